What follows belongs to an exercise in optimizing a design on an open flow for small area and few clock cycles; a production flow would make more cautious choices. The RTL was checked by simulation tests, not by an equivalence proof against the original design. Runs are listed by start time; runs that overlapped did not see each other's results, and the first one shown may already differ from the original design. Not every run is shown, and edits may drop behaviour that the tests do not exercise.

[config.mk]
export PLATFORM = sky130hd
export DESIGN_NAME = phase_to_complex_transmission
export DESIGN_NICKNAME = phase_to_complex_transmission
export VERILOG_FILES = /design/flow/design.v
export SDC_FILE = /design/flow/constraint.sdc
export NUM_CORES = 4
export LEC_CHECK = 0
export CAP_MARGIN = 20
export CORE_MARGIN = 2
export CORE_UTILIZATION = 40
export PLACE_DENSITY = 0.6
export SLEW_MARGIN = 20
[run.sh]
#!/bin/bash
# synth_recipe.tcl (not shown) runs the flow's synth.tcl, then flattens the netlist and writes it again
# the make line also repeats each setting of config.mk as NAME=value (left out here)
make -C /OpenROAD-flow-scripts/flow DESIGN_CONFIG=/design/flow/config.mk WORK_HOME=/design/flow/orfs CLKGATE_MAP_FILE= SYNTH_SCRIPT=/design/flow/synth_recipe.tcl finish
[constraint.sdc]
create_clock -name core_clock -period 12.0 [get_ports {clock}]
set_input_delay 2.4000 -clock core_clock [delete_from_list [all_inputs] [get_ports {clock}]]
set_output_delay 2.4000 -clock core_clock [all_outputs]
set_load 0.01 [all_outputs]
[design.v]
package ptc_pkg;
   localparam int unsigned SAMPLE_W    = 24;
   localparam int unsigned OUT_W       = 24;
   localparam int unsigned SCALE_W     = 32;
   localparam int unsigned CSR_INDEX_W = 8;
   localparam int unsigned CSR_DATA_W  = 32;
   localparam int unsigned PROD_W      = SAMPLE_W + SCALE_W;
   localparam int unsigned ANGLE_W     = 32;
   localparam int unsigned TABLE_LEN   = 30;
   localparam logic [CSR_INDEX_W-1:0] CSR_PHASE_SCALE = CSR_INDEX_W'(0);
   localparam logic [CSR_INDEX_W-1:0] CSR_WEAK_MODE   = CSR_INDEX_W'(1);
   localparam logic [SCALE_W-1:0] PHASE_SCALE_RESET = 32'h0100_0000;
   localparam logic [38:0] TWO_PI_Q36 = 39'd431777206545;
   localparam logic [23:0] RECIP_Q62  =
      24'(64'h4000_0000_0000_0000 / {25'd0, TWO_PI_Q36});
   localparam logic [18:0] TWO_PI_HI  = TWO_PI_Q36[38:20];
   localparam logic [19:0] TWO_PI_LO  = TWO_PI_Q36[19:0];
   localparam logic [32:0] HALF_PI_Q30     = 33'd1686629713;
   localparam logic [32:0] PI_Q30          = 33'd3373259426;
   localparam logic [32:0] THREE_HALF_PI_Q30 = PI_Q30 + HALF_PI_Q30;
   localparam logic [32:0] TWO_PI_Q30      = 33'd6746518852;
   localparam logic signed [ANGLE_W-1:0] CORDIC_GAIN_Q30 = 32'sd652032874;
   localparam logic signed [OUT_W-1:0]   ONE_Q16         = 24'sd65536;
endpackage
module ptc_cordic_cell #(
   parameter int unsigned STAGE = 0
) (
   input  logic               clock,
   input  logic               reset,
   input  logic               advance,
   input  logic               valid_i,
   input  logic               last_i,
   input  logic               wmode_i,
   input  logic               neg_i,
   input  logic signed [23:0] weak_im_i,
   input  logic signed [31:0] x_i,
   input  logic signed [31:0] y_i,
   input  logic signed [31:0] z_i,
   output logic               valid_o,
   output logic               last_o,
   output logic               wmode_o,
   output logic               neg_o,
   output logic signed [23:0] weak_im_o,
   output logic signed [31:0] x_o,
   output logic signed [31:0] y_o,
   output logic signed [31:0] z_o
);
   function automatic logic [31:0] arctan_q30(input int unsigned i);
      logic [31:0] r;
      case (i)
         0: r = 32'd843314857;
         1: r = 32'd497837829;
         2: r = 32'd263043837;
         3: r = 32'd133525159;
         4: r = 32'd67021687;
         5: r = 32'd33543516;
         6: r = 32'd16775851;
         7: r = 32'd8388437;
         8: r = 32'd4194283;
         9: r = 32'd2097149;
         10: r = 32'd1048576;
         11: r = 32'd524288;
         12: r = 32'd262144;
         13: r = 32'd131072;
         14: r = 32'd65536;
         15: r = 32'd32768;
         16: r = 32'd16384;
         17: r = 32'd8192;
         18: r = 32'd4096;
         19: r = 32'd2048;
         20: r = 32'd1024;
         21: r = 32'd512;
         22: r = 32'd256;
         23: r = 32'd128;
         24: r = 32'd64;
         25: r = 32'd32;
         26: r = 32'd16;
         27: r = 32'd8;
         28: r = 32'd4;
         29: r = 32'd2;
         default: r = 32'd0;
      endcase
      arctan_q30 = r;
   endfunction
   localparam logic [31:0] ATAN = arctan_q30(STAGE);
   logic signed [31:0] dx;
   logic signed [31:0] dy;
   logic signed [31:0] x_in;
   logic signed [31:0] y_in;
   logic signed [31:0] z_in;
   always_comb begin
      dx = y_i >>> STAGE;
      dy = x_i >>> STAGE;
      if (!z_i[31]) begin
         x_in = x_i - dx;
         y_in = y_i + dy;
         z_in = z_i - $signed(ATAN);
      end else begin
         x_in = x_i + dx;
         y_in = y_i - dy;
         z_in = z_i + $signed(ATAN);
      end
   end
   always_ff @(posedge clock) begin
      if (reset) begin
         valid_o <= 1'b0;
      end else if (advance) begin
         valid_o <= valid_i;
      end
   end
   always_ff @(posedge clock) begin
      if (advance) begin
         last_o    <= last_i;
         wmode_o   <= wmode_i;
         neg_o     <= neg_i;
         weak_im_o <= weak_im_i;
         x_o       <= x_in;
         y_o       <= y_in;
         z_o       <= z_in;
      end
   end
endmodule
import ptc_pkg::*;
module ptc_phase_reduce (
   input  logic                            clock,
   input  logic                            reset,
   input  logic                            advance,
   input  logic                            accept,
   input  logic signed [ptc_pkg::SAMPLE_W-1:0] sample,
   input  logic                            last,
   input  logic                            weak_mode,
   input  logic [ptc_pkg::SCALE_W-1:0]     phase_scale,
   output logic                            head_valid,
   output logic                            head_last,
   output logic                            head_wmode,
   output logic                            head_neg,
   output logic signed [23:0]              head_weak_im,
   output logic signed [31:0]              head_x,
   output logic signed [31:0]              head_y,
   output logic signed [31:0]              head_z
);
   function automatic logic signed [23:0] sat_out(input logic signed [55:0] v);
      if (v > 56'sd8388607) begin
         sat_out = 24'sh7FFFFF;
      end else if (v < -56'sd8388608) begin
         sat_out = 24'sh800000;
      end else begin
         sat_out = v[23:0];
      end
   endfunction
   logic [5:0] valid_ff;
   logic [4:0] last_ff;
   logic [4:0] weak_ff;
   logic signed [PROD_W:0]   prod_full;
   logic signed [PROD_W-1:0] p1_ff, p1_in;
   logic signed [PROD_W-1:0] p2_ff, p3_ff;
   logic signed [25:0]       p_hi;
   logic signed [50:0]       q_prod;
   logic signed [18:0]       q2_ff, q2_in;
   logic signed [PROD_W-1:0] w_sum;
   logic signed [PROD_W-1:0] w_shift;
   logic signed [OUT_W-1:0]  weak2_ff, weak2_in, weak3_ff, weak4_ff, weak5_ff;
   logic signed [38:0]       mh3_ff, mh3_in;
   logic signed [39:0]       ml3_ff, ml3_in;
   logic signed [59:0]       r_full;
   logic signed [40:0]       r4_ff, r4_in;
   logic signed [40:0]       m_val;
   logic [32:0]              a5_ff, a5_in;
   logic signed [33:0]       z_wide;
   logic                     neg6;
   always_comb begin
      prod_full = sample * $signed({1'b0, phase_scale});
      p1_in     = prod_full[PROD_W-1:0];
   end
   always_comb begin
      p_hi     = p1_ff[PROD_W-1:30];
      q_prod   = p_hi * $signed({1'b0, RECIP_Q62});
      q2_in    = q_prod[50:32];
      w_sum    = p1_ff + 56'sd524288;
      w_shift  = w_sum >>> 20;
      weak2_in = sat_out(w_shift);
   end
   always_comb begin
      mh3_in = q2_ff * $signed({1'b0, TWO_PI_HI});
      ml3_in = q2_ff * $signed({1'b0, TWO_PI_LO});
   end
   always_comb begin
      r_full = p3_ff - (mh3_ff <<< 20) - ml3_ff;
      r4_in  = r_full[40:0];
   end
   always_comb begin
      if (r4_ff[40]) begin
         m_val = r4_ff + $signed({2'b00, TWO_PI_Q36});
      end else if (r4_ff >= $signed({2'b00, TWO_PI_Q36})) begin
         m_val = r4_ff - $signed({2'b00, TWO_PI_Q36});
      end else begin
         m_val = r4_ff;
      end
      a5_in = m_val[38:6];
   end
   always_comb begin
      if (a5_ff < HALF_PI_Q30) begin
         z_wide = $signed({1'b0, a5_ff});
         neg6   = 1'b0;
      end else if (a5_ff < THREE_HALF_PI_Q30) begin
         z_wide = $signed({1'b0, a5_ff}) - $signed({1'b0, PI_Q30});
         neg6   = 1'b1;
      end else begin
         z_wide = $signed({1'b0, a5_ff}) - $signed({1'b0, TWO_PI_Q30});
         neg6   = 1'b0;
      end
   end
   always_ff @(posedge clock) begin
      if (reset) begin
         valid_ff <= '0;
      end else if (advance) begin
         valid_ff <= {valid_ff[4:0], accept};
      end
   end
   always_ff @(posedge clock) begin
      if (advance) begin
         last_ff  <= {last_ff[3:0], last};
         weak_ff  <= {weak_ff[3:0], weak_mode};
         p1_ff    <= p1_in;
         p2_ff    <= p1_ff;
         q2_ff    <= q2_in;
         weak2_ff <= weak2_in;
         p3_ff    <= p2_ff;
         mh3_ff   <= mh3_in;
         ml3_ff   <= ml3_in;
         weak3_ff <= weak2_ff;
         r4_ff    <= r4_in;
         weak4_ff <= weak3_ff;
         a5_ff    <= a5_in;
         weak5_ff <= weak4_ff;
         head_last    <= last_ff[4];
         head_wmode   <= weak_ff[4];
         head_neg     <= neg6;
         head_weak_im <= weak5_ff;
         head_z       <= z_wide[ANGLE_W-1:0];
      end
   end
   assign head_x     = CORDIC_GAIN_Q30;
   assign head_y     = '0;
   assign head_valid = valid_ff[5];
endmodule
import ptc_pkg::*;
module ptc_out_stage (
   input  logic              clock,
   input  logic              reset,
   input  logic              tail_valid,
   input  logic              tail_last,
   input  logic              tail_wmode,
   input  logic              tail_neg,
   input  logic signed [23:0] tail_weak_im,
   input  logic signed [31:0] tail_x,
   input  logic signed [31:0] tail_y,
   output logic              advance,
   output logic              rsp_valid,
   input  logic              rsp_ready,
   output logic signed [ptc_pkg::OUT_W-1:0] rsp_real,
   output logic signed [ptc_pkg::OUT_W-1:0] rsp_imag,
   output logic              rsp_last
);
   function automatic logic signed [23:0] sat_out(input logic signed [55:0] v);
      if (v > 56'sd8388607) begin
         sat_out = 24'sh7FFFFF;
      end else if (v < -56'sd8388608) begin
         sat_out = 24'sh800000;
      end else begin
         sat_out = v[23:0];
      end
   endfunction
   logic signed [ANGLE_W:0]  c_sgn, s_sgn;
   logic signed [ANGLE_W:0]  c_rnd, s_rnd;
   logic [2*OUT_W:0]         fmt;
   logic [2*OUT_W:0]         main_ff, main_in, skid_ff, skid_in;
   logic signed [OUT_W-1:0]  fmt_re, fmt_im;
   logic                     main_valid_ff, main_valid_in;
   logic                     skid_valid_ff, skid_valid_in;
   logic                     take;
   always_comb begin
      c_sgn = tail_neg ? -$signed({tail_x[ANGLE_W-1], tail_x})
                       :  $signed({tail_x[ANGLE_W-1], tail_x});
      s_sgn = tail_neg ? -$signed({tail_y[ANGLE_W-1], tail_y})
                       :  $signed({tail_y[ANGLE_W-1], tail_y});
      c_rnd = (c_sgn + 33'sd8192) >>> 14;
      s_rnd = (s_sgn + 33'sd8192) >>> 14;
      if (tail_wmode) begin
         fmt_re = ONE_Q16;
         fmt_im = tail_weak_im;
      end else begin
         fmt_re = sat_out(PROD_W'(c_rnd));
         fmt_im = sat_out(PROD_W'(s_rnd));
      end
      fmt = {fmt_re, fmt_im, tail_last};
   end
   always_comb begin
      advance       = !skid_valid_ff;
      take          = main_valid_ff && rsp_ready;
      main_in       = main_ff;
      main_valid_in = main_valid_ff;
      skid_in       = skid_ff;
      skid_valid_in = skid_valid_ff;
      if (advance) begin
         if (tail_valid) begin
            if (!main_valid_ff || take) begin
               main_in       = fmt;
               main_valid_in = 1'b1;
            end else begin
               skid_in       = fmt;
               skid_valid_in = 1'b1;
            end
         end else if (take) begin
            main_valid_in = 1'b0;
         end
      end else if (take) begin
         main_in       = skid_ff;
         main_valid_in = 1'b1;
         skid_valid_in = 1'b0;
      end
   end
   always_ff @(posedge clock) begin
      if (reset) begin
         main_valid_ff <= 1'b0;
         skid_valid_ff <= 1'b0;
      end else begin
         main_valid_ff <= main_valid_in;
         skid_valid_ff <= skid_valid_in;
      end
   end
   always_ff @(posedge clock) begin
      main_ff <= main_in;
      skid_ff <= skid_in;
   end
   assign rsp_valid = main_valid_ff;
   assign rsp_real  = main_ff[2*OUT_W:OUT_W+1];
   assign rsp_imag  = main_ff[OUT_W:1];
   assign rsp_last  = main_ff[0];
endmodule
import ptc_pkg::*;
module phase_to_complex_transmission #(
   parameter int unsigned CORDIC_STAGES = 18
) (
   input  logic                                 clock,
   input  logic                                 reset,
   input  logic                                 req_valid,
   output logic                                 req_ready,
   input  logic signed [ptc_pkg::SAMPLE_W-1:0]  req_sample,
   input  logic                                 req_last,
   output logic                                 rsp_valid,
   input  logic                                 rsp_ready,
   output logic signed [ptc_pkg::OUT_W-1:0]     rsp_real,
   output logic signed [ptc_pkg::OUT_W-1:0]     rsp_imag,
   output logic                                 rsp_last,
   input  logic                                 csr_valid,
   output logic                                 csr_ready,
   input  logic [ptc_pkg::CSR_INDEX_W-1:0]      csr_index,
   input  logic [ptc_pkg::CSR_DATA_W-1:0]       csr_wdata
);
   localparam int unsigned NCELL = (CORDIC_STAGES > TABLE_LEN) ? TABLE_LEN : CORDIC_STAGES;
   logic [SCALE_W-1:0] phase_scale_ff;
   logic               weak_mode_ff;
   logic               advance;
   logic               accept;
   logic [NCELL:0]             c_valid, c_last, c_wmode, c_neg;
   logic [NCELL:0][23:0]       c_weak_im;
   logic [NCELL:0][31:0]       c_x, c_y, c_z;
   assign csr_ready = 1'b1;
   always_ff @(posedge clock) begin
      if (reset) begin
         phase_scale_ff <= PHASE_SCALE_RESET;
         weak_mode_ff   <= 1'b0;
      end else if (csr_valid) begin
         case (csr_index)
            CSR_PHASE_SCALE: phase_scale_ff <= csr_wdata;
            CSR_WEAK_MODE:   weak_mode_ff   <= csr_wdata[0];
            default: ;
         endcase
      end
   end
   assign req_ready = advance;
   assign accept    = req_valid && advance;
   ptc_phase_reduce u_reduce (
      .clock       (clock),
      .reset       (reset),
      .advance     (advance),
      .accept      (accept),
      .sample      (req_sample),
      .last        (req_last),
      .weak_mode   (weak_mode_ff),
      .phase_scale (phase_scale_ff),
      .head_valid  (c_valid[0]),
      .head_last   (c_last[0]),
      .head_wmode  (c_wmode[0]),
      .head_neg    (c_neg[0]),
      .head_weak_im(c_weak_im[0]),
      .head_x      (c_x[0]),
      .head_y      (c_y[0]),
      .head_z      (c_z[0])
   );
   for (genvar g = 0; g < NCELL; g++) begin : g_cell
      ptc_cordic_cell #(
         .STAGE (g)
      ) u_cell (
         .clock   (clock),
         .reset   (reset),
         .advance (advance),
         .valid_i   (c_valid[g]),
         .last_i    (c_last[g]),
         .wmode_i   (c_wmode[g]),
         .neg_i     (c_neg[g]),
         .weak_im_i (c_weak_im[g]),
         .x_i       (c_x[g]),
         .y_i       (c_y[g]),
         .z_i       (c_z[g]),
         .valid_o   (c_valid[g+1]),
         .last_o    (c_last[g+1]),
         .wmode_o   (c_wmode[g+1]),
         .neg_o     (c_neg[g+1]),
         .weak_im_o (c_weak_im[g+1]),
         .x_o       (c_x[g+1]),
         .y_o       (c_y[g+1]),
         .z_o       (c_z[g+1])
      );
   end
   ptc_out_stage u_out (
      .clock     (clock),
      .reset     (reset),
      .tail_valid   (c_valid[NCELL]),
      .tail_last    (c_last[NCELL]),
      .tail_wmode   (c_wmode[NCELL]),
      .tail_neg     (c_neg[NCELL]),
      .tail_weak_im (c_weak_im[NCELL]),
      .tail_x       (c_x[NCELL]),
      .tail_y       (c_y[NCELL]),
      .advance   (advance),
      .rsp_valid (rsp_valid),
      .rsp_ready (rsp_ready),
      .rsp_real  (rsp_real),
      .rsp_imag  (rsp_imag),
      .rsp_last  (rsp_last)
   );
endmodule
==> results of run 1 <==
Yosys cell counts, types with 41 or more instances:
| cell type | number | area, um^2 |
|---|---|---|
| o21bai_1 | 211 | 1580 |
| inv_1 | 2100 | 7880 |
| mux2i_1 | 94 | 941 |
| or3_1 | 90 | 563 |
| nand3_1 | 256 | 1280 |
| a21o_1 | 689 | 5170 |
| ha_1 | 2167 | 27100 |
| nand2_1 | 1188 | 4460 |
| o31ai_1 | 91 | 683 |
| nor3_1 | 399 | 2000 |
| nor2_1 | 1357 | 5090 |
| xor2_1 | 734 | 6430 |
| a211oi_1 | 136 | 1020 |
| a21oi_1 | 1606 | 8040 |
| and3_1 | 120 | 751 |
| and2_1 | 464 | 2900 |
| nor4_1 | 109 | 682 |
| o211ai_1 | 62 | 465 |
| clkbuf_1 | 349 | 1310 |
| xnor2_1 | 1470 | 12900 |
| mux2_2 | 97 | 1090 |
| or2_2 | 55 | 344 |
| and4_1 | 41 | 359 |
| nand4_1 | 104 | 651 |
| a31oi_1 | 168 | 1050 |
| buf_1 | 47 | 176 |
| o21ai_0 | 755 | 3780 |
| nor2b_1 | 244 | 1530 |
| fa_1 | 1133 | 22700 |
| nand2b_1 | 248 | 1550 |
| a21boi_0 | 70 | 526 |
| edfxtp_1 | 2513 | 75500 |
| o21a_1 | 258 | 1940 |
| dfxtp_1 | 59 | 1180 |
logic make-up (layout without fill, tap and decap cells):
family          count (synthesis)  after routing  share of synthesized area
simple gates                 4848           4848                      0.113
xor+xnor                     2205           2205                     0.0920
mux                           191            191                    0.00968
flops                        2572           2572                      0.365
other cells                     2             26                  0.0000358
compound gates               4585           4585                      0.138
fa+ha+maj                    3304           3304                      0.237
buf+inv                      2516           2942                     0.0452
stage by stage:
stage	area (um^2)	hold WS (ps)	utilization	cells	setup slack, ps
2_1_floorplan	210000	400	-	20200	525
3_3_place_gp	220000	400	0.420	27100	1020
3_5_place_dp	220000	405	0.420	27100	1030
4_1_cts	230000	369	0.438	27600	2000
5_1_grt	230000	379	0.438	27600	1420
6_report	230000	363	0.438	27600	1750
worst register-to-register path: stages (launching register included):
cell and delay [ps]:
dfxtp_1 310, buf_4 390, nand2_1 260, fa_1 550
fa_1 570, fa_1 440, fa_1 510, inv_1 50
fa_1 470, fa_1 580, inv_1 70, fa_1 540
inv_1 50, ha_1 390, and2_1 210, o21ai_0 250
nand2_1 80, a2111oi_0 410, o21ai_0 310, a21oi_1 270
o21ai_0 370, a31oi_1 470, o21ai_0 160, a21oi_1 190
xnor2_1 80
layout make-up:
class / instances / share of cell area
Timing Repair Buffer: 311 / 0.0116
Sequential cell: 2572 / 0.334
Tap cell: 6968 / 0.0380
Clock buffer: 340 / 0.0335
Multi-Input combinational cell: 15100 / 0.540
Clock inverter: 187 / 0.00906
Antenna cell: 24 / 0.000261
Inverter: 2104 / 0.0344
per-layer routing:
metal / global-route usage / wire length, um / vias to the layer above
met3: 0.0187 / 17800 / 892
met4: 0.0800 / 24200 / 0
li1: - / - / 71800
met2: 0.347 / 261000 / 2607
met1: 0.238 / 219000 / 70100
met5: 0 / 0 / -
how the worst max path moves through the flow:
stage	startpoint	cells past startpoint	slack, ps	endpoint
2_1_floorplan	u_out.skid_valid_ff	4	520	u_out.skid_ff[0]
5_1_grt	req_sample[4]	25	1420	u_reduce.p1_ff[55]
3_5_place_dp	req_sample[4]	25	1030	u_reduce.p1_ff[55]
3_3_place_gp	req_sample[8]	26	1020	u_reduce.p1_ff[55]
4_1_cts	req_sample[4]	25	2000	u_reduce.p1_ff[55]
6_report	req_sample[4]	25	1750	u_reduce.p1_ff[55]
flip-flops by register name, summed over array words and instances, names as in the netlist, 32 cells and up:
register / cells
g_cell.u_cell.x_o: 524
u_reduce.p3_ff: 41
u_reduce.ml3_ff: 40
g_cell.u_cell.z_o: 415
g_cell.u_cell.y_o: 545
phase_scale_ff: 32
u_reduce.a5_ff: 33
u_reduce.r4_ff: 41
u_reduce.p2_ff: 41
u_out.main_ff: 44
u_out.skid_ff: 44
u_reduce.p1_ff: 56
u_reduce.head_z: 32
g_cell.u_cell.weak_im_o: 432
cell usage in the layout, fill, tap and decap left out, types with 120 or more instances in the layout:
cell type / count
nand3_1: 256
a211oi_1: 136
nor3_1: 399
a31oi_1: 168
nand2b_1: 248
and3_1: 120
o21a_1: 258
buf_4: 187
clkbuf_16: 300
nor2_1: 1356
inv_1: 2100
o21ai_0: 755
nor2b_1: 244
nand2_1: 1188
ha_1: 2167
a21o_1: 689
fa_1: 1133
o21bai_1: 211
a21oi_1: 1606
xnor2_1: 1470
xor2_1: 734
edfxtp_1: 2513
and2_1: 464
==> summary.md, run 1 <==
| Metric | Value |
|---|---|
| Die Y | 729 um |
| Seq/Total Area, Yosys | 0.365 |
| CP arrival | 10900 ps |
| CP most frequent cell | fa_1 |
| Vias per cell | 5.26 |
| Syn_area_per_cell | 10.4 um^2 |
| Io pins | 122 |
| Ys async rst share | 0 |
| R2R setup slack | 3790 ps |
| Largest delay share family, worst path | adder cells |
| Reg area | 76600 um^2 |
| Post-CTS setup buffer count | 0 |
| Filler Cell Count | 49700 |
| Nets | 23800 |
| Max Freq | 97.5 MHz |
| Hold path endpoint | g_cell[4].u_cell.neg_o |
| Footprint of the multi-input gates | 124000 um^2 |
| Area Overhead vs Synth | 9.36% |
| Port bufs | 120 |
| Initial antenna violation count | 14 |
| ANT nets after route | 0 |
| TritonRoute pass-1 iters | 7 |
| Gpl congestion | 0.896 |
| Row count | 266 |
| Clock Pin Slew Worst Setup and Hold Paths | 60 ps |
| CP Launch Type | input pin |
| GRT Util Overall | 0.194 |
| Count of pins over their slew limit | 0 |
| Sum Neg Setup Slack | 0 ps |
| Mapped Cells | 20200 |
| Root Driver | clkbuf_16 |
| Status | finished clean |
| Hold Crit Depth | 0 |
| DR WL/cell | 18.9 um |
| CTS H-tree depth | 5 |
| Core area | 524000 um^2 |
| Tcrit/Tclk final | 0.855 |
| Worst skew pair latency | 960 ps |
| CP max stage delay | 1120 ps |
| Residual DRC | 0 |
| Share of post-route cells with drive strength above 1 | 0.0439 |
| Worst slew pin tran | 1200 ps |
| Top_reg_cell synth | edfxtp_1 |
| Final-report hold violation count | 0 |
| Reg2reg start | phase_scale_ff[15] |
| Number of enable flip-flop cells after synthesis | 2513 |
| CP max FO | 15 |
| Reg2reg end | u_reduce.p1_ff[55] |
| RSZ-0062 raised after global routing | no |
| Yosys warnings | 21 |
| Synth Cell Area | 210000 um^2 |
| Post-CTS Hold Buffers | 0 |
| Worst path bufs/invs | 5 |
| Final WL | 522000 um |
| CTS buffer count | 297 |
| Total grt overflow | 0 |
| Initial core utilization | 0.401 |
| CTS resizes | 0 |
| Max transition margin | 0.191 |
| Via count of the routed design | 145000 |
| Endpoints failing setup | 0 |
| WS Path Type | in2reg |
| HPWL Detailed | 411000 um |
| Worst path required time | 12650 ps |
| CTS tree | done |
| Die Wd | 729 um |
| Max-cap viol count | 0 |
| Mapped Nets | 23600 |
| Reg2Reg Depth | 24 |
| Hold wc startpoint | g_cell[3].u_cell.neg_o |
| First-pass GRT wire length | 822000 um |
| Hold Path Class | reg2reg |
| Slowest-stage cell, CP | clkdlybuf4s50_1 |
| Final worst clock skew | 84.7 ps |
| Clk sinks | 2572 |
| Drt initial violations | 8557 |
| Largest net degree at the start of global routing | 171 |
| Die ar. | 531000 um^2 |
| CTS max path bufs | 4 |
| Vias in the first global route | 146000 |
| Final critical-path required period | 10250 ps |
| Yosys cell types | 110 |
| Worst Setup End Kind | flop |
| Seq cells post-synth | 2572 |
Testbench counts, summed over its fixed seeds: cycles 8,200.
Power of run 1 is not shown: default switching activity piles up to over one toggle a cycle in this logic, so the estimate is an artifact.
==> run 2: changes to the inputs <==
==> design.v (replaced) <==
package ptc_pkg;
   localparam int unsigned SAMPLE_W    = 24;
   localparam int unsigned OUT_W       = 24;
   localparam int unsigned SCALE_W     = 32;
   localparam int unsigned CSR_INDEX_W = 8;
   localparam int unsigned CSR_DATA_W  = 32;
   localparam int unsigned PROD_W      = SAMPLE_W + SCALE_W;
   localparam int unsigned ANGLE_W     = 32;
   localparam int unsigned TABLE_LEN   = 30;
   localparam logic [CSR_INDEX_W-1:0] CSR_PHASE_SCALE = CSR_INDEX_W'(0);
   localparam logic [CSR_INDEX_W-1:0] CSR_WEAK_MODE   = CSR_INDEX_W'(1);
   localparam logic [SCALE_W-1:0] PHASE_SCALE_RESET = 32'h0100_0000;
   localparam logic [38:0] TWO_PI_Q36 = 39'd431777206545;
   localparam logic [23:0] RECIP_Q62  =
      24'(64'h4000_0000_0000_0000 / {25'd0, TWO_PI_Q36});
   localparam logic [18:0] TWO_PI_HI  = TWO_PI_Q36[38:20];
   localparam logic [19:0] TWO_PI_LO  = TWO_PI_Q36[19:0];
   localparam logic [32:0] HALF_PI_Q30     = 33'd1686629713;
   localparam logic [32:0] PI_Q30          = 33'd3373259426;
   localparam logic [32:0] THREE_HALF_PI_Q30 = PI_Q30 + HALF_PI_Q30;
   localparam logic [32:0] TWO_PI_Q30      = 33'd6746518852;
   localparam logic signed [ANGLE_W-1:0] CORDIC_GAIN_Q30 = 32'sd652032874;
   localparam logic signed [OUT_W-1:0]   ONE_Q16         = 24'sd65536;
endpackage
module ptc_cordic_cell #(
   parameter int unsigned STAGE = 0
) (
   input  logic               dir,
   input  logic signed [31:0] x_i,
   input  logic signed [31:0] y_i,
   output logic signed [31:0] x_o,
   output logic signed [31:0] y_o
);
   logic signed [31:0] dx, dy;
   always_comb begin
      dx = y_i >>> STAGE;
      dy = x_i >>> STAGE;
      if (dir) begin
         x_o = x_i - dx;
         y_o = y_i + dy;
      end else begin
         x_o = x_i + dx;
         y_o = y_i - dy;
      end
   end
endmodule
module ptc_xy_seg #(
   parameter int unsigned FIRST = 0,
   parameter int unsigned LAST  = 0
) (
   input  logic [17:0]        dir,
   input  logic signed [31:0] x_i,
   input  logic signed [31:0] y_i,
   output logic signed [31:0] x_o,
   output logic signed [31:0] y_o
);
   logic [LAST+1:FIRST][31:0] xs, ys;
   assign xs[FIRST] = x_i;
   assign ys[FIRST] = y_i;
   for (genvar k = FIRST; k <= LAST; k++) begin : g_step
      ptc_cordic_cell #(.STAGE(k)) u_cell (
         .dir (dir[k]),
         .x_i (xs[k]),
         .y_i (ys[k]),
         .x_o (xs[k+1]),
         .y_o (ys[k+1])
      );
   end
   assign x_o = xs[LAST+1];
   assign y_o = ys[LAST+1];
endmodule
module ptc_zchain #(
   parameter int unsigned FIRST = 0,     
   parameter int unsigned LAST  = 4      
) (
   input  logic [31:0]        z_i,       
   output logic [31:0]        z_o,       
   output logic [17:0]        dir_o      
);
   function automatic logic [31:0] atan_q30(input int unsigned i);
      case (i)
         0: atan_q30 = 32'd843314857;
         1: atan_q30 = 32'd497837829;
         2: atan_q30 = 32'd263043837;
         3: atan_q30 = 32'd133525159;
         4: atan_q30 = 32'd67021687;
         5: atan_q30 = 32'd33543516;
         6: atan_q30 = 32'd16775851;
         7: atan_q30 = 32'd8388437;
         8: atan_q30 = 32'd4194283;
         default: atan_q30 = 32'd2097149;
      endcase
   endfunction
   function automatic int unsigned zw(input int unsigned i);
      zw = 32 - i;
   endfunction
   logic [LAST+1:FIRST][31:0] z;
   assign z[FIRST] = z_i;
   for (genvar i = FIRST; i <= LAST; i++) begin : g_step
      localparam int unsigned W = zw(i);
      localparam logic [W-1:0] AT = W'(atan_q30(i));
      logic [W-1:0] zc, zn;
      assign zc = z[i][W-1:0];
      assign dir_o[i] = !zc[W-1];
      assign zn = zc[W-1] ? zc + AT : zc - AT;
      assign z[i+1] = {{(32-W){1'b0}}, zn};
   end
   for (genvar j = 0; j < 18; j++) begin : g_zero
      if (j < FIRST || j > LAST) begin : g_z
         assign dir_o[j] = 1'b0;
      end
   end
   assign z_o = z[LAST+1];
endmodule
module ptc_cordic_table (
   input  logic [4:0]        sig,
   output logic signed [31:0] x,
   output logic signed [31:0] y
);
   always_comb begin
      case (sig)
         5'd0: begin x = 32'hf8fa8803; y = 32'hc06d9f12; end
         5'd1: begin x = 32'h3f9260ee; y = 32'hf8fa8806; end
         5'd2: begin x = 32'h2ea5058d; y = 32'hd43d65db; end
         5'd3: begin x = 32'h2bc29a25; y = 32'h2ea50590; end
         5'd4: begin x = 32'h17b88782; y = 32'hc49a62f3; end
         5'd5: begin x = 32'h3b659d0d; y = 32'h17b88783; end
         5'd6: begin x = 32'h3dc00227; y = 32'hef56a7c8; end
         5'd7: begin x = 32'h10a95838; y = 32'h3dc00228; end
         5'd8: begin x = 32'h08d7d6c5; y = 32'hc0a7eaea; end
         5'd9: begin x = 32'h3f581516; y = 32'h08d7d6c6; end
         5'd10: begin x = 32'h37fb2b54; y = 32'he1116bf7; end
         5'd11: begin x = 32'h1eee9409; y = 32'h37fb2b55; end
         5'd12: begin x = 32'h259c9a40; y = 32'hcc45072a; end
         5'd13: begin x = 32'h33baf8d6; y = 32'h259c9a3f; end
         5'd14: begin x = 32'h3ff38a05; y = 32'hff0d194c; end
         5'd15: begin x = 32'h00f2e6b4; y = 32'h3ff38a04; end
         5'd16: begin x = 32'h00f2e6b3; y = 32'hc00c75fc; end
         5'd17: begin x = 32'h3ff38a04; y = 32'h00f2e6b4; end
         5'd18: begin x = 32'h33baf8d5; y = 32'hda6365c1; end
         5'd19: begin x = 32'h259c9a3f; y = 32'h33baf8d6; end
         5'd20: begin x = 32'h1eee940a; y = 32'hc804d4ab; end
         5'd21: begin x = 32'h37fb2b55; y = 32'h1eee9409; end
         5'd22: begin x = 32'h3f581517; y = 32'hf728293a; end
         5'd23: begin x = 32'h08d7d6c6; y = 32'h3f581516; end
         5'd24: begin x = 32'h10a95839; y = 32'hc23ffdd8; end
         5'd25: begin x = 32'h3dc00228; y = 32'h10a95838; end
         5'd26: begin x = 32'h3b659d0e; y = 32'he847787d; end
         5'd27: begin x = 32'h17b88783; y = 32'h3b659d0d; end
         5'd28: begin x = 32'h2bc29a28; y = 32'hd15afa70; end
         5'd29: begin x = 32'h2ea50590; y = 32'h2bc29a25; end
         5'd30: begin x = 32'h3f9260f1; y = 32'h070577fa; end
         default: begin x = 32'hf8fa8806; y = 32'h3f9260ee; end
      endcase
   end
endmodule
import ptc_pkg::*;
module phase_to_complex_transmission #(
   parameter int unsigned CORDIC_STAGES = 18
) (
   input  logic                                 clock,
   input  logic                                 reset,
   input  logic                                 req_valid,
   output logic                                 req_ready,
   input  logic signed [ptc_pkg::SAMPLE_W-1:0]  req_sample,
   input  logic                                 req_last,
   output logic                                 rsp_valid,
   input  logic                                 rsp_ready,
   output logic signed [ptc_pkg::OUT_W-1:0]     rsp_real,
   output logic signed [ptc_pkg::OUT_W-1:0]     rsp_imag,
   output logic                                 rsp_last,
   input  logic                                 csr_valid,
   output logic                                 csr_ready,
   input  logic [ptc_pkg::CSR_INDEX_W-1:0]      csr_index,
   input  logic [ptc_pkg::CSR_DATA_W-1:0]       csr_wdata
);
   localparam int unsigned TK = 5;        
   function automatic logic signed [23:0] sat_out(input logic signed [55:0] v);
      if (v > 56'sd8388607) begin
         sat_out = 24'sh7FFFFF;
      end else if (v < -56'sd8388608) begin
         sat_out = 24'sh800000;
      end else begin
         sat_out = v[23:0];
      end
   endfunction
   logic [SCALE_W-1:0] phase_scale_ff;
   logic               weak_mode_ff;
   logic               advance;
   logic               accept;
   logic               out_valid;
   assign csr_ready = 1'b1;
   always_ff @(posedge clock) begin
      if (reset) begin
         phase_scale_ff <= PHASE_SCALE_RESET;
         weak_mode_ff   <= 1'b0;
      end else if (csr_valid) begin
         case (csr_index)
            CSR_PHASE_SCALE: phase_scale_ff <= csr_wdata;
            CSR_WEAK_MODE:   weak_mode_ff   <= csr_wdata[0];
            default: ;
         endcase
      end
   end
   assign advance   = !out_valid || rsp_ready;
   assign req_ready = advance;
   assign accept    = req_valid && advance;
   logic signed [PROD_W:0]   prod_full;
   logic signed [PROD_W-1:0] s1_p;
   logic                     s1_v, s1_l, s1_w;
   assign prod_full = req_sample * $signed({1'b0, phase_scale_ff});
   logic signed [25:0]       p_hi;
   logic signed [50:0]       q_prod;
   logic signed [PROD_W-1:0] w_sum, w_shift;
   logic signed [18:0]       s2_q;
   logic [40:0]              s2_p;
   logic signed [23:0]       s2_weak;
   logic                     s2_v, s2_l, s2_w;
   always_comb begin
      p_hi    = s1_p[PROD_W-1:30];
      q_prod  = p_hi * $signed({1'b0, RECIP_Q62});
      w_sum   = s1_p + 56'sd524288;
      w_shift = w_sum >>> 20;
   end
   logic signed [58:0]       qt;
   logic signed [40:0]       r4, m_val;
   logic [32:0]              a5;
   logic signed [33:0]       z_wide;
   logic                     neg3;
   logic [31:0]              s3_z;
   logic                     s3_neg;
   logic signed [23:0]       s3_weak;
   logic                     s3_v, s3_l, s3_w;
   always_comb begin
      qt = s2_q * $signed({20'd0, TWO_PI_Q36});
      r4 = s2_p - qt[40:0];
      if (r4[40]) begin
         m_val = r4 + $signed({2'b00, TWO_PI_Q36});
      end else if (r4 >= $signed({2'b00, TWO_PI_Q36})) begin
         m_val = r4 - $signed({2'b00, TWO_PI_Q36});
      end else begin
         m_val = r4;
      end
      a5 = m_val[38:6];
      if (a5 < HALF_PI_Q30) begin
         z_wide = $signed({1'b0, a5});
         neg3   = 1'b0;
      end else if (a5 < THREE_HALF_PI_Q30) begin
         z_wide = $signed({1'b0, a5}) - $signed({1'b0, PI_Q30});
         neg3   = 1'b1;
      end else begin
         z_wide = $signed({1'b0, a5}) - $signed({1'b0, TWO_PI_Q30});
         neg3   = 1'b0;
      end
   end
   logic [31:0]              z5;
   logic [17:0]              dir_a;
   logic [31:0]              s4_z;
   logic [TK-1:0]            s4_dir;
   logic                     s4_neg;
   logic signed [23:0]       s4_weak;
   logic                     s4_v, s4_l, s4_w;
   ptc_zchain #(.FIRST(0), .LAST(TK-1)) u_z0 (
      .z_i   (s3_z),
      .z_o   (z5),
      .dir_o (dir_a)
   );
   logic [31:0]              z10;
   logic [17:0]              dir_b, dir_all;
   ptc_zchain #(.FIRST(TK), .LAST(9)) u_z1 (
      .z_i   (s4_z),
      .z_o   (z10),
      .dir_o (dir_b)
   );
   always_comb begin
      dir_all = dir_b;
      dir_all[10] = !z10[21];
      for (int k = 11; k < 18; k++) dir_all[k] = z10[31-k];
   end
   localparam int unsigned E1 = 7, E2 = 11, E3 = 15;    
   logic signed [31:0]  x5, y5, xa, ya, xb, yb, xc, yc, xs18, ys18;
   logic signed [31:0]  s5_x, s5_y, s6_x, s6_y, s7_x, s7_y;
   logic [17:0]         s5_dir, s6_dir, s7_dir;
   logic                s5_neg, s6_neg, s7_neg;
   logic signed [23:0]  s5_weak, s6_weak, s7_weak;
   logic                s5_v, s5_l, s5_w, s6_v, s6_l, s6_w, s7_v, s7_l, s7_w;
   ptc_cordic_table u_table (
      .sig (s4_dir),
      .x   (x5),
      .y   (y5)
   );
   ptc_xy_seg #(.FIRST(TK), .LAST(E1)) u_seg1 (
      .dir (dir_all), .x_i (x5), .y_i (y5), .x_o (xa), .y_o (ya));
   ptc_xy_seg #(.FIRST(E1+1), .LAST(E2)) u_seg2 (
      .dir (s5_dir), .x_i (s5_x), .y_i (s5_y), .x_o (xb), .y_o (yb));
   ptc_xy_seg #(.FIRST(E2+1), .LAST(E3)) u_seg3 (
      .dir (s6_dir), .x_i (s6_x), .y_i (s6_y), .x_o (xc), .y_o (yc));
   ptc_xy_seg #(.FIRST(E3+1), .LAST(17)) u_seg4 (
      .dir (s7_dir), .x_i (s7_x), .y_i (s7_y), .x_o (xs18), .y_o (ys18));
   always_ff @(posedge clock) begin
      if (reset) begin
         s5_v <= 1'b0;
         s6_v <= 1'b0;
         s7_v <= 1'b0;
      end else if (advance) begin
         s5_v <= s4_v;
         s6_v <= s5_v;
         s7_v <= s6_v;
      end
   end
   always_ff @(posedge clock) begin
      if (advance) begin
         s5_x <= xa;   s5_y <= ya;   s5_dir <= dir_all;
         s5_neg <= s4_neg;  s5_weak <= s4_weak;  s5_l <= s4_l;  s5_w <= s4_w;
         s6_x <= xb;   s6_y <= yb;   s6_dir <= s5_dir;
         s6_neg <= s5_neg;  s6_weak <= s5_weak;  s6_l <= s5_l;  s6_w <= s5_w;
         s7_x <= xc;   s7_y <= yc;   s7_dir <= s6_dir;
         s7_neg <= s6_neg;  s7_weak <= s6_weak;  s7_l <= s6_l;  s7_w <= s6_w;
      end
   end
   logic signed [ANGLE_W:0]  c_sgn, s_sgn, c_rnd, s_rnd;
   logic signed [OUT_W-1:0]  fmt_re, fmt_im;
   logic                     t_l, t_w, t_neg;
   logic signed [23:0]       t_weak;
   logic [2*OUT_W:0]         out_ff;
   always_comb begin
      {t_l, t_w, t_neg, t_weak} = {s7_l, s7_w, s7_neg, s7_weak};
      c_sgn = t_neg ? -$signed({xs18[31], xs18}) : $signed({xs18[31], xs18});
      s_sgn = t_neg ? -$signed({ys18[31], ys18}) : $signed({ys18[31], ys18});
      c_rnd = (c_sgn + 33'sd8192) >>> 14;
      s_rnd = (s_sgn + 33'sd8192) >>> 14;
      if (t_w) begin
         fmt_re = ONE_Q16;
         fmt_im = t_weak;
      end else begin
         fmt_re = sat_out(PROD_W'(c_rnd));
         fmt_im = sat_out(PROD_W'(s_rnd));
      end
   end
   always_ff @(posedge clock) begin
      if (reset) begin
         s1_v <= 1'b0;
         s2_v <= 1'b0;
         s3_v <= 1'b0;
         s4_v <= 1'b0;
         out_valid <= 1'b0;
      end else if (advance) begin
         s1_v <= accept;
         s2_v <= s1_v;
         s3_v <= s2_v;
         s4_v <= s3_v;
         out_valid <= s7_v;
      end
   end
   always_ff @(posedge clock) begin
      if (advance) begin
         s1_p    <= prod_full[PROD_W-1:0];
         s1_l    <= req_last;
         s1_w    <= weak_mode_ff;
         s2_q    <= q_prod[50:32];
         s2_p    <= s1_p[40:0];
         s2_weak <= sat_out(w_shift);
         s2_l    <= s1_l;
         s2_w    <= s1_w;
         s3_z    <= z_wide[31:0];
         s3_neg  <= neg3;
         s3_weak <= s2_weak;
         s3_l    <= s2_l;
         s3_w    <= s2_w;
         s4_z    <= z5;
         s4_dir  <= dir_a[TK-1:0];
         s4_neg  <= s3_neg;
         s4_weak <= s3_weak;
         s4_l    <= s3_l;
         s4_w    <= s3_w;
         out_ff  <= {fmt_re, fmt_im, t_l};
      end
   end
   assign rsp_valid = out_valid;
   assign rsp_real  = out_ff[2*OUT_W:OUT_W+1];
   assign rsp_imag  = out_ff[OUT_W:1];
   assign rsp_last  = out_ff[0];
endmodule
==> summary.md, run 2 <==
| Metric | Value |
|---|---|
| CP max FO | 3 |
| Simple-gate share of the synthesized area | 0.163 |
| Most frequent cells in the layout | buf_4, inv_1, ha_1 |
| Final-report hold violation count | 0 |
| Initial core utilization | 0.402 |
| Clock Pin Slew Worst Setup and Hold Paths | 60 ps |
| Most common cell in the synthesized netlist | inv_1 |
| CP most frequent cell | buf_4 |
| Mux cell area share after synthesis | 0.0134 |
| CP arrival | 14610 ps |
| First-pass GRT wire length | 661000 um |
| Port bufs | 120 |
| WS Path Type | reg2reg |
| RSZ-0062 raised after global routing | yes |
| CTS H-tree depth | 3 |
| Die Y | 586 um |
| ANT nets after route | 0 |
| Final worst clock skew | 36.0 ps |
| Post-CTS Hold Buffers | 0 |
| Yosys warnings | 15 |
| Gpl congestion | 0.947 |
| Hold Crit Depth | 0 |
| GRT Util Overall | 0.238 |
| Drt initial violations | 6685 |
| Yosys cell types | 125 |
| Synth Cell Area | 136000 um^2 |
| Core area | 337000 um^2 |
| Vias in the first global route | 124000 |
| Final critical-path required period | 14020 ps |
| CP Launch Type | flop |
| Mapped Cells | 16000 |
| Largest family of logic cells by synthesized area | adder cells |
| Row count | 213 |
| Area share of fa/ha/maj cells after synthesis | 0.333 |
| Ys async rst share | 0 |
| Commonest cells in the netlist | inv_1, ha_1, nand2_1 |
| Residual DRC | 0 |
| Slowest-stage cell, CP | or4b_4 |
| Via count of the routed design | 124000 |
| Commonest non-fill, non-tap cell in the layout | buf_4 |
| CTS max path bufs | 3 |
| Top reg by flops | s1_p |
| Initial antenna violation count | 8 |
| Nets | 22000 |
| Reg2Reg Depth | 77 |
| Worst Setup End Kind | flop |
| Top_reg_cell synth | edfxtp_1 |
| Worst slew pin tran | 1180 ps |
| Die ar. | 344000 um^2 |
| HPWL Detailed | 342000 um |
| Post-route setup slack | -2020 ps |
| CTS buffer count | 88 |
| Final WL | 418000 um |
| Seq/Total Area, Yosys | 0.147 |
| Mapped Nets | 19000 |
| Area Overhead vs Synth | 29.7% |
| Seq cells post-synth | 700 |
| TritonRoute pass-1 iters | 6 |
| Layout check fault list | setup timing |
| Largest net degree at the start of global routing | 160 |
| Clk sinks | 700 |
| Largest delay share family, worst path | simple AND/OR/NAND/NOR gates |
| Max-cap viol count | 0 |
| Levels on crit path | 77 |
| Max transition margin | 0.210 |
| Io pins | 122 |
| DR WL/cell | 17.7 um |
| Largest area contributor in the netlist | fa_1 |
| Tcrit/Tclk final | 1.17 |
| Syn_area_per_cell | 8.46 um^2 |
| Vias per cell | 5.25 |
| Max Freq | 71.4 MHz |
| Root Driver | clkbuf_16 |
| Synth area leaders | fa_1, ha_1, edfxtp_1, xnor2_1, inv_1 |
| Count of pins over their slew limit | 0 |
| Hold WS | 410 ps |
| Compound-Gate Fraction of Synth Area | 0.171 |
| CP max stage delay | 520 ps |
| Total grt overflow | 0 |
| Hold Path Class | reg2reg |
| Die Wd | 586 um |
| XOR/XNOR share of the synthesized area | 0.107 |
| Endpoints failing setup | 72 |
| Synth top area share | 0.169 |
| Worst skew pair latency | 760 ps |
| CTS tree | done |
| Number of enable flip-flop cells after synthesis | 597 |
| Worst path bufs/invs | 26 |
| Max reg flops | 56 |
| Status | failed layout checks |
| Worst path required time | 12590 ps |
| Share of post-route cells with drive strength above 1 | 0.242 |
| Largest regs | s1_p (56), out_ff (44), s2_p (41) |
==> run 2: cell count changes in the layout (fill, tap and decap cells not counted), moves of 245 or more <==
cell and delta:
buf_4 +2827, edfxtp_1 -1916, a21oi_1 -634, ha_1 -504
xnor2_1 -446, a21o_1 -357, xor2_1 -256, nor2_1 -245
==> run 2: kinds of logic after synthesis <==
family | after synthesis
flops | 700
simple gates | 4618
xor+xnor | 1653
mux | 171
other cells | 1
compound gates | 3610
buf+inv | 2350
fa+ha+maj | 2922
==> run 2: area by class of cell <==
type	count	area [um^2]
Tap cell	4515	5650
Inverter	1937	7340
Antenna cell	2	5.00
Fill cell	31400	161000
Timing Repair Buffer	3289	25800
Sequential cell	700	20000
Multi-Input combinational cell	13000	114000
Clock buffer	105	2380
Clock inverter	59	779
==> run 2: metal layers <==
metal	global-route usage	up-vias	share of wire
li1	-	61200	-
met1	0.299	59600	0.43
met2	0.431	2529	0.50
met3	0.0203	600	0.038
met4	0.0710	2	0.033
met5	0	-	0.000026
==> run 2: what timing repair did <==
item                                    CTS  global route
setup buffers                           359           138
endpoints found under the setup margin   99           150
gates resized for setup                 646           620
cloned                                    1             0
pin swaps                               404           352
==> run 2: worst paths after layout <==
check                           startpoint      end  slack, ps
worst max-delay path              s6_x[17]  s7_x[8]      -2020
worst min-delay path                  s4_w     s5_w        410
worst max register to register    s6_x[17]  s7_x[8]      -2020
worst min register to register        s4_w     s5_w        410
==> run 2: worst register-to-register path, delay by kind of cell, from the launching register on <==
family          cells  cell delay, ps
xor+xnor            6             830
flops               1             390
fa+ha+maj           5            1390
compound gates     18            3410
buf+inv            26            3280
simple gates       22            4620
==> run 2: through the flow <==
| step | setup TNS (ps) | util | instance area, um^2 | setup slack [ps] | std cells |
|---|---|---|---|---|---|
| 6_report | -48360 | 0.522 | 176000 | -2020 | 23600 |
| 5_1_grt | -104180 | 0.522 | 176000 | -2570 | 23600 |
| 4_1_cts | -39950 | 0.511 | 172000 | -1920 | 23500 |
| 3_5_place_dp | -83990 | 0.485 | 163000 | -2080 | 23000 |
| 3_3_place_gp | -81420 | 0.485 | 163000 | -2080 | 23000 |
| 2_1_floorplan | -33340 | - | 138000 | -1930 | 16000 |
Testbench counts for the RTL of run 2, summed over its fixed seeds: cycles 8,064.
Power of run 2 is left out for the same reason.
==> run 3: changes to the inputs <==
==> design.v (replaced) <==
package ptc_pkg;
   localparam int unsigned SAMPLE_W    = 24;
   localparam int unsigned OUT_W       = 24;
   localparam int unsigned SCALE_W     = 32;
   localparam int unsigned CSR_INDEX_W = 8;
   localparam int unsigned CSR_DATA_W  = 32;
   localparam int unsigned PROD_W      = SAMPLE_W + SCALE_W;
   localparam int unsigned ANGLE_W     = 32;
   localparam int unsigned TABLE_LEN   = 30;
   localparam logic [CSR_INDEX_W-1:0] CSR_PHASE_SCALE = CSR_INDEX_W'(0);
   localparam logic [CSR_INDEX_W-1:0] CSR_WEAK_MODE   = CSR_INDEX_W'(1);
   localparam logic [SCALE_W-1:0] PHASE_SCALE_RESET = 32'h0100_0000;
   localparam logic [38:0] TWO_PI_Q36 = 39'd431777206545;
   localparam logic [23:0] RECIP_Q62  =
      24'(64'h4000_0000_0000_0000 / {25'd0, TWO_PI_Q36});
   localparam logic [18:0] TWO_PI_HI  = TWO_PI_Q36[38:20];
   localparam logic [19:0] TWO_PI_LO  = TWO_PI_Q36[19:0];
   localparam logic [32:0] HALF_PI_Q30     = 33'd1686629713;
   localparam logic [32:0] PI_Q30          = 33'd3373259426;
   localparam logic [32:0] THREE_HALF_PI_Q30 = PI_Q30 + HALF_PI_Q30;
   localparam logic [32:0] TWO_PI_Q30      = 33'd6746518852;
   localparam logic signed [ANGLE_W-1:0] CORDIC_GAIN_Q30 = 32'sd652032874;
   localparam logic signed [OUT_W-1:0]   ONE_Q16         = 24'sd65536;
endpackage
module ptc_cordic_cell #(
   parameter int unsigned STAGE = 0
) (
   input  logic               dir,
   input  logic signed [31:0] x_i,
   input  logic signed [31:0] y_i,
   output logic signed [31:0] x_o,
   output logic signed [31:0] y_o
);
   logic signed [31:0] dx, dy;
   logic [32:0]        tx, ty;
   always_comb begin
      dx = y_i >>> STAGE;
      dy = x_i >>> STAGE;
      tx = {x_i, 1'b1} + {dx ^ {32{dir}}, dir};
      ty = {y_i, 1'b1} + {dy ^ {32{!dir}}, !dir};
      x_o = tx[32:1];
      y_o = ty[32:1];
   end
endmodule
module ptc_xy_seg #(
   parameter int unsigned FIRST = 0,
   parameter int unsigned LAST  = 0
) (
   input  logic [17:0]        dir,
   input  logic signed [31:0] x_i,
   input  logic signed [31:0] y_i,
   output logic signed [31:0] x_o,
   output logic signed [31:0] y_o
);
   logic [LAST+1:FIRST][31:0] xs, ys;
   assign xs[FIRST] = x_i;
   assign ys[FIRST] = y_i;
   for (genvar k = FIRST; k <= LAST; k++) begin : g_step
      ptc_cordic_cell #(.STAGE(k)) u_cell (
         .dir (dir[k]),
         .x_i (xs[k]),
         .y_i (ys[k]),
         .x_o (xs[k+1]),
         .y_o (ys[k+1])
      );
   end
   assign x_o = xs[LAST+1];
   assign y_o = ys[LAST+1];
endmodule
module ptc_qest (
   input  logic [17:0] ph,
   output logic [17:0] q
);
   logic [17:0] ph_u;
   logic [34:0] acc;
   assign ph_u = ph ^ 18'h20000;
   assign acc = {17'd0, ~ph_u[17:0]}
              + {15'd0, ph_u[17:0], 2'd0}
              + {13'd0, ~ph_u[17:0], 4'd0}
              + {8'd0, ~ph_u[17:0], 9'd0}
              + {6'd0, ph_u[17:0], 11'd0}
              + {3'd0, ph_u[17:0], 14'd0}
              + {1'd0, ph_u[17:0], 16'd0}
              + 35'd23284023825;
   assign q = acc[34:17];
endmodule
module ptc_rem (
   input  logic [40:0] p,
   input  logic [17:0] q,
   output logic [40:0] r
);
   logic [17:0] q_u;
   assign q_u = q ^ 18'h20000;
   assign r = p
            + {23'd0, ~q_u[17:0]}
            + {19'd0, ~q_u[17:0], 4'd0}
            + {15'd0, ~q_u[17:0], 8'd0}
            + {11'd0, ~q_u[17:0], 12'd0}
            + {9'd0, ~q_u[17:0], 14'd0}
            + {7'd0, ~q_u[17:0], 16'd0}
            + {5'd0, q_u[17:0], 18'd0}
            + {3'd0, q_u[17:0], 20'd0}
            + {~q_u[13:0], 27'd0}
            + {~q_u[9:0], 31'd0}
            + {~q_u[6:0], 34'd0}
            + {q_u[3:0], 37'd0}
            + {~q_u[1:0], 39'd0}
            + 41'd386108707089;
endmodule
module ptc_zchain #(
   parameter int unsigned FIRST = 0,
   parameter int unsigned LAST  = 4
) (
   input  logic [31:0]        z_i,       
   output logic [31:0]        z_o,       
   output logic [17:0]        dir_o      
);
   function automatic logic [31:0] atan_q30(input int unsigned i);
      case (i)
         0: atan_q30 = 32'd843314857;
         1: atan_q30 = 32'd497837829;
         2: atan_q30 = 32'd263043837;
         3: atan_q30 = 32'd133525159;
         4: atan_q30 = 32'd67021687;
         5: atan_q30 = 32'd33543516;
         6: atan_q30 = 32'd16775851;
         7: atan_q30 = 32'd8388437;
         8: atan_q30 = 32'd4194283;
         default: atan_q30 = 32'd2097149;
      endcase
   endfunction
   logic [LAST+1:FIRST][31:0] z;
   assign z[FIRST] = z_i;
   for (genvar i = FIRST; i <= LAST; i++) begin : g_step
      localparam int unsigned W = 32 - i;
      localparam logic [W-1:0] AT = W'(atan_q30(i));
      logic [W-1:0] zc;
      logic         d;
      logic [W:0]   t;
      assign zc = z[i][W-1:0];
      assign d  = !zc[W-1];
      assign t  = {zc, 1'b1} + {AT ^ {W{d}}, d};
      assign dir_o[i] = d;
      assign z[i+1] = {{(32-W){1'b0}}, t[W:1]};
   end
   for (genvar j = 0; j < 18; j++) begin : g_zero
      if (j < FIRST || j > LAST) begin : g_z
         assign dir_o[j] = 1'b0;
      end
   end
   assign z_o = z[LAST+1];
endmodule
module ptc_cordic_table (
   input  logic [5:0]        sig,
   output logic signed [31:0] x,
   output logic signed [31:0] y
);
   always_comb begin
      case (sig)
         6'd0: begin x = 32'hf6fdf4fb; y = 32'hc0a5cad2; end
         6'd1: begin x = 32'h3f5a352e; y = 32'hf6fdf4ff; end
         6'd2: begin x = 32'h2d46f0bb; y = 32'hd2c83daf; end
         6'd3: begin x = 32'h2d37c251; y = 32'h2d46f0bf; end
         6'd4: begin x = 32'h15dd5a99; y = 32'hc3dc9eb7; end
         6'd5: begin x = 32'h3c236149; y = 32'h15dd5a9b; end
         6'd6: begin x = 32'h3d3ab765; y = 32'hed68a7b7; end
         6'd7: begin x = 32'h12975849; y = 32'h3d3ab767; end
         6'd8: begin x = 32'h06dd161c; y = 32'hc0612c34; end
         6'd9: begin x = 32'h3f9ed3cc; y = 32'h06dd161e; end
         6'd10: begin x = 32'h3703b6b3; y = 32'hdf51929d; end
         6'd11: begin x = 32'h20ae6d63; y = 32'h3703b6b5; end
         6'd12: begin x = 32'h23fec279; y = 32'hcb182258; end
         6'd13: begin x = 32'h34e7dda7; y = 32'h23fec279; end
         6'd14: begin x = 32'h3febf2cf; y = 32'hfd0d7cfc; end
         6'd15: begin x = 32'h02f28304; y = 32'h3febf2cf; end
         6'd16: begin x = 32'hfef34a62; y = 32'hc004dec7; end
         6'd17: begin x = 32'h3ffb2139; y = 32'hfef34a64; end
         6'd18: begin x = 32'h328e1403; y = 32'hd8c58dfb; end
         6'd19: begin x = 32'h273a7205; y = 32'h328e1405; end
         6'd20: begin x = 32'h1d2ebaaf; y = 32'hc70d600b; end
         6'd21: begin x = 32'h38f29ff5; y = 32'h1d2ebaaf; end
         6'd22: begin x = 32'h3f115660; y = 32'hf52d6892; end
         6'd23: begin x = 32'h0ad2976e; y = 32'h3f115660; end
         6'd24: begin x = 32'h0ebb5827; y = 32'hc1bab317; end
         6'd25: begin x = 32'h3e454ce9; y = 32'h0ebb5827; end
         6'd26: begin x = 32'h3aa7d8d1; y = 32'he66c4b95; end
         6'd27: begin x = 32'h1993b46b; y = 32'h3aa7d8d1; end
         6'd28: begin x = 32'h2a4d71fb; y = 32'hcffce59f; end
         6'd29: begin x = 32'h30031a61; y = 32'h2a4d71f9; end
         6'd30: begin x = 32'h3fca8cb0; y = 32'h0508e4f3; end
         6'd31: begin x = 32'hfaf71b0d; y = 32'h3fca8cae; end
         6'd32: begin x = 32'hfaf71b0b; y = 32'hc0357352; end
         6'd33: begin x = 32'h3fca8cae; y = 32'hfaf71b0d; end
         6'd34: begin x = 32'h30031a5f; y = 32'hd5b28e07; end
         6'd35: begin x = 32'h2a4d71f9; y = 32'h30031a61; end
         6'd36: begin x = 32'h1993b46b; y = 32'hc558272f; end
         6'd37: begin x = 32'h3aa7d8d1; y = 32'h1993b46b; end
         6'd38: begin x = 32'h3e454ce9; y = 32'hf144a7d9; end
         6'd39: begin x = 32'h0ebb5827; y = 32'h3e454ce9; end
         6'd40: begin x = 32'h0ad2976e; y = 32'hc0eea9a0; end
         6'd41: begin x = 32'h3f115660; y = 32'h0ad2976e; end
         6'd42: begin x = 32'h38f29ff5; y = 32'he2d14551; end
         6'd43: begin x = 32'h1d2ebaaf; y = 32'h38f29ff5; end
         6'd44: begin x = 32'h273a7207; y = 32'hcd71ebfc; end
         6'd45: begin x = 32'h328e1405; y = 32'h273a7205; end
         6'd46: begin x = 32'h3ffb213b; y = 32'h010cb59c; end
         6'd47: begin x = 32'hfef34a64; y = 32'h3ffb2139; end
         6'd48: begin x = 32'h02f28304; y = 32'hc0140d31; end
         6'd49: begin x = 32'h3febf2cf; y = 32'h02f28304; end
         6'd50: begin x = 32'h34e7dda7; y = 32'hdc013d87; end
         6'd51: begin x = 32'h23fec279; y = 32'h34e7dda7; end
         6'd52: begin x = 32'h20ae6d65; y = 32'hc8fc494b; end
         6'd53: begin x = 32'h3703b6b5; y = 32'h20ae6d63; end
         6'd54: begin x = 32'h3f9ed3ce; y = 32'hf922e9e2; end
         6'd55: begin x = 32'h06dd161e; y = 32'h3f9ed3cc; end
         6'd56: begin x = 32'h1297584b; y = 32'hc2c54899; end
         6'd57: begin x = 32'h3d3ab767; y = 32'h12975849; end
         6'd58: begin x = 32'h3c23614b; y = 32'hea22a565; end
         6'd59: begin x = 32'h15dd5a9b; y = 32'h3c236149; end
         6'd60: begin x = 32'h2d37c255; y = 32'hd2b90f41; end
         6'd61: begin x = 32'h2d46f0bf; y = 32'h2d37c251; end
         6'd62: begin x = 32'h3f5a3532; y = 32'h09020b01; end
         default: begin x = 32'hf6fdf4ff; y = 32'h3f5a352e; end
      endcase
   end
endmodule
import ptc_pkg::*;
module phase_to_complex_transmission #(
   parameter int unsigned CORDIC_STAGES = 18
) (
   input  logic                                 clock,
   input  logic                                 reset,
   input  logic                                 req_valid,
   output logic                                 req_ready,
   input  logic signed [ptc_pkg::SAMPLE_W-1:0]  req_sample,
   input  logic                                 req_last,
   output logic                                 rsp_valid,
   input  logic                                 rsp_ready,
   output logic signed [ptc_pkg::OUT_W-1:0]     rsp_real,
   output logic signed [ptc_pkg::OUT_W-1:0]     rsp_imag,
   output logic                                 rsp_last,
   input  logic                                 csr_valid,
   output logic                                 csr_ready,
   input  logic [ptc_pkg::CSR_INDEX_W-1:0]      csr_index,
   input  logic [ptc_pkg::CSR_DATA_W-1:0]       csr_wdata
);
   function automatic logic signed [23:0] sat_out(input logic signed [55:0] v);
      if (v > 56'sd8388607) begin
         sat_out = 24'sh7FFFFF;
      end else if (v < -56'sd8388608) begin
         sat_out = 24'sh800000;
      end else begin
         sat_out = v[23:0];
      end
   endfunction
   logic [SCALE_W-1:0] phase_scale_ff;
   logic               weak_mode_ff;
   logic               advance;
   logic               accept;
   logic               out_valid;
   assign csr_ready = 1'b1;
   always_ff @(posedge clock) begin
      if (reset) begin
         phase_scale_ff <= PHASE_SCALE_RESET;
         weak_mode_ff   <= 1'b0;
      end else if (csr_valid) begin
         case (csr_index)
            CSR_PHASE_SCALE: phase_scale_ff <= csr_wdata;
            CSR_WEAK_MODE:   weak_mode_ff   <= csr_wdata[0];
            default: ;
         endcase
      end
   end
   assign advance   = !out_valid || rsp_ready;
   assign req_ready = advance;
   assign accept    = req_valid && advance;
   logic signed [PROD_W:0]   prod_full;
   logic signed [PROD_W-1:0] s1_p;
   logic                     s1_v, s1_l, s1_w;
   assign prod_full = req_sample * $signed({1'b0, phase_scale_ff});
   logic [17:0]              q2;
   logic [40:0]              r2;
   logic signed [PROD_W-1:0] w_sum, w_shift;
   logic [40:0]              s2_r;
   logic signed [23:0]       s2_weak;
   logic                     s2_v, s2_l, s2_w;
   ptc_qest u_qest (
      .ph (s1_p[PROD_W-1:38]),
      .q  (q2)
   );
   ptc_rem u_rem (
      .p  (s1_p[40:0]),
      .q  (q2),
      .r  (r2)
   );
   always_comb begin
      w_sum   = s1_p + 56'sd524288;
      w_shift = w_sum >>> 20;
   end
   logic signed [40:0]       r4, m_val;
   logic [32:0]              a5;
   logic signed [33:0]       z_wide;
   logic                     neg3;
   logic [31:0]              z2;
   logic [17:0]              dir_a;
   logic [31:0]              s3_z;
   logic [1:0]               s3_dir;
   logic                     s3_neg;
   logic signed [23:0]       s3_weak;
   logic                     s3_v, s3_l, s3_w;
   always_comb begin
      r4 = s2_r;
      if (r4[40]) begin
         m_val = r4 + $signed({2'b00, TWO_PI_Q36});
      end else if (r4 >= $signed({2'b00, TWO_PI_Q36})) begin
         m_val = r4 - $signed({2'b00, TWO_PI_Q36});
      end else begin
         m_val = r4;
      end
      a5 = m_val[38:6];
      if (a5 < HALF_PI_Q30) begin
         z_wide = $signed({1'b0, a5});
         neg3   = 1'b0;
      end else if (a5 < THREE_HALF_PI_Q30) begin
         z_wide = $signed({1'b0, a5}) - $signed({1'b0, PI_Q30});
         neg3   = 1'b1;
      end else begin
         z_wide = $signed({1'b0, a5}) - $signed({1'b0, TWO_PI_Q30});
         neg3   = 1'b0;
      end
   end
   ptc_zchain #(.FIRST(0), .LAST(1)) u_z0 (
      .z_i   (z_wide[31:0]),
      .z_o   (z2),
      .dir_o (dir_a)
   );
   logic [31:0]              z6;
   logic [17:0]              dir_b;
   logic [31:0]              s4_z;
   logic [5:0]               s4_dir;
   logic                     s4_neg;
   logic signed [23:0]       s4_weak;
   logic                     s4_v, s4_l, s4_w;
   ptc_zchain #(.FIRST(2), .LAST(5)) u_z1 (
      .z_i   (s3_z),
      .z_o   (z6),
      .dir_o (dir_b)
   );
   logic [31:0]              z10;
   logic [17:0]              dir_c, dir5;
   logic signed [31:0]       x6, y6, x9, y9;
   logic signed [31:0]       s5_x, s5_y;
   logic [17:0]              s5_dir;
   logic                     s5_neg;
   logic signed [23:0]       s5_weak;
   logic                     s5_v, s5_l, s5_w;
   ptc_zchain #(.FIRST(6), .LAST(9)) u_z2 (
      .z_i   (s4_z),
      .z_o   (z10),
      .dir_o (dir_c)
   );
   always_comb begin
      dir5 = dir_c | {12'd0, s4_dir};
      dir5[10] = !z10[21];
      for (int k = 11; k < 18; k++) dir5[k] = z10[31-k];
   end
   ptc_cordic_table u_table (
      .sig (s4_dir),
      .x   (x6),
      .y   (y6)
   );
   ptc_xy_seg #(.FIRST(6), .LAST(8)) u_seg1 (
      .dir (dir5), .x_i (x6), .y_i (y6), .x_o (x9), .y_o (y9));
   logic signed [31:0]       x12, y12, x15, y15;
   logic signed [31:0]       s6_x, s6_y, s7_x, s7_y;
   logic [17:0]              s6_dir, s7_dir;
   logic                     s6_neg, s7_neg;
   logic signed [23:0]       s6_weak, s7_weak;
   logic                     s6_v, s6_l, s6_w, s7_v, s7_l, s7_w;
   ptc_xy_seg #(.FIRST(9), .LAST(11)) u_seg2 (
      .dir (s5_dir), .x_i (s5_x), .y_i (s5_y), .x_o (x12), .y_o (y12));
   ptc_xy_seg #(.FIRST(12), .LAST(14)) u_seg3 (
      .dir (s6_dir), .x_i (s6_x), .y_i (s6_y), .x_o (x15), .y_o (y15));
   logic signed [31:0]       xs18, ys18;
   logic signed [ANGLE_W:0]  c_sgn, s_sgn, c_rnd, s_rnd;
   logic signed [OUT_W-1:0]  fmt_re, fmt_im;
   logic [2*OUT_W:0]         out_ff;
   ptc_xy_seg #(.FIRST(15), .LAST(17)) u_seg4 (
      .dir (s7_dir), .x_i (s7_x), .y_i (s7_y), .x_o (xs18), .y_o (ys18));
   always_comb begin
      c_sgn = s7_neg ? -$signed({xs18[31], xs18}) : $signed({xs18[31], xs18});
      s_sgn = s7_neg ? -$signed({ys18[31], ys18}) : $signed({ys18[31], ys18});
      c_rnd = (c_sgn + 33'sd8192) >>> 14;
      s_rnd = (s_sgn + 33'sd8192) >>> 14;
      if (s7_w) begin
         fmt_re = ONE_Q16;
         fmt_im = s7_weak;
      end else begin
         fmt_re = sat_out(PROD_W'(c_rnd));
         fmt_im = sat_out(PROD_W'(s_rnd));
      end
   end
   always_ff @(posedge clock) begin
      if (reset) begin
         s1_v <= 1'b0;
         s2_v <= 1'b0;
         s3_v <= 1'b0;
         s4_v <= 1'b0;
         s5_v <= 1'b0;
         s6_v <= 1'b0;
         s7_v <= 1'b0;
         out_valid <= 1'b0;
      end else if (advance) begin
         s1_v <= accept;
         s2_v <= s1_v;
         s3_v <= s2_v;
         s4_v <= s3_v;
         s5_v <= s4_v;
         s6_v <= s5_v;
         s7_v <= s6_v;
         out_valid <= s7_v;
      end
   end
   always_ff @(posedge clock) begin
      if (advance) begin
         s1_p    <= prod_full[PROD_W-1:0];
         s1_l    <= req_last;
         s1_w    <= weak_mode_ff;
         s2_r    <= r2;
         s2_weak <= sat_out(w_shift);
         s2_l    <= s1_l;
         s2_w    <= s1_w;
         s3_z    <= z2;
         s3_dir  <= dir_a[1:0];
         s3_neg  <= neg3;
         s3_weak <= s2_weak;
         s3_l    <= s2_l;
         s3_w    <= s2_w;
         s4_z    <= z6;
         s4_dir  <= dir_b[5:0] | {4'd0, s3_dir};
         s4_neg  <= s3_neg;
         s4_weak <= s3_weak;
         s4_l    <= s3_l;
         s4_w    <= s3_w;
         s5_x    <= x9;
         s5_y    <= y9;
         s5_dir  <= dir5;
         s5_neg  <= s4_neg;
         s5_weak <= s4_weak;
         s5_l    <= s4_l;
         s5_w    <= s4_w;
         s6_x    <= x12;
         s6_y    <= y12;
         s6_dir  <= s5_dir;
         s6_neg  <= s5_neg;
         s6_weak <= s5_weak;
         s6_l    <= s5_l;
         s6_w    <= s5_w;
         s7_x    <= x15;
         s7_y    <= y15;
         s7_dir  <= s6_dir;
         s7_neg  <= s6_neg;
         s7_weak <= s6_weak;
         s7_l    <= s6_l;
         s7_w    <= s6_w;
         out_ff  <= {fmt_re, fmt_im, s7_l};
      end
   end
   assign rsp_valid = out_valid;
   assign rsp_real  = out_ff[2*OUT_W:OUT_W+1];
   assign rsp_imag  = out_ff[OUT_W:1];
   assign rsp_last  = out_ff[0];
endmodule
==> summary.md, run 3 <==
| Metric | Value |
|---|---|
| Status | failed layout checks |
| Layout check fault list | setup timing |
| Synth area leaders | ha_1, edfxtp_1, fa_1, xnor2_1, nand2_1 |
| Reg area | 19400 um^2 |
| Placed Instance Area | 129000 um^2 |
| CTS tree | done |
| Syn_area_per_cell | 8.51 um^2 |
| Gpl congestion | 0.982 |
| CTS max path bufs | 4 |
| CP arrival | 12800 ps |
| Hold Crit Depth | 0 |
| Reg2reg end | s2_r[40] |
| DR WL/cell | 18.8 um |
| Final Core Density | 0.465 |
| Post-CTS Hold Buffers | 0 |
| Initial antenna violation count | 6 |
| RSZ-0062 raised after global routing | yes |
| Largest net degree at the start of global routing | 86 |
| Max reg flops | 56 |
| ANT nets after route | 0 |
| Ys async rst share | 0 |
| Footprint of the multi-input gates | 93000 um^2 |
| Crit path launch | s1_p[39] |
| Number of enable flip-flop cells after synthesis | 578 |
| GRT Util Overall | 0.229 |
| First-pass GRT wire length | 546000 um |
| Reg2Reg Depth | 59 |
| Max-cap viol count | 0 |
| Reg2reg start | s1_p[39] |
| Yosys cell types | 111 |
| Vias per cell | 5.49 |
| Share of post-route cells with drive strength above 1 | 0.123 |
| Count of pins over their slew limit | 0 |
| CP max stage delay | 540 ps |
| Worst Setup End Kind | flop |
| Io pins | 122 |
| Die ar. | 296000 um^2 |
| Seq/Total Area, Yosys | 0.167 |
| Area Overhead vs Synth | 15.9% |
| Clk sinks | 681 |
| Yosys warnings | 14 |
| Commonest cells in the netlist | ha_1, nand2_1, inv_1 |
| Most common cell in the synthesized netlist | ha_1 |
| WS Path Type | reg2reg |
| Top_reg_cell synth | edfxtp_1 |
| Row count | 198 |
| Core area | 290000 um^2 |
| Vias in the first global route | 98200 |
| Hold WS | 329 ps |
| Clock Pin Slew Worst Setup and Hold Paths | 60 ps |
| Port bufs | 120 |
| Nets | 16900 |
| Slowest-stage cell, CP | fa_1 |
| Final WL | 349000 um |
| Max Freq | 81.7 MHz |
| Final worst clock skew | 95.2 ps |
| Worst skew pair latency | 880 ps |
| Post-route cell area | 135000 um^2 |
| Max transition margin | 0.306 |
| Most frequent cells in the layout | ha_1, nand2_1, inv_1 |
| Hold Path Class | reg2reg |
| Initial core utilization | 0.401 |
| Endpoints failing setup | 4 |
| Total grt overflow | 0 |
| Root Driver | clkbuf_16 |
| Critical Path End | s2_r[40] |
| Filler Cell Count | 28500 |
| Seq cells post-synth | 681 |
| Via count of the routed design | 102000 |
| Commonest non-fill, non-tap cell in the layout | ha_1 |
| Worst path required time | 12550 ps |
| CP max FO | 3 |
| HPWL Detailed | 277000 um |
| R2R setup slack | -240 ps |
| Largest regs | s1_p (56), out_ff (44), s2_r (41) |
| Drt initial violations | 7745 |
| Synth Cell Area | 117000 um^2 |
| CTS buffer count | 92 |
| Die Y | 544 um |
| Mapped Cells | 13700 |
| Largest area contributor in the netlist | ha_1 |
| Die Wd | 544 um |
| Top reg by flops | s1_p |
| Final critical-path required period | 12240 ps |
| CP Launch Type | flop |
| Mapped Nets | 16100 |
| Tcrit/Tclk final | 1.02 |
| Synth top area share | 0.156 |
| Post-route setup slack | -242 ps |
| CTS H-tree depth | 3 |
| TritonRoute pass-1 iters | 6 |
| Residual DRC | 0 |
| Final-report hold violation count | 0 |
| Worst slew pin tran | 1030 ps |
run 3: worst min path at each step:
stage                        to  slack [ps]        start
floorplan             out_ff[0]         400         s7_l
CTS                        s4_w         310         s3_w
detailed placement  s3_weak[12]         400  s2_weak[12]
finish                     s4_w         330         s3_w
global placement     s4_weak[0]         400   s3_weak[0]
global route               s4_w         330         s3_w
run 3: final cells by class:
type	instances	area share
antenna	3	0.0000556
clock buffer	101	0.0180
clock inverter	62	0.00483
inverter	1293	0.0363
multi-input combinational	11300	0.689
sequential	681	0.144
tap	3900	0.0361
timing repair buffer	1220	0.0722
timing repair inverter	1	0.0000648
run 3: kinds of logic (layout without fill, tap and decap cells):
family / Yosys count / in the layout / synth area share
DFF: 681 / 681 / 0.167
xor gates and xnor gates: 1599 / 1599 / 0.121
and+or+nand+nor: 3935 / 3935 / 0.161
muxes: 39 / 39 / 0.00348
adders and majority gates: 2307 / 2307 / 0.303
buffers and inverters: 1734 / 2677 / 0.0563
AOI/OAI and AO/OA: 3393 / 3393 / 0.189
other: 1 / 4 / 0.0000322
run 3: worst max-delay path: cells and delay by family, from the launching register on:
kind / cells / cell delay [ps]
buffers and inverters: 6 / 490
XOR/XNOR: 3 / 290
AO/OA/AOI/OAI: 26 / 4640
AND/OR/NAND/NOR: 13 / 1740
adder cells (fa/ha/maj): 11 / 4330
flip-flops: 1 / 430
run 3: through the flow:
stage | setup slack [ps] | instances | setup TNS, ps
final | -242 | 18500 | -715
after global routing | -811 | 18500 | -8340
after CTS | -229 | 18400 | -844
after detailed placement | -471 | 18300 | -4250
after global placement | -516 | 18300 | -3090
after floorplan | -351 | 13700 | -658
run 3: metal layers:
metal	vias to the layer above	track usage	share of wire	routed length, um
met2	2902	0.367	0.45	156000
li1	49700	-	-	-
met4	6	0.0675	0.032	11100
met1	48600	0.321	0.46	160000
met5	-	0	0.000097	34
met3	568	0.0302	0.063	21900
run 3: what timing repair did:
item,in CTS,in global routing
setup endpoints to repair,26,120
setup buffers,28,97
gates cloned,0,1
pin swaps,63,215
gates resized for setup,60,448
Testbench counts for the RTL of run 3, summed over its fixed seeds: cycles 8,064.
Power of run 3 is left out for the same reason.
==> run 4: changes to the inputs <==
--- a/design.v
+++ b/design.v
@@ -26,6 +26,7 @@
    parameter int unsigned STAGE = 0
 ) (
    input  logic               dir,
+   input  logic               hold,
    input  logic signed [31:0] x_i,
    input  logic signed [31:0] y_i,
    output logic signed [31:0] x_o,
@@ -37,7 +38,7 @@
       dx = y_i >>> STAGE;
       dy = x_i >>> STAGE;
       tx = {x_i, 1'b1} + {dx ^ {32{dir}}, dir};
-      ty = {y_i, 1'b1} + {dy ^ {32{!dir}}, !dir};
+      ty = {y_i, 1'b1} + {(dy ^ {32{!dir}}) & {32{!hold}}, !dir && !hold};
       x_o = tx[32:1];
       y_o = ty[32:1];
    end
@@ -47,6 +48,7 @@
    parameter int unsigned LAST  = 0
 ) (
    input  logic [17:0]        dir,
+   input  logic               hold,
    input  logic signed [31:0] x_i,
    input  logic signed [31:0] y_i,
    output logic signed [31:0] x_o,
@@ -57,7 +59,8 @@
    assign ys[FIRST] = y_i;
    for (genvar k = FIRST; k <= LAST; k++) begin : g_step
       ptc_cordic_cell #(.STAGE(k)) u_cell (
-         .dir (dir[k]),
+         .dir  (dir[k]),
+         .hold (hold),
          .x_i (xs[k]),
          .y_i (ys[k]),
          .x_o (xs[k+1]),
@@ -107,6 +110,52 @@
             + {~q_u[1:0], 39'd0}
             + 41'd386108707089;
 endmodule
+module ptc_fold (
+   input  logic [40:0]        r,
+   output logic [31:0]        z,
+   output logic               neg
+);
+   localparam logic [40:0] U_T       = 41'd1531288834321;            
+   localparam logic [40:0] U_LO_J0   = 41'd775678722863;    
+   localparam logic [40:0] U_LO_J1   = 41'd991567326127;    
+   localparam logic [40:0] U_MID_J0  = 41'd1207455929408;    
+   localparam logic [40:0] U_MID_J1  = 41'd1423344532672;    
+   localparam logic [40:0] U_HI_J0   = 41'd1639233135953;    
+   localparam logic [40:0] U_HI_J1   = 41'd1855121739217;    
+   logic [40:0] ru;
+   logic        kp, km, j0, j1, e_p, e_m;
+   logic [31:0] c;
+   always_comb begin
+      ru  = {!r[40], r[39:0]};
+      kp  = r[40];                     
+      km  = !(ru < U_T);               
+      if (kp) begin
+         j0 = ru < U_LO_J0;
+         j1 = ru < U_LO_J1;
+      end else if (km) begin
+         j0 = ru < U_HI_J0;
+         j1 = ru < U_HI_J1;
+      end else begin
+         j0 = ru < U_MID_J0;
+         j1 = ru < U_MID_J1;
+      end
+      e_p = r[5:0] >= 6'd47;
+      e_m = r[5:0] < 6'd17;
+      case ({kp, km, j0, j1})
+         4'b1011: c = 32'h921fb544 + {31'd0, e_p};
+         4'b1001: c = 32'hc90fdaa2 + {31'd0, e_p};
+         4'b1000: c = {31'd0, e_p};
+         4'b0011: c = 32'h00000000;
+         4'b0001: c = 32'h36f0255e;
+         4'b0000: c = 32'h6de04abc;
+         4'b0111: c = 32'h6de04abc - {31'd0, e_m};
+         4'b0101: c = 32'ha4d0701a - {31'd0, e_m};
+         default: c = 32'hdbc09578 - {31'd0, e_m};
+      endcase
+      neg = !j0 && j1;
+      z = r[37:6] + c;
+   end
+endmodule
 module ptc_zchain #(
    parameter int unsigned FIRST = 0,
    parameter int unsigned LAST  = 4
@@ -150,6 +199,36 @@
    end
    assign z_o = z[LAST+1];
 endmodule
+module ptc_mult (
+   input  logic signed [23:0] s,
+   input  logic [31:0]        c,
+   output logic [55:0]        p
+);
+   localparam logic [55:0] K_OFF = 56'haaaaaa00000000;
+   logic [24:0]           sx;         
+   logic [11:0][33:0]     row;
+   logic [11:0]           neg;
+   logic [11:0][55:0]     row_sh;
+   logic [55:0]           neg_bits;
+   assign sx = {s, 1'b0};
+   for (genvar i = 0; i < 12; i++) begin : g_row
+      logic one, two;
+      logic [33:0] mag;
+      assign one    = sx[2*i+1] ^ sx[2*i];
+      assign two    = (sx[2*i+2] & !sx[2*i+1] & !sx[2*i]) | (!sx[2*i+2] & sx[2*i+1] & sx[2*i]);
+      assign neg[i] = sx[2*i+2];
+      assign mag    = ({2'b00, c} & {34{one}}) | ({1'b0, c, 1'b0} & {34{two}});
+      assign row[i] = (mag ^ {34{neg[i]}}) ^ {1'b1, 33'd0};
+      assign row_sh[i] = 56'(row[i]) << (2 * i);
+   end
+   always_comb begin
+      neg_bits = '0;
+      for (int i = 0; i < 12; i++) neg_bits[2*i] = neg[i];
+   end
+   assign p = row_sh[0] + row_sh[1] + row_sh[2] + row_sh[3] + row_sh[4] + row_sh[5]
+            + row_sh[6] + row_sh[7] + row_sh[8] + row_sh[9] + row_sh[10] + row_sh[11]
+            + neg_bits - K_OFF;
+endmodule
 module ptc_cordic_table (
    input  logic [5:0]        sig,
    output logic signed [31:0] x,
@@ -274,15 +353,19 @@
    assign advance   = !out_valid || rsp_ready;
    assign req_ready = advance;
    assign accept    = req_valid && advance;
-   logic signed [PROD_W:0]   prod_full;
+   logic [PROD_W-1:0]        prod;
    logic signed [PROD_W-1:0] s1_p;
    logic                     s1_v, s1_l, s1_w;
-   assign prod_full = req_sample * $signed({1'b0, phase_scale_ff});
+   ptc_mult u_mult (
+      .s (req_sample),
+      .c (phase_scale_ff),
+      .p (prod)
+   );
    logic [17:0]              q2;
    logic [40:0]              r2;
    logic signed [PROD_W-1:0] w_sum, w_shift;
+   logic signed [23:0]       weak2;
    logic [40:0]              s2_r;
-   logic signed [23:0]       s2_weak;
    logic                     s2_v, s2_l, s2_w;
    ptc_qest u_qest (
       .ph (s1_p[PROD_W-1:38]),
@@ -296,41 +379,22 @@
    always_comb begin
       w_sum   = s1_p + 56'sd524288;
       w_shift = w_sum >>> 20;
+      weak2   = sat_out(w_shift);
    end
-   logic signed [40:0]       r4, m_val;
-   logic [32:0]              a5;
-   logic signed [33:0]       z_wide;
+   logic [31:0]              z0, z2;
    logic                     neg3;
-   logic [31:0]              z2;
    logic [17:0]              dir_a;
    logic [31:0]              s3_z;
    logic [1:0]               s3_dir;
    logic                     s3_neg;
-   logic signed [23:0]       s3_weak;
    logic                     s3_v, s3_l, s3_w;
-   always_comb begin
-      r4 = s2_r;
-      if (r4[40]) begin
-         m_val = r4 + $signed({2'b00, TWO_PI_Q36});
-      end else if (r4 >= $signed({2'b00, TWO_PI_Q36})) begin
-         m_val = r4 - $signed({2'b00, TWO_PI_Q36});
-      end else begin
-         m_val = r4;
-      end
-      a5 = m_val[38:6];
-      if (a5 < HALF_PI_Q30) begin
-         z_wide = $signed({1'b0, a5});
-         neg3   = 1'b0;
-      end else if (a5 < THREE_HALF_PI_Q30) begin
-         z_wide = $signed({1'b0, a5}) - $signed({1'b0, PI_Q30});
-         neg3   = 1'b1;
-      end else begin
-         z_wide = $signed({1'b0, a5}) - $signed({1'b0, TWO_PI_Q30});
-         neg3   = 1'b0;
-      end
-   end
+   ptc_fold u_fold (
+      .r   (s2_r),
+      .z   (z0),
+      .neg (neg3)
+   );
    ptc_zchain #(.FIRST(0), .LAST(1)) u_z0 (
-      .z_i   (z_wide[31:0]),
+      .z_i   (z0),
       .z_o   (z2),
       .dir_o (dir_a)
    );
@@ -339,7 +403,6 @@
    logic [31:0]              s4_z;
    logic [5:0]               s4_dir;
    logic                     s4_neg;
-   logic signed [23:0]       s4_weak;
    logic                     s4_v, s4_l, s4_w;
    ptc_zchain #(.FIRST(2), .LAST(5)) u_z1 (
       .z_i   (s3_z),
@@ -348,11 +411,10 @@
    );
    logic [31:0]              z10;
    logic [17:0]              dir_c, dir5;
-   logic signed [31:0]       x6, y6, x9, y9;
+   logic signed [31:0]       tx6, ty6, x6, y6, x9, y9;
    logic signed [31:0]       s5_x, s5_y;
    logic [17:0]              s5_dir;
    logic                     s5_neg;
-   logic signed [23:0]       s5_weak;
    logic                     s5_v, s5_l, s5_w;
    ptc_zchain #(.FIRST(6), .LAST(9)) u_z2 (
       .z_i   (s4_z),
@@ -366,27 +428,28 @@
    end
    ptc_cordic_table u_table (
       .sig (s4_dir),
-      .x   (x6),
-      .y   (y6)
+      .x   (tx6),
+      .y   (ty6)
    );
+   assign x6 = s4_w ? {{8{s4_z[23]}}, s4_z[23:0]} : tx6;
+   assign y6 = s4_w ? 32'sd0 : ty6;
    ptc_xy_seg #(.FIRST(6), .LAST(8)) u_seg1 (
-      .dir (dir5), .x_i (x6), .y_i (y6), .x_o (x9), .y_o (y9));
+      .dir (dir5), .hold (s4_w), .x_i (x6), .y_i (y6), .x_o (x9), .y_o (y9));
    logic signed [31:0]       x12, y12, x15, y15;
    logic signed [31:0]       s6_x, s6_y, s7_x, s7_y;
    logic [17:0]              s6_dir, s7_dir;
    logic                     s6_neg, s7_neg;
-   logic signed [23:0]       s6_weak, s7_weak;
    logic                     s6_v, s6_l, s6_w, s7_v, s7_l, s7_w;
    ptc_xy_seg #(.FIRST(9), .LAST(11)) u_seg2 (
-      .dir (s5_dir), .x_i (s5_x), .y_i (s5_y), .x_o (x12), .y_o (y12));
+      .dir (s5_dir), .hold (s5_w), .x_i (s5_x), .y_i (s5_y), .x_o (x12), .y_o (y12));
    ptc_xy_seg #(.FIRST(12), .LAST(14)) u_seg3 (
-      .dir (s6_dir), .x_i (s6_x), .y_i (s6_y), .x_o (x15), .y_o (y15));
+      .dir (s6_dir), .hold (s6_w), .x_i (s6_x), .y_i (s6_y), .x_o (x15), .y_o (y15));
    logic signed [31:0]       xs18, ys18;
    logic signed [ANGLE_W:0]  c_sgn, s_sgn, c_rnd, s_rnd;
    logic signed [OUT_W-1:0]  fmt_re, fmt_im;
    logic [2*OUT_W:0]         out_ff;
    ptc_xy_seg #(.FIRST(15), .LAST(17)) u_seg4 (
-      .dir (s7_dir), .x_i (s7_x), .y_i (s7_y), .x_o (xs18), .y_o (ys18));
+      .dir (s7_dir), .hold (s7_w), .x_i (s7_x), .y_i (s7_y), .x_o (xs18), .y_o (ys18));
    always_comb begin
       c_sgn = s7_neg ? -$signed({xs18[31], xs18}) : $signed({xs18[31], xs18});
       s_sgn = s7_neg ? -$signed({ys18[31], ys18}) : $signed({ys18[31], ys18});
@@ -394,7 +457,7 @@
       s_rnd = (s_sgn + 33'sd8192) >>> 14;
       if (s7_w) begin
          fmt_re = ONE_Q16;
-         fmt_im = s7_weak;
+         fmt_im = xs18[23:0];
       end else begin
          fmt_re = sat_out(PROD_W'(c_rnd));
          fmt_im = sat_out(PROD_W'(s_rnd));
@@ -423,44 +486,38 @@
    end
    always_ff @(posedge clock) begin
       if (advance) begin
-         s1_p    <= prod_full[PROD_W-1:0];
+         s1_p    <= prod;
          s1_l    <= req_last;
          s1_w    <= weak_mode_ff;
-         s2_r    <= r2;
-         s2_weak <= sat_out(w_shift);
+         s2_r    <= s1_w ? {17'd0, weak2} : r2;
          s2_l    <= s1_l;
          s2_w    <= s1_w;
-         s3_z    <= z2;
+         s3_z    <= s2_w ? {8'd0, s2_r[23:0]} : z2;
          s3_dir  <= dir_a[1:0];
          s3_neg  <= neg3;
-         s3_weak <= s2_weak;
          s3_l    <= s2_l;
          s3_w    <= s2_w;
-         s4_z    <= z6;
+         s4_z    <= s3_w ? {8'd0, s3_z[23:0]} : z6;
          s4_dir  <= dir_b[5:0] | {4'd0, s3_dir};
          s4_neg  <= s3_neg;
-         s4_weak <= s3_weak;
          s4_l    <= s3_l;
          s4_w    <= s3_w;
          s5_x    <= x9;
          s5_y    <= y9;
          s5_dir  <= dir5;
          s5_neg  <= s4_neg;
-         s5_weak <= s4_weak;
          s5_l    <= s4_l;
          s5_w    <= s4_w;
          s6_x    <= x12;
          s6_y    <= y12;
          s6_dir  <= s5_dir;
          s6_neg  <= s5_neg;
-         s6_weak <= s5_weak;
          s6_l    <= s5_l;
          s6_w    <= s5_w;
          s7_x    <= x15;
          s7_y    <= y15;
          s7_dir  <= s6_dir;
          s7_neg  <= s6_neg;
-         s7_weak <= s6_weak;
          s7_l    <= s6_l;
          s7_w    <= s6_w;
          out_ff  <= {fmt_re, fmt_im, s7_l};
==> summary.md, run 4 <==
| Metric | Value |
|---|---|
| Row count | 196 |
| Max transition margin | 0.262 |
| Commonest non-fill, non-tap cell in the layout | nor2_1 |
| CP arrival | 12580 ps |
| Share of post-route cells with drive strength above 1 | 0.147 |
| Port bufs | 120 |
| Vias per cell | 5.78 |
| Syn_area_per_cell | 7.71 um^2 |
| Final critical-path required period | 12020 ps |
| Io pins | 122 |
| Top reg by flops | s1_p |
| Filler Cell Count | 28300 |
| Final WL | 404000 um |
| Number of enable flip-flop cells after synthesis | 434 |
| CTS H-tree depth | 3 |
| Final worst clock skew | 106 ps |
| ANT nets after route | 0 |
| Seq/Total Area, Yosys | 0.131 |
| Post-Route M1 WL | 173000 um |
| Top_reg_cell synth | edfxtp_1 |
| Hold WS | 391 ps |
| Tcrit/Tclk final | 1.00 |
| Largest area contributor in the netlist | ha_1 |
| CTS max path bufs | 4 |
| Max reg flops | 56 |
| Post-CTS Hold Buffers | 0 |
| Via count of the routed design | 113000 |
| Status | failed layout checks |
| Post-route setup slack | -20.8 ps |
| Gpl congestion | 0.993 |
| Area Overhead vs Synth | 17.5% |
| Count of pins over their slew limit | 0 |
| WS Path Type | reg2reg |
| CP max FO | 4 |
| Met3 WL | 23600 um |
| Yosys cell types | 118 |
| Yosys warnings | 16 |
| Synth Cell Area | 115000 um^2 |
| Mapped Nets | 16900 |
| Slowest-stage cell, CP | or4_4 |
| Commonest cells in the netlist | nor2_1, ha_1, a21oi_1 |
| GRT Util Overall | 0.263 |
| Layout check fault list | setup timing |
| Largest net degree at the start of global routing | 115 |
| Ys async rst share | 0 |
| Drt initial violations | 10700 |
| Max Freq | 83.2 MHz |
| Reg area | 15100 um^2 |
| Root Driver | clkbuf_16 |
| Top layer in use | met5 |
| Inst Count DP | 19300 |
| Sum Neg Setup Slack | -20.8 ps |
| Hold Path Class | reg2reg |
| Residual DRC | 0 |
| Worst Setup End Kind | flop |
| Synth top area share | 0.158 |
| Synth area leaders | ha_1, edfxtp_1, fa_1, xnor2_1, a21oi_1 |
| DR WL/cell | 20.6 um |
| RSZ-0062 raised after global routing | yes |
| First-pass GRT wire length | 610000 um |
| Mapped Cells | 14900 |
| Die Wd | 540 um |
| CTS buffer count | 78 |
| CP max stage delay | 600 ps |
| Initial antenna violation count | 13 |
| Most frequent cells in the layout | nor2_1, buf_4, ha_1 |
| Initial core utilization | 0.403 |
| Endpoints failing setup | 1 |
| Worst slew pin tran | 1100 ps |
| Clk sinks | 537 |
| HPWL Detailed | 319000 um |
| Non-filler instance count after layout | 19600 |
| Worst skew pair latency | 830 ps |
| Largest delay share family, worst path | compound AO/OA/AOI/OAI gates |
| Clock Pin Slew Worst Setup and Hold Paths | 60 ps |
| TritonRoute pass-1 iters | 9 |
| Final-report hold violation count | 0 |
| Worst path bufs/invs | 4 |
| Core area | 286000 um^2 |
| Met2 routed WL | 187000 um |
| Largest regs | s1_p (56), out_ff (44), s2_r (41) |
| Vias in the first global route | 104000 |
| Footprint of the multi-input gates | 96800 um^2 |
| Nets | 17800 |
| CTS tree | done |
| Most common cell in the synthesized netlist | nor2_1 |
| Die Y | 540 um |
| Die ar. | 292000 um^2 |
| CP Launch Type | flop |
| Max-cap viol count | 0 |
| Seq cells post-synth | 537 |
| Total grt overflow | 0 |
| Worst path required time | 12560 ps |
==> run 4: cell types whose count changed after synthesis, moves of 248 or more <==
cell and change:
clkbuf_1 +248, nor2_1 +675, fa_1 -364, and2_1 -268
inv_1 -411, a21oi_1 +459
==> run 4: repair_timing <==
item	4_1_cts	5_1_grt
setup buffers	18	130
pin swaps	52	382
resized for setup	74	602
gates cloned	0	2
endpoints found under the setup margin	43	130
==> run 4: final timing paths <==
check	startpoint	end	slack [ps]	depth (start not counted)
worst max-delay path	s7_dir[15]	out_ff[41]	-20	50
worst max register to register	s7_dir[15]	out_ff[41]	-20	50
worst min register to register	s1_l	s2_l	390	0
worst min-delay path	s1_l	s2_l	390	0
==> run 4: area by class of cell <==
type,instances,share of cell area
Sequential cell,537,0.112
Clock inverter,51,0.00400
Clock buffer,88,0.0150
Tap cell,3762,0.0348
Antenna cell,6,0.000111
Timing Repair Buffer,1606,0.0934
Multi-Input combinational cell,12700,0.716
Inverter,898,0.0252
==> run 4: layer usage <==
metal / vias up / global-route usage
li1: 55500 / -
met5: - / 0.00181
met1: 53400 / 0.342
met3: 828 / 0.0306
met2: 3720 / 0.437
met4: 13 / 0.116
==> run 4: per-stage QoR <==
stage	util	setup slack, ps	cell area, um^2
after detailed placement	0.450	-699	129000
after floorplan	-	-413	116000
after global placement	0.450	-748	129000
after global routing	0.473	-514	135000
after CTS	0.461	-130	132000
final	0.473	-20.8	135000
==> run 4: cell families after synthesis <==
group                      share of synthesized area
adders and majority gates                      0.253
other                                      0.0000326
muxes                                        0.00498
AOI/OAI and AO/OA                              0.255
xor gates and xnor gates                       0.128
buffers and inverters                         0.0562
DFF                                            0.131
and+or+nand+nor                                0.171
Testbench counts for the RTL of run 4, summed over its fixed seeds: cycles 8,064.
Power of run 4 is left out for the same reason.
==> run 5: too many edits to list; what changed since run 4 <==
design.v: 530 -> 2456 lines; modules unchanged: 5
  ptc_qest: edited, 17 -> 293 lines
  ptc_rem: edited, 23 -> 577 lines, not shown
  ptc_mult: edited, 30 -> 1110 lines, shown in part
  phase_to_complex_transmission: edited, 224 -> 240 lines
==> module ptc_qest as of run 5 <==
module ptc_qest (
   input  logic [17:0] ph,
   output logic [17:0] q
);
   logic [17:0] ph_u;
   logic [34:0] acc;
   assign ph_u = ph ^ 18'h20000;
   logic qt_s1, qt_c2;
   assign qt_s1 = ~ph_u[16] ^ ph_u[14];
   assign qt_c2 = ~ph_u[16] & ph_u[14];
   logic qt_s3, qt_c4;
   assign qt_s3 = ~ph_u[17] ^ ph_u[15] ^ ~ph_u[13];
   assign qt_c4 = (~ph_u[17] & ph_u[15]) | (~ph_u[17] & ~ph_u[13]) | (ph_u[15] & ~ph_u[13]);
   logic qt_s5, qt_c6;
   assign qt_s5 = ~ph_u[8] ^ ph_u[6];
   assign qt_c6 = ~ph_u[8] & ph_u[6];
   logic qt_s7, qt_c8;
   assign qt_s7 = ph_u[16] ^ ~ph_u[14] ^ ~ph_u[9];
   assign qt_c8 = (ph_u[16] & ~ph_u[14]) | (ph_u[16] & ~ph_u[9]) | (~ph_u[14] & ~ph_u[9]);
   logic qt_s9, qt_c10;
   assign qt_s9 = ph_u[7] ^ ph_u[4];
   assign qt_c10 = ph_u[7] & ph_u[4];
   logic qt_s11, qt_c12;
   assign qt_s11 = ph_u[17] ^ ~ph_u[15] ^ ~ph_u[10];
   assign qt_c12 = (ph_u[17] & ~ph_u[15]) | (ph_u[17] & ~ph_u[10]) | (~ph_u[15] & ~ph_u[10]);
   logic qt_s13, qt_c14;
   assign qt_s13 = ~ph_u[16] ^ ~ph_u[11];
   assign qt_c14 = ~ph_u[16] & ~ph_u[11];
   logic qt_s15, qt_c16;
   assign qt_s15 = ~ph_u[9] ^ ph_u[7];
   assign qt_c16 = ~ph_u[9] & ph_u[7];
   logic qt_s17, qt_c18;
   assign qt_s17 = ~ph_u[10] ^ ph_u[8];
   assign qt_c18 = ~ph_u[10] & ph_u[8];
   logic qt_s19, qt_c20;
   assign qt_s19 = ~ph_u[11] ^ ph_u[9] ^ ~ph_u[7];
   assign qt_c20 = (~ph_u[11] & ph_u[9]) | (~ph_u[11] & ~ph_u[7]) | (ph_u[9] & ~ph_u[7]);
   logic qt_s21, qt_c22;
   assign qt_s21 = ~ph_u[12] ^ ph_u[10] ^ ~ph_u[8];
   assign qt_c22 = (~ph_u[12] & ph_u[10]) | (~ph_u[12] & ~ph_u[8]) | (ph_u[10] & ~ph_u[8]);
   logic qt_s23, qt_c24;
   assign qt_s23 = ~ph_u[13] ^ ph_u[11] ^ ~ph_u[9];
   assign qt_c24 = (~ph_u[13] & ph_u[11]) | (~ph_u[13] & ~ph_u[9]) | (ph_u[11] & ~ph_u[9]);
   logic qt_s25, qt_c26;
   assign qt_s25 = ~ph_u[14] ^ ph_u[12] ^ ~ph_u[10];
   assign qt_c26 = (~ph_u[14] & ph_u[12]) | (~ph_u[14] & ~ph_u[10]) | (ph_u[12] & ~ph_u[10]);
   logic qt_s27, qt_c28;
   assign qt_s27 = ~ph_u[5] ^ ph_u[3];
   assign qt_c28 = ~ph_u[5] & ph_u[3];
   logic qt_s29, qt_c30;
   assign qt_s29 = ~ph_u[15] ^ ph_u[13] ^ ~ph_u[11];
   assign qt_c30 = (~ph_u[15] & ph_u[13]) | (~ph_u[15] & ~ph_u[11]) | (ph_u[13] & ~ph_u[11]);
   logic qt_s31, qt_c32;
   assign qt_s31 = ~ph_u[6] ^ ph_u[4] ^ ph_u[1];
   assign qt_c32 = (~ph_u[6] & ph_u[4]) | (~ph_u[6] & ph_u[1]) | (ph_u[4] & ph_u[1]);
   logic qt_s33, qt_c34;
   assign qt_s33 = ~ph_u[12] ^ ~ph_u[7] ^ ph_u[5];
   assign qt_c34 = (~ph_u[12] & ~ph_u[7]) | (~ph_u[12] & ph_u[5]) | (~ph_u[7] & ph_u[5]);
   logic qt_s35, qt_c36;
   assign qt_s35 = ph_u[2] ^ ph_u[0] ^ qt_s1;
   assign qt_c36 = (ph_u[2] & ph_u[0]) | (ph_u[2] & qt_s1) | (ph_u[0] & qt_s1);
   logic qt_s37, qt_c38;
   assign qt_s37 = ph_u[3] ^ ph_u[1] ^ 1'b1;
   assign qt_c38 = (ph_u[3] & ph_u[1]) | (ph_u[3] & 1'b1) | (ph_u[1] & 1'b1);
   logic qt_s39, qt_c40;
   assign qt_s39 = qt_c2 ^ qt_s3 ^ qt_s5;
   assign qt_c40 = (qt_c2 & qt_s3) | (qt_c2 & qt_s5) | (qt_s3 & qt_s5);
   logic qt_s41, qt_c42;
   assign qt_s41 = ph_u[2] ^ 1'b1 ^ qt_c4;
   assign qt_c42 = (ph_u[2] & 1'b1) | (ph_u[2] & qt_c4) | (1'b1 & qt_c4);
   logic qt_s43, qt_c44;
   assign qt_s43 = qt_c6 ^ qt_s7 ^ qt_s9;
   assign qt_c44 = (qt_c6 & qt_s7) | (qt_c6 & qt_s9) | (qt_s7 & qt_s9);
   logic qt_s45, qt_c46;
   assign qt_s45 = ph_u[8] ^ ph_u[5] ^ ph_u[3];
   assign qt_c46 = (ph_u[8] & ph_u[5]) | (ph_u[8] & ph_u[3]) | (ph_u[5] & ph_u[3]);
   logic qt_s47, qt_c48;
   assign qt_s47 = qt_c8 ^ qt_c10 ^ qt_s11;
   assign qt_c48 = (qt_c8 & qt_c10) | (qt_c8 & qt_s11) | (qt_c10 & qt_s11);
   logic qt_s49, qt_c50;
   assign qt_s49 = ph_u[9] ^ ph_u[6] ^ ph_u[4];
   assign qt_c50 = (ph_u[9] & ph_u[6]) | (ph_u[9] & ph_u[4]) | (ph_u[6] & ph_u[4]);
   logic qt_s51, qt_c52;
   assign qt_s51 = 1'b1 ^ qt_c12 ^ qt_s13;
   assign qt_c52 = (1'b1 & qt_c12) | (1'b1 & qt_s13) | (qt_c12 & qt_s13);
   logic qt_s53, qt_c54;
   assign qt_s53 = ~ph_u[17] ^ ~ph_u[12] ^ ph_u[10];
   assign qt_c54 = (~ph_u[17] & ~ph_u[12]) | (~ph_u[17] & ph_u[10]) | (~ph_u[12] & ph_u[10]);
   logic qt_s55, qt_c56;
   assign qt_s55 = ph_u[7] ^ ph_u[5] ^ qt_c14;
   assign qt_c56 = (ph_u[7] & ph_u[5]) | (ph_u[7] & qt_c14) | (ph_u[5] & qt_c14);
   logic qt_s57, qt_c58;
   assign qt_s57 = ~ph_u[13] ^ ph_u[11] ^ ph_u[8];
   assign qt_c58 = (~ph_u[13] & ph_u[11]) | (~ph_u[13] & ph_u[8]) | (ph_u[11] & ph_u[8]);
   logic qt_s59, qt_c60;
   assign qt_s59 = ph_u[6] ^ 1'b1;
   assign qt_c60 = ph_u[6] & 1'b1;
   logic qt_s61, qt_c62;
   assign qt_s61 = ~ph_u[14] ^ ph_u[12] ^ ph_u[9];
   assign qt_c62 = (~ph_u[14] & ph_u[12]) | (~ph_u[14] & ph_u[9]) | (ph_u[12] & ph_u[9]);
   logic qt_s63, qt_c64;
   assign qt_s63 = ph_u[7] ^ 1'b1;
   assign qt_c64 = ph_u[7] & 1'b1;
   logic qt_s65, qt_c66;
   assign qt_s65 = ~ph_u[15] ^ ph_u[13] ^ ph_u[10];
   assign qt_c66 = (~ph_u[15] & ph_u[13]) | (~ph_u[15] & ph_u[10]) | (ph_u[13] & ph_u[10]);
   logic qt_s67, qt_c68;
   assign qt_s67 = ph_u[8] ^ 1'b1;
   assign qt_c68 = ph_u[8] & 1'b1;
   logic qt_s69, qt_c70;
   assign qt_s69 = ~ph_u[16] ^ ph_u[14] ^ ph_u[11];
   assign qt_c70 = (~ph_u[16] & ph_u[14]) | (~ph_u[16] & ph_u[11]) | (ph_u[14] & ph_u[11]);
   logic qt_s71, qt_c72;
   assign qt_s71 = ph_u[9] ^ 1'b1;
   assign qt_c72 = ph_u[9] & 1'b1;
   logic qt_s73, qt_c74;
   assign qt_s73 = ~ph_u[17] ^ ph_u[15] ^ ph_u[12];
   assign qt_c74 = (~ph_u[17] & ph_u[15]) | (~ph_u[17] & ph_u[12]) | (ph_u[15] & ph_u[12]);
   logic qt_s75, qt_c76;
   assign qt_s75 = ph_u[16] ^ ph_u[13];
   assign qt_c76 = ph_u[16] & ph_u[13];
   logic qt_s77, qt_c78;
   assign qt_s77 = ~ph_u[4] ^ ph_u[2];
   assign qt_c78 = ~ph_u[4] & ph_u[2];
   logic qt_s79, qt_c80;
   assign qt_s79 = ~ph_u[5] ^ ph_u[3];
   assign qt_c80 = ~ph_u[5] & ph_u[3];
   logic qt_s81, qt_c82;
   assign qt_s81 = ~ph_u[6] ^ ph_u[4];
   assign qt_c82 = ~ph_u[6] & ph_u[4];
   logic qt_s83, qt_c84;
   assign qt_s83 = ~ph_u[7] ^ ph_u[5];
   assign qt_c84 = ~ph_u[7] & ph_u[5];
   logic qt_s85, qt_c86;
   assign qt_s85 = ~ph_u[8] ^ ph_u[6];
   assign qt_c86 = ~ph_u[8] & ph_u[6];
   logic qt_s87, qt_c88;
   assign qt_s87 = ~ph_u[5] ^ ~ph_u[0] ^ 1'b1;
   assign qt_c88 = (~ph_u[5] & ~ph_u[0]) | (~ph_u[5] & 1'b1) | (~ph_u[0] & 1'b1);
   logic qt_s89, qt_c90;
   assign qt_s89 = ~ph_u[6] ^ ~ph_u[1] ^ qt_c16;
   assign qt_c90 = (~ph_u[6] & ~ph_u[1]) | (~ph_u[6] & qt_c16) | (~ph_u[1] & qt_c16);
   logic qt_s91, qt_c92;
   assign qt_s91 = ~ph_u[2] ^ ph_u[0] ^ qt_c18;
   assign qt_c92 = (~ph_u[2] & ph_u[0]) | (~ph_u[2] & qt_c18) | (ph_u[0] & qt_c18);
   logic qt_s93, qt_c94;
   assign qt_s93 = ~ph_u[3] ^ ph_u[1] ^ qt_c20;
   assign qt_c94 = (~ph_u[3] & ph_u[1]) | (~ph_u[3] & qt_c20) | (ph_u[1] & qt_c20);
   logic qt_s95, qt_c96;
   assign qt_s95 = ~ph_u[4] ^ ph_u[2] ^ qt_c22;
   assign qt_c96 = (~ph_u[4] & ph_u[2]) | (~ph_u[4] & qt_c22) | (ph_u[2] & qt_c22);
   logic qt_s97, qt_c98;
   assign qt_s97 = ph_u[0] ^ qt_c24 ^ qt_s25;
   assign qt_c98 = (ph_u[0] & qt_c24) | (ph_u[0] & qt_s25) | (qt_c24 & qt_s25);
   logic qt_s99, qt_c100;
   assign qt_s99 = qt_c26 ^ qt_c28 ^ qt_s29;
   assign qt_c100 = (qt_c26 & qt_c28) | (qt_c26 & qt_s29) | (qt_c28 & qt_s29);
   logic qt_s101, qt_c102;
   assign qt_s101 = qt_c30 ^ qt_c32 ^ qt_s33;
   assign qt_c102 = (qt_c30 & qt_c32) | (qt_c30 & qt_s33) | (qt_c32 & qt_s33);
   logic qt_s103, qt_c104;
   assign qt_s103 = qt_c34 ^ qt_c36 ^ qt_s37;
   assign qt_c104 = (qt_c34 & qt_c36) | (qt_c34 & qt_s37) | (qt_c36 & qt_s37);
   logic qt_s105, qt_c106;
   assign qt_s105 = qt_c38 ^ qt_c40 ^ qt_s41;
   assign qt_c106 = (qt_c38 & qt_c40) | (qt_c38 & qt_s41) | (qt_c40 & qt_s41);
   logic qt_s107, qt_c108;
   assign qt_s107 = qt_c42 ^ qt_c44 ^ qt_s45;
   assign qt_c108 = (qt_c42 & qt_c44) | (qt_c42 & qt_s45) | (qt_c44 & qt_s45);
   logic qt_s109, qt_c110;
   assign qt_s109 = qt_c46 ^ qt_c48 ^ qt_s49;
   assign qt_c110 = (qt_c46 & qt_c48) | (qt_c46 & qt_s49) | (qt_c48 & qt_s49);
   logic qt_s111, qt_c112;
   assign qt_s111 = qt_c50 ^ qt_c52 ^ qt_s53;
   assign qt_c112 = (qt_c50 & qt_c52) | (qt_c50 & qt_s53) | (qt_c52 & qt_s53);
   logic qt_s113, qt_c114;
   assign qt_s113 = qt_c54 ^ qt_c56 ^ qt_s57;
   assign qt_c114 = (qt_c54 & qt_c56) | (qt_c54 & qt_s57) | (qt_c56 & qt_s57);
   logic qt_s115, qt_c116;
   assign qt_s115 = qt_c58 ^ qt_c60 ^ qt_s61;
   assign qt_c116 = (qt_c58 & qt_c60) | (qt_c58 & qt_s61) | (qt_c60 & qt_s61);
   logic qt_s117, qt_c118;
   assign qt_s117 = qt_c62 ^ qt_c64 ^ qt_s65;
   assign qt_c118 = (qt_c62 & qt_c64) | (qt_c62 & qt_s65) | (qt_c64 & qt_s65);
   logic qt_s119, qt_c120;
   assign qt_s119 = qt_c66 ^ qt_c68 ^ qt_s69;
   assign qt_c120 = (qt_c66 & qt_c68) | (qt_c66 & qt_s69) | (qt_c68 & qt_s69);
   logic qt_s121, qt_c122;
   assign qt_s121 = ph_u[10] ^ qt_c70 ^ qt_c72;
   assign qt_c122 = (ph_u[10] & qt_c70) | (ph_u[10] & qt_c72) | (qt_c70 & qt_c72);
   logic qt_s123, qt_c124;
   assign qt_s123 = ph_u[11] ^ 1'b1 ^ qt_c74;
   assign qt_c124 = (ph_u[11] & 1'b1) | (ph_u[11] & qt_c74) | (1'b1 & qt_c74);
   logic qt_s125, qt_c126;
   assign qt_s125 = ph_u[17] ^ ph_u[14] ^ ph_u[12];
   assign qt_c126 = (ph_u[17] & ph_u[14]) | (ph_u[17] & ph_u[12]) | (ph_u[14] & ph_u[12]);
   logic qt_s127, qt_c128;
   assign qt_s127 = ph_u[15] ^ ph_u[13];
   assign qt_c128 = ph_u[15] & ph_u[13];
   logic qt_s129, qt_c130;
   assign qt_s129 = ph_u[16] ^ ph_u[14];
   assign qt_c130 = ph_u[16] & ph_u[14];
   logic qt_s131, qt_c132;
   assign qt_s131 = ~ph_u[0] ^ 1'b1;
   assign qt_c132 = ~ph_u[0] & 1'b1;
   logic qt_s133, qt_c134;
   assign qt_s133 = ~ph_u[1] ^ qt_c78 ^ qt_s79;
   assign qt_c134 = (~ph_u[1] & qt_c78) | (~ph_u[1] & qt_s79) | (qt_c78 & qt_s79);
   logic qt_s135, qt_c136;
   assign qt_s135 = ~ph_u[2] ^ qt_c80 ^ qt_s81;
   assign qt_c136 = (~ph_u[2] & qt_c80) | (~ph_u[2] & qt_s81) | (qt_c80 & qt_s81);
   logic qt_s137, qt_c138;
   assign qt_s137 = ~ph_u[3] ^ qt_c82 ^ qt_s83;
   assign qt_c138 = (~ph_u[3] & qt_c82) | (~ph_u[3] & qt_s83) | (qt_c82 & qt_s83);
   logic qt_s139, qt_c140;
   assign qt_s139 = ~ph_u[4] ^ qt_c84 ^ qt_s85;
   assign qt_c140 = (~ph_u[4] & qt_c84) | (~ph_u[4] & qt_s85) | (qt_c84 & qt_s85);
   logic qt_s141, qt_c142;
   assign qt_s141 = qt_s15 ^ qt_c86 ^ qt_s87;
   assign qt_c142 = (qt_s15 & qt_c86) | (qt_s15 & qt_s87) | (qt_c86 & qt_s87);
   logic qt_s143, qt_c144;
   assign qt_s143 = qt_s17 ^ qt_c88 ^ qt_s89;
   assign qt_c144 = (qt_s17 & qt_c88) | (qt_s17 & qt_s89) | (qt_c88 & qt_s89);
   logic qt_s145, qt_c146;
   assign qt_s145 = qt_s19 ^ qt_c90 ^ qt_s91;
   assign qt_c146 = (qt_s19 & qt_c90) | (qt_s19 & qt_s91) | (qt_c90 & qt_s91);
   logic qt_s147, qt_c148;
   assign qt_s147 = qt_s21 ^ qt_c92 ^ qt_s93;
   assign qt_c148 = (qt_s21 & qt_c92) | (qt_s21 & qt_s93) | (qt_c92 & qt_s93);
   logic qt_s149, qt_c150;
   assign qt_s149 = qt_s23 ^ qt_c94 ^ qt_s95;
   assign qt_c150 = (qt_s23 & qt_c94) | (qt_s23 & qt_s95) | (qt_c94 & qt_s95);
   logic qt_s151, qt_c152;
   assign qt_s151 = qt_s27 ^ qt_c96 ^ qt_s97;
   assign qt_c152 = (qt_s27 & qt_c96) | (qt_s27 & qt_s97) | (qt_c96 & qt_s97);
   logic qt_s153, qt_c154;
   assign qt_s153 = qt_s31 ^ qt_c98 ^ qt_s99;
   assign qt_c154 = (qt_s31 & qt_c98) | (qt_s31 & qt_s99) | (qt_c98 & qt_s99);
   logic qt_s155, qt_c156;
   assign qt_s155 = qt_s35 ^ qt_c100 ^ qt_s101;
   assign qt_c156 = (qt_s35 & qt_c100) | (qt_s35 & qt_s101) | (qt_c100 & qt_s101);
   logic qt_s157, qt_c158;
   assign qt_s157 = qt_s39 ^ qt_c102 ^ qt_s103;
   assign qt_c158 = (qt_s39 & qt_c102) | (qt_s39 & qt_s103) | (qt_c102 & qt_s103);
   logic qt_s159, qt_c160;
   assign qt_s159 = qt_s43 ^ qt_c104 ^ qt_s105;
   assign qt_c160 = (qt_s43 & qt_c104) | (qt_s43 & qt_s105) | (qt_c104 & qt_s105);
   logic qt_s161, qt_c162;
   assign qt_s161 = qt_s47 ^ qt_c106 ^ qt_s107;
   assign qt_c162 = (qt_s47 & qt_c106) | (qt_s47 & qt_s107) | (qt_c106 & qt_s107);
   logic qt_s163, qt_c164;
   assign qt_s163 = qt_s51 ^ qt_c108 ^ qt_s109;
   assign qt_c164 = (qt_s51 & qt_c108) | (qt_s51 & qt_s109) | (qt_c108 & qt_s109);
   logic qt_s165, qt_c166;
   assign qt_s165 = qt_s55 ^ qt_c110 ^ qt_s111;
   assign qt_c166 = (qt_s55 & qt_c110) | (qt_s55 & qt_s111) | (qt_c110 & qt_s111);
   logic qt_s167, qt_c168;
   assign qt_s167 = qt_s59 ^ qt_c112 ^ qt_s113;
   assign qt_c168 = (qt_s59 & qt_c112) | (qt_s59 & qt_s113) | (qt_c112 & qt_s113);
   logic qt_s169, qt_c170;
   assign qt_s169 = qt_s63 ^ qt_c114 ^ qt_s115;
   assign qt_c170 = (qt_s63 & qt_c114) | (qt_s63 & qt_s115) | (qt_c114 & qt_s115);
   logic qt_s171, qt_c172;
   assign qt_s171 = qt_s67 ^ qt_c116 ^ qt_s117;
   assign qt_c172 = (qt_s67 & qt_c116) | (qt_s67 & qt_s117) | (qt_c116 & qt_s117);
   logic qt_s173, qt_c174;
   assign qt_s173 = qt_s71 ^ qt_c118 ^ qt_s119;
   assign qt_c174 = (qt_s71 & qt_c118) | (qt_s71 & qt_s119) | (qt_c118 & qt_s119);
   logic qt_s175, qt_c176;
   assign qt_s175 = qt_s73 ^ qt_c120 ^ qt_s121;
   assign qt_c176 = (qt_s73 & qt_c120) | (qt_s73 & qt_s121) | (qt_c120 & qt_s121);
   logic qt_s177, qt_c178;
   assign qt_s177 = qt_s75 ^ qt_c122 ^ qt_s123;
   assign qt_c178 = (qt_s75 & qt_c122) | (qt_s75 & qt_s123) | (qt_c122 & qt_s123);
   logic qt_s179, qt_c180;
   assign qt_s179 = qt_c76 ^ qt_c124 ^ qt_s125;
   assign qt_c180 = (qt_c76 & qt_c124) | (qt_c76 & qt_s125) | (qt_c124 & qt_s125);
   logic qt_s181, qt_c182;
   assign qt_s181 = 1'b1 ^ qt_c126 ^ qt_s127;
   assign qt_c182 = (1'b1 & qt_c126) | (1'b1 & qt_s127) | (qt_c126 & qt_s127);
   logic qt_s183, qt_c184;
   assign qt_s183 = 1'b1 ^ qt_c128 ^ qt_s129;
   assign qt_c184 = (1'b1 & qt_c128) | (1'b1 & qt_s129) | (qt_c128 & qt_s129);
   logic qt_s185, qt_c186;
   assign qt_s185 = ph_u[17] ^ ph_u[15] ^ qt_c130;
   assign qt_c186 = (ph_u[17] & ph_u[15]) | (ph_u[17] & qt_c130) | (ph_u[15] & qt_c130);
   logic qt_s187, qt_c188;
   assign qt_s187 = ph_u[16] ^ 1'b1;
   assign qt_c188 = ph_u[16] & 1'b1;
   assign acc = {1'b1, ph_u[17], qt_c186, qt_c184, qt_c182, qt_c180, qt_c178, qt_c176, qt_c174, qt_c172, qt_c170, qt_c168, qt_c166, qt_c164, qt_c162, qt_c160, qt_c158, qt_c156, qt_c154, qt_c152, qt_c150, qt_c148, qt_c146, qt_c144, qt_c142, qt_c140, qt_c138, qt_c136, qt_c134, qt_c132, qt_s77, ~ph_u[3], ~ph_u[2], ~ph_u[1], ~ph_u[0]}
              + {1'b0, qt_c188, qt_s187, qt_s185, qt_s183, qt_s181, qt_s179, qt_s177, qt_s175, qt_s173, qt_s171, qt_s169, qt_s167, qt_s165, qt_s163, qt_s161, qt_s159, qt_s157, qt_s155, qt_s153, qt_s151, qt_s149, qt_s147, qt_s145, qt_s143, qt_s141, qt_s139, qt_s137, qt_s135, qt_s133, qt_s131, ph_u[1], ph_u[0], 1'b0, 1'b1};
   assign q = acc[34:17];
endmodule
==> module ptc_mult, changes in run 5, first 44 of 1123 lines <==
@@ -3,12 +3,9 @@
    input  logic [31:0]        c,
    output logic [55:0]        p
 );
-   localparam logic [55:0] K_OFF = 56'haaaaaa00000000;
-   logic [24:0]           sx;         
-   logic [11:0][33:0]     row;
-   logic [11:0]           neg;
-   logic [11:0][55:0]     row_sh;
-   logic [55:0]           neg_bits;
+   logic [24:0]       sx;
+   logic [11:0][33:0] pp;
+   logic [11:0]       neg;
    assign sx = {s, 1'b0};
    for (genvar i = 0; i < 12; i++) begin : g_row
       logic one, two;
@@ -17,14 +14,1097 @@
       assign two    = (sx[2*i+2] & !sx[2*i+1] & !sx[2*i]) | (!sx[2*i+2] & sx[2*i+1] & sx[2*i]);
       assign neg[i] = sx[2*i+2];
       assign mag    = ({2'b00, c} & {34{one}}) | ({1'b0, c, 1'b0} & {34{two}});
-      assign row[i] = (mag ^ {34{neg[i]}}) ^ {1'b1, 33'd0};
-      assign row_sh[i] = 56'(row[i]) << (2 * i);
+      assign pp[i]  = (mag ^ {34{neg[i]}}) ^ {1'b1, 33'd0};
    end
-   always_comb begin
-      neg_bits = '0;
-      for (int i = 0; i < 12; i++) neg_bits[2*i] = neg[i];
-   end
-   assign p = row_sh[0] + row_sh[1] + row_sh[2] + row_sh[3] + row_sh[4] + row_sh[5]
-            + row_sh[6] + row_sh[7] + row_sh[8] + row_sh[9] + row_sh[10] + row_sh[11]
-            + neg_bits - K_OFF;
+   logic mt_s1, mt_c2;
+   assign mt_s1 = pp[0][16] ^ pp[1][14];
+   assign mt_c2 = pp[0][16] & pp[1][14];
+   logic mt_s3, mt_c4;
+   assign mt_s3 = pp[0][17] ^ pp[1][15];
+   assign mt_c4 = pp[0][17] & pp[1][15];
+   logic mt_s5, mt_c6;
+   assign mt_s5 = pp[0][18] ^ pp[1][16] ^ pp[2][14];
+   assign mt_c6 = (pp[0][18] & pp[1][16]) | (pp[0][18] & pp[2][14]) | (pp[1][16] & pp[2][14]);
+   logic mt_s7, mt_c8;
+   assign mt_s7 = pp[3][12] ^ pp[4][10];
+   assign mt_c8 = pp[3][12] & pp[4][10];
+   logic mt_s9, mt_c10;
==> module phase_to_complex_transmission as of run 5 <==
module phase_to_complex_transmission #(
   parameter int unsigned CORDIC_STAGES = 18
) (
   input  logic                                 clock,
   input  logic                                 reset,
   input  logic                                 req_valid,
   output logic                                 req_ready,
   input  logic signed [ptc_pkg::SAMPLE_W-1:0]  req_sample,
   input  logic                                 req_last,
   output logic                                 rsp_valid,
   input  logic                                 rsp_ready,
   output logic signed [ptc_pkg::OUT_W-1:0]     rsp_real,
   output logic signed [ptc_pkg::OUT_W-1:0]     rsp_imag,
   output logic                                 rsp_last,
   input  logic                                 csr_valid,
   output logic                                 csr_ready,
   input  logic [ptc_pkg::CSR_INDEX_W-1:0]      csr_index,
   input  logic [ptc_pkg::CSR_DATA_W-1:0]       csr_wdata
);
   function automatic logic signed [23:0] sat_out(input logic signed [55:0] v);
      if (v > 56'sd8388607) begin
         sat_out = 24'sh7FFFFF;
      end else if (v < -56'sd8388608) begin
         sat_out = 24'sh800000;
      end else begin
         sat_out = v[23:0];
      end
   endfunction
   logic [SCALE_W-1:0] phase_scale_ff;
   logic               weak_mode_ff;
   logic               advance;
   logic               accept;
   logic               out_valid;
   assign csr_ready = 1'b1;
   always_ff @(posedge clock) begin
      if (reset) begin
         phase_scale_ff <= PHASE_SCALE_RESET;
         weak_mode_ff   <= 1'b0;
      end else if (csr_valid) begin
         case (csr_index)
            CSR_PHASE_SCALE: phase_scale_ff <= csr_wdata;
            CSR_WEAK_MODE:   weak_mode_ff   <= csr_wdata[0];
            default: ;
         endcase
      end
   end
   assign advance   = !out_valid || rsp_ready;
   assign req_ready = advance;
   assign accept    = req_valid && advance;
   logic [PROD_W-1:0]        prod;
   logic signed [PROD_W-1:0] s1_p;
   logic                     s1_v, s1_l, s1_w;
   ptc_mult u_mult (
      .s (req_sample),
      .c (phase_scale_ff),
      .p (prod)
   );
   logic [17:0]              q2;
   logic [40:0]              r2;
   logic signed [PROD_W-1:0] w_sum, w_shift;
   logic signed [23:0]       weak2;
   logic [40:0]              s2_r;
   logic                     s2_v, s2_l, s2_w;
   ptc_qest u_qest (
      .ph (s1_p[PROD_W-1:38]),
      .q  (q2)
   );
   ptc_rem u_rem (
      .p  (s1_p[40:0]),
      .q  (q2),
      .r  (r2)
   );
   always_comb begin
      w_sum   = s1_p + 56'sd524288;
      w_shift = w_sum >>> 20;
      weak2   = sat_out(w_shift);
   end
   logic [31:0]              z0, z2;
   logic                     neg3;
   logic [17:0]              dir_a;
   logic [31:0]              s3_z;
   logic [1:0]               s3_dir;
   logic                     s3_neg;
   logic                     s3_v, s3_l, s3_w;
   ptc_fold u_fold (
      .r   (s2_r),
      .z   (z0),
      .neg (neg3)
   );
   ptc_zchain #(.FIRST(0), .LAST(1)) u_z0 (
      .z_i   (z0),
      .z_o   (z2),
      .dir_o (dir_a)
   );
   logic [31:0]              z5;
   logic [17:0]              dir_b;
   logic [31:0]              s4_z;
   logic [4:0]               s4_dir;
   logic                     s4_neg;
   logic                     s4_v, s4_l, s4_w;
   ptc_zchain #(.FIRST(2), .LAST(4)) u_z1 (
      .z_i   (s3_z),
      .z_o   (z5),
      .dir_o (dir_b)
   );
   logic [31:0]              z8;
   logic [17:0]              dir_c;
   logic [31:0]              s5_z;
   logic [7:0]               s5_dir;
   logic                     s5_neg;
   logic                     s5_v, s5_l, s5_w;
   ptc_zchain #(.FIRST(5), .LAST(7)) u_z2 (
      .z_i   (s4_z),
      .z_o   (z8),
      .dir_o (dir_c)
   );
   logic [31:0]              z10;
   logic [17:0]              dir_d, dir6;
   logic signed [31:0]       tx6, ty6, x6, y6, x9, y9;
   logic signed [31:0]       s6_x, s6_y;
   logic [17:0]              s6_dir;
   logic                     s6_neg;
   logic                     s6_v, s6_l, s6_w;
   ptc_zchain #(.FIRST(8), .LAST(9)) u_z3 (
      .z_i   (s5_z),
      .z_o   (z10),
      .dir_o (dir_d)
   );
   always_comb begin
      dir6 = dir_d | {10'd0, s5_dir};
      dir6[10] = !z10[21];
      for (int k = 11; k < 18; k++) dir6[k] = z10[31-k];
   end
   ptc_cordic_table u_table (
      .sig (s5_dir[5:0]),
      .x   (tx6),
      .y   (ty6)
   );
   assign x6 = s5_w ? {{8{s5_z[23]}}, s5_z[23:0]} : tx6;
   assign y6 = s5_w ? 32'sd0 : ty6;
   ptc_xy_seg #(.FIRST(6), .LAST(8)) u_seg1 (
      .dir (dir6), .hold (s5_w), .x_i (x6), .y_i (y6), .x_o (x9), .y_o (y9));
   logic signed [31:0]       x12, y12, x15, y15;
   logic signed [31:0]       s7_x, s7_y, s8_x, s8_y;
   logic [17:0]              s7_dir, s8_dir;
   logic                     s7_neg, s8_neg;
   logic                     s7_v, s7_l, s7_w, s8_v, s8_l, s8_w;
   ptc_xy_seg #(.FIRST(9), .LAST(11)) u_seg2 (
      .dir (s6_dir), .hold (s6_w), .x_i (s6_x), .y_i (s6_y), .x_o (x12), .y_o (y12));
   ptc_xy_seg #(.FIRST(12), .LAST(14)) u_seg3 (
      .dir (s7_dir), .hold (s7_w), .x_i (s7_x), .y_i (s7_y), .x_o (x15), .y_o (y15));
   logic signed [31:0]       xs18, ys18;
   logic [ANGLE_W:0]         c_t, s_t;
   logic signed [OUT_W-1:0]  fmt_re, fmt_im;
   logic [2*OUT_W:0]         out_ff;
   ptc_xy_seg #(.FIRST(15), .LAST(17)) u_seg4 (
      .dir (s8_dir), .hold (s8_w), .x_i (s8_x), .y_i (s8_y), .x_o (xs18), .y_o (ys18));
   always_comb begin
      c_t = ({xs18[31], xs18} ^ {33{s8_neg}}) + {19'd0, 1'b1, 12'd0, s8_neg};
      s_t = ({ys18[31], ys18} ^ {33{s8_neg}}) + {19'd0, 1'b1, 12'd0, s8_neg};
      if (s8_w) begin
         fmt_re = ONE_Q16;
         fmt_im = xs18[23:0];
      end else begin
         fmt_re = {{5{c_t[32]}}, c_t[32:14]};
         fmt_im = {{5{s_t[32]}}, s_t[32:14]};
      end
   end
   always_ff @(posedge clock) begin
      if (reset) begin
         s1_v <= 1'b0;
         s2_v <= 1'b0;
         s3_v <= 1'b0;
         s4_v <= 1'b0;
         s5_v <= 1'b0;
         s6_v <= 1'b0;
         s7_v <= 1'b0;
         s8_v <= 1'b0;
         out_valid <= 1'b0;
      end else if (advance) begin
         s1_v <= accept;
         s2_v <= s1_v;
         s3_v <= s2_v;
         s4_v <= s3_v;
         s5_v <= s4_v;
         s6_v <= s5_v;
         s7_v <= s6_v;
         s8_v <= s7_v;
         out_valid <= s8_v;
      end
   end
   always_ff @(posedge clock) begin
      if (advance) begin
         s1_p    <= prod;
         s1_l    <= req_last;
         s1_w    <= weak_mode_ff;
         s2_r    <= s1_w ? {17'd0, weak2} : r2;
         s2_l    <= s1_l;
         s2_w    <= s1_w;
         s3_z    <= s2_w ? {8'd0, s2_r[23:0]} : z2;
         s3_dir  <= dir_a[1:0];
         s3_neg  <= neg3;
         s3_l    <= s2_l;
         s3_w    <= s2_w;
         s4_z    <= s3_w ? {8'd0, s3_z[23:0]} : z5;
         s4_dir  <= dir_b[4:0] | {3'd0, s3_dir};
         s4_neg  <= s3_neg;
         s4_l    <= s3_l;
         s4_w    <= s3_w;
         s5_z    <= s4_w ? {8'd0, s4_z[23:0]} : z8;
         s5_dir  <= dir_c[7:0] | {3'd0, s4_dir};
         s5_neg  <= s4_neg;
         s5_l    <= s4_l;
         s5_w    <= s4_w;
         s6_x    <= x9;
         s6_y    <= y9;
         s6_dir  <= dir6;
         s6_neg  <= s5_neg;
         s6_l    <= s5_l;
         s6_w    <= s5_w;
         s7_x    <= x12;
         s7_y    <= y12;
         s7_dir  <= s6_dir;
         s7_neg  <= s6_neg;
         s7_l    <= s6_l;
         s7_w    <= s6_w;
         s8_x    <= x15;
         s8_y    <= y15;
         s8_dir  <= s7_dir;
         s8_neg  <= s7_neg;
         s8_l    <= s7_l;
         s8_w    <= s7_w;
         out_ff  <= {fmt_re, fmt_im, s8_l};
      end
   end
   assign rsp_valid = out_valid;
   assign rsp_real  = out_ff[2*OUT_W:OUT_W+1];
   assign rsp_imag  = out_ff[OUT_W:1];
   assign rsp_last  = out_ff[0];
endmodule
==> summary.md, run 5 <==
| Metric | Value |
|---|---|
| Most frequent cells in the layout | a21oi_1, nor2_1, ha_1 |
| Mapped Nets | 16400 |
| Initial antenna violation count | 8 |
| R2R setup slack | 600 ps |
| Most common cell in the synthesized netlist | a21oi_1 |
| Max transition margin | 0.214 |
| Final Core Density | 0.434 |
| Area Overhead vs Synth | 8.11% |
| Hold wc startpoint | s6_dir[17] |
| Row count | 195 |
| WS Path Type | reg2reg |
| Vias per cell | 5.83 |
| Nets | 16200 |
| Tcrit/Tclk final | 0.950 |
| Max reg flops | 56 |
| Synth area leaders | ha_1, edfxtp_1, fa_1, xnor2_1, a21oi_1 |
| First-pass GRT wire length | 569000 um |
| Clk sinks | 573 |
| Worst skew pair latency | 840 ps |
| Mapped Cells | 14500 |
| Reg2Reg Depth | 53 |
| Hold path endpoint | s7_dir[17] |
| CP most frequent cell | o21ai_1 |
| Final-report hold violation count | 0 |
| Yosys cell types | 107 |
| Worst path bufs/invs | 5 |
| Slowest-stage cell, CP | or4_4 |
| Final WL | 370000 um |
| Die Y | 536 um |
| Root Driver | clkbuf_16 |
| CP Launch Type | flop |
| Clock Pin Slew Worst Setup and Hold Paths | 60 ps |
| Die Wd | 536 um |
| Share of post-route cells with drive strength above 1 | 0.0583 |
| CP max stage delay | 560 ps |
| Largest area contributor in the netlist | ha_1 |
| Max-cap viol count | 0 |
| Residual DRC | 0 |
| CTS buffer count | 82 |
| CTS tree | done |
| Reg2reg end | s3_z[29] |
| Max Freq | 87.8 MHz |
| Vias in the first global route | 97800 |
| Die ar. | 287000 um^2 |
| CP max FO | 5 |
| Post-route setup slack | 604 ps |
| Ys async rst share | 0 |
| CTS H-tree depth | 3 |
| Via count of the routed design | 106000 |
| Hold WS | 418 ps |
| Drt initial violations | 9490 |
| GRT Util Overall | 0.247 |
| Pre-CTS setup slack | -54.3 ps |
| Port bufs | 120 |
| Largest regs | s1_p (56), out_ff (44), s2_r (41) |
| Status | finished clean |
| DR WL/cell | 20.4 um |
| HPWL Detailed | 291000 um |
| CP arrival | 11930 ps |
| ANT nets after route | 0 |
| Gpl congestion | 0.984 |
| Hold Crit Depth | 0 |
| Seq cells post-synth | 573 |
| Core area | 282000 um^2 |
| Total grt overflow | 0 |
| CTS max path bufs | 4 |
| Largest net degree at the start of global routing | 140 |
| Number of enable flip-flop cells after synthesis | 469 |
| Worst slew pin tran | 1170 ps |
| Count of pins over their slew limit | 0 |
| Worst path required time | 12530 ps |
| Yosys warnings | 15 |
| Io pins | 122 |
| Initial core utilization | 0.401 |
| Top_reg_cell synth | edfxtp_1 |
| Top reg by flops | s1_p |
| Synth top area share | 0.142 |
| TritonRoute pass-1 iters | 9 |
| Sum Neg Setup Slack | 0 ps |
| Commonest non-fill, non-tap cell in the layout | a21oi_1 |
| Hold Path Class | reg2reg |
| Synth Cell Area | 113000 um^2 |
| Syn_area_per_cell | 7.78 um^2 |
| Final critical-path required period | 11400 ps |
| Endpoints failing setup | 0 |
| Commonest cells in the netlist | a21oi_1, nor2_1, ha_1 |
| Largest delay share family, worst path | compound AO/OA/AOI/OAI gates |
| Worst Setup End Kind | flop |
| Reg2reg start | s2_r[3] |
| Post-CTS Hold Buffers | 0 |
| Final worst clock skew | 75.7 ps |
| Seq/Total Area, Yosys | 0.143 |
-- run 5: what timing repair did --
item	in CTS	in global routing
pin swaps	1	33
endpoints found under the setup margin	2	54
setup buffers	2	23
endpoints found under the hold margin	0	0
gates resized for setup	3	124
-- run 5: kinds of logic (layout without fill, tap and decap cells) --
family	count (synthesis)	in the layout	share of synthesized area
other	1	3	0.0000332
buffers and inverters	1858	1696	0.0621
DFF	573	573	0.143
xor gates and xnor gates	1632	1632	0.128
and+or+nand+nor	3836	3836	0.155
AOI/OAI and AO/OA	4680	4680	0.263
adders and majority gates	1894	1894	0.243
muxes	71	71	0.00669
-- run 5: layout make-up --
| cell class | instances | area (um^2) |
|---|---|---|
| antenna | 2 | 5.00 |
| sequential | 573 | 16200 |
| fill | 28500 | 160000 |
| inverter | 1043 | 3930 |
| clock buffer | 96 | 2240 |
| timing repair buffer | 507 | 4080 |
| multi-input combinational | 12100 | 90600 |
| tap | 3743 | 4680 |
| clock inverter | 50 | 503 |
-- run 5: metrics by stage --
step | instance area [um^2] | instances
finish | 122000 | 18100
floorplan | 113000 | 14500
global route | 122000 | 18100
detailed placement | 119000 | 18000
CTS | 122000 | 18100
global placement | 119000 | 18000
-- run 5: how the worst max path moves through the flow --
stage,start,to,slack (ps),cells past startpoint
2_1_floorplan,s2_r[3],s3_z[29],80,57
3_3_place_gp,s2_r[3],s3_z[29],-70,52
3_5_place_dp,s2_r[3],s3_z[29],-50,53
4_1_cts,s8_dir[15],out_ff[22],0.4,56
5_1_grt,s2_r[3],s3_z[26],-40,53
6_report,s2_r[3],s3_z[29],600,53
-- run 5: layer usage --
layer / vias to the layer above / track usage / routed length [um]
met5: - / 0 / 8
met4: 2 / 0.0821 / 13300
met3: 612 / 0.0268 / 22300
met2: 3494 / 0.403 / 168000
met1: 50000 / 0.339 / 166000
li1: 51500 / - / -
-- run 5: worst register-to-register path: cells and delay by family (launching register included) --
kind,cells,cell delay (ps)
flops,1,390
simple gates,11,2710
buf+inv,5,610
xor+xnor,3,640
compound gates,31,5940
fa+ha+maj,3,920
Testbench counts for the RTL of run 5, summed over its fixed seeds: cycles 8,072.
Power of run 5 is left out for the same reason.
==> run 6: changes to the inputs <==
--- a/config.mk
+++ b/config.mk
@@ -5,6 +5,7 @@
 export SDC_FILE = /design/flow/constraint.sdc
 export NUM_CORES = 4
 export LEC_CHECK = 0
+export ABC_AREA = 1
 export CAP_MARGIN = 20
 export CORE_MARGIN = 2
 export CORE_UTILIZATION = 40
==> summary.md, run 6 <==
| Metric | Value |
|---|---|
| Yosys warnings | 15 |
| Hold wc startpoint | s8_l |
| ANT nets after route | 0 |
| Ys async rst share | 0 |
| Final worst clock skew | 66.0 ps |
| CP max FO | 16 |
| GRT Util Overall | 0.263 |
| Share of post-route cells with drive strength above 1 | 0.0351 |
| Clock Pin Slew Worst Setup and Hold Paths | 60 ps |
| WS Path Type | reg2reg |
| Synth area leaders | ha_1, edfxtp_1, xor2_1, fa_1, nand2_1 |
| Max transition margin | 0.152 |
| Hold Path Class | reg2reg |
| Root Driver | clkbuf_16 |
| RSZ-0062 raised after global routing | no |
| Seq/Total Area, Yosys | 0.150 |
| Final critical-path required period | 10900 ps |
| Mapped Nets | 16900 |
| Yosys cell types | 85 |
| Vias per cell | 5.52 |
| Post-CTS Hold Buffers | 0 |
| Max reg flops | 56 |
| Worst slew pin tran | 1270 ps |
| CTS H-tree depth | 3 |
| Endpoints failing setup | 0 |
| Initial core utilization | 0.402 |
| DR WL/cell | 19.9 um |
| Die ar. | 274000 um^2 |
| Initial antenna violation count | 9 |
| CTS resizes | 0 |
| Residual DRC | 0 |
| Gpl congestion | 0.989 |
| Sum Neg Setup Slack | 0 ps |
| CP arrival | 11340 ps |
| Top_reg_cell synth | edfxtp_1 |
| Placed Instance Area | 113000 um^2 |
| Worst Setup End Kind | flop |
| Post-CTS setup buffer count | 0 |
| Commonest cells in the netlist | nand2_1, inv_1, a21oi_1 |
| Nets | 16800 |
| Post-route cell area | 116000 um^2 |
| Io pins | 122 |
| Vias in the first global route | 98200 |
| Max-cap viol count | 0 |
| Final WL | 369000 um |
| CP Launch Type | flop |
| CTS buffer count | 76 |
| Port bufs | 120 |
| Number of enable flip-flop cells after synthesis | 469 |
| Mapped Cells | 15000 |
| Hold WS | 417 ps |
| Most common cell in the synthesized netlist | nand2_1 |
| Tcrit/Tclk final | 0.909 |
| Synth Cell Area | 108000 um^2 |
| Crit path launch | s8_dir[15] |
| Die Y | 523 um |
| Worst path required time | 12440 ps |
| Die Wd | 523 um |
| First-pass GRT wire length | 566000 um |
| Area Overhead vs Synth | 7.42% |
| CTS tree | done |
| Status | finished clean |
| Commonest non-fill, non-tap cell in the layout | nand2_1 |
| TritonRoute pass-1 iters | 8 |
| Total grt overflow | 0 |
| Clk sinks | 573 |
| Largest net degree at the start of global routing | 116 |
| Final-report hold violation count | 0 |
| Row count | 190 |
| Via count of the routed design | 102000 |
| Synth top area share | 0.149 |
| Top reg by flops | s1_p |
| Core area | 268000 um^2 |
| Most frequent cells in the layout | nand2_1, inv_1, a21oi_1 |
| Largest regs | s1_p (56), out_ff (44), s2_r (41) |
| Drt initial violations | 8194 |
| Syn_area_per_cell | 7.21 um^2 |
| Worst skew pair latency | 740 ps |
| Reg2reg start | s8_dir[15] |
| Largest area contributor in the netlist | ha_1 |
| CTS max path bufs | 3 |
| Count of pins over their slew limit | 0 |
| Seq cells post-synth | 573 |
| Max Freq | 91.7 MHz |
| HPWL Detailed | 296000 um |
| CP max stage delay | 780 ps |
| Slowest-stage cell, CP | edfxtp_1 |
## run 6: cell types whose count changed after synthesis, sizes merged, moves of 135 or more
cell	previous run	this run
a21o	390	63
a22oi	226	23
clkbuf	659	317
inv	1037	1990
nand2	1058	2612
nand2b	138	1
nand3	253	464
nor2	1348	1106
nor2b	219	1
nor3	292	117
o21ai	905	1096
o22ai	282	417
xnor2	1038	360
xor2	586	1356
## run 6: cell families after synthesis
logic type                 synth area share
and+or+nand+nor                       0.179
AOI/OAI and AO/OA                     0.198
buffers and inverters                0.0852
adders and majority gates             0.247
xor gates and xnor gates              0.140
DFF                                   0.150
muxes                              0.000383
other                             0.0000348
## run 6: final cells by class
cell class                      count  area, um^2
Tap cell                         3552        4440
Fill cell                       28100      152000
Multi-Input combinational cell  12000       82700
Clock inverter                     53         641
Clock buffer                       87        2020
Timing Repair Buffer              269        2330
Sequential cell                   573       16200
Antenna cell                        4        10.0
Inverter                         2014        7580
## run 6: routing by layer
layer / GRT usage / vias to the layer above / wire length, um
li1: - / 50500 / -
met1: 0.337 / 47600 / 157000
met2: 0.444 / 3320 / 172000
met3: 0.0325 / 755 / 22600
met4: 0.108 / 2 / 16900
met5: 0 / - / 17
## run 6: through the flow
stage / cells / worst slack, ps / util
after floorplan: 15000 / 2370 / -
after global placement: 18400 / 1390 / 0.422
after detailed placement: 18400 / 1290 / 0.422
after CTS: 18500 / 1290 / 0.432
after global routing: 18500 / 23.9 / 0.432
final: 18500 / 1100 / 0.432
## run 6: critical path: cells and delay by family (launching register included)
family          cells  cell delay [ps]
buf+inv             2              450
xor+xnor            5             1010
compound gates     24             5390
fa+ha+maj           3             1110
flops               1              780
simple gates       17             1910
## run 6: path summary, 6_finish.rpt
path                     end  slack, ps  cells past startpoint
hold reg to reg    out_ff[0]        420                      0
setup / recovery  out_ff[20]       1100                     51
setup reg to reg  out_ff[20]       1100                     51
hold / removal     out_ff[0]        420                      0
Power of run 6 is left out for the same reason.
==> run 7: changes to the inputs <==
--- a/config.mk
+++ b/config.mk
@@ -9,5 +9,6 @@
 export CAP_MARGIN = 20
 export CORE_MARGIN = 2
 export CORE_UTILIZATION = 40
+export GPL_TIMING_DRIVEN = 0
 export PLACE_DENSITY = 0.6
 export SLEW_MARGIN = 20
==> summary.md, run 7 <==
| Metric | Value |
|---|---|
| Status | finished clean |
| Tcrit/Tclk final | 0.927 |
| CP Launch Type | flop |
| Synth area leaders | ha_1, edfxtp_1, xor2_1, fa_1, nand2_1 |
| Drt initial violations | 9672 |
| Seq/Total Area, Yosys | 0.150 |
| CTS H-tree depth | 3 |
| Area Overhead vs Synth | 8.23% |
| Initial core utilization | 0.402 |
| Clk sinks | 573 |
| Die Y | 523 um |
| Mapped Nets | 16900 |
| Yosys warnings | 15 |
| Count of pins over their slew limit | 0 |
| Max reg flops | 56 |
| Die Wd | 523 um |
| Placed Instance Area | 114000 um^2 |
| Final critical-path required period | 11130 ps |
| Post-route cell area | 117000 um^2 |
| RSZ-0062 raised after global routing | yes |
| ANT nets after route | 0 |
| Worst Setup End Kind | flop |
| Io pins | 122 |
| Top reg by flops | s1_p |
| Clock Pin Slew Worst Setup and Hold Paths | 60 ps |
| Final worst clock skew | 59.3 ps |
| Most frequent cells in the layout | nand2_1, inv_1, a21oi_1 |
| Gpl congestion | 1.05 |
| Residual DRC | 0 |
| Largest regs | s1_p (56), out_ff (44), s2_r (41) |
| Vias in the first global route | 101000 |
| Top_reg_cell synth | edfxtp_1 |
| Endpoints failing setup | 0 |
| R2R setup slack | 870 ps |
| M3 GR Usage | 0.0430 |
| Seq cells post-synth | 573 |
| Max transition margin | 0.177 |
| CP max stage delay | 380 ps |
| Commonest cells in the netlist | nand2_1, inv_1, a21oi_1 |
| CTS buffer count | 77 |
| Synth Cell Area | 108000 um^2 |
| Gr busiest metal | met2 |
| Mapped Cells | 15000 |
| Syn_area_per_cell | 7.21 um^2 |
| WS Path Type | reg2reg |
| Nets | 17100 |
| Worst slew pin tran | 1230 ps |
| Final WL | 406000 um |
| GRT met2 Usage | 0.482 |
| Largest net degree at the start of global routing | 150 |
| Row count | 190 |
| HPWL Detailed | 336000 um |
| Core area | 268000 um^2 |
| TritonRoute pass-1 iters | 6 |
| Synth top area share | 0.149 |
| Share of post-route cells with drive strength above 1 | 0.0300 |
| Total grt overflow | 0 |
| GRT Util Overall | 0.290 |
| Vias per cell | 5.57 |
| Port bufs | 118 |
| Ys async rst share | 0 |
| Met1 usage | 0.372 |
| Slowest-stage cell, CP | clkbuf_4 |
| Largest area contributor in the netlist | ha_1 |
| Commonest non-fill, non-tap cell in the layout | nand2_1 |
| Worst path required time | 12400 ps |
| Yosys cell types | 85 |
| Via count of the routed design | 105000 |
| Number of enable flip-flop cells after synthesis | 469 |
| First-pass GRT wire length | 608000 um |
| Max-cap viol count | 0 |
| DR WL/cell | 21.6 um |
| Most common cell in the synthesized netlist | nand2_1 |
| Max Freq | 89.9 MHz |
| CP arrival | 11530 ps |
| CTS tree | done |
| CP max FO | 10 |
| Initial antenna violation count | 9 |
| Root Driver | clkbuf_16 |
| Die ar. | 274000 um^2 |
| Worst skew pair latency | 740 ps |
| CTS max path bufs | 3 |
| Hold Path Class | reg2reg |
| Final-report hold violation count | 0 |
run 7: cell counts after synthesis:
No cell type changed its count.
run 7: cell families (layout without fill, tap and decap cells):
group,Yosys count,after routing,share of synthesized area
xor gates and xnor gates,1720,1720,0.140
buffers and inverters,2421,2698,0.0852
and+or+nand+nor,4646,4646,0.179
muxes,4,4,0.000383
DFF,573,573,0.150
adders and majority gates,1814,1814,0.247
AOI/OAI and AO/OA,3789,3789,0.198
other,1,6,0.0000348
run 7: area by class of cell:
class	instances	area (um^2)
well taps	3552	4440
clock buffers	91	2110
clock inverters	53	642
diodes	5	12.5
plain buffers	407	1650
fillers	28200	151000
flip-flops and latches	573	16200
multi-input cells	12000	82700
repair buffers	133	1400
inverters	2014	7580
run 7: worst max-delay path, delay by kind of cell, from the launching register on:
kind                       cells  cell delay (ps)
and+or+nand+nor               13             1890
xor gates and xnor gates       4              900
adders and majority gates      3             1070
DFF                            1              360
AOI/OAI and AO/OA             25             5220
buffers and inverters          7             1330
run 7: worst paths after layout:
check	cells past startpoint	end	from
setup / recovery	52	out_ff[22]	s8_w
hold / removal	0	s6_l	s5_l
setup reg to reg	52	out_ff[22]	s8_w
hold reg to reg	0	s6_l	s5_l
run 7: per-stage QoR:
stage	setup WS [ps]	utilization	hold WS (ps)	std cells	TNS, ps
2_1_floorplan	2370	-	400	15000	0
3_3_place_gp	-2870	0.423	400	18600	-137950
4_1_cts	36.8	0.435	416	18800	0
3_5_place_dp	-194	0.424	405	18600	-569
6_report	874	0.435	417	18800	0
5_1_grt	-54.5	0.435	420	18800	-119
run 7: timing repair:
item	in CTS	in global routing
gates resized for setup	2	44
setup endpoints to repair	14	58
hold buffers	0	0
setup buffers	0	5
run 7: layer usage:
layer	vias up	share of wire
li1	51000	-
met1	49000	0.42
met2	3882	0.46
met3	904	0.072
met4	6	0.051
met5	-	0.000094
Power of run 7 is left out for the same reason.
==> run 8: changes to the inputs <==
--- a/config.mk
+++ b/config.mk
@@ -6,9 +6,9 @@
 export NUM_CORES = 4
 export LEC_CHECK = 0
 export ABC_AREA = 1
-export CAP_MARGIN = 20
+export CAP_MARGIN = 5
 export CORE_MARGIN = 2
-export CORE_UTILIZATION = 40
+export CORE_UTILIZATION = 55
 export GPL_TIMING_DRIVEN = 0
-export PLACE_DENSITY = 0.6
-export SLEW_MARGIN = 20
+export PLACE_DENSITY = 0.75
+export SLEW_MARGIN = 5
==> summary.md, run 8 <==
| Metric | Value |
|---|---|
| Status | failed layout checks |
| Layout check fault list | capacitance limit, slew limit |
| CTS tree | done |
| Final WL | 395000 um |
| Vias per cell | 5.99 |
| Seq cells post-synth | 573 |
| Final critical-path required period | 11370 ps |
| Mapped Cells | 15000 |
| Share of post-route cells with drive strength above 1 | 0.0269 |
| Die Y | 447 um |
| CTS buffer count | 71 |
| Most frequent cells in the layout | nand2_1, inv_1, a21oi_1 |
| CP max FO | 10 |
| Core area | 195000 um^2 |
| Yosys cell types | 85 |
| Vias in the first global route | 100000 |
| Final worst clock skew | 41.5 ps |
| Synth area leaders | ha_1, edfxtp_1, xor2_1, fa_1, nand2_1 |
| Endpoints failing setup | 0 |
| DR WL/cell | 22.1 um |
| Drt initial violations | 11600 |
| Pre-CTS setup slack | -196 ps |
| Max-cap viol count | 3 |
| Gpl congestion | 1.09 |
| Commonest cells in the netlist | nand2_1, inv_1, a21oi_1 |
| Top_reg_cell synth | edfxtp_1 |
| Tcrit/Tclk final | 0.948 |
| Seq/Total Area, Yosys | 0.150 |
| Max Freq | 87.9 MHz |
| Hold WS | 417 ps |
| First-pass GRT wire length | 593000 um |
| Post-route setup slack | 625 ps |
| Clk sinks | 573 |
| Row count | 162 |
| Syn_area_per_cell | 7.21 um^2 |
| Ys async rst share | 0 |
| CTS max path bufs | 3 |
| Worst slew pin tran | 1490 ps |
| Gr busiest metal | met2 |
| M3 GR Usage | 0.0825 |
| Count of pins over their slew limit | 1 |
| Non-filler instance count after layout | 17900 |
| Largest regs | s1_p (56), out_ff (44), s2_r (41) |
| Port bufs | 118 |
| Clock Pin Slew Worst Setup and Hold Paths | 60 ps |
| Mapped Nets | 16900 |
| WS Path Type | in2reg |
| Area Overhead vs Synth | 6.65% |
| Initial core utilization | 0.554 |
| Synth Cell Area | 108000 um^2 |
| Total grt overflow | 0 |
| Met1 usage | 0.519 |
| Initial antenna violation count | 9 |
| Via count of the routed design | 107000 |
| Synth top area share | 0.149 |
| CP max stage delay | 840 ps |
| Most common cell in the synthesized netlist | nand2_1 |
| GRT met2 Usage | 0.585 |
| Worst path bufs/invs | 8 |
| Io pins | 122 |
| Commonest non-fill, non-tap cell in the layout | nand2_1 |
| Top reg by flops | s1_p |
| Nets | 17100 |
| Number of enable flip-flop cells after synthesis | 469 |
| Hold Path Class | reg2reg |
| Max reg flops | 56 |
| Residual DRC | 0 |
| Largest net degree at the start of global routing | 163 |
| Die Wd | 447 um |
| ANT nets after route | 0 |
| Final-report hold violation count | 0 |
| Inst Count DP | 17700 |
| Worst Setup End Kind | flop |
| Worst skew pair latency | 730 ps |
| Post-CTS Hold Buffers | 0 |
| CP arrival | 11890 ps |
| CTS H-tree depth | 3 |
| Slowest-stage cell, CP | clkbuf_1 |
| Largest area contributor in the netlist | ha_1 |
| Final Core Density | 0.590 |
| CP most frequent cell | fa_1 |
| Filler Cell Count | 19000 |
| Max transition margin | -0.000195 |
| GRT Util Overall | 0.386 |
| Worst path required time | 12510 ps |
| TritonRoute pass-1 iters | 9 |
| HPWL Detailed | 326000 um |
| Yosys warnings | 15 |
| Largest delay share family, worst path | buffers and inverters |
| Root Driver | clkbuf_16 |
| Die ar. | 200000 um^2 |
| CP Launch Type | input pin |
| RSZ-0062 raised after global routing | no |
==> run 8: routing by layer <==
layer / share of wire / vias to the layer above
li1: - / 51000
met1: 0.42 / 49900
met2: 0.42 / 5071
met3: 0.10 / 1022
met4: 0.056 / 6
met5: 0.000089 / -
==> run 8: cell type report <==
cell class	count	area [um^2]	share of cell area
Clock inverter	49	483	0.00420
Sequential cell	573	16200	0.141
Inverter	2014	7580	0.0659
Clock buffer	81	1880	0.0163
Antenna cell	14	35.0	0.000305
Buffer	406	1640	0.0142
Tap cell	2624	3280	0.0285
Timing Repair Buffer	129	1350	0.0117
Multi-Input combinational cell	12000	82600	0.718
==> run 8: per-stage QoR <==
stage | area, um^2 | setup TNS (ps)
3_5_place_dp | 113000 | -498
2_1_floorplan | 108000 | 0
5_1_grt | 115000 | 0
3_3_place_gp | 112000 | -178640
4_1_cts | 115000 | 0
6_report | 115000 | 0
==> run 8: path summary, 6_finish.rpt <==
path / cells past startpoint / from / slack [ps] / endpoint
setup reg to reg: 48 / s1_p[52] / 730 / s2_r[39]
setup / recovery: 26 / req_sample[19] / 630 / s1_p[54]
hold / removal: 0 / s6_dir[12] / 420 / s7_dir[12]
hold reg to reg: 0 / s6_dir[12] / 420 / s7_dir[12]
==> run 8: kinds of logic after synthesis <==
logic type      count (synthesis)  synth area share
fa+ha+maj                    1814             0.247
other cells                     1         0.0000348
mux                             4          0.000383
compound gates               3789             0.198
buf+inv                      2421            0.0852
simple gates                 4646             0.179
flops                         573             0.150
xor+xnor                     1720             0.140
==> run 8: timing repair <==
| action | 4_1_cts | 5_1_grt |
|---|---|---|
| pin swaps | 0 | 1 |
| setup endpoints to repair | 11 | 50 |
| setup buffers | 0 | 4 |
| gates resized for setup | 1 | 28 |
| gates cloned | 0 | 0 |
Power of run 8 is left out for the same reason.
==> run 9: changes to the inputs <==
--- a/design.v
+++ b/design.v
@@ -2051,50 +2051,59 @@
             + {mt_c726, mt_s725, mt_s723, mt_s721, mt_s719, mt_s717, mt_s715, mt_s713, mt_s711, mt_s709, mt_s707, mt_s705, mt_s703, mt_s701, mt_s699, mt_s697, mt_s695, mt_s693, mt_s691, mt_s689, mt_s687, mt_s685, mt_s683, mt_s681, mt_s679, mt_s677, mt_s675, mt_s673, mt_s671, mt_s669, mt_s667, mt_s665, mt_s663, mt_s661, mt_s659, mt_s657, mt_s655, mt_s653, mt_s651, mt_s649, mt_s647, mt_s645, mt_s643, mt_s641, mt_s639, mt_s637, mt_s635, mt_s633, mt_s631, mt_s629, mt_s627, mt_s625, mt_s623, mt_s621, 1'b0, neg[0]};
 endmodule
 module ptc_fold (
-   input  logic [40:0]        r,
-   output logic [31:0]        z,
-   output logic               neg
+   input  logic [40:0] r,
+   output logic [31:0] z1,
+   output logic        dir0,
+   output logic        neg
 );
-   localparam logic [40:0] U_T       = 41'd1531288834321;            
-   localparam logic [40:0] U_LO_J0   = 41'd775678722863;    
-   localparam logic [40:0] U_LO_J1   = 41'd991567326127;    
-   localparam logic [40:0] U_MID_J0  = 41'd1207455929408;    
-   localparam logic [40:0] U_MID_J1  = 41'd1423344532672;    
-   localparam logic [40:0] U_HI_J0   = 41'd1639233135953;    
-   localparam logic [40:0] U_HI_J1   = 41'd1855121739217;    
    logic [40:0] ru;
-   logic        kp, km, j0, j1, e_p, e_m;
+   logic        kp, km, j0, j1, g1, g2, ci;
    logic [31:0] c;
+   assign ru = {!r[40], r[39:0]};    
+   assign kp = r[40];                 
+   assign km = !(ru < 41'd1531288834321);    
    always_comb begin
-      ru  = {!r[40], r[39:0]};
-      kp  = r[40];                     
-      km  = !(ru < U_T);               
       if (kp) begin
-         j0 = ru < U_LO_J0;
-         j1 = ru < U_LO_J1;
+         j0 = ru < 41'd775678722863;
+         j1 = ru < 41'd991567326127;
+         g1 = !(ru < 41'd883623024495);
+         g2 = !(ru < 41'd1099511627759);
       end else if (km) begin
-         j0 = ru < U_HI_J0;
-         j1 = ru < U_HI_J1;
+         j0 = ru < 41'd1639233135953;
+         j1 = ru < 41'd1855121739217;
+         g1 = !(ru < 41'd1747177437585);
+         g2 = !(ru < 41'd1963066040849);
       end else begin
-         j0 = ru < U_MID_J0;
-         j1 = ru < U_MID_J1;
+         j0 = ru < 41'd1207455929408;
+         j1 = ru < 41'd1423344532672;
+         g1 = !(ru < 41'd1315400231040);
+         g2 = !(ru < 41'd1531288834304);
       end
-      e_p = r[5:0] >= 6'd47;
-      e_m = r[5:0] < 6'd17;
-      case ({kp, km, j0, j1})
-         4'b1011: c = 32'h921fb544 + {31'd0, e_p};
-         4'b1001: c = 32'hc90fdaa2 + {31'd0, e_p};
-         4'b1000: c = {31'd0, e_p};
-         4'b0011: c = 32'h00000000;
-         4'b0001: c = 32'h36f0255e;
-         4'b0000: c = 32'h6de04abc;
-         4'b0111: c = 32'h6de04abc - {31'd0, e_m};
-         4'b0101: c = 32'ha4d0701a - {31'd0, e_m};
-         default: c = 32'hdbc09578 - {31'd0, e_m};
+      dir0 = j0 || (j1 && g1) || (!j1 && g2);
+      neg  = !j0 && j1;
+      case ({kp, km, j0, j1, dir0})
+         5'b10111: c = 32'h5fdbbe9b;
+         5'b10010: c = 32'hfb53d14b;
+         5'b10011: c = 32'h96cbe3f9;
+         5'b10000: c = 32'h3243f6a9;
+         5'b10001: c = 32'hcdbc0957;
+         5'b01111: c = 32'h3b9c5412;
+         5'b01010: c = 32'hd71466c2;
+         5'b01011: c = 32'h728c7970;
+         5'b01000: c = 32'h0e048c20;
+         5'b01001: c = 32'ha97c9ece;
+         5'b00111: c = 32'hcdbc0957;
+         5'b00010: c = 32'h69341c07;
+         5'b00011: c = 32'h04ac2eb5;
+         5'b00000: c = 32'ha0244165;
+         5'b00001: c = 32'h3b9c5413;
+         default: c = 32'h00000000;
       endcase
-      neg = !j0 && j1;
-      z = r[37:6] + c;
+      ci = kp ? (r[5:0] >= 6'd47) : km ? !(r[5:0] < 6'd17) : 1'b0;
    end
+   logic [32:0] t;
+   assign t  = {r[37:6], 1'b1} + {c, ci};
+   assign z1 = t[32:1];
 endmodule
 module ptc_zchain #(
    parameter int unsigned FIRST = 0,
@@ -2291,90 +2300,93 @@
       w_shift = w_sum >>> 20;
       weak2   = sat_out(w_shift);
    end
-   logic [31:0]              z0, z2;
-   logic                     neg3;
+   logic [31:0]              z1, z3;
+   logic                     dir0, neg3;
    logic [17:0]              dir_a;
    logic [31:0]              s3_z;
-   logic [1:0]               s3_dir;
+   logic [2:0]               s3_dir;
    logic                     s3_neg;
    logic                     s3_v, s3_l, s3_w;
    ptc_fold u_fold (
-      .r   (s2_r),
-      .z   (z0),
-      .neg (neg3)
+      .r    (s2_r),
+      .z1   (z1),
+      .dir0 (dir0),
+      .neg  (neg3)
    );
-   ptc_zchain #(.FIRST(0), .LAST(1)) u_z0 (
-      .z_i   (z0),
-      .z_o   (z2),
+   ptc_zchain #(.FIRST(1), .LAST(2)) u_z0 (
+      .z_i   (z1),
+      .z_o   (z3),
       .dir_o (dir_a)
    );
-   logic [31:0]              z5;
+   logic [31:0]              z6;
    logic [17:0]              dir_b;
    logic [31:0]              s4_z;
-   logic [4:0]               s4_dir;
+   logic [5:0]               s4_dir;
    logic                     s4_neg;
    logic                     s4_v, s4_l, s4_w;
-   ptc_zchain #(.FIRST(2), .LAST(4)) u_z1 (
+   ptc_zchain #(.FIRST(3), .LAST(5)) u_z1 (
       .z_i   (s3_z),
-      .z_o   (z5),
+      .z_o   (z6),
       .dir_o (dir_b)
    );
-   logic [31:0]              z8;
-   logic [17:0]              dir_c;
+   logic [31:0]              z9;
+   logic [17:0]              dir_c, dir5;
+   logic signed [31:0]       tx6, ty6, x6, y6, x9, y9;
+   logic signed [31:0]       s5_x, s5_y;
    logic [31:0]              s5_z;
-   logic [7:0]               s5_dir;
    logic                     s5_neg;
    logic                     s5_v, s5_l, s5_w;
-   ptc_zchain #(.FIRST(5), .LAST(7)) u_z2 (
+   ptc_zchain #(.FIRST(6), .LAST(8)) u_z2 (
       .z_i   (s4_z),
-      .z_o   (z8),
+      .z_o   (z9),
       .dir_o (dir_c)
    );
+   assign dir5 = dir_c | {12'd0, s4_dir};
+   ptc_cordic_table u_table (
+      .sig (s4_dir),
+      .x   (tx6),
+      .y   (ty6)
+   );
+   assign x6 = s4_w ? {{8{s4_z[23]}}, s4_z[23:0]} : tx6;
+   assign y6 = s4_w ? 32'sd0 : ty6;
+   ptc_xy_seg #(.FIRST(6), .LAST(8)) u_seg1 (
+      .dir (dir5), .hold (s4_w), .x_i (x6), .y_i (y6), .x_o (x9), .y_o (y9));
    logic [31:0]              z10;
    logic [17:0]              dir_d, dir6;
-   logic signed [31:0]       tx6, ty6, x6, y6, x9, y9;
+   logic signed [31:0]       x12, y12;
    logic signed [31:0]       s6_x, s6_y;
    logic [17:0]              s6_dir;
    logic                     s6_neg;
    logic                     s6_v, s6_l, s6_w;
-   ptc_zchain #(.FIRST(8), .LAST(9)) u_z3 (
+   ptc_zchain #(.FIRST(9), .LAST(9)) u_z3 (
       .z_i   (s5_z),
       .z_o   (z10),
       .dir_o (dir_d)
    );
    always_comb begin
-      dir6 = dir_d | {10'd0, s5_dir};
+      dir6 = dir_d;
       dir6[10] = !z10[21];
       for (int k = 11; k < 18; k++) dir6[k] = z10[31-k];
    end
-   ptc_cordic_table u_table (
-      .sig (s5_dir[5:0]),
-      .x   (tx6),
-      .y   (ty6)
-   );
-   assign x6 = s5_w ? {{8{s5_z[23]}}, s5_z[23:0]} : tx6;
-   assign y6 = s5_w ? 32'sd0 : ty6;
-   ptc_xy_seg #(.FIRST(6), .LAST(8)) u_seg1 (
-      .dir (dir6), .hold (s5_w), .x_i (x6), .y_i (y6), .x_o (x9), .y_o (y9));
-   logic signed [31:0]       x12, y12, x15, y15;
-   logic signed [31:0]       s7_x, s7_y, s8_x, s8_y;
-   logic [17:0]              s7_dir, s8_dir;
-   logic                     s7_neg, s8_neg;
-   logic                     s7_v, s7_l, s7_w, s8_v, s8_l, s8_w;
    ptc_xy_seg #(.FIRST(9), .LAST(11)) u_seg2 (
-      .dir (s6_dir), .hold (s6_w), .x_i (s6_x), .y_i (s6_y), .x_o (x12), .y_o (y12));
+      .dir (dir6), .hold (s5_w), .x_i (s5_x), .y_i (s5_y), .x_o (x12), .y_o (y12));
+   logic signed [31:0]       x15, y15;
+   logic signed [31:0]       s7_x, s7_y;
+   logic [17:0]              s7_dir;
+   logic                     s7_neg;
+   logic                     s7_v, s7_l, s7_w;
    ptc_xy_seg #(.FIRST(12), .LAST(14)) u_seg3 (
-      .dir (s7_dir), .hold (s7_w), .x_i (s7_x), .y_i (s7_y), .x_o (x15), .y_o (y15));
+      .dir (s6_dir), .hold (s6_w), .x_i (s6_x), .y_i (s6_y), .x_o (x15), .y_o (y15));
    logic signed [31:0]       xs18, ys18;
    logic [ANGLE_W:0]         c_t, s_t;
    logic signed [OUT_W-1:0]  fmt_re, fmt_im;
    logic [2*OUT_W:0]         out_ff;
    ptc_xy_seg #(.FIRST(15), .LAST(17)) u_seg4 (
-      .dir (s8_dir), .hold (s8_w), .x_i (s8_x), .y_i (s8_y), .x_o (xs18), .y_o (ys18));
+      .dir (s7_dir), .hold (s7_w), .x_i (s7_x), .y_i (s7_y), .x_o (xs18), .y_o (ys18));
    always_comb begin
-      c_t = ({xs18[31], xs18} ^ {33{s8_neg}}) + {19'd0, 1'b1, 12'd0, s8_neg};
-      s_t = ({ys18[31], ys18} ^ {33{s8_neg}}) + {19'd0, 1'b1, 12'd0, s8_neg};
-      if (s8_w) begin
+      c_t = ({xs18[31], xs18} ^ {33{s7_neg}}) + {19'd0, 1'b1, 12'd0, s7_neg};
+      s_t = ({ys18[31], ys18} ^ {33{s7_neg}}) + {19'd0, 1'b1, 12'd0, s7_neg};
+      if (s7_w) begin
          fmt_re = ONE_Q16;
          fmt_im = xs18[23:0];
       end else begin
@@ -2391,7 +2403,6 @@
          s5_v <= 1'b0;
          s6_v <= 1'b0;
          s7_v <= 1'b0;
-         s8_v <= 1'b0;
          out_valid <= 1'b0;
       end else if (advance) begin
          s1_v <= accept;
@@ -2401,8 +2412,7 @@
          s5_v <= s4_v;
          s6_v <= s5_v;
          s7_v <= s6_v;
-         s8_v <= s7_v;
-         out_valid <= s8_v;
+         out_valid <= s7_v;
       end
    end
    always_ff @(posedge clock) begin
@@ -2413,40 +2423,35 @@
          s2_r    <= s1_w ? {17'd0, weak2} : r2;
          s2_l    <= s1_l;
          s2_w    <= s1_w;
-         s3_z    <= s2_w ? {8'd0, s2_r[23:0]} : z2;
-         s3_dir  <= dir_a[1:0];
+         s3_z    <= s2_w ? {8'd0, s2_r[23:0]} : z3;
+         s3_dir  <= {dir_a[2:1], dir0};
          s3_neg  <= neg3;
          s3_l    <= s2_l;
          s3_w    <= s2_w;
-         s4_z    <= s3_w ? {8'd0, s3_z[23:0]} : z5;
-         s4_dir  <= dir_b[4:0] | {3'd0, s3_dir};
+         s4_z    <= s3_w ? {8'd0, s3_z[23:0]} : z6;
+         s4_dir  <= dir_b[5:0] | {3'd0, s3_dir};
          s4_neg  <= s3_neg;
          s4_l    <= s3_l;
          s4_w    <= s3_w;
-         s5_z    <= s4_w ? {8'd0, s4_z[23:0]} : z8;
-         s5_dir  <= dir_c[7:0] | {3'd0, s4_dir};
+         s5_x    <= x9;
+         s5_y    <= y9;
+         s5_z    <= z9;
          s5_neg  <= s4_neg;
          s5_l    <= s4_l;
          s5_w    <= s4_w;
-         s6_x    <= x9;
-         s6_y    <= y9;
+         s6_x    <= x12;
+         s6_y    <= y12;
          s6_dir  <= dir6;
          s6_neg  <= s5_neg;
          s6_l    <= s5_l;
          s6_w    <= s5_w;
-         s7_x    <= x12;
-         s7_y    <= y12;
+         s7_x    <= x15;
+         s7_y    <= y15;
          s7_dir  <= s6_dir;
          s7_neg  <= s6_neg;
          s7_l    <= s6_l;
          s7_w    <= s6_w;
-         s8_x    <= x15;
-         s8_y    <= y15;
-         s8_dir  <= s7_dir;
-         s8_neg  <= s7_neg;
-         s8_l    <= s7_l;
-         s8_w    <= s7_w;
-         out_ff  <= {fmt_re, fmt_im, s8_l};
+         out_ff  <= {fmt_re, fmt_im, s7_l};
       end
    end
    assign rsp_valid = out_valid;
--- a/config.mk
+++ b/config.mk
@@ -6,9 +6,8 @@
 export NUM_CORES = 4
 export LEC_CHECK = 0
 export ABC_AREA = 1
-export CAP_MARGIN = 5
+export CAP_MARGIN = 20
 export CORE_MARGIN = 2
-export CORE_UTILIZATION = 55
-export GPL_TIMING_DRIVEN = 0
-export PLACE_DENSITY = 0.75
-export SLEW_MARGIN = 5
+export CORE_UTILIZATION = 40
+export PLACE_DENSITY = 0.6
+export SLEW_MARGIN = 20
==> summary.md, run 9 <==
| Metric | Value |
|---|---|
| WS Path Type | reg2reg |
| CTS tree | done |
| Seq cells post-synth | 551 |
| Max-cap viol count | 0 |
| Share of post-route cells with drive strength above 1 | 0.0382 |
| First-pass GRT wire length | 611000 um |
| RSZ-0062 raised after global routing | no |
| Tcrit/Tclk final | 0.915 |
| Core area | 274000 um^2 |
| Reg2reg end | s3_z[21] |
| Reg2reg start | s2_r[35] |
| Total grt overflow | 0 |
| Largest area contributor in the netlist | ha_1 |
| Die Wd | 530 um |
| Sum Neg Setup Slack | 0 ps |
| Most frequent cells in the layout | nand2_1, inv_1, a21oi_1 |
| Syn_area_per_cell | 7.08 um^2 |
| Synth top area share | 0.145 |
| Max reg flops | 56 |
| Vias in the first global route | 103000 |
| Critical Path End | s3_z[21] |
| Top_reg_cell synth | edfxtp_1 |
| Synth Cell Area | 110000 um^2 |
| ANT nets after route | 0 |
| Seq/Total Area, Yosys | 0.140 |
| Hold Crit Depth | 0 |
| TritonRoute pass-1 iters | 6 |
| R2R setup slack | 1020 ps |
| Number of enable flip-flop cells after synthesis | 448 |
| CP max stage delay | 570 ps |
| Max transition margin | 0.199 |
| Clk sinks | 551 |
| Vias per cell | 5.55 |
| Crit path launch | s2_r[35] |
| Largest regs | s1_p (56), out_ff (44), s2_r (41) |
| Initial antenna violation count | 13 |
| Row count | 192 |
| Count of pins over their slew limit | 0 |
| Final WL | 401000 um |
| Io pins | 122 |
| Status | finished clean |
| CP Launch Type | flop |
| Die ar. | 280000 um^2 |
| Drt initial violations | 8826 |
| Final critical-path required period | 10980 ps |
| CP max FO | 11 |
| Filler Cell Count | 28800 |
| Nets | 17400 |
| Hold Path Class | reg2reg |
| Area Overhead vs Synth | 7.15% |
| HPWL Detailed | 327000 um |
| CTS max path bufs | 3 |
| Yosys warnings | 15 |
| Die Y | 530 um |
| CTS H-tree depth | 3 |
| Root Driver | clkbuf_16 |
| Residual DRC | 0 |
| DR WL/cell | 20.8 um |
| Max Freq | 91.1 MHz |
| Via count of the routed design | 107000 |
| Ys async rst share | 0 |
| Initial core utilization | 0.403 |
| Most common cell in the synthesized netlist | nand2_1 |
| Final-report hold violation count | 0 |
| Mapped Cells | 15600 |
| CP most frequent cell | nand2_1 |
| CP arrival | 11420 ps |
| Slowest-stage cell, CP | edfxtp_1 |
| Final worst clock skew | 69.4 ps |
| Yosys cell types | 90 |
| Mapped Nets | 17500 |
| Worst slew pin tran | 1200 ps |
| Reg2Reg Depth | 65 |
| Largest net degree at the start of global routing | 141 |
| Top reg by flops | s1_p |
| Synth area leaders | ha_1, edfxtp_1, xor2_1, fa_1, nand2_1 |
| Pre-CTS setup slack | 956 ps |
| GRT Util Overall | 0.279 |
| Post-CTS Hold Buffers | 0 |
| Post-route setup slack | 1020 ps |
| Worst path required time | 12440 ps |
| Endpoints failing setup | 0 |
| Worst skew pair latency | 710 ps |
| Clock Pin Slew Worst Setup and Hold Paths | 60 ps |
| Commonest cells in the netlist | nand2_1, inv_1, a21oi_1 |
| Gpl congestion | 0.996 |
| CTS buffer count | 73 |
| Commonest non-fill, non-tap cell in the layout | nand2_1 |
| Worst Setup End Kind | flop |
| Port bufs | 120 |
run 9: worst min-delay path by stage:
stage / slack [ps] / endpoint / from
after floorplan: 400 / out_ff[0] / s7_l
after global placement: 400 / s4_l / s3_l
after detailed placement: 410 / s7_l / s6_l
after CTS: 420 / s5_l / s4_l
after global routing: 430 / s6_l / s5_l
final: 420 / s5_l / s4_l
run 9: what timing repair did:
action / in CTS / in global routing
endpoints found under the setup margin: 0 / 4
gates resized for setup: 0 / 2
setup buffers: 0 / 7
run 9: kinds of logic after synthesis:
logic type                 Yosys count  share of synthesized area
DFF                                551                      0.140
muxes                                4                   0.000362
other                                1                  0.0000339
buffers and inverters             2502                     0.0871
and+or+nand+nor                   5116                      0.193
adders and majority gates         1804                      0.240
xor gates and xnor gates          1723                      0.137
AOI/OAI and AO/OA                 3911                      0.201
run 9: critical path: cells and delay by family, from the launching register on:
| family | cells | cell delay [ps] |
|---|---|---|
| fa+ha+maj | 4 | 1300 |
| flops | 1 | 570 |
| compound gates | 17 | 3450 |
| buf+inv | 8 | 840 |
| simple gates | 36 | 4530 |
run 9: metrics by stage:
| step | instance area [um^2] | util | hold WS (ps) | cells |
|---|---|---|---|---|
| after detailed placement | 116000 | 0.422 | 405 | 19200 |
| after global placement | 116000 | 0.422 | 401 | 19200 |
| final | 118000 | 0.432 | 416 | 19300 |
| after floorplan | 110000 | - | 400 | 15600 |
| after global routing | 118000 | 0.432 | 428 | 19300 |
| after CTS | 118000 | 0.432 | 416 | 19300 |
run 9: cell type report:
type / instances / area (um^2) / area share
Antenna cell: 1 / 2.50 / 0.0000211
Sequential cell: 551 / 15500 / 0.131
Clock inverter: 46 / 527 / 0.00445
Multi-Input combinational cell: 12600 / 85400 / 0.722
Inverter: 2087 / 7880 / 0.0666
Timing Repair Buffer: 279 / 2420 / 0.0204
Clock buffer: 88 / 1990 / 0.0168
Tap cell: 3686 / 4610 / 0.0390
run 9: routing by layer:
metal / wire length [um] / vias up / track usage
met5: 49 / - / 0
met4: 20400 / 4 / 0.122
met3: 23400 / 925 / 0.0316
met2: 188000 / 3712 / 0.476
met1: 170000 / 49700 / 0.353
li1: - / 52700 / -
Testbench counts for the RTL of run 9, summed over its fixed seeds: cycles 8,064.
Power of run 9 is left out for the same reason.
==> run 10: changes to the inputs <==
==> design.v: back to that of run 5 <==
--- a/config.mk
+++ b/config.mk
@@ -6,6 +6,7 @@
 export NUM_CORES = 4
 export LEC_CHECK = 0
 export ABC_AREA = 1
+export ABC_CLOCK_PERIOD_IN_PS = 16000
 export CAP_MARGIN = 20
 export CORE_MARGIN = 2
 export CORE_UTILIZATION = 40
==> summary.md, run 10 <==
| Metric | Value |
|---|---|
| Status | finished clean |
| Clock Pin Slew Worst Setup and Hold Paths | 60 ps |
| Largest regs | s1_p (56), out_ff (44), s2_r (41) |
| Die Y | 523 um |
| Top_reg_cell synth | edfxtp_1 |
| CP Launch Type | flop |
| CTS max path bufs | 3 |
| Final WL | 369000 um |
| Initial core utilization | 0.402 |
| Post-CTS setup buffer count | 0 |
| Top reg by flops | s1_p |
| Mapped Nets | 16900 |
| Max Freq | 91.7 MHz |
| Reg area | 16200 um^2 |
| Mapped Cells | 15000 |
| Max transition margin | 0.152 |
| Port bufs | 120 |
| Most common cell in the synthesized netlist | nand2_1 |
| Largest delay share family, worst path | compound AO/OA/AOI/OAI gates |
| Tcrit/Tclk final | 0.909 |
| Footprint of the multi-input gates | 82700 um^2 |
| CP max stage delay | 780 ps |
| Synth Cell Area | 108000 um^2 |
| Share of post-route cells with drive strength above 1 | 0.0351 |
| Endpoints failing setup | 0 |
| Most frequent cells in the layout | nand2_1, inv_1, a21oi_1 |
| Initial antenna violation count | 9 |
| Yosys warnings | 15 |
| Final-report hold violation count | 0 |
| Nets | 16800 |
| Core area | 268000 um^2 |
| Final critical-path required period | 10900 ps |
| Count of pins over their slew limit | 0 |
| Residual DRC | 0 |
| Worst path bufs/invs | 2 |
| CTS H-tree depth | 3 |
| Vias per cell | 5.52 |
| TritonRoute pass-1 iters | 8 |
| CTS buffer count | 76 |
| Io pins | 122 |
| Die Wd | 523 um |
| Clk sinks | 573 |
| Yosys cell types | 85 |
| Worst slew pin tran | 1270 ps |
| Die ar. | 274000 um^2 |
| CTS resizes | 0 |
| Drt initial violations | 8194 |
| Largest net degree at the start of global routing | 116 |
| Worst path required time | 12440 ps |
| Commonest cells in the netlist | nand2_1, inv_1, a21oi_1 |
| WS Path Type | reg2reg |
| First-pass GRT wire length | 566000 um |
| Hold Path Class | reg2reg |
| Filler Cell Count | 28100 |
| Gpl congestion | 0.989 |
| CTS tree | done |
| Final worst clock skew | 66.0 ps |
| CP arrival | 11340 ps |
| Post-CTS Hold Buffers | 0 |
| RSZ-0062 raised after global routing | no |
| Worst Setup End Kind | flop |
| Max reg flops | 56 |
| DR WL/cell | 19.9 um |
| Area Overhead vs Synth | 7.42% |
| Largest area contributor in the netlist | ha_1 |
| Synth area leaders | ha_1, edfxtp_1, xor2_1, fa_1, nand2_1 |
| Via count of the routed design | 102000 |
| Commonest non-fill, non-tap cell in the layout | nand2_1 |
| Ys async rst share | 0 |
| Syn_area_per_cell | 7.21 um^2 |
| Synth top area share | 0.149 |
| Root Driver | clkbuf_16 |
| Worst skew pair latency | 740 ps |
| GRT Util Overall | 0.263 |
| Sum Neg Setup Slack | 0 ps |
| ANT nets after route | 0 |
| Total grt overflow | 0 |
| Seq cells post-synth | 573 |
| Seq/Total Area, Yosys | 0.150 |
| Slowest-stage cell, CP | edfxtp_1 |
| Row count | 190 |
| Vias in the first global route | 98200 |
| HPWL Detailed | 296000 um |
| CP max FO | 16 |
| Max-cap viol count | 0 |
| Number of enable flip-flop cells after synthesis | 469 |
run 10: cell count changes in the layout (fill, tap and decap cells not counted), moves of 30 or more:
cell	change
xor2_1	+33
o21ai_0	-57
nor2_1	-207
o21ai_1	+45
nand2_1	-120
nand4_1	+30
a31oi_1	-42
nand3_1	-33
inv_1	-80
nand2_2	-35
xnor2_1	-40
nor3_1	-90
run 10: path summary, 6_finish.rpt:
kind	startpoint	to	slack, ps	depth (start not counted)
max reg2reg	s8_dir[15]	out_ff[20]	1100	51
min	s8_l	out_ff[0]	420	0
min reg2reg	s8_l	out_ff[0]	420	0
max	s8_dir[15]	out_ff[20]	1100	51
run 10: kinds of logic after synthesis:
group,after synthesis,synth area share
other,1,0.0000348
AO/OA/AOI/OAI,3789,0.198
flip-flops,573,0.150
XOR/XNOR,1720,0.140
AND/OR/NAND/NOR,4646,0.179
adder cells (fa/ha/maj),1814,0.247
buffers and inverters,2421,0.0852
multiplexers,4,0.000383
run 10: metrics by stage:
stage	util	instances	setup slack, ps	instance area [um^2]	hold slack, ps
4_1_cts	0.432	18500	1290	116000	418
2_1_floorplan	-	15000	2370	108000	400
5_1_grt	0.432	18500	23.9	116000	421
3_3_place_gp	0.422	18400	1390	113000	401
6_report	0.432	18500	1100	116000	417
3_5_place_dp	0.422	18400	1290	113000	405
run 10: final cells by class:
class                      count  share of cell area
tap                         3552              0.0384
antenna                        4           0.0000864
clock buffer                  87              0.0174
multi-input combinational  12000               0.713
inverter                    2014              0.0655
timing repair buffer         269              0.0201
sequential                   573               0.140
clock inverter                53             0.00553
run 10: routing by layer:
metal,up-vias,track usage,share of wire
met4,2,0.108,0.046
met3,755,0.0325,0.061
met2,3320,0.444,0.47
li1,50500,-,-
met5,-,0,0.000046
met1,47600,0.337,0.43
Testbench counts for the RTL of run 10, summed over its fixed seeds: cycles 8,072.
Power of run 10 is left out for the same reason.
==> run 11: changes to the inputs <==
--- a/design.v
+++ b/design.v
@@ -33,15 +33,12 @@
    output logic signed [31:0] y_o
 );
    logic signed [31:0] dx, dy;
-   logic [32:0]        tx, ty;
    always_comb begin
       dx = y_i >>> STAGE;
       dy = x_i >>> STAGE;
-      tx = {x_i, 1'b1} + {dx ^ {32{dir}}, dir};
-      ty = {y_i, 1'b1} + {(dy ^ {32{!dir}}) & {32{!hold}}, !dir && !hold};
-      x_o = tx[32:1];
-      y_o = ty[32:1];
    end
+   ptc_add32 ax (.a(x_i), .b(dx ^ {32{dir}}), .ci(dir), .s(x_o));
+   ptc_add32 ay (.a(y_i), .b((dy ^ {32{!dir}}) & {32{!hold}}), .ci(!dir && !hold), .s(y_o));
 endmodule
 module ptc_xy_seg #(
    parameter int unsigned FIRST = 0,
@@ -70,6 +67,32 @@
    assign x_o = xs[LAST+1];
    assign y_o = ys[LAST+1];
 endmodule
+module ptc_add32 (
+   input  logic [31:0] a,
+   input  logic [31:0] b,
+   input  logic        ci,
+   output logic [31:0] s
+);
+   logic [31:0] p, g;
+   logic [31:0] G [0:5];
+   logic [31:0] P [0:5];
+   assign p = a ^ b;
+   assign g = a & b;
+   always_comb begin
+      G[0] = g; P[0] = p;
+      G[0][0] = g[0] | (p[0] & ci);
+      for (int l = 1; l <= 5; l++) begin
+         G[l] = G[l-1]; P[l] = P[l-1];
+         for (int i = 0; i < 32; i++)
+            if ((i >> (l-1)) % 2 == 1) begin
+               int j; j = ((i >> (l-1)) << (l-1)) - 1;
+               G[l][i] = G[l-1][i] | (P[l-1][i] & G[l-1][j]);
+               P[l][i] = P[l-1][i] & P[l-1][j];
+            end
+      end
+   end
+   assign s = p ^ {G[5][30:0], ci};
+endmodule
 module ptc_qest (
    input  logic [17:0] ph,
    output logic [17:0] q
--- a/config.mk
+++ b/config.mk
@@ -6,7 +6,6 @@
 export NUM_CORES = 4
 export LEC_CHECK = 0
 export ABC_AREA = 1
-export ABC_CLOCK_PERIOD_IN_PS = 16000
 export CAP_MARGIN = 20
 export CORE_MARGIN = 2
 export CORE_UTILIZATION = 40
==> summary.md, run 11 <==
| Metric | Value |
|---|---|
| Most common cell in the synthesized netlist | inv_1 |
| Worst slew pin tran | 1220 ps |
| Largest net degree at the start of global routing | 147 |
| Compound-Gate Fraction of Synth Area | 0.164 |
| Count of pins over their slew limit | 0 |
| Yosys warnings | 18 |
| Largest area contributor in the netlist | ha_1 |
| Synth area leaders | ha_1, edfxtp_1, fa_1, xor2_1, inv_1 |
| Worst path required time | 12410 ps |
| Yosys cell types | 79 |
| Syn_area_per_cell | 7.43 um^2 |
| HPWL Detailed | 274000 um |
| Total grt overflow | 0 |
| Final critical-path required period | 10880 ps |
| Drt initial violations | 8020 |
| Status | finished clean |
| Residual DRC | 0 |
| Via count of the routed design | 92800 |
| Hold wc startpoint | s3_l |
| CP max FO | 10 |
| Final worst clock skew | 61.8 ps |
| Commonest cells in the netlist | inv_1, nand2_1, ha_1 |
| Row count | 185 |
| CTS tree | done |
| Final WL | 344000 um |
| Synth Cell Area | 102000 um^2 |
| Synth top area share | 0.153 |
| Post-CTS Hold Buffers | 0 |
| Clock Pin Slew Worst Setup and Hold Paths | 70 ps |
| Number of enable flip-flop cells after synthesis | 469 |
| TritonRoute pass-1 iters | 7 |
| Max reg flops | 56 |
| CTS max path bufs | 3 |
| Die ar. | 260000 um^2 |
| RSZ-0062 raised after global routing | no |
| Max Freq | 91.9 MHz |
| Endpoints failing setup | 0 |
| ANT nets after route | 0 |
| Initial core utilization | 0.403 |
| Vias per cell | 5.39 |
| First-pass GRT wire length | 525000 um |
| Worst Setup End Kind | flop |
| M3 GR Usage | 0.0472 |
| Met1 usage | 0.327 |
| Commonest non-fill, non-tap cell in the layout | inv_1 |
| R2R setup slack | 1120 ps |
| Mapped Nets | 15800 |
| XOR/XNOR share of the synthesized area | 0.130 |
| Max-cap viol count | 0 |
| CP arrival | 11290 ps |
| Port bufs | 120 |
| Hold path endpoint | s4_l |
| DR WL/cell | 20.0 um |
| Slowest-stage cell, CP | fa_1 |
| Mux cell area share after synthesis | 0.000709 |
| Most frequent cells in the layout | inv_1, nand2_1, ha_1 |
| Gpl congestion | 0.982 |
| Simple-gate share of the synthesized area | 0.164 |
| Clk sinks | 573 |
| Max transition margin | 0.188 |
| Top_reg_cell synth | edfxtp_1 |
| Tcrit/Tclk final | 0.906 |
| Seq/Total Area, Yosys | 0.158 |
| Final-report hold violation count | 0 |
| CP most frequent cell | nand2_1 |
| WS Path Type | reg2reg |
| Reg2reg start | s8_dir[15] |
| Initial antenna violation count | 14 |
| Die Y | 510 um |
| CTS buffer count | 75 |
| Seq cells post-synth | 573 |
| Die Wd | 510 um |
| Area share of fa/ha/maj cells after synthesis | 0.280 |
| Hold Crit Depth | 0 |
| Largest family of logic cells by synthesized area | adder cells |
| Io pins | 122 |
| Hold Path Class | reg2reg |
| Area Overhead vs Synth | 7.85% |
| Worst skew pair latency | 730 ps |
| Share of post-route cells with drive strength above 1 | 0.0374 |
| Nets | 15700 |
| GRT met2 Usage | 0.432 |
| CTS H-tree depth | 3 |
| Largest regs | s1_p (56), out_ff (44), s2_r (41) |
| Root Driver | clkbuf_16 |
| Gr busiest metal | met2 |
| Top reg by flops | s1_p |
| Reg2reg end | out_ff[24] |
| Vias in the first global route | 90100 |
| CP max stage delay | 430 ps |
| Mapped Cells | 13800 |
| CP Launch Type | flop |
| Filler Cell Count | 26300 |
| GRT Util Overall | 0.260 |
| Ys async rst share | 0 |
| Sum Neg Setup Slack | 0 ps |
| Core area | 254000 um^2 |
| Reg2Reg Depth | 62 |
-- run 11: worst max path at each step --
stage / slack [ps] / cells past startpoint / from / to
floorplan: 2070 / 63 / s8_w / out_ff[19]
global placement: 1060 / 60 / s8_dir[15] / out_ff[24]
detailed placement: 990 / 60 / s8_dir[15] / out_ff[21]
CTS: 930 / 60 / s8_dir[15] / out_ff[20]
global route: 10 / 64 / s8_dir[15] / out_ff[20]
finish: 1120 / 62 / s8_dir[15] / out_ff[24]
-- run 11: logic make-up (layout without fill, tap and decap cells) --
| group | count (synthesis) | in the layout |
|---|---|---|
| and+or+nand+nor | 4014 | 4014 |
| xor gates and xnor gates | 1522 | 1522 |
| muxes | 7 | 7 |
| adders and majority gates | 1900 | 1900 |
| AOI/OAI and AO/OA | 2950 | 2950 |
| buffers and inverters | 2822 | 2868 |
| DFF | 573 | 573 |
| other | 1 | 10 |
-- run 11: worst max-delay path: cells and delay by family, from the launching register on --
kind	cells	cell delay (ps)
buffers and inverters	7	890
DFF	1	400
AOI/OAI and AO/OA	15	2600
xor gates and xnor gates	4	720
adders and majority gates	7	2860
and+or+nand+nor	29	3080
-- run 11: stage by stage --
stage | utilization | hold slack [ps] | cell area (um^2) | setup slack (ps) | std cells
floorplan | - | 400 | 102000 | 2070 | 13800
global route | 0.434 | 427 | 110000 | 9.76 | 17200
CTS | 0.434 | 419 | 110000 | 934 | 17200
global placement | 0.423 | 400 | 108000 | 1060 | 17100
finish | 0.434 | 419 | 110000 | 1120 | 17200
detailed placement | 0.423 | 406 | 108000 | 988 | 17100
-- run 11: final cells by class --
class / instances / area (um^2) / share of cell area
multi-input combinational: 10400 / 75700 / 0.685
sequential: 573 / 16200 / 0.146
inverter: 2432 / 9170 / 0.0830
tap: 3366 / 4210 / 0.0381
timing repair buffer: 301 / 2590 / 0.0235
clock buffer: 86 / 1920 / 0.0174
clock inverter: 49 / 683 / 0.00618
antenna: 9 / 22.5 / 0.000204
-- run 11: metal layers --
metal | vias up | part of all wire | wire length, um
met5 | - | 0.00025 | 87
met4 | 12 | 0.049 | 17000
met3 | 837 | 0.077 | 26600
met2 | 3328 | 0.46 | 158000
met1 | 43100 | 0.41 | 143000
li1 | 45500 | - | -
-- run 11: repair_timing --
item | in CTS | in global routing
setup buffers | 0 | 12
gates resized for setup | 0 | 4
setup endpoints to repair | 0 | 20
Testbench counts for the RTL of run 11, summed over its fixed seeds: cycles 8,072.
Power of run 11 is left out for the same reason.
==> run 12: changes to the inputs <==
--- a/design.v
+++ b/design.v
@@ -74,24 +74,32 @@
    output logic [31:0] s
 );
    logic [31:0] p, g;
-   logic [31:0] G [0:5];
-   logic [31:0] P [0:5];
+   logic [31:0] G [0:9];
+   logic [31:0] P [0:9];
    assign p = a ^ b;
    assign g = a & b;
    always_comb begin
+      for (int l = 0; l < 10; l++) begin G[l] = '0; P[l] = '0; end
       G[0] = g; P[0] = p;
       G[0][0] = g[0] | (p[0] & ci);
       for (int l = 1; l <= 5; l++) begin
          G[l] = G[l-1]; P[l] = P[l-1];
          for (int i = 0; i < 32; i++)
-            if ((i >> (l-1)) % 2 == 1) begin
-               int j; j = ((i >> (l-1)) << (l-1)) - 1;
-               G[l][i] = G[l-1][i] | (P[l-1][i] & G[l-1][j]);
-               P[l][i] = P[l-1][i] & P[l-1][j];
+            if (((i + 1) % (1 << l)) == 0) begin
+               G[l][i] = G[l-1][i] | (P[l-1][i] & G[l-1][i - (1 << (l-1))]);
+               P[l][i] = P[l-1][i] & P[l-1][i - (1 << (l-1))];
+            end
+      end
+      for (int l = 4; l >= 1; l--) begin
+         G[10-l] = G[9-l]; P[10-l] = P[9-l];
+         for (int i = 0; i < 32; i++)
+            if (((i + 1) % (1 << l)) == (1 << (l-1)) && i >= (1 << l)) begin
+               G[10-l][i] = G[9-l][i] | (P[9-l][i] & G[9-l][i - (1 << (l-1))]);
+               P[10-l][i] = P[9-l][i] & P[9-l][i - (1 << (l-1))];
             end
       end
    end
-   assign s = p ^ {G[5][30:0], ci};
+   assign s = p ^ {G[9][30:0], ci};
 endmodule
 module ptc_qest (
    input  logic [17:0] ph,
@@ -2355,7 +2363,7 @@
    );
    logic [31:0]              z10;
    logic [17:0]              dir_d, dir6;
-   logic signed [31:0]       tx6, ty6, x6, y6, x9, y9;
+   logic signed [31:0]       tx6, ty6, x6, y6, x8, y8;
    logic signed [31:0]       s6_x, s6_y;
    logic [17:0]              s6_dir;
    logic                     s6_neg;
@@ -2377,27 +2385,32 @@
    );
    assign x6 = s5_w ? {{8{s5_z[23]}}, s5_z[23:0]} : tx6;
    assign y6 = s5_w ? 32'sd0 : ty6;
-   ptc_xy_seg #(.FIRST(6), .LAST(8)) u_seg1 (
-      .dir (dir6), .hold (s5_w), .x_i (x6), .y_i (y6), .x_o (x9), .y_o (y9));
-   logic signed [31:0]       x12, y12, x15, y15;
-   logic signed [31:0]       s7_x, s7_y, s8_x, s8_y;
-   logic [17:0]              s7_dir, s8_dir;
-   logic                     s7_neg, s8_neg;
+   ptc_xy_seg #(.FIRST(6), .LAST(7)) u_seg1 (
+      .dir (dir6), .hold (s5_w), .x_i (x6), .y_i (y6), .x_o (x8), .y_o (y8));
+   logic signed [31:0]       x10, y10, x12, y12, x14, y14, x16, y16;
+   logic signed [31:0]       s7_x, s7_y, s8_x, s8_y, s9_x, s9_y, s10_x, s10_y;
+   logic [17:0]              s7_dir, s8_dir, s9_dir, s10_dir;
+   logic                     s7_neg, s8_neg, s9_neg, s10_neg;
    logic                     s7_v, s7_l, s7_w, s8_v, s8_l, s8_w;
-   ptc_xy_seg #(.FIRST(9), .LAST(11)) u_seg2 (
-      .dir (s6_dir), .hold (s6_w), .x_i (s6_x), .y_i (s6_y), .x_o (x12), .y_o (y12));
-   ptc_xy_seg #(.FIRST(12), .LAST(14)) u_seg3 (
-      .dir (s7_dir), .hold (s7_w), .x_i (s7_x), .y_i (s7_y), .x_o (x15), .y_o (y15));
+   logic                     s9_v, s9_l, s9_w, s10_v, s10_l, s10_w;
+   ptc_xy_seg #(.FIRST(8), .LAST(9)) u_seg2 (
+      .dir (s6_dir), .hold (s6_w), .x_i (s6_x), .y_i (s6_y), .x_o (x10), .y_o (y10));
+   ptc_xy_seg #(.FIRST(10), .LAST(11)) u_seg3 (
+      .dir (s7_dir), .hold (s7_w), .x_i (s7_x), .y_i (s7_y), .x_o (x12), .y_o (y12));
+   ptc_xy_seg #(.FIRST(12), .LAST(13)) u_seg4 (
+      .dir (s8_dir), .hold (s8_w), .x_i (s8_x), .y_i (s8_y), .x_o (x14), .y_o (y14));
+   ptc_xy_seg #(.FIRST(14), .LAST(15)) u_seg5 (
+      .dir (s9_dir), .hold (s9_w), .x_i (s9_x), .y_i (s9_y), .x_o (x16), .y_o (y16));
    logic signed [31:0]       xs18, ys18;
    logic [ANGLE_W:0]         c_t, s_t;
    logic signed [OUT_W-1:0]  fmt_re, fmt_im;
    logic [2*OUT_W:0]         out_ff;
-   ptc_xy_seg #(.FIRST(15), .LAST(17)) u_seg4 (
-      .dir (s8_dir), .hold (s8_w), .x_i (s8_x), .y_i (s8_y), .x_o (xs18), .y_o (ys18));
+   ptc_xy_seg #(.FIRST(16), .LAST(17)) u_seg6 (
+      .dir (s10_dir), .hold (s10_w), .x_i (s10_x), .y_i (s10_y), .x_o (xs18), .y_o (ys18));
    always_comb begin
-      c_t = ({xs18[31], xs18} ^ {33{s8_neg}}) + {19'd0, 1'b1, 12'd0, s8_neg};
-      s_t = ({ys18[31], ys18} ^ {33{s8_neg}}) + {19'd0, 1'b1, 12'd0, s8_neg};
-      if (s8_w) begin
+      c_t = ({xs18[31], xs18} ^ {33{s10_neg}}) + {19'd0, 1'b1, 12'd0, s10_neg};
+      s_t = ({ys18[31], ys18} ^ {33{s10_neg}}) + {19'd0, 1'b1, 12'd0, s10_neg};
+      if (s10_w) begin
          fmt_re = ONE_Q16;
          fmt_im = xs18[23:0];
       end else begin
@@ -2415,6 +2428,8 @@
          s6_v <= 1'b0;
          s7_v <= 1'b0;
          s8_v <= 1'b0;
+         s9_v <= 1'b0;
+         s10_v <= 1'b0;
          out_valid <= 1'b0;
       end else if (advance) begin
          s1_v <= accept;
@@ -2425,7 +2440,9 @@
          s6_v <= s5_v;
          s7_v <= s6_v;
          s8_v <= s7_v;
-         out_valid <= s8_v;
+         s9_v <= s8_v;
+         s10_v <= s9_v;
+         out_valid <= s10_v;
       end
    end
    always_ff @(posedge clock) begin
@@ -2451,25 +2468,37 @@
          s5_neg  <= s4_neg;
          s5_l    <= s4_l;
          s5_w    <= s4_w;
-         s6_x    <= x9;
-         s6_y    <= y9;
-         s6_dir  <= dir6;
-         s6_neg  <= s5_neg;
-         s6_l    <= s5_l;
-         s6_w    <= s5_w;
-         s7_x    <= x12;
-         s7_y    <= y12;
-         s7_dir  <= s6_dir;
-         s7_neg  <= s6_neg;
-         s7_l    <= s6_l;
-         s7_w    <= s6_w;
-         s8_x    <= x15;
-         s8_y    <= y15;
-         s8_dir  <= s7_dir;
-         s8_neg  <= s7_neg;
-         s8_l    <= s7_l;
-         s8_w    <= s7_w;
-         out_ff  <= {fmt_re, fmt_im, s8_l};
+         s6_x <= x8;
+         s6_y <= y8;
+         s6_dir <= dir6;
+         s6_neg <= s5_neg;
+         s6_l <= s5_l;
+         s6_w <= s5_w;
+         s7_x <= x10;
+         s7_y <= y10;
+         s7_dir <= s6_dir;
+         s7_neg <= s6_neg;
+         s7_l <= s6_l;
+         s7_w <= s6_w;
+         s8_x <= x12;
+         s8_y <= y12;
+         s8_dir <= s7_dir;
+         s8_neg <= s7_neg;
+         s8_l <= s7_l;
+         s8_w <= s7_w;
+         s9_x <= x14;
+         s9_y <= y14;
+         s9_dir <= s8_dir;
+         s9_neg <= s8_neg;
+         s9_l <= s8_l;
+         s9_w <= s8_w;
+         s10_x <= x16;
+         s10_y <= y16;
+         s10_dir <= s9_dir;
+         s10_neg <= s9_neg;
+         s10_l <= s9_l;
+         s10_w <= s9_w;
+         out_ff  <= {fmt_re, fmt_im, s10_l};
       end
    end
    assign rsp_valid = out_valid;
==> summary.md, run 12 <==
| Metric | Value |
|---|---|
| CP most frequent cell | inv_1 |
| CTS H-tree depth | 3 |
| Yosys warnings | 18 |
| Seq/Total Area, Yosys | 0.197 |
| Die Wd | 515 um |
| Max Freq | 95.4 MHz |
| Top reg by flops | s1_p |
| Largest net degree at the start of global routing | 78 |
| Mapped Cells | 12600 |
| Io pins | 122 |
| Final critical-path required period | 10490 ps |
| Gr busiest metal | met2 |
| Post-CTS Hold Buffers | 0 |
| Gpl congestion | 0.989 |
| DR WL/cell | 20.2 um |
| Largest regs | s1_p (56), out_ff (44), s2_r (41) |
| Sum Neg Setup Slack | 0 ps |
| Row count | 187 |
| GRT Util Overall | 0.244 |
| Final WL | 327000 um |
| CP Launch Type | flop |
| RSZ-0062 raised after global routing | no |
| Hold Crit Depth | 0 |
| Worst slew pin tran | 1140 ps |
| Tcrit/Tclk final | 0.874 |
| Synth Cell Area | 105000 um^2 |
| Commonest cells in the netlist | inv_1, nand2_1, ha_1 |
| Clk sinks | 721 |
| CP arrival | 11000 ps |
| Max-cap viol count | 0 |
| Port bufs | 120 |
| Seq cells post-synth | 721 |
| Most common cell in the synthesized netlist | inv_1 |
| Met1 usage | 0.308 |
| Largest area contributor in the netlist | edfxtp_1 |
| Core area | 260000 um^2 |
| Total grt overflow | 0 |
| CP max FO | 7 |
| Die ar. | 266000 um^2 |
| Area Overhead vs Synth | 8.17% |
| Number of enable flip-flop cells after synthesis | 615 |
| Drt initial violations | 7130 |
| Share of post-route cells with drive strength above 1 | 0.0398 |
| CTS max path bufs | 3 |
| WS Path Type | reg2reg |
| Most frequent cells in the layout | inv_1, nand2_1, ha_1 |
| CTS buffer count | 92 |
| Mapped Nets | 14800 |
| Synth top area share | 0.177 |
| Max transition margin | 0.234 |
| CP max stage delay | 590 ps |
| Residual DRC | 0 |
| Slowest-stage cell, CP | xor2_1 |
| Hold Path Class | reg2reg |
| Die Y | 515 um |
| Yosys cell types | 82 |
| Count of pins over their slew limit | 0 |
| First-pass GRT wire length | 503000 um |
| Final-report hold violation count | 0 |
| Reg2Reg Depth | 48 |
| Root Driver | clkbuf_16 |
| Vias per cell | 5.34 |
| Status | finished clean |
| Commonest non-fill, non-tap cell in the layout | inv_1 |
| Ys async rst share | 0 |
| HPWL Detailed | 259000 um |
| Syn_area_per_cell | 8.30 um^2 |
| Worst skew pair latency | 790 ps |
| GRT met2 Usage | 0.408 |
| Hold WS | 416 ps |
| CTS tree | done |
| TritonRoute pass-1 iters | 6 |
| Worst path required time | 12510 ps |
| Via count of the routed design | 86300 |
| Nets | 14800 |
| Post-CTS setup buffer count | 0 |
| Synth area leaders | edfxtp_1, fa_1, ha_1, xor2_1, inv_1 |
| Endpoints failing setup | 0 |
| M3 GR Usage | 0.0411 |
| Top_reg_cell synth | edfxtp_1 |
| Vias in the first global route | 85500 |
| Initial antenna violation count | 7 |
| CTS resizes | 0 |
| ANT nets after route | 0 |
| Clock Pin Slew Worst Setup and Hold Paths | 60 ps |
| Max reg flops | 56 |
| Final worst clock skew | 64.6 ps |
| Worst Setup End Kind | flop |
| Initial core utilization | 0.402 |
==> run 12: changes by cell type in the layout (fill, tap and decap cells not counted), moves of 134 or more <==
cell      previous run  this run
nand2_1           2174      1691
inv_1             2374      2018
fa_1               649       913
xor2_1            1204       979
a21oi_1           1148       936
edfxtp_1           469       615
o21ai_0            804       670
==> run 12: cells by family after synthesis <==
kind of cell / synth area share
fa+ha+maj: 0.321
mux: 0.000395
compound gates: 0.147
simple gates: 0.129
flops: 0.197
buf+inv: 0.0904
other cells: 0.0000358
xor+xnor: 0.116
==> run 12: critical path, delay by kind of cell, from the launching register on <==
family                     cells  cell delay (ps)
adders and majority gates      8             3430
AOI/OAI and AO/OA             17             3220
buffers and inverters          9             1120
and+or+nand+nor               11             1020
xor gates and xnor gates       3              910
DFF                            1              550
==> run 12: routing by layer <==
| layer | share of wire | wire length, um | vias up |
|---|---|---|---|
| met4 | 0.049 | 16100 | 0 |
| li1 | - | - | 41800 |
| met5 | 0 | 0 | - |
| met2 | 0.47 | 152000 | 2944 |
| met1 | 0.42 | 137000 | 41000 |
| met3 | 0.068 | 22300 | 630 |
==> run 12: worst paths after layout <==
check / start / slack [ps] / endpoint
worst min-delay path: s7_dir[14] / 420 / s8_dir[14]
worst max-delay path: s1_p[47] / 1510 / s2_r[40]
worst min register to register: s7_dir[14] / 420 / s8_dir[14]
worst max register to register: s1_p[47] / 1510 / s2_r[40]
==> run 12: through the flow <==
stage | util | setup slack [ps] | std cells | instance area (um^2)
after detailed placement | 0.422 | 1590 | 16000 | 110000
final | 0.435 | 1510 | 16200 | 113000
after floorplan | - | 2270 | 12600 | 105000
after CTS | 0.435 | 1570 | 16200 | 113000
after global placement | 0.422 | 1700 | 16000 | 110000
after global routing | 0.435 | 658 | 16200 | 113000
==> run 12: area by class of cell <==
cell class                 count  area, um^2
antenna                        7        17.5
clock buffer                 125        2670
tap                         3496        4370
inverter                    2083        7860
clock inverter                48         622
sequential                   721       20600
timing repair buffer         267        2320
multi-input combinational   9411       74700
fill                       26000      147000
Testbench counts for the RTL of run 12, summed over its fixed seeds: cycles 8,088.
Power of run 12 is left out for the same reason.
==> run 13: changes to the inputs <==
--- a/design.v
+++ b/design.v
@@ -37,8 +37,8 @@
       dx = y_i >>> STAGE;
       dy = x_i >>> STAGE;
    end
-   ptc_add32 ax (.a(x_i), .b(dx ^ {32{dir}}), .ci(dir), .s(x_o));
-   ptc_add32 ay (.a(y_i), .b((dy ^ {32{!dir}}) & {32{!hold}}), .ci(!dir && !hold), .s(y_o));
+   ptc_adds #(.W(32)) ax (.a(x_i), .b(dx ^ {32{dir}}), .ci(dir), .s(x_o));
+   ptc_adds #(.W(32)) ay (.a(y_i), .b((dy ^ {32{!dir}}) & {32{!hold}}), .ci(!dir && !hold), .s(y_o));
 endmodule
 module ptc_xy_seg #(
    parameter int unsigned FIRST = 0,
@@ -67,39 +67,48 @@
    assign x_o = xs[LAST+1];
    assign y_o = ys[LAST+1];
 endmodule
-module ptc_add32 (
-   input  logic [31:0] a,
-   input  logic [31:0] b,
-   input  logic        ci,
-   output logic [31:0] s
+module ptc_adds #(
+   parameter int unsigned W = 32
+) (
+   input  logic [W-1:0] a,
+   input  logic [W-1:0] b,
+   input  logic         ci,
+   output logic [W-1:0] s
 );
-   logic [31:0] p, g;
-   logic [31:0] G [0:9];
-   logic [31:0] P [0:9];
+   function automatic int unsigned levels(input int unsigned n);
+      levels = 0;
+      for (int i = 0; i < 8; i++) begin
+         if ((1 << i) < n) levels = i + 1;
+      end
+   endfunction
+   localparam int unsigned L = levels(W);
+   logic [W-1:0] p, g;
+   logic [W-1:0] G [0:L];
+   logic [W-1:0] P [0:L];
    assign p = a ^ b;
    assign g = a & b;
    always_comb begin
-      for (int l = 0; l < 10; l++) begin G[l] = '0; P[l] = '0; end
-      G[0] = g; P[0] = p;
+      G[0] = g;
+      P[0] = p;
       G[0][0] = g[0] | (p[0] & ci);
-      for (int l = 1; l <= 5; l++) begin
-         G[l] = G[l-1]; P[l] = P[l-1];
-         for (int i = 0; i < 32; i++)
-            if (((i + 1) % (1 << l)) == 0) begin
-               G[l][i] = G[l-1][i] | (P[l-1][i] & G[l-1][i - (1 << (l-1))]);
-               P[l][i] = P[l-1][i] & P[l-1][i - (1 << (l-1))];
-            end
-      end
-      for (int l = 4; l >= 1; l--) begin
-         G[10-l] = G[9-l]; P[10-l] = P[9-l];
-         for (int i = 0; i < 32; i++)
-            if (((i + 1) % (1 << l)) == (1 << (l-1)) && i >= (1 << l)) begin
-               G[10-l][i] = G[9-l][i] | (P[9-l][i] & G[9-l][i - (1 << (l-1))]);
-               P[10-l][i] = P[9-l][i] & P[9-l][i - (1 << (l-1))];
+      for (int l = 1; l <= L; l++) begin
+         G[l] = G[l-1];
+         P[l] = P[l-1];
+         for (int i = 0; i < W; i++) begin
+            if ((i >> (l-1)) % 2 == 1) begin
+               int j;
+               j = ((i >> (l-1)) << (l-1)) - 1;
+               G[l][i] = G[l-1][i] | (P[l-1][i] & G[l-1][j]);
+               P[l][i] = P[l-1][i] & P[l-1][j];
             end
+         end
       end
    end
-   assign s = p ^ {G[9][30:0], ci};
+   if (W > 1) begin : g_s
+      assign s = p ^ {G[L][W-2:0], ci};
+   end else begin : g_s1
+      assign s = p ^ ci;
+   end
 endmodule
 module ptc_qest (
    input  logic [17:0] ph,
@@ -390,8 +399,9 @@
    logic qt_s187, qt_c188;
    assign qt_s187 = ph_u[16] ^ 1'b1;
    assign qt_c188 = ph_u[16] & 1'b1;
-   assign acc = {1'b1, ph_u[17], qt_c186, qt_c184, qt_c182, qt_c180, qt_c178, qt_c176, qt_c174, qt_c172, qt_c170, qt_c168, qt_c166, qt_c164, qt_c162, qt_c160, qt_c158, qt_c156, qt_c154, qt_c152, qt_c150, qt_c148, qt_c146, qt_c144, qt_c142, qt_c140, qt_c138, qt_c136, qt_c134, qt_c132, qt_s77, ~ph_u[3], ~ph_u[2], ~ph_u[1], ~ph_u[0]}
-              + {1'b0, qt_c188, qt_s187, qt_s185, qt_s183, qt_s181, qt_s179, qt_s177, qt_s175, qt_s173, qt_s171, qt_s169, qt_s167, qt_s165, qt_s163, qt_s161, qt_s159, qt_s157, qt_s155, qt_s153, qt_s151, qt_s149, qt_s147, qt_s145, qt_s143, qt_s141, qt_s139, qt_s137, qt_s135, qt_s133, qt_s131, ph_u[1], ph_u[0], 1'b0, 1'b1};
+   ptc_adds #(.W(35)) u_add (.a({1'b1, ph_u[17], qt_c186, qt_c184, qt_c182, qt_c180, qt_c178, qt_c176, qt_c174, qt_c172, qt_c170, qt_c168, qt_c166, qt_c164, qt_c162, qt_c160, qt_c158, qt_c156, qt_c154, qt_c152, qt_c150, qt_c148, qt_c146, qt_c144, qt_c142, qt_c140, qt_c138, qt_c136, qt_c134, qt_c132, qt_s77, ~ph_u[3], ~ph_u[2], ~ph_u[1], ~ph_u[0]}),
+      .b({1'b0, qt_c188, qt_s187, qt_s185, qt_s183, qt_s181, qt_s179, qt_s177, qt_s175, qt_s173, qt_s171, qt_s169, qt_s167, qt_s165, qt_s163, qt_s161, qt_s159, qt_s157, qt_s155, qt_s153, qt_s151, qt_s149, qt_s147, qt_s145, qt_s143, qt_s141, qt_s139, qt_s137, qt_s135, qt_s133, qt_s131, ph_u[1], ph_u[0], 1'b0, 1'b1}),
+      .ci(1'b0), .s(acc));
    assign q = acc[34:17];
 endmodule
 module ptc_rem (
@@ -968,8 +978,9 @@
    logic rt_s377, rt_c378;
    assign rt_s377 = rt_s221 ^ rt_c294 ^ rt_s295;
    assign rt_c378 = (rt_s221 & rt_c294) | (rt_s221 & rt_s295) | (rt_c294 & rt_s295);
-   assign r = {rt_c376, rt_c374, rt_c372, rt_c370, rt_c368, rt_c366, rt_c364, rt_c362, rt_c360, rt_c358, rt_c356, rt_c354, rt_c352, rt_c350, rt_c348, rt_c346, rt_c344, rt_c342, rt_c340, rt_c338, rt_c336, rt_c334, rt_c332, rt_c330, rt_c328, rt_c326, rt_c324, rt_c322, rt_c320, rt_c318, rt_c316, rt_c314, rt_c312, rt_c310, rt_c308, rt_c306, rt_c304, rt_c302, rt_c300, rt_c298, 1'b1}
-            + {rt_s377, rt_s375, rt_s373, rt_s371, rt_s369, rt_s367, rt_s365, rt_s363, rt_s361, rt_s359, rt_s357, rt_s355, rt_s353, rt_s351, rt_s349, rt_s347, rt_s345, rt_s343, rt_s341, rt_s339, rt_s337, rt_s335, rt_s333, rt_s331, rt_s329, rt_s327, rt_s325, rt_s323, rt_s321, rt_s319, rt_s317, rt_s315, rt_s313, rt_s311, rt_s309, rt_s307, rt_s305, rt_s303, rt_s301, rt_s299, rt_s297};
+   ptc_adds #(.W(41)) u_add (.a({rt_c376, rt_c374, rt_c372, rt_c370, rt_c368, rt_c366, rt_c364, rt_c362, rt_c360, rt_c358, rt_c356, rt_c354, rt_c352, rt_c350, rt_c348, rt_c346, rt_c344, rt_c342, rt_c340, rt_c338, rt_c336, rt_c334, rt_c332, rt_c330, rt_c328, rt_c326, rt_c324, rt_c322, rt_c320, rt_c318, rt_c316, rt_c314, rt_c312, rt_c310, rt_c308, rt_c306, rt_c304, rt_c302, rt_c300, rt_c298, 1'b1}),
+      .b({rt_s377, rt_s375, rt_s373, rt_s371, rt_s369, rt_s367, rt_s365, rt_s363, rt_s361, rt_s359, rt_s357, rt_s355, rt_s353, rt_s351, rt_s349, rt_s347, rt_s345, rt_s343, rt_s341, rt_s339, rt_s337, rt_s335, rt_s333, rt_s331, rt_s329, rt_s327, rt_s325, rt_s323, rt_s321, rt_s319, rt_s317, rt_s315, rt_s313, rt_s311, rt_s309, rt_s307, rt_s305, rt_s303, rt_s301, rt_s299, rt_s297}),
+      .ci(1'b0), .s(r));
 endmodule
 module ptc_mult (
    input  logic signed [23:0] s,
@@ -2078,8 +2089,9 @@
    logic mt_s725, mt_c726;
    assign mt_s725 = pp[11][32] ^ 1'b1;
    assign mt_c726 = pp[11][32] & 1'b1;
-   assign p = {pp[11][33], mt_c724, mt_c722, mt_c720, mt_c718, mt_c716, mt_c714, mt_c712, mt_c710, mt_c708, mt_c706, mt_c704, mt_c702, mt_c700, mt_c698, mt_c696, mt_c694, mt_c692, mt_c690, mt_c688, mt_c686, mt_c684, mt_c682, mt_c680, mt_c678, mt_c676, mt_c674, mt_c672, mt_c670, mt_c668, mt_c666, mt_c664, mt_c662, mt_c660, mt_c658, mt_c656, mt_c654, mt_c652, mt_c650, mt_c648, mt_c646, mt_c644, mt_c642, mt_c640, mt_c638, mt_c636, mt_c634, mt_c632, mt_c630, mt_c628, mt_c626, mt_c624, mt_c622, neg[1], pp[0][1], pp[0][0]}
-            + {mt_c726, mt_s725, mt_s723, mt_s721, mt_s719, mt_s717, mt_s715, mt_s713, mt_s711, mt_s709, mt_s707, mt_s705, mt_s703, mt_s701, mt_s699, mt_s697, mt_s695, mt_s693, mt_s691, mt_s689, mt_s687, mt_s685, mt_s683, mt_s681, mt_s679, mt_s677, mt_s675, mt_s673, mt_s671, mt_s669, mt_s667, mt_s665, mt_s663, mt_s661, mt_s659, mt_s657, mt_s655, mt_s653, mt_s651, mt_s649, mt_s647, mt_s645, mt_s643, mt_s641, mt_s639, mt_s637, mt_s635, mt_s633, mt_s631, mt_s629, mt_s627, mt_s625, mt_s623, mt_s621, 1'b0, neg[0]};
+   ptc_adds #(.W(56)) u_add (.a({pp[11][33], mt_c724, mt_c722, mt_c720, mt_c718, mt_c716, mt_c714, mt_c712, mt_c710, mt_c708, mt_c706, mt_c704, mt_c702, mt_c700, mt_c698, mt_c696, mt_c694, mt_c692, mt_c690, mt_c688, mt_c686, mt_c684, mt_c682, mt_c680, mt_c678, mt_c676, mt_c674, mt_c672, mt_c670, mt_c668, mt_c666, mt_c664, mt_c662, mt_c660, mt_c658, mt_c656, mt_c654, mt_c652, mt_c650, mt_c648, mt_c646, mt_c644, mt_c642, mt_c640, mt_c638, mt_c636, mt_c634, mt_c632, mt_c630, mt_c628, mt_c626, mt_c624, mt_c622, neg[1], pp[0][1], pp[0][0]}),
+      .b({mt_c726, mt_s725, mt_s723, mt_s721, mt_s719, mt_s717, mt_s715, mt_s713, mt_s711, mt_s709, mt_s707, mt_s705, mt_s703, mt_s701, mt_s699, mt_s697, mt_s695, mt_s693, mt_s691, mt_s689, mt_s687, mt_s685, mt_s683, mt_s681, mt_s679, mt_s677, mt_s675, mt_s673, mt_s671, mt_s669, mt_s667, mt_s665, mt_s663, mt_s661, mt_s659, mt_s657, mt_s655, mt_s653, mt_s651, mt_s649, mt_s647, mt_s645, mt_s643, mt_s641, mt_s639, mt_s637, mt_s635, mt_s633, mt_s631, mt_s629, mt_s627, mt_s625, mt_s623, mt_s621, 1'b0, neg[0]}),
+      .ci(1'b0), .s(p));
 endmodule
 module ptc_fold (
    input  logic [40:0]        r,
@@ -2124,8 +2136,8 @@
          default: c = 32'hdbc09578 - {31'd0, e_m};
       endcase
       neg = !j0 && j1;
-      z = r[37:6] + c;
    end
+   ptc_adds #(.W(32)) u_add (.a(r[37:6]), .b(c), .ci(1'b0), .s(z));
 endmodule
 module ptc_zchain #(
    parameter int unsigned FIRST = 0,
@@ -2156,12 +2168,12 @@
       localparam logic [W-1:0] AT = W'(atan_q30(i));
       logic [W-1:0] zc;
       logic         d;
-      logic [W:0]   t;
+      logic [W-1:0] zn;
       assign zc = z[i][W-1:0];
       assign d  = !zc[W-1];
-      assign t  = {zc, 1'b1} + {AT ^ {W{d}}, d};
+      ptc_adds #(.W(W)) u_add (.a(zc), .b(AT ^ {W{d}}), .ci(d), .s(zn));
       assign dir_o[i] = d;
-      assign z[i+1] = {{(32-W){1'b0}}, t[W:1]};
+      assign z[i+1] = {{(32-W){1'b0}}, zn};
    end
    for (genvar j = 0; j < 18; j++) begin : g_zero
       if (j < FIRST || j > LAST) begin : g_z
@@ -2363,7 +2375,7 @@
    );
    logic [31:0]              z10;
    logic [17:0]              dir_d, dir6;
-   logic signed [31:0]       tx6, ty6, x6, y6, x8, y8;
+   logic signed [31:0]       tx6, ty6, x6, y6, x9, y9;
    logic signed [31:0]       s6_x, s6_y;
    logic [17:0]              s6_dir;
    logic                     s6_neg;
@@ -2385,32 +2397,27 @@
    );
    assign x6 = s5_w ? {{8{s5_z[23]}}, s5_z[23:0]} : tx6;
    assign y6 = s5_w ? 32'sd0 : ty6;
-   ptc_xy_seg #(.FIRST(6), .LAST(7)) u_seg1 (
-      .dir (dir6), .hold (s5_w), .x_i (x6), .y_i (y6), .x_o (x8), .y_o (y8));
-   logic signed [31:0]       x10, y10, x12, y12, x14, y14, x16, y16;
-   logic signed [31:0]       s7_x, s7_y, s8_x, s8_y, s9_x, s9_y, s10_x, s10_y;
-   logic [17:0]              s7_dir, s8_dir, s9_dir, s10_dir;
-   logic                     s7_neg, s8_neg, s9_neg, s10_neg;
+   ptc_xy_seg #(.FIRST(6), .LAST(8)) u_seg1 (
+      .dir (dir6), .hold (s5_w), .x_i (x6), .y_i (y6), .x_o (x9), .y_o (y9));
+   logic signed [31:0]       x12, y12, x15, y15;
+   logic signed [31:0]       s7_x, s7_y, s8_x, s8_y;
+   logic [17:0]              s7_dir, s8_dir;
+   logic                     s7_neg, s8_neg;
    logic                     s7_v, s7_l, s7_w, s8_v, s8_l, s8_w;
-   logic                     s9_v, s9_l, s9_w, s10_v, s10_l, s10_w;
-   ptc_xy_seg #(.FIRST(8), .LAST(9)) u_seg2 (
-      .dir (s6_dir), .hold (s6_w), .x_i (s6_x), .y_i (s6_y), .x_o (x10), .y_o (y10));
-   ptc_xy_seg #(.FIRST(10), .LAST(11)) u_seg3 (
-      .dir (s7_dir), .hold (s7_w), .x_i (s7_x), .y_i (s7_y), .x_o (x12), .y_o (y12));
-   ptc_xy_seg #(.FIRST(12), .LAST(13)) u_seg4 (
-      .dir (s8_dir), .hold (s8_w), .x_i (s8_x), .y_i (s8_y), .x_o (x14), .y_o (y14));
-   ptc_xy_seg #(.FIRST(14), .LAST(15)) u_seg5 (
-      .dir (s9_dir), .hold (s9_w), .x_i (s9_x), .y_i (s9_y), .x_o (x16), .y_o (y16));
+   ptc_xy_seg #(.FIRST(9), .LAST(11)) u_seg2 (
+      .dir (s6_dir), .hold (s6_w), .x_i (s6_x), .y_i (s6_y), .x_o (x12), .y_o (y12));
+   ptc_xy_seg #(.FIRST(12), .LAST(14)) u_seg3 (
+      .dir (s7_dir), .hold (s7_w), .x_i (s7_x), .y_i (s7_y), .x_o (x15), .y_o (y15));
    logic signed [31:0]       xs18, ys18;
    logic [ANGLE_W:0]         c_t, s_t;
    logic signed [OUT_W-1:0]  fmt_re, fmt_im;
    logic [2*OUT_W:0]         out_ff;
-   ptc_xy_seg #(.FIRST(16), .LAST(17)) u_seg6 (
-      .dir (s10_dir), .hold (s10_w), .x_i (s10_x), .y_i (s10_y), .x_o (xs18), .y_o (ys18));
+   ptc_xy_seg #(.FIRST(15), .LAST(17)) u_seg4 (
+      .dir (s8_dir), .hold (s8_w), .x_i (s8_x), .y_i (s8_y), .x_o (xs18), .y_o (ys18));
    always_comb begin
-      c_t = ({xs18[31], xs18} ^ {33{s10_neg}}) + {19'd0, 1'b1, 12'd0, s10_neg};
-      s_t = ({ys18[31], ys18} ^ {33{s10_neg}}) + {19'd0, 1'b1, 12'd0, s10_neg};
-      if (s10_w) begin
+      c_t = ({xs18[31], xs18} ^ {33{s8_neg}}) + {19'd0, 1'b1, 12'd0, s8_neg};
+      s_t = ({ys18[31], ys18} ^ {33{s8_neg}}) + {19'd0, 1'b1, 12'd0, s8_neg};
+      if (s8_w) begin
          fmt_re = ONE_Q16;
          fmt_im = xs18[23:0];
       end else begin
@@ -2428,8 +2435,6 @@
          s6_v <= 1'b0;
          s7_v <= 1'b0;
          s8_v <= 1'b0;
-         s9_v <= 1'b0;
-         s10_v <= 1'b0;
          out_valid <= 1'b0;
       end else if (advance) begin
          s1_v <= accept;
@@ -2440,9 +2445,7 @@
          s6_v <= s5_v;
          s7_v <= s6_v;
          s8_v <= s7_v;
-         s9_v <= s8_v;
-         s10_v <= s9_v;
-         out_valid <= s10_v;
+         out_valid <= s8_v;
       end
    end
    always_ff @(posedge clock) begin
@@ -2468,37 +2471,25 @@
          s5_neg  <= s4_neg;
          s5_l    <= s4_l;
          s5_w    <= s4_w;
-         s6_x <= x8;
-         s6_y <= y8;
-         s6_dir <= dir6;
-         s6_neg <= s5_neg;
-         s6_l <= s5_l;
-         s6_w <= s5_w;
-         s7_x <= x10;
-         s7_y <= y10;
-         s7_dir <= s6_dir;
-         s7_neg <= s6_neg;
-         s7_l <= s6_l;
-         s7_w <= s6_w;
-         s8_x <= x12;
-         s8_y <= y12;
-         s8_dir <= s7_dir;
-         s8_neg <= s7_neg;
-         s8_l <= s7_l;
-         s8_w <= s7_w;
-         s9_x <= x14;
-         s9_y <= y14;
-         s9_dir <= s8_dir;
-         s9_neg <= s8_neg;
-         s9_l <= s8_l;
-         s9_w <= s8_w;
-         s10_x <= x16;
-         s10_y <= y16;
-         s10_dir <= s9_dir;
-         s10_neg <= s9_neg;
-         s10_l <= s9_l;
-         s10_w <= s9_w;
-         out_ff  <= {fmt_re, fmt_im, s10_l};
+         s6_x    <= x9;
+         s6_y    <= y9;
+         s6_dir  <= dir6;
+         s6_neg  <= s5_neg;
+         s6_l    <= s5_l;
+         s6_w    <= s5_w;
+         s7_x    <= x12;
+         s7_y    <= y12;
+         s7_dir  <= s6_dir;
+         s7_neg  <= s6_neg;
+         s7_l    <= s6_l;
+         s7_w    <= s6_w;
+         s8_x    <= x15;
+         s8_y    <= y15;
+         s8_dir  <= s7_dir;
+         s8_neg  <= s7_neg;
+         s8_l    <= s7_l;
+         s8_w    <= s7_w;
+         out_ff  <= {fmt_re, fmt_im, s8_l};
       end
    end
    assign rsp_valid = out_valid;
==> summary.md, run 13 <==
| Metric | Value |
|---|---|
| Status | finished clean |
| WS Path Type | reg2reg |
| Hold Path Class | reg2reg |
| Initial core utilization | 0.401 |
| DR WL/cell | 18.7 um |
| Seq cells post-synth | 573 |
| Syn_area_per_cell | 7.49 um^2 |
| Post-CTS Hold Buffers | 0 |
| First-pass GRT wire length | 486000 um |
| Max reg flops | 56 |
| Synth area leaders | ha_1, edfxtp_1, fa_1, xor2_1, inv_1 |
| Area Overhead vs Synth | 7.52% |
| Gpl congestion | 0.994 |
| Port bufs | 120 |
| Ys async rst share | 0 |
| Worst path required time | 12460 ps |
| Final critical-path required period | 10630 ps |
| Largest net degree at the start of global routing | 92 |
| Total grt overflow | 0 |
| Initial antenna violation count | 8 |
| Met1 usage | 0.315 |
| Slowest-stage cell, CP | edfxtp_1 |
| Max-cap viol count | 0 |
| Commonest cells in the netlist | inv_1, nand2_1, ha_1 |
| Endpoints failing setup | 0 |
| Mapped Cells | 13400 |
| CP max stage delay | 550 ps |
| Final-report hold violation count | 0 |
| Io pins | 122 |
| Tcrit/Tclk final | 0.886 |
| CTS buffer count | 77 |
| Commonest non-fill, non-tap cell in the layout | inv_1 |
| M3 GR Usage | 0.0323 |
| Count of pins over their slew limit | 0 |
| CTS H-tree depth | 3 |
| ANT nets after route | 0 |
| GRT Util Overall | 0.241 |
| Drt initial violations | 6644 |
| Clk sinks | 573 |
| Residual DRC | 0 |
| Top_reg_cell synth | edfxtp_1 |
| Filler Cell Count | 25800 |
| Clock Pin Slew Worst Setup and Hold Paths | 60 ps |
| Vias per cell | 5.20 |
| Final WL | 314000 um |
| Number of enable flip-flop cells after synthesis | 469 |
| Most frequent cells in the layout | inv_1, nand2_1, ha_1 |
| Die Y | 505 um |
| Post-CTS setup buffer count | 0 |
| Reg area | 16200 um^2 |
| Core area | 251000 um^2 |
| Row count | 184 |
| Max transition margin | 0.238 |
| RSZ-0062 raised after global routing | no |
| Gr busiest metal | met2 |
| CP Launch Type | flop |
| Seq/Total Area, Yosys | 0.161 |
| Worst Setup End Kind | flop |
| TritonRoute pass-1 iters | 10 |
| Most common cell in the synthesized netlist | inv_1 |
| Vias in the first global route | 84100 |
| Root Driver | clkbuf_16 |
| Yosys warnings | 57 |
| Footprint of the multi-input gates | 73600 um^2 |
| CTS resizes | 0 |
| GRT met2 Usage | 0.403 |
| Final worst clock skew | 53.6 ps |
| Synth Cell Area | 101000 um^2 |
| CP max FO | 19 |
| Die ar. | 255000 um^2 |
| Sum Neg Setup Slack | 0 ps |
| CP most frequent cell | nand2_1 |
| Top reg by flops | s1_p |
| Worst skew pair latency | 730 ps |
| Via count of the routed design | 87200 |
| HPWL Detailed | 253000 um |
| Largest area contributor in the netlist | ha_1 |
| CTS max path bufs | 3 |
| Worst slew pin tran | 1140 ps |
| Mapped Nets | 15400 |
| Largest regs | s1_p (56), out_ff (44), s2_r (41) |
| CTS tree | done |
| Max Freq | 94.1 MHz |
| CP arrival | 11090 ps |
| Share of post-route cells with drive strength above 1 | 0.0350 |
| Die Wd | 505 um |
| Yosys cell types | 82 |
| Nets | 15400 |
| Synth top area share | 0.153 |
==> run 13: metal layers <==
layer | wire [um] | share of wire
met1 | 138000 | 0.44
met5 | 23 | 0.000073
met3 | 18500 | 0.059
met4 | 13200 | 0.042
met2 | 145000 | 0.46
==> run 13: final timing paths <==
path	cells past startpoint	slack, ps	end	start
worst max-delay path	63	1370	s3_z[19]	s2_r[36]
worst min-delay path	0	420	s8_dir[15]	s7_dir[15]
worst max register to register	63	1370	s3_z[19]	s2_r[36]
worst min register to register	0	420	s8_dir[15]	s7_dir[15]
==> run 13: critical path, delay by kind of cell, from the launching register on <==
family	cells	cell delay [ps]
buf+inv	10	1600
compound gates	17	3020
fa+ha+maj	3	1220
simple gates	33	3920
flops	1	550
==> run 13: final cells by class <==
cell class	count	area share
clock buffers	90	0.0186
inverters	2457	0.0857
flip-flops and latches	573	0.150
multi-input cells	9989	0.681
well taps	3348	0.0387
repair buffers	255	0.0209
clock inverters	51	0.00537
diodes	8	0.000185
==> run 13: through the flow <==
step / hold slack (ps) / util / std cells / setup WS, ps / cell area, um^2
5_1_grt: 426 / 0.431 / 16800 / 45.1 / 108000
2_1_floorplan: 400 / - / 13400 / 293 / 101000
3_3_place_gp: 402 / 0.421 / 16600 / 1480 / 105000
6_report: 416 / 0.431 / 16800 / 1370 / 108000
4_1_cts: 418 / 0.431 / 16800 / 1360 / 108000
3_5_place_dp: 405 / 0.421 / 16600 / 1390 / 105000
==> run 13: kinds of logic (layout without fill, tap and decap cells) <==
group | Yosys count | count (layout) | synth area share
AND/OR/NAND/NOR | 4139 | 4139 | 0.172
buffers and inverters | 2856 | 2853 | 0.108
AO/OA/AOI/OAI | 2475 | 2475 | 0.140
adder cells (fa/ha/maj) | 1929 | 1929 | 0.292
XOR/XNOR | 1439 | 1439 | 0.126
flip-flops | 573 | 573 | 0.161
multiplexers | 6 | 6 | 0.000622
other | 1 | 9 | 0.0000373
Testbench counts for the RTL of run 13, summed over its fixed seeds: cycles 8,072.
Power of run 13 is left out for the same reason.
==> run 14: changes to the inputs <==
--- a/design.v
+++ b/design.v
@@ -2414,9 +2414,9 @@
    logic [2*OUT_W:0]         out_ff;
    ptc_xy_seg #(.FIRST(15), .LAST(17)) u_seg4 (
       .dir (s8_dir), .hold (s8_w), .x_i (s8_x), .y_i (s8_y), .x_o (xs18), .y_o (ys18));
+   ptc_adds #(.W(33)) u_rnd_c (.a({xs18[31], xs18} ^ {33{s8_neg}}), .b(33'h2000), .ci(s8_neg), .s(c_t));
+   ptc_adds #(.W(33)) u_rnd_s (.a({ys18[31], ys18} ^ {33{s8_neg}}), .b(33'h2000), .ci(s8_neg), .s(s_t));
    always_comb begin
-      c_t = ({xs18[31], xs18} ^ {33{s8_neg}}) + {19'd0, 1'b1, 12'd0, s8_neg};
-      s_t = ({ys18[31], ys18} ^ {33{s8_neg}}) + {19'd0, 1'b1, 12'd0, s8_neg};
       if (s8_w) begin
          fmt_re = ONE_Q16;
          fmt_im = xs18[23:0];
==> summary.md, run 14 <==
| Metric | Value |
|---|---|
| Status | finished clean |
| Initial core utilization | 0.402 |
| Syn_area_per_cell | 7.48 um^2 |
| Yosys cell types | 79 |
| Vias in the first global route | 84600 |
| Area Overhead vs Synth | 7.64% |
| Yosys warnings | 60 |
| Tcrit/Tclk final | 0.853 |
| CTS H-tree depth | 3 |
| Worst slew pin tran | 1260 ps |
| WS Path Type | reg2reg |
| Final worst clock skew | 39.5 ps |
| Hold path endpoint | s7_l |
| First-pass GRT wire length | 490000 um |
| Total grt overflow | 0 |
| Count of pins over their slew limit | 0 |
| Slowest-stage cell, CP | fa_1 |
| GRT Util Overall | 0.244 |
| Nets | 15300 |
| Top reg by flops | s1_p |
| CP max stage delay | 520 ps |
| Residual DRC | 0 |
| Commonest non-fill, non-tap cell in the layout | inv_1 |
| Share of post-route cells with drive strength above 1 | 0.0364 |
| Final WL | 316000 um |
| CTS max path bufs | 3 |
| CP most frequent cell | nand2_1 |
| Endpoints failing setup | 0 |
| Io pins | 122 |
| CTS buffer count | 79 |
| Worst path required time | 12440 ps |
| Largest area contributor in the netlist | ha_1 |
| Largest net degree at the start of global routing | 85 |
| DR WL/cell | 18.9 um |
| Final critical-path required period | 10230 ps |
| Number of enable flip-flop cells after synthesis | 469 |
| Clock Pin Slew Worst Setup and Hold Paths | 60 ps |
| Die ar. | 254000 um^2 |
| Mapped Cells | 13400 |
| Hold Path Class | reg2reg |
| Synth area leaders | ha_1, edfxtp_1, fa_1, xor2_1, inv_1 |
| Pre-CTS setup slack | 1610 ps |
| Reg2reg end | out_ff[21] |
| CTS tree | done |
| Vias per cell | 5.25 |
| Top_reg_cell synth | edfxtp_1 |
| Core area | 249000 um^2 |
| R2R setup slack | 1770 ps |
| Max Freq | 97.7 MHz |
| Initial antenna violation count | 8 |
| Seq/Total Area, Yosys | 0.161 |
| Hold Crit Depth | 0 |
| CTS resizes | 0 |
| TritonRoute pass-1 iters | 6 |
| Row count | 183 |
| Worst skew pair latency | 740 ps |
| Reg2Reg Depth | 50 |
| Mapped Nets | 15400 |
| Post-CTS Hold Buffers | 0 |
| Die Y | 504 um |
| ANT nets after route | 0 |
| Max transition margin | 0.154 |
| CP max FO | 34 |
| Sum Neg Setup Slack | 0 ps |
| Max-cap viol count | 0 |
| HPWL Detailed | 254000 um |
| Most common cell in the synthesized netlist | inv_1 |
| Worst Setup End Kind | flop |
| Post-CTS setup buffer count | 0 |
| Gpl congestion | 1.01 |
| Post-route setup slack | 1770 ps |
| Die Wd | 504 um |
| Via count of the routed design | 87900 |
| CP Launch Type | flop |
| Seq cells post-synth | 573 |
| Port bufs | 120 |
| Commonest cells in the netlist | inv_1, nand2_1, ha_1 |
| Largest regs | s1_p (56), out_ff (44), s2_r (41) |
| Most frequent cells in the layout | inv_1, nand2_1, ha_1 |
| Reg2reg start | s8_dir[15] |
| Hold wc startpoint | s6_l |
| CP arrival | 10680 ps |
| Synth Cell Area | 100000 um^2 |
| Drt initial violations | 6975 |
| Clk sinks | 573 |
| Root Driver | clkbuf_16 |
| Synth top area share | 0.154 |
| Final-report hold violation count | 0 |
| Ys async rst share | 0 |
| Max reg flops | 56 |
| RSZ-0062 raised after global routing | no |
==> run 14: changes by cell type after synthesis, sizes merged, moves of 10 or more <==
cell and delta:
nor2 -101, a21o -10, nand3b +15, nor3 -13, nand2 +114, xnor2 +11, o31ai -12, a21oi +72
o21ai -13, xor2 -86, nand3 -22, a22oi +14, o22ai +15
==> run 14: cell families after synthesis <==
logic type / after synthesis / synth area share
muxes: 5 / 0.000537
adders and majority gates: 1931 / 0.294
and+or+nand+nor: 4126 / 0.172
buffers and inverters: 2847 / 0.108
xor gates and xnor gates: 1361 / 0.119
DFF: 573 / 0.161
AOI/OAI and AO/OA: 2548 / 0.145
other: 1 / 0.0000374
==> run 14: worst max-delay path by stage <==
stage | slack (ps) | to | startpoint | cells after the start
CTS | 1720 | out_ff[21] | s8_dir[15] | 50
floorplan | 3000 | ty6[11] | rsp_ready | 12
global placement | 1590 | s1_p[32] | req_sample[5] | 29
detailed placement | 1610 | s1_p[32] | req_sample[5] | 27
finish | 1770 | out_ff[21] | s8_dir[15] | 50
global route | 870 | out_ff[21] | s8_dir[15] | 48
==> run 14: routing by layer <==
metal  wire length [um]  track usage
met1             137000        0.319
met5                 24            0
met2             146000        0.408
met4              12600       0.0899
met3              19900       0.0349
==> run 14: critical path: cells and delay by family (launching register included) <==
family	cells	cell delay [ps]
buffers and inverters	8	1050
DFF	1	320
adders and majority gates	7	3010
AOI/OAI and AO/OA	13	2010
xor gates and xnor gates	5	990
and+or+nand+nor	17	2510
==> run 14: area by class of cell <==
cell class,instances,area [um^2]
repair buffers,254,2230
fillers,25500,141000
clock buffers,92,2050
diodes,2,5.00
flip-flops and latches,573,16200
well taps,3330,4170
inverters,2449,9230
multi-input cells,9972,73300
clock inverters,55,676
==> run 14: per-stage QoR <==
step	cell area (um^2)	instances	util	hold slack [ps]
detailed placement	105000	16600	0.422	405
global route	108000	16700	0.433	420
global placement	105000	16600	0.422	401
finish	108000	16700	0.433	410
CTS	108000	16700	0.433	415
floorplan	100000	13400	-	400
Testbench counts for the RTL of run 14, summed over its fixed seeds: cycles 8,072.
Power of run 14 is left out for the same reason.
==> run 15: changes to the inputs <==
--- a/design.v
+++ b/design.v
@@ -37,8 +37,20 @@
       dx = y_i >>> STAGE;
       dy = x_i >>> STAGE;
    end
-   ptc_adds #(.W(32)) ax (.a(x_i), .b(dx ^ {32{dir}}), .ci(dir), .s(x_o));
-   ptc_adds #(.W(32)) ay (.a(y_i), .b((dy ^ {32{!dir}}) & {32{!hold}}), .ci(!dir && !hold), .s(y_o));
+   localparam int unsigned W = (STAGE >= 6 && STAGE <= 13) ? 31 : 32;
+   logic [31:0] bx, by;
+   logic [W-1:0] sx, sy;
+   assign bx = dx ^ {32{dir}};
+   assign by = (dy ^ {32{!dir}}) & {32{!hold}};
+   ptc_adds #(.W(W)) ax (.a(x_i[W-1:0]), .b(bx[W-1:0]), .ci(dir), .s(sx));
+   ptc_adds #(.W(W)) ay (.a(y_i[W-1:0]), .b(by[W-1:0]), .ci(!dir && !hold), .s(sy));
+   if (W < 32) begin : g_ext
+      assign x_o = {sx[W-1], sx};
+      assign y_o = {sy[W-1], sy};
+   end else begin : g_full
+      assign x_o = sx;
+      assign y_o = sy;
+   end
 endmodule
 module ptc_xy_seg #(
    parameter int unsigned FIRST = 0,
@@ -2411,7 +2423,7 @@
    logic signed [31:0]       xs18, ys18;
    logic [ANGLE_W:0]         c_t, s_t;
    logic signed [OUT_W-1:0]  fmt_re, fmt_im;
-   logic [2*OUT_W:0]         out_ff;
+   logic [18+OUT_W+1:0]      out_ff;
    ptc_xy_seg #(.FIRST(15), .LAST(17)) u_seg4 (
       .dir (s8_dir), .hold (s8_w), .x_i (s8_x), .y_i (s8_y), .x_o (xs18), .y_o (ys18));
    ptc_adds #(.W(33)) u_rnd_c (.a({xs18[31], xs18} ^ {33{s8_neg}}), .b(33'h2000), .ci(s8_neg), .s(c_t));
@@ -2489,11 +2501,11 @@
          s8_neg  <= s7_neg;
          s8_l    <= s7_l;
          s8_w    <= s7_w;
-         out_ff  <= {fmt_re, fmt_im, s8_l};
+         out_ff  <= {fmt_re[18:0], fmt_im, s8_l};
       end
    end
    assign rsp_valid = out_valid;
-   assign rsp_real  = out_ff[2*OUT_W:OUT_W+1];
+   assign rsp_real  = {{5{out_ff[18+OUT_W+1]}}, out_ff[18+OUT_W+1:OUT_W+1]};
    assign rsp_imag  = out_ff[OUT_W:1];
    assign rsp_last  = out_ff[0];
 endmodule
==> summary.md, run 15 <==
| Metric | Value |
|---|---|
| Core area | 246000 um^2 |
| CP max FO | 16 |
| HPWL Detailed | 252000 um |
| Via count of the routed design | 86300 |
| Met1 usage | 0.315 |
| Die ar. | 251000 um^2 |
| Post-CTS Hold Buffers | 0 |
| Count of pins over their slew limit | 0 |
| ANT nets after route | 0 |
| Mapped Nets | 15200 |
| Post-CTS setup buffer count | 0 |
| Initial core utilization | 0.402 |
| Worst path required time | 12420 ps |
| Max transition margin | 0.203 |
| Syn_area_per_cell | 7.50 um^2 |
| GRT met2 Usage | 0.423 |
| Area Overhead vs Synth | 7.67% |
| Ys async rst share | 0 |
| Most frequent cells in the layout | inv_1, nand2_1, ha_1 |
| CTS H-tree depth | 3 |
| Status | finished clean |
| Slowest-stage cell, CP | o31ai_1 |
| Yosys warnings | 60 |
| CP max stage delay | 600 ps |
| CTS max path bufs | 3 |
| Top_reg_cell synth | edfxtp_1 |
| Synth Cell Area | 98900 um^2 |
| Yosys cell types | 78 |
| Initial antenna violation count | 8 |
| GRT Util Overall | 0.247 |
| Tcrit/Tclk final | 0.886 |
| Worst Setup End Kind | flop |
| Mapped Cells | 13200 |
| Gpl congestion | 0.992 |
| Commonest non-fill, non-tap cell in the layout | inv_1 |
| Seq/Total Area, Yosys | 0.162 |
| CTS resizes | 0 |
| Worst path bufs/invs | 10 |
| Endpoints failing setup | 0 |
| Largest net degree at the start of global routing | 105 |
| Clock Pin Slew Worst Setup and Hold Paths | 60 ps |
| M3 GR Usage | 0.0290 |
| Largest regs | s1_p (56), out_ff (44), s2_r (41) |
| Worst skew pair latency | 750 ps |
| Share of post-route cells with drive strength above 1 | 0.0363 |
| Sum Neg Setup Slack | 0 ps |
| Worst slew pin tran | 1200 ps |
| Number of enable flip-flop cells after synthesis | 465 |
| Largest area contributor in the netlist | ha_1 |
| Max reg flops | 56 |
| Vias in the first global route | 83800 |
| Row count | 182 |
| Die Y | 501 um |
| Root Driver | clkbuf_16 |
| Largest delay share family, worst path | simple AND/OR/NAND/NOR gates |
| CTS tree | done |
| Most common cell in the synthesized netlist | inv_1 |
| Max-cap viol count | 0 |
| Final critical-path required period | 10630 ps |
| Synth area leaders | ha_1, fa_1, edfxtp_1, xor2_1, inv_1 |
| First-pass GRT wire length | 486000 um |
| TritonRoute pass-1 iters | 6 |
| Residual DRC | 0 |
| RSZ-0062 raised after global routing | no |
| Synth top area share | 0.154 |
| CP most frequent cell | nand2_1 |
| Die Wd | 501 um |
| Vias per cell | 5.25 |
| Commonest cells in the netlist | inv_1, nand2_1, ha_1 |
| Clk sinks | 569 |
| Gr busiest metal | met2 |
| Hold Path Class | reg2reg |
| Io pins | 122 |
| Final-report hold violation count | 0 |
| CP Launch Type | flop |
| Final WL | 314000 um |
| Final worst clock skew | 61.8 ps |
| Total grt overflow | 0 |
| WS Path Type | reg2reg |
| Port bufs | 120 |
| Top reg by flops | s1_p |
| CTS buffer count | 76 |
| DR WL/cell | 19.1 um |
| Filler Cell Count | 25300 |
| Drt initial violations | 6301 |
| Max Freq | 94.1 MHz |
| Nets | 15100 |
| Seq cells post-synth | 569 |
| CP arrival | 11050 ps |
## run 15: cell families (layout without fill, tap and decap cells)
kind of cell             Yosys count  count (layout)  share of synthesized area
AO/OA/AOI/OAI                   2556            2556                      0.147
XOR/XNOR                        1348            1348                      0.120
adder cells (fa/ha/maj)         1915            1915                      0.295
buffers and inverters           2828            2850                      0.108
flip-flops                       569             569                      0.162
multiplexers                       5               5                   0.000544
other                              1               8                  0.0000379
AND/OR/NAND/NOR                 3963            3963                      0.166
## run 15: area by class of cell
| class | count | area [um^2] | share of cell area |
|---|---|---|---|
| multi-input cells | 9788 | 72200 | 0.678 |
| flip-flops and latches | 569 | 16000 | 0.151 |
| inverters | 2432 | 9170 | 0.0861 |
| well taps | 3220 | 4030 | 0.0378 |
| repair buffers | 277 | 2390 | 0.0225 |
| clock buffers | 85 | 1960 | 0.0184 |
| clock inverters | 56 | 633 | 0.00595 |
| diodes | 7 | 17.5 | 0.000164 |
## run 15: per-layer routing
layer | up-vias | routed length [um]
li1 | 42900 | -
met1 | 39900 | 134000
met2 | 2746 | 148000
met3 | 690 | 18500
met4 | 0 | 13500
met5 | - | 0
## run 15: worst register-to-register path, delay by kind of cell, from the launching register on
family          cells  cell delay, ps
compound gates     13            2480
fa+ha+maj           4            1430
buf+inv            10            1470
flops               1             500
simple gates       43            4470
## run 15: worst paths after layout
| path | start | end | slack, ps | cells after the start |
|---|---|---|---|---|
| worst max register to register | s2_r[40] | s3_z[19] | 1370 | 70 |
| worst min register to register | s2_l | s3_l | 410 | 0 |
| worst max-delay path | s2_r[40] | s3_z[19] | 1370 | 70 |
| worst min-delay path | s2_l | s3_l | 410 | 0 |
## run 15: metrics by stage
stage          hold slack, ps  utilization  cells  instance area (um^2)  setup WS, ps
2_1_floorplan             400            -  13200                 98900           299
3_3_place_gp              401        0.422  16300                104000          1770
3_5_place_dp              405        0.422  16300                104000          1570
4_1_cts                   416        0.433  16400                106000          1530
5_1_grt                   424        0.433  16400                106000           281
6_report                  415        0.433  16400                106000          1370
Testbench counts for the RTL of run 15, summed over its fixed seeds: cycles 8,072.
Power of run 15 is left out for the same reason.
==> run 16: changes to the inputs <==
--- a/config.mk
+++ b/config.mk
@@ -9,5 +9,6 @@
 export CAP_MARGIN = 20
 export CORE_MARGIN = 2
 export CORE_UTILIZATION = 40
+export CTS_BUF_LIST = sky130_fd_sc_hd__clkbuf_4 sky130_fd_sc_hd__clkbuf_8
 export PLACE_DENSITY = 0.6
 export SLEW_MARGIN = 20
==> summary.md, run 16 <==
| Metric | Value |
|---|---|
| Status | finished clean |
| Row count | 182 |
| Via count of the routed design | 86600 |
| Mux cell area share after synthesis | 0.000544 |
| Initial antenna violation count | 7 |
| Filler Cell Count | 25300 |
| Share of post-route cells with drive strength above 1 | 0.0417 |
| Core area | 246000 um^2 |
| Die Y | 501 um |
| Top_reg_cell synth | edfxtp_1 |
| ANT nets after route | 0 |
| Vias per cell | 5.25 |
| Seq cells post-synth | 569 |
| Largest regs | s1_p (56), out_ff (44), s2_r (41) |
| Area Overhead vs Synth | 7.70% |
| Largest family of logic cells by synthesized area | adder cells |
| Final WL | 315000 um |
| Commonest cells in the netlist | inv_1, nand2_1, ha_1 |
| Worst path required time | 12580 ps |
| First-pass GRT wire length | 486000 um |
| Yosys warnings | 60 |
| CTS max path bufs | 3 |
| Synth Cell Area | 98900 um^2 |
| WS Path Type | reg2reg |
| Largest net degree at the start of global routing | 105 |
| Endpoints failing setup | 0 |
| Mapped Cells | 13200 |
| Nets | 15200 |
| CP arrival | 11270 ps |
| Clk sinks | 569 |
| R2R setup slack | 1310 ps |
| Worst slew pin tran | 1190 ps |
| Sum Neg Setup Slack | 0 ps |
| Max reg flops | 56 |
| XOR/XNOR share of the synthesized area | 0.120 |
| Slowest-stage cell, CP | o31ai_1 |
| Final critical-path required period | 10690 ps |
| CTS tree | done |
| Max Freq | 93.5 MHz |
| HPWL Detailed | 252000 um |
| Top reg by flops | s1_p |
| CTS buffer count | 111 |
| CP most frequent cell | nand2_1 |
| Clock Pin Slew Worst Setup and Hold Paths | 70 ps |
| Drt initial violations | 6218 |
| Synth top area share | 0.154 |
| Post-CTS setup buffer count | 0 |
| Mapped Nets | 15200 |
| Crit path launch | s2_r[40] |
| DR WL/cell | 19.1 um |
| Number of enable flip-flop cells after synthesis | 465 |
| Hold Path Class | reg2reg |
| Worst Setup End Kind | flop |
| Max transition margin | 0.209 |
| Io pins | 122 |
| Vias in the first global route | 84200 |
| Synth area leaders | ha_1, fa_1, edfxtp_1, xor2_1, inv_1 |
| TritonRoute pass-1 iters | 6 |
| Footprint of the multi-input gates | 72200 um^2 |
| Area share of fa/ha/maj cells after synthesis | 0.295 |
| CTS H-tree depth | 3 |
| Post-CTS Hold Buffers | 0 |
| Seq/Total Area, Yosys | 0.162 |
| RSZ-0062 raised after global routing | no |
| Count of pins over their slew limit | 0 |
| Simple-gate share of the synthesized area | 0.166 |
| Largest area contributor in the netlist | ha_1 |
| Reg2reg start | s2_r[40] |
| GRT Util Overall | 0.247 |
| CP max stage delay | 650 ps |
| Die ar. | 251000 um^2 |
| Final worst clock skew | 108 ps |
| Ys async rst share | 0 |
| Initial core utilization | 0.402 |
| Most frequent cells in the layout | inv_1, nand2_1, ha_1 |
| Root Driver | clkbuf_8 |
| Final-report hold violation count | 0 |
| Worst skew pair latency | 950 ps |
| Total grt overflow | 0 |
| Residual DRC | 0 |
| Reg area | 16000 um^2 |
| Tcrit/Tclk final | 0.891 |
| CP max FO | 16 |
| Port bufs | 120 |
| CTS resizes | 0 |
| Die Wd | 501 um |
| Compound-Gate Fraction of Synth Area | 0.147 |
| Gpl congestion | 0.992 |
| Hold wc startpoint | s3_l |
| Commonest non-fill, non-tap cell in the layout | inv_1 |
| Max-cap viol count | 0 |
| Yosys cell types | 78 |
| CP Launch Type | flop |
| Most common cell in the synthesized netlist | inv_1 |
| Syn_area_per_cell | 7.50 um^2 |
==> run 16: changes by cell type in the layout (fill, tap and decap cells not counted), sizes merged <==
| cell | change |
|---|---|
| bufinv | +9 |
| diode | -4 |
| inv | -2 |
| clkinv | +9 |
| clkinvlp | -4 |
| clkbuf | +55 |
==> run 16: final cells by class <==
| class | instances | share of cell area |
|---|---|---|
| Tap cell | 3220 | 0.0378 |
| Clock inverter | 68 | 0.00791 |
| Antenna cell | 3 | 0.0000705 |
| Inverter | 2432 | 0.0861 |
| Timing Repair Buffer | 277 | 0.0225 |
| Multi-Input combinational cell | 9788 | 0.678 |
| Clock buffer | 140 | 0.0168 |
| Sequential cell | 569 | 0.151 |
==> run 16: per-layer routing <==
layer	vias up	wire length [um]	GRT usage
li1	43000	-	-
met1	40100	134000	0.313
met2	2815	149000	0.424
met3	681	18400	0.0305
met4	4	13500	0.0990
met5	-	30	0
==> run 16: worst max-delay path: cells and delay by family, from the launching register on <==
family                   cells  cell delay [ps]
buffers and inverters       10             1470
adder cells (fa/ha/maj)      4             1410
AO/OA/AOI/OAI               13             2530
flip-flops                   1              500
AND/OR/NAND/NOR             43             4440
==> run 16: path summary, 6_finish.rpt <==
| check | depth (start not counted) | end |
|---|---|---|
| hold / removal | 0 | s4_l |
| setup reg to reg | 70 | s3_z[19] |
| setup / recovery | 70 | s3_z[19] |
| hold reg to reg | 0 | s4_l |
==> run 16: per-stage QoR <==
| stage | hold WS, ps | cells | instance area, um^2 | setup WS [ps] | utilization |
|---|---|---|---|---|---|
| final | 414 | 16500 | 107000 | 1310 | 0.433 |
| after global routing | 423 | 16500 | 107000 | 292 | 0.433 |
| after CTS | 420 | 16500 | 107000 | 1530 | 0.433 |
| after detailed placement | 405 | 16300 | 104000 | 1570 | 0.422 |
| after global placement | 401 | 16300 | 104000 | 1770 | 0.422 |
| after floorplan | 400 | 13200 | 98900 | 299 | - |
==> run 16: cell families after synthesis <==
logic type,Yosys count
and+or+nand+nor,3963
buffers and inverters,2828
AOI/OAI and AO/OA,2556
adders and majority gates,1915
xor gates and xnor gates,1348
DFF,569
muxes,5
other,1
Power of run 16 is left out for the same reason.
==> run 17: changes to the inputs <==
--- a/design.v
+++ b/design.v
@@ -122,6 +122,23 @@
       assign s = p ^ ci;
    end
 endmodule
+module ptc_out_round (
+   input  logic signed [31:0] u,
+   input  logic signed [31:0] e,
+   input  logic               sub,
+   input  logic               neg,
+   output logic [32:0]        t
+);
+   logic [32:0] a, b, k, s, cy;
+   logic [1:0]  k0;
+   assign k0 = neg ? (sub ? 2'd1 : 2'd2) : {1'b0, sub};
+   assign a  = {u[31], u} ^ {33{neg}};
+   assign b  = {e[31], e} ^ {33{sub ^ neg}};
+   assign k  = {19'd0, 1'b1, 11'd0, k0};
+   assign s  = a ^ b ^ k;
+   assign cy = (a & b) | (a & k) | (b & k);
+   ptc_adds #(.W(33)) u_add (.a(s), .b({cy[31:0], 1'b0}), .ci(1'b0), .s(t));
+endmodule
 module ptc_qest (
    input  logic [17:0] ph,
    output logic [17:0] q
@@ -2420,18 +2437,30 @@
       .dir (s6_dir), .hold (s6_w), .x_i (s6_x), .y_i (s6_y), .x_o (x12), .y_o (y12));
    ptc_xy_seg #(.FIRST(12), .LAST(14)) u_seg3 (
       .dir (s7_dir), .hold (s7_w), .x_i (s7_x), .y_i (s7_y), .x_o (x15), .y_o (y15));
-   logic signed [31:0]       xs18, ys18;
+   logic signed [31:0]       xs17, ys17;
    logic [ANGLE_W:0]         c_t, s_t;
    logic signed [OUT_W-1:0]  fmt_re, fmt_im;
    logic [18+OUT_W+1:0]      out_ff;
-   ptc_xy_seg #(.FIRST(15), .LAST(17)) u_seg4 (
-      .dir (s8_dir), .hold (s8_w), .x_i (s8_x), .y_i (s8_y), .x_o (xs18), .y_o (ys18));
-   ptc_adds #(.W(33)) u_rnd_c (.a({xs18[31], xs18} ^ {33{s8_neg}}), .b(33'h2000), .ci(s8_neg), .s(c_t));
-   ptc_adds #(.W(33)) u_rnd_s (.a({ys18[31], ys18} ^ {33{s8_neg}}), .b(33'h2000), .ci(s8_neg), .s(s_t));
+   ptc_xy_seg #(.FIRST(15), .LAST(16)) u_seg4 (
+      .dir (s8_dir), .hold (s8_w), .x_i (s8_x), .y_i (s8_y), .x_o (xs17), .y_o (ys17));
+   ptc_out_round u_rnd_c (
+      .u   (xs17),
+      .e   (ys17 >>> 17),
+      .sub (s8_dir[17]),
+      .neg (s8_neg),
+      .t   (c_t)
+   );
+   ptc_out_round u_rnd_s (
+      .u   (ys17),
+      .e   (s8_w ? 32'sd0 : xs17 >>> 17),
+      .sub (!s8_dir[17] && !s8_w),
+      .neg (s8_neg),
+      .t   (s_t)
+   );
    always_comb begin
       if (s8_w) begin
          fmt_re = ONE_Q16;
-         fmt_im = xs18[23:0];
+         fmt_im = xs17[23:0];
       end else begin
          fmt_re = {{5{c_t[32]}}, c_t[32:14]};
          fmt_im = {{5{s_t[32]}}, s_t[32:14]};
--- a/config.mk
+++ b/config.mk
@@ -9,6 +9,5 @@
 export CAP_MARGIN = 20
 export CORE_MARGIN = 2
 export CORE_UTILIZATION = 40
-export CTS_BUF_LIST = sky130_fd_sc_hd__clkbuf_4 sky130_fd_sc_hd__clkbuf_8
 export PLACE_DENSITY = 0.6
 export SLEW_MARGIN = 20
==> summary.md, run 17 <==
| Metric | Value |
|---|---|
| CP max FO | 8 |
| Io pins | 122 |
| Compound-Gate Fraction of Synth Area | 0.141 |
| Commonest cells in the netlist | inv_1, nand2_1, ha_1 |
| CP Launch Type | flop |
| Root Driver | clkbuf_16 |
| Nets | 15100 |
| GRT Util Overall | 0.251 |
| Pre-CTS setup slack | 1400 ps |
| Tcrit/Tclk final | 0.886 |
| Vias in the first global route | 83500 |
| Met2 routed WL | 150000 um |
| Most common cell in the synthesized netlist | inv_1 |
| Initial antenna violation count | 13 |
| Largest family of logic cells by synthesized area | adder cells |
| Max-cap viol count | 0 |
| Gpl congestion | 1.01 |
| CP most frequent cell | fa_1 |
| Core area | 246000 um^2 |
| Ys async rst share | 0 |
| Synth top area share | 0.161 |
| Inst Count DP | 16200 |
| Drt initial violations | 6624 |
| Max transition margin | 0.291 |
| Worst skew pair latency | 750 ps |
| Top_reg_cell synth | edfxtp_1 |
| Endpoints failing setup | 0 |
| Final Core Density | 0.434 |
| Met3 WL | 19000 um |
| Vias per cell | 5.26 |
| CTS tree | done |
| Hold Path Class | reg2reg |
| Post-CTS setup buffer count | 0 |
| Non-filler instance count after layout | 16400 |
| Yosys cell types | 85 |
| Largest net degree at the start of global routing | 126 |
| Simple-gate share of the synthesized area | 0.165 |
| XOR/XNOR share of the synthesized area | 0.120 |
| Mux cell area share after synthesis | 0.000632 |
| First-pass GRT wire length | 492000 um |
| Clock Pin Slew Worst Setup and Hold Paths | 60 ps |
| Worst slew pin tran | 1060 ps |
| CTS buffer count | 82 |
| Most frequent cells in the layout | inv_1, nand2_1, ha_1 |
| Initial core utilization | 0.402 |
| Sum Neg Setup Slack | 0 ps |
| Number of enable flip-flop cells after synthesis | 465 |
| Area Overhead vs Synth | 7.85% |
| Slowest-stage cell, CP | xor2_1 |
| Synth area leaders | ha_1, edfxtp_1, fa_1, xor2_1, inv_1 |
| Final critical-path required period | 10630 ps |
| Residual DRC | 0 |
| Share of post-route cells with drive strength above 1 | 0.0365 |
| Seq cells post-synth | 569 |
| Largest area contributor in the netlist | ha_1 |
| Mapped Nets | 15200 |
| Worst Setup End Kind | flop |
| Synth Cell Area | 99000 um^2 |
| CP max stage delay | 690 ps |
| Count of pins over their slew limit | 0 |
| Die ar. | 251000 um^2 |
| Largest regs | s1_p (56), out_ff (44), s2_r (41) |
| Final-report hold violation count | 0 |
| Clk sinks | 569 |
| DR WL/cell | 19.5 um |
| Top reg by flops | s1_p |
| CTS resizes | 0 |
| Final WL | 320000 um |
| Post-CTS Hold Buffers | 0 |
| Top layer in use | met5 |
| Seq/Total Area, Yosys | 0.162 |
| Area share of fa/ha/maj cells after synthesis | 0.302 |
| Die Wd | 501 um |
| CTS H-tree depth | 3 |
| Syn_area_per_cell | 7.53 um^2 |
| Mapped Cells | 13100 |
| HPWL Detailed | 258000 um |
| WS Path Type | reg2reg |
| Commonest non-fill, non-tap cell in the layout | inv_1 |
| Max reg flops | 56 |
| Total grt overflow | 0 |
| Port bufs | 120 |
| Die Y | 501 um |
| Final worst clock skew | 88.1 ps |
| Row count | 182 |
| RSZ-0062 raised after global routing | no |
| Yosys warnings | 59 |
| Post-route setup slack | 1370 ps |
| Status | finished clean |
| Post-Route M1 WL | 136000 um |
| CTS max path bufs | 3 |
| ANT nets after route | 0 |
| Via count of the routed design | 86200 |
| Max Freq | 94.0 MHz |
| CP arrival | 11110 ps |
| Worst path required time | 12480 ps |
| TritonRoute pass-1 iters | 8 |
## run 17: cell types whose count changed after synthesis, moves of 19 or more
cell / change
nor2_1: +49
o22ai_1: -21
xor2_1: +41
a21o_1: -21
a21oi_1: -19
nand2_1: -103
xnor2_1: -32
ha_1: +62
o21ai_1: +22
a31oi_1: +19
o21bai_1: -20
a21oi_2: -20
o21ai_0: -20
## run 17: worst max-delay path, delay by kind of cell, from the launching register on
kind	cells	cell delay, ps
adders and majority gates	11	4640
AOI/OAI and AO/OA	12	2270
and+or+nand+nor	9	1200
buffers and inverters	6	880
xor gates and xnor gates	1	690
DFF	1	650
## run 17: worst paths after layout
kind,from,to,slack [ps],depth (start not counted)
max,s1_p[53],s2_r[39],1370,39
min reg2reg,s4_neg,s5_neg,380,0
min,s4_neg,s5_neg,380,0
max reg2reg,s1_p[53],s2_r[39],1370,39
## run 17: layout make-up
| class | instances | area [um^2] |
|---|---|---|
| Multi-Input combinational cell | 9729 | 72300 |
| Clock buffer | 98 | 2180 |
| Fill cell | 25200 | 139000 |
| Timing Repair Buffer | 266 | 2320 |
| Sequential cell | 569 | 16000 |
| Antenna cell | 5 | 12.5 |
| Clock inverter | 53 | 641 |
| Tap cell | 3220 | 4030 |
| Inverter | 2445 | 9220 |
## run 17: metal layers
metal | GRT usage | vias up
met2 | 0.427 | 2655
met4 | 0.103 | 8
met1 | 0.320 | 40100
met5 | 0 | -
met3 | 0.0326 | 672
li1 | - | 42700
## run 17: cells by family (layout without fill, tap and decap cells)
group | Yosys count | count (layout)
flip-flops | 569 | 569
buffers and inverters | 2842 | 2862
other | 1 | 6
adder cells (fa/ha/maj) | 1971 | 1971
multiplexers | 6 | 6
AND/OR/NAND/NOR | 3922 | 3922
AO/OA/AOI/OAI | 2476 | 2476
XOR/XNOR | 1353 | 1353
## run 17: through the flow
| stage | area, um^2 | hold slack, ps |
|---|---|---|
| floorplan | 99000 | 400 |
| global placement | 104000 | 401 |
| detailed placement | 104000 | 405 |
| CTS | 107000 | 379 |
| global route | 107000 | 384 |
| finish | 107000 | 378 |
Testbench counts for the RTL of run 17, summed over its fixed seeds: cycles 8,072.
Power of run 17 is left out for the same reason.
==> run 18: changes to the inputs <==
--- a/config.mk
+++ b/config.mk
@@ -8,6 +8,6 @@
 export ABC_AREA = 1
 export CAP_MARGIN = 20
 export CORE_MARGIN = 2
-export CORE_UTILIZATION = 40
-export PLACE_DENSITY = 0.6
+export CORE_UTILIZATION = 50
+export PLACE_DENSITY = 0.7
 export SLEW_MARGIN = 20
==> summary.md, run 18 <==
| Metric | Value |
|---|---|
| CTS max path bufs | 3 |
| Seq/Total Area, Yosys | 0.162 |
| Synth top area share | 0.161 |
| Post-route setup slack | 1420 ps |
| Filler Cell Count | 19100 |
| Reg2Reg Depth | 64 |
| HPWL Detailed | 243000 um |
| Reg2reg start | s2_r[40] |
| CP arrival | 11050 ps |
| Placed Instance Area | 103000 um^2 |
| Residual DRC | 0 |
| ANT nets after route | 0 |
| Endpoints failing setup | 0 |
| Initial core utilization | 0.502 |
| CTS buffer count | 75 |
| Pre-CTS setup slack | 1590 ps |
| Root Driver | clkbuf_16 |
| Sum Neg Setup Slack | 0 ps |
| Die ar. | 202000 um^2 |
| Most common cell in the synthesized netlist | inv_1 |
| Worst skew pair latency | 720 ps |
| Max transition margin | 0.166 |
| Ys async rst share | 0 |
| WS Path Type | reg2reg |
| Via count of the routed design | 86700 |
| Gpl congestion | 1.03 |
| Syn_area_per_cell | 7.53 um^2 |
| Worst Setup End Kind | flop |
| Max-cap viol count | 0 |
| CP Launch Type | flop |
| Number of enable flip-flop cells after synthesis | 465 |
| Share of post-route cells with drive strength above 1 | 0.0350 |
| Mapped Cells | 13100 |
| Max Freq | 94.5 MHz |
| Die Wd | 449 um |
| Area Overhead vs Synth | 6.78% |
| RSZ-0062 raised after global routing | no |
| Die Y | 449 um |
| Seq cells post-synth | 569 |
| Synth Cell Area | 99000 um^2 |
| Largest area contributor in the netlist | ha_1 |
| Nets | 15100 |
| Worst slew pin tran | 1240 ps |
| Hold wc startpoint | s5_l |
| Max reg flops | 56 |
| Footprint of the multi-input gates | 72300 um^2 |
| Hold path endpoint | s6_l |
| CTS tree | done |
| Reg area | 16000 um^2 |
| CP most frequent cell | nand2_1 |
| Port bufs | 120 |
| Io pins | 122 |
| Vias per cell | 5.49 |
| Clock Pin Slew Worst Setup and Hold Paths | 60 ps |
| Post-route cell area | 106000 um^2 |
| Largest regs | s1_p (56), out_ff (44), s2_r (41) |
| Final Core Density | 0.536 |
| Clk sinks | 569 |
| Final critical-path required period | 10580 ps |
| R2R setup slack | 1420 ps |
| Top reg by flops | s1_p |
| Reg2reg end | s3_z[29] |
| CTS resizes | 0 |
| CP max stage delay | 520 ps |
| Synth area leaders | ha_1, edfxtp_1, fa_1, xor2_1, inv_1 |
| Initial antenna violation count | 7 |
| GRT Util Overall | 0.293 |
| Hold Crit Depth | 0 |
| Total grt overflow | 0 |
| Count of pins over their slew limit | 0 |
| Top_reg_cell synth | edfxtp_1 |
| Tcrit/Tclk final | 0.882 |
| CP max FO | 21 |
| DR WL/cell | 19.1 um |
| CTS H-tree depth | 3 |
| Commonest non-fill, non-tap cell in the layout | inv_1 |
| Final WL | 301000 um |
| Mapped Nets | 15200 |
| Final worst clock skew | 54.5 ps |
| Drt initial violations | 7996 |
| Core area | 197000 um^2 |
| Largest net degree at the start of global routing | 154 |
| Most frequent cells in the layout | inv_1, nand2_1, ha_1 |
| Vias in the first global route | 82300 |
| Slowest-stage cell, CP | edfxtp_1 |
| Hold Path Class | reg2reg |
| Final-report hold violation count | 0 |
| Yosys warnings | 59 |
| Yosys cell types | 85 |
| TritonRoute pass-1 iters | 8 |
| Post-CTS setup buffer count | 0 |
| Row count | 163 |
| Commonest cells in the netlist | inv_1, nand2_1, ha_1 |
| Status | finished clean |
| Post-CTS Hold Buffers | 0 |
| Worst path required time | 12470 ps |
| First-pass GRT wire length | 468000 um |
==> run 18: cell types whose count changed in the layout (fill, tap and decap cells not counted), moves of 3 or more <==
cell / previous run / this run
clkbuf_16: 83 / 78
clkinv_4: 8 / 3
clkinv_16: 4 / 1
inv_6: 6 / 2
diode_2: 5 / 1
clkinv_2: 32 / 35
o21ai_2: 2 / 5
==> run 18: cells by family (layout without fill, tap and decap cells) <==
family,Yosys count,after routing,share of synthesized area
flops,569,569,0.162
other cells,1,2,0.0000379
simple gates,3922,3922,0.165
mux,6,6,0.000632
buf+inv,2842,2844,0.109
fa+ha+maj,1971,1971,0.302
xor+xnor,1353,1353,0.120
compound gates,2476,2476,0.141
==> run 18: final cells by class <==
cell class	count	area share
tap	2640	0.0313
timing repair buffer	263	0.0216
inverter	2445	0.0872
multi-input combinational	9729	0.684
antenna	1	0.0000237
clock inverter	45	0.00511
sequential	569	0.152
clock buffer	91	0.0192
==> run 18: how the worst max path moves through the flow <==
stage | from | end | slack (ps) | cells past startpoint
after floorplan | rsp_ready | tx6[23] | 910 | 14
after global placement | req_sample[3] | s1_p[55] | 1710 | 27
after global routing | s8_dir[15] | out_ff[19] | 440 | 49
after CTS | s8_dir[15] | out_ff[22] | 1560 | 50
final | s2_r[40] | s3_z[29] | 1420 | 64
after detailed placement | req_sample[3] | s1_p[55] | 1590 | 27
==> run 18: per-layer routing <==
metal / part of all wire / track usage / vias up
met2: 0.45 / 0.476 / 3313
met1: 0.43 / 0.389 / 40000
met3: 0.076 / 0.0443 / 701
met4: 0.047 / 0.122 / 6
li1: - / - / 42700
met5: 0.00014 / 0 / -
==> run 18: worst max-delay path, delay by kind of cell, from the launching register on <==
kind / cells / cell delay (ps)
compound gates: 8 / 1730
fa+ha+maj: 3 / 1380
buf+inv: 7 / 1400
flops: 1 / 520
simple gates: 46 / 5240
==> run 18: stage by stage <==
stage | instances | hold slack, ps
after floorplan | 13100 | 400
after global placement | 15600 | 401
after detailed placement | 15600 | 405
after CTS | 15800 | 392
after global routing | 15800 | 398
final | 15800 | 402
Power of run 18 is left out for the same reason.
==> run 19: changes to the inputs <==
--- a/design.v
+++ b/design.v
@@ -2305,15 +2305,6 @@
    input  logic [ptc_pkg::CSR_INDEX_W-1:0]      csr_index,
    input  logic [ptc_pkg::CSR_DATA_W-1:0]       csr_wdata
 );
-   function automatic logic signed [23:0] sat_out(input logic signed [55:0] v);
-      if (v > 56'sd8388607) begin
-         sat_out = 24'sh7FFFFF;
-      end else if (v < -56'sd8388608) begin
-         sat_out = 24'sh800000;
-      end else begin
-         sat_out = v[23:0];
-      end
-   endfunction
    logic [SCALE_W-1:0] phase_scale_ff;
    logic               weak_mode_ff;
    logic               advance;
@@ -2345,7 +2336,7 @@
    );
    logic [17:0]              q2;
    logic [40:0]              r2;
-   logic signed [PROD_W-1:0] w_sum, w_shift;
+   logic [36:0]              w_t;
    logic signed [23:0]       weak2;
    logic [40:0]              s2_r;
    logic                     s2_v, s2_l, s2_w;
@@ -2358,10 +2349,13 @@
       .q  (q2),
       .r  (r2)
    );
+   ptc_adds #(.W(37)) u_wrnd (.a(s1_p[55:19]), .b(37'd0), .ci(1'b1), .s(w_t));
    always_comb begin
-      w_sum   = s1_p + 56'sd524288;
-      w_shift = w_sum >>> 20;
-      weak2   = sat_out(w_shift);
+      if (w_t[36:24] == {13{w_t[36]}}) begin
+         weak2 = w_t[24:1];
+      end else begin
+         weak2 = w_t[36] ? 24'sh800000 : 24'sh7FFFFF;
+      end
    end
    logic [31:0]              z0, z2;
    logic                     neg3;
--- a/config.mk
+++ b/config.mk
@@ -8,6 +8,6 @@
 export ABC_AREA = 1
 export CAP_MARGIN = 20
 export CORE_MARGIN = 2
-export CORE_UTILIZATION = 50
-export PLACE_DENSITY = 0.7
+export CORE_UTILIZATION = 40
+export PLACE_DENSITY = 0.6
 export SLEW_MARGIN = 20
==> summary.md, run 19 <==
| Metric | Value |
|---|---|
| RSZ-0062 raised after global routing | no |
| XOR/XNOR share of the synthesized area | 0.120 |
| Row count | 182 |
| Io pins | 122 |
| Initial core utilization | 0.401 |
| Worst skew pair latency | 730 ps |
| ANT nets after route | 0 |
| Synth Cell Area | 98600 um^2 |
| Vias per cell | 5.25 |
| CTS buffer count | 74 |
| Number of enable flip-flop cells after synthesis | 465 |
| Count of pins over their slew limit | 0 |
| Largest regs | s1_p (56), out_ff (44), s2_r (41) |
| CTS max path bufs | 3 |
| First-pass GRT wire length | 474000 um |
| Max reg flops | 56 |
| Die Y | 500 um |
| CTS H-tree depth | 3 |
| Die Wd | 500 um |
| Mux cell area share after synthesis | 0.000749 |
| CTS tree | done |
| Yosys warnings | 62 |
| Post-CTS Hold Buffers | 0 |
| Slowest-stage cell, CP | edfxtp_1 |
| Top reg by flops | s1_p |
| CP max FO | 21 |
| WS Path Type | reg2reg |
| Final-report hold violation count | 0 |
| Max transition margin | 0.174 |
| Vias in the first global route | 81500 |
| Final WL | 306000 um |
| Clk sinks | 569 |
| GRT Util Overall | 0.240 |
| Root Driver | clkbuf_16 |
| Max-cap viol count | 0 |
| Compound-Gate Fraction of Synth Area | 0.144 |
| Mapped Cells | 13000 |
| Drt initial violations | 6710 |
| Filler Cell Count | 25100 |
| Port bufs | 120 |
| TritonRoute pass-1 iters | 7 |
| Initial antenna violation count | 9 |
| Mapped Nets | 15100 |
| Largest area contributor in the netlist | ha_1 |
| Hold Path Class | reg2reg |
| Seq/Total Area, Yosys | 0.163 |
| Largest family of logic cells by synthesized area | adder cells |
| Syn_area_per_cell | 7.56 um^2 |
| Clock Pin Slew Worst Setup and Hold Paths | 70 ps |
| Synth top area share | 0.163 |
| Largest net degree at the start of global routing | 128 |
| Status | finished clean |
| CP most frequent cell | nand2_1 |
| CP arrival | 10950 ps |
| Final worst clock skew | 63.6 ps |
| Via count of the routed design | 85500 |
| Sum Neg Setup Slack | 0 ps |
| CP Launch Type | flop |
| Area Overhead vs Synth | 7.80% |
| Core area | 245000 um^2 |
| Top_reg_cell synth | edfxtp_1 |
| Residual DRC | 0 |
| Die ar. | 250000 um^2 |
| Ys async rst share | 0 |
| Commonest cells in the netlist | inv_1, nand2_1, ha_1 |
| Tcrit/Tclk final | 0.877 |
| Total grt overflow | 0 |
| Endpoints failing setup | 0 |
| Worst path required time | 12430 ps |
| Share of post-route cells with drive strength above 1 | 0.0344 |
| HPWL Detailed | 245000 um |
| Seq cells post-synth | 569 |
| Nets | 15100 |
| Synth area leaders | ha_1, edfxtp_1, fa_1, xor2_1, inv_1 |
| Simple-gate share of the synthesized area | 0.161 |
| DR WL/cell | 18.8 um |
| Most common cell in the synthesized netlist | inv_1 |
| Area share of fa/ha/maj cells after synthesis | 0.304 |
| Most frequent cells in the layout | inv_1, nand2_1, ha_1 |
| CP max stage delay | 480 ps |
| Gpl congestion | 1.01 |
| Worst Setup End Kind | flop |
| Yosys cell types | 75 |
| Final critical-path required period | 10520 ps |
| Worst slew pin tran | 1220 ps |
| Max Freq | 95.1 MHz |
| Commonest non-fill, non-tap cell in the layout | inv_1 |
[run 19: changes by cell type after synthesis, moves of 13 or more]
cell	previous run	this run
o21ai_0	629	668
o21ai_1	51	17
nand2_1	2101	2068
o22ai_1	409	433
nor2_1	898	877
inv_1	2381	2362
a21boi_0	10	23
[run 19: metal layers]
layer / track usage / vias up / wire length, um
met4: 0.0845 / 4 / 11800
met2: 0.397 / 2722 / 140000
met1: 0.321 / 39600 / 136000
met5: 0 / - / 21
met3: 0.0320 / 594 / 18200
li1: - / 42500 / -
[run 19: cells by family (layout without fill, tap and decap cells)]
logic type | after synthesis | in the layout
simple gates | 3822 | 3822
buf+inv | 2818 | 2840
compound gates | 2503 | 2503
fa+ha+maj | 1976 | 1976
xor+xnor | 1348 | 1348
flops | 569 | 569
mux | 7 | 7
other cells | 1 | 3
[run 19: layout make-up]
| cell class | count | area, um^2 | area share |
|---|---|---|---|
| antenna | 2 | 5.00 | 0.0000471 |
| clock buffer | 90 | 1990 | 0.0187 |
| clock inverter | 45 | 601 | 0.00565 |
| inverter | 2416 | 9120 | 0.0858 |
| multi-input combinational | 9657 | 72000 | 0.677 |
| sequential | 569 | 16000 | 0.151 |
| tap | 3220 | 4030 | 0.0379 |
| timing repair buffer | 289 | 2490 | 0.0235 |
[run 19: worst paths after layout]
check / slack [ps] / startpoint / end / cells past startpoint
setup / recovery: 1480 / s2_r[22] / s3_z[19] / 66
hold / removal: 420 / s7_neg / s8_neg / 0
setup reg to reg: 1480 / s2_r[22] / s3_z[19] / 66
hold reg to reg: 420 / s7_neg / s8_neg / 0
[run 19: repair_timing]
action | 4_1_cts | 5_1_grt
setup endpoints to repair | 0 | 11
setup buffers | 0 | 10
gates resized for setup | 0 | 2
[run 19: critical path: cells and delay by family (launching register included)]
kind	cells	cell delay, ps
flops	1	480
fa+ha+maj	3	1070
simple gates	43	5360
buf+inv	8	1220
compound gates	12	2100
[run 19: metrics by stage]
| step | instance area [um^2] | std cells | hold WS [ps] | worst slack (ps) | utilization |
|---|---|---|---|---|---|
| after floorplan | 98600 | 13000 | 400 | 2880 | - |
| after global placement | 104000 | 16100 | 401 | 1260 | 0.422 |
| after detailed placement | 104000 | 16100 | 405 | 1210 | 0.422 |
| after CTS | 106000 | 16300 | 421 | 1140 | 0.432 |
| after global routing | 106000 | 16300 | 427 | 305 | 0.433 |
| final | 106000 | 16300 | 420 | 1480 | 0.433 |
Testbench counts for the RTL of run 19, summed over its fixed seeds: cycles 8,072.
Power of run 19 is left out for the same reason.
==> run 20: changes to the inputs <==
--- a/design.v
+++ b/design.v
@@ -2195,14 +2195,40 @@
    for (genvar i = FIRST; i <= LAST; i++) begin : g_step
       localparam int unsigned W = 32 - i;
       localparam logic [W-1:0] AT = W'(atan_q30(i));
-      logic [W-1:0] zc;
-      logic         d;
-      logic [W-1:0] zn;
-      assign zc = z[i][W-1:0];
-      assign d  = !zc[W-1];
-      ptc_adds #(.W(W)) u_add (.a(zc), .b(AT ^ {W{d}}), .ci(d), .s(zn));
-      assign dir_o[i] = d;
-      assign z[i+1] = {{(32-W){1'b0}}, zn};
+      if ((i - FIRST) % 2 == 1) begin : g_skip
+      end else if (i + 1 <= LAST) begin : g_pair
+         localparam logic [W-1:0] BT = W'(atan_q30(i + 1));
+         logic [W-1:0] zc, thr, k, zn;
+         logic [W:0]   cmp;
+         logic         d0, d1;
+         assign zc = z[i][W-1:0];
+         assign d0 = !zc[W-1];
+         assign thr = d0 ? AT : -AT;
+         ptc_adds #(.W(W+1)) u_cmp (.a({zc[W-1], zc}), .b(~{thr[W-1], thr}), .ci(1'b1), .s(cmp));
+         assign d1 = !cmp[W];
+         always_comb begin
+            case ({d0, d1})
+               2'b11:   k = -AT - BT;
+               2'b10:   k = -AT + BT;
+               2'b01:   k = AT - BT;
+               default: k = AT + BT;
+            endcase
+         end
+         ptc_adds #(.W(W)) u_add (.a(zc), .b(k), .ci(1'b0), .s(zn));
+         assign dir_o[i]   = d0;
+         assign dir_o[i+1] = d1;
+         assign z[i+1] = '0;
+         assign z[i+2] = {{(32-W){1'b0}}, zn};
+      end else begin : g_single
+         logic [W-1:0] zc;
+         logic         d;
+         logic [W-1:0] zn;
+         assign zc = z[i][W-1:0];
+         assign d  = !zc[W-1];
+         ptc_adds #(.W(W)) u_add (.a(zc), .b(AT ^ {W{d}}), .ci(d), .s(zn));
+         assign dir_o[i] = d;
+         assign z[i+1] = {{(32-W){1'b0}}, zn};
+      end
    end
    for (genvar j = 0; j < 18; j++) begin : g_zero
       if (j < FIRST || j > LAST) begin : g_z
==> summary.md, run 20 <==
| Metric | Value |
|---|---|
| Nets | 15200 |
| Largest regs | s1_p (56), out_ff (44), s2_r (41) |
| Die ar. | 249000 um^2 |
| Final WL | 309000 um |
| Slowest-stage cell, CP | o31ai_1 |
| Final critical-path required period | 10570 ps |
| Endpoints failing setup | 0 |
| Row count | 181 |
| Final-report hold violation count | 0 |
| Filler Cell Count | 24900 |
| CP Launch Type | flop |
| Mapped Cells | 13200 |
| Syn_area_per_cell | 7.42 um^2 |
| Root Driver | clkbuf_16 |
| Initial core utilization | 0.403 |
| Vias in the first global route | 82900 |
| Non-filler instance count after layout | 16400 |
| Via count of the routed design | 86400 |
| Top_reg_cell synth | edfxtp_1 |
| Largest area contributor in the netlist | ha_1 |
| Most common cell in the synthesized netlist | nand2_1 |
| Top reg by flops | s1_p |
| CTS max path bufs | 3 |
| CP arrival | 11030 ps |
| Seq/Total Area, Yosys | 0.164 |
| Max-cap viol count | 0 |
| Final worst clock skew | 30.3 ps |
| Number of enable flip-flop cells after synthesis | 465 |
| CP most frequent cell | nor2_1 |
| Clock Pin Slew Worst Setup and Hold Paths | 60 ps |
| Max Freq | 94.6 MHz |
| Largest net degree at the start of global routing | 83 |
| Worst skew pair latency | 710 ps |
| HPWL Detailed | 245000 um |
| Area Overhead vs Synth | 7.50% |
| CTS H-tree depth | 3 |
| Post-CTS Hold Buffers | 0 |
| Most frequent cells in the layout | nand2_1, inv_1, ha_1 |
| Initial antenna violation count | 10 |
| TritonRoute pass-1 iters | 8 |
| Commonest non-fill, non-tap cell in the layout | nand2_1 |
| Largest delay share family, worst path | simple AND/OR/NAND/NOR gates |
| Inst Count DP | 16300 |
| Tcrit/Tclk final | 0.881 |
| Die Y | 499 um |
| Residual DRC | 0 |
| Port bufs | 120 |
| Footprint of the multi-input gates | 71600 um^2 |
| Hold Path Class | reg2reg |
| WS Path Type | reg2reg |
| Die Wd | 499 um |
| Vias per cell | 5.27 |
| Ys async rst share | 0 |
| Synth area leaders | ha_1, edfxtp_1, fa_1, nand2_1, inv_1 |
| CP max FO | 14 |
| GRT Util Overall | 0.243 |
| Total grt overflow | 0 |
| Count of pins over their slew limit | 0 |
| Worst Setup End Kind | flop |
| Yosys warnings | 60 |
| Share of post-route cells with drive strength above 1 | 0.0313 |
| Worst path bufs/invs | 6 |
| Synth top area share | 0.161 |
| Max reg flops | 56 |
| Core area | 243000 um^2 |
| Post-CTS setup buffer count | 0 |
| DR WL/cell | 18.8 um |
| Mapped Nets | 15200 |
| Synth Cell Area | 98000 um^2 |
| Worst path required time | 12460 ps |
| Io pins | 122 |
| CTS resizes | 0 |
| Reg area | 16000 um^2 |
| Commonest cells in the netlist | nand2_1, inv_1, ha_1 |
| CTS buffer count | 77 |
| RSZ-0062 raised after global routing | no |
| First-pass GRT wire length | 480000 um |
| Drt initial violations | 7023 |
| Yosys cell types | 72 |
| Seq cells post-synth | 569 |
| Worst slew pin tran | 1240 ps |
| Gpl congestion | 0.991 |
| CP max stage delay | 770 ps |
| Clk sinks | 569 |
| Sum Neg Setup Slack | 0 ps |
| CTS tree | done |
| Status | finished clean |
| Max transition margin | 0.173 |
| ANT nets after route | 0 |
-- run 20: cell count changes in the layout (fill, tap and decap cells not counted), sizes merged, moves of 73 or more --
cell	delta
nand2	+335
nand3	+130
xor2	-110
a21oi	-85
nor2	+83
inv	-73
-- run 20: worst paths after layout --
kind	start	to	slack, ps	cells past startpoint
max	s2_r[40]	s3_z[25]	1430	53
min	s7_l	s8_l	420	0
max reg2reg	s2_r[40]	s3_z[25]	1430	53
min reg2reg	s7_l	s8_l	420	0
-- run 20: cell families (layout without fill, tap and decap cells) --
| family | count (synthesis) | after routing | synth area share |
|---|---|---|---|
| xor gates and xnor gates | 1187 | 1187 | 0.107 |
| other | 1 | 4 | 0.0000383 |
| muxes | 6 | 6 | 0.000638 |
| adders and majority gates | 1938 | 1938 | 0.299 |
| and+or+nand+nor | 4384 | 4384 | 0.185 |
| DFF | 569 | 569 | 0.164 |
| AOI/OAI and AO/OA | 2377 | 2377 | 0.138 |
| buffers and inverters | 2744 | 2744 | 0.106 |
-- run 20: stage by stage --
stage | hold WS, ps | cell area (um^2) | utilization | setup slack [ps]
after floorplan | 400 | 98000 | - | 1070
after global placement | 401 | 103000 | 0.422 | 1680
after detailed placement | 406 | 103000 | 0.422 | 1600
after CTS | 419 | 105000 | 0.433 | 1570
after global routing | 426 | 105000 | 0.433 | 176
final | 416 | 105000 | 0.433 | 1430
-- run 20: final cells by class --
class | instances | area share
clock inverters | 39 | 0.00442
inverters | 2339 | 0.0837
diodes | 3 | 0.0000713
well taps | 3202 | 0.0380
multi-input cells | 9893 | 0.680
clock buffers | 99 | 0.0196
repair buffers | 267 | 0.0219
flip-flops and latches | 569 | 0.152
-- run 20: layer usage --
metal	wire, um	track usage	vias up
li1	-	-	43000
met1	138000	0.329	40000
met2	139000	0.399	2797
met3	20300	0.0351	597
met4	10700	0.0753	6
met5	44	0	-
Testbench counts for the RTL of run 20, summed over its fixed seeds: cycles 8,072.
Power of run 20 is left out for the same reason.
==> run 21: changes to the inputs <==
--- a/design.v
+++ b/design.v
@@ -2400,28 +2400,17 @@
       .z_o   (z2),
       .dir_o (dir_a)
    );
-   logic [31:0]              z5;
+   logic [31:0]              z6;
    logic [17:0]              dir_b;
    logic [31:0]              s4_z;
-   logic [4:0]               s4_dir;
+   logic [5:0]               s4_dir;
    logic                     s4_neg;
    logic                     s4_v, s4_l, s4_w;
-   ptc_zchain #(.FIRST(2), .LAST(4)) u_z1 (
+   ptc_zchain #(.FIRST(2), .LAST(5)) u_z1 (
       .z_i   (s3_z),
-      .z_o   (z5),
+      .z_o   (z6),
       .dir_o (dir_b)
    );
-   logic [31:0]              z8;
-   logic [17:0]              dir_c;
-   logic [31:0]              s5_z;
-   logic [7:0]               s5_dir;
-   logic                     s5_neg;
-   logic                     s5_v, s5_l, s5_w;
-   ptc_zchain #(.FIRST(5), .LAST(7)) u_z2 (
-      .z_i   (s4_z),
-      .z_o   (z8),
-      .dir_o (dir_c)
-   );
    logic [31:0]              z10;
    logic [17:0]              dir_d, dir6;
    logic signed [31:0]       tx6, ty6, x6, y6, x9, y9;
@@ -2429,25 +2418,25 @@
    logic [17:0]              s6_dir;
    logic                     s6_neg;
    logic                     s6_v, s6_l, s6_w;
-   ptc_zchain #(.FIRST(8), .LAST(9)) u_z3 (
-      .z_i   (s5_z),
+   ptc_zchain #(.FIRST(6), .LAST(9)) u_z3 (
+      .z_i   (s4_z),
       .z_o   (z10),
       .dir_o (dir_d)
    );
    always_comb begin
-      dir6 = dir_d | {10'd0, s5_dir};
+      dir6 = dir_d | {12'd0, s4_dir};
       dir6[10] = !z10[21];
       for (int k = 11; k < 18; k++) dir6[k] = z10[31-k];
    end
    ptc_cordic_table u_table (
-      .sig (s5_dir[5:0]),
+      .sig (s4_dir),
       .x   (tx6),
       .y   (ty6)
    );
-   assign x6 = s5_w ? {{8{s5_z[23]}}, s5_z[23:0]} : tx6;
-   assign y6 = s5_w ? 32'sd0 : ty6;
+   assign x6 = s4_w ? {{8{s4_z[23]}}, s4_z[23:0]} : tx6;
+   assign y6 = s4_w ? 32'sd0 : ty6;
    ptc_xy_seg #(.FIRST(6), .LAST(8)) u_seg1 (
-      .dir (dir6), .hold (s5_w), .x_i (x6), .y_i (y6), .x_o (x9), .y_o (y9));
+      .dir (dir6), .hold (s4_w), .x_i (x6), .y_i (y6), .x_o (x9), .y_o (y9));
    logic signed [31:0]       x12, y12, x15, y15;
    logic signed [31:0]       s7_x, s7_y, s8_x, s8_y;
    logic [17:0]              s7_dir, s8_dir;
@@ -2492,7 +2481,6 @@
          s2_v <= 1'b0;
          s3_v <= 1'b0;
          s4_v <= 1'b0;
-         s5_v <= 1'b0;
          s6_v <= 1'b0;
          s7_v <= 1'b0;
          s8_v <= 1'b0;
@@ -2502,8 +2490,7 @@
          s2_v <= s1_v;
          s3_v <= s2_v;
          s4_v <= s3_v;
-         s5_v <= s4_v;
-         s6_v <= s5_v;
+         s6_v <= s4_v;
          s7_v <= s6_v;
          s8_v <= s7_v;
          out_valid <= s8_v;
@@ -2522,22 +2509,17 @@
          s3_neg  <= neg3;
          s3_l    <= s2_l;
          s3_w    <= s2_w;
-         s4_z    <= s3_w ? {8'd0, s3_z[23:0]} : z5;
-         s4_dir  <= dir_b[4:0] | {3'd0, s3_dir};
+         s4_z    <= s3_w ? {8'd0, s3_z[23:0]} : z6;
+         s4_dir  <= dir_b[5:0] | {4'd0, s3_dir};
          s4_neg  <= s3_neg;
          s4_l    <= s3_l;
          s4_w    <= s3_w;
-         s5_z    <= s4_w ? {8'd0, s4_z[23:0]} : z8;
-         s5_dir  <= dir_c[7:0] | {3'd0, s4_dir};
-         s5_neg  <= s4_neg;
-         s5_l    <= s4_l;
-         s5_w    <= s4_w;
          s6_x    <= x9;
          s6_y    <= y9;
          s6_dir  <= dir6;
-         s6_neg  <= s5_neg;
-         s6_l    <= s5_l;
-         s6_w    <= s5_w;
+         s6_neg  <= s4_neg;
+         s6_l    <= s4_l;
+         s6_w    <= s4_w;
          s7_x    <= x12;
          s7_y    <= y12;
          s7_dir  <= s6_dir;
==> summary.md, run 21 <==
| Metric | Value |
|---|---|
| Vias in the first global route | 83100 |
| Commonest cells in the netlist | nand2_1, inv_1, ha_1 |
| Io pins | 122 |
| Inst Count DP | 16600 |
| Post-CTS Hold Buffers | 0 |
| Port bufs | 120 |
| Worst Setup End Kind | flop |
| Largest regs | s1_p (56), out_ff (44), s2_r (41) |
| Top_reg_cell synth | edfxtp_1 |
| CP Launch Type | flop |
| Initial core utilization | 0.403 |
| Total grt overflow | 0 |
| Residual DRC | 0 |
| Hold Path Class | reg2reg |
| WS Path Type | reg2reg |
| Nets | 15500 |
| Share of post-route cells with drive strength above 1 | 0.0316 |
| Filler Cell Count | 25100 |
| HPWL Detailed | 245000 um |
| Seq cells post-synth | 533 |
| Worst skew pair latency | 730 ps |
| Synth area leaders | ha_1, fa_1, edfxtp_1, nand2_1, xor2_1 |
| CTS buffer count | 72 |
| Reg2reg start | s2_r[40] |
| Drt initial violations | 7489 |
| Reg area | 15000 um^2 |
| Commonest non-fill, non-tap cell in the layout | nand2_1 |
| Core area | 243000 um^2 |
| Hold WS | 418 ps |
| Count of pins over their slew limit | 0 |
| Number of enable flip-flop cells after synthesis | 430 |
| Max transition margin | 0.214 |
| Reg2Reg Depth | 52 |
| Seq/Total Area, Yosys | 0.153 |
| CP most frequent cell | nand2_1 |
| DR WL/cell | 18.5 um |
| TritonRoute pass-1 iters | 7 |
| CP max stage delay | 620 ps |
| Clk sinks | 533 |
| Levels on crit path | 52 |
| Non-filler instance count after layout | 16700 |
| Top reg by flops | s1_p |
| Slowest-stage cell, CP | o31ai_1 |
| CP arrival | 10760 ps |
| Synth top area share | 0.161 |
| Pre-CTS setup slack | 1480 ps |
| Mapped Nets | 15600 |
| Sum Neg Setup Slack | 0 ps |
| Largest delay share family, worst path | simple AND/OR/NAND/NOR gates |
| Clock Pin Slew Worst Setup and Hold Paths | 60 ps |
| Row count | 181 |
| Final WL | 310000 um |
| Die ar. | 249000 um^2 |
| Vias per cell | 5.26 |
| Worst path bufs/invs | 4 |
| Max-cap viol count | 0 |
| R2R setup slack | 1680 ps |
| Crit path launch | s2_r[40] |
| CP max FO | 24 |
| Post-CTS setup buffer count | 0 |
| Most common cell in the synthesized netlist | nand2_1 |
| Ys async rst share | 0 |
| Endpoints failing setup | 0 |
| Reg2reg end | s3_z[26] |
| Status | finished clean |
| Most frequent cells in the layout | nand2_1, inv_1, ha_1 |
| Yosys cell types | 70 |
| Gpl congestion | 0.993 |
| ANT nets after route | 0 |
| First-pass GRT wire length | 478000 um |
| CTS resizes | 0 |
| Mapped Cells | 13600 |
| Die Wd | 499 um |
| Worst path required time | 12440 ps |
| Final worst clock skew | 58.1 ps |
| GRT Util Overall | 0.243 |
| Max Freq | 96.9 MHz |
| CTS tree | done |
| Final critical-path required period | 10320 ps |
| Largest area contributor in the netlist | ha_1 |
| CTS max path bufs | 3 |
| Worst slew pin tran | 1170 ps |
| Largest net degree at the start of global routing | 157 |
| Footprint of the multi-input gates | 72700 um^2 |
| Critical Path End | s3_z[26] |
| Via count of the routed design | 88000 |
| Area Overhead vs Synth | 7.26% |
| Root Driver | clkbuf_16 |
| CTS H-tree depth | 3 |
| Initial antenna violation count | 7 |
| Synth Cell Area | 98000 um^2 |
| Syn_area_per_cell | 7.22 um^2 |
| RSZ-0062 raised after global routing | no |
| Yosys warnings | 65 |
| Tcrit/Tclk final | 0.860 |
| Die Y | 499 um |
| Final-report hold violation count | 0 |
| Post-route setup slack | 1680 ps |
| Max reg flops | 56 |
==> run 21: cell count changes after synthesis, sizes merged, moves of 47 or more <==
cell | before | now
a21oi | 904 | 855
o22ai | 425 | 378
nand2 | 2411 | 3133
o21ai | 626 | 538
nor2 | 963 | 821
nand3 | 645 | 702
==> run 21: how the worst min path moves through the flow <==
stage / start / end / slack [ps] / depth (start not counted)
detailed placement: s7_dir[17] / s8_dir[17] / 400 / 0
finish: s2_l / s3_l / 420 / 0
CTS: s3_l / s4_l / 420 / 0
global route: s6_neg / s7_neg / 430 / 0
floorplan: s8_l / out_ff[0] / 400 / 0
global placement: s6_dir[12] / s7_dir[12] / 400 / 0
==> run 21: cell type report <==
type                       count  share of cell area
clock inverter                44             0.00614
clock buffer                  86              0.0179
multi-input combinational  10300               0.692
antenna                        1           0.0000238
inverter                    2318              0.0831
timing repair buffer         248              0.0207
sequential                   533               0.142
tap                         3202              0.0381
==> run 21: per-stage QoR <==
step                cell area, um^2   util
CTS                          105000  0.432
detailed placement           103000  0.421
global placement             103000  0.421
global route                 105000  0.432
floorplan                     98000      -
finish                       105000  0.432
==> run 21: cells by family after synthesis <==
group / count (synthesis) / synth area share
flops: 533 / 0.153
compound gates: 2126 / 0.123
fa+ha+maj: 1930 / 0.297
buf+inv: 2746 / 0.107
simple gates: 5033 / 0.211
mux: 6 / 0.000638
other cells: 1 / 0.0000383
xor+xnor: 1210 / 0.109
==> run 21: per-layer routing <==
| metal | part of all wire | up-vias | routed length, um | global-route usage |
|---|---|---|---|---|
| li1 | - | 43600 | - | - |
| met1 | 0.43 | 40700 | 134000 | 0.321 |
| met2 | 0.46 | 2996 | 142000 | 0.401 |
| met3 | 0.074 | 640 | 22900 | 0.0392 |
| met4 | 0.037 | 4 | 11600 | 0.0851 |
| met5 | 0.000087 | - | 27 | 0 |
Testbench counts for the RTL of run 21, summed over its fixed seeds: cycles 8,064.
Power of run 21 is left out for the same reason.
==> run 22: changes to the inputs <==
--- a/config.mk
+++ b/config.mk
@@ -8,6 +8,6 @@
 export ABC_AREA = 1
 export CAP_MARGIN = 20
 export CORE_MARGIN = 2
-export CORE_UTILIZATION = 40
-export PLACE_DENSITY = 0.6
+export CORE_UTILIZATION = 50
+export PLACE_DENSITY = 0.7
 export SLEW_MARGIN = 20
==> summary.md, run 22 <==
| Metric | Value |
|---|---|
| Max transition margin | 0.200 |
| Hold WS | 418 ps |
| Vias in the first global route | 83800 |
| Final worst clock skew | 54.4 ps |
| CP max stage delay | 630 ps |
| Pre-CTS setup slack | 1800 ps |
| Seq cells post-synth | 533 |
| Initial core utilization | 0.503 |
| Mapped Cells | 13600 |
| Synth top area share | 0.161 |
| GRT Util Overall | 0.302 |
| Final-report hold violation count | 0 |
| RSZ-0062 raised after global routing | no |
| Post-CTS Hold Buffers | 0 |
| ANT nets after route | 0 |
| Clk sinks | 533 |
| Row count | 162 |
| Worst path required time | 12420 ps |
| Max-cap viol count | 0 |
| Worst Setup End Kind | flop |
| Number of enable flip-flop cells after synthesis | 430 |
| Endpoints failing setup | 0 |
| Synth area leaders | ha_1, fa_1, edfxtp_1, nand2_1, xor2_1 |
| DR WL/cell | 19.0 um |
| HPWL Detailed | 240000 um |
| Initial antenna violation count | 3 |
| Top_reg_cell synth | edfxtp_1 |
| Yosys cell types | 70 |
| Die ar. | 200000 um^2 |
| Port bufs | 120 |
| Worst slew pin tran | 1200 ps |
| Core area | 195000 um^2 |
| Seq/Total Area, Yosys | 0.153 |
| CP most frequent cell | nand2_1 |
| Top reg by flops | s1_p |
| Gpl congestion | 1.05 |
| Tcrit/Tclk final | 0.858 |
| Ys async rst share | 0 |
| Post-CTS setup buffer count | 0 |
| Die Y | 447 um |
| Max reg flops | 56 |
| CP max FO | 12 |
| CTS tree | done |
| Most frequent cells in the layout | nand2_1, inv_1, ha_1 |
| Slowest-stage cell, CP | o31ai_1 |
| Synth Cell Area | 98000 um^2 |
| Via count of the routed design | 88800 |
| Io pins | 122 |
| Worst skew pair latency | 730 ps |
| Syn_area_per_cell | 7.22 um^2 |
| Clock Pin Slew Worst Setup and Hold Paths | 60 ps |
| Residual DRC | 0 |
| Nets | 15500 |
| Post-route setup slack | 1710 ps |
| Total grt overflow | 0 |
| Largest regs | s1_p (56), out_ff (44), s2_r (41) |
| Status | finished clean |
| Largest net degree at the start of global routing | 142 |
| Vias per cell | 5.50 |
| Die Wd | 447 um |
| CP Launch Type | flop |
| Share of post-route cells with drive strength above 1 | 0.0319 |
| Max Freq | 97.2 MHz |
| Mapped Nets | 15600 |
| Final critical-path required period | 10290 ps |
| Hold Path Class | reg2reg |
| Commonest non-fill, non-tap cell in the layout | nand2_1 |
| Largest area contributor in the netlist | ha_1 |
| Drt initial violations | 7394 |
| TritonRoute pass-1 iters | 8 |
| Area Overhead vs Synth | 6.42% |
| Final WL | 306000 um |
| CTS buffer count | 71 |
| Commonest cells in the netlist | nand2_1, inv_1, ha_1 |
| First-pass GRT wire length | 471000 um |
| Sum Neg Setup Slack | 0 ps |
| Yosys warnings | 65 |
| Root Driver | clkbuf_16 |
| CTS H-tree depth | 3 |
| CP arrival | 10710 ps |
| WS Path Type | reg2reg |
| Most common cell in the synthesized netlist | nand2_1 |
| CTS resizes | 0 |
| CTS max path bufs | 3 |
| Count of pins over their slew limit | 0 |
-- run 22: cell counts after synthesis --
Identical to the previous run, type by type.
-- run 22: logic make-up after synthesis --
logic type / count (synthesis) / share of synthesized area
xor gates and xnor gates: 1210 / 0.109
muxes: 6 / 0.000638
other: 1 / 0.0000383
AOI/OAI and AO/OA: 2126 / 0.123
buffers and inverters: 2746 / 0.107
DFF: 533 / 0.153
and+or+nand+nor: 5033 / 0.211
adders and majority gates: 1930 / 0.297
-- run 22: final timing paths --
path,start,endpoint,slack (ps),cells after the start
min,s6_l,s7_l,420,0
min reg2reg,s6_l,s7_l,420,0
max,s2_r[40],s3_z[16],1710,45
max reg2reg,s2_r[40],s3_z[16],1710,45
-- run 22: stage by stage --
step / util / instances / cell area, um^2
floorplan: - / 13600 / 98000
global placement: 0.523 / 16000 / 102000
detailed placement: 0.523 / 16000 / 102000
CTS: 0.535 / 16100 / 104000
global route: 0.536 / 16200 / 104000
finish: 0.536 / 16200 / 104000
-- run 22: layer usage --
| layer | part of all wire | GRT usage | vias to the layer above | routed length, um |
|---|---|---|---|---|
| met2 | 0.47 | 0.514 | 3329 | 145000 |
| li1 | - | - | 43600 | - |
| met5 | 0.00016 | 0 | - | 50 |
| met3 | 0.067 | 0.0443 | 928 | 20700 |
| met1 | 0.39 | 0.360 | 41000 | 120000 |
| met4 | 0.069 | 0.180 | 4 | 21200 |
-- run 22: critical path: cells and delay by family, from the launching register on --
kind            cells  cell delay (ps)
buf+inv             4              740
flops               1              500
compound gates     12             2840
simple gates       24             4150
fa+ha+maj           5             1770
-- run 22: area by class of cell --
class / instances / area (um^2)
antenna: 2 / 5.00
clock buffer: 76 / 1810
clock inverter: 53 / 638
fill: 19000 / 90500
inverter: 2318 / 8740
multi-input combinational: 10300 / 72700
sequential: 533 / 15000
tap: 2624 / 3280
timing repair buffer: 242 / 2150
Power of run 22 is left out for the same reason.
==> run 23: changes to the inputs <==
==> flow/run.sh (new file) <==
#!/bin/bash
# Own flow: the standard layout (standard synthesis and ORFS steps
# unchanged), except that the port buffers global placement inserts use the
# plain buffer sky130_fd_sc_hd__buf_1 instead of the flow's default cell.
# The make output goes to standard.log; ORFS keeps each step's log under
# orfs/logs/.
set -euo pipefail
bash standard.sh "BUFFER_PORTS_ARGS=-buffer_cell sky130_fd_sc_hd__buf_1" finish > standard.log 2>&1
==> standard.sh (new file) <==
#!/bin/bash
# synth_recipe.tcl (not shown) runs the flow's synth.tcl, then flattens the netlist and writes it again
# the make line also repeats each setting of config.mk as NAME=value (left out here)
make -C /OpenROAD-flow-scripts/flow DESIGN_CONFIG=/design/flow/config.mk WORK_HOME=/design/flow/orfs CLKGATE_MAP_FILE= SYNTH_SCRIPT=/design/flow/synth_recipe.tcl "${@:-finish}"
removed: run.sh
==> summary.md, run 23 <==
| Metric | Value |
|---|---|
| Status | finished clean |
| CTS max path bufs | 3 |
| Worst slew pin tran | 1240 ps |
| Max-cap viol count | 0 |
| Inst Count DP | 16000 |
| Total grt overflow | 0 |
| Vias in the first global route | 84800 |
| Max Freq | 98.1 MHz |
| Reg2reg start | s2_r[28] |
| Seq/Total Area, Yosys | 0.153 |
| RSZ-0062 raised after global routing | no |
| Synth Cell Area | 98000 um^2 |
| DR WL/cell | 19.1 um |
| Largest regs | s1_p (56), out_ff (44), s2_r (41) |
| ANT nets after route | 0 |
| Top reg by flops | s1_p |
| Synth top area share | 0.161 |
| Most frequent cells in the layout | nand2_1, inv_1, ha_1 |
| Clock Pin Slew Worst Setup and Hold Paths | 60 ps |
| Via count of the routed design | 89300 |
| Yosys cell types | 70 |
| Worst skew pair latency | 740 ps |
| Die Wd | 447 um |
| Post-CTS Hold Buffers | 0 |
| Met1 usage | 0.367 |
| Slowest-stage cell, CP | o31ai_1 |
| M3 GR Usage | 0.0488 |
| Synth area leaders | ha_1, fa_1, edfxtp_1, nand2_1, xor2_1 |
| Residual DRC | 0 |
| Syn_area_per_cell | 7.22 um^2 |
| Area Overhead vs Synth | 5.66% |
| Endpoints failing setup | 0 |
| HPWL Detailed | 241000 um |
| Top_reg_cell synth | edfxtp_1 |
| Post-route setup slack | 1810 ps |
| WS Path Type | reg2reg |
| First-pass GRT wire length | 476000 um |
| Gr busiest metal | met2 |
| CP arrival | 10620 ps |
| Non-filler instance count after layout | 16200 |
| Largest area contributor in the netlist | ha_1 |
| Mapped Cells | 13600 |
| Most common cell in the synthesized netlist | nand2_1 |
| CTS H-tree depth | 3 |
| Commonest non-fill, non-tap cell in the layout | nand2_1 |
| Root Driver | clkbuf_16 |
| CP most frequent cell | nand2_1 |
| Drt initial violations | 7727 |
| Largest net degree at the start of global routing | 159 |
| Vias per cell | 5.53 |
| Nets | 15500 |
| Port bufs | 120 |
| Count of pins over their slew limit | 0 |
| Clk sinks | 533 |
| CTS resizes | 0 |
| Gpl congestion | 1.01 |
| Tcrit/Tclk final | 0.849 |
| Core area | 195000 um^2 |
| Crit path launch | s2_r[28] |
| Pre-CTS setup slack | 1930 ps |
| Final worst clock skew | 58.3 ps |
| R2R setup slack | 1810 ps |
| Initial antenna violation count | 4 |
| Ys async rst share | 0 |
| Number of enable flip-flop cells after synthesis | 430 |
| Final WL | 309000 um |
| Die Y | 447 um |
| Sum Neg Setup Slack | 0 ps |
| CP max FO | 20 |
| Critical Path End | s3_z[16] |
| Commonest cells in the netlist | nand2_1, inv_1, ha_1 |
| Levels on crit path | 47 |
| Worst path bufs/invs | 3 |
| Reg2Reg Depth | 47 |
| Io pins | 122 |
| CTS buffer count | 71 |
| CP Launch Type | flop |
| Post-CTS setup buffer count | 0 |
| Share of post-route cells with drive strength above 1 | 0.0315 |
| Final critical-path required period | 10190 ps |
| GRT met2 Usage | 0.511 |
| Final-report hold violation count | 0 |
| CTS tree | done |
| Initial core utilization | 0.503 |
| Row count | 162 |
| Largest delay share family, worst path | simple AND/OR/NAND/NOR gates |
| Reg2reg end | s3_z[16] |
| TritonRoute pass-1 iters | 10 |
| Worst path required time | 12430 ps |
| Worst Setup End Kind | flop |
| GRT Util Overall | 0.305 |
| Max transition margin | 0.172 |
| Hold Path Class | reg2reg |
| Hold wc startpoint | s4_l |
| Die ar. | 200000 um^2 |
| Seq cells post-synth | 533 |
| Mapped Nets | 15600 |
| CP max stage delay | 620 ps |
| Max reg flops | 56 |
| Yosys warnings | 65 |
==> run 23: cell count changes in the layout (fill, tap and decap cells not counted), moves of 3 or more <==
| cell | before | now |
|---|---|---|
| buf_1 | 0 | 119 |
| buf_4 | 118 | 115 |
| clkdlybuf4s50_1 | 120 | 0 |
| clkinv_1 | 13 | 17 |
| clkinv_2 | 42 | 37 |
| clkinv_4 | 8 | 1 |
| clkinvlp_4 | 2 | 6 |
| diode_2 | 2 | 5 |
==> run 23: area by class of cell <==
class,instances,area (um^2)
well taps,2624,3280
inverters,2318,8740
clock inverters,50,603
flip-flops and latches,533,15000
repair buffers,239,1390
clock buffers,80,1850
fillers,19000,91200
diodes,5,12.5
multi-input cells,10300,72700
==> run 23: how the worst min path moves through the flow <==
stage,slack [ps],to,depth (start not counted)
2_1_floorplan,400,out_ff[0],0
3_3_place_gp,400,s8_l,0
3_5_place_dp,410,s3_l,0
4_1_cts,420,s8_dir[17],0
5_1_grt,420,s6_l,0
6_report,420,s6_l,0
==> run 23: worst reg2reg max path: cells and delay by family (launching register included) <==
kind | cells | cell delay [ps]
AOI/OAI and AO/OA | 16 | 3200
adders and majority gates | 5 | 1970
buffers and inverters | 3 | 460
DFF | 1 | 500
and+or+nand+nor | 23 | 3790
==> run 23: cells by family after synthesis <==
kind of cell,synth area share
AO/OA/AOI/OAI,0.123
XOR/XNOR,0.109
adder cells (fa/ha/maj),0.297
buffers and inverters,0.107
flip-flops,0.153
multiplexers,0.000638
other,0.0000383
AND/OR/NAND/NOR,0.211
==> run 23: metrics by stage <==
step / hold slack, ps / cell area [um^2] / util
finish: 421 / 104000 / 0.532
global route: 425 / 104000 / 0.532
CTS: 420 / 104000 / 0.532
detailed placement: 407 / 101000 / 0.519
global placement: 401 / 101000 / 0.519
floorplan: 400 / 98000 / -
==> run 23: per-layer routing <==
metal  part of all wire  vias to the layer above
li1                   -                    43600
met1               0.39                    41200
met2               0.47                     3482
met3              0.074                      946
met4              0.071                        2
met5           0.000029                        -
Power of run 23 is left out for the same reason.
==> run 24: changes to the inputs <==
--- a/config.mk
+++ b/config.mk
@@ -9,5 +9,7 @@
 export CAP_MARGIN = 20
 export CORE_MARGIN = 2
 export CORE_UTILIZATION = 50
+export CTS_CLUSTER_DIAMETER = 80
+export CTS_CLUSTER_SIZE = 20
 export PLACE_DENSITY = 0.7
 export SLEW_MARGIN = 20
==> summary.md, run 24 <==
| Metric | Value |
|---|---|
| Status | finished clean |
| Top reg by flops | s1_p |
| Die Y | 447 um |
| Simple-gate share of the synthesized area | 0.211 |
| Mapped Cells | 13600 |
| Yosys cell types | 70 |
| Sum Neg Setup Slack | 0 ps |
| Footprint of the multi-input gates | 72700 um^2 |
| Io pins | 122 |
| Endpoints failing setup | 0 |
| Area share of fa/ha/maj cells after synthesis | 0.297 |
| Hold Path Class | reg2reg |
| Max reg flops | 56 |
| Die ar. | 200000 um^2 |
| Most frequent cells in the layout | nand2_1, inv_1, ha_1 |
| Compound-Gate Fraction of Synth Area | 0.123 |
| Synth area leaders | ha_1, fa_1, edfxtp_1, nand2_1, xor2_1 |
| Max-cap viol count | 0 |
| Nets | 15500 |
| Total grt overflow | 0 |
| Drt initial violations | 7904 |
| GRT Util Overall | 0.303 |
| Port bufs | 120 |
| CTS tree | done |
| RSZ-0062 raised after global routing | no |
| Ys async rst share | 0 |
| Number of enable flip-flop cells after synthesis | 430 |
| Top_reg_cell synth | edfxtp_1 |
| Vias per cell | 5.53 |
| CP Launch Type | flop |
| WS Path Type | reg2reg |
| Commonest cells in the netlist | nand2_1, inv_1, ha_1 |
| HPWL Detailed | 241000 um |
| Yosys warnings | 65 |
| Largest regs | s1_p (56), out_ff (44), s2_r (41) |
| Clock Pin Slew Worst Setup and Hold Paths | 80 ps |
| CTS buffer count | 56 |
| Worst path required time | 12460 ps |
| CP most frequent cell | nand2_1 |
| Final worst clock skew | 69.3 ps |
| Worst skew pair latency | 770 ps |
| Root Driver | clkbuf_16 |
| Pre-CTS setup slack | 1930 ps |
| XOR/XNOR share of the synthesized area | 0.109 |
| Syn_area_per_cell | 7.22 um^2 |
| Die Wd | 447 um |
| Most common cell in the synthesized netlist | nand2_1 |
| Max Freq | 98.6 MHz |
| Final critical-path required period | 10140 ps |
| CP arrival | 10600 ps |
| CTS max path bufs | 3 |
| Final-report hold violation count | 0 |
| Commonest non-fill, non-tap cell in the layout | nand2_1 |
| Filler Cell Count | 19100 |
| Via count of the routed design | 89100 |
| CTS H-tree depth | 2 |
| Largest family of logic cells by synthesized area | adder cells |
| Post-CTS Hold Buffers | 0 |
| CP max stage delay | 950 ps |
| Reg area | 15000 um^2 |
| Vias in the first global route | 84700 |
| First-pass GRT wire length | 475000 um |
| Slowest-stage cell, CP | inv_1 |
| Final WL | 307000 um |
| Initial antenna violation count | 4 |
| Area Overhead vs Synth | 5.27% |
| Synth top area share | 0.161 |
| Residual DRC | 0 |
| Initial core utilization | 0.503 |
| Post-route setup slack | 1860 ps |
| Row count | 162 |
| Mapped Nets | 15600 |
| Antenna diodes | 0 |
| Synth Cell Area | 98000 um^2 |
| Largest area contributor in the netlist | ha_1 |
| Largest net degree at the start of global routing | 159 |
| Max transition margin | 0.158 |
| Gpl congestion | 1.01 |
| ANT nets after route | 0 |
| Post-CTS setup buffer count | 0 |
| Seq/Total Area, Yosys | 0.153 |
| Worst Setup End Kind | flop |
| Mux cell area share after synthesis | 0.000638 |
| Worst slew pin tran | 1260 ps |
| DR WL/cell | 19.1 um |
| Count of pins over their slew limit | 0 |
| CP max FO | 26 |
| TritonRoute pass-1 iters | 8 |
| Share of post-route cells with drive strength above 1 | 0.0302 |
| Clk sinks | 533 |
| Seq cells post-synth | 533 |
| CTS resizes | 0 |
| Core area | 195000 um^2 |
| Tcrit/Tclk final | 0.845 |
[run 24: cell count changes in the layout (fill, tap and decap cells not counted), moves of 2 or more]
| cell | previous run | this run |
|---|---|---|
| clkinv_16 | 2 | 0 |
| inv_6 | 8 | 6 |
| clkbuf_1 | 6 | 2 |
| inv_16 | 2 | 9 |
| inv_4 | 3 | 0 |
| clkinvlp_4 | 6 | 1 |
| clkinv_1 | 17 | 13 |
| inv_8 | 2 | 7 |
| inv_12 | 0 | 11 |
| diode_2 | 5 | 0 |
| clkinv_2 | 37 | 30 |
| bufinv_16 | 8 | 3 |
| clkbuf_16 | 72 | 57 |
[run 24: through the flow]
| step | area [um^2] | hold WS [ps] | utilization | cells |
|---|---|---|---|---|
| global placement | 101000 | 401 | 0.519 | 16000 |
| floorplan | 98000 | 400 | - | 13600 |
| CTS | 103000 | 425 | 0.530 | 16100 |
| global route | 103000 | 430 | 0.530 | 16100 |
| detailed placement | 101000 | 407 | 0.519 | 16000 |
| finish | 103000 | 426 | 0.530 | 16100 |
[run 24: logic make-up (layout without fill, tap and decap cells)]
| logic type | Yosys count | count (layout) |
|---|---|---|
| AOI/OAI and AO/OA | 2126 | 2126 |
| xor gates and xnor gates | 1210 | 1210 |
| adders and majority gates | 1930 | 1930 |
| buffers and inverters | 2746 | 2661 |
| DFF | 533 | 533 |
| muxes | 6 | 6 |
| other | 1 | 1 |
| and+or+nand+nor | 5033 | 5033 |
[run 24: cell type report]
type,instances,area share
inverters,2318,0.0847
clock buffers,60,0.0140
flip-flops and latches,533,0.145
well taps,2624,0.0318
clock inverters,44,0.00616
multi-input cells,10300,0.705
repair buffers,239,0.0134
[run 24: metal layers]
layer	global-route usage	routed length, um
met1	0.364	119000
met2	0.511	144000
met3	0.0474	22900
met4	0.182	21100
met5	0	9
[run 24: path summary, 6_finish.rpt]
kind | startpoint | endpoint | slack, ps | cells past startpoint
max | s3_z[29] | s4_z[17] | 1860 | 48
min | s4_l | s6_l | 430 | 0
max reg2reg | s3_z[29] | s4_z[17] | 1860 | 48
min reg2reg | s4_l | s6_l | 430 | 0
[run 24: critical path, delay by kind of cell, from the launching register on]
family	cells	cell delay [ps]
AOI/OAI and AO/OA	10	1850
xor gates and xnor gates	1	150
adders and majority gates	6	2140
buffers and inverters	7	2090
DFF	1	360
and+or+nand+nor	24	3200
Power of run 24 is left out for the same reason.

[afterwards: timing with drivers on the ports]
The flow's constraints put no driver on any port. The routed layouts listed below were extracted and timed again, unchanged, in two steps.
Step 1 (the two cells are an assumption about what drives the block):
set clk [get_ports {clock}]
set_driving_cell -lib_cell sky130_fd_sc_hd__clkbuf_16 $clk
set_driving_cell -lib_cell sky130_fd_sc_hd__buf_2 [delete_from_list [all_inputs] $clk]
Step 2 also shifts input and output timing later by t, the mid clock arrival at the registers, as if the neighbouring blocks saw the same clock.
Slacks: ideal ports / drivers / drivers and shift; pairs: ideal ports / drivers.
| run | shift t [ns] | setup slack, ns | latest minus earliest clock arrival (ns) |
|---|---|---|---|
| run 1 | 1.045 | 1.746 / 1.838 / 0.793 | 0.108 / 0.108 |
| run 2 | 0.853 | -2.015 / -2.015 / -2.015 | 0.038 / 0.037 |
| run 3 | 0.900 | -0.242 / -0.242 / -0.242 | 0.128 / 0.128 |
| run 4 | 0.878 | -0.021 / -0.021 / -0.467 | 0.106 / 0.106 |
| run 5 | 0.899 | 0.604 / 0.604 / 0.604 | 0.078 / 0.077 |
| run 6 | 0.813 | 1.096 / 1.096 / 1.096 | 0.068 / 0.068 |
| run 7 | 0.803 | 0.874 / 0.874 / 0.542 | 0.065 / 0.065 |
| run 8 | 0.815 | 0.625 / 0.694 / -0.121 | 0.042 / 0.042 |
| run 9 | 0.779 | 1.021 / 1.021 / 1.021 | 0.071 / 0.071 |
| run 10 | 0.813 | 1.096 / 1.096 / 1.096 | 0.068 / 0.068 |
| run 11 | 0.790 | 1.122 / 1.122 / 1.122 | 0.062 / 0.062 |
| run 12 | 0.855 | 1.513 / 1.513 / 1.502 | 0.070 / 0.070 |
| run 13 | 0.791 | 1.369 / 1.369 / 1.369 | 0.054 / 0.054 |
| run 14 | 0.823 | 1.767 / 1.767 / 1.133 | 0.047 / 0.046 |
| run 15 | 0.812 | 1.368 / 1.368 / 1.368 | 0.063 / 0.062 |
| run 16 | 0.970 | 1.308 / 1.308 / 1.308 | 0.132 / 0.131 |
| run 17 | 0.798 | 1.366 / 1.366 / 1.276 | 0.092 / 0.091 |
| run 18 | 0.784 | 1.420 / 1.420 / 1.420 | 0.057 / 0.057 |
| run 19 | 0.795 | 1.480 / 1.480 / 1.262 | 0.075 / 0.075 |
| run 20 | 0.776 | 1.429 / 1.429 / 1.420 | 0.033 / 0.032 |
| run 21 | 0.799 | 1.679 / 1.679 / 1.271 | 0.058 / 0.058 |
| run 22 | 0.798 | 1.707 / 1.707 / 1.590 | 0.055 / 0.055 |
| run 23 | 0.815 | 1.809 / 1.809 / 1.809 | 0.067 / 0.068 |
| run 24 | 0.829 | 1.860 / 1.860 / 1.860 | 0.078 / 0.077 |
For run 1, which loses most, drivers alone change the setup slack by +0.092 ns; drivers and shift together by -0.953 ns.
